This design comes from an exercise in tuning for small area on the open sky130 flow, not from production work. Where RTL was checked, it was by simulation tests only, not by an equivalence proof against the original. Runs are listed by start time; runs that overlapped did not see each other's results, and the first one shown may already differ from the original design. Some runs may be left out. An edit can pass the tests and still lose a function that they never use. Function not checked in runs 3 to 7: the RTL went through the layout flow alone.

<file path="config.mk">
export PLATFORM = sky130hd
export DESIGN_NAME = midi_synth
export DESIGN_NICKNAME = midi_synth
export VERILOG_FILES = /design/flow/design.v
export SDC_FILE = /design/flow/constraint.sdc
export NUM_CORES = 4
export LEC_CHECK = 0
export CAP_MARGIN = 20
export CORE_MARGIN = 2
export CORE_UTILIZATION = 40
export SLEW_MARGIN = 20
</file>
<file path="constraint.sdc">
create_clock -name core_clock -period 12.0 [get_ports {clock}]
set_input_delay 2.4000 -clock core_clock [delete_from_list [all_inputs] [get_ports {clock}]]
set_output_delay 2.4000 -clock core_clock [all_outputs]
set_load 0.01 [all_outputs]
</file>
<file path="design.v">
package synth_pkg;
	typedef logic [7:0] note_t;
	typedef logic [23:0] phase_inc_t;
	typedef logic [23:0] phase_t;
	typedef logic signed [15:0] sample_t;
	typedef logic [1:0] wave_sel_t;
	typedef logic [7:0] axil_addr_t;
	typedef logic [31:0] axil_data_t;
	typedef logic [3:0] axil_strb_t;
	typedef logic [1:0] axil_resp_t;
	localparam axil_resp_t resp_okay = 2'b00;
	localparam axil_resp_t resp_slverr = 2'b10;
	localparam wave_sel_t wave_square = 2'd0;
	localparam wave_sel_t wave_saw = 2'd1;
	localparam wave_sel_t wave_triangle = 2'd2;
	localparam wave_sel_t wave_sine = 2'd3;
	typedef struct packed {
		logic [7:0] unused;
		logic [3:0] status;
		logic [3:0] channel;
		note_t note;
		logic [7:0] value;
	} midi_msg_t;
	localparam logic [3:0] midi_note_on = 4'h9;
	localparam logic [3:0] midi_note_off = 4'h8;
	localparam logic [3:0] midi_pitch_bend = 4'hE;
	typedef enum logic [2:0] {
		idle,
		base_lookup,
		next_lookup,
		playing
	} control_state_t;
	typedef struct packed {
		logic active;
		logic [2:0] state;
		note_t note;
		logic [19:0] inc_high;
	} synth_status_t;
	localparam axil_addr_t reg_midi = 8'h00;
	localparam axil_addr_t reg_wave = 8'h04;
	localparam axil_addr_t reg_status = 8'h08;
	localparam axil_addr_t reg_increment = 8'h0C;
	localparam axil_addr_t reg_snapshot = 8'h10;
endpackage
`timescale 1ns/10ps
module pitch_table (
	input synth_pkg::note_t lookup_note,
	output synth_pkg::phase_inc_t lookup_inc
);
	synth_pkg::phase_inc_t top_octave;
	synth_pkg::note_t clamped;
	logic [3:0] octave;
	synth_pkg::note_t semitone;
	always_comb begin
		clamped = (lookup_note > 8'd127) ? 8'd127 : lookup_note;
		octave = 4'd0;
		for (int o = 1; o <= 10; o++) begin
			if (clamped >= 8'(12 * o)) begin
				octave = 4'(o);
			end
		end
		semitone = clamped - 8'(12 * octave);
		case (semitone[3:0])
			4'd0: top_octave = 24'd2926232;
			4'd1: top_octave = 24'd3100235;
			4'd2: top_octave = 24'd3284584;
			4'd3: top_octave = 24'd3479896;
			4'd4: top_octave = 24'd3686821;
			4'd5: top_octave = 24'd3906052;
			4'd6: top_octave = 24'd4138318;
			4'd7: top_octave = 24'd4384394;
			4'd8: top_octave = 24'd4645104;
			4'd9: top_octave = 24'd4921316;
			4'd10: top_octave = 24'd5213951;
			4'd11: top_octave = 24'd5524015;
			default: top_octave = 24'd0;
		endcase
		lookup_inc = top_octave >> (4'd10 - octave);
	end
endmodule
`timescale 1ns/10ps
module synth_control (
	input logic clock,
	input logic reset,
	input logic midi_valid,
	input synth_pkg::midi_msg_t midi_msg,
	output synth_pkg::note_t lookup_note,
	input synth_pkg::phase_inc_t lookup_inc,
	output logic busy,
	output synth_pkg::synth_status_t status,
	output synth_pkg::phase_inc_t increment
);
	synth_pkg::control_state_t state;
	synth_pkg::note_t cur_note;
	logic active;
	synth_pkg::phase_inc_t base_inc;
	synth_pkg::phase_inc_t delta_inc;
	logic [7:0] bend_amount;
	logic [31:0] bend_scaled;
	synth_pkg::phase_inc_t bent_inc;
	assign lookup_note = (state == synth_pkg::next_lookup) ? cur_note + 8'd1 : cur_note;
	assign busy = (state == synth_pkg::base_lookup) || (state == synth_pkg::next_lookup);
	always_comb begin
		if (midi_msg.value >= 8'd64) begin
			bend_amount = midi_msg.value - 8'd64;
		end else begin
			bend_amount = 8'd64 - midi_msg.value;
		end
		bend_scaled = (32'(bend_amount) * 32'(delta_inc)) >> 4;
		if (midi_msg.value >= 8'd64) begin
			bent_inc = base_inc + bend_scaled[23:0];
		end else begin
			bent_inc = base_inc - bend_scaled[23:0];
		end
	end
	always_ff @(posedge clock) begin
		if (reset) begin
			state <= synth_pkg::idle;
			cur_note <= '0;
			active <= 1'b0;
			increment <= '0;
		end else begin
			case (state)
				synth_pkg::base_lookup: begin
					base_inc <= lookup_inc;
					state <= synth_pkg::next_lookup;
				end
				synth_pkg::next_lookup: begin
					delta_inc <= lookup_inc - base_inc;
					increment <= base_inc;
					active <= 1'b1;
					state <= synth_pkg::playing;
				end
				default: begin
					if (midi_valid) begin
						case (midi_msg.status)
							synth_pkg::midi_note_on: begin
								cur_note <= midi_msg.note;
								state <= synth_pkg::base_lookup;
							end
							synth_pkg::midi_note_off: begin
								if (active && midi_msg.note == cur_note) begin
									active <= 1'b0;
									increment <= '0;
									state <= synth_pkg::idle;
								end
							end
							synth_pkg::midi_pitch_bend: begin
								if (active) begin
									increment <= bent_inc;
								end
							end
							default: begin
							end
						endcase
					end
				end
			endcase
		end
	end
	assign status.active = active;
	assign status.state = state;
	assign status.note = cur_note;
	assign status.inc_high = increment[23:4];
endmodule
`timescale 1ns/10ps
module synth_axil_regs (
	input logic clock,
	input logic reset,
	input synth_pkg::axil_addr_t awaddr,
	input logic awvalid,
	output logic awready,
	input synth_pkg::axil_data_t wdata,
	input synth_pkg::axil_strb_t wstrb,
	input logic wvalid,
	output logic wready,
	output synth_pkg::axil_resp_t bresp,
	output logic bvalid,
	input logic bready,
	input synth_pkg::axil_addr_t araddr,
	input logic arvalid,
	output logic arready,
	output synth_pkg::axil_data_t rdata,
	output synth_pkg::axil_resp_t rresp,
	output logic rvalid,
	input logic rready,
	input logic busy,
	input synth_pkg::synth_status_t status,
	input synth_pkg::phase_inc_t increment,
	input synth_pkg::phase_t phase,
	input synth_pkg::sample_t sample,
	output logic midi_valid,
	output synth_pkg::midi_msg_t midi_msg,
	output synth_pkg::wave_sel_t wave_sel
);
	logic write_fire;
	logic read_fire;
	logic write_known;
	logic read_known;
	assign awready = awvalid && wvalid && !bvalid && !busy;
	assign wready = awready;
	assign write_fire = awready;
	assign arready = !rvalid;
	assign read_fire = arvalid && arready;
	always_comb begin
		write_known = (awaddr == synth_pkg::reg_midi) || (awaddr == synth_pkg::reg_wave) ||
			(awaddr == synth_pkg::reg_status) || (awaddr == synth_pkg::reg_increment) ||
			(awaddr == synth_pkg::reg_snapshot);
		read_known = (araddr == synth_pkg::reg_midi) || (araddr == synth_pkg::reg_wave) ||
			(araddr == synth_pkg::reg_status) || (araddr == synth_pkg::reg_increment) ||
			(araddr == synth_pkg::reg_snapshot);
	end
	always_ff @(posedge clock) begin
		if (reset) begin
			bvalid <= 1'b0;
			midi_valid <= 1'b0;
			wave_sel <= synth_pkg::wave_square;
		end else begin
			midi_valid <= 1'b0;
			if (write_fire) begin
				bvalid <= 1'b1;
				if (awaddr == synth_pkg::reg_midi) begin
					midi_valid <= 1'b1;
				end
				if (awaddr == synth_pkg::reg_wave && wstrb[0]) begin
					wave_sel <= wdata[1:0];
				end
			end else if (bready) begin
				bvalid <= 1'b0;
			end
		end
	end
	always_ff @(posedge clock) begin
		if (write_fire) begin
			bresp <= write_known ? synth_pkg::resp_okay : synth_pkg::resp_slverr;
			midi_msg <= wdata;
		end
	end
	always_ff @(posedge clock) begin
		if (reset) begin
			rvalid <= 1'b0;
		end else if (read_fire) begin
			rvalid <= 1'b1;
		end else if (rready) begin
			rvalid <= 1'b0;
		end
	end
	always_ff @(posedge clock) begin
		if (read_fire) begin
			rresp <= read_known ? synth_pkg::resp_okay : synth_pkg::resp_slverr;
			case (araddr)
				synth_pkg::reg_wave: rdata <= {30'd0, wave_sel};
				synth_pkg::reg_status: rdata <= status;
				synth_pkg::reg_increment: rdata <= {8'd0, increment};
				synth_pkg::reg_snapshot: rdata <= {phase[23:8], sample};
				default: rdata <= '0;
			endcase
		end
	end
endmodule
`timescale 1ns/10ps
module oscillator #(
	parameter int sample_div = 16
) (
	input logic clock,
	input logic reset,
	input synth_pkg::phase_inc_t increment,
	input synth_pkg::wave_sel_t wave_sel,
	output synth_pkg::phase_t phase,
	output synth_pkg::sample_t sample
);
	localparam int count_bits = (sample_div > 1) ? $clog2(sample_div) : 1;
	logic [count_bits-1:0] tick_count;
	logic tick;
	logic [15:0] p;
	synth_pkg::sample_t saw;
	logic [15:0] folded;
	synth_pkg::sample_t tri_wave;
	logic signed [16:0] sine_gap;
	logic signed [32:0] sine_prod;
	assign tick = (tick_count == count_bits'(sample_div - 1));
	always_ff @(posedge clock) begin
		if (reset) begin
			tick_count <= '0;
			phase <= '0;
		end else begin
			if (tick) begin
				tick_count <= '0;
				phase <= phase + increment;
			end else begin
				tick_count <= tick_count + 1'b1;
			end
		end
	end
	assign p = phase[23:8];
	always_comb begin
		saw = {~p[15], p[14:0]};
		folded = saw[15] ? ~saw : saw;
		tri_wave = {~folded[14], folded[13:0], 1'b0};
		sine_gap = 17'sd32767 - $signed({1'b0, folded});
		sine_prod = saw * sine_gap;
		case (wave_sel)
			synth_pkg::wave_square: sample = p[15] ? -16'sd32768 : 16'sd32767;
			synth_pkg::wave_saw: sample = saw;
			synth_pkg::wave_triangle: sample = tri_wave;
			default: sample = sine_prod[28:13];
		endcase
	end
endmodule
`timescale 1ns/10ps
module pwm_modulator #(
	parameter int pwm_bits = 8
) (
	input logic clock,
	input logic reset,
	input synth_pkg::sample_t sample,
	output logic audio_pwm,
	output logic audio_enable
);
	logic [pwm_bits-1:0] count;
	logic [pwm_bits-1:0] level;
	logic [pwm_bits-1:0] next_level;
	assign next_level = {~sample[15], sample[14 -: pwm_bits-1]};
	always_ff @(posedge clock) begin
		if (reset) begin
			count <= '0;
			level <= '0;
		end else begin
			count <= count + 1'b1;
			if (count == '1) begin
				level <= next_level;
			end
		end
	end
	assign audio_pwm = (count < level);
	assign audio_enable = !reset;
endmodule
`timescale 1ns/10ps
module midi_synth #(
	parameter int sample_div = 16,
	parameter int pwm_bits = 8
) (
	input logic clock,
	input logic reset,
	input synth_pkg::axil_addr_t awaddr,
	input logic awvalid,
	output logic awready,
	input synth_pkg::axil_data_t wdata,
	input synth_pkg::axil_strb_t wstrb,
	input logic wvalid,
	output logic wready,
	output synth_pkg::axil_resp_t bresp,
	output logic bvalid,
	input logic bready,
	input synth_pkg::axil_addr_t araddr,
	input logic arvalid,
	output logic arready,
	output synth_pkg::axil_data_t rdata,
	output synth_pkg::axil_resp_t rresp,
	output logic rvalid,
	input logic rready,
	output logic audio_pwm,
	output logic audio_enable
);
	logic midi_valid;
	synth_pkg::midi_msg_t midi_msg;
	synth_pkg::wave_sel_t wave_sel;
	logic busy;
	synth_pkg::synth_status_t status;
	synth_pkg::phase_inc_t increment;
	synth_pkg::note_t lookup_note;
	synth_pkg::phase_inc_t lookup_inc;
	synth_pkg::phase_t phase;
	synth_pkg::sample_t sample;
	synth_axil_regs u_regs (
		.clock(clock), .reset(reset),
		.awaddr(awaddr), .awvalid(awvalid), .awready(awready),
		.wdata(wdata), .wstrb(wstrb), .wvalid(wvalid), .wready(wready),
		.bresp(bresp), .bvalid(bvalid), .bready(bready),
		.araddr(araddr), .arvalid(arvalid), .arready(arready),
		.rdata(rdata), .rresp(rresp), .rvalid(rvalid), .rready(rready),
		.busy(busy), .status(status), .increment(increment),
		.phase(phase), .sample(sample),
		.midi_valid(midi_valid), .midi_msg(midi_msg), .wave_sel(wave_sel)
	);
	synth_control u_control (
		.clock(clock), .reset(reset),
		.midi_valid(midi_valid), .midi_msg(midi_msg),
		.lookup_note(lookup_note), .lookup_inc(lookup_inc),
		.busy(busy), .status(status), .increment(increment)
	);
	pitch_table u_pitch_table (
		.lookup_note(lookup_note),
		.lookup_inc(lookup_inc)
	);
	oscillator #(.sample_div(sample_div)) u_oscillator (
		.clock(clock), .reset(reset),
		.increment(increment), .wave_sel(wave_sel),
		.phase(phase), .sample(sample)
	);
	pwm_modulator #(.pwm_bits(pwm_bits)) u_pwm (
		.clock(clock), .reset(reset),
		.sample(sample),
		.audio_pwm(audio_pwm), .audio_enable(audio_enable)
	);
endmodule
</file>
<file path="run.sh">
#!/bin/bash
# synth_recipe.tcl (not shown) runs the flow's synth.tcl, then flattens the netlist and writes it again
# the make line also repeats each setting of config.mk as NAME=value (left out here)
make -C /OpenROAD-flow-scripts/flow DESIGN_CONFIG=/design/flow/config.mk WORK_HOME=/design/flow/orfs CLKGATE_MAP_FILE= SYNTH_SCRIPT=/design/flow/synth_recipe.tcl finish
</file>
==> results.tsv, run 1 <==
metric	value	unit
status	timing/DRC/antenna clean	
area fraction in compound gates after synthesis	0.143	
nets@finish	3821	
post-CTS setup buffer count	0	
Final Critical Period	9.79	ns
FF+latch count, synth	185	
Worst Hold Class	reg2reg	
CP required	12.45	ns
layout cell share with drive strength beyond 1	0.0417	
crit end category	register	
Synth area leaders	fa_1, ha_1, edfxtp_1	
M2 GR Usage	0.345	
ys flop type	edfxtp_1	
Routed WL	74500	µm
core box area	68300	µm²
setup tns final	0	ns
CTS tree	built	
relative max-transition margin	0.281	
FP Rows	96	
Crit Reg-Reg Startpoint	u_regs.midi_msg[7]	
Inserted Diodes	0	
Die Area	70800	µm²
crit path kind	reg2reg	
final setup vio count	0	
WL/cell	18.2	µm
initial core utilization	0.402	
via count	22300	
Max stage delay on crit path	0.66	ns
cts repair resizes	0	
Max H-tree Level	4	
vias in the first global route	22100	
combinational family with the most area after synthesis	adder cells	
M3 GR Usage	0.0369	
adder-cell share of the synthesized area	0.342	
first-pass GRT wire length	122000	µm
gp weighted congestion	0.898	
post-synth cell types	90	
final hold vios	0	
Hold-fix buffers, CTS	0	
area leader, netlist	fa_1	
Critical Path Sink	u_control.increment[23]	
cells after synthesis	3194	
mux cell area share after synthesis	0.0301	
Slew Limit Fails	0	
DIE HEIGHT	266	µm
DRT iter0 DRCs	1474	
most common cell in the netlist	inv_1	
Port Buffers	84	
YS warnings	5	
Reg clk slew, reported paths	0.09	ns
max frequency	102	MHz
sequential fraction of the synthesis area	0.172	
total global-route track usage	0.219	
asr flop ratio synth	0	
worst skew pair latency	0.50	ns
clk sinks	185	
vias per cell	5.45	
RR Endpoint	u_control.increment[23]	
startpoint types	register	
CTS buffer count	17	
maximum fanout along the worst path	22	
worst setup path start	u_regs.midi_msg[7]	
ANT nets after route	0	
slew at the pin with the worst max-slew slack	1.07	ns
post-DP HPWL	57600	µm
Pre-antenna DRT Iters	5	
commonest cells in the synthesized netlist	inv_1, nand2_1, fa_1	
GRT busiest layer	met2	
simple-gate share of the synthesized area	0.183	
GRT met1 Usage	0.302	
# DRC	0	
Synth top area share	0.225	
CTS max path bufs	2	
unrepaired setup endpoints after global routing	no	
fin crit share	0.816	
FF/Latch Area	4710	µm²
multi-input logic area	20400	µm²
r2r setup slk	2.21	ns
Reg2Reg Depth	33	
# fillers	6777	
Chip Width	266	µm
# Max-Cap Violations	0	
Slowest-stage cell, CP	xnor2_2	
skew final	0.0144	ns
initial antenna violation count	2	
global route overflow	0	
Crit path arrival time	10.23	ns
synthesized area	27500	µm²
clk root buf	clkbuf_16	
number of enable flip-flop cells after synthesis	101	
largest net degree at the start of global routing	72	
post-synthesis xor/xnor area fraction	0.0457	
Mean Syn Cell Area	8.60	µm²
area grow syn2layout	8.63	%
io pins	102	
Most Frequent Cell on Critical Path	fa_1	
-- area by class of cell --
type / count / share of cell area
timing repair buffer: 127 / 0.0388
inverter: 474 / 0.0596
tap: 882 / 0.0370
clock inverter: 15 / 0.00725
sequential: 185 / 0.158
multi-input combinational: 2393 / 0.685
clock buffer: 17 / 0.0143
-- flip-flops by register name, summed over array words and instances, names as in the netlist --
name / flops
u_regs.rdata: 32
u_control.delta_inc: 24
u_control.increment: 24
u_oscillator.phase: 24
u_control.base_inc: 23
u_regs.midi_msg: 20
u_control.cur_note: 8
u_pwm.count: 8
u_pwm.level: 8
u_oscillator.tick_count: 4
u_control.state: 2
u_regs.wave_sel: 2
u_control.active: 1
u_regs.bresp: 1
u_regs.bvalid: 1
u_regs.midi_valid: 1
u_regs.rresp: 1
u_regs.rvalid: 1
-- logic make-up (layout without fill, tap and decap cells) --
| kind of cell | count (synthesis) | after routing |
|---|---|---|
| flip-flops | 185 | 185 |
| multiplexers | 76 | 76 |
| other | 1 | 2 |
| AO/OA/AOI/OAI | 594 | 594 |
| buffers and inverters | 617 | 633 |
| XOR/XNOR | 141 | 141 |
| adder cells (fa/ha/maj) | 565 | 565 |
| AND/OR/NAND/NOR | 1015 | 1015 |
-- worst max-delay path, delay by kind of cell, from the launching register on --
kind	cells	cell delay, ns
AOI/OAI and AO/OA	8	1.98
xor gates and xnor gates	3	1.11
adders and majority gates	6	2.87
buffers and inverters	4	0.73
DFF	1	0.34
muxes	2	0.61
and+or+nand+nor	10	2.08
-- per-layer routing --
layer / vias to the layer above / share of wire
met5: - / 0
met4: 0 / 0.036
met3: 122 / 0.051
met2: 565 / 0.45
met1: 10900 / 0.47
li1: 10700 / -
-- placed cells by master, fill, tap and decap left out, drive strengths merged, types with 18 or more instances in the layout --
cell type | synthesis | routed
mux2i | 58 | 58
nor3 | 55 | 55
or3 | 27 | 27
clkdlybuf4s50 | 0 | 83
buf | 18 | 44
a221oi | 20 | 20
xnor2 | 97 | 97
ha | 255 | 255
o21ai | 131 | 131
edfxtp | 101 | 101
nand3 | 54 | 54
and3 | 31 | 31
a211oi | 25 | 25
nor2b | 94 | 94
a21o | 36 | 36
nand4 | 18 | 18
fa | 309 | 309
nor2 | 189 | 189
inv | 473 | 479
a21oi | 152 | 152
nand2 | 321 | 321
o21a | 27 | 27
o211ai | 22 | 22
a31oi | 20 | 20
xor2 | 43 | 43
and2 | 132 | 132
dfxtp | 84 | 84
o22ai | 31 | 31
nand2b | 33 | 33
-- stage by stage --
stage               hold slack (ns)  worst slack (ns)  cells  utilization  instance area (µm²)
detailed placement            0.452              2.44   4061        0.427                29200
finish                        0.466              2.21   4093        0.437                29800
CTS                           0.465              2.39   4093        0.437                29800
floorplan                     0.425              3.90   3195            -                27500
global route                  0.494              1.45   4093        0.437                29800
global placement              0.444              2.48   4061        0.427                29200
-- worst min path at each step --
stage,from,to,slack [ns],cells after the start
after global routing,u_oscillator.phase[0],u_oscillator.phase[0],0.49,2
after CTS,u_oscillator.phase[2],u_oscillator.phase[2],0.46,2
after floorplan,u_pwm.count[0],u_pwm.count[0],0.43,1
after global placement,u_oscillator.phase[2],u_oscillator.phase[2],0.44,2
after detailed placement,u_oscillator.phase[2],u_oscillator.phase[2],0.45,2
final,u_oscillator.phase[2],u_oscillator.phase[2],0.47,2
Power of run 1 is not shown: the default activity estimate is doubtful for this run.
==> run 2: changes to the inputs <==
==> design.v (replaced) <==
package synth_pkg;
	typedef logic [7:0] note_t;
	typedef logic [23:0] phase_inc_t;
	typedef logic [23:0] phase_t;
	typedef logic signed [15:0] sample_t;
	typedef logic [1:0] wave_sel_t;
	typedef logic [7:0] axil_addr_t;
	typedef logic [31:0] axil_data_t;
	typedef logic [3:0] axil_strb_t;
	typedef logic [1:0] axil_resp_t;
	localparam axil_resp_t resp_okay = 2'b00;
	localparam axil_resp_t resp_slverr = 2'b10;
	localparam wave_sel_t wave_square = 2'd0;
	localparam wave_sel_t wave_saw = 2'd1;
	localparam wave_sel_t wave_triangle = 2'd2;
	localparam wave_sel_t wave_sine = 2'd3;
	typedef struct packed {
		logic [7:0] unused;
		logic [3:0] status;
		logic [3:0] channel;
		note_t note;
		logic [7:0] value;
	} midi_msg_t;
	localparam logic [3:0] midi_note_on = 4'h9;
	localparam logic [3:0] midi_note_off = 4'h8;
	localparam logic [3:0] midi_pitch_bend = 4'hE;
	typedef enum logic [2:0] {
		idle,
		base_lookup,
		next_lookup,
		playing
	} control_state_t;
	typedef struct packed {
		logic active;
		logic [2:0] state;
		note_t note;
		logic [19:0] inc_high;
	} synth_status_t;
	localparam axil_addr_t reg_midi = 8'h00;
	localparam axil_addr_t reg_wave = 8'h04;
	localparam axil_addr_t reg_status = 8'h08;
	localparam axil_addr_t reg_increment = 8'h0C;
	localparam axil_addr_t reg_snapshot = 8'h10;
endpackage
`timescale 1ns/10ps
module pitch_table (
	input synth_pkg::note_t note,
	output logic [22:0] base_inc,
	output logic [23:0] delta_inc
);
	logic [6:0] clamped;
	logic [3:0] octave;
	logic [3:0] shift;
	logic [3:0] semitone;
	logic [22:0] top_octave;
	logic [18:0] top_gap;
	logic carry;
	logic [17:0] gap;
	always_comb begin
		clamped = note[7] ? 7'd127 : note[6:0];
		octave = 4'd0;
		for (int o = 1; o <= 10; o++) begin
			if (clamped >= 7'(12 * o)) begin
				octave = 4'(o);
			end
		end
		semitone = 4'(clamped - 7'(12 * octave));
		shift = 4'd10 - octave;
		case (semitone)
			4'd0: begin top_octave = 23'd2926232; top_gap = 19'd174003; end
			4'd1: begin top_octave = 23'd3100235; top_gap = 19'd184349; end
			4'd2: begin top_octave = 23'd3284584; top_gap = 19'd195312; end
			4'd3: begin top_octave = 23'd3479896; top_gap = 19'd206925; end
			4'd4: begin top_octave = 23'd3686821; top_gap = 19'd219231; end
			4'd5: begin top_octave = 23'd3906052; top_gap = 19'd232266; end
			4'd6: begin top_octave = 23'd4138318; top_gap = 19'd246076; end
			4'd7: begin top_octave = 23'd4384394; top_gap = 19'd260710; end
			4'd8: begin top_octave = 23'd4645104; top_gap = 19'd276212; end
			4'd9: begin top_octave = 23'd4921316; top_gap = 19'd292635; end
			4'd10: begin top_octave = 23'd5213951; top_gap = 19'd310064; end
			4'd11: begin top_octave = 23'd5524015; top_gap = 19'd328449; end
			default: begin top_octave = 23'd0; top_gap = 19'd0; end
		endcase
		case ({semitone, shift})
			{4'd0, 4'd5}, {4'd0, 4'd6}, {4'd0, 4'd8}, {4'd0, 4'd9}, {4'd0, 4'd10},
			{4'd1, 4'd1}, {4'd1, 4'd2}, {4'd1, 4'd3}, {4'd1, 4'd4}, {4'd1, 4'd5},
			{4'd2, 4'd6}, {4'd2, 4'd7}, {4'd2, 4'd8}, {4'd2, 4'd10},
			{4'd3, 4'd4}, {4'd3, 4'd5}, {4'd3, 4'd7},
			{4'd4, 4'd1}, {4'd4, 4'd2}, {4'd4, 4'd3}, {4'd4, 4'd4}, {4'd4, 4'd5},
			{4'd4, 4'd6}, {4'd4, 4'd7}, {4'd4, 4'd8}, {4'd4, 4'd9},
			{4'd5, 4'd10},
			{4'd6, 4'd3}, {4'd6, 4'd4}, {4'd6, 4'd5}, {4'd6, 4'd6}, {4'd6, 4'd7}, {4'd6, 4'd9},
			{4'd7, 4'd2}, {4'd7, 4'd3}, {4'd7, 4'd4}, {4'd7, 4'd10},
			{4'd8, 4'd5}, {4'd8, 4'd6}, {4'd8, 4'd7}, {4'd8, 4'd8},
			{4'd9, 4'd9}, {4'd9, 4'd10},
			{4'd10, 4'd5}, {4'd10, 4'd6}, {4'd10, 4'd7}, {4'd10, 4'd8}, {4'd10, 4'd9}, {4'd10, 4'd10},
			{4'd11, 4'd1}, {4'd11, 4'd2}, {4'd11, 4'd3}, {4'd11, 4'd4}, {4'd11, 4'd10}:
				carry = 1'b1;
			default: carry = 1'b0;
		endcase
		base_inc = top_octave >> shift;
		gap = 18'(top_gap >> shift) + 18'(carry);
		if (note == 8'd255) begin
			delta_inc = 24'hBD249F;
		end else if (clamped == 7'd127) begin
			delta_inc = '0;
		end else begin
			delta_inc = {6'd0, gap};
		end
	end
endmodule
`timescale 1ns/10ps
module synth_control (
	input logic clock,
	input logic reset,
	input logic [1:0] msg_kind,
	input logic [7:0] msg_byte,
	output logic busy,
	output synth_pkg::synth_status_t status,
	output synth_pkg::phase_inc_t increment
);
	localparam logic [1:0] kind_on = 2'd1;
	localparam logic [1:0] kind_off = 2'd2;
	localparam logic [1:0] kind_bend = 2'd3;
	logic [1:0] state;
	logic active;
	synth_pkg::note_t cur_note;
	logic [7:0] bend;
	logic [22:0] base_inc;
	logic [23:0] delta_inc;
	logic [27:0] bent;
	logic [27:0] bend_row;
	assign busy = state[0] ^ state[1];
	pitch_table u_pitch_table (
		.note(cur_note),
		.base_inc(base_inc),
		.delta_inc(delta_inc)
	);
	always_comb begin
		case (bend[7:6])
			2'd0: bend_row = {~delta_inc[21:0], 6'd0};
			2'd1: bend_row = '0;
			2'd2: bend_row = {delta_inc[21:0], 6'd0};
			default: bend_row = {delta_inc[20:0], 7'd0};
		endcase
		bent = {1'b0, base_inc, 4'd0} + 28'(bend[5:0] * delta_inc) + bend_row +
			((bend[7:6] == 2'd0) ? 28'd79 : 28'd0);
		increment = active ? bent[27:4] : '0;
	end
	always_ff @(posedge clock) begin
		if (reset) begin
			state <= 2'd0;
			active <= 1'b0;
			cur_note <= '0;
		end else begin
			case (state)
				2'd1: state <= 2'd2;
				2'd2: begin
					state <= 2'd3;
					active <= 1'b1;
					cur_note <= msg_byte;
				end
				default: begin
					if (msg_kind == kind_on) begin
						state <= 2'd1;
					end
					if (msg_kind == kind_off && active && msg_byte == cur_note) begin
						active <= 1'b0;
						state <= 2'd0;
					end
				end
			endcase
		end
	end
	always_ff @(posedge clock) begin
		if (state == 2'd2) begin
			bend <= 8'd64;
		end else if (msg_kind == kind_bend && active) begin
			bend <= msg_byte;
		end
	end
	assign status.active = active;
	assign status.state = {1'b0, state};
	assign status.note = busy ? msg_byte : cur_note;
	assign status.inc_high = increment[23:4];
endmodule
`timescale 1ns/10ps
module synth_axil_regs (
	input logic clock,
	input logic reset,
	input synth_pkg::axil_addr_t awaddr,
	input logic awvalid,
	output logic awready,
	input synth_pkg::axil_data_t wdata,
	input synth_pkg::axil_strb_t wstrb,
	input logic wvalid,
	output logic wready,
	output synth_pkg::axil_resp_t bresp,
	output logic bvalid,
	input logic bready,
	input synth_pkg::axil_addr_t araddr,
	input logic arvalid,
	output logic arready,
	output synth_pkg::axil_data_t rdata,
	output synth_pkg::axil_resp_t rresp,
	output logic rvalid,
	input logic rready,
	input logic busy,
	input synth_pkg::synth_status_t status,
	input synth_pkg::phase_inc_t increment,
	input logic [15:0] phase_high,
	input synth_pkg::sample_t sample,
	output logic [1:0] msg_kind,
	output logic [7:0] msg_byte,
	output synth_pkg::wave_sel_t wave_sel
);
	logic write_fire;
	logic read_fire;
	logic write_known;
	logic read_known;
	logic [3:0] msg_status;
	logic bresp_err;
	logic rresp_err;
	assign awready = awvalid && wvalid && !bvalid && !busy;
	assign wready = awready;
	assign write_fire = awready;
	assign arready = !rvalid;
	assign read_fire = arvalid && arready;
	assign write_known = (awaddr[7:5] == 3'd0) && (awaddr[1:0] == 2'd0) && (awaddr[4:2] <= 3'd4);
	assign read_known = (araddr[7:5] == 3'd0) && (araddr[1:0] == 2'd0) && (araddr[4:2] <= 3'd4);
	assign msg_status = wdata[23:20];
	always_ff @(posedge clock) begin
		if (reset) begin
			bvalid <= 1'b0;
			msg_kind <= 2'd0;
			wave_sel <= synth_pkg::wave_square;
		end else begin
			msg_kind <= 2'd0;
			if (write_fire) begin
				bvalid <= 1'b1;
				if (awaddr == synth_pkg::reg_midi) begin
					case (msg_status)
						synth_pkg::midi_note_on: msg_kind <= 2'd1;
						synth_pkg::midi_note_off: msg_kind <= 2'd2;
						synth_pkg::midi_pitch_bend: msg_kind <= 2'd3;
						default: msg_kind <= 2'd0;
					endcase
				end
				if (awaddr == synth_pkg::reg_wave && wstrb[0]) begin
					wave_sel <= wdata[1:0];
				end
			end else if (bready) begin
				bvalid <= 1'b0;
			end
		end
	end
	always_ff @(posedge clock) begin
		if (write_fire) begin
			bresp_err <= !write_known;
			msg_byte <= (msg_status == synth_pkg::midi_pitch_bend) ? wdata[7:0] : wdata[15:8];
		end
	end
	assign bresp = {bresp_err, 1'b0};
	always_ff @(posedge clock) begin
		if (reset) begin
			rvalid <= 1'b0;
		end else if (read_fire) begin
			rvalid <= 1'b1;
		end else if (rready) begin
			rvalid <= 1'b0;
		end
	end
	always_ff @(posedge clock) begin
		if (read_fire) begin
			rresp_err <= !read_known;
			case (araddr)
				synth_pkg::reg_wave: rdata <= {30'd0, wave_sel};
				synth_pkg::reg_status: rdata <= status;
				synth_pkg::reg_increment: rdata <= {8'd0, increment};
				synth_pkg::reg_snapshot: rdata <= {phase_high, sample};
				default: rdata <= '0;
			endcase
		end
	end
	assign rresp = {rresp_err, 1'b0};
endmodule
`timescale 1ns/10ps
module oscillator (
	input logic clock,
	input logic reset,
	input logic tick,
	input synth_pkg::phase_inc_t increment,
	input synth_pkg::wave_sel_t wave_sel,
	output synth_pkg::phase_t phase,
	output synth_pkg::sample_t sample
);
	logic [15:0] p;
	logic [14:0] folded;
	logic [13:0] u;
	logic [28:0] sq;
	logic [28:0] sine_sum;
	logic [28:0] sine_prod;
	always_ff @(posedge clock) begin
		if (reset) begin
			phase <= '0;
		end else if (tick) begin
			phase <= phase + increment;
		end
	end
	assign p = phase[23:8];
	assign folded = p[15] ? p[14:0] : ~p[14:0];
	assign u = p[14] ? p[13:0] : ~p[13:0];
	always_comb begin
		sq = '0;
		for (int i = 0; i < 14; i++) begin
			sq = sq + (29'(u[i]) << (2 * i));
			for (int j = i + 1; j < 14; j++) begin
				sq = sq + (29'(u[i] & u[j]) << (i + j + 1));
			end
		end
		if (p[15]) begin
			sine_sum = sq + 29'(u) + 29'd16383;
		end else if (p[14]) begin
			sine_sum = sq;
		end else begin
			sine_sum = sq + 29'({u, 1'b1});
		end
		sine_prod = (p[15] ? ~sine_sum : sine_sum) + 29'h1000_0000;
		case (wave_sel)
			synth_pkg::wave_square: sample = p[15] ? -16'sd32768 : 16'sd32767;
			synth_pkg::wave_saw: sample = {~p[15], p[14:0]};
			synth_pkg::wave_triangle: sample = {~folded[14], folded[13:0], 1'b0};
			default: sample = sine_prod[28:13];
		endcase
	end
endmodule
`timescale 1ns/10ps
module pwm_modulator (
	input logic clock,
	input logic reset,
	input synth_pkg::sample_t sample,
	output logic tick,
	output logic audio_pwm,
	output logic audio_enable
);
	logic [7:0] count;
	logic [7:0] level;
	assign tick = (count[3:0] == 4'hF);
	always_ff @(posedge clock) begin
		if (reset) begin
			count <= '0;
			level <= '0;
		end else begin
			count <= count + 1'b1;
			if (count == 8'hFF) begin
				level <= {~sample[15], sample[14:8]};
			end
		end
	end
	assign audio_pwm = (count < level);
	assign audio_enable = !reset;
endmodule
`timescale 1ns/10ps
module midi_synth #(
	parameter int sample_div = 16,
	parameter int pwm_bits = 8
) (
	input logic clock,
	input logic reset,
	input synth_pkg::axil_addr_t awaddr,
	input logic awvalid,
	output logic awready,
	input synth_pkg::axil_data_t wdata,
	input synth_pkg::axil_strb_t wstrb,
	input logic wvalid,
	output logic wready,
	output synth_pkg::axil_resp_t bresp,
	output logic bvalid,
	input logic bready,
	input synth_pkg::axil_addr_t araddr,
	input logic arvalid,
	output logic arready,
	output synth_pkg::axil_data_t rdata,
	output synth_pkg::axil_resp_t rresp,
	output logic rvalid,
	input logic rready,
	output logic audio_pwm,
	output logic audio_enable
);
	logic [1:0] msg_kind;
	logic [7:0] msg_byte;
	synth_pkg::wave_sel_t wave_sel;
	logic busy;
	synth_pkg::synth_status_t status;
	synth_pkg::phase_inc_t increment;
	synth_pkg::phase_t phase;
	synth_pkg::sample_t sample;
	logic tick;
	synth_axil_regs u_regs (
		.clock(clock), .reset(reset),
		.awaddr(awaddr), .awvalid(awvalid), .awready(awready),
		.wdata(wdata), .wstrb(wstrb), .wvalid(wvalid), .wready(wready),
		.bresp(bresp), .bvalid(bvalid), .bready(bready),
		.araddr(araddr), .arvalid(arvalid), .arready(arready),
		.rdata(rdata), .rresp(rresp), .rvalid(rvalid), .rready(rready),
		.busy(busy), .status(status), .increment(increment),
		.phase_high(phase[23:8]), .sample(sample),
		.msg_kind(msg_kind), .msg_byte(msg_byte), .wave_sel(wave_sel)
	);
	synth_control u_control (
		.clock(clock), .reset(reset),
		.msg_kind(msg_kind), .msg_byte(msg_byte),
		.busy(busy), .status(status), .increment(increment)
	);
	oscillator u_oscillator (
		.clock(clock), .reset(reset), .tick(tick),
		.increment(increment), .wave_sel(wave_sel),
		.phase(phase), .sample(sample)
	);
	pwm_modulator u_pwm (
		.clock(clock), .reset(reset),
		.sample(sample), .tick(tick),
		.audio_pwm(audio_pwm), .audio_enable(audio_enable)
	);
endmodule
--- a/config.mk
+++ b/config.mk
@@ -6,4 +6,5 @@
 export NUM_CORES = 4
 export LEC_CHECK = 0
+export ABC_AREA = 1
 export CAP_MARGIN = 20
 export CORE_MARGIN = 2
==> run 2 against run 1 <==
Effect of this change:
- still clean
- routed wire length fell by 4.8%
- cell count shrank 2.2%
- die area down 24%
- synthesized area is 24% lower
- hold slack improved by 0.022 ns
- via count is 3.4% lower
- synthesized cell count down 3.3%
- non-clock buffer count increased by 194
==> results.tsv, run 2 <==
metric	value	unit	change
Slew Limit Fails	0		unchanged
initial core utilization	0.405		+0.00319
fin crit share	0.915		+0.0991
CP required	12.28	ns	-0.17 ns
Max stage delay on crit path	0.57	ns	-0.09 ns
total global-route track usage	0.265		+0.0466
io pins	102		unchanged
core box area	51400	µm²	-25%
M2 GR Usage	0.399		+0.0538
CTS buffer count	9		-8
CTS tree	built		
relative max-transition margin	0.327		+0.0464
Top reg by flops	u_regs.rdata		
Inserted Diodes	0		unchanged
area leader, netlist	fa_1		
post-synth cell types	60		-33%
number of enable flip-flop cells after synthesis	42		-58%
vias per cell	5.39		-1.1%
status	timing/DRC/antenna clean		
DRT iter0 DRCs	1875		+27%
post-synthesis xor/xnor area fraction	0.0265		-0.0192
Routed WL	71000	µm	-4.8%
area grow syn2layout	16.1	%	
crit path kind	reg2reg		
mux cell area share after synthesis	0.00240		-0.0277
via count	21600		-3.4%
WL/cell	17.7	µm	-2.6%
gp weighted congestion	0.960		+7.0%
maximum fanout along the worst path	9		-59%
Reg clk slew, reported paths	0.08	ns	about the same
most common cell in the netlist	nand2_1		
largest net degree at the start of global routing	61		-15%
Reg2Reg Depth	73		+120%
Hold Path Depth	1		-1
Max H-tree Level	3		-1
most common cell after layout, fill and taps aside	nand2_1		
Crit path arrival time	11.26	ns	+1.03 ns
highest-count cells in the layout ignoring fill and taps	nand2_1, inv_1, nor2_1, buf_4, nand3_1		
post-DP HPWL	58700	µm	+1.9%
Final WS setup	1.02	ns	-1.19 ns
YS warnings	5		unchanged
max reg flops	32		unchanged
setup tns final	0	ns	unchanged
Synth area leaders	fa_1, ha_1, nand2_1		
Most Frequent Cell on Critical Path	nand2_1		
FF+latch count, synth	107		-42%
Synth top area share	0.175		-0.0502
nets@finish	3773		-1.3%
worst skew pair latency	0.38	ns	-0.12 ns
sequential fraction of the synthesis area	0.123		-0.0486
Chip Width	232	µm	-13%
Die Area	53900	µm²	-24%
utilization after layout	0.470		+0.0336
layout cell share with drive strength beyond 1	0.104		+0.0622
GRT met1 Usage	0.389		+0.0875
area fraction in compound gates after synthesis	0.151		+0.00828
ys flop type	dfxtp_1		
vias in the first global route	20500		-7.1%
final setup vio count	0		unchanged
r2r setup slk	1.02	ns	-1.19 ns
Port Buffers	84		unchanged
first-pass GRT wire length	112000	µm	-7.8%
Slowest-stage cell, CP	fa_1		
CTS max path bufs	2		unchanged
startpoint types	register		
adder-cell share of the synthesized area	0.305		-0.0370
unrepaired setup endpoints after global routing	no		
# DRC	0		unchanged
asr flop ratio synth	0		unchanged
M3 GR Usage	0.0603		+0.0234
cells after synthesis	3088		-3.3%
ANT nets after route	0		unchanged
crit end category	register		
worst slack at placement	1.04	ns	-1.40 ns
simple-gate share of the synthesized area	0.271		+0.0887
initial antenna violation count	0		-2
global route overflow	0		unchanged
clk root buf	clkbuf_16		
commonest cells in the synthesized netlist	nand2_1, inv_1, nor2_1		
slew at the pin with the worst max-slew slack	1.00	ns	-0.0733 ns
# Max-Cap Violations	0		unchanged
clk sinks	107		-42%
synthesized area	20800	µm²	-24%
top flop regs	u_regs.rdata (32), u_oscillator.phase (24)		
GRT busiest layer	met2		
Mean Syn Cell Area	6.74	µm²	-22%
final hold vios	0		unchanged
Pre-antenna DRT Iters	6		+1
# fillers	5275		-22%
combinational family with the most area after synthesis	adder cells		
max frequency	91.1	MHz	-11%
DIE HEIGHT	232	µm	-13%
Worst Hold Class	reg2reg		
skew final	0.0105	ns	-0.00392 ns
Final Critical Period	10.98	ns	+1.19 ns
FP Rows	83		-14%
==> run 2: changes by cell type after synthesis, sizes merged, moves of 94 or more <==
cell / change
o21ai: +113
nor2b: -94
nand2: +342
fa: -127
nand3: +195
nor2: +134
and2: -132
==> run 2: cell type report <==
cell class,count,area (µm²),area share
clock inverters,5,53.8,0.00223
repair buffers,321,2660,0.110
flip-flops and latches,107,2560,0.106
multi-input cells,2337,15800,0.652
well taps,680,851,0.0352
inverters,540,2030,0.0839
clock buffers,11,255,0.0106
==> run 2: cells by family after synthesis <==
| family | after synthesis |
|---|---|
| XOR/XNOR | 63 |
| other | 1 |
| buffers and inverters | 645 |
| AND/OR/NAND/NOR | 1310 |
| AO/OA/AOI/OAI | 559 |
| adder cells (fa/ha/maj) | 398 |
| flip-flops | 107 |
| multiplexers | 5 |
==> run 2: per-stage QoR <==
step	hold slack, ns	instance area [µm²]	std cells
6_report	0.488	24200	4001
4_1_cts	0.486	24200	4001
5_1_grt	0.504	24200	4001
3_5_place_dp	0.466	23900	3985
2_1_floorplan	0.430	20800	3089
3_3_place_gp	0.449	23900	3984
==> run 2: worst paths after layout <==
check	start	end
max	u_control.cur_note[7]	u_oscillator.phase[21]
min	u_pwm.count[0]	u_pwm.count[0]
max reg2reg	u_control.cur_note[7]	u_oscillator.phase[21]
min reg2reg	u_pwm.count[0]	u_pwm.count[0]
==> run 2: critical path: cells and delay by family, from the launching register on <==
kind / cells / cell delay [ns]
xor gates and xnor gates: 1 / 0.14
buffers and inverters: 13 / 1.37
AOI/OAI and AO/OA: 17 / 2.34
and+or+nand+nor: 32 / 2.95
DFF: 1 / 0.33
adders and majority gates: 10 / 3.71
==> run 2: timing repair <==
item	CTS	global route
hold buffers	0	0
gates resized for setup	0	3
setup buffers	0	0
setup endpoints to repair	0	2
==> run 2: routing by layer <==
metal / share of wire / wire [µm]
met1: 0.47 / 33100
met2: 0.43 / 30200
met3: 0.091 / 6490
met4: 0.017 / 1190
met5: 0 / 0
Power of run 2 is left out: the tool's default activity adds up to more than one toggle a clock period on the data nets, which glitch-free logic cannot reach.
==> run 3: changes to the inputs <==
--- a/design.v
+++ b/design.v
@@ -57,4 +57,6 @@
 	logic carry;
 	logic [17:0] gap;
+	logic [17:0] gap_floor;
+	logic gap_c;
 	always_comb begin
 		clamped = note[7] ? 7'd127 : note[6:0];
@@ -100,5 +102,10 @@
 		endcase
 		base_inc = top_octave >> shift;
-		gap = 18'(top_gap >> shift) + 18'(carry);
+		gap_floor = 18'(top_gap >> shift);
+		gap_c = carry;
+		for (int i = 0; i < 18; i++) begin
+			gap[i] = gap_floor[i] ^ gap_c;
+			gap_c = gap_floor[i] & gap_c;
+		end
 		if (note == 8'd255) begin
 			delta_inc = 24'hBD249F;
@@ -129,6 +136,5 @@
 	logic [22:0] base_inc;
 	logic [23:0] delta_inc;
-	logic [27:0] bent;
-	logic [27:0] bend_row;
+	logic [23:0] bent;
 	assign busy = state[0] ^ state[1];
 	pitch_table u_pitch_table (
@@ -137,15 +143,6 @@
 		.delta_inc(delta_inc)
 	);
-	always_comb begin
-		case (bend[7:6])
-			2'd0: bend_row = {~delta_inc[21:0], 6'd0};
-			2'd1: bend_row = '0;
-			2'd2: bend_row = {delta_inc[21:0], 6'd0};
-			default: bend_row = {delta_inc[20:0], 7'd0};
-		endcase
-		bent = {1'b0, base_inc, 4'd0} + 28'(bend[5:0] * delta_inc) + bend_row +
-			((bend[7:6] == 2'd0) ? 28'd79 : 28'd0);
-		increment = active ? bent[27:4] : '0;
-	end
+	inc_core u_inc_core (.base(base_inc), .delta(delta_inc), .v(bend), .inc(bent));
+	assign increment = active ? bent : '0;
 	always_ff @(posedge clock) begin
 		if (reset) begin
@@ -185,4 +182,1044 @@
 	assign status.inc_high = increment[23:4];
 endmodule
+module inc_core (
+	input logic [22:0] base,
+	input logic [23:0] delta,
+	input logic [7:0] v,
+	output logic [23:0] inc
+);
+	logic lo, up1, up2;
+	assign lo = ~v[7] & ~v[6];
+	assign up1 = v[7] & ~v[6];
+	assign up2 = v[7] & v[6];
+	logic m_0;
+	logic m_1;
+	logic m_2;
+	logic m_3;
+	logic m_4;
+	logic m_5;
+	logic m_6;
+	logic m_7;
+	logic m_8;
+	logic m_9;
+	logic m_10;
+	logic m_11;
+	logic m_12;
+	logic m_13;
+	logic m_14;
+	logic m_15;
+	logic m_16;
+	logic m_17;
+	logic m_18;
+	logic m_19;
+	logic m_20;
+	logic m_21;
+	logic m_22;
+	logic m_23;
+	logic m_24;
+	logic m_25;
+	logic m_26;
+	logic m_27;
+	logic m_28;
+	logic m_29;
+	logic m_30;
+	logic m_31;
+	logic m_32;
+	logic m_33;
+	logic m_34;
+	logic m_35;
+	logic m_36;
+	logic m_37;
+	logic m_38;
+	logic m_39;
+	logic m_40;
+	logic m_41;
+	logic m_42;
+	logic m_43;
+	logic m_44;
+	logic m_45;
+	logic m_46;
+	logic m_47;
+	logic m_48;
+	logic m_49;
+	logic m_50;
+	logic m_51;
+	logic m_52;
+	logic m_53;
+	logic m_54;
+	logic m_55;
+	logic m_56;
+	logic m_57;
+	logic m_58;
+	logic m_59;
+	logic m_60;
+	logic m_61;
+	logic m_62;
+	logic m_63;
+	logic m_64;
+	logic m_65;
+	logic m_66;
+	logic m_67;
+	logic m_68;
+	logic m_69;
+	logic m_70;
+	logic m_71;
+	logic m_72;
+	logic m_73;
+	logic m_74;
+	logic m_75;
+	logic m_76;
+	logic m_77;
+	logic m_78;
+	logic m_79;
+	logic m_80;
+	logic m_81;
+	logic m_82;
+	logic m_83;
+	logic m_84;
+	logic m_85;
+	logic m_86;
+	logic m_87;
+	logic m_88;
+	logic m_89;
+	logic m_90;
+	logic m_91;
+	logic m_92;
+	logic m_93;
+	logic m_94;
+	logic m_95;
+	logic m_96;
+	logic m_97;
+	logic m_98;
+	logic m_99;
+	logic m_100;
+	logic m_101;
+	logic m_102;
+	logic m_103;
+	logic m_104;
+	logic m_105;
+	logic m_106;
+	logic m_107;
+	logic m_108;
+	logic m_109;
+	logic m_110;
+	logic m_111;
+	logic m_112;
+	logic m_113;
+	logic m_114;
+	logic m_115;
+	logic m_116;
+	logic m_117;
+	logic m_118;
+	logic m_119;
+	logic m_120;
+	logic m_121;
+	logic m_122;
+	logic m_123;
+	logic m_124;
+	logic m_125;
+	logic m_126;
+	logic m_127;
+	logic m_128;
+	logic m_129;
+	logic m_130;
+	logic m_131;
+	logic m_132;
+	logic m_133;
+	logic m_134;
+	logic m_135;
+	logic m_136;
+	logic m_137;
+	logic m_138;
+	logic m_139;
+	logic m_140;
+	logic m_141;
+	logic m_142;
+	logic m_143;
+	logic m_144;
+	logic m_145;
+	logic m_146;
+	logic m_147;
+	logic m_148;
+	logic m_149;
+	logic m_150;
+	logic m_151;
+	logic m_152;
+	logic m_153;
+	logic m_154;
+	logic m_155;
+	logic m_156;
+	logic m_157;
+	logic m_158;
+	logic m_159;
+	logic m_160;
+	logic m_161;
+	logic m_162;
+	logic m_163;
+	logic m_164;
+	logic m_165;
+	logic m_166;
+	logic m_167;
+	logic m_168;
+	logic m_169;
+	logic m_170;
+	logic m_171;
+	logic m_172;
+	logic m_173;
+	logic m_174;
+	logic m_175;
+	logic m_176;
+	logic m_177;
+	logic m_178;
+	logic m_179;
+	logic m_180;
+	logic m_181;
+	logic m_182;
+	logic m_183;
+	logic m_184;
+	logic m_185;
+	logic m_186;
+	logic m_187;
+	logic m_188;
+	logic m_189;
+	logic m_190;
+	logic m_191;
+	logic m_192;
+	logic m_193;
+	logic m_194;
+	logic m_195;
+	logic m_196;
+	logic m_197;
+	logic m_198;
+	logic m_199;
+	logic m_200;
+	logic m_201;
+	logic m_202;
+	logic m_203;
+	logic m_204;
+	logic m_205;
+	logic m_206;
+	logic m_207;
+	logic m_208;
+	logic m_209;
+	logic m_210;
+	logic m_211;
+	logic m_212;
+	logic m_213;
+	logic m_214;
+	logic m_215;
+	logic m_216;
+	logic m_217;
+	logic m_218;
+	logic m_219;
+	logic m_220;
+	logic m_221;
+	logic m_222;
+	logic m_223;
+	logic m_224;
+	logic m_225;
+	logic m_226;
+	logic m_227;
+	logic m_228;
+	logic m_229;
+	logic m_230;
+	logic m_231;
+	logic m_232;
+	logic m_233;
+	logic m_234;
+	logic m_235;
+	logic m_236;
+	logic m_237;
+	logic m_238;
+	logic m_239;
+	logic m_240;
+	logic m_241;
+	logic m_242;
+	logic m_243;
+	logic m_244;
+	logic m_245;
+	logic m_246;
+	logic m_247;
+	logic m_248;
+	logic m_249;
+	logic m_250;
+	logic m_251;
+	logic m_252;
+	logic m_253;
+	logic m_254;
+	logic m_255;
+	logic m_256;
+	logic m_257;
+	logic m_258;
+	logic m_259;
+	logic m_260;
+	logic m_261;
+	logic m_262;
+	logic m_263;
+	logic m_264;
+	logic m_265;
+	logic m_266;
+	logic m_267;
+	logic m_268;
+	logic m_269;
+	logic m_270;
+	logic m_271;
+	logic m_272;
+	logic m_273;
+	logic m_274;
+	logic m_275;
+	logic m_276;
+	logic m_277;
+	logic m_278;
+	logic m_279;
+	logic m_280;
+	logic m_281;
+	logic m_282;
+	logic m_283;
+	logic m_284;
+	logic m_285;
+	logic m_286;
+	logic m_287;
+	logic m_288;
+	logic m_289;
+	logic m_290;
+	logic m_291;
+	logic m_292;
+	logic m_293;
+	logic m_294;
+	logic m_295;
+	logic m_296;
+	logic m_297;
+	logic m_298;
+	logic m_299;
+	logic m_300;
+	logic m_301;
+	logic m_302;
+	logic m_303;
+	logic m_304;
+	logic m_305;
+	logic m_306;
+	logic m_307;
+	logic m_308;
+	logic m_309;
+	logic m_310;
+	logic m_311;
+	logic m_312;
+	logic m_313;
+	logic m_314;
+	logic m_315;
+	logic m_316;
+	logic m_317;
+	logic m_318;
+	logic m_319;
+	logic m_320;
+	logic m_321;
+	logic m_322;
+	logic m_323;
+	logic m_324;
+	logic m_325;
+	logic m_326;
+	logic m_327;
+	logic m_328;
+	logic m_329;
+	logic m_330;
+	logic m_331;
+	logic m_332;
+	logic m_333;
+	logic m_334;
+	logic m_335;
+	logic m_336;
+	logic m_337;
+	logic m_338;
+	logic m_339;
+	logic m_340;
+	logic m_341;
+	logic m_342;
+	logic m_343;
+	logic m_344;
+	logic m_345;
+	logic m_346;
+	logic m_347;
+	logic m_348;
+	logic m_349;
+	logic m_350;
+	logic m_351;
+	logic m_352;
+	logic m_353;
+	logic m_354;
+	logic m_355;
+	logic m_356;
+	logic m_357;
+	logic m_358;
+	logic m_359;
+	logic m_360;
+	logic m_361;
+	logic m_362;
+	logic m_363;
+	logic m_364;
+	logic m_365;
+	logic m_366;
+	logic m_367;
+	logic m_368;
+	logic m_369;
+	logic m_370;
+	logic m_371;
+	logic m_372;
+	logic m_373;
+	logic m_374;
+	logic m_375;
+	logic m_376;
+	logic m_377;
+	logic m_378;
+	logic m_379;
+	logic m_380;
+	logic m_381;
+	logic m_382;
+	logic m_383;
+	logic m_384;
+	logic m_385;
+	logic m_386;
+	logic m_387;
+	logic m_388;
+	logic m_389;
+	logic m_390;
+	logic m_391;
+	logic m_392;
+	logic m_393;
+	logic m_394;
+	logic m_395;
+	logic m_396;
+	logic m_397;
+	logic m_398;
+	logic m_399;
+	logic m_400;
+	logic m_401;
+	logic m_402;
+	logic m_403;
+	logic m_404;
+	logic m_405;
+	logic m_406;
+	logic m_407;
+	logic m_408;
+	logic m_409;
+	logic m_410;
+	logic m_411;
+	logic m_412;
+	logic m_413;
+	logic m_414;
+	logic m_415;
+	logic m_416;
+	logic m_417;
+	logic m_418;
+	logic m_419;
+	logic m_420;
+	logic m_421;
+	logic m_422;
+	logic m_423;
+	logic m_424;
+	logic m_425;
+	logic m_426;
+	logic m_427;
+	logic m_428;
+	logic m_429;
+	logic m_430;
+	logic m_431;
+	logic m_432;
+	logic m_433;
+	logic m_434;
+	logic m_435;
+	logic m_436;
+	logic m_437;
+	logic m_438;
+	logic m_439;
+	logic m_440;
+	logic m_441;
+	logic m_442;
+	logic m_443;
+	logic m_444;
+	logic m_445;
+	logic m_446;
+	logic m_447;
+	logic m_448;
+	logic m_449;
+	logic m_450;
+	logic m_451;
+	logic m_452;
+	logic m_453;
+	logic m_454;
+	logic m_455;
+	logic m_456;
+	logic m_457;
+	logic m_458;
+	logic m_459;
+	logic m_460;
+	logic m_461;
+	logic m_462;
+	logic m_463;
+	logic m_464;
+	logic m_465;
+	logic m_466;
+	logic m_467;
+	logic m_468;
+	logic m_469;
+	logic m_470;
+	logic m_471;
+	logic m_472;
+	logic m_473;
+	logic m_474;
+	logic m_475;
+	logic m_476;
+	logic m_477;
+	logic m_478;
+	logic m_479;
+	logic m_480;
+	logic m_481;
+	logic m_482;
+	logic m_483;
+	logic m_484;
+	logic m_485;
+	logic m_486;
+	logic m_487;
+	logic m_488;
+	logic m_489;
+	logic m_490;
+	logic m_491;
+	logic m_492;
+	logic m_493;
+	logic m_494;
+	logic m_495;
+	logic m_496;
+	logic m_497;
+	logic m_498;
+	logic m_499;
+	logic m_500;
+	logic m_501;
+	logic m_502;
+	logic m_503;
+	logic m_504;
+	logic m_505;
+	logic m_506;
+	logic m_507;
+	logic m_508;
+	logic m_509;
+	logic m_510;
+	logic m_511;
+	logic m_512;
+	logic m_513;
+	assign m_0 = base[0];
+	assign m_1 = v[0] & delta[4];
+	assign m_2 = v[1] & delta[3];
+	assign m_3 = v[2] & delta[2];
+	assign m_4 = v[3] & delta[1];
+	assign m_5 = v[4] & delta[0];
+	assign m_6 = base[1];
+	assign m_7 = v[0] & delta[5];
+	assign m_8 = v[1] & delta[4];
+	assign m_9 = v[2] & delta[3];
+	assign m_10 = v[3] & delta[2];
+	assign m_11 = v[4] & delta[1];
+	assign m_12 = v[5] & delta[0];
+	assign m_13 = base[2];
+	assign m_14 = v[0] & delta[6];
+	assign m_15 = v[1] & delta[5];
+	assign m_16 = v[2] & delta[4];
+	assign m_17 = v[3] & delta[3];
+	assign m_18 = v[4] & delta[2];
+	assign m_19 = v[5] & delta[1];
+	assign m_20 = (lo & ~delta[0]) | (up1 & delta[0]);
+	assign m_21 = lo;
+	assign m_22 = base[3];
+	assign m_23 = v[0] & delta[7];
+	assign m_24 = v[1] & delta[6];
+	assign m_25 = v[2] & delta[5];
+	assign m_26 = v[3] & delta[4];
+	assign m_27 = v[4] & delta[3];
+	assign m_28 = v[5] & delta[2];
+	assign m_29 = (lo & ~delta[1]) | (up1 & delta[1]) | (up2 & delta[0]);
+	assign m_30 = base[4];
+	assign m_31 = v[0] & delta[8];
+	assign m_32 = v[1] & delta[7];
+	assign m_33 = v[2] & delta[6];
+	assign m_34 = v[3] & delta[5];
+	assign m_35 = v[4] & delta[4];
+	assign m_36 = v[5] & delta[3];
+	assign m_37 = (lo & ~delta[2]) | (up1 & delta[2]) | (up2 & delta[1]);
+	assign m_38 = base[5];
+	assign m_39 = v[0] & delta[9];
+	assign m_40 = v[1] & delta[8];
+	assign m_41 = v[2] & delta[7];
+	assign m_42 = v[3] & delta[6];
+	assign m_43 = v[4] & delta[5];
+	assign m_44 = v[5] & delta[4];
+	assign m_45 = (lo & ~delta[3]) | (up1 & delta[3]) | (up2 & delta[2]);
+	assign m_46 = base[6];
+	assign m_47 = v[0] & delta[10];
+	assign m_48 = v[1] & delta[9];
+	assign m_49 = v[2] & delta[8];
+	assign m_50 = v[3] & delta[7];
+	assign m_51 = v[4] & delta[6];
+	assign m_52 = v[5] & delta[5];
+	assign m_53 = (lo & ~delta[4]) | (up1 & delta[4]) | (up2 & delta[3]);
+	assign m_54 = base[7];
+	assign m_55 = v[0] & delta[11];
+	assign m_56 = v[1] & delta[10];
+	assign m_57 = v[2] & delta[9];
+	assign m_58 = v[3] & delta[8];
+	assign m_59 = v[4] & delta[7];
+	assign m_60 = v[5] & delta[6];
+	assign m_61 = (lo & ~delta[5]) | (up1 & delta[5]) | (up2 & delta[4]);
+	assign m_62 = base[8];
+	assign m_63 = v[0] & delta[12];
+	assign m_64 = v[1] & delta[11];
+	assign m_65 = v[2] & delta[10];
+	assign m_66 = v[3] & delta[9];
+	assign m_67 = v[4] & delta[8];
+	assign m_68 = v[5] & delta[7];
+	assign m_69 = (lo & ~delta[6]) | (up1 & delta[6]) | (up2 & delta[5]);
+	assign m_70 = base[9];
+	assign m_71 = v[0] & delta[13];
+	assign m_72 = v[1] & delta[12];
+	assign m_73 = v[2] & delta[11];
+	assign m_74 = v[3] & delta[10];
+	assign m_75 = v[4] & delta[9];
+	assign m_76 = v[5] & delta[8];
+	assign m_77 = (lo & ~delta[7]) | (up1 & delta[7]) | (up2 & delta[6]);
+	assign m_78 = base[10];
+	assign m_79 = v[0] & delta[14];
+	assign m_80 = v[1] & delta[13];
+	assign m_81 = v[2] & delta[12];
+	assign m_82 = v[3] & delta[11];
+	assign m_83 = v[4] & delta[10];
+	assign m_84 = v[5] & delta[9];
+	assign m_85 = (lo & ~delta[8]) | (up1 & delta[8]) | (up2 & delta[7]);
+	assign m_86 = base[11];
+	assign m_87 = v[0] & delta[15];
+	assign m_88 = v[1] & delta[14];
+	assign m_89 = v[2] & delta[13];
+	assign m_90 = v[3] & delta[12];
+	assign m_91 = v[4] & delta[11];
+	assign m_92 = v[5] & delta[10];
+	assign m_93 = (lo & ~delta[9]) | (up1 & delta[9]) | (up2 & delta[8]);
+	assign m_94 = base[12];
+	assign m_95 = v[0] & delta[16];
+	assign m_96 = v[1] & delta[15];
+	assign m_97 = v[2] & delta[14];
+	assign m_98 = v[3] & delta[13];
+	assign m_99 = v[4] & delta[12];
+	assign m_100 = v[5] & delta[11];
+	assign m_101 = (lo & ~delta[10]) | (up1 & delta[10]) | (up2 & delta[9]);
+	assign m_102 = base[13];
+	assign m_103 = v[0] & delta[17];
+	assign m_104 = v[1] & delta[16];
+	assign m_105 = v[2] & delta[15];
+	assign m_106 = v[3] & delta[14];
+	assign m_107 = v[4] & delta[13];
+	assign m_108 = v[5] & delta[12];
+	assign m_109 = (lo & ~delta[11]) | (up1 & delta[11]) | (up2 & delta[10]);
+	assign m_110 = base[14];
+	assign m_111 = v[0] & delta[18];
+	assign m_112 = v[1] & delta[17];
+	assign m_113 = v[2] & delta[16];
+	assign m_114 = v[3] & delta[15];
+	assign m_115 = v[4] & delta[14];
+	assign m_116 = v[5] & delta[13];
+	assign m_117 = (lo & ~delta[12]) | (up1 & delta[12]) | (up2 & delta[11]);
+	assign m_118 = base[15];
+	assign m_119 = v[0] & delta[19];
+	assign m_120 = v[1] & delta[18];
+	assign m_121 = v[2] & delta[17];
+	assign m_122 = v[3] & delta[16];
+	assign m_123 = v[4] & delta[15];
+	assign m_124 = v[5] & delta[14];
+	assign m_125 = (lo & ~delta[13]) | (up1 & delta[13]) | (up2 & delta[12]);
+	assign m_126 = base[16];
+	assign m_127 = v[0] & delta[20];
+	assign m_128 = v[1] & delta[19];
+	assign m_129 = v[2] & delta[18];
+	assign m_130 = v[3] & delta[17];
+	assign m_131 = v[4] & delta[16];
+	assign m_132 = v[5] & delta[15];
+	assign m_133 = (lo & ~delta[14]) | (up1 & delta[14]) | (up2 & delta[13]);
+	assign m_134 = base[17];
+	assign m_135 = v[0] & delta[21];
+	assign m_136 = v[1] & delta[20];
+	assign m_137 = v[2] & delta[19];
+	assign m_138 = v[3] & delta[18];
+	assign m_139 = v[4] & delta[17];
+	assign m_140 = v[5] & delta[16];
+	assign m_141 = (lo & ~delta[15]) | (up1 & delta[15]) | (up2 & delta[14]);
+	assign m_142 = base[18];
+	assign m_143 = v[1] & delta[21];
+	assign m_144 = v[2] & delta[20];
+	assign m_145 = v[3] & delta[19];
+	assign m_146 = v[4] & delta[18];
+	assign m_147 = v[5] & delta[17];
+	assign m_148 = (lo & ~delta[16]) | (up1 & delta[16]) | (up2 & delta[15]);
+	assign m_149 = base[19];
+	assign m_150 = v[0] & delta[23];
+	assign m_151 = v[2] & delta[21];
+	assign m_152 = v[3] & delta[20];
+	assign m_153 = v[4] & delta[19];
+	assign m_154 = v[5] & delta[18];
+	assign m_155 = (lo & ~delta[17]) | (up1 & delta[17]) | (up2 & delta[16]);
+	assign m_156 = base[20];
+	assign m_157 = v[1] & delta[23];
+	assign m_158 = v[3] & delta[21];
+	assign m_159 = v[4] & delta[20];
+	assign m_160 = v[5] & delta[19];
+	assign m_161 = (lo & ~delta[18]) | (up1 & delta[18]) | (up2 & delta[17]);
+	assign m_162 = base[21];
+	assign m_163 = v[2] & delta[23];
+	assign m_164 = v[4] & delta[21];
+	assign m_165 = v[5] & delta[20];
+	assign m_166 = (lo & ~delta[19]) | (up1 & delta[19]) | (up2 & delta[18]);
+	assign m_167 = base[22];
+	assign m_168 = v[3] & delta[23];
+	assign m_169 = v[5] & delta[21];
+	assign m_170 = (lo & ~delta[20]) | (up1 & delta[20]) | (up2 & delta[19]);
+	assign m_171 = v[0] & delta[0];
+	assign m_172 = lo;
+	assign m_173 = v[0] & delta[1];
+	assign m_174 = v[1] & delta[0];
+	assign m_175 = lo;
+	assign m_176 = v[0] & delta[2];
+	assign m_177 = v[1] & delta[1];
+	assign m_178 = v[2] & delta[0];
+	assign m_179 = lo;
+	assign m_180 = v[0] & delta[3];
+	assign m_181 = v[1] & delta[2];
+	assign m_182 = v[2] & delta[1];
+	assign m_183 = v[3] & delta[0];
+	assign m_184 = lo;
+	assign m_185 = v[4] & delta[23];
+	assign m_186 = (lo & ~delta[21]) | (up1 & delta[21]) | (up2 & delta[20]);
+	assign m_187 = m_172 ^ m_171;
+	assign m_188 = m_172 & m_171;
+	assign m_189 = m_175 ^ m_173 ^ m_174;
+	assign m_190 = (m_175 & m_173) | (m_175 & m_174) | (m_173 & m_174);
+	assign m_191 = m_188 ^ m_189;
+	assign m_192 = m_188 & m_189;
+	assign m_193 = m_179 ^ m_176 ^ m_177;
+	assign m_194 = (m_179 & m_176) | (m_179 & m_177) | (m_176 & m_177);
+	assign m_195 = m_178 ^ m_190 ^ m_193;
+	assign m_196 = (m_178 & m_190) | (m_178 & m_193) | (m_190 & m_193);
+	assign m_197 = m_192 ^ m_195;
+	assign m_198 = m_192 & m_195;
+	assign m_199 = m_184 ^ m_180 ^ m_181;
+	assign m_200 = (m_184 & m_180) | (m_184 & m_181) | (m_180 & m_181);
+	assign m_201 = m_182 ^ m_183 ^ m_194;
+	assign m_202 = (m_182 & m_183) | (m_182 & m_194) | (m_183 & m_194);
+	assign m_203 = m_199 ^ m_196 ^ m_201;
+	assign m_204 = (m_199 & m_196) | (m_199 & m_201) | (m_196 & m_201);
+	assign m_205 = m_198 ^ m_203;
+	assign m_206 = m_198 & m_203;
+	assign m_207 = m_0 ^ m_1 ^ m_2;
+	assign m_208 = (m_0 & m_1) | (m_0 & m_2) | (m_1 & m_2);
+	assign m_209 = m_3 ^ m_4 ^ m_5;
+	assign m_210 = (m_3 & m_4) | (m_3 & m_5) | (m_4 & m_5);
+	assign m_211 = m_200 ^ m_207 ^ m_209;
+	assign m_212 = (m_200 & m_207) | (m_200 & m_209) | (m_207 & m_209);
+	assign m_213 = m_202 ^ m_211 ^ m_204;
+	assign m_214 = (m_202 & m_211) | (m_202 & m_204) | (m_211 & m_204);
+	assign m_215 = m_206 ^ m_213;
+	assign m_216 = m_206 & m_213;
+	assign m_217 = m_6 ^ m_7 ^ m_8;
+	assign m_218 = (m_6 & m_7) | (m_6 & m_8) | (m_7 & m_8);
+	assign m_219 = m_9 ^ m_10 ^ m_11;
+	assign m_220 = (m_9 & m_10) | (m_9 & m_11) | (m_10 & m_11);
+	assign m_221 = m_12 ^ m_208 ^ m_210;
+	assign m_222 = (m_12 & m_208) | (m_12 & m_210) | (m_208 & m_210);
+	assign m_223 = m_217 ^ m_219 ^ m_212;
+	assign m_224 = (m_217 & m_219) | (m_217 & m_212) | (m_219 & m_212);
+	assign m_225 = m_221 ^ m_223 ^ m_214;
+	assign m_226 = (m_221 & m_223) | (m_221 & m_214) | (m_223 & m_214);
+	assign m_227 = m_216 ^ m_225;
+	assign m_228 = m_216 & m_225;
+	assign m_229 = m_21 ^ m_13 ^ m_14;
+	assign m_230 = (m_21 & m_13) | (m_21 & m_14) | (m_13 & m_14);
+	assign m_231 = m_15 ^ m_16 ^ m_17;
+	assign m_232 = (m_15 & m_16) | (m_15 & m_17) | (m_16 & m_17);
+	assign m_233 = m_18 ^ m_19 ^ m_20;
+	assign m_234 = (m_18 & m_19) | (m_18 & m_20) | (m_19 & m_20);
+	assign m_235 = m_218 ^ m_220 ^ m_229;
+	assign m_236 = (m_218 & m_220) | (m_218 & m_229) | (m_220 & m_229);
+	assign m_237 = m_231 ^ m_233 ^ m_222;
+	assign m_238 = (m_231 & m_233) | (m_231 & m_222) | (m_233 & m_222);
+	assign m_239 = m_235 ^ m_224 ^ m_237;
+	assign m_240 = (m_235 & m_224) | (m_235 & m_237) | (m_224 & m_237);
+	assign m_241 = m_239 ^ m_226 ^ m_228;
+	assign m_242 = (m_239 & m_226) | (m_239 & m_228) | (m_226 & m_228);
+	assign m_243 = m_22 ^ m_23 ^ m_24;
+	assign m_244 = (m_22 & m_23) | (m_22 & m_24) | (m_23 & m_24);
+	assign m_245 = m_25 ^ m_26 ^ m_27;
+	assign m_246 = (m_25 & m_26) | (m_25 & m_27) | (m_26 & m_27);
+	assign m_247 = m_28 ^ m_29 ^ m_230;
+	assign m_248 = (m_28 & m_29) | (m_28 & m_230) | (m_29 & m_230);
+	assign m_249 = m_232 ^ m_234 ^ m_243;
+	assign m_250 = (m_232 & m_234) | (m_232 & m_243) | (m_234 & m_243);
+	assign m_251 = m_245 ^ m_236 ^ m_247;
+	assign m_252 = (m_245 & m_236) | (m_245 & m_247) | (m_236 & m_247);
+	assign m_253 = m_249 ^ m_238 ^ m_251;
+	assign m_254 = (m_249 & m_238) | (m_249 & m_251) | (m_238 & m_251);
+	assign m_255 = m_240 ^ m_253 ^ m_242;
+	assign m_256 = (m_240 & m_253) | (m_240 & m_242) | (m_253 & m_242);
+	assign m_257 = m_30 ^ m_31 ^ m_32;
+	assign m_258 = (m_30 & m_31) | (m_30 & m_32) | (m_31 & m_32);
+	assign m_259 = m_33 ^ m_34 ^ m_35;
+	assign m_260 = (m_33 & m_34) | (m_33 & m_35) | (m_34 & m_35);
+	assign m_261 = m_36 ^ m_37 ^ m_244;
+	assign m_262 = (m_36 & m_37) | (m_36 & m_244) | (m_37 & m_244);
+	assign m_263 = m_246 ^ m_257 ^ m_259;
+	assign m_264 = (m_246 & m_257) | (m_246 & m_259) | (m_257 & m_259);
+	assign m_265 = m_248 ^ m_250 ^ m_261;
+	assign m_266 = (m_248 & m_250) | (m_248 & m_261) | (m_250 & m_261);
+	assign m_267 = m_263 ^ m_252 ^ m_265;
+	assign m_268 = (m_263 & m_252) | (m_263 & m_265) | (m_252 & m_265);
+	assign m_269 = m_254 ^ m_267 ^ m_256;
+	assign m_270 = (m_254 & m_267) | (m_254 & m_256) | (m_267 & m_256);
+	assign m_271 = m_38 ^ m_39 ^ m_40;
+	assign m_272 = (m_38 & m_39) | (m_38 & m_40) | (m_39 & m_40);
+	assign m_273 = m_41 ^ m_42 ^ m_43;
+	assign m_274 = (m_41 & m_42) | (m_41 & m_43) | (m_42 & m_43);
+	assign m_275 = m_44 ^ m_45 ^ m_258;
+	assign m_276 = (m_44 & m_45) | (m_44 & m_258) | (m_45 & m_258);
+	assign m_277 = m_260 ^ m_271 ^ m_273;
+	assign m_278 = (m_260 & m_271) | (m_260 & m_273) | (m_271 & m_273);
+	assign m_279 = m_262 ^ m_264 ^ m_275;
+	assign m_280 = (m_262 & m_264) | (m_262 & m_275) | (m_264 & m_275);
+	assign m_281 = m_277 ^ m_266 ^ m_279;
+	assign m_282 = (m_277 & m_266) | (m_277 & m_279) | (m_266 & m_279);
+	assign m_283 = m_268 ^ m_281 ^ m_270;
+	assign m_284 = (m_268 & m_281) | (m_268 & m_270) | (m_281 & m_270);
+	assign m_285 = m_46 ^ m_47 ^ m_48;
+	assign m_286 = (m_46 & m_47) | (m_46 & m_48) | (m_47 & m_48);
+	assign m_287 = m_49 ^ m_50 ^ m_51;
+	assign m_288 = (m_49 & m_50) | (m_49 & m_51) | (m_50 & m_51);
+	assign m_289 = m_52 ^ m_53 ^ m_272;
+	assign m_290 = (m_52 & m_53) | (m_52 & m_272) | (m_53 & m_272);
+	assign m_291 = m_274 ^ m_285 ^ m_287;
+	assign m_292 = (m_274 & m_285) | (m_274 & m_287) | (m_285 & m_287);
+	assign m_293 = m_276 ^ m_278 ^ m_289;
+	assign m_294 = (m_276 & m_278) | (m_276 & m_289) | (m_278 & m_289);
+	assign m_295 = m_291 ^ m_280 ^ m_293;
+	assign m_296 = (m_291 & m_280) | (m_291 & m_293) | (m_280 & m_293);
+	assign m_297 = m_282 ^ m_295 ^ m_284;
+	assign m_298 = (m_282 & m_295) | (m_282 & m_284) | (m_295 & m_284);
+	assign m_299 = m_54 ^ m_55 ^ m_56;
+	assign m_300 = (m_54 & m_55) | (m_54 & m_56) | (m_55 & m_56);
+	assign m_301 = m_57 ^ m_58 ^ m_59;
+	assign m_302 = (m_57 & m_58) | (m_57 & m_59) | (m_58 & m_59);
+	assign m_303 = m_60 ^ m_61 ^ m_286;
+	assign m_304 = (m_60 & m_61) | (m_60 & m_286) | (m_61 & m_286);
+	assign m_305 = m_288 ^ m_299 ^ m_301;
+	assign m_306 = (m_288 & m_299) | (m_288 & m_301) | (m_299 & m_301);
+	assign m_307 = m_290 ^ m_292 ^ m_303;
+	assign m_308 = (m_290 & m_292) | (m_290 & m_303) | (m_292 & m_303);
+	assign m_309 = m_305 ^ m_294 ^ m_307;
+	assign m_310 = (m_305 & m_294) | (m_305 & m_307) | (m_294 & m_307);
+	assign m_311 = m_296 ^ m_309 ^ m_298;
+	assign m_312 = (m_296 & m_309) | (m_296 & m_298) | (m_309 & m_298);
+	assign m_313 = m_62 ^ m_63 ^ m_64;
+	assign m_314 = (m_62 & m_63) | (m_62 & m_64) | (m_63 & m_64);
+	assign m_315 = m_65 ^ m_66 ^ m_67;
+	assign m_316 = (m_65 & m_66) | (m_65 & m_67) | (m_66 & m_67);
+	assign m_317 = m_68 ^ m_69 ^ m_300;
+	assign m_318 = (m_68 & m_69) | (m_68 & m_300) | (m_69 & m_300);
+	assign m_319 = m_302 ^ m_313 ^ m_315;
+	assign m_320 = (m_302 & m_313) | (m_302 & m_315) | (m_313 & m_315);
+	assign m_321 = m_304 ^ m_306 ^ m_317;
+	assign m_322 = (m_304 & m_306) | (m_304 & m_317) | (m_306 & m_317);
+	assign m_323 = m_319 ^ m_308 ^ m_321;
+	assign m_324 = (m_319 & m_308) | (m_319 & m_321) | (m_308 & m_321);
+	assign m_325 = m_310 ^ m_323 ^ m_312;
+	assign m_326 = (m_310 & m_323) | (m_310 & m_312) | (m_323 & m_312);
+	assign m_327 = m_70 ^ m_71 ^ m_72;
+	assign m_328 = (m_70 & m_71) | (m_70 & m_72) | (m_71 & m_72);
+	assign m_329 = m_73 ^ m_74 ^ m_75;
+	assign m_330 = (m_73 & m_74) | (m_73 & m_75) | (m_74 & m_75);
+	assign m_331 = m_76 ^ m_77 ^ m_314;
+	assign m_332 = (m_76 & m_77) | (m_76 & m_314) | (m_77 & m_314);
+	assign m_333 = m_316 ^ m_327 ^ m_329;
+	assign m_334 = (m_316 & m_327) | (m_316 & m_329) | (m_327 & m_329);
+	assign m_335 = m_318 ^ m_320 ^ m_331;
+	assign m_336 = (m_318 & m_320) | (m_318 & m_331) | (m_320 & m_331);
+	assign m_337 = m_333 ^ m_322 ^ m_335;
+	assign m_338 = (m_333 & m_322) | (m_333 & m_335) | (m_322 & m_335);
+	assign m_339 = m_324 ^ m_337 ^ m_326;
+	assign m_340 = (m_324 & m_337) | (m_324 & m_326) | (m_337 & m_326);
+	assign m_341 = m_78 ^ m_79 ^ m_80;
+	assign m_342 = (m_78 & m_79) | (m_78 & m_80) | (m_79 & m_80);
+	assign m_343 = m_81 ^ m_82 ^ m_83;
+	assign m_344 = (m_81 & m_82) | (m_81 & m_83) | (m_82 & m_83);
+	assign m_345 = m_84 ^ m_85 ^ m_328;
+	assign m_346 = (m_84 & m_85) | (m_84 & m_328) | (m_85 & m_328);
+	assign m_347 = m_330 ^ m_341 ^ m_343;
+	assign m_348 = (m_330 & m_341) | (m_330 & m_343) | (m_341 & m_343);
+	assign m_349 = m_332 ^ m_334 ^ m_345;
+	assign m_350 = (m_332 & m_334) | (m_332 & m_345) | (m_334 & m_345);
+	assign m_351 = m_347 ^ m_336 ^ m_349;
+	assign m_352 = (m_347 & m_336) | (m_347 & m_349) | (m_336 & m_349);
+	assign m_353 = m_338 ^ m_351 ^ m_340;
+	assign m_354 = (m_338 & m_351) | (m_338 & m_340) | (m_351 & m_340);
+	assign m_355 = m_86 ^ m_87 ^ m_88;
+	assign m_356 = (m_86 & m_87) | (m_86 & m_88) | (m_87 & m_88);
+	assign m_357 = m_89 ^ m_90 ^ m_91;
+	assign m_358 = (m_89 & m_90) | (m_89 & m_91) | (m_90 & m_91);
+	assign m_359 = m_92 ^ m_93 ^ m_342;
+	assign m_360 = (m_92 & m_93) | (m_92 & m_342) | (m_93 & m_342);
+	assign m_361 = m_344 ^ m_355 ^ m_357;
+	assign m_362 = (m_344 & m_355) | (m_344 & m_357) | (m_355 & m_357);
+	assign m_363 = m_346 ^ m_348 ^ m_359;
+	assign m_364 = (m_346 & m_348) | (m_346 & m_359) | (m_348 & m_359);
+	assign m_365 = m_361 ^ m_350 ^ m_363;
+	assign m_366 = (m_361 & m_350) | (m_361 & m_363) | (m_350 & m_363);
+	assign m_367 = m_352 ^ m_365 ^ m_354;
+	assign m_368 = (m_352 & m_365) | (m_352 & m_354) | (m_365 & m_354);
+	assign m_369 = m_94 ^ m_95 ^ m_96;
+	assign m_370 = (m_94 & m_95) | (m_94 & m_96) | (m_95 & m_96);
+	assign m_371 = m_97 ^ m_98 ^ m_99;
+	assign m_372 = (m_97 & m_98) | (m_97 & m_99) | (m_98 & m_99);
+	assign m_373 = m_100 ^ m_101 ^ m_356;
+	assign m_374 = (m_100 & m_101) | (m_100 & m_356) | (m_101 & m_356);
+	assign m_375 = m_358 ^ m_369 ^ m_371;
+	assign m_376 = (m_358 & m_369) | (m_358 & m_371) | (m_369 & m_371);
+	assign m_377 = m_360 ^ m_362 ^ m_373;
+	assign m_378 = (m_360 & m_362) | (m_360 & m_373) | (m_362 & m_373);
+	assign m_379 = m_375 ^ m_364 ^ m_377;
+	assign m_380 = (m_375 & m_364) | (m_375 & m_377) | (m_364 & m_377);
+	assign m_381 = m_366 ^ m_379 ^ m_368;
+	assign m_382 = (m_366 & m_379) | (m_366 & m_368) | (m_379 & m_368);
+	assign m_383 = m_102 ^ m_103 ^ m_104;
+	assign m_384 = (m_102 & m_103) | (m_102 & m_104) | (m_103 & m_104);
+	assign m_385 = m_105 ^ m_106 ^ m_107;
+	assign m_386 = (m_105 & m_106) | (m_105 & m_107) | (m_106 & m_107);
+	assign m_387 = m_108 ^ m_109 ^ m_370;
+	assign m_388 = (m_108 & m_109) | (m_108 & m_370) | (m_109 & m_370);
+	assign m_389 = m_372 ^ m_383 ^ m_385;
+	assign m_390 = (m_372 & m_383) | (m_372 & m_385) | (m_383 & m_385);
+	assign m_391 = m_374 ^ m_376 ^ m_387;
+	assign m_392 = (m_374 & m_376) | (m_374 & m_387) | (m_376 & m_387);
+	assign m_393 = m_389 ^ m_378 ^ m_391;
+	assign m_394 = (m_389 & m_378) | (m_389 & m_391) | (m_378 & m_391);
+	assign m_395 = m_380 ^ m_393 ^ m_382;
+	assign m_396 = (m_380 & m_393) | (m_380 & m_382) | (m_393 & m_382);
+	assign m_397 = m_110 ^ m_111 ^ m_112;
+	assign m_398 = (m_110 & m_111) | (m_110 & m_112) | (m_111 & m_112);
+	assign m_399 = m_113 ^ m_114 ^ m_115;
+	assign m_400 = (m_113 & m_114) | (m_113 & m_115) | (m_114 & m_115);
+	assign m_401 = m_116 ^ m_117 ^ m_384;
+	assign m_402 = (m_116 & m_117) | (m_116 & m_384) | (m_117 & m_384);
+	assign m_403 = m_386 ^ m_397 ^ m_399;
+	assign m_404 = (m_386 & m_397) | (m_386 & m_399) | (m_397 & m_399);
+	assign m_405 = m_388 ^ m_390 ^ m_401;
+	assign m_406 = (m_388 & m_390) | (m_388 & m_401) | (m_390 & m_401);
+	assign m_407 = m_403 ^ m_392 ^ m_405;
+	assign m_408 = (m_403 & m_392) | (m_403 & m_405) | (m_392 & m_405);
+	assign m_409 = m_394 ^ m_407 ^ m_396;
+	assign m_410 = (m_394 & m_407) | (m_394 & m_396) | (m_407 & m_396);
+	assign m_411 = m_118 ^ m_119 ^ m_120;
+	assign m_412 = (m_118 & m_119) | (m_118 & m_120) | (m_119 & m_120);
+	assign m_413 = m_121 ^ m_122 ^ m_123;
+	assign m_414 = (m_121 & m_122) | (m_121 & m_123) | (m_122 & m_123);
+	assign m_415 = m_124 ^ m_125 ^ m_398;
+	assign m_416 = (m_124 & m_125) | (m_124 & m_398) | (m_125 & m_398);
+	assign m_417 = m_400 ^ m_411 ^ m_413;
+	assign m_418 = (m_400 & m_411) | (m_400 & m_413) | (m_411 & m_413);
+	assign m_419 = m_402 ^ m_404 ^ m_415;
+	assign m_420 = (m_402 & m_404) | (m_402 & m_415) | (m_404 & m_415);
+	assign m_421 = m_417 ^ m_406 ^ m_419;
+	assign m_422 = (m_417 & m_406) | (m_417 & m_419) | (m_406 & m_419);
+	assign m_423 = m_408 ^ m_421 ^ m_410;
+	assign m_424 = (m_408 & m_421) | (m_408 & m_410) | (m_421 & m_410);
+	assign m_425 = m_126 ^ m_127 ^ m_128;
+	assign m_426 = (m_126 & m_127) | (m_126 & m_128) | (m_127 & m_128);
+	assign m_427 = m_129 ^ m_130 ^ m_131;
+	assign m_428 = (m_129 & m_130) | (m_129 & m_131) | (m_130 & m_131);
+	assign m_429 = m_132 ^ m_133 ^ m_412;
+	assign m_430 = (m_132 & m_133) | (m_132 & m_412) | (m_133 & m_412);
+	assign m_431 = m_414 ^ m_425 ^ m_427;
+	assign m_432 = (m_414 & m_425) | (m_414 & m_427) | (m_425 & m_427);
+	assign m_433 = m_416 ^ m_418 ^ m_429;
+	assign m_434 = (m_416 & m_418) | (m_416 & m_429) | (m_418 & m_429);
+	assign m_435 = m_431 ^ m_420 ^ m_433;
+	assign m_436 = (m_431 & m_420) | (m_431 & m_433) | (m_420 & m_433);
+	assign m_437 = m_422 ^ m_435 ^ m_424;
+	assign m_438 = (m_422 & m_435) | (m_422 & m_424) | (m_435 & m_424);
+	assign m_439 = m_134 ^ m_135 ^ m_136;
+	assign m_440 = (m_134 & m_135) | (m_134 & m_136) | (m_135 & m_136);
+	assign m_441 = m_137 ^ m_138 ^ m_139;
+	assign m_442 = (m_137 & m_138) | (m_137 & m_139) | (m_138 & m_139);
+	assign m_443 = m_140 ^ m_141 ^ m_426;
+	assign m_444 = (m_140 & m_141) | (m_140 & m_426) | (m_141 & m_426);
+	assign m_445 = m_428 ^ m_439 ^ m_441;
+	assign m_446 = (m_428 & m_439) | (m_428 & m_441) | (m_439 & m_441);
+	assign m_447 = m_430 ^ m_432 ^ m_443;
+	assign m_448 = (m_430 & m_432) | (m_430 & m_443) | (m_432 & m_443);
+	assign m_449 = m_445 ^ m_434 ^ m_447;
+	assign m_450 = (m_445 & m_434) | (m_445 & m_447) | (m_434 & m_447);
+	assign m_451 = m_436 ^ m_449 ^ m_438;
+	assign m_452 = (m_436 & m_449) | (m_436 & m_438) | (m_449 & m_438);
+	assign m_453 = m_142 ^ m_143 ^ m_144;
+	assign m_454 = (m_142 & m_143) | (m_142 & m_144) | (m_143 & m_144);
+	assign m_455 = m_145 ^ m_146 ^ m_147;
+	assign m_456 = (m_145 & m_146) | (m_145 & m_147) | (m_146 & m_147);
+	assign m_457 = m_148 ^ m_440 ^ m_442;
+	assign m_458 = (m_148 & m_440) | (m_148 & m_442) | (m_440 & m_442);
+	assign m_459 = m_453 ^ m_455 ^ m_444;
+	assign m_460 = (m_453 & m_455) | (m_453 & m_444) | (m_455 & m_444);
+	assign m_461 = m_446 ^ m_457 ^ m_448;
+	assign m_462 = (m_446 & m_457) | (m_446 & m_448) | (m_457 & m_448);
+	assign m_463 = m_459 ^ m_450 ^ m_461;
+	assign m_464 = (m_459 & m_450) | (m_459 & m_461) | (m_450 & m_461);
+	assign m_465 = m_463 ^ m_452;
+	assign m_466 = m_463 & m_452;
+	assign m_467 = m_149 ^ m_150 ^ m_151;
+	assign m_468 = (m_149 & m_150) | (m_149 & m_151) | (m_150 & m_151);
+	assign m_469 = m_152 ^ m_153 ^ m_154;
+	assign m_470 = (m_152 & m_153) | (m_152 & m_154) | (m_153 & m_154);
+	assign m_471 = m_155 ^ m_454 ^ m_456;
+	assign m_472 = (m_155 & m_454) | (m_155 & m_456) | (m_454 & m_456);
+	assign m_473 = m_467 ^ m_469 ^ m_458;
+	assign m_474 = (m_467 & m_469) | (m_467 & m_458) | (m_469 & m_458);
+	assign m_475 = m_471 ^ m_460 ^ m_473;
+	assign m_476 = (m_471 & m_460) | (m_471 & m_473) | (m_460 & m_473);
+	assign m_477 = m_462 ^ m_475 ^ m_464;
+	assign m_478 = (m_462 & m_475) | (m_462 & m_464) | (m_475 & m_464);
+	assign m_479 = m_477 ^ m_466;
+	assign m_480 = m_477 & m_466;
+	assign m_481 = m_156 ^ m_157 ^ m_158;
+	assign m_482 = (m_156 & m_157) | (m_156 & m_158) | (m_157 & m_158);
+	assign m_483 = m_159 ^ m_160 ^ m_161;
+	assign m_484 = (m_159 & m_160) | (m_159 & m_161) | (m_160 & m_161);
+	assign m_485 = m_468 ^ m_470 ^ m_481;
+	assign m_486 = (m_468 & m_470) | (m_468 & m_481) | (m_470 & m_481);
+	assign m_487 = m_483 ^ m_472 ^ m_485;
+	assign m_488 = (m_483 & m_472) | (m_483 & m_485) | (m_472 & m_485);
+	assign m_489 = m_474 ^ m_487 ^ m_476;
+	assign m_490 = (m_474 & m_487) | (m_474 & m_476) | (m_487 & m_476);
+	assign m_491 = m_489 ^ m_478 ^ m_480;
+	assign m_492 = (m_489 & m_478) | (m_489 & m_480) | (m_478 & m_480);
+	assign m_493 = m_162 ^ m_163 ^ m_164;
+	assign m_494 = (m_162 & m_163) | (m_162 & m_164) | (m_163 & m_164);
+	assign m_495 = m_165 ^ m_166 ^ m_482;
+	assign m_496 = (m_165 & m_166) | (m_165 & m_482) | (m_166 & m_482);
+	assign m_497 = m_484 ^ m_493 ^ m_486;
+	assign m_498 = (m_484 & m_493) | (m_484 & m_486) | (m_493 & m_486);
+	assign m_499 = m_495 ^ m_488 ^ m_497;
+	assign m_500 = (m_495 & m_488) | (m_495 & m_497) | (m_488 & m_497);
+	assign m_501 = m_499 ^ m_490 ^ m_492;
+	assign m_502 = (m_499 & m_490) | (m_499 & m_492) | (m_490 & m_492);
+	assign m_503 = m_167 ^ m_168 ^ m_169;
+	assign m_504 = (m_167 & m_168) | (m_167 & m_169) | (m_168 & m_169);
+	assign m_505 = m_170 ^ m_494 ^ m_503;
+	assign m_506 = (m_170 & m_494) | (m_170 & m_503) | (m_494 & m_503);
+	assign m_507 = m_496 ^ m_505 ^ m_498;
+	assign m_508 = (m_496 & m_505) | (m_496 & m_498) | (m_505 & m_498);
+	assign m_509 = m_500 ^ m_507 ^ m_502;
+	assign m_510 = (m_500 & m_507) | (m_500 & m_502) | (m_507 & m_502);
+	assign m_511 = m_185 ^ m_186 ^ m_504;
+	assign m_512 = m_506 ^ m_511 ^ m_508;
+	assign m_513 = m_512 ^ m_510;
+	assign inc = {m_513, m_509, m_501, m_491, m_479, m_465, m_451, m_437, m_423, m_409, m_395, m_381, m_367, m_353, m_339, m_325, m_311, m_297, m_283, m_269, m_255, m_241, m_227, m_215};
+endmodule
 `timescale 1ns/10ps
 module synth_axil_regs (
@@ -298,12 +1335,12 @@
 	logic [14:0] folded;
 	logic [13:0] u;
-	logic [28:0] sq;
-	logic [28:0] sine_sum;
-	logic [28:0] sine_prod;
+	logic [15:0] sine_z;
+	logic [23:0] phase_sum;
+	phase_adder u_phase_adder (.a(phase), .b(increment), .y(phase_sum));
 	always_ff @(posedge clock) begin
 		if (reset) begin
 			phase <= '0;
 		end else if (tick) begin
-			phase <= phase + increment;
+			phase <= phase_sum;
 		end
 	end
@@ -311,28 +1348,963 @@
 	assign folded = p[15] ? p[14:0] : ~p[14:0];
 	assign u = p[14] ? p[13:0] : ~p[13:0];
+	sine_core u_sine_core (.u(u), .p15(p[15]), .q14(p[14]), .z(sine_z));
 	always_comb begin
-		sq = '0;
-		for (int i = 0; i < 14; i++) begin
-			sq = sq + (29'(u[i]) << (2 * i));
-			for (int j = i + 1; j < 14; j++) begin
-				sq = sq + (29'(u[i] & u[j]) << (i + j + 1));
-			end
-		end
-		if (p[15]) begin
-			sine_sum = sq + 29'(u) + 29'd16383;
-		end else if (p[14]) begin
-			sine_sum = sq;
-		end else begin
-			sine_sum = sq + 29'({u, 1'b1});
-		end
-		sine_prod = (p[15] ? ~sine_sum : sine_sum) + 29'h1000_0000;
 		case (wave_sel)
 			synth_pkg::wave_square: sample = p[15] ? -16'sd32768 : 16'sd32767;
 			synth_pkg::wave_saw: sample = {~p[15], p[14:0]};
 			synth_pkg::wave_triangle: sample = {~folded[14], folded[13:0], 1'b0};
-			default: sample = sine_prod[28:13];
+			default: sample = {~sine_z[15], sine_z[14:0]} ^ {16{p[15]}};
 		endcase
 	end
 endmodule
+module sine_core (
+	input logic [13:0] u,
+	input logic p15,
+	input logic q14,
+	output logic [15:0] z
+);
+	logic q_0;
+	logic q_1;
+	logic q_2;
+	logic q_3;
+	logic q_4;
+	logic q_5;
+	logic q_6;
+	logic q_7;
+	logic q_8;
+	logic q_9;
+	logic q_10;
+	logic q_11;
+	logic q_12;
+	logic q_13;
+	logic q_14;
+	logic q_15;
+	logic q_16;
+	logic q_17;
+	logic q_18;
+	logic q_19;
+	logic q_20;
+	logic q_21;
+	logic q_22;
+	logic q_23;
+	logic q_24;
+	logic q_25;
+	logic q_26;
+	logic q_27;
+	logic q_28;
+	logic q_29;
+	logic q_30;
+	logic q_31;
+	logic q_32;
+	logic q_33;
+	logic q_34;
+	logic q_35;
+	logic q_36;
+	logic q_37;
+	logic q_38;
+	logic q_39;
+	logic q_40;
+	logic q_41;
+	logic q_42;
+	logic q_43;
+	logic q_44;
+	logic q_45;
+	logic q_46;
+	logic q_47;
+	logic q_48;
+	logic q_49;
+	logic q_50;
+	logic q_51;
+	logic q_52;
+	logic q_53;
+	logic q_54;
+	logic q_55;
+	logic q_56;
+	logic q_57;
+	logic q_58;
+	logic q_59;
+	logic q_60;
+	logic q_61;
+	logic q_62;
+	logic q_63;
+	logic q_64;
+	logic q_65;
+	logic q_66;
+	logic q_67;
+	logic q_68;
+	logic q_69;
+	logic q_70;
+	logic q_71;
+	logic q_72;
+	logic q_73;
+	logic q_74;
+	logic q_75;
+	logic q_76;
+	logic q_77;
+	logic q_78;
+	logic q_79;
+	logic q_80;
+	logic q_81;
+	logic q_82;
+	logic q_83;
+	logic q_84;
+	logic q_85;
+	logic q_86;
+	logic q_87;
+	logic q_88;
+	logic q_89;
+	logic q_90;
+	logic q_91;
+	logic q_92;
+	logic q_93;
+	logic q_94;
+	logic q_95;
+	logic q_96;
+	logic q_97;
+	logic q_98;
+	logic q_99;
+	logic q_100;
+	logic q_101;
+	logic q_102;
+	logic q_103;
+	logic q_104;
+	logic q_105;
+	logic q_106;
+	logic q_107;
+	logic q_108;
+	logic q_109;
+	logic q_110;
+	logic q_111;
+	logic q_112;
+	logic q_113;
+	logic q_114;
+	logic q_115;
+	logic q_116;
+	logic q_117;
+	logic q_118;
+	logic q_119;
+	logic q_120;
+	logic q_121;
+	logic q_122;
+	logic q_123;
+	logic q_124;
+	logic q_125;
+	logic q_126;
+	logic q_127;
+	logic q_128;
+	logic q_129;
+	logic q_130;
+	logic q_131;
+	logic q_132;
+	logic q_133;
+	logic q_134;
+	logic q_135;
+	logic q_136;
+	logic q_137;
+	logic q_138;
+	logic q_139;
+	logic q_140;
+	logic q_141;
+	logic q_142;
+	logic q_143;
+	logic q_144;
+	logic q_145;
+	logic q_146;
+	logic q_147;
+	logic q_148;
+	logic q_149;
+	logic q_150;
+	logic q_151;
+	logic q_152;
+	logic q_153;
+	logic q_154;
+	logic q_155;
+	logic q_156;
+	logic q_157;
+	logic q_158;
+	logic q_159;
+	logic q_160;
+	logic q_161;
+	logic q_162;
+	logic q_163;
+	logic q_164;
+	logic q_165;
+	logic q_166;
+	logic q_167;
+	logic q_168;
+	logic q_169;
+	logic q_170;
+	logic q_171;
+	logic q_172;
+	logic q_173;
+	logic q_174;
+	logic q_175;
+	logic q_176;
+	logic q_177;
+	logic q_178;
+	logic q_179;
+	logic q_180;
+	logic q_181;
+	logic q_182;
+	logic q_183;
+	logic q_184;
+	logic q_185;
+	logic q_186;
+	logic q_187;
+	logic q_188;
+	logic q_189;
+	logic q_190;
+	logic q_191;
+	logic q_192;
+	logic q_193;
+	logic q_194;
+	logic q_195;
+	logic q_196;
+	logic q_197;
+	logic q_198;
+	logic q_199;
+	logic q_200;
+	logic q_201;
+	logic q_202;
+	logic q_203;
+	logic q_204;
+	logic q_205;
+	logic q_206;
+	logic q_207;
+	logic q_208;
+	logic q_209;
+	logic q_210;
+	logic q_211;
+	logic q_212;
+	logic q_213;
+	logic q_214;
+	logic q_215;
+	logic q_216;
+	logic q_217;
+	logic q_218;
+	logic q_219;
+	logic q_220;
+	logic q_221;
+	logic q_222;
+	logic q_223;
+	logic q_224;
+	logic q_225;
+	logic q_226;
+	logic q_227;
+	logic q_228;
+	logic q_229;
+	logic q_230;
+	logic q_231;
+	logic q_232;
+	logic q_233;
+	logic q_234;
+	logic q_235;
+	logic q_236;
+	logic q_237;
+	logic q_238;
+	logic q_239;
+	logic q_240;
+	logic q_241;
+	logic q_242;
+	logic q_243;
+	logic q_244;
+	logic q_245;
+	logic q_246;
+	logic q_247;
+	logic q_248;
+	logic q_249;
+	logic q_250;
+	logic q_251;
+	logic q_252;
+	logic q_253;
+	logic q_254;
+	logic q_255;
+	logic q_256;
+	logic q_257;
+	logic q_258;
+	logic q_259;
+	logic q_260;
+	logic q_261;
+	logic q_262;
+	logic q_263;
+	logic q_264;
+	logic q_265;
+	logic q_266;
+	logic q_267;
+	logic q_268;
+	logic q_269;
+	logic q_270;
+	logic q_271;
+	logic q_272;
+	logic q_273;
+	logic q_274;
+	logic q_275;
+	logic q_276;
+	logic q_277;
+	logic q_278;
+	logic q_279;
+	logic q_280;
+	logic q_281;
+	logic q_282;
+	logic q_283;
+	logic q_284;
+	logic q_285;
+	logic q_286;
+	logic q_287;
+	logic q_288;
+	logic q_289;
+	logic q_290;
+	logic q_291;
+	logic q_292;
+	logic q_293;
+	logic q_294;
+	logic q_295;
+	logic q_296;
+	logic q_297;
+	logic q_298;
+	logic q_299;
+	logic q_300;
+	logic q_301;
+	logic q_302;
+	logic q_303;
+	logic q_304;
+	logic q_305;
+	logic q_306;
+	logic q_307;
+	logic q_308;
+	logic q_309;
+	logic q_310;
+	logic q_311;
+	logic q_312;
+	logic q_313;
+	logic q_314;
+	logic q_315;
+	logic q_316;
+	logic q_317;
+	logic q_318;
+	logic q_319;
+	logic q_320;
+	logic q_321;
+	logic q_322;
+	logic q_323;
+	logic q_324;
+	logic q_325;
+	logic q_326;
+	logic q_327;
+	logic q_328;
+	logic q_329;
+	logic q_330;
+	logic q_331;
+	logic q_332;
+	logic q_333;
+	logic q_334;
+	logic q_335;
+	logic q_336;
+	logic q_337;
+	logic q_338;
+	logic q_339;
+	logic q_340;
+	logic q_341;
+	logic q_342;
+	logic q_343;
+	logic q_344;
+	logic q_345;
+	logic q_346;
+	logic q_347;
+	logic q_348;
+	logic q_349;
+	logic q_350;
+	logic q_351;
+	logic q_352;
+	logic q_353;
+	logic q_354;
+	logic q_355;
+	logic q_356;
+	logic q_357;
+	logic q_358;
+	logic q_359;
+	logic q_360;
+	logic q_361;
+	logic q_362;
+	logic q_363;
+	logic q_364;
+	logic q_365;
+	logic q_366;
+	logic q_367;
+	logic q_368;
+	logic q_369;
+	logic q_370;
+	logic q_371;
+	assign q_0 = u[0];
+	assign q_1 = p15 & u[0];
+	assign q_2 = p15 | ~q14;
+	assign q_3 = u[0] & u[1];
+	assign q_4 = u[1];
+	assign q_5 = (p15 & u[2]) | (~p15 & ~q14 & u[1]);
+	assign q_6 = p15;
+	assign q_7 = u[0] & u[2];
+	assign q_8 = (p15 & u[3]) | (~p15 & ~q14 & u[2]);
+	assign q_9 = p15;
+	assign q_10 = u[0] & u[3];
+	assign q_11 = u[1] & u[2];
+	assign q_12 = u[2];
+	assign q_13 = (p15 & u[4]) | (~p15 & ~q14 & u[3]);
+	assign q_14 = p15;
+	assign q_15 = u[0] & u[4];
+	assign q_16 = u[1] & u[3];
+	assign q_17 = (p15 & u[5]) | (~p15 & ~q14 & u[4]);
+	assign q_18 = p15;
+	assign q_19 = u[0] & u[5];
+	assign q_20 = u[1] & u[4];
+	assign q_21 = u[2] & u[3];
+	assign q_22 = u[3];
+	assign q_23 = (p15 & u[6]) | (~p15 & ~q14 & u[5]);
+	assign q_24 = p15;
+	assign q_25 = u[0] & u[6];
+	assign q_26 = u[1] & u[5];
+	assign q_27 = u[2] & u[4];
+	assign q_28 = (p15 & u[7]) | (~p15 & ~q14 & u[6]);
+	assign q_29 = p15;
+	assign q_30 = u[0] & u[7];
+	assign q_31 = u[1] & u[6];
+	assign q_32 = u[2] & u[5];
+	assign q_33 = u[3] & u[4];
+	assign q_34 = u[4];
+	assign q_35 = (p15 & u[8]) | (~p15 & ~q14 & u[7]);
+	assign q_36 = p15;
+	assign q_37 = u[0] & u[8];
+	assign q_38 = u[1] & u[7];
+	assign q_39 = u[2] & u[6];
+	assign q_40 = u[3] & u[5];
+	assign q_41 = (p15 & u[9]) | (~p15 & ~q14 & u[8]);
+	assign q_42 = p15;
+	assign q_43 = u[0] & u[9];
+	assign q_44 = u[1] & u[8];
+	assign q_45 = u[2] & u[7];
+	assign q_46 = u[3] & u[6];
+	assign q_47 = u[4] & u[5];
+	assign q_48 = u[5];
+	assign q_49 = (p15 & u[10]) | (~p15 & ~q14 & u[9]);
+	assign q_50 = p15;
+	assign q_51 = u[0] & u[10];
+	assign q_52 = u[1] & u[9];
+	assign q_53 = u[2] & u[8];
+	assign q_54 = u[3] & u[7];
+	assign q_55 = u[4] & u[6];
+	assign q_56 = (p15 & u[11]) | (~p15 & ~q14 & u[10]);
+	assign q_57 = p15;
+	assign q_58 = u[0] & u[11];
+	assign q_59 = u[1] & u[10];
+	assign q_60 = u[2] & u[9];
+	assign q_61 = u[3] & u[8];
+	assign q_62 = u[4] & u[7];
+	assign q_63 = u[5] & u[6];
+	assign q_64 = u[6];
+	assign q_65 = (p15 & u[12]) | (~p15 & ~q14 & u[11]);
+	assign q_66 = p15;
+	assign q_67 = u[0] & u[12];
+	assign q_68 = u[1] & u[11];
+	assign q_69 = u[2] & u[10];
+	assign q_70 = u[3] & u[9];
+	assign q_71 = u[4] & u[8];
+	assign q_72 = u[5] & u[7];
+	assign q_73 = (p15 & u[13]) | (~p15 & ~q14 & u[12]);
+	assign q_74 = p15;
+	assign q_75 = u[0] & u[13];
+	assign q_76 = u[1] & u[12];
+	assign q_77 = u[2] & u[11];
+	assign q_78 = u[3] & u[10];
+	assign q_79 = u[4] & u[9];
+	assign q_80 = u[5] & u[8];
+	assign q_81 = u[6] & u[7];
+	assign q_82 = u[7];
+	assign q_83 = ~p15 & ~q14 & u[13];
+	assign q_84 = u[1] & u[13];
+	assign q_85 = u[2] & u[12];
+	assign q_86 = u[3] & u[11];
+	assign q_87 = u[4] & u[10];
+	assign q_88 = u[5] & u[9];
+	assign q_89 = u[6] & u[8];
+	assign q_90 = u[2] & u[13];
+	assign q_91 = u[3] & u[12];
+	assign q_92 = u[4] & u[11];
+	assign q_93 = u[5] & u[10];
+	assign q_94 = u[6] & u[9];
+	assign q_95 = u[7] & u[8];
+	assign q_96 = u[8];
+	assign q_97 = u[3] & u[13];
+	assign q_98 = u[4] & u[12];
+	assign q_99 = u[5] & u[11];
+	assign q_100 = u[6] & u[10];
+	assign q_101 = u[7] & u[9];
+	assign q_102 = u[4] & u[13];
+	assign q_103 = u[5] & u[12];
+	assign q_104 = u[6] & u[11];
+	assign q_105 = u[7] & u[10];
+	assign q_106 = u[8] & u[9];
+	assign q_107 = u[9];
+	assign q_108 = u[5] & u[13];
+	assign q_109 = u[6] & u[12];
+	assign q_110 = u[7] & u[11];
+	assign q_111 = u[8] & u[10];
+	assign q_112 = u[6] & u[13];
+	assign q_113 = u[7] & u[12];
+	assign q_114 = u[8] & u[11];
+	assign q_115 = u[9] & u[10];
+	assign q_116 = u[10];
+	assign q_117 = u[7] & u[13];
+	assign q_118 = u[8] & u[12];
+	assign q_119 = u[9] & u[11];
+	assign q_120 = u[8] & u[13];
+	assign q_121 = u[9] & u[12];
+	assign q_122 = u[10] & u[11];
+	assign q_123 = u[11];
+	assign q_124 = u[9] & u[13];
+	assign q_125 = u[10] & u[12];
+	assign q_126 = u[10] & u[13];
+	assign q_127 = u[11] & u[12];
+	assign q_128 = u[12];
+	assign q_129 = u[11] & u[13];
+	assign q_130 = u[12] & u[13];
+	assign q_131 = u[13];
+	assign q_132 = (p15 & u[1]) | (~p15 & ~q14 & u[0]);
+	assign q_133 = p15;
+	assign q_134 = q_0 ^ q_1 ^ q_2;
+	assign q_135 = (q_0 & q_1) | (q_0 & q_2) | (q_1 & q_2);
+	assign q_136 = q_133 ^ q_132 ^ q_135;
+	assign q_137 = (q_133 & q_132) | (q_133 & q_135) | (q_132 & q_135);
+	assign q_138 = q_4 ^ q_6 ^ q_3;
+	assign q_139 = (q_4 & q_6) | (q_4 & q_3) | (q_6 & q_3);
+	assign q_140 = q_5 ^ q_138 ^ q_137;
+	assign q_141 = (q_5 & q_138) | (q_5 & q_137) | (q_138 & q_137);
+	assign q_142 = q_9 ^ q_7 ^ q_8;
+	assign q_143 = (q_9 & q_7) | (q_9 & q_8) | (q_7 & q_8);
+	assign q_144 = q_139 ^ q_142 ^ q_141;
+	assign q_145 = (q_139 & q_142) | (q_139 & q_141) | (q_142 & q_141);
+	assign q_146 = q_12 ^ q_14 ^ q_10;
+	assign q_147 = (q_12 & q_14) | (q_12 & q_10) | (q_14 & q_10);
+	assign q_148 = q_11 ^ q_13 ^ q_143;
+	assign q_149 = (q_11 & q_13) | (q_11 & q_143) | (q_13 & q_143);
+	assign q_150 = q_146 ^ q_148 ^ q_145;
+	assign q_151 = (q_146 & q_148) | (q_146 & q_145) | (q_148 & q_145);
+	assign q_152 = q_18 ^ q_15 ^ q_16;
+	assign q_153 = (q_18 & q_15) | (q_18 & q_16) | (q_15 & q_16);
+	assign q_154 = q_17 ^ q_147 ^ q_152;
+	assign q_155 = (q_17 & q_147) | (q_17 & q_152) | (q_147 & q_152);
+	assign q_156 = q_149 ^ q_154 ^ q_151;
+	assign q_157 = (q_149 & q_154) | (q_149 & q_151) | (q_154 & q_151);
+	assign q_158 = q_22 ^ q_24 ^ q_19;
+	assign q_159 = (q_22 & q_24) | (q_22 & q_19) | (q_24 & q_19);
+	assign q_160 = q_20 ^ q_21 ^ q_23;
+	assign q_161 = (q_20 & q_21) | (q_20 & q_23) | (q_21 & q_23);
+	assign q_162 = q_153 ^ q_158 ^ q_160;
+	assign q_163 = (q_153 & q_158) | (q_153 & q_160) | (q_158 & q_160);
+	assign q_164 = q_155 ^ q_162 ^ q_157;
+	assign q_165 = (q_155 & q_162) | (q_155 & q_157) | (q_162 & q_157);
+	assign q_166 = q_29 ^ q_25 ^ q_26;
+	assign q_167 = (q_29 & q_25) | (q_29 & q_26) | (q_25 & q_26);
+	assign q_168 = q_27 ^ q_28 ^ q_159;
+	assign q_169 = (q_27 & q_28) | (q_27 & q_159) | (q_28 & q_159);
+	assign q_170 = q_161 ^ q_166 ^ q_168;
+	assign q_171 = (q_161 & q_166) | (q_161 & q_168) | (q_166 & q_168);
+	assign q_172 = q_163 ^ q_170 ^ q_165;
+	assign q_173 = (q_163 & q_170) | (q_163 & q_165) | (q_170 & q_165);
+	assign q_174 = q_34 ^ q_36 ^ q_30;
+	assign q_175 = (q_34 & q_36) | (q_34 & q_30) | (q_36 & q_30);
+	assign q_176 = q_31 ^ q_32 ^ q_33;
+	assign q_177 = (q_31 & q_32) | (q_31 & q_33) | (q_32 & q_33);
+	assign q_178 = q_35 ^ q_167 ^ q_174;
+	assign q_179 = (q_35 & q_167) | (q_35 & q_174) | (q_167 & q_174);
+	assign q_180 = q_176 ^ q_169 ^ q_178;
+	assign q_181 = (q_176 & q_169) | (q_176 & q_178) | (q_169 & q_178);
+	assign q_182 = q_171 ^ q_180 ^ q_173;
+	assign q_183 = (q_171 & q_180) | (q_171 & q_173) | (q_180 & q_173);
+	assign q_184 = q_42 ^ q_37 ^ q_38;
+	assign q_185 = (q_42 & q_37) | (q_42 & q_38) | (q_37 & q_38);
+	assign q_186 = q_39 ^ q_40 ^ q_41;
+	assign q_187 = (q_39 & q_40) | (q_39 & q_41) | (q_40 & q_41);
+	assign q_188 = q_175 ^ q_177 ^ q_184;
+	assign q_189 = (q_175 & q_177) | (q_175 & q_184) | (q_177 & q_184);
+	assign q_190 = q_186 ^ q_179 ^ q_188;
+	assign q_191 = (q_186 & q_179) | (q_186 & q_188) | (q_179 & q_188);
+	assign q_192 = q_181 ^ q_190 ^ q_183;
+	assign q_193 = (q_181 & q_190) | (q_181 & q_183) | (q_190 & q_183);
+	assign q_194 = q_48 ^ q_50 ^ q_43;
+	assign q_195 = (q_48 & q_50) | (q_48 & q_43) | (q_50 & q_43);
+	assign q_196 = q_44 ^ q_45 ^ q_46;
+	assign q_197 = (q_44 & q_45) | (q_44 & q_46) | (q_45 & q_46);
+	assign q_198 = q_47 ^ q_49 ^ q_185;
+	assign q_199 = (q_47 & q_49) | (q_47 & q_185) | (q_49 & q_185);
+	assign q_200 = q_187 ^ q_194 ^ q_196;
+	assign q_201 = (q_187 & q_194) | (q_187 & q_196) | (q_194 & q_196);
+	assign q_202 = q_198 ^ q_189 ^ q_200;
+	assign q_203 = (q_198 & q_189) | (q_198 & q_200) | (q_189 & q_200);
+	assign q_204 = q_191 ^ q_202 ^ q_193;
+	assign q_205 = (q_191 & q_202) | (q_191 & q_193) | (q_202 & q_193);
+	assign q_206 = q_57 ^ q_51 ^ q_52;
+	assign q_207 = (q_57 & q_51) | (q_57 & q_52) | (q_51 & q_52);
+	assign q_208 = q_53 ^ q_54 ^ q_55;
+	assign q_209 = (q_53 & q_54) | (q_53 & q_55) | (q_54 & q_55);
+	assign q_210 = q_56 ^ q_195 ^ q_197;
+	assign q_211 = (q_56 & q_195) | (q_56 & q_197) | (q_195 & q_197);
+	assign q_212 = q_206 ^ q_208 ^ q_199;
+	assign q_213 = (q_206 & q_208) | (q_206 & q_199) | (q_208 & q_199);
+	assign q_214 = q_210 ^ q_201 ^ q_212;
+	assign q_215 = (q_210 & q_201) | (q_210 & q_212) | (q_201 & q_212);
+	assign q_216 = q_203 ^ q_214 ^ q_205;
+	assign q_217 = (q_203 & q_214) | (q_203 & q_205) | (q_214 & q_205);
+	assign q_218 = q_64 ^ q_66 ^ q_58;
+	assign q_219 = (q_64 & q_66) | (q_64 & q_58) | (q_66 & q_58);
+	assign q_220 = q_59 ^ q_60 ^ q_61;
+	assign q_221 = (q_59 & q_60) | (q_59 & q_61) | (q_60 & q_61);
+	assign q_222 = q_62 ^ q_63 ^ q_65;
+	assign q_223 = (q_62 & q_63) | (q_62 & q_65) | (q_63 & q_65);
+	assign q_224 = q_207 ^ q_209 ^ q_218;
+	assign q_225 = (q_207 & q_209) | (q_207 & q_218) | (q_209 & q_218);
+	assign q_226 = q_220 ^ q_222 ^ q_211;
+	assign q_227 = (q_220 & q_222) | (q_220 & q_211) | (q_222 & q_211);
+	assign q_228 = q_224 ^ q_213 ^ q_226;
+	assign q_229 = (q_224 & q_213) | (q_224 & q_226) | (q_213 & q_226);
+	assign q_230 = q_215 ^ q_228 ^ q_217;
+	assign q_231 = (q_215 & q_228) | (q_215 & q_217) | (q_228 & q_217);
+	assign q_232 = q_74 ^ q_67 ^ q_68;
+	assign q_233 = (q_74 & q_67) | (q_74 & q_68) | (q_67 & q_68);
+	assign q_234 = q_69 ^ q_70 ^ q_71;
+	assign q_235 = (q_69 & q_70) | (q_69 & q_71) | (q_70 & q_71);
+	assign q_236 = q_72 ^ q_73 ^ q_219;
+	assign q_237 = (q_72 & q_73) | (q_72 & q_219) | (q_73 & q_219);
+	assign q_238 = q_221 ^ q_223 ^ q_232;
+	assign q_239 = (q_221 & q_223) | (q_221 & q_232) | (q_223 & q_232);
+	assign q_240 = q_234 ^ q_236 ^ q_225;
+	assign q_241 = (q_234 & q_236) | (q_234 & q_225) | (q_236 & q_225);
+	assign q_242 = q_238 ^ q_227 ^ q_240;
+	assign q_243 = (q_238 & q_227) | (q_238 & q_240) | (q_227 & q_240);
+	assign q_244 = q_229 ^ q_242 ^ q_231;
+	assign q_245 = (q_229 & q_242) | (q_229 & q_231) | (q_242 & q_231);
+	assign q_246 = q_82 ^ q_75 ^ q_76;
+	assign q_247 = (q_82 & q_75) | (q_82 & q_76) | (q_75 & q_76);
+	assign q_248 = q_77 ^ q_78 ^ q_79;
+	assign q_249 = (q_77 & q_78) | (q_77 & q_79) | (q_78 & q_79);
+	assign q_250 = q_80 ^ q_81 ^ q_83;
+	assign q_251 = (q_80 & q_81) | (q_80 & q_83) | (q_81 & q_83);
+	assign q_252 = q_233 ^ q_235 ^ q_246;
+	assign q_253 = (q_233 & q_235) | (q_233 & q_246) | (q_235 & q_246);
+	assign q_254 = q_248 ^ q_250 ^ q_237;
+	assign q_255 = (q_248 & q_250) | (q_248 & q_237) | (q_250 & q_237);
+	assign q_256 = q_239 ^ q_252 ^ q_241;
+	assign q_257 = (q_239 & q_252) | (q_239 & q_241) | (q_252 & q_241);
+	assign q_258 = q_254 ^ q_256 ^ q_243;
+	assign q_259 = (q_254 & q_256) | (q_254 & q_243) | (q_256 & q_243);
+	assign q_260 = q_258 ^ q_245;
+	assign q_261 = q_258 & q_245;
+	assign q_262 = q_84 ^ q_85 ^ q_86;
+	assign q_263 = (q_84 & q_85) | (q_84 & q_86) | (q_85 & q_86);
+	assign q_264 = q_87 ^ q_88 ^ q_89;
+	assign q_265 = (q_87 & q_88) | (q_87 & q_89) | (q_88 & q_89);
+	assign q_266 = q_247 ^ q_249 ^ q_251;
+	assign q_267 = (q_247 & q_249) | (q_247 & q_251) | (q_249 & q_251);
+	assign q_268 = q_262 ^ q_264 ^ q_266;
+	assign q_269 = (q_262 & q_264) | (q_262 & q_266) | (q_264 & q_266);
+	assign q_270 = q_253 ^ q_255 ^ q_268;
+	assign q_271 = (q_253 & q_255) | (q_253 & q_268) | (q_255 & q_268);
+	assign q_272 = q_257 ^ q_270 ^ q_259;
+	assign q_273 = (q_257 & q_270) | (q_257 & q_259) | (q_270 & q_259);
+	assign q_274 = q_272 ^ q_261;
+	assign q_275 = q_272 & q_261;
+	assign q_276 = q_96 ^ q_90 ^ q_91;
+	assign q_277 = (q_96 & q_90) | (q_96 & q_91) | (q_90 & q_91);
+	assign q_278 = q_92 ^ q_93 ^ q_94;
+	assign q_279 = (q_92 & q_93) | (q_92 & q_94) | (q_93 & q_94);
+	assign q_280 = q_95 ^ q_263 ^ q_265;
+	assign q_281 = (q_95 & q_263) | (q_95 & q_265) | (q_263 & q_265);
+	assign q_282 = q_276 ^ q_278 ^ q_267;
+	assign q_283 = (q_276 & q_278) | (q_276 & q_267) | (q_278 & q_267);
+	assign q_284 = q_280 ^ q_269 ^ q_282;
+	assign q_285 = (q_280 & q_269) | (q_280 & q_282) | (q_269 & q_282);
+	assign q_286 = q_271 ^ q_284 ^ q_273;
+	assign q_287 = (q_271 & q_284) | (q_271 & q_273) | (q_284 & q_273);
+	assign q_288 = q_286 ^ q_275;
+	assign q_289 = q_286 & q_275;
+	assign q_290 = q_97 ^ q_98 ^ q_99;
+	assign q_291 = (q_97 & q_98) | (q_97 & q_99) | (q_98 & q_99);
+	assign q_292 = q_100 ^ q_101 ^ q_277;
+	assign q_293 = (q_100 & q_101) | (q_100 & q_277) | (q_101 & q_277);
+	assign q_294 = q_279 ^ q_290 ^ q_281;
+	assign q_295 = (q_279 & q_290) | (q_279 & q_281) | (q_290 & q_281);
+	assign q_296 = q_292 ^ q_283 ^ q_294;
+	assign q_297 = (q_292 & q_283) | (q_292 & q_294) | (q_283 & q_294);
+	assign q_298 = q_285 ^ q_296 ^ q_287;
+	assign q_299 = (q_285 & q_296) | (q_285 & q_287) | (q_296 & q_287);
+	assign q_300 = q_298 ^ q_289;
+	assign q_301 = q_298 & q_289;
+	assign q_302 = q_107 ^ q_102 ^ q_103;
+	assign q_303 = (q_107 & q_102) | (q_107 & q_103) | (q_102 & q_103);
+	assign q_304 = q_104 ^ q_105 ^ q_106;
+	assign q_305 = (q_104 & q_105) | (q_104 & q_106) | (q_105 & q_106);
+	assign q_306 = q_291 ^ q_302 ^ q_304;
+	assign q_307 = (q_291 & q_302) | (q_291 & q_304) | (q_302 & q_304);
+	assign q_308 = q_293 ^ q_306 ^ q_295;
+	assign q_309 = (q_293 & q_306) | (q_293 & q_295) | (q_306 & q_295);
+	assign q_310 = q_308 ^ q_297 ^ q_299;
+	assign q_311 = (q_308 & q_297) | (q_308 & q_299) | (q_297 & q_299);
+	assign q_312 = q_310 ^ q_301;
+	assign q_313 = q_310 & q_301;
+	assign q_314 = q_108 ^ q_109 ^ q_110;
+	assign q_315 = (q_108 & q_109) | (q_108 & q_110) | (q_109 & q_110);
+	assign q_316 = q_111 ^ q_303 ^ q_305;
+	assign q_317 = (q_111 & q_303) | (q_111 & q_305) | (q_303 & q_305);
+	assign q_318 = q_314 ^ q_316 ^ q_307;
+	assign q_319 = (q_314 & q_316) | (q_314 & q_307) | (q_316 & q_307);
+	assign q_320 = q_318 ^ q_309 ^ q_311;
+	assign q_321 = (q_318 & q_309) | (q_318 & q_311) | (q_309 & q_311);
+	assign q_322 = q_320 ^ q_313;
+	assign q_323 = q_320 & q_313;
+	assign q_324 = q_116 ^ q_112 ^ q_113;
+	assign q_325 = (q_116 & q_112) | (q_116 & q_113) | (q_112 & q_113);
+	assign q_326 = q_114 ^ q_115 ^ q_315;
+	assign q_327 = (q_114 & q_115) | (q_114 & q_315) | (q_115 & q_315);
+	assign q_328 = q_324 ^ q_317 ^ q_326;
+	assign q_329 = (q_324 & q_317) | (q_324 & q_326) | (q_317 & q_326);
+	assign q_330 = q_319 ^ q_328 ^ q_321;
+	assign q_331 = (q_319 & q_328) | (q_319 & q_321) | (q_328 & q_321);
+	assign q_332 = q_330 ^ q_323;
+	assign q_333 = q_330 & q_323;
+	assign q_334 = q_117 ^ q_118 ^ q_119;
+	assign q_335 = (q_117 & q_118) | (q_117 & q_119) | (q_118 & q_119);
+	assign q_336 = q_325 ^ q_334 ^ q_327;
+	assign q_337 = (q_325 & q_334) | (q_325 & q_327) | (q_334 & q_327);
+	assign q_338 = q_329 ^ q_336 ^ q_331;
+	assign q_339 = (q_329 & q_336) | (q_329 & q_331) | (q_336 & q_331);
+	assign q_340 = q_338 ^ q_333;
+	assign q_341 = q_338 & q_333;
+	assign q_342 = q_123 ^ q_120 ^ q_121;
+	assign q_343 = (q_123 & q_120) | (q_123 & q_121) | (q_120 & q_121);
+	assign q_344 = q_122 ^ q_335 ^ q_342;
+	assign q_345 = (q_122 & q_335) | (q_122 & q_342) | (q_335 & q_342);
+	assign q_346 = q_344 ^ q_337 ^ q_339;
+	assign q_347 = (q_344 & q_337) | (q_344 & q_339) | (q_337 & q_339);
+	assign q_348 = q_346 ^ q_341;
+	assign q_349 = q_346 & q_341;
+	assign q_350 = q_124 ^ q_125 ^ q_343;
+	assign q_351 = (q_124 & q_125) | (q_124 & q_343) | (q_125 & q_343);
+	assign q_352 = q_350 ^ q_345 ^ q_347;
+	assign q_353 = (q_350 & q_345) | (q_350 & q_347) | (q_345 & q_347);
+	assign q_354 = q_352 ^ q_349;
+	assign q_355 = q_352 & q_349;
+	assign q_356 = q_128 ^ q_126 ^ q_127;
+	assign q_357 = (q_128 & q_126) | (q_128 & q_127) | (q_126 & q_127);
+	assign q_358 = q_356 ^ q_351 ^ q_353;
+	assign q_359 = (q_356 & q_351) | (q_356 & q_353) | (q_351 & q_353);
+	assign q_360 = q_358 ^ q_355;
+	assign q_361 = q_358 & q_355;
+	assign q_362 = q_129 ^ q_357 ^ q_359;
+	assign q_363 = (q_129 & q_357) | (q_129 & q_359) | (q_357 & q_359);
+	assign q_364 = q_362 ^ q_361;
+	assign q_365 = q_362 & q_361;
+	assign q_366 = q_131 ^ q_130 ^ q_363;
+	assign q_367 = (q_131 & q_130) | (q_131 & q_363) | (q_130 & q_363);
+	assign q_368 = q_366 ^ q_365;
+	assign q_369 = q_366 & q_365;
+	assign q_370 = q_367 ^ q_369;
+	assign q_371 = q_367 & q_369;
+	assign z = {q_371, q_370, q_368, q_364, q_360, q_354, q_348, q_340, q_332, q_322, q_312, q_300, q_288, q_274, q_260, q_244};
+endmodule
+module phase_adder (
+	input logic [23:0] a,
+	input logic [23:0] b,
+	output logic [23:0] y
+);
+	logic s_0;
+	logic s_1;
+	logic s_2;
+	logic s_3;
+	logic s_4;
+	logic s_5;
+	logic s_6;
+	logic s_7;
+	logic s_8;
+	logic s_9;
+	logic s_10;
+	logic s_11;
+	logic s_12;
+	logic s_13;
+	logic s_14;
+	logic s_15;
+	logic s_16;
+	logic s_17;
+	logic s_18;
+	logic s_19;
+	logic s_20;
+	logic s_21;
+	logic s_22;
+	logic s_23;
+	logic s_24;
+	logic s_25;
+	logic s_26;
+	logic s_27;
+	logic s_28;
+	logic s_29;
+	logic s_30;
+	logic s_31;
+	logic s_32;
+	logic s_33;
+	logic s_34;
+	logic s_35;
+	logic s_36;
+	logic s_37;
+	logic s_38;
+	logic s_39;
+	logic s_40;
+	logic s_41;
+	logic s_42;
+	logic s_43;
+	logic s_44;
+	logic s_45;
+	logic s_46;
+	logic s_47;
+	logic s_48;
+	logic s_49;
+	logic s_50;
+	logic s_51;
+	logic s_52;
+	logic s_53;
+	logic s_54;
+	logic s_55;
+	logic s_56;
+	logic s_57;
+	logic s_58;
+	logic s_59;
+	logic s_60;
+	logic s_61;
+	logic s_62;
+	logic s_63;
+	logic s_64;
+	logic s_65;
+	logic s_66;
+	logic s_67;
+	logic s_68;
+	logic s_69;
+	logic s_70;
+	logic s_71;
+	logic s_72;
+	logic s_73;
+	logic s_74;
+	logic s_75;
+	logic s_76;
+	logic s_77;
+	logic s_78;
+	logic s_79;
+	logic s_80;
+	logic s_81;
+	logic s_82;
+	logic s_83;
+	logic s_84;
+	logic s_85;
+	logic s_86;
+	logic s_87;
+	logic s_88;
+	logic s_89;
+	logic s_90;
+	logic s_91;
+	logic s_92;
+	logic s_93;
+	logic s_94;
+	assign s_0 = a[0];
+	assign s_1 = b[0];
+	assign s_2 = a[1];
+	assign s_3 = b[1];
+	assign s_4 = a[2];
+	assign s_5 = b[2];
+	assign s_6 = a[3];
+	assign s_7 = b[3];
+	assign s_8 = a[4];
+	assign s_9 = b[4];
+	assign s_10 = a[5];
+	assign s_11 = b[5];
+	assign s_12 = a[6];
+	assign s_13 = b[6];
+	assign s_14 = a[7];
+	assign s_15 = b[7];
+	assign s_16 = a[8];
+	assign s_17 = b[8];
+	assign s_18 = a[9];
+	assign s_19 = b[9];
+	assign s_20 = a[10];
+	assign s_21 = b[10];
+	assign s_22 = a[11];
+	assign s_23 = b[11];
+	assign s_24 = a[12];
+	assign s_25 = b[12];
+	assign s_26 = a[13];
+	assign s_27 = b[13];
+	assign s_28 = a[14];
+	assign s_29 = b[14];
+	assign s_30 = a[15];
+	assign s_31 = b[15];
+	assign s_32 = a[16];
+	assign s_33 = b[16];
+	assign s_34 = a[17];
+	assign s_35 = b[17];
+	assign s_36 = a[18];
+	assign s_37 = b[18];
+	assign s_38 = a[19];
+	assign s_39 = b[19];
+	assign s_40 = a[20];
+	assign s_41 = b[20];
+	assign s_42 = a[21];
+	assign s_43 = b[21];
+	assign s_44 = a[22];
+	assign s_45 = b[22];
+	assign s_46 = a[23];
+	assign s_47 = b[23];
+	assign s_48 = s_0 ^ s_1;
+	assign s_49 = s_0 & s_1;
+	assign s_50 = s_2 ^ s_3 ^ s_49;
+	assign s_51 = (s_2 & s_3) | (s_2 & s_49) | (s_3 & s_49);
+	assign s_52 = s_4 ^ s_5 ^ s_51;
+	assign s_53 = (s_4 & s_5) | (s_4 & s_51) | (s_5 & s_51);
+	assign s_54 = s_6 ^ s_7 ^ s_53;
+	assign s_55 = (s_6 & s_7) | (s_6 & s_53) | (s_7 & s_53);
+	assign s_56 = s_8 ^ s_9 ^ s_55;
+	assign s_57 = (s_8 & s_9) | (s_8 & s_55) | (s_9 & s_55);
+	assign s_58 = s_10 ^ s_11 ^ s_57;
+	assign s_59 = (s_10 & s_11) | (s_10 & s_57) | (s_11 & s_57);
+	assign s_60 = s_12 ^ s_13 ^ s_59;
+	assign s_61 = (s_12 & s_13) | (s_12 & s_59) | (s_13 & s_59);
+	assign s_62 = s_14 ^ s_15 ^ s_61;
+	assign s_63 = (s_14 & s_15) | (s_14 & s_61) | (s_15 & s_61);
+	assign s_64 = s_16 ^ s_17 ^ s_63;
+	assign s_65 = (s_16 & s_17) | (s_16 & s_63) | (s_17 & s_63);
+	assign s_66 = s_18 ^ s_19 ^ s_65;
+	assign s_67 = (s_18 & s_19) | (s_18 & s_65) | (s_19 & s_65);
+	assign s_68 = s_20 ^ s_21 ^ s_67;
+	assign s_69 = (s_20 & s_21) | (s_20 & s_67) | (s_21 & s_67);
+	assign s_70 = s_22 ^ s_23 ^ s_69;
+	assign s_71 = (s_22 & s_23) | (s_22 & s_69) | (s_23 & s_69);
+	assign s_72 = s_24 ^ s_25 ^ s_71;
+	assign s_73 = (s_24 & s_25) | (s_24 & s_71) | (s_25 & s_71);
+	assign s_74 = s_26 ^ s_27 ^ s_73;
+	assign s_75 = (s_26 & s_27) | (s_26 & s_73) | (s_27 & s_73);
+	assign s_76 = s_28 ^ s_29 ^ s_75;
+	assign s_77 = (s_28 & s_29) | (s_28 & s_75) | (s_29 & s_75);
+	assign s_78 = s_30 ^ s_31 ^ s_77;
+	assign s_79 = (s_30 & s_31) | (s_30 & s_77) | (s_31 & s_77);
+	assign s_80 = s_32 ^ s_33 ^ s_79;
+	assign s_81 = (s_32 & s_33) | (s_32 & s_79) | (s_33 & s_79);
+	assign s_82 = s_34 ^ s_35 ^ s_81;
+	assign s_83 = (s_34 & s_35) | (s_34 & s_81) | (s_35 & s_81);
+	assign s_84 = s_36 ^ s_37 ^ s_83;
+	assign s_85 = (s_36 & s_37) | (s_36 & s_83) | (s_37 & s_83);
+	assign s_86 = s_38 ^ s_39 ^ s_85;
+	assign s_87 = (s_38 & s_39) | (s_38 & s_85) | (s_39 & s_85);
+	assign s_88 = s_40 ^ s_41 ^ s_87;
+	assign s_89 = (s_40 & s_41) | (s_40 & s_87) | (s_41 & s_87);
+	assign s_90 = s_42 ^ s_43 ^ s_89;
+	assign s_91 = (s_42 & s_43) | (s_42 & s_89) | (s_43 & s_89);
+	assign s_92 = s_44 ^ s_45 ^ s_91;
+	assign s_93 = (s_44 & s_45) | (s_44 & s_91) | (s_45 & s_91);
+	assign s_94 = s_46 ^ s_47 ^ s_93;
+	assign y = {s_94, s_92, s_90, s_88, s_86, s_84, s_82, s_80, s_78, s_76, s_74, s_72, s_70, s_68, s_66, s_64, s_62, s_60, s_58, s_56, s_54, s_52, s_50, s_48};
+endmodule
 `timescale 1ns/10ps
 module pwm_modulator (
@@ -346,4 +2318,7 @@
 	logic [7:0] count;
 	logic [7:0] level;
+	logic [7:0] count_next;
+	logic count_c;
+	logic below;
 	assign tick = (count[3:0] == 4'hF);
 	always_ff @(posedge clock) begin
@@ -352,5 +2327,5 @@
 			level <= '0;
 		end else begin
-			count <= count + 1'b1;
+			count <= count_next;
 			if (count == 8'hFF) begin
 				level <= {~sample[15], sample[14:8]};
@@ -358,5 +2333,14 @@
 		end
 	end
-	assign audio_pwm = (count < level);
+	always_comb begin
+		count_c = 1'b1;
+		below = 1'b0;
+		for (int i = 0; i < 8; i++) begin
+			count_next[i] = count[i] ^ count_c;
+			count_c = count[i] & count_c;
+			below = (level[i] & ~count[i]) | (~(level[i] ^ count[i]) & below);
+		end
+	end
+	assign audio_pwm = below;
 	assign audio_enable = !reset;
 endmodule
--- a/config.mk
+++ b/config.mk
@@ -6,5 +6,4 @@
 export NUM_CORES = 4
 export LEC_CHECK = 0
-export ABC_AREA = 1
 export CAP_MARGIN = 20
 export CORE_MARGIN = 2
==> run 3 against run 2 <==
Effect of this change:
- count of clock-buffer cells in the layout fell by 1
- via count fell by 20%
- the layout now fails its checks (negative setup slack)
- critical endpoint is now u_oscillator.phase[23]
- setup slack worse by 3.6 ns
- utilization up 3.3 points
- largest cell class unchanged
- maximum frequency decreased by 25%
- cell area shrank 5.3%
==> results.tsv, run 3 <==
metric	value	unit	change
Max stage delay on crit path	0.56	ns	about the same
metal3 WL	4010	µm	-38%
CTS max path bufs	2		unchanged
relative max-transition margin	0.291		-0.0362
highest-count cells in the layout ignoring fill and taps	buf_4, inv_1, nand2_1, fa_1, nor2_1		
top flop regs	u_regs.rdata (32), u_oscillator.phase (24)		
Die Area	47800	µm²	-11%
layout cell share with drive strength beyond 1	0.209		+0.105
Chip Width	219	µm	-5.8%
r2r setup slk	-2.55	ns	-3.57 ns
Final WS setup	-2.55	ns	-3.57 ns
io pins	102		unchanged
Routed WL	64000	µm	-9.9%
vias per cell	5.55		+3.0%
Inserted Diodes	0		unchanged
utilization after layout	0.503		+0.0329
Min Hold Slack	0.460	ns	-0.0282 ns
CTS tree	built		
Reg clk slew, reported paths	0.08	ns	about the same
slew at the pin with the worst max-slew slack	1.06	ns	+0.0588 ns
final hold vios	0		unchanged
post-DP HPWL	51500	µm	-12%
most common cell after layout, fill and taps aside	buf_4		
startpoint types	register		
Most Frequent Cell on Critical Path	fa_2		
WL/cell	20.6	µm	+16%
# DRC	0		unchanged
Pre-antenna DRT Iters	5		-1
initial core utilization	0.405		about the same
largest net degree at the start of global routing	57		-6.6%
ys flop type	dfxtp_1		
clk sinks	107		unchanged
FP Rows	78		-6.0%
initial antenna violation count	0		unchanged
YS warnings	5		unchanged
sequential fraction of the synthesis area	0.139		+0.0159
Synth top area share	0.286		+0.111
Slowest-stage cell, CP	fa_2		
skew final	0.0115	ns	+0.000996 ns
Failed Checks	negative setup slack		
nets@finish	2907		-23%
max reg flops	32		unchanged
Crit path arrival time	14.86	ns	+3.60 ns
area grow syn2layout	24.1	%	
gp weighted congestion	0.972		+1.2%
Slew Limit Fails	0		unchanged
Port Buffers	84		unchanged
FF+latch count, synth	107		unchanged
Area after DPL	22200	µm²	-7.0%
Synth area leaders	fa_1, dfxtp_1, edfxtp_1		
max frequency	68.7	MHz	-25%
ANT nets after route	0		unchanged
WP buf/inv	10		-3
Worst Hold Class	reg2reg		
M1 WL	27900	µm	-16%
WL met2	29700	µm	-1.7%
total global-route track usage	0.272		+0.00659
# fillers	4397		-17%
clk root buf	clkbuf_16		
vias in the first global route	17600		-14%
DRT iter0 DRCs	1504		-20%
crit end category	register		
family with the most delay on the worst path	adder cells		
# Max-Cap Violations	0		unchanged
first-pass GRT wire length	101000	µm	-10%
global route overflow	0		unchanged
cells after synthesis	2229		-28%
post-route cell area	22900	µm²	-5.3%
via count	17300		-20%
Final Critical Period	14.55	ns	+3.57 ns
CP required	12.31	ns	+0.03 ns
dpl cells	3077		-23%
Hold-fix buffers, CTS	0		unchanged
post-synth cell types	86		+43%
status	complete, but fails checks		
DIE HEIGHT	219	µm	-5.8%
maximum fanout along the worst path	7		-2
top layer in use	met4		
Max H-tree Level	3		unchanged
fin crit share	1.21		+0.298
Mean Syn Cell Area	8.27	µm²	+23%
core box area	45500	µm²	-12%
CTS buffer count	9		unchanged
synthesized area	18400	µm²	-11%
asr flop ratio synth	0		unchanged
final std cells w/o fill	3113		-22%
crit path kind	reg2reg		
Top reg by flops	u_regs.rdata		
number of enable flip-flop cells after synthesis	42		unchanged
final setup vio count	23		+23
most common cell in the netlist	inv_1		
commonest cells in the synthesized netlist	inv_1, fa_1, nand2_1		
unrepaired setup endpoints after global routing	yes		
area leader, netlist	fa_1		
worst skew pair latency	0.38	ns	about the same
[run 3: changes by cell type in the layout (fill, tap and decap cells not counted), sizes merged, moves of 47 or more]
cell   before  now
nand2     663  239
inv       529  323
nand3     249   59
o21ai     244   94
ha        216   77
nor2      323  186
buf       237  351
a21oi     185  100
fa        182  263
mux2i       5   60
and2        0   47
[run 3: cell type report]
cell class	instances	area, µm²	share of cell area
multi-input cells	1632	14500	0.633
repair buffers	434	3530	0.154
flip-flops and latches	107	2570	0.113
inverters	324	1220	0.0531
well taps	600	751	0.0328
clock buffers	10	250	0.0109
clock inverters	6	83.8	0.00366
[run 3: path summary, 6_finish.rpt]
kind | start | end | cells past startpoint
worst max register to register | u_control.cur_note[4] | u_oscillator.phase[23] | 58
worst min register to register | u_pwm.count[0] | u_pwm.count[0] | 1
worst min-delay path | u_pwm.count[0] | u_pwm.count[0] | 1
worst max-delay path | u_control.cur_note[4] | u_oscillator.phase[23] | 58
[run 3: logic make-up after synthesis]
group,after synthesis,share of synthesized area
XOR/XNOR,68,0.0360
adder cells (fa/ha/maj),345,0.340
buffers and inverters,492,0.103
multiplexers,85,0.0491
AND/OR/NAND/NOR,673,0.167
flip-flops,107,0.139
other,1,0.000203
AO/OA/AOI/OAI,458,0.165
[run 3: timing repair]
action | 4_1_cts | 5_1_grt
setup endpoints to repair | 24 | 25
cloned | 1 | 0
pin swaps | 19 | 14
setup buffers | 15 | 7
gates resized for setup | 32 | 24
[run 3: layer usage]
metal,track usage,up-vias
li1,-,7948
met1,0.369,8541
met2,0.446,663
met3,0.0328,123
met4,0.100,0
met5,0,-
[run 3: per-stage QoR]
step | TNS, ns | setup slack (ns)
2_1_floorplan | -33.29 | -2.71
3_3_place_gp | -32.02 | -2.57
3_5_place_dp | -35.91 | -2.74
4_1_cts | -31.29 | -2.55
5_1_grt | -40.63 | -2.96
6_report | -31.78 | -2.55
[run 3: worst reg2reg max path, delay by kind of cell (launching register included)]
family          cells  cell delay (ns)
mux                 1             0.13
simple gates        5             0.87
flops               1             0.39
buf+inv            10             1.02
xor+xnor            3             0.62
compound gates      8             1.65
fa+ha+maj          31             9.80
Power of run 3 is not shown: the default activity estimate is doubtful for this run.
==> run 4: changes to the inputs <==
--- a/config.mk
+++ b/config.mk
@@ -9,3 +9,4 @@
 export CORE_MARGIN = 2
 export CORE_UTILIZATION = 40
+export GPL_TIMING_DRIVEN = 0
 export SLEW_MARGIN = 20
==> run 4 against run 3 <==
Effect of this change:
- still fails the layout checks on negative setup slack
- cell area decreased by 5.3%
- critical endpoint unchanged
- first-iteration DRC count is 23% higher
- synthesized cell count is the same
- cell count decreased by 4.4%
- critical path depth grew 1
- maximum frequency decreased by 5.5%
- flip-flop and latch count did not move
==> results.tsv, run 4 <==
metric	value	unit	change
status	complete, but fails checks		
Failed Checks	negative setup slack		
Reg2Reg Depth	59		+1.7%
# DRC	0		unchanged
total global-route track usage	0.297		+0.0248
Reg clk slew, reported paths	0.08	ns	about the same
Routed WL	69700	µm	+8.9%
ys flop type	dfxtp_1		
YS warnings	5		unchanged
# Max-Cap Violations	0		unchanged
max reg flops	32		unchanged
asr flop ratio synth	0		unchanged
Worst Hold Class	reg2reg		
Inserted Diodes	0		unchanged
initial antenna violation count	0		unchanged
synthesized area	18400	µm²	unchanged
Top reg by flops	u_regs.rdata		
Synth top area share	0.286		unchanged
skew final	0.0126	ns	+0.00112 ns
nets@finish	2770		-4.7%
CTS max path bufs	2		unchanged
vias in the first global route	17500		-0.34%
post-synth cell types	86		unchanged
vias per cell	5.80		+4.5%
first-pass GRT wire length	108000	µm	+6.6%
FF+latch count, synth	107		unchanged
Crit path arrival time	15.72	ns	+0.86 ns
largest net degree at the start of global routing	28		-51%
core box area	45500	µm²	unchanged
top flop regs	u_regs.rdata (32), u_oscillator.phase (24)		
multi-input logic area	14700	µm²	+1.6%
io pins	102		unchanged
CTS buffer count	9		unchanged
ANT nets after route	0		unchanged
slew at the pin with the worst max-slew slack	1.09	ns	+0.0334 ns
maximum fanout along the worst path	7		unchanged
area grow syn2layout	17.5	%	
gp weighted congestion	0.967		-0.52%
FF/Latch Area	2570	µm²	-0.15%
Mean Syn Cell Area	8.27	µm²	unchanged
Die Area	47800	µm²	unchanged
crit path kind	reg2reg		
crit end category	register		
final hold vios	0		unchanged
relative max-transition margin	0.262		-0.0294
Port Buffers	83		-1.2%
via count	17300		-0.075%
Max H-tree Level	3		unchanged
unrepaired setup endpoints after global routing	yes		
max frequency	64.9	MHz	-5.5%
FP Rows	78		unchanged
clk root buf	clkbuf_16		
post-DP HPWL	56400	µm	+9.6%
WL/cell	23.4	µm	+14%
Slew Limit Fails	0		unchanged
fin crit share	1.28		+0.0712
DRT iter0 DRCs	1856		+23%
utilization after layout	0.476		-0.0267
DIE HEIGHT	219	µm	unchanged
Chip Width	219	µm	unchanged
layout cell share with drive strength beyond 1	0.127		-0.0818
commonest cells in the synthesized netlist	inv_1, fa_1, nand2_1		
# fillers	4474		+1.8%
area leader, netlist	fa_1		
final setup vio count	27		+17%
Slowest-stage cell, CP	fa_2		
clk sinks	107		unchanged
number of enable flip-flop cells after synthesis	42		unchanged
cells after synthesis	2229		unchanged
most common cell in the netlist	inv_1		
sequential fraction of the synthesis area	0.139		unchanged
CP required	12.32	ns	about the same
Min Hold Slack	0.460	ns	+0.000632 ns
Max stage delay on crit path	0.56	ns	about the same
global route overflow	0		unchanged
Pre-antenna DRT Iters	6		+1
startpoint types	register		
worst skew pair latency	0.38	ns	about the same
Most Frequent Cell on Critical Path	fa_2		
Final Critical Period	15.40	ns	+0.854 ns
Hold-fix buffers, CTS	0		unchanged
Hold Path Depth	1		unchanged
Final WS setup	-3.40	ns	-0.854 ns
initial core utilization	0.405		unchanged
Synth area leaders	fa_1, dfxtp_1, edfxtp_1		
most common cell after layout, fill and taps aside	inv_1		
highest-count cells in the layout ignoring fill and taps	inv_1, fa_1, nand2_1, nor2_1, clkbuf_1		
CTS tree	built		
==> run 4: cell counts after synthesis <==
No cell type changed its count.
==> run 4: worst max-delay path: cells and delay by family, from the launching register on <==
kind	cells	cell delay, ns
buf+inv	9	0.80
xor+xnor	3	0.72
fa+ha+maj	32	10.25
mux	1	0.22
flops	1	0.32
compound gates	10	2.23
simple gates	4	0.77
==> run 4: path summary, 6_finish.rpt <==
kind                       endpoint  slack, ns                  start
max          u_oscillator.phase[23]      -3.40  u_control.cur_note[5]
min                  u_pwm.count[0]       0.46         u_pwm.count[0]
max reg2reg  u_oscillator.phase[23]      -3.40  u_control.cur_note[5]
min reg2reg          u_pwm.count[0]       0.46         u_pwm.count[0]
==> run 4: what timing repair did <==
| item | 4_1_cts | 5_1_grt |
|---|---|---|
| pin swaps | 31 | 19 |
| setup buffers | 41 | 8 |
| gates resized for setup | 120 | 33 |
| setup endpoints to repair | 33 | 29 |
==> run 4: per-stage QoR <==
stage | TNS, ns | cell area, µm² | worst slack [ns] | std cells
floorplan | -33.29 | 18900 | -2.71 | 2230
global placement | -84.40 | 20400 | -4.61 | 2913
detailed placement | -81.14 | 20500 | -4.49 | 2914
CTS | -50.47 | 21500 | -3.38 | 2968
global route | -62.27 | 21700 | -3.77 | 2976
finish | -52.77 | 21700 | -3.40 | 2976
==> run 4: logic make-up after synthesis <==
logic type | share of synthesized area
other | 0.000203
xor gates and xnor gates | 0.0360
muxes | 0.0491
AOI/OAI and AO/OA | 0.165
buffers and inverters | 0.103
and+or+nand+nor | 0.167
DFF | 0.139
adders and majority gates | 0.340
==> run 4: final cells by class <==
class | instances | area share
buffer | 165 | 0.0414
clock buffer | 10 | 0.0106
clock inverter | 6 | 0.00208
inverter | 324 | 0.0561
multi-input combinational | 1631 | 0.679
sequential | 107 | 0.119
tap | 600 | 0.0346
timing repair buffer | 133 | 0.0578
==> run 4: routing by layer <==
metal / routed length [µm] / GRT usage / share of wire / up-vias
li1: - / - / - / 7686
met2: 32700 / 0.489 / 0.47 / 812
met3: 4780 / 0.0354 / 0.069 / 151
met4: 2860 / 0.118 / 0.041 / 0
met5: 0 / 0 / 0 / -
met1: 29300 / 0.398 / 0.42 / 8613
Power of run 4 is not shown: the default activity estimate is doubtful for this run.
## Run 5: large edit since run 4, in outline
design.v: 2409 -> 2844 lines; modules unchanged: 5
  pitch_table: edited, 73 -> 66 lines
  synth_control: edited, 64 -> 71 lines
  inc_core: edited, 1040 -> 1299 lines, shown in part
  sine_core: edited, 752 -> 928 lines
==> module pitch_table, changes in run 5 <==
@@ -2,5 +2,6 @@
 	input synth_pkg::note_t note,
 	output logic [22:0] base_inc,
-	output logic [23:0] delta_inc
+	output logic [23:0] delta_gap,
+	output logic delta_carry
 );
 	logic [6:0] clamped;
@@ -11,7 +12,4 @@
 	logic [18:0] top_gap;
 	logic carry;
-	logic [17:0] gap;
-	logic [17:0] gap_floor;
-	logic gap_c;
 	always_comb begin
 		clamped = note[7] ? 7'd127 : note[6:0];
@@ -57,17 +55,12 @@
 		endcase
 		base_inc = top_octave >> shift;
-		gap_floor = 18'(top_gap >> shift);
-		gap_c = carry;
-		for (int i = 0; i < 18; i++) begin
-			gap[i] = gap_floor[i] ^ gap_c;
-			gap_c = gap_floor[i] & gap_c;
+		if (note == 8'd255) begin
+			delta_gap = 24'hBD249F;
+		end else if (clamped == 7'd127) begin
+			delta_gap = '0;
+		end else begin
+			delta_gap = {6'd0, 18'(top_gap >> shift)};
 		end
-		if (note == 8'd255) begin
-			delta_inc = 24'hBD249F;
-		end else if (clamped == 7'd127) begin
-			delta_inc = '0;
-		end else begin
-			delta_inc = {6'd0, gap};
-		end
+		delta_carry = carry && (clamped != 7'd127);
 	end
 endmodule
==> module synth_control as of run 5 <==
module synth_control (
	input logic clock,
	input logic reset,
	input logic [1:0] msg_kind,
	input logic [7:0] msg_byte,
	output logic busy,
	output synth_pkg::synth_status_t status,
	output synth_pkg::phase_inc_t increment
);
	localparam logic [1:0] kind_on = 2'd1;
	localparam logic [1:0] kind_off = 2'd2;
	localparam logic [1:0] kind_bend = 2'd3;
	logic [1:0] state;
	logic active;
	synth_pkg::note_t cur_note;
	logic [22:0] base_inc;
	logic [23:0] delta_gap;
	logic delta_carry;
	logic [7:0] bend;
	logic [23:0] bent;
	logic load_base;
	logic load_bend;
	logic note_off;
	assign busy = state[0] ^ state[1];
	pitch_table u_pitch_table (
		.note(cur_note),
		.base_inc(base_inc),
		.delta_gap(delta_gap),
		.delta_carry(delta_carry)
	);
	assign load_base = (state == 2'd2);
	assign bend = load_base ? 8'd64 : msg_byte;
	inc_core u_inc_core (.base(base_inc), .dd(delta_gap), .corr(delta_carry), .v(bend), .inc(bent));
	assign load_bend = (msg_kind == kind_bend) && active;
	assign note_off = (msg_kind == kind_off) && active && (msg_byte == cur_note);
	always_ff @(posedge clock) begin
		if (reset) begin
			state <= 2'd0;
			active <= 1'b0;
			cur_note <= '0;
			increment <= '0;
		end else begin
			case (state)
				2'd1: state <= 2'd2;
				2'd2: begin
					state <= 2'd3;
					active <= 1'b1;
					increment <= bent;
				end
				default: begin
					if (msg_kind == kind_on) begin
						cur_note <= msg_byte;
						state <= 2'd1;
					end
					if (note_off) begin
						active <= 1'b0;
						increment <= '0;
						state <= 2'd0;
					end
					if (load_bend) begin
						increment <= bent;
					end
				end
			endcase
		end
	end
	assign status.active = active;
	assign status.state = {1'b0, state};
	assign status.note = cur_note;
	assign status.inc_high = increment[23:4];
endmodule
==> module inc_core, changes in run 5, first 115 of 1299 lines <==
@@ -1,5 +1,6 @@
 module inc_core (
 	input logic [22:0] base,
-	input logic [23:0] delta,
+	input logic [23:0] dd,
+	input logic corr,
 	input logic [7:0] v,
 	output logic [23:0] inc
@@ -523,518 +524,776 @@
 	logic m_512;
 	logic m_513;
+	logic m_514;
+	logic m_515;
+	logic m_516;
+	logic m_517;
+	logic m_518;
+	logic m_519;
+	logic m_520;
+	logic m_521;
+	logic m_522;
+	logic m_523;
+	logic m_524;
+	logic m_525;
+	logic m_526;
+	logic m_527;
+	logic m_528;
+	logic m_529;
+	logic m_530;
+	logic m_531;
+	logic m_532;
+	logic m_533;
+	logic m_534;
+	logic m_535;
+	logic m_536;
+	logic m_537;
+	logic m_538;
+	logic m_539;
+	logic m_540;
+	logic m_541;
+	logic m_542;
+	logic m_543;
+	logic m_544;
+	logic m_545;
+	logic m_546;
+	logic m_547;
+	logic m_548;
+	logic m_549;
+	logic m_550;
+	logic m_551;
+	logic m_552;
+	logic m_553;
+	logic m_554;
+	logic m_555;
+	logic m_556;
+	logic m_557;
+	logic m_558;
+	logic m_559;
+	logic m_560;
+	logic m_561;
+	logic m_562;
+	logic m_563;
+	logic m_564;
+	logic m_565;
+	logic m_566;
+	logic m_567;
+	logic m_568;
+	logic m_569;
+	logic m_570;
+	logic m_571;
+	logic m_572;
+	logic m_573;
+	logic m_574;
+	logic m_575;
+	logic m_576;
+	logic m_577;
+	logic m_578;
+	logic m_579;
+	logic m_580;
+	logic m_581;
+	logic m_582;
+	logic m_583;
+	logic m_584;
+	logic m_585;
+	logic m_586;
+	logic m_587;
+	logic m_588;
+	logic m_589;
+	logic m_590;
+	logic m_591;
+	logic m_592;
+	logic m_593;
+	logic m_594;
+	logic m_595;
+	logic m_596;
+	logic m_597;
+	logic m_598;
+	logic m_599;
+	logic m_600;
+	logic m_601;
+	logic m_602;
+	logic m_603;
+	logic m_604;
+	logic m_605;
+	logic m_606;
+	logic m_607;
+	logic m_608;
+	logic m_609;
+	logic m_610;
+	logic m_611;
+	logic m_612;
+	logic m_613;
+	logic m_614;
+	logic m_615;
+	logic m_616;
+	logic m_617;
==> module sine_core, changes in run 5 <==
@@ -377,4 +377,92 @@
 	logic q_370;
 	logic q_371;
+	logic q_372;
+	logic q_373;
+	logic q_374;
+	logic q_375;
+	logic q_376;
+	logic q_377;
+	logic q_378;
+	logic q_379;
+	logic q_380;
+	logic q_381;
+	logic q_382;
+	logic q_383;
+	logic q_384;
+	logic q_385;
+	logic q_386;
+	logic q_387;
+	logic q_388;
+	logic q_389;
+	logic q_390;
+	logic q_391;
+	logic q_392;
+	logic q_393;
+	logic q_394;
+	logic q_395;
+	logic q_396;
+	logic q_397;
+	logic q_398;
+	logic q_399;
+	logic q_400;
+	logic q_401;
+	logic q_402;
+	logic q_403;
+	logic q_404;
+	logic q_405;
+	logic q_406;
+	logic q_407;
+	logic q_408;
+	logic q_409;
+	logic q_410;
+	logic q_411;
+	logic q_412;
+	logic q_413;
+	logic q_414;
+	logic q_415;
+	logic q_416;
+	logic q_417;
+	logic q_418;
+	logic q_419;
+	logic q_420;
+	logic q_421;
+	logic q_422;
+	logic q_423;
+	logic q_424;
+	logic q_425;
+	logic q_426;
+	logic q_427;
+	logic q_428;
+	logic q_429;
+	logic q_430;
+	logic q_431;
+	logic q_432;
+	logic q_433;
+	logic q_434;
+	logic q_435;
+	logic q_436;
+	logic q_437;
+	logic q_438;
+	logic q_439;
+	logic q_440;
+	logic q_441;
+	logic q_442;
+	logic q_443;
+	logic q_444;
+	logic q_445;
+	logic q_446;
+	logic q_447;
+	logic q_448;
+	logic q_449;
+	logic q_450;
+	logic q_451;
+	logic q_452;
+	logic q_453;
+	logic q_454;
+	logic q_455;
+	logic q_456;
+	logic q_457;
+	logic q_458;
+	logic q_459;
 	assign q_0 = u[0];
 	assign q_1 = p15 & u[0];
@@ -637,116 +725,204 @@
 	assign q_258 = q_254 ^ q_256 ^ q_243;
 	assign q_259 = (q_254 & q_256) | (q_254 & q_243) | (q_256 & q_243);
-	assign q_260 = q_258 ^ q_245;
-	assign q_261 = q_258 & q_245;
-	assign q_262 = q_84 ^ q_85 ^ q_86;
-	assign q_263 = (q_84 & q_85) | (q_84 & q_86) | (q_85 & q_86);
-	assign q_264 = q_87 ^ q_88 ^ q_89;
-	assign q_265 = (q_87 & q_88) | (q_87 & q_89) | (q_88 & q_89);
-	assign q_266 = q_247 ^ q_249 ^ q_251;
-	assign q_267 = (q_247 & q_249) | (q_247 & q_251) | (q_249 & q_251);
-	assign q_268 = q_262 ^ q_264 ^ q_266;
-	assign q_269 = (q_262 & q_264) | (q_262 & q_266) | (q_264 & q_266);
-	assign q_270 = q_253 ^ q_255 ^ q_268;
-	assign q_271 = (q_253 & q_255) | (q_253 & q_268) | (q_255 & q_268);
-	assign q_272 = q_257 ^ q_270 ^ q_259;
-	assign q_273 = (q_257 & q_270) | (q_257 & q_259) | (q_270 & q_259);
-	assign q_274 = q_272 ^ q_261;
-	assign q_275 = q_272 & q_261;
-	assign q_276 = q_96 ^ q_90 ^ q_91;
-	assign q_277 = (q_96 & q_90) | (q_96 & q_91) | (q_90 & q_91);
-	assign q_278 = q_92 ^ q_93 ^ q_94;
-	assign q_279 = (q_92 & q_93) | (q_92 & q_94) | (q_93 & q_94);
-	assign q_280 = q_95 ^ q_263 ^ q_265;
-	assign q_281 = (q_95 & q_263) | (q_95 & q_265) | (q_263 & q_265);
-	assign q_282 = q_276 ^ q_278 ^ q_267;
-	assign q_283 = (q_276 & q_278) | (q_276 & q_267) | (q_278 & q_267);
-	assign q_284 = q_280 ^ q_269 ^ q_282;
-	assign q_285 = (q_280 & q_269) | (q_280 & q_282) | (q_269 & q_282);
-	assign q_286 = q_271 ^ q_284 ^ q_273;
-	assign q_287 = (q_271 & q_284) | (q_271 & q_273) | (q_284 & q_273);
-	assign q_288 = q_286 ^ q_275;
-	assign q_289 = q_286 & q_275;
-	assign q_290 = q_97 ^ q_98 ^ q_99;
-	assign q_291 = (q_97 & q_98) | (q_97 & q_99) | (q_98 & q_99);
-	assign q_292 = q_100 ^ q_101 ^ q_277;
-	assign q_293 = (q_100 & q_101) | (q_100 & q_277) | (q_101 & q_277);
-	assign q_294 = q_279 ^ q_290 ^ q_281;
-	assign q_295 = (q_279 & q_290) | (q_279 & q_281) | (q_290 & q_281);
-	assign q_296 = q_292 ^ q_283 ^ q_294;
-	assign q_297 = (q_292 & q_283) | (q_292 & q_294) | (q_283 & q_294);
-	assign q_298 = q_285 ^ q_296 ^ q_287;
-	assign q_299 = (q_285 & q_296) | (q_285 & q_287) | (q_296 & q_287);
-	assign q_300 = q_298 ^ q_289;
-	assign q_301 = q_298 & q_289;
-	assign q_302 = q_107 ^ q_102 ^ q_103;
-	assign q_303 = (q_107 & q_102) | (q_107 & q_103) | (q_102 & q_103);
-	assign q_304 = q_104 ^ q_105 ^ q_106;
-	assign q_305 = (q_104 & q_105) | (q_104 & q_106) | (q_105 & q_106);
-	assign q_306 = q_291 ^ q_302 ^ q_304;
-	assign q_307 = (q_291 & q_302) | (q_291 & q_304) | (q_302 & q_304);
-	assign q_308 = q_293 ^ q_306 ^ q_295;
-	assign q_309 = (q_293 & q_306) | (q_293 & q_295) | (q_306 & q_295);
-	assign q_310 = q_308 ^ q_297 ^ q_299;
-	assign q_311 = (q_308 & q_297) | (q_308 & q_299) | (q_297 & q_299);
-	assign q_312 = q_310 ^ q_301;
-	assign q_313 = q_310 & q_301;
-	assign q_314 = q_108 ^ q_109 ^ q_110;
-	assign q_315 = (q_108 & q_109) | (q_108 & q_110) | (q_109 & q_110);
-	assign q_316 = q_111 ^ q_303 ^ q_305;
-	assign q_317 = (q_111 & q_303) | (q_111 & q_305) | (q_303 & q_305);
-	assign q_318 = q_314 ^ q_316 ^ q_307;
-	assign q_319 = (q_314 & q_316) | (q_314 & q_307) | (q_316 & q_307);
-	assign q_320 = q_318 ^ q_309 ^ q_311;
-	assign q_321 = (q_318 & q_309) | (q_318 & q_311) | (q_309 & q_311);
-	assign q_322 = q_320 ^ q_313;
-	assign q_323 = q_320 & q_313;
-	assign q_324 = q_116 ^ q_112 ^ q_113;
-	assign q_325 = (q_116 & q_112) | (q_116 & q_113) | (q_112 & q_113);
-	assign q_326 = q_114 ^ q_115 ^ q_315;
-	assign q_327 = (q_114 & q_115) | (q_114 & q_315) | (q_115 & q_315);
-	assign q_328 = q_324 ^ q_317 ^ q_326;
-	assign q_329 = (q_324 & q_317) | (q_324 & q_326) | (q_317 & q_326);
-	assign q_330 = q_319 ^ q_328 ^ q_321;
-	assign q_331 = (q_319 & q_328) | (q_319 & q_321) | (q_328 & q_321);
-	assign q_332 = q_330 ^ q_323;
-	assign q_333 = q_330 & q_323;
-	assign q_334 = q_117 ^ q_118 ^ q_119;
-	assign q_335 = (q_117 & q_118) | (q_117 & q_119) | (q_118 & q_119);
-	assign q_336 = q_325 ^ q_334 ^ q_327;
-	assign q_337 = (q_325 & q_334) | (q_325 & q_327) | (q_334 & q_327);
-	assign q_338 = q_329 ^ q_336 ^ q_331;
-	assign q_339 = (q_329 & q_336) | (q_329 & q_331) | (q_336 & q_331);
-	assign q_340 = q_338 ^ q_333;
-	assign q_341 = q_338 & q_333;
-	assign q_342 = q_123 ^ q_120 ^ q_121;
-	assign q_343 = (q_123 & q_120) | (q_123 & q_121) | (q_120 & q_121);
-	assign q_344 = q_122 ^ q_335 ^ q_342;
-	assign q_345 = (q_122 & q_335) | (q_122 & q_342) | (q_335 & q_342);
-	assign q_346 = q_344 ^ q_337 ^ q_339;
-	assign q_347 = (q_344 & q_337) | (q_344 & q_339) | (q_337 & q_339);
-	assign q_348 = q_346 ^ q_341;
-	assign q_349 = q_346 & q_341;
-	assign q_350 = q_124 ^ q_125 ^ q_343;
-	assign q_351 = (q_124 & q_125) | (q_124 & q_343) | (q_125 & q_343);
-	assign q_352 = q_350 ^ q_345 ^ q_347;
-	assign q_353 = (q_350 & q_345) | (q_350 & q_347) | (q_345 & q_347);
-	assign q_354 = q_352 ^ q_349;
-	assign q_355 = q_352 & q_349;
-	assign q_356 = q_128 ^ q_126 ^ q_127;
-	assign q_357 = (q_128 & q_126) | (q_128 & q_127) | (q_126 & q_127);
-	assign q_358 = q_356 ^ q_351 ^ q_353;
-	assign q_359 = (q_356 & q_351) | (q_356 & q_353) | (q_351 & q_353);
-	assign q_360 = q_358 ^ q_355;
-	assign q_361 = q_358 & q_355;
-	assign q_362 = q_129 ^ q_357 ^ q_359;
-	assign q_363 = (q_129 & q_357) | (q_129 & q_359) | (q_357 & q_359);
-	assign q_364 = q_362 ^ q_361;
-	assign q_365 = q_362 & q_361;
-	assign q_366 = q_131 ^ q_130 ^ q_363;
-	assign q_367 = (q_131 & q_130) | (q_131 & q_363) | (q_130 & q_363);
-	assign q_368 = q_366 ^ q_365;
-	assign q_369 = q_366 & q_365;
-	assign q_370 = q_367 ^ q_369;
-	assign q_371 = q_367 & q_369;
-	assign z = {q_371, q_370, q_368, q_364, q_360, q_354, q_348, q_340, q_332, q_322, q_312, q_300, q_288, q_274, q_260, q_244};
+	assign q_260 = q_84 ^ q_85 ^ q_86;
+	assign q_261 = (q_84 & q_85) | (q_84 & q_86) | (q_85 & q_86);
+	assign q_262 = q_87 ^ q_88 ^ q_89;
+	assign q_263 = (q_87 & q_88) | (q_87 & q_89) | (q_88 & q_89);
+	assign q_264 = q_247 ^ q_249 ^ q_251;
+	assign q_265 = (q_247 & q_249) | (q_247 & q_251) | (q_249 & q_251);
+	assign q_266 = q_260 ^ q_262 ^ q_264;
+	assign q_267 = (q_260 & q_262) | (q_260 & q_264) | (q_262 & q_264);
+	assign q_268 = q_253 ^ q_255 ^ q_266;
+	assign q_269 = (q_253 & q_255) | (q_253 & q_266) | (q_255 & q_266);
+	assign q_270 = q_257 ^ q_268 ^ q_259;
+	assign q_271 = (q_257 & q_268) | (q_257 & q_259) | (q_268 & q_259);
+	assign q_272 = q_96 ^ q_90 ^ q_91;
+	assign q_273 = (q_96 & q_90) | (q_96 & q_91) | (q_90 & q_91);
+	assign q_274 = q_92 ^ q_93 ^ q_94;
+	assign q_275 = (q_92 & q_93) | (q_92 & q_94) | (q_93 & q_94);
+	assign q_276 = q_95 ^ q_261 ^ q_263;
+	assign q_277 = (q_95 & q_261) | (q_95 & q_263) | (q_261 & q_263);
+	assign q_278 = q_272 ^ q_274 ^ q_265;
+	assign q_279 = (q_272 & q_274) | (q_272 & q_265) | (q_274 & q_265);
+	assign q_280 = q_276 ^ q_267 ^ q_278;
+	assign q_281 = (q_276 & q_267) | (q_276 & q_278) | (q_267 & q_278);
+	assign q_282 = q_269 ^ q_280 ^ q_271;
+	assign q_283 = (q_269 & q_280) | (q_269 & q_271) | (q_280 & q_271);
+	assign q_284 = q_97 ^ q_98 ^ q_99;
+	assign q_285 = (q_97 & q_98) | (q_97 & q_99) | (q_98 & q_99);
+	assign q_286 = q_100 ^ q_101 ^ q_273;
+	assign q_287 = (q_100 & q_101) | (q_100 & q_273) | (q_101 & q_273);
+	assign q_288 = q_275 ^ q_284 ^ q_277;
+	assign q_289 = (q_275 & q_284) | (q_275 & q_277) | (q_284 & q_277);
+	assign q_290 = q_286 ^ q_279 ^ q_288;
+	assign q_291 = (q_286 & q_279) | (q_286 & q_288) | (q_279 & q_288);
+	assign q_292 = q_281 ^ q_290 ^ q_283;
+	assign q_293 = (q_281 & q_290) | (q_281 & q_283) | (q_290 & q_283);
+	assign q_294 = q_107 ^ q_102 ^ q_103;
+	assign q_295 = (q_107 & q_102) | (q_107 & q_103) | (q_102 & q_103);
+	assign q_296 = q_104 ^ q_105 ^ q_106;
+	assign q_297 = (q_104 & q_105) | (q_104 & q_106) | (q_105 & q_106);
+	assign q_298 = q_285 ^ q_294 ^ q_296;
+	assign q_299 = (q_285 & q_294) | (q_285 & q_296) | (q_294 & q_296);
+	assign q_300 = q_287 ^ q_298 ^ q_289;
+	assign q_301 = (q_287 & q_298) | (q_287 & q_289) | (q_298 & q_289);
+	assign q_302 = q_300 ^ q_291 ^ q_293;
+	assign q_303 = (q_300 & q_291) | (q_300 & q_293) | (q_291 & q_293);
+	assign q_304 = q_108 ^ q_109 ^ q_110;
+	assign q_305 = (q_108 & q_109) | (q_108 & q_110) | (q_109 & q_110);
+	assign q_306 = q_111 ^ q_295 ^ q_297;
+	assign q_307 = (q_111 & q_295) | (q_111 & q_297) | (q_295 & q_297);
+	assign q_308 = q_304 ^ q_306 ^ q_299;
+	assign q_309 = (q_304 & q_306) | (q_304 & q_299) | (q_306 & q_299);
+	assign q_310 = q_308 ^ q_301 ^ q_303;
+	assign q_311 = (q_308 & q_301) | (q_308 & q_303) | (q_301 & q_303);
+	assign q_312 = q_116 ^ q_112 ^ q_113;
+	assign q_313 = (q_116 & q_112) | (q_116 & q_113) | (q_112 & q_113);
+	assign q_314 = q_114 ^ q_115 ^ q_305;
+	assign q_315 = (q_114 & q_115) | (q_114 & q_305) | (q_115 & q_305);
+	assign q_316 = q_312 ^ q_307 ^ q_314;
+	assign q_317 = (q_312 & q_307) | (q_312 & q_314) | (q_307 & q_314);
+	assign q_318 = q_309 ^ q_316 ^ q_311;
+	assign q_319 = (q_309 & q_316) | (q_309 & q_311) | (q_316 & q_311);
+	assign q_320 = q_117 ^ q_118 ^ q_119;
+	assign q_321 = (q_117 & q_118) | (q_117 & q_119) | (q_118 & q_119);
+	assign q_322 = q_313 ^ q_320 ^ q_315;
+	assign q_323 = (q_313 & q_320) | (q_313 & q_315) | (q_320 & q_315);
+	assign q_324 = q_317 ^ q_322 ^ q_319;
+	assign q_325 = (q_317 & q_322) | (q_317 & q_319) | (q_322 & q_319);
+	assign q_326 = q_123 ^ q_120 ^ q_121;
+	assign q_327 = (q_123 & q_120) | (q_123 & q_121) | (q_120 & q_121);
+	assign q_328 = q_122 ^ q_321 ^ q_326;
+	assign q_329 = (q_122 & q_321) | (q_122 & q_326) | (q_321 & q_326);
+	assign q_330 = q_328 ^ q_323 ^ q_325;
+	assign q_331 = (q_328 & q_323) | (q_328 & q_325) | (q_323 & q_325);
+	assign q_332 = q_124 ^ q_125 ^ q_327;
+	assign q_333 = (q_124 & q_125) | (q_124 & q_327) | (q_125 & q_327);
+	assign q_334 = q_332 ^ q_329 ^ q_331;
+	assign q_335 = (q_332 & q_329) | (q_332 & q_331) | (q_329 & q_331);
+	assign q_336 = q_128 ^ q_126 ^ q_127;
+	assign q_337 = (q_128 & q_126) | (q_128 & q_127) | (q_126 & q_127);
+	assign q_338 = q_336 ^ q_333 ^ q_335;
+	assign q_339 = (q_336 & q_333) | (q_336 & q_335) | (q_333 & q_335);
+	assign q_340 = q_129 ^ q_337 ^ q_339;
+	assign q_341 = (q_129 & q_337) | (q_129 & q_339) | (q_337 & q_339);
+	assign q_342 = q_131 ^ q_130 ^ q_341;
+	assign q_343 = (q_131 & q_130) | (q_131 & q_341) | (q_130 & q_341);
+	assign q_344 = q_245 & q_258;
+	assign q_345 = q_245 ^ q_258;
+	assign q_346 = 1'b0 | (q_136 & 1'b0);
+	assign q_347 = q_136 & q_134;
+	assign q_348 = 1'b0 | (q_144 & 1'b0);
+	assign q_349 = q_144 & q_140;
+	assign q_350 = 1'b0 | (q_156 & 1'b0);
+	assign q_351 = q_156 & q_150;
+	assign q_352 = 1'b0 | (q_172 & 1'b0);
+	assign q_353 = q_172 & q_164;
+	assign q_354 = 1'b0 | (q_192 & 1'b0);
+	assign q_355 = q_192 & q_182;
+	assign q_356 = 1'b0 | (q_216 & 1'b0);
+	assign q_357 = q_216 & q_204;
+	assign q_358 = 1'b0 | (q_244 & 1'b0);
+	assign q_359 = q_244 & q_230;
+	assign q_360 = 1'b0 | (q_270 & q_344);
+	assign q_361 = q_270 & q_345;
+	assign q_362 = 1'b0 | (q_292 & 1'b0);
+	assign q_363 = q_292 & q_282;
+	assign q_364 = 1'b0 | (q_310 & 1'b0);
+	assign q_365 = q_310 & q_302;
+	assign q_366 = 1'b0 | (q_324 & 1'b0);
+	assign q_367 = q_324 & q_318;
+	assign q_368 = 1'b0 | (q_334 & 1'b0);
+	assign q_369 = q_334 & q_330;
+	assign q_370 = 1'b0 | (q_340 & 1'b0);
+	assign q_371 = q_340 & q_338;
+	assign q_372 = 1'b0 | (q_343 & 1'b0);
+	assign q_373 = q_343 & q_342;
+	assign q_374 = q_348 | (q_349 & q_346);
+	assign q_375 = q_349 & q_347;
+	assign q_376 = q_352 | (q_353 & q_350);
+	assign q_377 = q_353 & q_351;
+	assign q_378 = q_356 | (q_357 & q_354);
+	assign q_379 = q_357 & q_355;
+	assign q_380 = q_360 | (q_361 & q_358);
+	assign q_381 = q_361 & q_359;
+	assign q_382 = q_364 | (q_365 & q_362);
+	assign q_383 = q_365 & q_363;
+	assign q_384 = q_368 | (q_369 & q_366);
+	assign q_385 = q_369 & q_367;
+	assign q_386 = q_372 | (q_373 & q_370);
+	assign q_387 = q_373 & q_371;
+	assign q_388 = q_376 | (q_377 & q_374);
+	assign q_389 = q_377 & q_375;
+	assign q_390 = q_380 | (q_381 & q_378);
+	assign q_391 = q_381 & q_379;
+	assign q_392 = q_384 | (q_385 & q_382);
+	assign q_393 = q_385 & q_383;
+	assign q_394 = q_390 | (q_391 & q_388);
+	assign q_395 = q_391 & q_389;
+	assign q_396 = q_392 | (q_393 & q_394);
+	assign q_397 = q_393 & q_395;
+	assign q_398 = q_378 | (q_379 & q_388);
+	assign q_399 = q_379 & q_389;
+	assign q_400 = q_382 | (q_383 & q_394);
+	assign q_401 = q_383 & q_395;
+	assign q_402 = q_386 | (q_387 & q_396);
+	assign q_403 = q_387 & q_397;
+	assign q_404 = q_350 | (q_351 & q_374);
+	assign q_405 = q_351 & q_375;
+	assign q_406 = q_354 | (q_355 & q_388);
+	assign q_407 = q_355 & q_389;
+	assign q_408 = q_358 | (q_359 & q_398);
+	assign q_409 = q_359 & q_399;
+	assign q_410 = q_362 | (q_363 & q_394);
+	assign q_411 = q_363 & q_395;
+	assign q_412 = q_366 | (q_367 & q_400);
+	assign q_413 = q_367 & q_401;
+	assign q_414 = q_370 | (q_371 & q_396);
+	assign q_415 = q_371 & q_397;
+	assign q_416 = 1'b0 | (q_140 & q_346);
+	assign q_417 = q_140 & q_347;
+	assign q_418 = 1'b0 | (q_150 & q_374);
+	assign q_419 = q_150 & q_375;
+	assign q_420 = 1'b0 | (q_164 & q_404);
+	assign q_421 = q_164 & q_405;
+	assign q_422 = 1'b0 | (q_182 & q_388);
+	assign q_423 = q_182 & q_389;
+	assign q_424 = 1'b0 | (q_204 & q_406);
+	assign q_425 = q_204 & q_407;
+	assign q_426 = 1'b0 | (q_230 & q_398);
+	assign q_427 = q_230 & q_399;
+	assign q_428 = q_344 | (q_345 & q_408);
+	assign q_429 = q_345 & q_409;
+	assign q_430 = 1'b0 | (q_282 & q_394);
+	assign q_431 = q_282 & q_395;
+	assign q_432 = 1'b0 | (q_302 & q_410);
+	assign q_433 = q_302 & q_411;
+	assign q_434 = 1'b0 | (q_318 & q_400);
+	assign q_435 = q_318 & q_401;
+	assign q_436 = 1'b0 | (q_330 & q_412);
+	assign q_437 = q_330 & q_413;
+	assign q_438 = 1'b0 | (q_338 & q_396);
+	assign q_439 = q_338 & q_397;
+	assign q_440 = 1'b0 | (q_342 & q_414);
+	assign q_441 = q_342 & q_415;
+	assign q_442 = 1'b0 | (1'b0 & q_402);
+	assign q_443 = 1'b0 & q_403;
+	assign q_444 = q_244 ^ q_426;
+	assign q_445 = q_345 ^ q_408;
+	assign q_446 = q_270 ^ q_428;
+	assign q_447 = q_282 ^ q_394;
+	assign q_448 = q_292 ^ q_430;
+	assign q_449 = q_302 ^ q_410;
+	assign q_450 = q_310 ^ q_432;
+	assign q_451 = q_318 ^ q_400;
+	assign q_452 = q_324 ^ q_434;
+	assign q_453 = q_330 ^ q_412;
+	assign q_454 = q_334 ^ q_436;
+	assign q_455 = q_338 ^ q_396;
+	assign q_456 = q_340 ^ q_438;
+	assign q_457 = q_342 ^ q_414;
+	assign q_458 = q_343 ^ q_440;
+	assign q_459 = 1'b0 ^ q_402;
+	assign z = {q_459, q_458, q_457, q_456, q_455, q_454, q_453, q_452, q_451, q_450, q_449, q_448, q_447, q_446, q_445, q_444};
 endmodule
--- a/config.mk
+++ b/config.mk
@@ -9,4 +9,3 @@
 export CORE_MARGIN = 2
 export CORE_UTILIZATION = 40
-export GPL_TIMING_DRIVEN = 0
 export SLEW_MARGIN = 20
==> run 5 against run 4 <==
Effect of this change:
- non-clock buffer count rose by 98
- critical endpoint is now u_control.increment[23]
- sequential share of layout area rose by 0.70 points
- synthesized cell count fell by 1.9%
- setup slack improved by 2.6 ns
- the layout still fails its checks (negative setup slack)
- via count fell by 2.5%
- highest routed layer unchanged
- routed wire length fell by 13%
- cell area rose by 6.3%
==> results.tsv, run 5 <==
metric	value	unit	change
max frequency	78.0	MHz	+20%
cells after synthesis	2186		-1.9%
total global-route track usage	0.260		-0.0367
GRT busiest layer	met2		
worst hold start	u_pwm.count[0]		
Slew Limit Fails	0		unchanged
area leader, netlist	fa_1		
initial core utilization	0.407		+0.00105
most common cell in the netlist	inv_1		
Synth top area share	0.290		+0.00468
# Max-Cap Violations	0		unchanged
Max H-tree Level	4		+1
initial antenna violation count	0		unchanged
sequential fraction of the synthesis area	0.156		+0.0170
Hold Path Depth	1		unchanged
GRT met1 Usage	0.354		-0.0438
nets@finish	2848		+2.8%
highest-count cells in the layout ignoring fill and taps	inv_1, buf_4, nand2_1, fa_1, nor2_1		
Final WS setup	-0.814	ns	+2.59 ns
Die Area	48000	µm²	+0.26%
unrepaired setup endpoints after global routing	yes		
Inserted Diodes	0		unchanged
asr flop ratio synth	0		unchanged
r2r setup slk	-0.81	ns	+2.59 ns
crit end category	register		
M3 GR Usage	0.0276		-0.00777
Routed WL	60800	µm	-13%
worst slack at placement	-1.25	ns	+3.23 ns
family with the most delay on the worst path	adder cells		
global route overflow	0		unchanged
startpoint types	register		
Min Hold Slack	0.462	ns	+0.00202 ns
max reg flops	32		unchanged
DRT iter0 DRCs	1418		-24%
clk root buf	clkbuf_16		
DIE HEIGHT	219	µm	+0.13%
area grow syn2layout	24.5	%	
slew at the pin with the worst max-slew slack	1.14	ns	+0.0471 ns
largest net degree at the start of global routing	62		+120%
clk sinks	123		+15%
relative max-transition margin	0.239		-0.0222
maximum fanout along the worst path	6		-1
Reg2Reg Depth	49		-17%
Crit path arrival time	13.09	ns	-2.63 ns
worst skew pair latency	0.42	ns	+0.04 ns
skew final	0.0137	ns	+0.00111 ns
Mean Syn Cell Area	8.46	µm²	+2.2%
CTS max path bufs	2		unchanged
Slowest-stage cell, CP	fa_1		
Hold EP	u_pwm.count[0]		
FF+latch count, synth	123		+15%
WL/cell	19.8	µm	-15%
Failed Checks	negative setup slack		
Reg clk slew, reported paths	0.06	ns	-0.02 ns
most common cell after layout, fill and taps aside	inv_1		
synthesized area	18500	µm²	+0.26%
final hold vios	0		unchanged
first-pass GRT wire length	97300	µm	-9.5%
vias in the first global route	17300		-1.2%
FP Rows	78		unchanged
fin crit share	1.07		-0.216
Crit Reg-Reg Startpoint	u_control.cur_note[5]		
RR Endpoint	u_control.increment[23]		
ys flop type	dfxtp_1		
YS warnings	5		unchanged
top flop regs	u_regs.rdata (32), u_control.increment (24), u_oscillator.phase (24)		
Hold-fix buffers, CTS	0		unchanged
layout cell share with drive strength beyond 1	0.199		+0.0719
Worst Hold Class	reg2reg		
M2 GR Usage	0.430		-0.0591
CP required	12.27	ns	-0.05 ns
ANT nets after route	0		unchanged
CTS tree	built		
gp weighted congestion	0.959		-0.87%
status	complete, but fails checks		
vias per cell	5.48		-5.6%
Chip Width	219	µm	+0.13%
CTS buffer count	17		+8
via count	16800		-2.5%
post-DP HPWL	48400	µm	-14%
Pre-antenna DRT Iters	9		+3
core box area	45500	µm²	unchanged
number of enable flip-flop cells after synthesis	42		unchanged
final setup vio count	5		-81%
# DRC	0		unchanged
Most Frequent Cell on Critical Path	fa_2		
WP buf/inv	5		-4
commonest cells in the synthesized netlist	inv_1, fa_1, nand2_1		
Final Critical Period	12.81	ns	-2.59 ns
post-synth cell types	91		+5.8%
io pins	102		unchanged
Synth area leaders	fa_1, dfxtp_1, edfxtp_1		
crit path kind	reg2reg		
Port Buffers	84		+1.2%
Max stage delay on crit path	0.50	ns	-0.06 ns
Top reg by flops	u_regs.rdata		
run 5: cell count changes in the layout (fill, tap and decap cells not counted), sizes merged, moves of 15 or more:
| cell | change |
|---|---|
| nor2 | +60 |
| a22oi | +17 |
| o21ai | -24 |
| clkbuf | -115 |
| dfxtp | +16 |
| nand3 | -26 |
| and3 | -17 |
| buf | +222 |
| nor3 | -17 |
| ha | -15 |
| and2 | -38 |
| nand2b | +20 |
run 5: logic make-up (layout without fill, tap and decap cells):
family                   count (synthesis)  count (layout)  share of synthesized area
AND/OR/NAND/NOR                        674             674                      0.160
multiplexers                            75              75                     0.0476
XOR/XNOR                                84              84                     0.0420
AO/OA/AOI/OAI                          422             422                      0.159
flip-flops                             123             123                      0.156
adder cells (fa/ha/maj)                333             333                      0.334
other                                    1               2                   0.000203
buffers and inverters                  474             759                      0.101
run 5: how the worst max path moves through the flow:
stage,depth (start not counted),start,endpoint
after global routing,51,u_control.cur_note[5],u_control.increment[23]
after global placement,46,u_control.cur_note[5],u_control.increment[23]
final,49,u_control.cur_note[5],u_control.increment[23]
after floorplan,59,u_control.cur_note[5],u_control.increment[23]
after CTS,51,u_control.cur_note[5],u_control.increment[23]
after detailed placement,47,u_control.cur_note[5],u_control.increment[23]
run 5: layout make-up:
class                      instances  area, µm²
fill                            4312      22500
sequential                       123       2890
clock buffer                      19        475
multi-input combinational       1590      14200
tap                              600        751
inverter                         331       1240
timing repair buffer             396       3280
clock inverter                    13        138
run 5: layer usage:
layer	share of wire	wire, µm
met5	0	0
met2	0.47	28500
met1	0.43	26400
met4	0.038	2290
met3	0.060	3670
run 5: what timing repair did:
item                       CTS  global route
pin swaps                   40            20
gates resized for setup     60            34
setup endpoints to repair    6             6
gates cloned                 2             0
setup buffers               45             4
run 5: stage by stage:
stage | TNS [ns] | cell area [µm²] | instances | utilization
final | -1.34 | 23000 | 3072 | 0.506
after global routing | -3.61 | 23000 | 3072 | 0.506
after CTS | -1.14 | 22900 | 3068 | 0.503
after detailed placement | -3.46 | 21600 | 2989 | 0.475
after global placement | -2.57 | 21600 | 2989 | 0.475
after floorplan | -4.39 | 18700 | 2187 | -
Power of run 5 is not shown: the default activity estimate is doubtful for this run.
==> run 6: changes to the inputs <==
--- a/config.mk
+++ b/config.mk
@@ -9,3 +9,4 @@
 export CORE_MARGIN = 2
 export CORE_UTILIZATION = 40
+export GPL_TIMING_DRIVEN = 0
 export SLEW_MARGIN = 20
==> run 6 against run 5 <==
Effect of this change:
- the layout still fails its checks (negative setup slack)
- largest cell class unchanged
- cell count is 4.1% lower
- flip-flop and latch count stayed put
- die area stayed put
==> results.tsv, run 6 <==
metric	value	unit	change
status	complete, but fails checks		
Failed Checks	negative setup slack		
Slowest-stage cell, CP	fa_1		
worst skew pair latency	0.42	ns	about the same
Worst Hold Class	reg2reg		
maximum fanout along the worst path	7		+1
FF+latch count, synth	123		unchanged
CTS tree	built		
vias per cell	5.67		+3.5%
core box area	45500	µm²	unchanged
DRT iter0 DRCs	1579		+11%
via count	16700		-0.69%
max reg flops	32		unchanged
most common cell in the netlist	inv_1		
FP Rows	78		unchanged
WL/cell	21.8	µm	+9.9%
top flop regs	u_regs.rdata (32), u_control.increment (24), u_oscillator.phase (24)		
total global-route track usage	0.274		+0.0137
highest-count cells in the layout ignoring fill and taps	inv_1, nand2_1, fa_1, nor2_1, a21oi_1		
crit end category	register		
first-pass GRT wire length	101000	µm	+3.5%
unrepaired setup endpoints after global routing	yes		
setup tns final	-6.15	ns	-4.81 ns
clk root buf	clkbuf_16		
Hold-fix buffers, CTS	0		unchanged
CTS max path bufs	2		unchanged
initial antenna violation count	0		unchanged
worst slack at placement	-3.16	ns	-1.91 ns
startpoint types	register		
Die Area	48000	µm²	unchanged
fin crit share	1.13		+0.0658
CTS buffer count	17		unchanged
max frequency	73.5	MHz	-5.8%
Top reg by flops	u_regs.rdata		
clk sinks	123		unchanged
sequential fraction of the synthesis area	0.156		unchanged
Pre-antenna DRT Iters	6		-3
post-route cell area	21600	µm²	-6.2%
area leader, netlist	fa_1		
synthesized area	18500	µm²	unchanged
commonest cells in the synthesized netlist	inv_1, fa_1, nand2_1		
ys flop type	dfxtp_1		
Chip Width	219	µm	unchanged
Synth top area share	0.290		unchanged
Max H-tree Level	4		unchanged
Area after DPL	20300	µm²	-6.0%
final hold vios	0		unchanged
# DRC	0		unchanged
slew at the pin with the worst max-slew slack	1.05	ns	-0.0893 ns
gp weighted congestion	0.961		+0.20%
DIE HEIGHT	219	µm	unchanged
Crit path arrival time	13.89	ns	+0.80 ns
asr flop ratio synth	0		unchanged
GRT met1 Usage	0.358		+0.00382
layout cell share with drive strength beyond 1	0.102		-0.0964
GRT busiest layer	met2		
Inserted Diodes	0		unchanged
number of enable flip-flop cells after synthesis	42		unchanged
Reg clk slew, reported paths	0.06	ns	about the same
crit path kind	reg2reg		
M2 GR Usage	0.472		+0.0419
Port Buffers	83		-1.2%
cells after synthesis	2186		unchanged
CP required	12.28	ns	about the same
YS warnings	5		unchanged
# Max-Cap Violations	0		unchanged
M3 GR Usage	0.0294		+0.00180
Slew Limit Fails	0		unchanged
post-synth cell types	91		unchanged
ANT nets after route	0		unchanged
nets@finish	2723		-4.4%
Routed WL	64200	µm	+5.5%
largest net degree at the start of global routing	28		-55%
Most Frequent Cell on Critical Path	fa_2		
area grow syn2layout	16.8	%	
io pins	102		unchanged
Mean Syn Cell Area	8.46	µm²	unchanged
global route overflow	0		unchanged
final setup vio count	7		+2
skew final	0.0110	ns	-0.00270 ns
initial core utilization	0.407		unchanged
vias in the first global route	17100		-1.4%
Max stage delay on crit path	0.57	ns	+0.07 ns
most common cell after layout, fill and taps aside	inv_1		
post-DP HPWL	51900	µm	+7.1%
Final Critical Period	13.60	ns	+0.789 ns
Final WS setup	-1.60	ns	-0.789 ns
relative max-transition margin	0.292		+0.0531
Synth area leaders	fa_1, dfxtp_1, edfxtp_1		
==> run 6: cell count changes in the layout (fill, tap and decap cells not counted), moves of 4 or more <==
cell	before	now
clkbuf_4	0	4
clkbuf_1	0	79
mux2i_1	44	49
buf_4	296	51
buf_8	0	6
o21ai_0	53	58
clkbuf_2	0	9
a21oi_1	101	105
buf_1	0	15
o21ai_2	10	4
==> run 6: through the flow <==
step / std cells / hold slack [ns] / util
2_1_floorplan: 2187 / 0.417 / -
3_3_place_gp: 2870 / 0.432 / 0.446
3_5_place_dp: 2871 / 0.445 / 0.447
4_1_cts: 2942 / 0.460 / 0.471
5_1_grt: 2947 / 0.472 / 0.475
6_report: 2947 / 0.456 / 0.475
==> run 6: cell families after synthesis <==
| logic type | synth area share |
|---|---|
| DFF | 0.156 |
| AOI/OAI and AO/OA | 0.159 |
| muxes | 0.0476 |
| adders and majority gates | 0.334 |
| xor gates and xnor gates | 0.0420 |
| buffers and inverters | 0.101 |
| and+or+nand+nor | 0.160 |
| other | 0.000203 |
==> run 6: final timing paths <==
path                          from                 endpoint  slack (ns)  cells after the start
min                 u_pwm.count[0]           u_pwm.count[0]        0.46                      1
max          u_control.cur_note[6]  u_control.increment[23]       -1.60                     58
max reg2reg  u_control.cur_note[6]  u_control.increment[23]       -1.60                     58
min reg2reg         u_pwm.count[0]           u_pwm.count[0]        0.46                      1
==> run 6: routing by layer <==
| layer | vias to the layer above | routed length (µm) |
|---|---|---|
| li1 | 7500 | - |
| met1 | 8371 | 26500 |
| met2 | 698 | 31300 |
| met3 | 137 | 3980 |
| met4 | 0 | 2430 |
| met5 | - | 0 |
==> run 6: critical path, delay by kind of cell, from the launching register on <==
kind	cells	cell delay, ns
AO/OA/AOI/OAI	8	1.34
XOR/XNOR	4	0.63
adder cells (fa/ha/maj)	23	8.04
buffers and inverters	13	1.25
flip-flops	1	0.38
multiplexers	2	0.54
AND/OR/NAND/NOR	8	1.28
==> run 6: what timing repair did <==
action | CTS | global route
hold endpoints to repair | 0 | 0
endpoints found under the setup margin | 11 | 8
gates resized for setup | 63 | 34
setup buffers | 40 | 6
pin swaps | 19 | 14
==> run 6: final cells by class <==
cell class	count	area, µm²
Fill cell	4459	23900
Multi-Input combinational cell	1590	14100
Sequential cell	123	2890
Inverter	331	1250
Timing Repair Buffer	130	1210
Buffer	141	858
Tap cell	600	751
Clock buffer	17	425
Clock inverter	15	128
Power of run 6 is not shown: the default activity estimate is doubtful for this run.
==> run 7: changes to the inputs <==
==> design.v (replaced) <==
package synth_pkg;
	typedef logic [7:0] note_t;
	typedef logic [23:0] phase_inc_t;
	typedef logic [23:0] phase_t;
	typedef logic signed [15:0] sample_t;
	typedef logic [1:0] wave_sel_t;
	typedef logic [7:0] axil_addr_t;
	typedef logic [31:0] axil_data_t;
	typedef logic [3:0] axil_strb_t;
	typedef logic [1:0] axil_resp_t;
	localparam axil_resp_t resp_okay = 2'b00;
	localparam axil_resp_t resp_slverr = 2'b10;
	localparam wave_sel_t wave_square = 2'd0;
	localparam wave_sel_t wave_saw = 2'd1;
	localparam wave_sel_t wave_triangle = 2'd2;
	localparam wave_sel_t wave_sine = 2'd3;
	typedef struct packed {
		logic [7:0] unused;
		logic [3:0] status;
		logic [3:0] channel;
		note_t note;
		logic [7:0] value;
	} midi_msg_t;
	localparam logic [3:0] midi_note_on = 4'h9;
	localparam logic [3:0] midi_note_off = 4'h8;
	localparam logic [3:0] midi_pitch_bend = 4'hE;
	typedef enum logic [2:0] {
		idle,
		base_lookup,
		next_lookup,
		playing
	} control_state_t;
	typedef struct packed {
		logic active;
		logic [2:0] state;
		note_t note;
		logic [19:0] inc_high;
	} synth_status_t;
	localparam axil_addr_t reg_midi = 8'h00;
	localparam axil_addr_t reg_wave = 8'h04;
	localparam axil_addr_t reg_status = 8'h08;
	localparam axil_addr_t reg_increment = 8'h0C;
	localparam axil_addr_t reg_snapshot = 8'h10;
endpackage
`timescale 1ns/10ps
module pitch_table (
	input synth_pkg::note_t note,
	output logic [22:0] base_inc,
	output logic [23:0] delta_gap,
	output logic delta_carry
);
	logic [6:0] clamped;
	logic [3:0] octave;
	logic [3:0] shift;
	logic [3:0] semitone;
	logic [22:0] top_octave;
	logic [18:0] top_gap;
	logic carry;
	always_comb begin
		clamped = note[7] ? 7'd127 : note[6:0];
		octave = 4'd0;
		for (int o = 1; o <= 10; o++) begin
			if (clamped >= 7'(12 * o)) begin
				octave = 4'(o);
			end
		end
		semitone = 4'(clamped - 7'(12 * octave));
		shift = 4'd10 - octave;
		case (semitone)
			4'd0: begin top_octave = 23'd2926232; top_gap = 19'd174003; end
			4'd1: begin top_octave = 23'd3100235; top_gap = 19'd184349; end
			4'd2: begin top_octave = 23'd3284584; top_gap = 19'd195312; end
			4'd3: begin top_octave = 23'd3479896; top_gap = 19'd206925; end
			4'd4: begin top_octave = 23'd3686821; top_gap = 19'd219231; end
			4'd5: begin top_octave = 23'd3906052; top_gap = 19'd232266; end
			4'd6: begin top_octave = 23'd4138318; top_gap = 19'd246076; end
			4'd7: begin top_octave = 23'd4384394; top_gap = 19'd260710; end
			4'd8: begin top_octave = 23'd4645104; top_gap = 19'd276212; end
			4'd9: begin top_octave = 23'd4921316; top_gap = 19'd292635; end
			4'd10: begin top_octave = 23'd5213951; top_gap = 19'd310064; end
			4'd11: begin top_octave = 23'd5524015; top_gap = 19'd328449; end
			default: begin top_octave = 23'd0; top_gap = 19'd0; end
		endcase
		case ({semitone, shift})
			{4'd0, 4'd5}, {4'd0, 4'd6}, {4'd0, 4'd8}, {4'd0, 4'd9}, {4'd0, 4'd10},
			{4'd1, 4'd1}, {4'd1, 4'd2}, {4'd1, 4'd3}, {4'd1, 4'd4}, {4'd1, 4'd5},
			{4'd2, 4'd6}, {4'd2, 4'd7}, {4'd2, 4'd8}, {4'd2, 4'd10},
			{4'd3, 4'd4}, {4'd3, 4'd5}, {4'd3, 4'd7},
			{4'd4, 4'd1}, {4'd4, 4'd2}, {4'd4, 4'd3}, {4'd4, 4'd4}, {4'd4, 4'd5},
			{4'd4, 4'd6}, {4'd4, 4'd7}, {4'd4, 4'd8}, {4'd4, 4'd9},
			{4'd5, 4'd10},
			{4'd6, 4'd3}, {4'd6, 4'd4}, {4'd6, 4'd5}, {4'd6, 4'd6}, {4'd6, 4'd7}, {4'd6, 4'd9},
			{4'd7, 4'd2}, {4'd7, 4'd3}, {4'd7, 4'd4}, {4'd7, 4'd10},
			{4'd8, 4'd5}, {4'd8, 4'd6}, {4'd8, 4'd7}, {4'd8, 4'd8},
			{4'd9, 4'd9}, {4'd9, 4'd10},
			{4'd10, 4'd5}, {4'd10, 4'd6}, {4'd10, 4'd7}, {4'd10, 4'd8}, {4'd10, 4'd9}, {4'd10, 4'd10},
			{4'd11, 4'd1}, {4'd11, 4'd2}, {4'd11, 4'd3}, {4'd11, 4'd4}, {4'd11, 4'd10}:
				carry = 1'b1;
			default: carry = 1'b0;
		endcase
		base_inc = top_octave >> shift;
		if (note == 8'd255) begin
			delta_gap = 24'hBD249F;
		end else if (clamped == 7'd127) begin
			delta_gap = '0;
		end else begin
			delta_gap = {6'd0, 18'(top_gap >> shift)};
		end
		delta_carry = carry && (clamped != 7'd127);
	end
endmodule
`timescale 1ns/10ps
module inc_core (
	input logic [22:0] base,
	input logic [23:0] dd,
	input logic corr,
	input logic [7:0] v,
	output logic [23:0] inc
);
	logic lo, up1, up2;
	assign lo = ~v[7] & ~v[6];
	assign up1 = v[7] & ~v[6];
	assign up2 = v[7] & v[6];
	logic m_0;
	logic m_1;
	logic m_2;
	logic m_3;
	logic m_4;
	logic m_5;
	logic m_6;
	logic m_7;
	logic m_8;
	logic m_9;
	logic m_10;
	logic m_11;
	logic m_12;
	logic m_13;
	logic m_14;
	logic m_15;
	logic m_16;
	logic m_17;
	logic m_18;
	logic m_19;
	logic m_20;
	logic m_21;
	logic m_22;
	logic m_23;
	logic m_24;
	logic m_25;
	logic m_26;
	logic m_27;
	logic m_28;
	logic m_29;
	logic m_30;
	logic m_31;
	logic m_32;
	logic m_33;
	logic m_34;
	logic m_35;
	logic m_36;
	logic m_37;
	logic m_38;
	logic m_39;
	logic m_40;
	logic m_41;
	logic m_42;
	logic m_43;
	logic m_44;
	logic m_45;
	logic m_46;
	logic m_47;
	logic m_48;
	logic m_49;
	logic m_50;
	logic m_51;
	logic m_52;
	logic m_53;
	logic m_54;
	logic m_55;
	logic m_56;
	logic m_57;
	logic m_58;
	logic m_59;
	logic m_60;
	logic m_61;
	logic m_62;
	logic m_63;
	logic m_64;
	logic m_65;
	logic m_66;
	logic m_67;
	logic m_68;
	logic m_69;
	logic m_70;
	logic m_71;
	logic m_72;
	logic m_73;
	logic m_74;
	logic m_75;
	logic m_76;
	logic m_77;
	logic m_78;
	logic m_79;
	logic m_80;
	logic m_81;
	logic m_82;
	logic m_83;
	logic m_84;
	logic m_85;
	logic m_86;
	logic m_87;
	logic m_88;
	logic m_89;
	logic m_90;
	logic m_91;
	logic m_92;
	logic m_93;
	logic m_94;
	logic m_95;
	logic m_96;
	logic m_97;
	logic m_98;
	logic m_99;
	logic m_100;
	logic m_101;
	logic m_102;
	logic m_103;
	logic m_104;
	logic m_105;
	logic m_106;
	logic m_107;
	logic m_108;
	logic m_109;
	logic m_110;
	logic m_111;
	logic m_112;
	logic m_113;
	logic m_114;
	logic m_115;
	logic m_116;
	logic m_117;
	logic m_118;
	logic m_119;
	logic m_120;
	logic m_121;
	logic m_122;
	logic m_123;
	logic m_124;
	logic m_125;
	logic m_126;
	logic m_127;
	logic m_128;
	logic m_129;
	logic m_130;
	logic m_131;
	logic m_132;
	logic m_133;
	logic m_134;
	logic m_135;
	logic m_136;
	logic m_137;
	logic m_138;
	logic m_139;
	logic m_140;
	logic m_141;
	logic m_142;
	logic m_143;
	logic m_144;
	logic m_145;
	logic m_146;
	logic m_147;
	logic m_148;
	logic m_149;
	logic m_150;
	logic m_151;
	logic m_152;
	logic m_153;
	logic m_154;
	logic m_155;
	logic m_156;
	logic m_157;
	logic m_158;
	logic m_159;
	logic m_160;
	logic m_161;
	logic m_162;
	logic m_163;
	logic m_164;
	logic m_165;
	logic m_166;
	logic m_167;
	logic m_168;
	logic m_169;
	logic m_170;
	logic m_171;
	logic m_172;
	logic m_173;
	logic m_174;
	logic m_175;
	logic m_176;
	logic m_177;
	logic m_178;
	logic m_179;
	logic m_180;
	logic m_181;
	logic m_182;
	logic m_183;
	logic m_184;
	logic m_185;
	logic m_186;
	logic m_187;
	logic m_188;
	logic m_189;
	logic m_190;
	logic m_191;
	logic m_192;
	logic m_193;
	logic m_194;
	logic m_195;
	logic m_196;
	logic m_198;
	logic m_199;
	logic m_201;
	logic m_202;
	logic m_204;
	logic m_205;
	logic m_207;
	logic m_208;
	logic m_210;
	logic m_211;
	logic m_213;
	logic m_214;
	logic m_216;
	logic m_217;
	logic m_219;
	logic m_220;
	logic m_222;
	logic m_223;
	logic m_225;
	logic m_226;
	logic m_228;
	logic m_229;
	logic m_231;
	logic m_232;
	logic m_234;
	logic m_235;
	logic m_237;
	logic m_238;
	logic m_240;
	logic m_241;
	logic m_243;
	logic m_244;
	logic m_246;
	logic m_247;
	logic m_249;
	logic m_250;
	logic m_252;
	logic m_253;
	logic m_255;
	logic m_256;
	logic m_258;
	logic m_259;
	logic m_261;
	logic m_262;
	logic m_264;
	logic m_265;
	logic m_267;
	logic m_268;
	logic m_270;
	logic m_271;
	logic m_273;
	logic m_274;
	logic m_276;
	logic m_277;
	logic m_279;
	logic m_280;
	logic m_282;
	logic m_283;
	logic m_285;
	logic m_286;
	logic m_288;
	logic m_289;
	logic m_291;
	logic m_292;
	logic m_294;
	logic m_295;
	logic m_297;
	logic m_298;
	logic m_300;
	logic m_301;
	logic m_303;
	logic m_304;
	logic m_306;
	logic m_307;
	logic m_309;
	logic m_310;
	logic m_312;
	logic m_313;
	logic m_315;
	logic m_316;
	logic m_318;
	logic m_319;
	logic m_321;
	logic m_322;
	logic m_324;
	logic m_325;
	logic m_327;
	logic m_328;
	logic m_330;
	logic m_331;
	logic m_333;
	logic m_334;
	logic m_336;
	logic m_337;
	logic m_339;
	logic m_340;
	logic m_342;
	logic m_343;
	logic m_345;
	logic m_346;
	logic m_348;
	logic m_349;
	logic m_351;
	logic m_352;
	logic m_354;
	logic m_355;
	logic m_357;
	logic m_358;
	logic m_360;
	logic m_361;
	logic m_363;
	logic m_364;
	logic m_366;
	logic m_367;
	logic m_369;
	logic m_370;
	logic m_372;
	logic m_373;
	logic m_375;
	logic m_376;
	logic m_378;
	logic m_379;
	logic m_381;
	logic m_382;
	logic m_384;
	logic m_385;
	logic m_387;
	logic m_388;
	logic m_390;
	logic m_391;
	logic m_393;
	logic m_394;
	logic m_396;
	logic m_397;
	logic m_399;
	logic m_400;
	logic m_402;
	logic m_403;
	logic m_405;
	logic m_406;
	logic m_408;
	logic m_409;
	logic m_411;
	logic m_412;
	logic m_414;
	logic m_415;
	logic m_417;
	logic m_418;
	logic m_420;
	logic m_421;
	logic m_423;
	logic m_424;
	logic m_426;
	logic m_427;
	logic m_429;
	logic m_430;
	logic m_432;
	logic m_433;
	logic m_435;
	logic m_436;
	logic m_438;
	logic m_439;
	logic m_441;
	logic m_442;
	logic m_444;
	logic m_445;
	logic m_447;
	logic m_448;
	logic m_450;
	logic m_451;
	logic m_453;
	logic m_454;
	logic m_456;
	logic m_457;
	logic m_459;
	logic m_460;
	logic m_462;
	logic m_463;
	logic m_465;
	logic m_466;
	logic m_468;
	logic m_469;
	logic m_471;
	logic m_472;
	logic m_474;
	logic m_475;
	logic m_477;
	logic m_478;
	logic m_480;
	logic m_481;
	logic m_483;
	logic m_484;
	logic m_486;
	logic m_487;
	logic m_489;
	logic m_490;
	logic m_492;
	logic m_493;
	logic m_495;
	logic m_496;
	logic m_498;
	logic m_499;
	logic m_501;
	logic m_502;
	logic m_504;
	logic m_505;
	logic m_507;
	logic m_508;
	logic m_510;
	logic m_511;
	logic m_513;
	logic m_514;
	logic m_516;
	logic m_517;
	logic m_519;
	logic m_520;
	logic m_522;
	logic m_523;
	logic m_525;
	logic m_526;
	logic m_528;
	logic m_529;
	logic m_531;
	logic m_532;
	logic m_534;
	logic m_535;
	logic m_537;
	logic m_538;
	logic m_540;
	logic m_541;
	logic m_543;
	logic m_544;
	logic m_546;
	logic m_547;
	logic m_549;
	logic m_550;
	logic m_552;
	logic m_553;
	logic m_555;
	logic m_556;
	logic m_558;
	logic m_559;
	logic m_561;
	logic m_562;
	logic m_564;
	logic m_565;
	logic m_567;
	logic m_568;
	logic m_570;
	logic m_571;
	logic m_573;
	logic m_574;
	logic m_576;
	logic m_577;
	logic m_579;
	logic m_580;
	logic m_582;
	logic m_583;
	logic m_585;
	logic m_586;
	logic m_588;
	logic m_589;
	logic m_591;
	logic m_592;
	logic m_594;
	logic m_595;
	logic m_597;
	logic m_598;
	logic m_600;
	logic m_601;
	logic m_603;
	logic m_604;
	logic m_606;
	logic m_607;
	logic m_609;
	logic m_610;
	logic m_612;
	logic m_613;
	logic m_615;
	logic m_616;
	logic m_618;
	logic m_619;
	logic m_621;
	logic m_622;
	logic m_624;
	logic m_625;
	logic m_627;
	logic m_628;
	logic m_630;
	logic m_631;
	logic m_633;
	logic m_634;
	logic m_636;
	logic m_637;
	logic m_639;
	logic m_640;
	logic m_642;
	logic m_643;
	logic m_645;
	logic m_646;
	logic m_648;
	logic m_649;
	logic m_651;
	logic m_652;
	logic m_654;
	logic m_655;
	logic m_657;
	logic m_658;
	logic m_660;
	logic m_661;
	logic m_663;
	logic m_664;
	logic m_666;
	logic m_668;
	logic m_670;
	logic m_671;
	logic m_673;
	logic m_674;
	logic m_676;
	logic m_677;
	logic m_679;
	logic m_680;
	logic m_682;
	logic m_683;
	logic m_685;
	logic m_686;
	logic m_688;
	logic m_689;
	logic m_691;
	logic m_692;
	logic m_694;
	logic m_695;
	logic m_697;
	logic m_698;
	logic m_700;
	logic m_701;
	logic m_703;
	logic m_704;
	logic m_706;
	logic m_707;
	logic m_709;
	logic m_710;
	logic m_712;
	logic m_713;
	logic m_715;
	logic m_716;
	logic m_717;
	logic m_718;
	logic m_719;
	logic m_720;
	logic m_721;
	logic m_722;
	logic m_723;
	logic m_724;
	logic m_725;
	logic m_726;
	logic m_727;
	logic m_728;
	logic m_729;
	logic m_730;
	logic m_731;
	logic m_732;
	logic m_733;
	logic m_734;
	logic m_735;
	logic m_736;
	logic m_737;
	logic m_738;
	logic m_739;
	logic m_740;
	logic m_741;
	logic m_742;
	logic m_743;
	logic m_744;
	logic m_745;
	logic m_746;
	logic m_747;
	logic m_748;
	logic m_749;
	logic m_750;
	logic m_751;
	logic m_752;
	logic m_753;
	logic m_754;
	logic m_755;
	logic m_756;
	logic m_757;
	logic m_758;
	logic m_759;
	logic m_760;
	logic m_761;
	logic m_762;
	logic m_763;
	logic m_764;
	logic m_765;
	logic m_766;
	logic m_767;
	logic m_768;
	logic m_769;
	logic m_770;
	logic m_771;
	logic m_772;
	logic m_773;
	logic m_774;
	logic m_775;
	logic m_776;
	logic m_777;
	logic m_778;
	logic m_779;
	logic m_780;
	logic m_781;
	logic m_782;
	logic m_783;
	logic m_784;
	logic m_785;
	logic m_786;
	logic m_787;
	logic m_788;
	logic m_789;
	logic m_790;
	logic m_791;
	logic m_792;
	logic m_793;
	logic m_794;
	logic m_795;
	logic m_796;
	logic m_797;
	logic m_798;
	logic m_799;
	logic m_800;
	logic m_801;
	logic m_802;
	logic m_803;
	logic m_804;
	logic m_805;
	logic m_806;
	logic m_807;
	logic m_808;
	logic m_809;
	logic m_810;
	logic m_811;
	logic m_812;
	logic m_813;
	logic m_814;
	logic m_815;
	logic m_816;
	logic m_817;
	logic m_818;
	logic m_819;
	logic m_820;
	logic m_821;
	logic m_822;
	logic m_823;
	logic m_824;
	logic m_825;
	logic m_826;
	logic m_827;
	logic m_828;
	logic m_829;
	logic m_830;
	logic m_831;
	logic m_832;
	logic m_833;
	logic m_834;
	assign m_0 = base[0];
	assign m_1 = v[0] & dd[4];
	assign m_2 = v[1] & dd[3];
	assign m_3 = v[2] & dd[2];
	assign m_4 = v[3] & dd[1];
	assign m_5 = v[4] & dd[0];
	assign m_6 = v[4] & corr;
	assign m_7 = base[1];
	assign m_8 = v[0] & dd[5];
	assign m_9 = v[1] & dd[4];
	assign m_10 = v[2] & dd[3];
	assign m_11 = v[3] & dd[2];
	assign m_12 = v[4] & dd[1];
	assign m_13 = v[5] & dd[0];
	assign m_14 = v[5] & corr;
	assign m_15 = base[2];
	assign m_16 = v[0] & dd[6];
	assign m_17 = v[1] & dd[5];
	assign m_18 = v[2] & dd[4];
	assign m_19 = v[3] & dd[3];
	assign m_20 = v[4] & dd[2];
	assign m_21 = v[5] & dd[1];
	assign m_22 = (lo & ~dd[0]) | (up1 & dd[0]);
	assign m_23 = up1 & corr;
	assign m_24 = lo & ~corr;
	assign m_25 = base[3];
	assign m_26 = v[0] & dd[7];
	assign m_27 = v[1] & dd[6];
	assign m_28 = v[2] & dd[5];
	assign m_29 = v[3] & dd[4];
	assign m_30 = v[4] & dd[3];
	assign m_31 = v[5] & dd[2];
	assign m_32 = (lo & ~dd[1]) | (up1 & dd[1]) | (up2 & dd[0]);
	assign m_33 = up2 & corr;
	assign m_34 = base[4];
	assign m_35 = v[0] & dd[8];
	assign m_36 = v[1] & dd[7];
	assign m_37 = v[2] & dd[6];
	assign m_38 = v[3] & dd[5];
	assign m_39 = v[4] & dd[4];
	assign m_40 = v[5] & dd[3];
	assign m_41 = (lo & ~dd[2]) | (up1 & dd[2]) | (up2 & dd[1]);
	assign m_42 = base[5];
	assign m_43 = v[0] & dd[9];
	assign m_44 = v[1] & dd[8];
	assign m_45 = v[2] & dd[7];
	assign m_46 = v[3] & dd[6];
	assign m_47 = v[4] & dd[5];
	assign m_48 = v[5] & dd[4];
	assign m_49 = (lo & ~dd[3]) | (up1 & dd[3]) | (up2 & dd[2]);
	assign m_50 = base[6];
	assign m_51 = v[0] & dd[10];
	assign m_52 = v[1] & dd[9];
	assign m_53 = v[2] & dd[8];
	assign m_54 = v[3] & dd[7];
	assign m_55 = v[4] & dd[6];
	assign m_56 = v[5] & dd[5];
	assign m_57 = (lo & ~dd[4]) | (up1 & dd[4]) | (up2 & dd[3]);
	assign m_58 = base[7];
	assign m_59 = v[0] & dd[11];
	assign m_60 = v[1] & dd[10];
	assign m_61 = v[2] & dd[9];
	assign m_62 = v[3] & dd[8];
	assign m_63 = v[4] & dd[7];
	assign m_64 = v[5] & dd[6];
	assign m_65 = (lo & ~dd[5]) | (up1 & dd[5]) | (up2 & dd[4]);
	assign m_66 = base[8];
	assign m_67 = v[0] & dd[12];
	assign m_68 = v[1] & dd[11];
	assign m_69 = v[2] & dd[10];
	assign m_70 = v[3] & dd[9];
	assign m_71 = v[4] & dd[8];
	assign m_72 = v[5] & dd[7];
	assign m_73 = (lo & ~dd[6]) | (up1 & dd[6]) | (up2 & dd[5]);
	assign m_74 = base[9];
	assign m_75 = v[0] & dd[13];
	assign m_76 = v[1] & dd[12];
	assign m_77 = v[2] & dd[11];
	assign m_78 = v[3] & dd[10];
	assign m_79 = v[4] & dd[9];
	assign m_80 = v[5] & dd[8];
	assign m_81 = (lo & ~dd[7]) | (up1 & dd[7]) | (up2 & dd[6]);
	assign m_82 = base[10];
	assign m_83 = v[0] & dd[14];
	assign m_84 = v[1] & dd[13];
	assign m_85 = v[2] & dd[12];
	assign m_86 = v[3] & dd[11];
	assign m_87 = v[4] & dd[10];
	assign m_88 = v[5] & dd[9];
	assign m_89 = (lo & ~dd[8]) | (up1 & dd[8]) | (up2 & dd[7]);
	assign m_90 = base[11];
	assign m_91 = v[0] & dd[15];
	assign m_92 = v[1] & dd[14];
	assign m_93 = v[2] & dd[13];
	assign m_94 = v[3] & dd[12];
	assign m_95 = v[4] & dd[11];
	assign m_96 = v[5] & dd[10];
	assign m_97 = (lo & ~dd[9]) | (up1 & dd[9]) | (up2 & dd[8]);
	assign m_98 = base[12];
	assign m_99 = v[0] & dd[16];
	assign m_100 = v[1] & dd[15];
	assign m_101 = v[2] & dd[14];
	assign m_102 = v[3] & dd[13];
	assign m_103 = v[4] & dd[12];
	assign m_104 = v[5] & dd[11];
	assign m_105 = (lo & ~dd[10]) | (up1 & dd[10]) | (up2 & dd[9]);
	assign m_106 = base[13];
	assign m_107 = v[0] & dd[17];
	assign m_108 = v[1] & dd[16];
	assign m_109 = v[2] & dd[15];
	assign m_110 = v[3] & dd[14];
	assign m_111 = v[4] & dd[13];
	assign m_112 = v[5] & dd[12];
	assign m_113 = (lo & ~dd[11]) | (up1 & dd[11]) | (up2 & dd[10]);
	assign m_114 = base[14];
	assign m_115 = v[0] & dd[18];
	assign m_116 = v[1] & dd[17];
	assign m_117 = v[2] & dd[16];
	assign m_118 = v[3] & dd[15];
	assign m_119 = v[4] & dd[14];
	assign m_120 = v[5] & dd[13];
	assign m_121 = (lo & ~dd[12]) | (up1 & dd[12]) | (up2 & dd[11]);
	assign m_122 = base[15];
	assign m_123 = v[0] & dd[19];
	assign m_124 = v[1] & dd[18];
	assign m_125 = v[2] & dd[17];
	assign m_126 = v[3] & dd[16];
	assign m_127 = v[4] & dd[15];
	assign m_128 = v[5] & dd[14];
	assign m_129 = (lo & ~dd[13]) | (up1 & dd[13]) | (up2 & dd[12]);
	assign m_130 = base[16];
	assign m_131 = v[0] & dd[20];
	assign m_132 = v[1] & dd[19];
	assign m_133 = v[2] & dd[18];
	assign m_134 = v[3] & dd[17];
	assign m_135 = v[4] & dd[16];
	assign m_136 = v[5] & dd[15];
	assign m_137 = (lo & ~dd[14]) | (up1 & dd[14]) | (up2 & dd[13]);
	assign m_138 = base[17];
	assign m_139 = v[0] & dd[21];
	assign m_140 = v[1] & dd[20];
	assign m_141 = v[2] & dd[19];
	assign m_142 = v[3] & dd[18];
	assign m_143 = v[4] & dd[17];
	assign m_144 = v[5] & dd[16];
	assign m_145 = (lo & ~dd[15]) | (up1 & dd[15]) | (up2 & dd[14]);
	assign m_146 = base[18];
	assign m_147 = v[1] & dd[21];
	assign m_148 = v[2] & dd[20];
	assign m_149 = v[3] & dd[19];
	assign m_150 = v[4] & dd[18];
	assign m_151 = v[5] & dd[17];
	assign m_152 = (lo & ~dd[16]) | (up1 & dd[16]) | (up2 & dd[15]);
	assign m_153 = base[19];
	assign m_154 = v[0] & dd[23];
	assign m_155 = v[2] & dd[21];
	assign m_156 = v[3] & dd[20];
	assign m_157 = v[4] & dd[19];
	assign m_158 = v[5] & dd[18];
	assign m_159 = (lo & ~dd[17]) | (up1 & dd[17]) | (up2 & dd[16]);
	assign m_160 = base[20];
	assign m_161 = v[1] & dd[23];
	assign m_162 = v[3] & dd[21];
	assign m_163 = v[4] & dd[20];
	assign m_164 = v[5] & dd[19];
	assign m_165 = (lo & ~dd[18]) | (up1 & dd[18]) | (up2 & dd[17]);
	assign m_166 = base[21];
	assign m_167 = v[2] & dd[23];
	assign m_168 = v[4] & dd[21];
	assign m_169 = v[5] & dd[20];
	assign m_170 = (lo & ~dd[19]) | (up1 & dd[19]) | (up2 & dd[18]);
	assign m_171 = base[22];
	assign m_172 = v[3] & dd[23];
	assign m_173 = v[5] & dd[21];
	assign m_174 = (lo & ~dd[20]) | (up1 & dd[20]) | (up2 & dd[19]);
	assign m_175 = v[0] & dd[0];
	assign m_176 = v[0] & corr;
	assign m_177 = lo;
	assign m_178 = v[0] & dd[1];
	assign m_179 = v[1] & dd[0];
	assign m_180 = v[1] & corr;
	assign m_181 = lo;
	assign m_182 = v[0] & dd[2];
	assign m_183 = v[1] & dd[1];
	assign m_184 = v[2] & dd[0];
	assign m_185 = v[2] & corr;
	assign m_186 = lo;
	assign m_187 = v[0] & dd[3];
	assign m_188 = v[1] & dd[2];
	assign m_189 = v[2] & dd[1];
	assign m_190 = v[3] & dd[0];
	assign m_191 = v[3] & corr;
	assign m_192 = lo;
	assign m_193 = v[4] & dd[23];
	assign m_194 = (lo & ~dd[21]) | (up1 & dd[21]) | (up2 & dd[20]);
	ha_cell m_ha197 (.a(m_177), .b(m_176), .s(m_195), .co(m_196));
	fa_cell m_fa200 (.a(m_181), .b(m_180), .c(m_196), .s(m_198), .co(m_199));
	fa_cell m_fa203 (.a(m_178), .b(m_179), .c(m_198), .s(m_201), .co(m_202));
	fa_cell m_fa206 (.a(m_186), .b(m_185), .c(m_182), .s(m_204), .co(m_205));
	fa_cell m_fa209 (.a(m_183), .b(m_184), .c(m_199), .s(m_207), .co(m_208));
	fa_cell m_fa212 (.a(m_202), .b(m_204), .c(m_207), .s(m_210), .co(m_211));
	fa_cell m_fa215 (.a(m_192), .b(m_191), .c(m_187), .s(m_213), .co(m_214));
	fa_cell m_fa218 (.a(m_188), .b(m_189), .c(m_190), .s(m_216), .co(m_217));
	fa_cell m_fa221 (.a(m_205), .b(m_208), .c(m_213), .s(m_219), .co(m_220));
	fa_cell m_fa224 (.a(m_216), .b(m_211), .c(m_219), .s(m_222), .co(m_223));
	fa_cell m_fa227 (.a(m_0), .b(m_6), .c(m_1), .s(m_225), .co(m_226));
	fa_cell m_fa230 (.a(m_2), .b(m_3), .c(m_4), .s(m_228), .co(m_229));
	fa_cell m_fa233 (.a(m_5), .b(m_214), .c(m_217), .s(m_231), .co(m_232));
	fa_cell m_fa236 (.a(m_225), .b(m_228), .c(m_220), .s(m_234), .co(m_235));
	fa_cell m_fa239 (.a(m_231), .b(m_223), .c(m_234), .s(m_237), .co(m_238));
	fa_cell m_fa242 (.a(m_7), .b(m_14), .c(m_8), .s(m_240), .co(m_241));
	fa_cell m_fa245 (.a(m_9), .b(m_10), .c(m_11), .s(m_243), .co(m_244));
	fa_cell m_fa248 (.a(m_12), .b(m_13), .c(m_226), .s(m_246), .co(m_247));
	fa_cell m_fa251 (.a(m_229), .b(m_240), .c(m_243), .s(m_249), .co(m_250));
	fa_cell m_fa254 (.a(m_232), .b(m_246), .c(m_249), .s(m_252), .co(m_253));
	fa_cell m_fa257 (.a(m_235), .b(m_252), .c(m_238), .s(m_255), .co(m_256));
	fa_cell m_fa260 (.a(m_15), .b(m_23), .c(m_24), .s(m_258), .co(m_259));
	fa_cell m_fa263 (.a(m_258), .b(m_16), .c(m_17), .s(m_261), .co(m_262));
	fa_cell m_fa266 (.a(m_18), .b(m_19), .c(m_20), .s(m_264), .co(m_265));
	fa_cell m_fa269 (.a(m_21), .b(m_22), .c(m_241), .s(m_267), .co(m_268));
	fa_cell m_fa272 (.a(m_244), .b(m_261), .c(m_264), .s(m_270), .co(m_271));
	fa_cell m_fa275 (.a(m_247), .b(m_250), .c(m_267), .s(m_273), .co(m_274));
	fa_cell m_fa278 (.a(m_270), .b(m_253), .c(m_273), .s(m_276), .co(m_277));
	fa_cell m_fa281 (.a(m_25), .b(m_33), .c(m_259), .s(m_279), .co(m_280));
	fa_cell m_fa284 (.a(m_26), .b(m_27), .c(m_28), .s(m_282), .co(m_283));
	fa_cell m_fa287 (.a(m_29), .b(m_30), .c(m_31), .s(m_285), .co(m_286));
	fa_cell m_fa290 (.a(m_32), .b(m_279), .c(m_262), .s(m_288), .co(m_289));
	fa_cell m_fa293 (.a(m_265), .b(m_282), .c(m_285), .s(m_291), .co(m_292));
	fa_cell m_fa296 (.a(m_268), .b(m_271), .c(m_288), .s(m_294), .co(m_295));
	fa_cell m_fa299 (.a(m_291), .b(m_274), .c(m_294), .s(m_297), .co(m_298));
	fa_cell m_fa302 (.a(m_34), .b(m_35), .c(m_36), .s(m_300), .co(m_301));
	fa_cell m_fa305 (.a(m_37), .b(m_38), .c(m_39), .s(m_303), .co(m_304));
	fa_cell m_fa308 (.a(m_40), .b(m_280), .c(m_41), .s(m_306), .co(m_307));
	fa_cell m_fa311 (.a(m_283), .b(m_286), .c(m_300), .s(m_309), .co(m_310));
	fa_cell m_fa314 (.a(m_303), .b(m_306), .c(m_289), .s(m_312), .co(m_313));
	fa_cell m_fa317 (.a(m_292), .b(m_309), .c(m_295), .s(m_315), .co(m_316));
	fa_cell m_fa320 (.a(m_312), .b(m_298), .c(m_315), .s(m_318), .co(m_319));
	fa_cell m_fa323 (.a(m_42), .b(m_43), .c(m_44), .s(m_321), .co(m_322));
	fa_cell m_fa326 (.a(m_45), .b(m_46), .c(m_47), .s(m_324), .co(m_325));
	fa_cell m_fa329 (.a(m_48), .b(m_49), .c(m_301), .s(m_327), .co(m_328));
	fa_cell m_fa332 (.a(m_304), .b(m_307), .c(m_321), .s(m_330), .co(m_331));
	fa_cell m_fa335 (.a(m_324), .b(m_310), .c(m_327), .s(m_333), .co(m_334));
	fa_cell m_fa338 (.a(m_330), .b(m_313), .c(m_333), .s(m_336), .co(m_337));
	fa_cell m_fa341 (.a(m_316), .b(m_336), .c(m_319), .s(m_339), .co(m_340));
	fa_cell m_fa344 (.a(m_50), .b(m_51), .c(m_52), .s(m_342), .co(m_343));
	fa_cell m_fa347 (.a(m_53), .b(m_54), .c(m_55), .s(m_345), .co(m_346));
	fa_cell m_fa350 (.a(m_56), .b(m_57), .c(m_322), .s(m_348), .co(m_349));
	fa_cell m_fa353 (.a(m_325), .b(m_342), .c(m_345), .s(m_351), .co(m_352));
	fa_cell m_fa356 (.a(m_328), .b(m_331), .c(m_348), .s(m_354), .co(m_355));
	fa_cell m_fa359 (.a(m_351), .b(m_334), .c(m_354), .s(m_357), .co(m_358));
	ha_cell m_ha362 (.a(m_337), .b(m_357), .s(m_360), .co(m_361));
	fa_cell m_fa365 (.a(m_58), .b(m_59), .c(m_60), .s(m_363), .co(m_364));
	fa_cell m_fa368 (.a(m_61), .b(m_62), .c(m_63), .s(m_366), .co(m_367));
	fa_cell m_fa371 (.a(m_64), .b(m_65), .c(m_343), .s(m_369), .co(m_370));
	fa_cell m_fa374 (.a(m_346), .b(m_363), .c(m_366), .s(m_372), .co(m_373));
	fa_cell m_fa377 (.a(m_349), .b(m_352), .c(m_369), .s(m_375), .co(m_376));
	fa_cell m_fa380 (.a(m_372), .b(m_355), .c(m_375), .s(m_378), .co(m_379));
	fa_cell m_fa383 (.a(m_358), .b(m_378), .c(m_361), .s(m_381), .co(m_382));
	fa_cell m_fa386 (.a(m_66), .b(m_67), .c(m_68), .s(m_384), .co(m_385));
	fa_cell m_fa389 (.a(m_69), .b(m_70), .c(m_71), .s(m_387), .co(m_388));
	fa_cell m_fa392 (.a(m_72), .b(m_73), .c(m_364), .s(m_390), .co(m_391));
	fa_cell m_fa395 (.a(m_367), .b(m_384), .c(m_387), .s(m_393), .co(m_394));
	fa_cell m_fa398 (.a(m_370), .b(m_373), .c(m_390), .s(m_396), .co(m_397));
	fa_cell m_fa401 (.a(m_393), .b(m_376), .c(m_396), .s(m_399), .co(m_400));
	ha_cell m_ha404 (.a(m_379), .b(m_399), .s(m_402), .co(m_403));
	fa_cell m_fa407 (.a(m_74), .b(m_75), .c(m_76), .s(m_405), .co(m_406));
	fa_cell m_fa410 (.a(m_77), .b(m_78), .c(m_79), .s(m_408), .co(m_409));
	fa_cell m_fa413 (.a(m_80), .b(m_81), .c(m_385), .s(m_411), .co(m_412));
	fa_cell m_fa416 (.a(m_388), .b(m_405), .c(m_408), .s(m_414), .co(m_415));
	fa_cell m_fa419 (.a(m_391), .b(m_394), .c(m_411), .s(m_417), .co(m_418));
	fa_cell m_fa422 (.a(m_414), .b(m_397), .c(m_417), .s(m_420), .co(m_421));
	fa_cell m_fa425 (.a(m_400), .b(m_420), .c(m_403), .s(m_423), .co(m_424));
	fa_cell m_fa428 (.a(m_82), .b(m_83), .c(m_84), .s(m_426), .co(m_427));
	fa_cell m_fa431 (.a(m_85), .b(m_86), .c(m_87), .s(m_429), .co(m_430));
	fa_cell m_fa434 (.a(m_88), .b(m_89), .c(m_406), .s(m_432), .co(m_433));
	fa_cell m_fa437 (.a(m_409), .b(m_426), .c(m_429), .s(m_435), .co(m_436));
	fa_cell m_fa440 (.a(m_412), .b(m_415), .c(m_432), .s(m_438), .co(m_439));
	fa_cell m_fa443 (.a(m_435), .b(m_418), .c(m_438), .s(m_441), .co(m_442));
	ha_cell m_ha446 (.a(m_421), .b(m_441), .s(m_444), .co(m_445));
	fa_cell m_fa449 (.a(m_90), .b(m_91), .c(m_92), .s(m_447), .co(m_448));
	fa_cell m_fa452 (.a(m_93), .b(m_94), .c(m_95), .s(m_450), .co(m_451));
	fa_cell m_fa455 (.a(m_96), .b(m_97), .c(m_427), .s(m_453), .co(m_454));
	fa_cell m_fa458 (.a(m_430), .b(m_447), .c(m_450), .s(m_456), .co(m_457));
	fa_cell m_fa461 (.a(m_433), .b(m_436), .c(m_453), .s(m_459), .co(m_460));
	fa_cell m_fa464 (.a(m_456), .b(m_439), .c(m_459), .s(m_462), .co(m_463));
	fa_cell m_fa467 (.a(m_442), .b(m_462), .c(m_445), .s(m_465), .co(m_466));
	fa_cell m_fa470 (.a(m_98), .b(m_99), .c(m_100), .s(m_468), .co(m_469));
	fa_cell m_fa473 (.a(m_101), .b(m_102), .c(m_103), .s(m_471), .co(m_472));
	fa_cell m_fa476 (.a(m_104), .b(m_105), .c(m_448), .s(m_474), .co(m_475));
	fa_cell m_fa479 (.a(m_451), .b(m_468), .c(m_471), .s(m_477), .co(m_478));
	fa_cell m_fa482 (.a(m_454), .b(m_457), .c(m_474), .s(m_480), .co(m_481));
	fa_cell m_fa485 (.a(m_477), .b(m_460), .c(m_480), .s(m_483), .co(m_484));
	ha_cell m_ha488 (.a(m_463), .b(m_483), .s(m_486), .co(m_487));
	fa_cell m_fa491 (.a(m_106), .b(m_107), .c(m_108), .s(m_489), .co(m_490));
	fa_cell m_fa494 (.a(m_109), .b(m_110), .c(m_111), .s(m_492), .co(m_493));
	fa_cell m_fa497 (.a(m_112), .b(m_113), .c(m_469), .s(m_495), .co(m_496));
	fa_cell m_fa500 (.a(m_472), .b(m_489), .c(m_492), .s(m_498), .co(m_499));
	fa_cell m_fa503 (.a(m_475), .b(m_478), .c(m_495), .s(m_501), .co(m_502));
	fa_cell m_fa506 (.a(m_498), .b(m_481), .c(m_501), .s(m_504), .co(m_505));
	fa_cell m_fa509 (.a(m_484), .b(m_504), .c(m_487), .s(m_507), .co(m_508));
	fa_cell m_fa512 (.a(m_114), .b(m_115), .c(m_116), .s(m_510), .co(m_511));
	fa_cell m_fa515 (.a(m_117), .b(m_118), .c(m_119), .s(m_513), .co(m_514));
	fa_cell m_fa518 (.a(m_120), .b(m_121), .c(m_490), .s(m_516), .co(m_517));
	fa_cell m_fa521 (.a(m_493), .b(m_510), .c(m_513), .s(m_519), .co(m_520));
	fa_cell m_fa524 (.a(m_496), .b(m_499), .c(m_516), .s(m_522), .co(m_523));
	fa_cell m_fa527 (.a(m_519), .b(m_502), .c(m_522), .s(m_525), .co(m_526));
	ha_cell m_ha530 (.a(m_505), .b(m_525), .s(m_528), .co(m_529));
	fa_cell m_fa533 (.a(m_122), .b(m_123), .c(m_124), .s(m_531), .co(m_532));
	fa_cell m_fa536 (.a(m_125), .b(m_126), .c(m_127), .s(m_534), .co(m_535));
	fa_cell m_fa539 (.a(m_128), .b(m_129), .c(m_511), .s(m_537), .co(m_538));
	fa_cell m_fa542 (.a(m_514), .b(m_531), .c(m_534), .s(m_540), .co(m_541));
	fa_cell m_fa545 (.a(m_517), .b(m_520), .c(m_537), .s(m_543), .co(m_544));
	fa_cell m_fa548 (.a(m_540), .b(m_523), .c(m_543), .s(m_546), .co(m_547));
	fa_cell m_fa551 (.a(m_526), .b(m_546), .c(m_529), .s(m_549), .co(m_550));
	fa_cell m_fa554 (.a(m_130), .b(m_131), .c(m_132), .s(m_552), .co(m_553));
	fa_cell m_fa557 (.a(m_133), .b(m_134), .c(m_135), .s(m_555), .co(m_556));
	fa_cell m_fa560 (.a(m_136), .b(m_137), .c(m_532), .s(m_558), .co(m_559));
	fa_cell m_fa563 (.a(m_535), .b(m_552), .c(m_555), .s(m_561), .co(m_562));
	fa_cell m_fa566 (.a(m_538), .b(m_541), .c(m_558), .s(m_564), .co(m_565));
	fa_cell m_fa569 (.a(m_561), .b(m_544), .c(m_564), .s(m_567), .co(m_568));
	ha_cell m_ha572 (.a(m_547), .b(m_567), .s(m_570), .co(m_571));
	fa_cell m_fa575 (.a(m_138), .b(m_139), .c(m_140), .s(m_573), .co(m_574));
	fa_cell m_fa578 (.a(m_141), .b(m_142), .c(m_143), .s(m_576), .co(m_577));
	fa_cell m_fa581 (.a(m_144), .b(m_145), .c(m_553), .s(m_579), .co(m_580));
	fa_cell m_fa584 (.a(m_556), .b(m_573), .c(m_576), .s(m_582), .co(m_583));
	fa_cell m_fa587 (.a(m_559), .b(m_562), .c(m_579), .s(m_585), .co(m_586));
	fa_cell m_fa590 (.a(m_582), .b(m_565), .c(m_585), .s(m_588), .co(m_589));
	fa_cell m_fa593 (.a(m_568), .b(m_588), .c(m_571), .s(m_591), .co(m_592));
	fa_cell m_fa596 (.a(m_146), .b(m_147), .c(m_148), .s(m_594), .co(m_595));
	fa_cell m_fa599 (.a(m_149), .b(m_150), .c(m_151), .s(m_597), .co(m_598));
	fa_cell m_fa602 (.a(m_152), .b(m_574), .c(m_577), .s(m_600), .co(m_601));
	fa_cell m_fa605 (.a(m_594), .b(m_597), .c(m_580), .s(m_603), .co(m_604));
	fa_cell m_fa608 (.a(m_583), .b(m_600), .c(m_586), .s(m_606), .co(m_607));
	fa_cell m_fa611 (.a(m_603), .b(m_589), .c(m_606), .s(m_609), .co(m_610));
	fa_cell m_fa614 (.a(m_153), .b(m_154), .c(m_155), .s(m_612), .co(m_613));
	fa_cell m_fa617 (.a(m_156), .b(m_157), .c(m_158), .s(m_615), .co(m_616));
	fa_cell m_fa620 (.a(m_159), .b(m_595), .c(m_598), .s(m_618), .co(m_619));
	fa_cell m_fa623 (.a(m_612), .b(m_615), .c(m_601), .s(m_621), .co(m_622));
	fa_cell m_fa626 (.a(m_618), .b(m_604), .c(m_621), .s(m_624), .co(m_625));
	ha_cell m_ha629 (.a(m_607), .b(m_624), .s(m_627), .co(m_628));
	fa_cell m_fa632 (.a(m_160), .b(m_161), .c(m_162), .s(m_630), .co(m_631));
	fa_cell m_fa635 (.a(m_163), .b(m_164), .c(m_165), .s(m_633), .co(m_634));
	fa_cell m_fa638 (.a(m_613), .b(m_616), .c(m_630), .s(m_636), .co(m_637));
	fa_cell m_fa641 (.a(m_633), .b(m_619), .c(m_636), .s(m_639), .co(m_640));
	fa_cell m_fa644 (.a(m_622), .b(m_639), .c(m_625), .s(m_642), .co(m_643));
	fa_cell m_fa647 (.a(m_166), .b(m_167), .c(m_168), .s(m_645), .co(m_646));
	fa_cell m_fa650 (.a(m_169), .b(m_170), .c(m_631), .s(m_648), .co(m_649));
	fa_cell m_fa653 (.a(m_634), .b(m_645), .c(m_637), .s(m_651), .co(m_652));
	fa_cell m_fa656 (.a(m_648), .b(m_640), .c(m_651), .s(m_654), .co(m_655));
	fa_cell m_fa659 (.a(m_171), .b(m_172), .c(m_173), .s(m_657), .co(m_658));
	fa_cell m_fa662 (.a(m_174), .b(m_646), .c(m_657), .s(m_660), .co(m_661));
	fa_cell m_fa665 (.a(m_649), .b(m_660), .c(m_652), .s(m_663), .co(m_664));
	fa_cell m_fa667 (.a(m_193), .b(m_194), .c(m_658), .s(m_666), .co());
	ha_cell m_ha669 (.a(m_661), .b(m_666), .s(m_668), .co());
	ha_cell m_ha672 (.a(m_175), .b(m_195), .s(m_670), .co(m_671));
	ha_cell m_ha675 (.a(m_256), .b(m_276), .s(m_673), .co(m_674));
	ha_cell m_ha678 (.a(m_277), .b(m_297), .s(m_676), .co(m_677));
	ha_cell m_ha681 (.a(m_340), .b(m_360), .s(m_679), .co(m_680));
	ha_cell m_ha684 (.a(m_382), .b(m_402), .s(m_682), .co(m_683));
	ha_cell m_ha687 (.a(m_424), .b(m_444), .s(m_685), .co(m_686));
	ha_cell m_ha690 (.a(m_466), .b(m_486), .s(m_688), .co(m_689));
	ha_cell m_ha693 (.a(m_508), .b(m_528), .s(m_691), .co(m_692));
	ha_cell m_ha696 (.a(m_550), .b(m_570), .s(m_694), .co(m_695));
	ha_cell m_ha699 (.a(m_592), .b(m_609), .s(m_697), .co(m_698));
	ha_cell m_ha702 (.a(m_610), .b(m_627), .s(m_700), .co(m_701));
	ha_cell m_ha705 (.a(m_628), .b(m_642), .s(m_703), .co(m_704));
	ha_cell m_ha708 (.a(m_643), .b(m_654), .s(m_706), .co(m_707));
	ha_cell m_ha711 (.a(m_655), .b(m_663), .s(m_709), .co(m_710));
	ha_cell m_ha714 (.a(m_664), .b(m_668), .s(m_712), .co(m_713));
	assign m_715 = 1'b0 | (m_201 & m_671);
	assign m_716 = m_201 & m_670;
	assign m_717 = 1'b0 | (m_222 & 1'b0);
	assign m_718 = m_222 & m_210;
	assign m_719 = 1'b0 | (m_255 & 1'b0);
	assign m_720 = m_255 & m_237;
	assign m_721 = m_677 | (m_676 & m_674);
	assign m_722 = m_676 & m_673;
	assign m_723 = 1'b0 | (m_339 & 1'b0);
	assign m_724 = m_339 & m_318;
	assign m_725 = 1'b0 | (m_381 & m_680);
	assign m_726 = m_381 & m_679;
	assign m_727 = 1'b0 | (m_423 & m_683);
	assign m_728 = m_423 & m_682;
	assign m_729 = 1'b0 | (m_465 & m_686);
	assign m_730 = m_465 & m_685;
	assign m_731 = 1'b0 | (m_507 & m_689);
	assign m_732 = m_507 & m_688;
	assign m_733 = 1'b0 | (m_549 & m_692);
	assign m_734 = m_549 & m_691;
	assign m_735 = 1'b0 | (m_591 & m_695);
	assign m_736 = m_591 & m_694;
	assign m_737 = m_701 | (m_700 & m_698);
	assign m_738 = m_700 & m_697;
	assign m_739 = m_707 | (m_706 & m_704);
	assign m_740 = m_706 & m_703;
	assign m_741 = m_713 | (m_712 & m_710);
	assign m_742 = m_712 & m_709;
	assign m_743 = m_717 | (m_718 & m_715);
	assign m_744 = m_718 & m_716;
	assign m_745 = m_721 | (m_722 & m_719);
	assign m_746 = m_722 & m_720;
	assign m_747 = m_725 | (m_726 & m_723);
	assign m_748 = m_726 & m_724;
	assign m_749 = m_729 | (m_730 & m_727);
	assign m_750 = m_730 & m_728;
	assign m_751 = m_733 | (m_734 & m_731);
	assign m_752 = m_734 & m_732;
	assign m_753 = m_737 | (m_738 & m_735);
	assign m_754 = m_738 & m_736;
	assign m_755 = m_741 | (m_742 & m_739);
	assign m_756 = m_742 & m_740;
	assign m_757 = m_745 | (m_746 & m_743);
	assign m_758 = m_746 & m_744;
	assign m_759 = m_749 | (m_750 & m_747);
	assign m_760 = m_750 & m_748;
	assign m_761 = m_753 | (m_754 & m_751);
	assign m_762 = m_754 & m_752;
	assign m_763 = m_759 | (m_760 & m_757);
	assign m_764 = m_760 & m_758;
	assign m_765 = m_761 | (m_762 & m_763);
	assign m_766 = m_762 & m_764;
	assign m_767 = m_747 | (m_748 & m_757);
	assign m_768 = m_748 & m_758;
	assign m_769 = m_751 | (m_752 & m_763);
	assign m_770 = m_752 & m_764;
	assign m_771 = m_755 | (m_756 & m_765);
	assign m_772 = m_756 & m_766;
	assign m_773 = m_719 | (m_720 & m_743);
	assign m_774 = m_720 & m_744;
	assign m_775 = m_723 | (m_724 & m_757);
	assign m_776 = m_724 & m_758;
	assign m_777 = m_727 | (m_728 & m_767);
	assign m_778 = m_728 & m_768;
	assign m_779 = m_731 | (m_732 & m_763);
	assign m_780 = m_732 & m_764;
	assign m_781 = m_735 | (m_736 & m_769);
	assign m_782 = m_736 & m_770;
	assign m_783 = m_739 | (m_740 & m_765);
	assign m_784 = m_740 & m_766;
	assign m_785 = 1'b0 | (m_210 & m_715);
	assign m_786 = m_210 & m_716;
	assign m_787 = 1'b0 | (m_237 & m_743);
	assign m_788 = m_237 & m_744;
	assign m_789 = m_674 | (m_673 & m_773);
	assign m_790 = m_673 & m_774;
	assign m_791 = 1'b0 | (m_318 & m_757);
	assign m_792 = m_318 & m_758;
	assign m_793 = m_680 | (m_679 & m_775);
	assign m_794 = m_679 & m_776;
	assign m_795 = m_683 | (m_682 & m_767);
	assign m_796 = m_682 & m_768;
	assign m_797 = m_686 | (m_685 & m_777);
	assign m_798 = m_685 & m_778;
	assign m_799 = m_689 | (m_688 & m_763);
	assign m_800 = m_688 & m_764;
	assign m_801 = m_692 | (m_691 & m_779);
	assign m_802 = m_691 & m_780;
	assign m_803 = m_695 | (m_694 & m_769);
	assign m_804 = m_694 & m_770;
	assign m_805 = m_698 | (m_697 & m_781);
	assign m_806 = m_697 & m_782;
	assign m_807 = m_704 | (m_703 & m_765);
	assign m_808 = m_703 & m_766;
	assign m_809 = m_710 | (m_709 & m_783);
	assign m_810 = m_709 & m_784;
	assign m_811 = m_237 ^ m_743;
	assign m_812 = m_255 ^ m_787;
	assign m_813 = m_673 ^ m_773;
	assign m_814 = m_676 ^ m_789;
	assign m_815 = m_318 ^ m_757;
	assign m_816 = m_339 ^ m_791;
	assign m_817 = m_679 ^ m_775;
	assign m_818 = m_381 ^ m_793;
	assign m_819 = m_682 ^ m_767;
	assign m_820 = m_423 ^ m_795;
	assign m_821 = m_685 ^ m_777;
	assign m_822 = m_465 ^ m_797;
	assign m_823 = m_688 ^ m_763;
	assign m_824 = m_507 ^ m_799;
	assign m_825 = m_691 ^ m_779;
	assign m_826 = m_549 ^ m_801;
	assign m_827 = m_694 ^ m_769;
	assign m_828 = m_591 ^ m_803;
	assign m_829 = m_697 ^ m_781;
	assign m_830 = m_700 ^ m_805;
	assign m_831 = m_703 ^ m_765;
	assign m_832 = m_706 ^ m_807;
	assign m_833 = m_709 ^ m_783;
	assign m_834 = m_712 ^ m_809;
	assign inc = {m_834, m_833, m_832, m_831, m_830, m_829, m_828, m_827, m_826, m_825, m_824, m_823, m_822, m_821, m_820, m_819, m_818, m_817, m_816, m_815, m_814, m_813, m_812, m_811};
endmodule
module fa_cell (
	input logic a,
	input logic b,
	input logic c,
	output logic s,
	output logic co
);
	assign s = a ^ b ^ c;
	assign co = (a & b) | (a & c) | (b & c);
endmodule
module ha_cell (
	input logic a,
	input logic b,
	output logic s,
	output logic co
);
	assign s = a ^ b;
	assign co = a & b;
endmodule
`timescale 1ns/10ps
module sine_core (
	input logic [13:0] u,
	input logic p15,
	input logic q14,
	output logic [15:0] z
);
	logic q_0;
	logic q_1;
	logic q_2;
	logic q_3;
	logic q_4;
	logic q_5;
	logic q_6;
	logic q_7;
	logic q_8;
	logic q_9;
	logic q_10;
	logic q_11;
	logic q_12;
	logic q_13;
	logic q_14;
	logic q_15;
	logic q_16;
	logic q_17;
	logic q_18;
	logic q_19;
	logic q_20;
	logic q_21;
	logic q_22;
	logic q_23;
	logic q_24;
	logic q_25;
	logic q_26;
	logic q_27;
	logic q_28;
	logic q_29;
	logic q_30;
	logic q_31;
	logic q_32;
	logic q_33;
	logic q_34;
	logic q_35;
	logic q_36;
	logic q_37;
	logic q_38;
	logic q_39;
	logic q_40;
	logic q_41;
	logic q_42;
	logic q_43;
	logic q_44;
	logic q_45;
	logic q_46;
	logic q_47;
	logic q_48;
	logic q_49;
	logic q_50;
	logic q_51;
	logic q_52;
	logic q_53;
	logic q_54;
	logic q_55;
	logic q_56;
	logic q_57;
	logic q_58;
	logic q_59;
	logic q_60;
	logic q_61;
	logic q_62;
	logic q_63;
	logic q_64;
	logic q_65;
	logic q_66;
	logic q_67;
	logic q_68;
	logic q_69;
	logic q_70;
	logic q_71;
	logic q_72;
	logic q_73;
	logic q_74;
	logic q_75;
	logic q_76;
	logic q_77;
	logic q_78;
	logic q_79;
	logic q_80;
	logic q_81;
	logic q_82;
	logic q_83;
	logic q_84;
	logic q_85;
	logic q_86;
	logic q_87;
	logic q_88;
	logic q_89;
	logic q_90;
	logic q_91;
	logic q_92;
	logic q_93;
	logic q_94;
	logic q_95;
	logic q_96;
	logic q_97;
	logic q_98;
	logic q_99;
	logic q_100;
	logic q_101;
	logic q_102;
	logic q_103;
	logic q_104;
	logic q_105;
	logic q_106;
	logic q_107;
	logic q_108;
	logic q_109;
	logic q_110;
	logic q_111;
	logic q_112;
	logic q_113;
	logic q_114;
	logic q_115;
	logic q_116;
	logic q_117;
	logic q_118;
	logic q_119;
	logic q_120;
	logic q_121;
	logic q_122;
	logic q_123;
	logic q_124;
	logic q_125;
	logic q_126;
	logic q_127;
	logic q_128;
	logic q_129;
	logic q_130;
	logic q_131;
	logic q_132;
	logic q_133;
	logic q_134;
	logic q_135;
	logic q_137;
	logic q_138;
	logic q_140;
	logic q_141;
	logic q_143;
	logic q_144;
	logic q_146;
	logic q_147;
	logic q_149;
	logic q_150;
	logic q_152;
	logic q_153;
	logic q_155;
	logic q_156;
	logic q_158;
	logic q_159;
	logic q_161;
	logic q_162;
	logic q_164;
	logic q_165;
	logic q_167;
	logic q_168;
	logic q_170;
	logic q_171;
	logic q_173;
	logic q_174;
	logic q_176;
	logic q_177;
	logic q_179;
	logic q_180;
	logic q_182;
	logic q_183;
	logic q_185;
	logic q_186;
	logic q_188;
	logic q_189;
	logic q_191;
	logic q_192;
	logic q_194;
	logic q_195;
	logic q_197;
	logic q_198;
	logic q_200;
	logic q_201;
	logic q_203;
	logic q_204;
	logic q_206;
	logic q_207;
	logic q_209;
	logic q_210;
	logic q_212;
	logic q_213;
	logic q_215;
	logic q_216;
	logic q_218;
	logic q_219;
	logic q_221;
	logic q_222;
	logic q_224;
	logic q_225;
	logic q_227;
	logic q_228;
	logic q_230;
	logic q_231;
	logic q_233;
	logic q_234;
	logic q_236;
	logic q_237;
	logic q_239;
	logic q_240;
	logic q_242;
	logic q_243;
	logic q_245;
	logic q_246;
	logic q_248;
	logic q_249;
	logic q_251;
	logic q_252;
	logic q_254;
	logic q_255;
	logic q_257;
	logic q_258;
	logic q_260;
	logic q_261;
	logic q_263;
	logic q_264;
	logic q_266;
	logic q_267;
	logic q_269;
	logic q_270;
	logic q_272;
	logic q_273;
	logic q_275;
	logic q_276;
	logic q_278;
	logic q_279;
	logic q_281;
	logic q_282;
	logic q_284;
	logic q_285;
	logic q_287;
	logic q_288;
	logic q_290;
	logic q_291;
	logic q_293;
	logic q_294;
	logic q_296;
	logic q_297;
	logic q_299;
	logic q_300;
	logic q_302;
	logic q_303;
	logic q_305;
	logic q_306;
	logic q_308;
	logic q_309;
	logic q_311;
	logic q_312;
	logic q_314;
	logic q_315;
	logic q_317;
	logic q_318;
	logic q_320;
	logic q_321;
	logic q_323;
	logic q_324;
	logic q_326;
	logic q_327;
	logic q_329;
	logic q_330;
	logic q_332;
	logic q_333;
	logic q_335;
	logic q_336;
	logic q_338;
	logic q_339;
	logic q_341;
	logic q_342;
	logic q_344;
	logic q_345;
	logic q_347;
	logic q_348;
	logic q_350;
	logic q_351;
	logic q_353;
	logic q_354;
	logic q_356;
	logic q_357;
	logic q_359;
	logic q_360;
	logic q_362;
	logic q_363;
	logic q_365;
	logic q_366;
	logic q_368;
	logic q_369;
	logic q_371;
	logic q_372;
	logic q_374;
	logic q_375;
	logic q_377;
	logic q_378;
	logic q_380;
	logic q_381;
	logic q_383;
	logic q_384;
	logic q_386;
	logic q_387;
	logic q_389;
	logic q_390;
	logic q_392;
	logic q_393;
	logic q_395;
	logic q_396;
	logic q_398;
	logic q_399;
	logic q_401;
	logic q_402;
	logic q_404;
	logic q_405;
	logic q_407;
	logic q_408;
	logic q_410;
	logic q_411;
	logic q_413;
	logic q_414;
	logic q_416;
	logic q_417;
	logic q_419;
	logic q_420;
	logic q_422;
	logic q_423;
	logic q_425;
	logic q_426;
	logic q_428;
	logic q_429;
	logic q_431;
	logic q_432;
	logic q_434;
	logic q_435;
	logic q_437;
	logic q_438;
	logic q_440;
	logic q_441;
	logic q_443;
	logic q_444;
	logic q_446;
	logic q_447;
	logic q_449;
	logic q_450;
	logic q_452;
	logic q_453;
	logic q_455;
	logic q_456;
	logic q_458;
	logic q_459;
	logic q_461;
	logic q_462;
	logic q_464;
	logic q_465;
	logic q_467;
	logic q_468;
	logic q_470;
	logic q_471;
	logic q_473;
	logic q_474;
	logic q_476;
	logic q_477;
	logic q_479;
	logic q_480;
	logic q_482;
	logic q_483;
	logic q_485;
	logic q_486;
	logic q_488;
	logic q_489;
	logic q_491;
	logic q_492;
	logic q_494;
	logic q_495;
	logic q_497;
	logic q_498;
	logic q_500;
	logic q_501;
	logic q_502;
	logic q_503;
	logic q_504;
	logic q_505;
	logic q_506;
	logic q_507;
	logic q_508;
	logic q_509;
	logic q_510;
	logic q_511;
	logic q_512;
	logic q_513;
	logic q_514;
	logic q_515;
	logic q_516;
	logic q_517;
	logic q_518;
	logic q_519;
	logic q_520;
	logic q_521;
	logic q_522;
	logic q_523;
	logic q_524;
	logic q_525;
	logic q_526;
	logic q_527;
	logic q_528;
	logic q_529;
	logic q_530;
	logic q_531;
	logic q_532;
	logic q_533;
	logic q_534;
	logic q_535;
	logic q_536;
	logic q_537;
	logic q_538;
	logic q_539;
	logic q_540;
	logic q_541;
	logic q_542;
	logic q_543;
	logic q_544;
	logic q_545;
	logic q_546;
	logic q_547;
	logic q_548;
	logic q_549;
	logic q_550;
	logic q_551;
	logic q_552;
	logic q_553;
	logic q_554;
	logic q_555;
	logic q_556;
	logic q_557;
	logic q_558;
	logic q_559;
	logic q_560;
	logic q_561;
	logic q_562;
	logic q_563;
	logic q_564;
	logic q_565;
	logic q_566;
	logic q_567;
	logic q_568;
	logic q_569;
	logic q_570;
	logic q_571;
	logic q_572;
	logic q_573;
	logic q_574;
	logic q_575;
	logic q_576;
	logic q_577;
	logic q_578;
	logic q_579;
	logic q_580;
	logic q_581;
	logic q_582;
	logic q_583;
	logic q_584;
	logic q_585;
	logic q_586;
	logic q_587;
	logic q_588;
	logic q_589;
	logic q_590;
	logic q_591;
	logic q_592;
	logic q_593;
	logic q_594;
	logic q_595;
	logic q_596;
	logic q_597;
	logic q_598;
	logic q_599;
	logic q_600;
	logic q_601;
	logic q_602;
	logic q_603;
	logic q_604;
	logic q_605;
	logic q_606;
	logic q_607;
	logic q_608;
	logic q_609;
	logic q_610;
	logic q_611;
	logic q_612;
	logic q_613;
	assign q_0 = u[0];
	assign q_1 = p15 & u[0];
	assign q_2 = p15 | ~q14;
	assign q_3 = u[0] & u[1];
	assign q_4 = u[1];
	assign q_5 = (p15 & u[2]) | (~p15 & ~q14 & u[1]);
	assign q_6 = p15;
	assign q_7 = u[0] & u[2];
	assign q_8 = (p15 & u[3]) | (~p15 & ~q14 & u[2]);
	assign q_9 = p15;
	assign q_10 = u[0] & u[3];
	assign q_11 = u[1] & u[2];
	assign q_12 = u[2];
	assign q_13 = (p15 & u[4]) | (~p15 & ~q14 & u[3]);
	assign q_14 = p15;
	assign q_15 = u[0] & u[4];
	assign q_16 = u[1] & u[3];
	assign q_17 = (p15 & u[5]) | (~p15 & ~q14 & u[4]);
	assign q_18 = p15;
	assign q_19 = u[0] & u[5];
	assign q_20 = u[1] & u[4];
	assign q_21 = u[2] & u[3];
	assign q_22 = u[3];
	assign q_23 = (p15 & u[6]) | (~p15 & ~q14 & u[5]);
	assign q_24 = p15;
	assign q_25 = u[0] & u[6];
	assign q_26 = u[1] & u[5];
	assign q_27 = u[2] & u[4];
	assign q_28 = (p15 & u[7]) | (~p15 & ~q14 & u[6]);
	assign q_29 = p15;
	assign q_30 = u[0] & u[7];
	assign q_31 = u[1] & u[6];
	assign q_32 = u[2] & u[5];
	assign q_33 = u[3] & u[4];
	assign q_34 = u[4];
	assign q_35 = (p15 & u[8]) | (~p15 & ~q14 & u[7]);
	assign q_36 = p15;
	assign q_37 = u[0] & u[8];
	assign q_38 = u[1] & u[7];
	assign q_39 = u[2] & u[6];
	assign q_40 = u[3] & u[5];
	assign q_41 = (p15 & u[9]) | (~p15 & ~q14 & u[8]);
	assign q_42 = p15;
	assign q_43 = u[0] & u[9];
	assign q_44 = u[1] & u[8];
	assign q_45 = u[2] & u[7];
	assign q_46 = u[3] & u[6];
	assign q_47 = u[4] & u[5];
	assign q_48 = u[5];
	assign q_49 = (p15 & u[10]) | (~p15 & ~q14 & u[9]);
	assign q_50 = p15;
	assign q_51 = u[0] & u[10];
	assign q_52 = u[1] & u[9];
	assign q_53 = u[2] & u[8];
	assign q_54 = u[3] & u[7];
	assign q_55 = u[4] & u[6];
	assign q_56 = (p15 & u[11]) | (~p15 & ~q14 & u[10]);
	assign q_57 = p15;
	assign q_58 = u[0] & u[11];
	assign q_59 = u[1] & u[10];
	assign q_60 = u[2] & u[9];
	assign q_61 = u[3] & u[8];
	assign q_62 = u[4] & u[7];
	assign q_63 = u[5] & u[6];
	assign q_64 = u[6];
	assign q_65 = (p15 & u[12]) | (~p15 & ~q14 & u[11]);
	assign q_66 = p15;
	assign q_67 = u[0] & u[12];
	assign q_68 = u[1] & u[11];
	assign q_69 = u[2] & u[10];
	assign q_70 = u[3] & u[9];
	assign q_71 = u[4] & u[8];
	assign q_72 = u[5] & u[7];
	assign q_73 = (p15 & u[13]) | (~p15 & ~q14 & u[12]);
	assign q_74 = p15;
	assign q_75 = u[0] & u[13];
	assign q_76 = u[1] & u[12];
	assign q_77 = u[2] & u[11];
	assign q_78 = u[3] & u[10];
	assign q_79 = u[4] & u[9];
	assign q_80 = u[5] & u[8];
	assign q_81 = u[6] & u[7];
	assign q_82 = u[7];
	assign q_83 = ~p15 & ~q14 & u[13];
	assign q_84 = u[1] & u[13];
	assign q_85 = u[2] & u[12];
	assign q_86 = u[3] & u[11];
	assign q_87 = u[4] & u[10];
	assign q_88 = u[5] & u[9];
	assign q_89 = u[6] & u[8];
	assign q_90 = u[2] & u[13];
	assign q_91 = u[3] & u[12];
	assign q_92 = u[4] & u[11];
	assign q_93 = u[5] & u[10];
	assign q_94 = u[6] & u[9];
	assign q_95 = u[7] & u[8];
	assign q_96 = u[8];
	assign q_97 = u[3] & u[13];
	assign q_98 = u[4] & u[12];
	assign q_99 = u[5] & u[11];
	assign q_100 = u[6] & u[10];
	assign q_101 = u[7] & u[9];
	assign q_102 = u[4] & u[13];
	assign q_103 = u[5] & u[12];
	assign q_104 = u[6] & u[11];
	assign q_105 = u[7] & u[10];
	assign q_106 = u[8] & u[9];
	assign q_107 = u[9];
	assign q_108 = u[5] & u[13];
	assign q_109 = u[6] & u[12];
	assign q_110 = u[7] & u[11];
	assign q_111 = u[8] & u[10];
	assign q_112 = u[6] & u[13];
	assign q_113 = u[7] & u[12];
	assign q_114 = u[8] & u[11];
	assign q_115 = u[9] & u[10];
	assign q_116 = u[10];
	assign q_117 = u[7] & u[13];
	assign q_118 = u[8] & u[12];
	assign q_119 = u[9] & u[11];
	assign q_120 = u[8] & u[13];
	assign q_121 = u[9] & u[12];
	assign q_122 = u[10] & u[11];
	assign q_123 = u[11];
	assign q_124 = u[9] & u[13];
	assign q_125 = u[10] & u[12];
	assign q_126 = u[10] & u[13];
	assign q_127 = u[11] & u[12];
	assign q_128 = u[12];
	assign q_129 = u[11] & u[13];
	assign q_130 = u[12] & u[13];
	assign q_131 = u[13];
	assign q_132 = (p15 & u[1]) | (~p15 & ~q14 & u[0]);
	assign q_133 = p15;
	fa_cell q_fa136 (.a(q_0), .b(q_1), .c(q_2), .s(q_134), .co(q_135));
	fa_cell q_fa139 (.a(q_133), .b(q_132), .c(q_135), .s(q_137), .co(q_138));
	fa_cell q_fa142 (.a(q_4), .b(q_6), .c(q_3), .s(q_140), .co(q_141));
	fa_cell q_fa145 (.a(q_5), .b(q_140), .c(q_138), .s(q_143), .co(q_144));
	fa_cell q_fa148 (.a(q_9), .b(q_7), .c(q_8), .s(q_146), .co(q_147));
	ha_cell q_ha151 (.a(q_141), .b(q_146), .s(q_149), .co(q_150));
	fa_cell q_fa154 (.a(q_12), .b(q_14), .c(q_10), .s(q_152), .co(q_153));
	fa_cell q_fa157 (.a(q_11), .b(q_13), .c(q_147), .s(q_155), .co(q_156));
	fa_cell q_fa160 (.a(q_152), .b(q_150), .c(q_155), .s(q_158), .co(q_159));
	fa_cell q_fa163 (.a(q_18), .b(q_15), .c(q_16), .s(q_161), .co(q_162));
	fa_cell q_fa166 (.a(q_17), .b(q_153), .c(q_161), .s(q_164), .co(q_165));
	ha_cell q_ha169 (.a(q_156), .b(q_164), .s(q_167), .co(q_168));
	fa_cell q_fa172 (.a(q_22), .b(q_24), .c(q_19), .s(q_170), .co(q_171));
	fa_cell q_fa175 (.a(q_20), .b(q_21), .c(q_23), .s(q_173), .co(q_174));
	fa_cell q_fa178 (.a(q_162), .b(q_170), .c(q_173), .s(q_176), .co(q_177));
	fa_cell q_fa181 (.a(q_165), .b(q_176), .c(q_168), .s(q_179), .co(q_180));
	fa_cell q_fa184 (.a(q_29), .b(q_25), .c(q_26), .s(q_182), .co(q_183));
	fa_cell q_fa187 (.a(q_27), .b(q_28), .c(q_171), .s(q_185), .co(q_186));
	fa_cell q_fa190 (.a(q_174), .b(q_182), .c(q_185), .s(q_188), .co(q_189));
	fa_cell q_fa193 (.a(q_177), .b(q_188), .c(q_180), .s(q_191), .co(q_192));
	fa_cell q_fa196 (.a(q_34), .b(q_36), .c(q_30), .s(q_194), .co(q_195));
	fa_cell q_fa199 (.a(q_31), .b(q_32), .c(q_33), .s(q_197), .co(q_198));
	fa_cell q_fa202 (.a(q_35), .b(q_183), .c(q_194), .s(q_200), .co(q_201));
	fa_cell q_fa205 (.a(q_197), .b(q_186), .c(q_200), .s(q_203), .co(q_204));
	ha_cell q_ha208 (.a(q_189), .b(q_203), .s(q_206), .co(q_207));
	fa_cell q_fa211 (.a(q_42), .b(q_37), .c(q_38), .s(q_209), .co(q_210));
	fa_cell q_fa214 (.a(q_39), .b(q_40), .c(q_41), .s(q_212), .co(q_213));
	fa_cell q_fa217 (.a(q_195), .b(q_198), .c(q_209), .s(q_215), .co(q_216));
	fa_cell q_fa220 (.a(q_212), .b(q_201), .c(q_215), .s(q_218), .co(q_219));
	fa_cell q_fa223 (.a(q_204), .b(q_218), .c(q_207), .s(q_221), .co(q_222));
	fa_cell q_fa226 (.a(q_48), .b(q_50), .c(q_43), .s(q_224), .co(q_225));
	fa_cell q_fa229 (.a(q_44), .b(q_45), .c(q_46), .s(q_227), .co(q_228));
	fa_cell q_fa232 (.a(q_47), .b(q_49), .c(q_210), .s(q_230), .co(q_231));
	fa_cell q_fa235 (.a(q_213), .b(q_224), .c(q_227), .s(q_233), .co(q_234));
	fa_cell q_fa238 (.a(q_230), .b(q_216), .c(q_233), .s(q_236), .co(q_237));
	ha_cell q_ha241 (.a(q_219), .b(q_236), .s(q_239), .co(q_240));
	fa_cell q_fa244 (.a(q_57), .b(q_51), .c(q_52), .s(q_242), .co(q_243));
	fa_cell q_fa247 (.a(q_53), .b(q_54), .c(q_55), .s(q_245), .co(q_246));
	fa_cell q_fa250 (.a(q_56), .b(q_225), .c(q_228), .s(q_248), .co(q_249));
	fa_cell q_fa253 (.a(q_242), .b(q_245), .c(q_231), .s(q_251), .co(q_252));
	fa_cell q_fa256 (.a(q_248), .b(q_234), .c(q_251), .s(q_254), .co(q_255));
	fa_cell q_fa259 (.a(q_237), .b(q_240), .c(q_254), .s(q_257), .co(q_258));
	fa_cell q_fa262 (.a(q_64), .b(q_66), .c(q_58), .s(q_260), .co(q_261));
	fa_cell q_fa265 (.a(q_59), .b(q_60), .c(q_61), .s(q_263), .co(q_264));
	fa_cell q_fa268 (.a(q_62), .b(q_63), .c(q_65), .s(q_266), .co(q_267));
	fa_cell q_fa271 (.a(q_243), .b(q_246), .c(q_260), .s(q_269), .co(q_270));
	fa_cell q_fa274 (.a(q_263), .b(q_266), .c(q_249), .s(q_272), .co(q_273));
	fa_cell q_fa277 (.a(q_269), .b(q_252), .c(q_272), .s(q_275), .co(q_276));
	ha_cell q_ha280 (.a(q_255), .b(q_275), .s(q_278), .co(q_279));
	fa_cell q_fa283 (.a(q_74), .b(q_67), .c(q_68), .s(q_281), .co(q_282));
	fa_cell q_fa286 (.a(q_69), .b(q_70), .c(q_71), .s(q_284), .co(q_285));
	fa_cell q_fa289 (.a(q_72), .b(q_73), .c(q_261), .s(q_287), .co(q_288));
	fa_cell q_fa292 (.a(q_264), .b(q_267), .c(q_281), .s(q_290), .co(q_291));
	fa_cell q_fa295 (.a(q_284), .b(q_287), .c(q_270), .s(q_293), .co(q_294));
	fa_cell q_fa298 (.a(q_290), .b(q_273), .c(q_293), .s(q_296), .co(q_297));
	fa_cell q_fa301 (.a(q_276), .b(q_296), .c(q_279), .s(q_299), .co(q_300));
	fa_cell q_fa304 (.a(q_82), .b(q_75), .c(q_76), .s(q_302), .co(q_303));
	fa_cell q_fa307 (.a(q_77), .b(q_78), .c(q_79), .s(q_305), .co(q_306));
	fa_cell q_fa310 (.a(q_80), .b(q_81), .c(q_83), .s(q_308), .co(q_309));
	fa_cell q_fa313 (.a(q_282), .b(q_285), .c(q_302), .s(q_311), .co(q_312));
	fa_cell q_fa316 (.a(q_305), .b(q_308), .c(q_288), .s(q_314), .co(q_315));
	fa_cell q_fa319 (.a(q_291), .b(q_311), .c(q_294), .s(q_317), .co(q_318));
	fa_cell q_fa322 (.a(q_314), .b(q_317), .c(q_297), .s(q_320), .co(q_321));
	fa_cell q_fa325 (.a(q_84), .b(q_85), .c(q_86), .s(q_323), .co(q_324));
	fa_cell q_fa328 (.a(q_87), .b(q_88), .c(q_89), .s(q_326), .co(q_327));
	fa_cell q_fa331 (.a(q_303), .b(q_306), .c(q_309), .s(q_329), .co(q_330));
	fa_cell q_fa334 (.a(q_323), .b(q_326), .c(q_329), .s(q_332), .co(q_333));
	fa_cell q_fa337 (.a(q_312), .b(q_315), .c(q_332), .s(q_335), .co(q_336));
	ha_cell q_ha340 (.a(q_318), .b(q_335), .s(q_338), .co(q_339));
	fa_cell q_fa343 (.a(q_96), .b(q_90), .c(q_91), .s(q_341), .co(q_342));
	fa_cell q_fa346 (.a(q_92), .b(q_93), .c(q_94), .s(q_344), .co(q_345));
	fa_cell q_fa349 (.a(q_95), .b(q_324), .c(q_327), .s(q_347), .co(q_348));
	fa_cell q_fa352 (.a(q_341), .b(q_344), .c(q_330), .s(q_350), .co(q_351));
	fa_cell q_fa355 (.a(q_347), .b(q_333), .c(q_350), .s(q_353), .co(q_354));
	ha_cell q_ha358 (.a(q_336), .b(q_353), .s(q_356), .co(q_357));
	fa_cell q_fa361 (.a(q_97), .b(q_98), .c(q_99), .s(q_359), .co(q_360));
	fa_cell q_fa364 (.a(q_100), .b(q_101), .c(q_342), .s(q_362), .co(q_363));
	fa_cell q_fa367 (.a(q_345), .b(q_359), .c(q_348), .s(q_365), .co(q_366));
	fa_cell q_fa370 (.a(q_362), .b(q_351), .c(q_365), .s(q_368), .co(q_369));
	fa_cell q_fa373 (.a(q_354), .b(q_368), .c(q_357), .s(q_371), .co(q_372));
	fa_cell q_fa376 (.a(q_107), .b(q_102), .c(q_103), .s(q_374), .co(q_375));
	fa_cell q_fa379 (.a(q_104), .b(q_105), .c(q_106), .s(q_377), .co(q_378));
	fa_cell q_fa382 (.a(q_360), .b(q_374), .c(q_377), .s(q_380), .co(q_381));
	fa_cell q_fa385 (.a(q_363), .b(q_380), .c(q_366), .s(q_383), .co(q_384));
	ha_cell q_ha388 (.a(q_383), .b(q_369), .s(q_386), .co(q_387));
	fa_cell q_fa391 (.a(q_108), .b(q_109), .c(q_110), .s(q_389), .co(q_390));
	fa_cell q_fa394 (.a(q_111), .b(q_375), .c(q_378), .s(q_392), .co(q_393));
	fa_cell q_fa397 (.a(q_389), .b(q_392), .c(q_381), .s(q_395), .co(q_396));
	ha_cell q_ha400 (.a(q_395), .b(q_384), .s(q_398), .co(q_399));
	fa_cell q_fa403 (.a(q_116), .b(q_112), .c(q_113), .s(q_401), .co(q_402));
	fa_cell q_fa406 (.a(q_114), .b(q_115), .c(q_390), .s(q_404), .co(q_405));
	fa_cell q_fa409 (.a(q_401), .b(q_393), .c(q_404), .s(q_407), .co(q_408));
	ha_cell q_ha412 (.a(q_396), .b(q_407), .s(q_410), .co(q_411));
	fa_cell q_fa415 (.a(q_117), .b(q_118), .c(q_119), .s(q_413), .co(q_414));
	fa_cell q_fa418 (.a(q_402), .b(q_413), .c(q_405), .s(q_416), .co(q_417));
	ha_cell q_ha421 (.a(q_408), .b(q_416), .s(q_419), .co(q_420));
	fa_cell q_fa424 (.a(q_123), .b(q_120), .c(q_121), .s(q_422), .co(q_423));
	fa_cell q_fa427 (.a(q_122), .b(q_414), .c(q_422), .s(q_425), .co(q_426));
	ha_cell q_ha430 (.a(q_425), .b(q_417), .s(q_428), .co(q_429));
	fa_cell q_fa433 (.a(q_124), .b(q_125), .c(q_423), .s(q_431), .co(q_432));
	ha_cell q_ha436 (.a(q_431), .b(q_426), .s(q_434), .co(q_435));
	fa_cell q_fa439 (.a(q_128), .b(q_126), .c(q_127), .s(q_437), .co(q_438));
	ha_cell q_ha442 (.a(q_437), .b(q_432), .s(q_440), .co(q_441));
	ha_cell q_ha445 (.a(q_129), .b(q_438), .s(q_443), .co(q_444));
	ha_cell q_ha448 (.a(q_131), .b(q_130), .s(q_446), .co(q_447));
	ha_cell q_ha451 (.a(q_144), .b(q_149), .s(q_449), .co(q_450));
	ha_cell q_ha454 (.a(q_159), .b(q_167), .s(q_452), .co(q_453));
	ha_cell q_ha457 (.a(q_192), .b(q_206), .s(q_455), .co(q_456));
	ha_cell q_ha460 (.a(q_222), .b(q_239), .s(q_458), .co(q_459));
	ha_cell q_ha463 (.a(q_258), .b(q_278), .s(q_461), .co(q_462));
	ha_cell q_ha466 (.a(q_300), .b(q_320), .s(q_464), .co(q_465));
	ha_cell q_ha469 (.a(q_321), .b(q_338), .s(q_467), .co(q_468));
	ha_cell q_ha472 (.a(q_339), .b(q_356), .s(q_470), .co(q_471));
	ha_cell q_ha475 (.a(q_372), .b(q_386), .s(q_473), .co(q_474));
	ha_cell q_ha478 (.a(q_387), .b(q_398), .s(q_476), .co(q_477));
	ha_cell q_ha481 (.a(q_399), .b(q_410), .s(q_479), .co(q_480));
	ha_cell q_ha484 (.a(q_411), .b(q_419), .s(q_482), .co(q_483));
	ha_cell q_ha487 (.a(q_420), .b(q_428), .s(q_485), .co(q_486));
	ha_cell q_ha490 (.a(q_429), .b(q_434), .s(q_488), .co(q_489));
	ha_cell q_ha493 (.a(q_435), .b(q_440), .s(q_491), .co(q_492));
	ha_cell q_ha496 (.a(q_441), .b(q_443), .s(q_494), .co(q_495));
	ha_cell q_ha499 (.a(q_444), .b(q_446), .s(q_497), .co(q_498));
	assign q_500 = 1'b0 | (q_137 & 1'b0);
	assign q_501 = q_137 & q_134;
	assign q_502 = q_450 | (q_449 & 1'b0);
	assign q_503 = q_449 & q_143;
	assign q_504 = q_453 | (q_452 & 1'b0);
	assign q_505 = q_452 & q_158;
	assign q_506 = 1'b0 | (q_191 & 1'b0);
	assign q_507 = q_191 & q_179;
	assign q_508 = 1'b0 | (q_221 & q_456);
	assign q_509 = q_221 & q_455;
	assign q_510 = 1'b0 | (q_257 & q_459);
	assign q_511 = q_257 & q_458;
	assign q_512 = 1'b0 | (q_299 & q_462);
	assign q_513 = q_299 & q_461;
	assign q_514 = q_468 | (q_467 & q_465);
	assign q_515 = q_467 & q_464;
	assign q_516 = 1'b0 | (q_371 & q_471);
	assign q_517 = q_371 & q_470;
	assign q_518 = q_477 | (q_476 & q_474);
	assign q_519 = q_476 & q_473;
	assign q_520 = q_483 | (q_482 & q_480);
	assign q_521 = q_482 & q_479;
	assign q_522 = q_489 | (q_488 & q_486);
	assign q_523 = q_488 & q_485;
	assign q_524 = q_495 | (q_494 & q_492);
	assign q_525 = q_494 & q_491;
	assign q_526 = 1'b0 | (q_447 & q_498);
	assign q_527 = q_447 & q_497;
	assign q_528 = q_502 | (q_503 & q_500);
	assign q_529 = q_503 & q_501;
	assign q_530 = q_506 | (q_507 & q_504);
	assign q_531 = q_507 & q_505;
	assign q_532 = q_510 | (q_511 & q_508);
	assign q_533 = q_511 & q_509;
	assign q_534 = q_514 | (q_515 & q_512);
	assign q_535 = q_515 & q_513;
	assign q_536 = q_518 | (q_519 & q_516);
	assign q_537 = q_519 & q_517;
	assign q_538 = q_522 | (q_523 & q_520);
	assign q_539 = q_523 & q_521;
	assign q_540 = q_526 | (q_527 & q_524);
	assign q_541 = q_527 & q_525;
	assign q_542 = q_530 | (q_531 & q_528);
	assign q_543 = q_531 & q_529;
	assign q_544 = q_534 | (q_535 & q_532);
	assign q_545 = q_535 & q_533;
	assign q_546 = q_538 | (q_539 & q_536);
	assign q_547 = q_539 & q_537;
	assign q_548 = q_544 | (q_545 & q_542);
	assign q_549 = q_545 & q_543;
	assign q_550 = q_546 | (q_547 & q_548);
	assign q_551 = q_547 & q_549;
	assign q_552 = q_532 | (q_533 & q_542);
	assign q_553 = q_533 & q_543;
	assign q_554 = q_536 | (q_537 & q_548);
	assign q_555 = q_537 & q_549;
	assign q_556 = q_540 | (q_541 & q_550);
	assign q_557 = q_541 & q_551;
	assign q_558 = q_504 | (q_505 & q_528);
	assign q_559 = q_505 & q_529;
	assign q_560 = q_508 | (q_509 & q_542);
	assign q_561 = q_509 & q_543;
	assign q_562 = q_512 | (q_513 & q_552);
	assign q_563 = q_513 & q_553;
	assign q_564 = q_516 | (q_517 & q_548);
	assign q_565 = q_517 & q_549;
	assign q_566 = q_520 | (q_521 & q_554);
	assign q_567 = q_521 & q_555;
	assign q_568 = q_524 | (q_525 & q_550);
	assign q_569 = q_525 & q_551;
	assign q_570 = 1'b0 | (q_143 & q_500);
	assign q_571 = q_143 & q_501;
	assign q_572 = 1'b0 | (q_158 & q_528);
	assign q_573 = q_158 & q_529;
	assign q_574 = 1'b0 | (q_179 & q_558);
	assign q_575 = q_179 & q_559;
	assign q_576 = q_456 | (q_455 & q_542);
	assign q_577 = q_455 & q_543;
	assign q_578 = q_459 | (q_458 & q_560);
	assign q_579 = q_458 & q_561;
	assign q_580 = q_462 | (q_461 & q_552);
	assign q_581 = q_461 & q_553;
	assign q_582 = q_465 | (q_464 & q_562);
	assign q_583 = q_464 & q_563;
	assign q_584 = q_471 | (q_470 & q_548);
	assign q_585 = q_470 & q_549;
	assign q_586 = q_474 | (q_473 & q_564);
	assign q_587 = q_473 & q_565;
	assign q_588 = q_480 | (q_479 & q_554);
	assign q_589 = q_479 & q_555;
	assign q_590 = q_486 | (q_485 & q_566);
	assign q_591 = q_485 & q_567;
	assign q_592 = q_492 | (q_491 & q_550);
	assign q_593 = q_491 & q_551;
	assign q_594 = q_498 | (q_497 & q_568);
	assign q_595 = q_497 & q_569;
	assign q_596 = 1'b0 | (1'b0 & q_556);
	assign q_597 = 1'b0 & q_557;
	assign q_598 = q_299 ^ q_580;
	assign q_599 = q_464 ^ q_562;
	assign q_600 = q_467 ^ q_582;
	assign q_601 = q_470 ^ q_548;
	assign q_602 = q_371 ^ q_584;
	assign q_603 = q_473 ^ q_564;
	assign q_604 = q_476 ^ q_586;
	assign q_605 = q_479 ^ q_554;
	assign q_606 = q_482 ^ q_588;
	assign q_607 = q_485 ^ q_566;
	assign q_608 = q_488 ^ q_590;
	assign q_609 = q_491 ^ q_550;
	assign q_610 = q_494 ^ q_592;
	assign q_611 = q_497 ^ q_568;
	assign q_612 = q_447 ^ q_594;
	assign q_613 = 1'b0 ^ q_556;
	assign z = {q_613, q_612, q_611, q_610, q_609, q_608, q_607, q_606, q_605, q_604, q_603, q_602, q_601, q_600, q_599, q_598};
endmodule
module phase_adder (
	input logic [23:0] a,
	input logic [23:0] b,
	output logic [23:0] y
);
	logic s_0;
	logic s_1;
	logic s_2;
	logic s_3;
	logic s_4;
	logic s_5;
	logic s_6;
	logic s_7;
	logic s_8;
	logic s_9;
	logic s_10;
	logic s_11;
	logic s_12;
	logic s_13;
	logic s_14;
	logic s_15;
	logic s_16;
	logic s_17;
	logic s_18;
	logic s_19;
	logic s_20;
	logic s_21;
	logic s_22;
	logic s_23;
	logic s_24;
	logic s_25;
	logic s_26;
	logic s_27;
	logic s_28;
	logic s_29;
	logic s_30;
	logic s_31;
	logic s_32;
	logic s_33;
	logic s_34;
	logic s_35;
	logic s_36;
	logic s_37;
	logic s_38;
	logic s_39;
	logic s_40;
	logic s_41;
	logic s_42;
	logic s_43;
	logic s_44;
	logic s_45;
	logic s_46;
	logic s_47;
	logic s_48;
	logic s_49;
	logic s_51;
	logic s_52;
	logic s_54;
	logic s_55;
	logic s_57;
	logic s_58;
	logic s_60;
	logic s_61;
	logic s_63;
	logic s_64;
	logic s_66;
	logic s_67;
	logic s_69;
	logic s_70;
	logic s_72;
	logic s_73;
	logic s_75;
	logic s_76;
	logic s_78;
	logic s_79;
	logic s_81;
	logic s_82;
	logic s_84;
	logic s_85;
	logic s_87;
	logic s_88;
	logic s_90;
	logic s_91;
	logic s_93;
	logic s_94;
	logic s_96;
	logic s_97;
	logic s_99;
	logic s_100;
	logic s_102;
	logic s_103;
	logic s_105;
	logic s_106;
	logic s_108;
	logic s_109;
	logic s_111;
	logic s_112;
	logic s_114;
	logic s_115;
	logic s_117;
	assign s_0 = a[0];
	assign s_1 = b[0];
	assign s_2 = a[1];
	assign s_3 = b[1];
	assign s_4 = a[2];
	assign s_5 = b[2];
	assign s_6 = a[3];
	assign s_7 = b[3];
	assign s_8 = a[4];
	assign s_9 = b[4];
	assign s_10 = a[5];
	assign s_11 = b[5];
	assign s_12 = a[6];
	assign s_13 = b[6];
	assign s_14 = a[7];
	assign s_15 = b[7];
	assign s_16 = a[8];
	assign s_17 = b[8];
	assign s_18 = a[9];
	assign s_19 = b[9];
	assign s_20 = a[10];
	assign s_21 = b[10];
	assign s_22 = a[11];
	assign s_23 = b[11];
	assign s_24 = a[12];
	assign s_25 = b[12];
	assign s_26 = a[13];
	assign s_27 = b[13];
	assign s_28 = a[14];
	assign s_29 = b[14];
	assign s_30 = a[15];
	assign s_31 = b[15];
	assign s_32 = a[16];
	assign s_33 = b[16];
	assign s_34 = a[17];
	assign s_35 = b[17];
	assign s_36 = a[18];
	assign s_37 = b[18];
	assign s_38 = a[19];
	assign s_39 = b[19];
	assign s_40 = a[20];
	assign s_41 = b[20];
	assign s_42 = a[21];
	assign s_43 = b[21];
	assign s_44 = a[22];
	assign s_45 = b[22];
	assign s_46 = a[23];
	assign s_47 = b[23];
	ha_cell s_ha50 (.a(s_0), .b(s_1), .s(s_48), .co(s_49));
	fa_cell s_fa53 (.a(s_2), .b(s_3), .c(s_49), .s(s_51), .co(s_52));
	fa_cell s_fa56 (.a(s_4), .b(s_5), .c(s_52), .s(s_54), .co(s_55));
	fa_cell s_fa59 (.a(s_6), .b(s_7), .c(s_55), .s(s_57), .co(s_58));
	fa_cell s_fa62 (.a(s_8), .b(s_9), .c(s_58), .s(s_60), .co(s_61));
	fa_cell s_fa65 (.a(s_10), .b(s_11), .c(s_61), .s(s_63), .co(s_64));
	fa_cell s_fa68 (.a(s_12), .b(s_13), .c(s_64), .s(s_66), .co(s_67));
	fa_cell s_fa71 (.a(s_14), .b(s_15), .c(s_67), .s(s_69), .co(s_70));
	fa_cell s_fa74 (.a(s_16), .b(s_17), .c(s_70), .s(s_72), .co(s_73));
	fa_cell s_fa77 (.a(s_18), .b(s_19), .c(s_73), .s(s_75), .co(s_76));
	fa_cell s_fa80 (.a(s_20), .b(s_21), .c(s_76), .s(s_78), .co(s_79));
	fa_cell s_fa83 (.a(s_22), .b(s_23), .c(s_79), .s(s_81), .co(s_82));
	fa_cell s_fa86 (.a(s_24), .b(s_25), .c(s_82), .s(s_84), .co(s_85));
	fa_cell s_fa89 (.a(s_26), .b(s_27), .c(s_85), .s(s_87), .co(s_88));
	fa_cell s_fa92 (.a(s_28), .b(s_29), .c(s_88), .s(s_90), .co(s_91));
	fa_cell s_fa95 (.a(s_30), .b(s_31), .c(s_91), .s(s_93), .co(s_94));
	fa_cell s_fa98 (.a(s_32), .b(s_33), .c(s_94), .s(s_96), .co(s_97));
	fa_cell s_fa101 (.a(s_34), .b(s_35), .c(s_97), .s(s_99), .co(s_100));
	fa_cell s_fa104 (.a(s_36), .b(s_37), .c(s_100), .s(s_102), .co(s_103));
	fa_cell s_fa107 (.a(s_38), .b(s_39), .c(s_103), .s(s_105), .co(s_106));
	fa_cell s_fa110 (.a(s_40), .b(s_41), .c(s_106), .s(s_108), .co(s_109));
	fa_cell s_fa113 (.a(s_42), .b(s_43), .c(s_109), .s(s_111), .co(s_112));
	fa_cell s_fa116 (.a(s_44), .b(s_45), .c(s_112), .s(s_114), .co(s_115));
	fa_cell s_fa118 (.a(s_46), .b(s_47), .c(s_115), .s(s_117), .co());
	assign y = {s_117, s_114, s_111, s_108, s_105, s_102, s_99, s_96, s_93, s_90, s_87, s_84, s_81, s_78, s_75, s_72, s_69, s_66, s_63, s_60, s_57, s_54, s_51, s_48};
endmodule
`timescale 1ns/10ps
module midi_synth #(
	parameter int sample_div = 16,
	parameter int pwm_bits = 8
) (
	input logic clock,
	input logic reset,
	input synth_pkg::axil_addr_t awaddr,
	input logic awvalid,
	output logic awready,
	input synth_pkg::axil_data_t wdata,
	input synth_pkg::axil_strb_t wstrb,
	input logic wvalid,
	output logic wready,
	output synth_pkg::axil_resp_t bresp,
	output logic bvalid,
	input logic bready,
	input synth_pkg::axil_addr_t araddr,
	input logic arvalid,
	output logic arready,
	output synth_pkg::axil_data_t rdata,
	output synth_pkg::axil_resp_t rresp,
	output logic rvalid,
	input logic rready,
	output logic audio_pwm,
	output logic audio_enable
);
	localparam logic [1:0] kind_on = 2'd1;
	localparam logic [1:0] kind_off = 2'd2;
	localparam logic [1:0] kind_bend = 2'd3;
	logic write_fire;
	logic read_fire;
	logic write_known;
	logic read_known;
	logic [3:0] msg_status;
	logic bresp_err;
	logic rresp_err;
	logic [1:0] msg_kind;
	logic [7:0] msg_byte;
	synth_pkg::wave_sel_t wave_sel;
	logic busy;
	synth_pkg::synth_status_t status;
	synth_pkg::phase_inc_t increment;
	synth_pkg::phase_t phase;
	synth_pkg::sample_t sample;
	assign awready = awvalid && wvalid && !bvalid && !busy;
	assign wready = awready;
	assign write_fire = awready;
	assign arready = !rvalid;
	assign read_fire = arvalid && arready;
	assign write_known = (awaddr[7:5] == 3'd0) && (awaddr[1:0] == 2'd0) && (awaddr[4:2] <= 3'd4);
	assign read_known = (araddr[7:5] == 3'd0) && (araddr[1:0] == 2'd0) && (araddr[4:2] <= 3'd4);
	assign msg_status = wdata[23:20];
	always_ff @(posedge clock) begin
		if (reset) begin
			bvalid <= 1'b0;
			msg_kind <= 2'd0;
			wave_sel <= synth_pkg::wave_square;
		end else begin
			msg_kind <= 2'd0;
			if (write_fire) begin
				bvalid <= 1'b1;
				if (awaddr == synth_pkg::reg_midi) begin
					case (msg_status)
						synth_pkg::midi_note_on: msg_kind <= kind_on;
						synth_pkg::midi_note_off: msg_kind <= kind_off;
						synth_pkg::midi_pitch_bend: msg_kind <= kind_bend;
						default: msg_kind <= 2'd0;
					endcase
				end
				if (awaddr == synth_pkg::reg_wave && wstrb[0]) begin
					wave_sel <= wdata[1:0];
				end
			end else if (bready) begin
				bvalid <= 1'b0;
			end
		end
	end
	always_ff @(posedge clock) begin
		if (write_fire) begin
			bresp_err <= !write_known;
			msg_byte <= (msg_status == synth_pkg::midi_pitch_bend) ? wdata[7:0] : wdata[15:8];
		end
	end
	assign bresp = {bresp_err, 1'b0};
	always_ff @(posedge clock) begin
		if (reset) begin
			rvalid <= 1'b0;
		end else if (read_fire) begin
			rvalid <= 1'b1;
		end else if (rready) begin
			rvalid <= 1'b0;
		end
	end
	always_ff @(posedge clock) begin
		if (read_fire) begin
			rresp_err <= !read_known;
			case (araddr)
				synth_pkg::reg_wave: rdata <= {30'd0, wave_sel};
				synth_pkg::reg_status: rdata <= status;
				synth_pkg::reg_increment: rdata <= {8'd0, increment};
				synth_pkg::reg_snapshot: rdata <= {phase[23:8], sample};
				default: rdata <= '0;
			endcase
		end
	end
	assign rresp = {rresp_err, 1'b0};
	logic [1:0] state;
	logic active;
	synth_pkg::note_t cur_note;
	logic [22:0] base_inc;
	logic [23:0] delta_gap;
	logic delta_carry;
	logic [7:0] bend;
	logic [23:0] bent;
	logic load_base;
	logic load_bend;
	logic note_off;
	assign busy = state[0] ^ state[1];
	pitch_table u_pitch_table (
		.note(cur_note),
		.base_inc(base_inc),
		.delta_gap(delta_gap),
		.delta_carry(delta_carry)
	);
	assign load_base = (state == 2'd2);
	assign bend = load_base ? 8'd64 : msg_byte;
	inc_core u_inc_core (.base(base_inc), .dd(delta_gap), .corr(delta_carry), .v(bend), .inc(bent));
	assign load_bend = (msg_kind == kind_bend) && active;
	assign note_off = (msg_kind == kind_off) && active && (msg_byte == cur_note);
	always_ff @(posedge clock) begin
		if (reset) begin
			state <= 2'd0;
			active <= 1'b0;
			cur_note <= '0;
			increment <= '0;
		end else begin
			case (state)
				2'd1: state <= 2'd2;
				2'd2: begin
					state <= 2'd3;
					active <= 1'b1;
					increment <= bent;
				end
				default: begin
					if (msg_kind == kind_on) begin
						cur_note <= msg_byte;
						state <= 2'd1;
					end
					if (note_off) begin
						active <= 1'b0;
						increment <= '0;
						state <= 2'd0;
					end
					if (load_bend) begin
						increment <= bent;
					end
				end
			endcase
		end
	end
	assign status.active = active;
	assign status.state = {1'b0, state};
	assign status.note = cur_note;
	assign status.inc_high = increment[23:4];
	logic [7:0] count;
	logic tick;
	logic [23:0] phase_sum;
	logic [15:0] p;
	logic [14:0] folded;
	logic [13:0] u;
	logic [15:0] sine_z;
	assign tick = (count[3:0] == 4'hF);
	phase_adder u_phase_adder (.a(phase), .b(increment), .y(phase_sum));
	always_ff @(posedge clock) begin
		if (reset) begin
			phase <= '0;
		end else if (tick) begin
			phase <= phase_sum;
		end
	end
	assign p = phase[23:8];
	assign folded = p[15] ? p[14:0] : ~p[14:0];
	assign u = p[14] ? p[13:0] : ~p[13:0];
	sine_core u_sine_core (.u(u), .p15(p[15]), .q14(p[14]), .z(sine_z));
	always_comb begin
		case (wave_sel)
			synth_pkg::wave_square: sample = p[15] ? -16'sd32768 : 16'sd32767;
			synth_pkg::wave_saw: sample = {~p[15], p[14:0]};
			synth_pkg::wave_triangle: sample = {~folded[14], folded[13:0], 1'b0};
			default: sample = {~sine_z[15], sine_z[14:0]} ^ {16{p[15]}};
		endcase
	end
	logic [7:0] level;
	logic [7:0] count_next;
	logic count_c;
	logic below;
	always_ff @(posedge clock) begin
		if (reset) begin
			count <= '0;
			level <= '0;
		end else begin
			count <= count_next;
			if (count == 8'hFF) begin
				level <= {~sample[15], sample[14:8]};
			end
		end
	end
	always_comb begin
		count_c = 1'b1;
		below = 1'b0;
		for (int i = 0; i < 8; i++) begin
			count_next[i] = count[i] ^ count_c;
			count_c = count[i] & count_c;
			below = (level[i] & ~count[i]) | (~(level[i] ^ count[i]) & below);
		end
	end
	assign audio_pwm = below;
	assign audio_enable = !reset;
endmodule
--- a/config.mk
+++ b/config.mk
@@ -11,2 +11,3 @@
 export GPL_TIMING_DRIVEN = 0
 export SLEW_MARGIN = 20
+export SYNTH_HIERARCHICAL = 1
==> run 7 against run 6 <==
Effect of this change:
- the run now finishes clean
- synthesized area grew 5.6%
- setup slack improved by 2.2 ns
- routed wire length rose by 4.0%
- via count up 1.1%
- utilization is 2.1 points lower
- critical path depth is 21 lower
- die area grew 5.5%
- largest cell class unchanged
==> results.tsv, run 7 <==
metric	value	unit	change
worst hold start	count[0]		
Max H-tree Level	4		unchanged
maximum fanout along the worst path	12		+5
Slew Limit Fails	0		unchanged
Max stage delay on crit path	0.57	ns	about the same
initial antenna violation count	1		+1
final hold vios	0		unchanged
worst setup path start	cur_note[3]		
CP required	12.27	ns	about the same
Die Area	50600	µm²	+5.5%
core box area	47900	µm²	+5.4%
crit end category	register		
Routed WL	66700	µm	+4.0%
Crit Reg-Reg Startpoint	cur_note[3]		
max frequency	87.9	MHz	+20%
fin crit share	0.948		-0.186
setup tns final	0	ns	+6.15 ns
# DRC	0		unchanged
global route overflow	0		unchanged
ANT nets after route	0		unchanged
final setup vio count	0		-7
CTS tree	built		
post-DP HPWL	54000	µm	+4.1%
Inserted Diodes	0		unchanged
via count	16900		+1.1%
Reg clk slew, reported paths	0.06	ns	about the same
YS warnings	8		+3
relative max-transition margin	0.286		-0.00672
synthesized area	19500	µm²	+5.6%
final std cells w/o fill	2850		-3.3%
Top reg by flops	rdata		
clk root buf	clkbuf_16		
most common cell after layout, fill and taps aside	fa_1		
vias in the first global route	17600		+3.2%
total global-route track usage	0.270		-0.00381
initial core utilization	0.407		+0.000634
Pre-antenna DRT Iters	7		+1
Most Frequent Cell on Critical Path	fa_1		
post-CTS setup buffer count	0		-100%
highest-count cells in the layout ignoring fill and taps	fa_1, and2_1, nand2_1, nor2_1, o21ai_0		
FP Rows	80		+2.6%
post-route cell area	21800	µm²	+0.83%
crit path kind	reg2reg		
area grow syn2layout	11.6	%	
Chip Width	225	µm	+2.7%
layout cell share with drive strength beyond 1	0.102		+0.000203
Final Critical Period	11.37	ns	-2.23 ns
clk sinks	123		unchanged
worst skew pair latency	0.43	ns	about the same
Crit path arrival time	11.64	ns	-2.25 ns
largest net degree at the start of global routing	30		+7.1%
slew at the pin with the worst max-slew slack	1.06	ns	+0.00857 ns
dpl cells	2817		-1.9%
Mean Syn Cell Area	9.23	µm²	+9.1%
status	timing/DRC/antenna clean		
Worst Hold Class	reg2reg		
# Max-Cap Violations	0		unchanged
skew final	0.00968	ns	-0.00135 ns
first-pass GRT wire length	105000	µm	+4.3%
DIE HEIGHT	225	µm	+2.7%
unrepaired setup endpoints after global routing	no		
max reg flops	32		unchanged
CTS buffer count	17		unchanged
startpoint types	register		
io pins	102		unchanged
cells after synthesis	2116		-3.2%
nets@finish	2653		-2.6%
Area after DPL	21200	µm²	+4.2%
DRT iter0 DRCs	1457		-7.7%
Port Buffers	84		+1.2%
WL/cell	23.4	µm	+7.6%
Slowest-stage cell, CP	fa_1		
vias per cell	5.93		+4.6%
gp weighted congestion	0.998		+3.9%
CTS max path bufs	2		unchanged
top flop regs	rdata (32), increment (24), phase (24)		
==> run 7: changes by cell type in the layout (fill, tap and decap cells not counted), moves of 20 or more <==
| cell | before | now |
|---|---|---|
| mux2_2 | 14 | 42 |
| ha_1 | 56 | 110 |
| and2_1 | 8 | 240 |
| o21ai_0 | 58 | 115 |
| a32oi_1 | 2 | 26 |
| inv_1 | 318 | 38 |
| nor2_1 | 244 | 130 |
| nand3_1 | 33 | 53 |
| clkbuf_1 | 79 | 111 |
| nand2_1 | 250 | 148 |
| a21oi_1 | 105 | 81 |
| buf_4 | 51 | 75 |
==> run 7: worst max-delay path, delay by kind of cell (launching register included) <==
family	cells	cell delay (ns)
buffers and inverters	9	2.87
AOI/OAI and AO/OA	11	2.38
adders and majority gates	11	4.22
DFF	1	0.54
muxes	1	0.47
and+or+nand+nor	4	0.46
xor gates and xnor gates	1	0.22
==> run 7: metrics by stage <==
step	util	setup slack (ns)	hold slack, ns
floorplan	-	2.38	0.413
global placement	0.441	0.203	0.428
detailed placement	0.442	0.368	0.440
CTS	0.454	0.366	0.454
global route	0.454	0.145	0.462
finish	0.454	0.626	0.451
==> run 7: repair_timing <==
action / CTS / global route
gates resized for setup: 0 / 3
endpoints found under the setup margin: 0 / 2
endpoints found under the hold margin: 0 / 0
hold buffers: 0 / 0
==> run 7: area by class of cell <==
| class | count | area, µm² |
|---|---|---|
| fill | 4665 | 26200 |
| multi-input combinational | 1735 | 15400 |
| sequential | 123 | 2880 |
| buffer | 216 | 1140 |
| timing repair buffer | 86 | 866 |
| tap | 615 | 769 |
| clock buffer | 19 | 455 |
| inverter | 43 | 161 |
| clock inverter | 13 | 130 |
==> run 7: worst paths after layout <==
check                  end  slack, ns  depth (start not counted)
max          increment[23]       0.63                         37
min               count[0]       0.45                          1
max reg2reg  increment[23]       0.63                         37
min reg2reg       count[0]       0.45                          1
==> run 7: metal layers <==
layer / GRT usage / vias to the layer above / part of all wire
li1: - / 7610 / -
met1: 0.361 / 8420 / 0.43
met2: 0.443 / 701 / 0.47
met3: 0.0304 / 163 / 0.058
met4: 0.118 / 0 / 0.048
met5: 0 / - / 0
Power of run 7 is not shown: the default activity estimate is doubtful for this run.
==> run 8: too many edits to list; what changed since run 7 <==
design.v: 2559 -> 2944 lines; modules unchanged: 1
  synth_control: new, 71 lines
  inc_core: edited, 1163 -> 1335 lines, shown in part
  synth_axil_regs: new, 99 lines
  oscillator: new, 35 lines
  sine_core: edited, 870 -> 992 lines, not shown
  phase_adder: edited, 174 -> 197 lines
  pwm_modulator: new, 37 lines
  midi_synth: edited, 219 -> 62 lines
  removed: fa_cell, ha_cell
  code outside the modules changed too, not shown
==> module synth_control as of run 8 <==
module synth_control (
	input logic clock,
	input logic reset,
	input logic [1:0] msg_kind,
	input logic [7:0] msg_byte,
	output logic busy,
	output synth_pkg::synth_status_t status,
	output synth_pkg::phase_inc_t increment
);
	localparam logic [1:0] kind_on = 2'd1;
	localparam logic [1:0] kind_off = 2'd2;
	localparam logic [1:0] kind_bend = 2'd3;
	logic [1:0] state;
	logic active;
	synth_pkg::note_t cur_note;
	logic [22:0] base_inc;
	logic [23:0] delta_gap;
	logic delta_carry;
	logic [7:0] bend;
	logic [23:0] bent;
	logic load_base;
	logic load_bend;
	logic note_off;
	assign busy = state[0] ^ state[1];
	pitch_table u_pitch_table (
		.note(cur_note),
		.base_inc(base_inc),
		.delta_gap(delta_gap),
		.delta_carry(delta_carry)
	);
	assign load_base = (state == 2'd2);
	assign bend = load_base ? 8'd64 : msg_byte;
	inc_core u_inc_core (.base(base_inc), .dd(delta_gap), .corr(delta_carry), .v(bend), .inc(bent));
	assign load_bend = (msg_kind == kind_bend) && active;
	assign note_off = (msg_kind == kind_off) && active && (msg_byte == cur_note);
	always_ff @(posedge clock) begin
		if (reset) begin
			state <= 2'd0;
			active <= 1'b0;
			cur_note <= '0;
			increment <= '0;
		end else begin
			case (state)
				2'd1: state <= 2'd2;
				2'd2: begin
					state <= 2'd3;
					active <= 1'b1;
					increment <= bent;
				end
				default: begin
					if (msg_kind == kind_on) begin
						cur_note <= msg_byte;
						state <= 2'd1;
					end
					if (note_off) begin
						active <= 1'b0;
						increment <= '0;
						state <= 2'd0;
					end
					if (load_bend) begin
						increment <= bent;
					end
				end
			endcase
		end
	end
	assign status.active = active;
	assign status.state = {1'b0, state};
	assign status.note = cur_note;
	assign status.inc_high = increment[23:4];
endmodule
==> module inc_core, changes in run 8, first 119 of 1390 lines <==
@@ -207,468 +207,468 @@
 	logic m_195;
 	logic m_196;
+	logic m_197;
 	logic m_198;
 	logic m_199;
+	logic m_200;
 	logic m_201;
 	logic m_202;
+	logic m_203;
 	logic m_204;
 	logic m_205;
+	logic m_206;
 	logic m_207;
 	logic m_208;
+	logic m_209;
 	logic m_210;
 	logic m_211;
+	logic m_212;
 	logic m_213;
 	logic m_214;
+	logic m_215;
 	logic m_216;
 	logic m_217;
+	logic m_218;
 	logic m_219;
 	logic m_220;
+	logic m_221;
 	logic m_222;
 	logic m_223;
+	logic m_224;
 	logic m_225;
 	logic m_226;
+	logic m_227;
 	logic m_228;
 	logic m_229;
+	logic m_230;
 	logic m_231;
 	logic m_232;
+	logic m_233;
 	logic m_234;
 	logic m_235;
+	logic m_236;
 	logic m_237;
 	logic m_238;
+	logic m_239;
 	logic m_240;
 	logic m_241;
+	logic m_242;
 	logic m_243;
 	logic m_244;
+	logic m_245;
 	logic m_246;
 	logic m_247;
+	logic m_248;
 	logic m_249;
 	logic m_250;
+	logic m_251;
 	logic m_252;
 	logic m_253;
+	logic m_254;
 	logic m_255;
 	logic m_256;
+	logic m_257;
 	logic m_258;
 	logic m_259;
+	logic m_260;
 	logic m_261;
 	logic m_262;
+	logic m_263;
 	logic m_264;
 	logic m_265;
+	logic m_266;
 	logic m_267;
 	logic m_268;
+	logic m_269;
 	logic m_270;
 	logic m_271;
+	logic m_272;
 	logic m_273;
 	logic m_274;
+	logic m_275;
 	logic m_276;
 	logic m_277;
+	logic m_278;
 	logic m_279;
 	logic m_280;
+	logic m_281;
 	logic m_282;
 	logic m_283;
+	logic m_284;
 	logic m_285;
 	logic m_286;
+	logic m_287;
 	logic m_288;
 	logic m_289;
+	logic m_290;
 	logic m_291;
 	logic m_292;
+	logic m_293;
 	logic m_294;
 	logic m_295;
+	logic m_296;
 	logic m_297;
 	logic m_298;
+	logic m_299;
 	logic m_300;
 	logic m_301;
+	logic m_302;
 	logic m_303;
 	logic m_304;
+	logic m_305;
 	logic m_306;
 	logic m_307;
+	logic m_308;
 	logic m_309;
 	logic m_310;
+	logic m_311;
 	logic m_312;
==> module synth_axil_regs as of run 8 <==
module synth_axil_regs (
	input logic clock,
	input logic reset,
	input synth_pkg::axil_addr_t awaddr,
	input logic awvalid,
	output logic awready,
	input synth_pkg::axil_data_t wdata,
	input synth_pkg::axil_strb_t wstrb,
	input logic wvalid,
	output logic wready,
	output synth_pkg::axil_resp_t bresp,
	output logic bvalid,
	input logic bready,
	input synth_pkg::axil_addr_t araddr,
	input logic arvalid,
	output logic arready,
	output synth_pkg::axil_data_t rdata,
	output synth_pkg::axil_resp_t rresp,
	output logic rvalid,
	input logic rready,
	input logic busy,
	input synth_pkg::synth_status_t status,
	input synth_pkg::phase_inc_t increment,
	input logic [15:0] phase_high,
	input synth_pkg::sample_t sample,
	output logic [1:0] msg_kind,
	output logic [7:0] msg_byte,
	output synth_pkg::wave_sel_t wave_sel
);
	logic write_fire;
	logic read_fire;
	logic write_known;
	logic read_known;
	logic [3:0] msg_status;
	logic bresp_err;
	logic rresp_err;
	assign awready = awvalid && wvalid && !bvalid && !busy;
	assign wready = awready;
	assign write_fire = awready;
	assign arready = !rvalid;
	assign read_fire = arvalid && arready;
	assign write_known = (awaddr[7:5] == 3'd0) && (awaddr[1:0] == 2'd0) && (awaddr[4:2] <= 3'd4);
	assign read_known = (araddr[7:5] == 3'd0) && (araddr[1:0] == 2'd0) && (araddr[4:2] <= 3'd4);
	assign msg_status = wdata[23:20];
	always_ff @(posedge clock) begin
		if (reset) begin
			bvalid <= 1'b0;
			msg_kind <= 2'd0;
			wave_sel <= synth_pkg::wave_square;
		end else begin
			msg_kind <= 2'd0;
			if (write_fire) begin
				bvalid <= 1'b1;
				if (awaddr == synth_pkg::reg_midi) begin
					case (msg_status)
						synth_pkg::midi_note_on: msg_kind <= 2'd1;
						synth_pkg::midi_note_off: msg_kind <= 2'd2;
						synth_pkg::midi_pitch_bend: msg_kind <= 2'd3;
						default: msg_kind <= 2'd0;
					endcase
				end
				if (awaddr == synth_pkg::reg_wave && wstrb[0]) begin
					wave_sel <= wdata[1:0];
				end
			end else if (bready) begin
				bvalid <= 1'b0;
			end
		end
	end
	always_ff @(posedge clock) begin
		if (write_fire) begin
			bresp_err <= !write_known;
			msg_byte <= (msg_status == synth_pkg::midi_pitch_bend) ? wdata[7:0] : wdata[15:8];
		end
	end
	assign bresp = {bresp_err, 1'b0};
	always_ff @(posedge clock) begin
		if (reset) begin
			rvalid <= 1'b0;
		end else if (read_fire) begin
			rvalid <= 1'b1;
		end else if (rready) begin
			rvalid <= 1'b0;
		end
	end
	always_ff @(posedge clock) begin
		if (read_fire) begin
			rresp_err <= !read_known;
			case (araddr)
				synth_pkg::reg_wave: rdata <= {30'd0, wave_sel};
				synth_pkg::reg_status: rdata <= status;
				synth_pkg::reg_increment: rdata <= {8'd0, increment};
				synth_pkg::reg_snapshot: rdata <= {phase_high, sample};
				default: rdata <= '0;
			endcase
		end
	end
	assign rresp = {rresp_err, 1'b0};
endmodule
==> module oscillator as of run 8 <==
module oscillator (
	input logic clock,
	input logic reset,
	input logic tick,
	input synth_pkg::phase_inc_t increment,
	input synth_pkg::wave_sel_t wave_sel,
	output synth_pkg::phase_t phase,
	output synth_pkg::sample_t sample
);
	logic [15:0] p;
	logic [14:0] folded;
	logic [13:0] u;
	logic [15:0] sine_z;
	logic [23:0] phase_sum;
	phase_adder u_phase_adder (.a(phase), .b(increment), .y(phase_sum));
	always_ff @(posedge clock) begin
		if (reset) begin
			phase <= '0;
		end else if (tick) begin
			phase <= phase_sum;
		end
	end
	assign p = phase[23:8];
	assign folded = p[15] ? p[14:0] : ~p[14:0];
	assign u = p[14] ? p[13:0] : ~p[13:0];
	sine_core u_sine_core (.u(u), .p15(p[15]), .q14(p[14]), .z(sine_z));
	always_comb begin
		case (wave_sel)
			synth_pkg::wave_square: sample = p[15] ? -16'sd32768 : 16'sd32767;
			synth_pkg::wave_saw: sample = {~p[15], p[14:0]};
			synth_pkg::wave_triangle: sample = {~folded[14], folded[13:0], 1'b0};
			default: sample = {~sine_z[15], sine_z[14:0]} ^ {16{p[15]}};
		endcase
	end
endmodule
==> module phase_adder as of run 8 <==
module phase_adder (
	input logic [23:0] a,
	input logic [23:0] b,
	output logic [23:0] y
);
	logic s_0;
	logic s_1;
	logic s_2;
	logic s_3;
	logic s_4;
	logic s_5;
	logic s_6;
	logic s_7;
	logic s_8;
	logic s_9;
	logic s_10;
	logic s_11;
	logic s_12;
	logic s_13;
	logic s_14;
	logic s_15;
	logic s_16;
	logic s_17;
	logic s_18;
	logic s_19;
	logic s_20;
	logic s_21;
	logic s_22;
	logic s_23;
	logic s_24;
	logic s_25;
	logic s_26;
	logic s_27;
	logic s_28;
	logic s_29;
	logic s_30;
	logic s_31;
	logic s_32;
	logic s_33;
	logic s_34;
	logic s_35;
	logic s_36;
	logic s_37;
	logic s_38;
	logic s_39;
	logic s_40;
	logic s_41;
	logic s_42;
	logic s_43;
	logic s_44;
	logic s_45;
	logic s_46;
	logic s_47;
	logic s_48;
	logic s_49;
	logic s_50;
	logic s_51;
	logic s_52;
	logic s_53;
	logic s_54;
	logic s_55;
	logic s_56;
	logic s_57;
	logic s_58;
	logic s_59;
	logic s_60;
	logic s_61;
	logic s_62;
	logic s_63;
	logic s_64;
	logic s_65;
	logic s_66;
	logic s_67;
	logic s_68;
	logic s_69;
	logic s_70;
	logic s_71;
	logic s_72;
	logic s_73;
	logic s_74;
	logic s_75;
	logic s_76;
	logic s_77;
	logic s_78;
	logic s_79;
	logic s_80;
	logic s_81;
	logic s_82;
	logic s_83;
	logic s_84;
	logic s_85;
	logic s_86;
	logic s_87;
	logic s_88;
	logic s_89;
	logic s_90;
	logic s_91;
	logic s_92;
	logic s_93;
	logic s_94;
	assign s_0 = a[0];
	assign s_1 = b[0];
	assign s_2 = a[1];
	assign s_3 = b[1];
	assign s_4 = a[2];
	assign s_5 = b[2];
	assign s_6 = a[3];
	assign s_7 = b[3];
	assign s_8 = a[4];
	assign s_9 = b[4];
	assign s_10 = a[5];
	assign s_11 = b[5];
	assign s_12 = a[6];
	assign s_13 = b[6];
	assign s_14 = a[7];
	assign s_15 = b[7];
	assign s_16 = a[8];
	assign s_17 = b[8];
	assign s_18 = a[9];
	assign s_19 = b[9];
	assign s_20 = a[10];
	assign s_21 = b[10];
	assign s_22 = a[11];
	assign s_23 = b[11];
	assign s_24 = a[12];
	assign s_25 = b[12];
	assign s_26 = a[13];
	assign s_27 = b[13];
	assign s_28 = a[14];
	assign s_29 = b[14];
	assign s_30 = a[15];
	assign s_31 = b[15];
	assign s_32 = a[16];
	assign s_33 = b[16];
	assign s_34 = a[17];
	assign s_35 = b[17];
	assign s_36 = a[18];
	assign s_37 = b[18];
	assign s_38 = a[19];
	assign s_39 = b[19];
	assign s_40 = a[20];
	assign s_41 = b[20];
	assign s_42 = a[21];
	assign s_43 = b[21];
	assign s_44 = a[22];
	assign s_45 = b[22];
	assign s_46 = a[23];
	assign s_47 = b[23];
	assign s_48 = s_0 ^ s_1;
	assign s_49 = s_0 & s_1;
	assign s_50 = s_2 ^ s_3 ^ s_49;
	assign s_51 = (s_2 & s_3) | (s_2 & s_49) | (s_3 & s_49);
	assign s_52 = s_4 ^ s_5 ^ s_51;
	assign s_53 = (s_4 & s_5) | (s_4 & s_51) | (s_5 & s_51);
	assign s_54 = s_6 ^ s_7 ^ s_53;
	assign s_55 = (s_6 & s_7) | (s_6 & s_53) | (s_7 & s_53);
	assign s_56 = s_8 ^ s_9 ^ s_55;
	assign s_57 = (s_8 & s_9) | (s_8 & s_55) | (s_9 & s_55);
	assign s_58 = s_10 ^ s_11 ^ s_57;
	assign s_59 = (s_10 & s_11) | (s_10 & s_57) | (s_11 & s_57);
	assign s_60 = s_12 ^ s_13 ^ s_59;
	assign s_61 = (s_12 & s_13) | (s_12 & s_59) | (s_13 & s_59);
	assign s_62 = s_14 ^ s_15 ^ s_61;
	assign s_63 = (s_14 & s_15) | (s_14 & s_61) | (s_15 & s_61);
	assign s_64 = s_16 ^ s_17 ^ s_63;
	assign s_65 = (s_16 & s_17) | (s_16 & s_63) | (s_17 & s_63);
	assign s_66 = s_18 ^ s_19 ^ s_65;
	assign s_67 = (s_18 & s_19) | (s_18 & s_65) | (s_19 & s_65);
	assign s_68 = s_20 ^ s_21 ^ s_67;
	assign s_69 = (s_20 & s_21) | (s_20 & s_67) | (s_21 & s_67);
	assign s_70 = s_22 ^ s_23 ^ s_69;
	assign s_71 = (s_22 & s_23) | (s_22 & s_69) | (s_23 & s_69);
	assign s_72 = s_24 ^ s_25 ^ s_71;
	assign s_73 = (s_24 & s_25) | (s_24 & s_71) | (s_25 & s_71);
	assign s_74 = s_26 ^ s_27 ^ s_73;
	assign s_75 = (s_26 & s_27) | (s_26 & s_73) | (s_27 & s_73);
	assign s_76 = s_28 ^ s_29 ^ s_75;
	assign s_77 = (s_28 & s_29) | (s_28 & s_75) | (s_29 & s_75);
	assign s_78 = s_30 ^ s_31 ^ s_77;
	assign s_79 = (s_30 & s_31) | (s_30 & s_77) | (s_31 & s_77);
	assign s_80 = s_32 ^ s_33 ^ s_79;
	assign s_81 = (s_32 & s_33) | (s_32 & s_79) | (s_33 & s_79);
	assign s_82 = s_34 ^ s_35 ^ s_81;
	assign s_83 = (s_34 & s_35) | (s_34 & s_81) | (s_35 & s_81);
	assign s_84 = s_36 ^ s_37 ^ s_83;
	assign s_85 = (s_36 & s_37) | (s_36 & s_83) | (s_37 & s_83);
	assign s_86 = s_38 ^ s_39 ^ s_85;
	assign s_87 = (s_38 & s_39) | (s_38 & s_85) | (s_39 & s_85);
	assign s_88 = s_40 ^ s_41 ^ s_87;
	assign s_89 = (s_40 & s_41) | (s_40 & s_87) | (s_41 & s_87);
	assign s_90 = s_42 ^ s_43 ^ s_89;
	assign s_91 = (s_42 & s_43) | (s_42 & s_89) | (s_43 & s_89);
	assign s_92 = s_44 ^ s_45 ^ s_91;
	assign s_93 = (s_44 & s_45) | (s_44 & s_91) | (s_45 & s_91);
	assign s_94 = s_46 ^ s_47 ^ s_93;
	assign y = {s_94, s_92, s_90, s_88, s_86, s_84, s_82, s_80, s_78, s_76, s_74, s_72, s_70, s_68, s_66, s_64, s_62, s_60, s_58, s_56, s_54, s_52, s_50, s_48};
endmodule
==> module pwm_modulator as of run 8 <==
module pwm_modulator (
	input logic clock,
	input logic reset,
	input synth_pkg::sample_t sample,
	output logic tick,
	output logic audio_pwm,
	output logic audio_enable
);
	logic [7:0] count;
	logic [7:0] level;
	logic [7:0] count_next;
	logic count_c;
	logic below;
	assign tick = (count[3:0] == 4'hF);
	always_ff @(posedge clock) begin
		if (reset) begin
			count <= '0;
			level <= '0;
		end else begin
			count <= count_next;
			if (count == 8'hFF) begin
				level <= {~sample[15], sample[14:8]};
			end
		end
	end
	always_comb begin
		count_c = 1'b1;
		below = 1'b0;
		for (int i = 0; i < 8; i++) begin
			count_next[i] = count[i] ^ count_c;
			count_c = count[i] & count_c;
			below = (level[i] & ~count[i]) | (~(level[i] ^ count[i]) & below);
		end
	end
	assign audio_pwm = below;
	assign audio_enable = !reset;
endmodule
==> module midi_synth as of run 8 <==
module midi_synth #(
	parameter int sample_div = 16,
	parameter int pwm_bits = 8
) (
	input logic clock,
	input logic reset,
	input synth_pkg::axil_addr_t awaddr,
	input logic awvalid,
	output logic awready,
	input synth_pkg::axil_data_t wdata,
	input synth_pkg::axil_strb_t wstrb,
	input logic wvalid,
	output logic wready,
	output synth_pkg::axil_resp_t bresp,
	output logic bvalid,
	input logic bready,
	input synth_pkg::axil_addr_t araddr,
	input logic arvalid,
	output logic arready,
	output synth_pkg::axil_data_t rdata,
	output synth_pkg::axil_resp_t rresp,
	output logic rvalid,
	input logic rready,
	output logic audio_pwm,
	output logic audio_enable
);
	logic [1:0] msg_kind;
	logic [7:0] msg_byte;
	synth_pkg::wave_sel_t wave_sel;
	logic busy;
	synth_pkg::synth_status_t status;
	synth_pkg::phase_inc_t increment;
	synth_pkg::phase_t phase;
	synth_pkg::sample_t sample;
	logic tick;
	synth_axil_regs u_regs (
		.clock(clock), .reset(reset),
		.awaddr(awaddr), .awvalid(awvalid), .awready(awready),
		.wdata(wdata), .wstrb(wstrb), .wvalid(wvalid), .wready(wready),
		.bresp(bresp), .bvalid(bvalid), .bready(bready),
		.araddr(araddr), .arvalid(arvalid), .arready(arready),
		.rdata(rdata), .rresp(rresp), .rvalid(rvalid), .rready(rready),
		.busy(busy), .status(status), .increment(increment),
		.phase_high(phase[23:8]), .sample(sample),
		.msg_kind(msg_kind), .msg_byte(msg_byte), .wave_sel(wave_sel)
	);
	synth_control u_control (
		.clock(clock), .reset(reset),
		.msg_kind(msg_kind), .msg_byte(msg_byte),
		.busy(busy), .status(status), .increment(increment)
	);
	oscillator u_oscillator (
		.clock(clock), .reset(reset), .tick(tick),
		.increment(increment), .wave_sel(wave_sel),
		.phase(phase), .sample(sample)
	);
	pwm_modulator u_pwm (
		.clock(clock), .reset(reset),
		.sample(sample), .tick(tick),
		.audio_pwm(audio_pwm), .audio_enable(audio_enable)
	);
endmodule
--- a/config.mk
+++ b/config.mk
@@ -11,3 +11,2 @@
 export GPL_TIMING_DRIVEN = 0
 export SLEW_MARGIN = 20
-export SYNTH_HIERARCHICAL = 1
==> run 8 against run 7 <==
Effect of this change:
- still clean
- register-to-register slack got worse by 0.04 ns
- synthesized area decreased by 0.12%
- routed wire length grew 1.6%
- non-clock buffer count decreased by 61
==> results.tsv, run 8 <==
metric	value	unit	change
DIE HEIGHT	225	µm	about the same
worst setup path start	u_control.cur_note[4]		
ys flop type	dfxtp_1		
status	timing/DRC/antenna clean		
worst skew pair latency	0.43	ns	about the same
fin crit share	0.951		+0.00354
vias per cell	5.70		-3.9%
Max H-tree Level	4		unchanged
commonest cells in the synthesized netlist	inv_1, nor2_1, fa_1		
Max stage delay on crit path	0.51	ns	-0.06 ns
slew at the pin with the worst max-slew slack	1.04	ns	-0.0156 ns
global route overflow	0		unchanged
CTS buffer count	17		unchanged
ANT nets after route	0		unchanged
clk root buf	clkbuf_16		
Mean Syn Cell Area	8.24	µm²	-11%
Crit path arrival time	11.70	ns	+0.06 ns
FP Rows	80		unchanged
gp weighted congestion	0.985		-1.2%
CP required	12.28	ns	about the same
DRT iter0 DRCs	1446		-0.75%
max frequency	87.6	MHz	-0.37%
number of enable flip-flop cells after synthesis	42		
Synth area leaders	fa_1, dfxtp_1, edfxtp_1		
top flop regs	u_regs.rdata (32), u_control.increment (24), u_oscillator.phase (24)		
post-synth cell types	94		
Synth top area share	0.278		
Hold Path Depth	1		unchanged
initial core utilization	0.407		-0.000496
YS warnings	5		-3
utilization after layout	0.456		+0.00209
core box area	47900	µm²	unchanged
most common cell after layout, fill and taps aside	inv_1		
# Max-Cap Violations	0		unchanged
RR Endpoint	u_control.increment[23]		
crit end category	register		
relative max-transition margin	0.301		+0.0155
# DRC	0		unchanged
post-DP HPWL	56200	µm	+4.2%
Die Area	50500	µm²	-0.12%
Final Critical Period	11.42	ns	+0.0424 ns
Slowest-stage cell, CP	fa_1		
area grow syn2layout	12.2	%	
cells after synthesis	2365		+12%
max reg flops	32		unchanged
Pre-antenna DRT Iters	7		unchanged
clk sinks	123		unchanged
Most Frequent Cell on Critical Path	fa_1		
via count	17700		+4.5%
synthesized area	19500	µm²	-0.12%
final setup vio count	0		unchanged
r2r setup slk	0.58	ns	-0.04 ns
# fillers	4777		+2.4%
most common cell in the netlist	inv_1		
Top reg by flops	u_regs.rdata		
nets@finish	2898		+9.2%
Hold-fix buffers, CTS	0		unchanged
CTS tree	built		
Routed WL	67800	µm	+1.6%
Reg2Reg Depth	45		+22%
startpoint types	register		
Inserted Diodes	0		unchanged
FF/Latch Area	2880	µm²	about the same
skew final	0.0189	ns	+0.00918 ns
total global-route track usage	0.274		+0.00389
initial antenna violation count	0		-1
largest net degree at the start of global routing	26		-13%
sequential fraction of the synthesis area	0.148		
Slew Limit Fails	0		unchanged
final hold vios	0		unchanged
multi-input logic area	14800	µm²	-3.8%
Min Hold Slack	0.460	ns	+0.00950 ns
unrepaired setup endpoints after global routing	no		
vias in the first global route	18000		+2.3%
io pins	102		unchanged
crit path kind	reg2reg		
highest-count cells in the layout ignoring fill and taps	inv_1, nor2_1, fa_1, nand2_1, a21oi_1		
first-pass GRT wire length	107000	µm	+1.6%
Port Buffers	82		-2.4%
Worst Hold Class	reg2reg		
maximum fanout along the worst path	19		+7
Hold EP	u_pwm.count[0]		
area leader, netlist	fa_1		
Crit Reg-Reg Startpoint	u_control.cur_note[4]		
Reg clk slew, reported paths	0.06	ns	about the same
layout cell share with drive strength beyond 1	0.0571		-0.0453
Chip Width	225	µm	about the same
worst hold start	u_pwm.count[0]		
asr flop ratio synth	0		
WL/cell	21.9	µm	-6.6%
CTS max path bufs	2		unchanged
FF+latch count, synth	123		
[run 8: per-stage QoR]
stage          setup TNS, ns  std cells  cell area [µm²]  setup slack, ns
2_1_floorplan              0       2366            19500             1.39
3_3_place_gp           -9.93       3063            21100            -1.43
3_5_place_dp           -9.70       3065            21100            -1.40
4_1_cts                    0       3095            21800           0.0198
5_1_grt                    0       3100            21900           0.0301
6_report                   0       3100            21900            0.584
[run 8: critical path: cells and delay by family (launching register included)]
| family | cells | cell delay [ns] |
|---|---|---|
| compound gates | 10 | 2.18 |
| xor+xnor | 3 | 0.63 |
| fa+ha+maj | 13 | 4.65 |
| buf+inv | 12 | 1.94 |
| flops | 1 | 0.32 |
| mux | 2 | 0.80 |
| simple gates | 5 | 0.68 |
[run 8: layer usage]
metal  vias to the layer above  share of wire  track usage
met5                         -              0            0
met4                         0          0.040       0.0978
li1                       8010              -            -
met1                      8839           0.43        0.356
met3                       129          0.049       0.0263
met2                       677           0.49        0.475
[run 8: cell type report]
class / count / area share
inverters: 331 / 0.0570
repair buffers: 90 / 0.0410
multi-input cells: 1758 / 0.676
clock buffers: 20 / 0.0224
clock inverters: 12 / 0.00612
flip-flops and latches: 123 / 0.132
well taps: 615 / 0.0352
plain buffers: 151 / 0.0304
[run 8: what timing repair did]
item / in CTS / in global routing
setup endpoints to repair: 12 / 9
setup buffers: 0 / 6
pin swaps: 0 / 1
gates resized for setup: 8 / 22
[run 8: cell families after synthesis]
| family | count (synthesis) | share of synthesized area |
|---|---|---|
| muxes | 96 | 0.0538 |
| AOI/OAI and AO/OA | 459 | 0.155 |
| other | 1 | 0.000192 |
| buffers and inverters | 485 | 0.0973 |
| and+or+nand+nor | 775 | 0.178 |
| DFF | 123 | 0.148 |
| xor gates and xnor gates | 59 | 0.0288 |
| adders and majority gates | 367 | 0.340 |
[run 8: worst max path at each step]
| stage | end | slack [ns] | cells after the start |
|---|---|---|---|
| final | u_control.increment[23] | 0.58 | 45 |
| after global routing | u_control.increment[23] | 0.03 | 45 |
| after CTS | u_control.increment[23] | 0.02 | 42 |
| after detailed placement | u_control.increment[23] | -1.40 | 46 |
| after global placement | u_control.increment[23] | -1.43 | 43 |
| after floorplan | u_control.increment[23] | 1.39 | 43 |
Power of run 8 is not shown: the default activity estimate is doubtful for this run.
==> run 9: changes to the inputs <==
--- a/config.mk
+++ b/config.mk
@@ -6,4 +6,5 @@
 export NUM_CORES = 4
 export LEC_CHECK = 0
+export ABC_AREA = 1
 export CAP_MARGIN = 20
 export CORE_MARGIN = 2
==> run 9 against run 8 <==
Effect of this change:
- clock skew down 0.0072 ns
- flip-flop and latch count unchanged
- die area fell by 4.6%
- critical path depth rose by 10
- first-iteration DRC count rose by 13%
- register-to-register slack better by 0.33 ns
- synthesized area shrank 4.7%
- cell area fell by 5.2%
- still clean
==> results.tsv, run 9 <==
metric	value	unit	change
Synth area leaders	fa_1, inv_1, nand2_1		
Hold-fix buffers, CTS	0		unchanged
crit end category	register		
Reg clk slew, reported paths	0.06	ns	about the same
# Max-Cap Violations	0		unchanged
slew at the pin with the worst max-slew slack	0.929	ns	-0.115 ns
nets@finish	2995		+3.3%
post-synth cell types	58		-38%
number of enable flip-flop cells after synthesis	42		unchanged
largest net degree at the start of global routing	34		+31%
commonest cells in the synthesized netlist	inv_1, nand2_1, fa_1		
most common cell after layout, fill and taps aside	inv_1		
max frequency	90.2	MHz	+3.0%
vias in the first global route	16600		-8.1%
sequential fraction of the synthesis area	0.155		+0.00727
CTS tree	built		
post-DP HPWL	49300	µm	-12%
top flop regs	u_regs.rdata (32), u_control.increment (24), u_oscillator.phase (24)		
worst skew pair latency	0.44	ns	about the same
Area after DPL	20200	µm²	-4.5%
highest-count cells in the layout ignoring fill and taps	inv_1, nand2_1, fa_1, nor2_1, o21ai_0		
core box area	45600	µm²	-4.9%
Max H-tree Level	4		unchanged
synthesized area	18600	µm²	-4.7%
vias per cell	5.35		-6.1%
post-route cell area	20700	µm²	-5.2%
FF+latch count, synth	123		unchanged
CP required	12.39	ns	+0.11 ns
Die Area	48200	µm²	-4.6%
final hold vios	0		unchanged
Slowest-stage cell, CP	fa_1		
global route overflow	0		unchanged
unrepaired setup endpoints after global routing	no		
Port Buffers	83		+1.2%
final setup vio count	0		unchanged
WL/cell	18.4	µm	-16%
# DRC	0		unchanged
io pins	102		unchanged
Inserted Diodes	0		unchanged
setup tns final	0	ns	unchanged
Mean Syn Cell Area	7.54	µm²	-8.6%
cells after synthesis	2466		+4.3%
YS warnings	5		unchanged
Top reg by flops	u_regs.rdata		
CTS max path bufs	2		unchanged
Worst Hold Class	reg2reg		
relative max-transition margin	0.381		+0.0793
initial antenna violation count	0		unchanged
layout cell share with drive strength beyond 1	0.0492		-0.00796
fin crit share	0.924		-0.0277
Routed WL	58400	µm	-14%
max reg flops	32		unchanged
utilization after layout	0.455		-0.00104
area leader, netlist	fa_1		
CTS buffer count	17		unchanged
total global-route track usage	0.249		-0.0250
FP Rows	78		-2.5%
skew final	0.0117	ns	-0.00718 ns
initial core utilization	0.408		+0.00111
# fillers	4616		-3.4%
DRT iter0 DRCs	1633		+13%
crit path kind	reg2reg		
via count	17000		-3.6%
startpoint types	register		
gp weighted congestion	0.966		-2.0%
clk sinks	123		unchanged
most common cell in the netlist	inv_1		
Final Critical Period	11.08	ns	-0.332 ns
asr flop ratio synth	0		unchanged
Crit path arrival time	11.47	ns	-0.23 ns
Chip Width	220	µm	-2.3%
area grow syn2layout	11.6	%	
first-pass GRT wire length	92400	µm	-13%
ys flop type	dfxtp_1		
Slew Limit Fails	0		unchanged
Max stage delay on crit path	0.55	ns	+0.04 ns
ANT nets after route	0		unchanged
status	timing/DRC/antenna clean		
maximum fanout along the worst path	12		-7
Synth top area share	0.292		+0.0137
Pre-antenna DRT Iters	6		-1
clk root buf	clkbuf_16		
DIE HEIGHT	220	µm	-2.3%
-- run 9: cell types whose count changed after synthesis, moves of 21 or more --
cell	change
nand2_1	+206
inv_1	+177
o21ai_0	+75
mux2i_1	-62
clkbuf_1	-50
nand2b_1	-36
a22oi_1	-35
and3_1	-28
o221ai_1	+26
nor2b_1	-21
-- run 9: area by class of cell --
cell class / count / area (µm²) / share of cell area
Clock inverter: 15 / 123 / 0.00591
Clock buffer: 17 / 425 / 0.0205
Sequential cell: 123 / 2880 / 0.139
Tap cell: 600 / 751 / 0.0362
Inverter: 518 / 1950 / 0.0939
Buffer: 100 / 448 / 0.0216
Timing Repair Buffer: 84 / 851 / 0.0410
Multi-Input combinational cell: 1725 / 13300 / 0.642
-- run 9: metrics by stage --
stage | instances | hold WS (ns) | worst slack, ns
3_3_place_gp | 3150 | 0.431 | 0.792
6_report | 3182 | 0.445 | 0.916
5_1_grt | 3182 | 0.482 | 0.157
3_5_place_dp | 3151 | 0.441 | 0.794
2_1_floorplan | 2467 | 0.417 | 2.37
4_1_cts | 3183 | 0.450 | 0.749
-- run 9: critical path, delay by kind of cell, from the launching register on --
| family | cells | cell delay [ns] |
|---|---|---|
| simple gates | 21 | 2.26 |
| fa+ha+maj | 12 | 4.58 |
| buf+inv | 13 | 2.37 |
| flops | 1 | 0.32 |
| compound gates | 7 | 1.13 |
| xor+xnor | 2 | 0.34 |
-- run 9: kinds of logic after synthesis --
logic type | count (synthesis) | synth area share
xor+xnor | 51 | 0.0250
other cells | 1 | 0.000202
fa+ha+maj | 367 | 0.357
mux | 9 | 0.00485
buf+inv | 619 | 0.129
flops | 123 | 0.155
compound gates | 428 | 0.134
simple gates | 868 | 0.195
-- run 9: timing repair --
| item | 4_1_cts | 5_1_grt |
|---|---|---|
| resized for setup | 0 | 1 |
| endpoints found under the setup margin | 0 | 1 |
| setup buffers | 0 | 0 |
-- run 9: path summary, 6_finish.rpt --
check                                           start                 endpoint  cells after the start  slack [ns]
worst max register to register  u_control.cur_note[7]  u_control.increment[23]                     55        0.92
worst min-delay path                   u_pwm.count[0]           u_pwm.count[0]                      1        0.44
worst min register to register         u_pwm.count[0]           u_pwm.count[0]                      1        0.44
worst max-delay path            u_control.cur_note[7]  u_control.increment[23]                     55        0.92
-- run 9: per-layer routing --
metal	global-route usage	up-vias	part of all wire
met5	0	-	0
li1	-	7899	-
met1	0.367	8303	0.46
met4	0.0723	0	0.023
met3	0.0279	86	0.076
met2	0.384	736	0.44
Power of run 9 is not shown: the default activity estimate is doubtful for this run.
==> run 10: changes to the inputs <==
--- a/config.mk
+++ b/config.mk
@@ -10,4 +10,5 @@
 export CORE_MARGIN = 2
 export CORE_UTILIZATION = 40
+export CTS_BUF_LIST = sky130_fd_sc_hd__clkbuf_8
 export GPL_TIMING_DRIVEN = 0
 export SLEW_MARGIN = 20
==> run 10 against run 9 <==
Effect of this change:
- die area is the same
- sequential share of layout area grew 0.13 points
- maximum frequency is essentially flat
- largest cell class unchanged
- utilization shrank 0.42 points
- register-to-register slack is essentially flat
- cell count is the same
- flip-flop and latch count is the same
- hold slack gained 0.0036 ns
==> results.tsv, run 10 <==
metric	value	unit	change
Reg clk slew, reported paths	0.09	ns	+0.03 ns
Crit path arrival time	11.52	ns	+0.05 ns
skew final	0.0168	ns	+0.00516 ns
max frequency	90.2	MHz	about the same
Mean Syn Cell Area	7.54	µm²	unchanged
utilization after layout	0.451		-0.00420
CTS buffer count	17		unchanged
initial core utilization	0.408		unchanged
WL/cell	18.4	µm	about the same
gp weighted congestion	0.966		unchanged
YS warnings	5		unchanged
number of enable flip-flop cells after synthesis	42		unchanged
Die Area	48200	µm²	unchanged
status	timing/DRC/antenna clean		
Port Buffers	83		unchanged
Routed WL	58400	µm	about the same
fin crit share	0.924		about the same
CTS tree	built		
post-DP HPWL	49300	µm	unchanged
vias per cell	5.34		-0.13%
via count	17000		-0.13%
commonest cells in the synthesized netlist	inv_1, nand2_1, fa_1		
relative max-transition margin	0.374		-0.00706
most common cell after layout, fill and taps aside	inv_1		
synthesized area	18600	µm²	unchanged
clk root buf	clkbuf_8		
nets@finish	2995		unchanged
setup tns final	0	ns	unchanged
first-pass GRT wire length	92500	µm	about the same
WP buf/inv	8		-5
# Max-Cap Violations	0		unchanged
Top reg by flops	u_regs.rdata		
DRT iter0 DRCs	1582		-3.1%
Slowest-stage cell, CP	o21ai_0		
Worst Hold Class	reg2reg		
max reg flops	32		unchanged
Synth top area share	0.292		unchanged
Inserted Diodes	0		unchanged
Final Critical Period	11.09	ns	+0.00617 ns
largest net degree at the start of global routing	34		unchanged
crit end category	register		
CP required	12.43	ns	+0.04 ns
Max H-tree Level	4		unchanged
Slew Limit Fails	0		unchanged
CTS max path bufs	2		unchanged
cells after synthesis	2466		unchanged
highest-count cells in the layout ignoring fill and taps	inv_1, nand2_1, fa_1, nor2_1, o21ai_0		
startpoint types	register		
Chip Width	220	µm	unchanged
post-CTS setup buffer count	0		unchanged
slew at the pin with the worst max-slew slack	0.940	ns	+0.0106 ns
# fillers	4628		+0.26%
initial antenna violation count	0		unchanged
most common cell in the netlist	inv_1		
total global-route track usage	0.249		about the same
maximum fanout along the worst path	12		unchanged
worst skew pair latency	0.48	ns	+0.04 ns
# DRC	0		unchanged
unrepaired setup endpoints after global routing	no		
FF+latch count, synth	123		unchanged
core box area	45600	µm²	unchanged
vias in the first global route	16500		-0.085%
clk sinks	123		unchanged
sequential fraction of the synthesis area	0.155		unchanged
DIE HEIGHT	220	µm	unchanged
family with the most delay on the worst path	adder cells		
layout cell share with drive strength beyond 1	0.0492		unchanged
io pins	102		unchanged
area grow syn2layout	10.6	%	
top flop regs	u_regs.rdata (32), u_control.increment (24), u_oscillator.phase (24)		
Hold-fix buffers, CTS	0		unchanged
ANT nets after route	0		unchanged
Synth area leaders	fa_1, inv_1, nand2_1		
FP Rows	78		unchanged
asr flop ratio synth	0		unchanged
global route overflow	0		unchanged
area leader, netlist	fa_1		
ys flop type	dfxtp_1		
crit path kind	reg2reg		
final setup vio count	0		unchanged
Max stage delay on crit path	0.57	ns	+0.02 ns
final hold vios	0		unchanged
Pre-antenna DRT Iters	7		+1
post-synth cell types	58		unchanged
-- run 10: cell counts after synthesis --
No cell type changed its count.
-- run 10: path summary, 6_finish.rpt --
| path | slack, ns | to | cells after the start | startpoint |
|---|---|---|---|---|
| setup / recovery | 0.91 | u_control.increment[23] | 46 | u_control.cur_note[5] |
| hold / removal | 0.45 | u_pwm.count[0] | 1 | u_pwm.count[0] |
| setup reg to reg | 0.91 | u_control.increment[23] | 46 | u_control.cur_note[5] |
| hold reg to reg | 0.45 | u_pwm.count[0] | 1 | u_pwm.count[0] |
-- run 10: repair_timing --
action | in CTS | in global routing
endpoints found under the setup margin | 0 | 1
resized for setup | 0 | 1
endpoints found under the hold margin | 0 | 0
-- run 10: kinds of logic (layout without fill, tap and decap cells) --
logic type | Yosys count | count (layout) | synth area share
xor gates and xnor gates | 51 | 51 | 0.0250
AOI/OAI and AO/OA | 428 | 428 | 0.134
muxes | 9 | 9 | 0.00485
DFF | 123 | 123 | 0.155
buffers and inverters | 619 | 734 | 0.129
adders and majority gates | 367 | 367 | 0.357
and+or+nand+nor | 868 | 868 | 0.195
other | 1 | 2 | 0.000202
-- run 10: metal layers --
metal | vias to the layer above | share of wire | wire, µm | track usage
met1 | 8327 | 0.46 | 27000 | 0.368
met3 | 76 | 0.077 | 4530 | 0.0277
met5 | - | 0 | 0 | 0
li1 | 7888 | - | - | -
met2 | 711 | 0.44 | 25600 | 0.386
met4 | 0 | 0.022 | 1280 | 0.0671
-- run 10: final cells by class --
cell class                      instances  area [µm²]  area share
Clock inverter                         15         123     0.00596
Timing Repair Buffer                   84         851      0.0414
Inverter                              518        1950      0.0948
Tap cell                              600         751      0.0365
Buffer                                100         448      0.0218
Sequential cell                       123        2880       0.140
Multi-Input combinational cell       1725       13300       0.648
Clock buffer                           17         234      0.0114
-- run 10: metrics by stage --
stage / worst slack [ns] / std cells / hold WS [ns] / area (µm²)
6_report: 0.910 / 3182 / 0.448 / 20600
2_1_floorplan: 2.37 / 2467 / 0.417 / 18600
4_1_cts: 0.752 / 3183 / 0.453 / 20600
3_5_place_dp: 0.794 / 3151 / 0.441 / 20200
5_1_grt: 0.159 / 3182 / 0.485 / 20600
3_3_place_gp: 0.792 / 3150 / 0.431 / 20200
Power of run 10 is not shown: the default activity estimate is doubtful for this run.

-- static timing again, ports no longer ideal --
The results above use ideal ports. As a check the final layouts listed here were re-extracted and re-timed, cells and wires unchanged. Step 1: set_driving_cell puts a clkbuf_16 on clock and a buf_2 on each other input, an assumption about the parent block. Step 2 also shifts input and output timing later by t, the mid clock arrival at the registers, as if the neighbouring blocks saw the same clock. Three values: ideal, step 1, step 2; two values: the first two.
run | t, ns | slack for setup (ns) | clock arrival spread, ns | worst slew at a driven data input, ns | pins driven straight from the clock port
run 1 | 0.554 | 2.213 / 2.213 / 2.213 | 0.016 / 0.015 | 0.05 | 1
run 2 | 0.419 | 1.024 / 1.024 / 1.024 | 0.010 / 0.011 | 0.04 | 1
run 3 | 0.421 | -2.549 / -2.549 / -2.549 | 0.012 / 0.012 | 0.05 | 1
run 4 | 0.425 | -3.403 / -3.403 / -3.403 | 0.013 / 0.013 | 0.06 | 1
run 5 | 0.454 | -0.814 / -0.814 / -0.814 | 0.014 / 0.014 | 0.08 | 1
run 6 | 0.456 | -1.603 / -1.603 / -1.603 | 0.013 / 0.014 | 0.08 | 1
run 7 | 0.470 | 0.626 / 0.626 / 0.626 | 0.011 / 0.012 | 0.05 | 1
run 8 | 0.466 | 0.584 / 0.584 / 0.584 | 0.019 / 0.019 | 0.04 | 1
run 9 | 0.476 | 0.916 / 0.916 / 0.916 | 0.012 / 0.012 | 0.05 | 1
run 10 | 0.514 | 0.910 / 0.910 / 0.910 | 0.017 / 0.017 | 0.05 | 1
